From an optimization exercise on the open Yosys and OpenROAD flow, aimed at small area, a short achievable clock period and few clock cycles per item; shortcuts taken in it are not production practice.
Where RTL was checked, it was by simulation tests only, not by an equivalence proof against the original.
Order is by start time. A run may have started before the one above it ended, and the first run may already hold edits.
Some runs may be left out. An edit can pass the tests and still lose a function that they never use.
Function not checked in runs 2 to 4, 6, 15, 17, 18, 22, 24, 25, 27, 28, 31, 32, 35, 36, 39, 40, 44 and 45: the RTL went through the layout flow alone.
Power is estimated from default activity; no workload was simulated.

## flow/design.v

```verilog
package fp_addsub_pkg;
  typedef struct packed {
    logic                 sign;
    logic [8-1:0] exp;
    logic [23-1:0] frac;
  } fp_word_t;
  typedef struct packed {
    fp_word_t a;
    fp_word_t b;
    logic     sub;    
  } fp_op_t;
  typedef struct packed {
    logic overflow;
    logic underflow;
    logic inexact;
  } fp_flags_t;
  typedef struct packed {
    fp_word_t  value;
    fp_flags_t flags;
  } fp_res_t;
  typedef enum logic [2:0] {
    IDLE,
    PRE_NORMALIZING,
    OPERATION,
    NORMALIZING,
    SHIFTING_EXPONENT,
    ROUNDING,
    RESULT,
    RELEASE
  } lane_state_t;
endpackage
module add_sub_fsm (
  input  logic        clk,
  input  logic        rst_n,
  input  logic        start,
  input  logic        out_ack,
  output fp_addsub_pkg::lane_state_t state,
  output logic        load_operands,
  output logic        load_aligned,
  output logic        load_sum,
  output logic        load_normalized,
  output logic        load_result,
  output logic        done
);
  fp_addsub_pkg::lane_state_t next;
  always_ff @(posedge clk) begin
    if (!rst_n) begin
      state <= fp_addsub_pkg::IDLE;
    end else begin
      state <= next;
    end
  end
  always_comb begin
    next = state;
    case (state)
      fp_addsub_pkg::IDLE:              next = start ? fp_addsub_pkg::PRE_NORMALIZING : fp_addsub_pkg::IDLE;
      fp_addsub_pkg::PRE_NORMALIZING:   next = fp_addsub_pkg::OPERATION;
      fp_addsub_pkg::OPERATION:         next = fp_addsub_pkg::NORMALIZING;
      fp_addsub_pkg::NORMALIZING:       next = fp_addsub_pkg::SHIFTING_EXPONENT;
      fp_addsub_pkg::SHIFTING_EXPONENT: next = fp_addsub_pkg::ROUNDING;
      fp_addsub_pkg::ROUNDING:          next = fp_addsub_pkg::RESULT;
      fp_addsub_pkg::RESULT:            next = out_ack ? fp_addsub_pkg::RELEASE : fp_addsub_pkg::RESULT;    
      fp_addsub_pkg::RELEASE:           next = out_ack ? fp_addsub_pkg::RELEASE : fp_addsub_pkg::IDLE;      
      default:           next = fp_addsub_pkg::IDLE;
    endcase
  end
  always_comb begin
    load_operands   = 1'b0;
    load_aligned    = 1'b0;
    load_sum        = 1'b0;
    load_normalized = 1'b0;
    load_result     = 1'b0;
    done            = 1'b0;
    case (state)
      fp_addsub_pkg::PRE_NORMALIZING:   load_operands   = 1'b1;
      fp_addsub_pkg::OPERATION:         load_aligned    = 1'b1;
      fp_addsub_pkg::NORMALIZING:       load_sum        = 1'b1;
      fp_addsub_pkg::SHIFTING_EXPONENT: load_normalized = 1'b1;
      fp_addsub_pkg::ROUNDING:          load_result     = 1'b1;
      fp_addsub_pkg::RESULT:            done            = 1'b1;
      default: begin
      end
    endcase
  end
endmodule
module fp_addsub_lane (
  input  logic      clk,
  input  logic      rst_n,
  input  logic      issue_req,
  output logic      issue_ack,
  input  fp_addsub_pkg::fp_op_t    issue_payload,
  output logic      result_req,
  input  logic      result_ack,
  output fp_addsub_pkg::fp_res_t   result_payload
);
  localparam int E_W     = 8;
  localparam int M_W     = 23 + 1;        
  localparam int A_W     = M_W + 3;              
  localparam int LZ_W    = $clog2(A_W + 1);
  localparam int EXP_MAX = 2 * 127 + 1;
  fp_addsub_pkg::lane_state_t state;
  logic start, ack_q;
  logic load_operands, load_aligned, load_sum, load_normalized, load_result, done;
  fp_addsub_pkg::fp_op_t            op_q;
  fp_addsub_pkg::fp_word_t          b_eff;
  logic [E_W+M_W-2:0] mag_a, mag_b;
  logic [M_W-1:0]    mant_a, mant_b;
  logic              swap;
  logic              l_sign, s_sign;
  logic [E_W-1:0]    l_exp, s_exp, exp_diff;
  logic [M_W-1:0]    l_mant, s_mant;
  logic [A_W-1:0]    s_ext, s_shift, s_mask, small_al;
  logic              s_sticky, sub_r, sign_r;
  logic [A_W:0]      sum;
  logic [LZ_W-1:0]   lz, lz_r;
  logic [A_W-1:0]    norm_mant;
  logic              carry_r, zero_r, uf_r;
  logic signed [E_W+1:0] exp_adj, exp_r, exp_fin;
  logic [M_W-1:0]    mant_keep;
  logic [M_W:0]      mant_rnd;
  logic              guard, round_bit, sticky, lost, round_up;
  fp_addsub_pkg::fp_res_t           res_next, res_q;
  add_sub_fsm fsm_i (
    .clk             (clk),
    .rst_n           (rst_n),
    .start           (start),
    .out_ack         (result_ack),
    .state           (state),
    .load_operands   (load_operands),
    .load_aligned    (load_aligned),
    .load_sum        (load_sum),
    .load_normalized (load_normalized),
    .load_result     (load_result),
    .done            (done)
  );
  assign start = (state == fp_addsub_pkg::IDLE) & issue_req & ~ack_q;
  always_ff @(posedge clk) begin
    if (!rst_n) begin
      ack_q <= 1'b0;
    end else begin
      ack_q <= issue_req & (ack_q | start);    
    end
  end
  always_ff @(posedge clk) begin
    if (start) begin
      op_q <= issue_payload;
    end
  end
  assign issue_ack      = ack_q;
  assign result_req     = done;
  assign result_payload = res_q;
  always_comb begin
    b_eff      = op_q.b;
    b_eff.sign = op_q.b.sign ^ op_q.sub;
    mant_a     = (op_q.a.exp == '0) ? '0 : {1'b1, op_q.a.frac};    
    mant_b     = (op_q.b.exp == '0) ? '0 : {1'b1, op_q.b.frac};
    mag_a      = (op_q.a.exp == '0) ? '0 : {op_q.a.exp, op_q.a.frac};
    mag_b      = (op_q.b.exp == '0) ? '0 : {op_q.b.exp, op_q.b.frac};
    swap       = mag_b > mag_a;
  end
  always_ff @(posedge clk) begin
    if (load_operands) begin
      l_sign <= swap ? b_eff.sign : op_q.a.sign;
      l_exp  <= swap ? b_eff.exp : op_q.a.exp;
      l_mant <= swap ? mant_b : mant_a;
      s_sign <= swap ? op_q.a.sign : b_eff.sign;
      s_exp  <= swap ? op_q.a.exp : b_eff.exp;
      s_mant <= swap ? mant_a : mant_b;
    end
  end
  always_comb begin
    exp_diff = l_exp - s_exp;
    s_ext    = {s_mant, 3'b000};
    s_mask   = (A_W'(1) << exp_diff) - A_W'(1);
    if (exp_diff >= E_W'(A_W)) begin
      s_shift  = '0;
      s_sticky = |s_mant;                      
    end else begin
      s_shift  = s_ext >> exp_diff;
      s_sticky = |(s_ext & s_mask);
    end
  end
  always_ff @(posedge clk) begin
    if (load_aligned) begin
      small_al <= {s_shift[A_W-1:1], s_shift[0] | s_sticky};
      sub_r    <= l_sign ^ s_sign;               
      sign_r   <= l_sign;
    end
  end
  always_comb begin
    if (sub_r) begin
      sum = {1'b0, l_mant, 3'b000} - {1'b0, small_al};
    end else begin
      sum = {1'b0, l_mant, 3'b000} + {1'b0, small_al};
    end
    lz = LZ_W'(A_W);
    for (int i = 0; i < A_W; i++) begin
      if (sum[i]) begin
        lz = LZ_W'(A_W - 1 - i);
      end
    end
  end
  always_ff @(posedge clk) begin
    if (load_sum) begin
      carry_r <= sum[A_W];
      zero_r  <= (sum == '0);
      lz_r    <= sum[A_W] ? '0 : lz;
      if (sum[A_W]) begin
        norm_mant <= {sum[A_W:2], sum[1] | sum[0]};    
      end else begin
        norm_mant <= sum[A_W-1:0] << lz;
      end
    end
  end
  assign exp_adj = {2'b00, l_exp} + (E_W+2)'(carry_r) - (E_W+2)'(lz_r);
  always_ff @(posedge clk) begin
    if (load_normalized) begin
      exp_r <= exp_adj;
      uf_r  <= ~zero_r & (exp_adj <= 0);         
    end
  end
  always_comb begin
    mant_keep = norm_mant[A_W-1:3];
    guard     = norm_mant[2];
    round_bit = norm_mant[1];
    sticky    = norm_mant[0];
    lost      = guard | round_bit | sticky;
    round_up  = guard & (round_bit | sticky | mant_keep[0]);
    mant_rnd  = {1'b0, mant_keep} + (M_W+1)'(round_up);
    exp_fin   = exp_r + (E_W+2)'(mant_rnd[M_W]);    
    res_next  = '0;
    if (zero_r) begin
      res_next.value.sign = sign_r & ~sub_r;         
    end else if (uf_r) begin
      res_next.value.sign      = sign_r;
      res_next.flags.underflow = 1'b1;
      res_next.flags.inexact   = 1'b1;
    end else if (exp_fin >= EXP_MAX) begin
      res_next.value.sign     = sign_r;
      res_next.value.exp      = '1;
      res_next.flags.overflow = 1'b1;
      res_next.flags.inexact  = 1'b1;
    end else begin
      res_next.value.sign    = sign_r;
      res_next.value.exp     = exp_fin[E_W-1:0];
      res_next.value.frac    = mant_rnd[M_W] ? mant_rnd[M_W-1:1] : mant_rnd[M_W-2:0];
      res_next.flags.inexact = lost;
    end
  end
  always_ff @(posedge clk) begin
    if (load_result) begin
      res_q <= res_next;
    end
  end
endmodule
module op_dispatch (
  input  logic                clk,
  input  logic                rst_n,
  input  logic                in_req,
  output logic                in_ack,
  input  fp_addsub_pkg::fp_op_t              in_op,
  output logic [4-1:0] lane_req,
  input  logic [4-1:0] lane_ack,
  output fp_addsub_pkg::fp_op_t              lane_op
);
  localparam int PTR_W = $clog2(4);
  typedef enum logic [1:0] {
    D_IDLE,
    D_ISSUE,
    D_HOLD
  } disp_state_t;
  disp_state_t          state;
  logic [PTR_W-1:0]     ptr;
  logic                 req_q;
  fp_addsub_pkg::fp_op_t               op_q;
  for (genvar i = 0; i < 4; i++) begin : g_lane
    assign lane_req[i] = req_q & (ptr == PTR_W'(i));
  end
  assign lane_op = op_q;
  always_ff @(posedge clk) begin
    if (!rst_n) begin
      state  <= D_IDLE;
      ptr    <= '0;
      req_q  <= 1'b0;
      in_ack <= 1'b0;
    end else begin
      case (state)
        D_IDLE: begin
          if (in_req) begin
            req_q <= 1'b1;
            state <= D_ISSUE;
          end
        end
        D_ISSUE: begin
          if (lane_ack[ptr]) begin               
            req_q  <= 1'b0;
            in_ack <= 1'b1;
            state  <= D_HOLD;
          end
        end
        D_HOLD: begin
          if (!in_req && !lane_ack[ptr]) begin
            in_ack <= 1'b0;
            ptr    <= (ptr == PTR_W'(4 - 1)) ? '0 : ptr + 1'b1;
            state  <= D_IDLE;
          end
        end
        default: state <= D_IDLE;
      endcase
    end
  end
  always_ff @(posedge clk) begin
    if (state == D_IDLE && in_req) begin
      op_q <= in_op;
    end
  end
endmodule
module result_collect (
  input  logic                clk,
  input  logic                rst_n,
  input  logic [4-1:0] lane_req,
  output logic [4-1:0] lane_ack,
  input  logic [4*35-1:0] lane_res,    
  output logic                out_req,
  input  logic                out_ack,
  output fp_addsub_pkg::fp_res_t             out_res
);
  localparam int PTR_W = $clog2(4);
  typedef enum logic [1:0] {
    C_WAIT,
    C_ACK,
    C_LANE,
    C_OUT
  } coll_state_t;
  coll_state_t          state;
  logic [PTR_W-1:0]     ptr;
  logic                 ack_q;
  for (genvar i = 0; i < 4; i++) begin : g_lane
    assign lane_ack[i] = ack_q & (ptr == PTR_W'(i));
  end
  always_ff @(posedge clk) begin
    if (!rst_n) begin
      state   <= C_WAIT;
      ptr     <= '0;
      ack_q   <= 1'b0;
      out_req <= 1'b0;
    end else begin
      case (state)
        C_WAIT: begin
          if (lane_req[ptr]) begin
            out_req <= 1'b1;
            state   <= C_ACK;
          end
        end
        C_ACK: begin
          ack_q <= 1'b1;                         
          state <= C_LANE;
        end
        C_LANE: begin
          if (!lane_req[ptr]) begin
            ack_q <= 1'b0;
            state <= C_OUT;
          end
        end
        C_OUT: begin
          if (!out_req && !out_ack) begin       
            ptr   <= (ptr == PTR_W'(4 - 1)) ? '0 : ptr + 1'b1;
            state <= C_WAIT;
          end
        end
        default: state <= C_WAIT;
      endcase
      if (out_req && out_ack) begin
        out_req <= 1'b0;
      end
    end
  end
  always_ff @(posedge clk) begin
    if (state == C_WAIT && lane_req[ptr]) begin
      out_res <= lane_res[ptr*35 +: 35];
    end
  end
endmodule
module fp_addsub_top (
  input  logic        clk,
  input  logic        rst_n,
  input  logic        in_req,
  output logic        in_ack,
  input  logic [64:0] in_op,      
  output logic        out_req,
  input  logic        out_ack,
  output logic [34:0] out_res     
);
  logic [4-1:0] issue_req, issue_ack, done_req, done_ack;
  fp_addsub_pkg::fp_op_t              issue_op;
  logic [4*35-1:0]  done_res;
  fp_addsub_pkg::fp_res_t             out_res_s;
  op_dispatch dispatch_i (
    .clk      (clk),
    .rst_n    (rst_n),
    .in_req   (in_req),
    .in_ack   (in_ack),
    .in_op    (fp_addsub_pkg::fp_op_t'(in_op)),
    .lane_req (issue_req),
    .lane_ack (issue_ack),
    .lane_op  (issue_op)
  );
  for (genvar g = 0; g < 4; g++) begin : g_lanes
    fp_addsub_lane lane_i (
      .clk            (clk),
      .rst_n          (rst_n),
      .issue_req      (issue_req[g]),
      .issue_ack      (issue_ack[g]),
      .issue_payload  (issue_op),
      .result_req     (done_req[g]),
      .result_ack     (done_ack[g]),
      .result_payload (done_res[g*35 +: 35])
    );
  end
  result_collect collect_i (
    .clk      (clk),
    .rst_n    (rst_n),
    .lane_req (done_req),
    .lane_ack (done_ack),
    .lane_res (done_res),
    .out_req  (out_req),
    .out_ack  (out_ack),
    .out_res  (out_res_s)
  );
  assign out_res = out_res_s;
endmodule
```

## flow/run.sh

```bash
#!/bin/bash
# synth_recipe.tcl (not shown) runs the flow's synth.tcl, then flattens the netlist and writes it again
# the make line also repeats each setting of config.mk as NAME=value (left out here)
make -C /OpenROAD-flow-scripts/flow DESIGN_CONFIG=/design/flow/config.mk WORK_HOME=/design/flow/orfs CLKGATE_MAP_FILE= SYNTH_SCRIPT=/design/flow/synth_recipe.tcl finish
```

## flow/constraint.sdc

```tcl
create_clock -name core_clock -period 6.5 [get_ports {clk}]
set_input_delay 1.3000 -clock core_clock [delete_from_list [all_inputs] [get_ports {clk}]]
set_output_delay 1.3000 -clock core_clock [all_outputs]
set_load 0.01 [all_outputs]
```

## flow/config.mk

```make
export PLATFORM = sky130hd
export DESIGN_NAME = fp_addsub_top
export DESIGN_NICKNAME = fp_addsub_top
export VERILOG_FILES = /design/flow/design.v
export SDC_FILE = /design/flow/constraint.sdc
export NUM_CORES = 4
export LEC_CHECK = 0
export CAP_MARGIN = 20
export CORE_MARGIN = 2
export CORE_UTILIZATION = 40
export SLEW_MARGIN = 20
```

==> results of run 1 <==
-- power groups by stage --
stage / clock, uW / combinational, uW / sequential [uW]
global route: 7300 / 2590 / 8060
CTS: 7050 / 2350 / 8050
global placement: 0 / 2360 / 8200
finish: 6940 / 2420 / 8060
floorplan: 0 / 1560 / 8070
detailed placement: 0 / 2340 / 8200
-- sequential cells by signal, indices dropped and copies added (netlist names), 12 cells and up --
signal / count
g_lanes.lane_i.op_q: 260
g_lanes.lane_i.res_q: 140
g_lanes.lane_i.norm_mant: 108
g_lanes.lane_i.small_al: 108
g_lanes.lane_i.l_mant: 96
g_lanes.lane_i.s_mant: 96
dispatch_i.op_q: 65
g_lanes.lane_i.exp_r: 40
collect_i.out_res: 35
g_lanes.lane_i.l_exp: 32
g_lanes.lane_i.s_exp: 32
g_lanes.lane_i.lz_r: 20
g_lanes.lane_i.fsm_i.state: 12
-- cell type report --
class | count | area share (%)
clock inverter | 83 | 1.14
antenna | 3 | 0.00917
timing repair buffer | 272 | 2.89
clock buffer | 135 | 3.71
inverter | 462 | 2.12
tap | 2464 | 3.76
multi-input combinational | 5381 | 46.8
sequential | 1088 | 39.6
-- through the flow --
stage / hold WS [ns] / worst slack [ns] / area [um2] / instances / utilization (%)
after floorplan: 0.440 / 0.491 / 73800 / 7319 / -
after global placement: 0.452 / 0.474 / 77900 / 9667 / 42.5
after detailed placement: 0.463 / 0.501 / 77900 / 9667 / 42.5
after CTS: 0.476 / 0.472 / 81900 / 9885 / 44.7
after global routing: 0.491 / 0.0891 / 81900 / 9885 / 44.7
final: 0.475 / 0.339 / 81900 / 9888 / 44.7
-- layer usage --
layer / wire [um] / part of all wire (%) / global-route usage, % / vias up
met4: 9770 / 4.0 / 9.14 / 2
met2: 105000 / 43 / 38.1 / 2403
met1: 114000 / 46 / 38.6 / 28811
met5: 13 / 0.0053 / 0 / -
met3: 17800 / 7.2 / 3.40 / 321
li1: - / - / - / 27426
-- layout by cell type (no fill, tap or decap), types with 84 or more instances in the layout --
master | netlist | final
a211oi_1 | 94 | 93
a21o_1 | 89 | 89
a21oi_1 | 469 | 469
buf_4 | 11 | 162
clkbuf_16 | 0 | 118
clkdlybuf4s50_1 | 0 | 105
edfxtp_1 | 1060 | 1060
ha_1 | 404 | 404
inv_1 | 450 | 450
mux2_2 | 132 | 132
mux2i_1 | 391 | 391
nand2_1 | 655 | 654
nand2b_1 | 93 | 93
nand3_1 | 207 | 207
nand4_1 | 84 | 84
nor2_1 | 542 | 538
nor2b_1 | 102 | 100
nor3_1 | 184 | 179
o21ai_0 | 382 | 381
xnor2_1 | 148 | 144
xor2_1 | 111 | 107
-- cell usage after synthesis (84+ instances only) --
library cell | n | area share [%]
nand2_1 | 655 | 3.3
o21ai_0 | 382 | 2.6
clkbuf_1 | 290 | 1.5
nand3_1 | 207 | 1.4
nor2_1 | 542 | 2.8
xor2_1 | 111 | 1.3
nor3_1 | 184 | 1.2
nand2b_1 | 93 | 0.79
xnor2_1 | 148 | 1.8
a211oi_1 | 94 | 0.96
a21oi_1 | 469 | 3.2
edfxtp_1 | 1060 | 43
inv_1 | 450 | 2.3
nor2b_1 | 102 | 0.86
nand4_1 | 84 | 0.71
a21o_1 | 89 | 0.91
mux2i_1 | 391 | 5.3
ha_1 | 404 | 6.8
mux2_2 | 132 | 2.0
-- cells by family after synthesis --
kind of cell | share of synthesized area, %
muxes | 9.59
buffers and inverters | 4.53
adders and majority gates | 7.19
AOI/OAI and AO/OA | 16.6
DFF | 43.9
and+or+nand+nor | 15.0
xor gates and xnor gates | 3.21
-- how the worst max path moves through the flow --
stage	slack, ns	depth (start not counted)	endpoint
floorplan	0.49	2	g_lanes[2].lane_i.l_exp[0]
global placement	0.47	15	g_lanes[3].lane_i.norm_mant[24]
detailed placement	0.50	15	g_lanes[3].lane_i.norm_mant[24]
CTS	0.47	15	g_lanes[3].lane_i.norm_mant[24]
global route	0.09	16	g_lanes[3].lane_i.norm_mant[24]
finish	0.34	15	g_lanes[3].lane_i.norm_mant[8]
==> results.json, run 1 <==
{
  "slew_viol_final": 0,
  "hold_viol_final": 0,
  "syn_nets": 7804,
  "fin_nets": 7806,
  "p_seq_share_pct": 46.3,
  "die_area_um2": 188000,
  "totalPowerFinal_uw": 17400,
  "hold_path_class": "reg -> reg",
  "grt_setup_unrepaired": "false",
  "tightest_slew_ns": 1.12,
  "gp_congestion": 0.952,
  "leakagePower_uw": 0.0306,
  "first_pass_iters": 7,
  "rows": 157,
  "cp_slowest_cell": "mux2i_1",
  "r2r_start": "g_lanes[3].lane_i.l_mant[0]",
  "drtIter0Drc": 6681,
  "ant_nets": 0,
  "cp_top_family": "compound AO/OA/AOI/OAI gates",
  "clock_latency_ns": 0.78,
  "crit_path_frequent_cell": "mux2i_1",
  "ioPinCount": 106,
  "async_flop_share_pct": 0,
  "rrSetupSlack_ns": 0.34,
  "cts_hold_buf": 0,
  "cts_tree": "built",
  "setup.worst_path.class": "reg -> reg",
  "p_per_area_nw_per_um2": 213,
  "startpoint": "g_lanes[3].lane_i.l_mant[0]",
  "grt_max_degree": 68,
  "synth_seq_cells": 1088,
  "path_cells": "ha_1, or4b_1, a211o_1, a21oi_4, o2111a_1, o21ai_1, a31oi_1, xnor2_1, o211ai_1, o2111ai_4, buf_12, mux2i_1, o22ai_1, mux2i_1, o21ai_0",
  "drv_cap": 0,
  "min_period_ns": 6.16,
  "wire_per_inst_um": 25.0,
  "remaining_drc_errors": 0,
  "power.switching_uw": 4760,
  "status": "no timing/DRC/antenna violations",
  "core_um2": 183000,
  "holdPathEnd": "g_lanes[0].lane_i.sign_r",
  "cp_num_buf_inv": 1,
  "clockBufferDepth": 3,
  "multi_input_area_um2": 38300,
  "pwr-share-comb_pct": 13.9,
  "fmax_mhz": 162,
  "max_slew_margin_pct": 25.0,
  "yosys_warnings": 4,
  "regArea_um2": 32400,
  "n_fill_cell": 17211,
  "syn_inst": 7319,
  "ir_drop_mv": 0.218,
  "vias": 58963,
  "hold_depth": 0,
  "setup_viol": 0,
  "routed_wirelength_um": 247000,
  "grt_usage_pct": 25.8,
  "clk_pin_slew_ns": 0.06,
  "clock_sinks": 1088,
  "die_height_um": 434,
  "switching_share_pct": 27.3,
  "syn_area_per_cell_um2": 10.1,
  "post_cts_resized": 0,
  "cp_data_arrival_time_ns": 6.60,
  "syn_to_final_growth_pct": 10.9,
  "cp_max_fo": 21,
  "start_util_pct": 40.3,
  "reg2regPathDepth": 15,
  "routed_via_density": 5.96,
  "grt_pass1_wl_um": 366000,
  "r2r_end": "g_lanes[3].lane_i.norm_mant[8]",
  "grt_remaining_overflow": 0,
  "cpPeakStageDelay_ns": 0.67,
  "grt_pass1_vias": 55438,
  "cts-root-buf": "clkbuf_16",
  "io_buffer_count": 105,
  "tns_ns": 0,
  "holdCritStartpoint": "g_lanes[0].lane_i.l_sign",
  "worst_setup_path_end_kind": "register",
  "fin_skew_ns": 0.0417,
  "ys_types": 125,
  "cp_data_required_time_ns": 6.94,
  "dieWidth_um": 434,
  "post_cts_buffers": 0,
  "power.share.clock_pct": 39.8,
  "hpwlAfterDp_um": 192000,
  "finalCritPeriodShare_pct": 94.8,
  "layout-drive-gt1-share_pct": 10.0,
  "synthFlopType": "edfxtp_1",
  "synth_edf_count": 1060,
  "htree_levels": 3,
  "synth_area_um2": 73800,
  "p_int_uw": 12600,
  "start_kind": "register",
  "seq_area_frac_synth_pct": 43.9,
  "antenna_found_initial": 18,
  "cts_buffers": 116
}
Testbench counts, summed over its fixed seeds: cycles 19,224, items 3,200.
==> run 2, diff against run 1 <==
==> flow/design.v (replaced) <==
package fp_addsub_pkg;
  typedef struct packed {
    logic                 sign;
    logic [8-1:0] exp;
    logic [23-1:0] frac;
  } fp_word_t;
  typedef struct packed {
    fp_word_t a;
    fp_word_t b;
    logic     sub;    
  } fp_op_t;
  typedef struct packed {
    logic overflow;
    logic underflow;
    logic inexact;
  } fp_flags_t;
  typedef struct packed {
    fp_word_t  value;
    fp_flags_t flags;
  } fp_res_t;
  typedef enum logic [2:0] {
    IDLE,
    PRE_NORMALIZING,
    OPERATION,
    NORMALIZING,
    SHIFTING_EXPONENT,
    ROUNDING,
    RESULT,
    RELEASE
  } lane_state_t;
endpackage
module fp_addsub_top (
  input  logic        clk,
  input  logic        rst_n,
  input  logic        in_req,
  output logic        in_ack,
  input  logic [64:0] in_op,      
  output logic        out_req,
  input  logic        out_ack,
  output logic [34:0] out_res     
);
  logic v1, v2, v3, rq, acc;
  logic xfer, pair, ready, accept, mv23;
  assign xfer    = v3 & rq & out_ack;              
  assign out_req = v3 & (rq | ~out_ack);
  assign pair    = (v1 & v2) | (v1 & v3) | (v2 & v3);
  assign ready   = ~pair | xfer;                   
  assign in_ack  = in_req & (acc | ready);
  assign accept  = in_req & ~acc & ready;
  assign mv23    = v2 & (~v3 | xfer);
  always_ff @(posedge clk) begin
    if (!rst_n) begin
      v1  <= 1'b0;
      v2  <= 1'b0;
      v3  <= 1'b0;
      rq  <= 1'b0;
      acc <= 1'b0;
    end else begin
      v1  <= accept;
      v2  <= v1 | (v2 & ~mv23);
      v3  <= mv23 | (v3 & ~xfer);
      rq  <= out_req & ~out_ack;
      acc <= in_req & in_ack;
    end
  end
  logic        a_s, b_s, op_sub;
  logic [7:0]  a_e, b_e;
  logic [22:0] a_f, b_f;
  logic        a_nz, b_nz, swap, s_nz;
  logic [7:0]  d_ab, d_ba, e_d_a;
  logic        sign_a, subx_a, l_nz_a;
  logic [7:0]  l_e_a;
  logic [22:0] l_f_a;
  logic [23:0] s_m_a;
  logic [4:0]  sh_a;
  always_comb begin
    {a_s, a_e, a_f, b_s, b_e, b_f, op_sub} = in_op;
    a_nz   = |a_e;
    b_nz   = |b_e;
    swap   = ({b_e, b_f} > {a_e, a_f}) & b_nz;
    d_ab   = a_e - b_e;
    d_ba   = b_e - a_e;
    sign_a = swap ? (b_s ^ op_sub) : a_s;
    subx_a = a_s ^ b_s ^ op_sub;
    l_nz_a = a_nz | b_nz;
    l_e_a  = swap ? b_e : a_e;
    l_f_a  = (swap ? b_f : a_f) & {23{l_nz_a}};
    s_nz   = swap ? a_nz : b_nz;
    s_m_a  = {s_nz, (swap ? a_f : b_f) & {23{s_nz}}};
    e_d_a  = (b_e > a_e) ? d_ba : d_ab;
    sh_a   = (e_d_a > 8'd26) ? 5'd27 : e_d_a[4:0];
  end
  logic        sign1, subx1, l_nz1;
  logic [7:0]  l_e1;
  logic [22:0] l_f1;
  logic [23:0] s_m1;
  logic [4:0]  sh1;
  always_ff @(posedge clk) begin
    sign1 <= sign_a;
    subx1 <= subx_a;
    l_nz1 <= l_nz_a;
    l_e1  <= l_e_a;
    l_f1  <= l_f_a;
    s_m1  <= s_m_a;
    sh1   <= sh_a;
  end
  logic [26:0] s_sh, al;
  logic        sticky;
  logic [27:0] sum_b;
  always_comb begin
    s_sh   = {s_m1, 3'b000} >> sh1;
    sticky = 1'b0;
    for (int j = 0; j < 24; j++) begin
      if (5'(j + 3) < sh1) sticky = sticky | s_m1[j];
    end
    al = {s_sh[26:1], s_sh[0] | sticky};
    if (subx1) sum_b = {1'b0, l_nz1, l_f1, 3'b000} - {1'b0, al};
    else       sum_b = {1'b0, l_nz1, l_f1, 3'b000} + {1'b0, al};
  end
  logic        sign2, subx2;
  logic [7:0]  l_e2;
  logic [27:0] sum2;
  always_ff @(posedge clk) begin
    if (v1) begin
      sign2 <= sign1;
      subx2 <= subx1;
      l_e2  <= l_e1;
      sum2  <= sum_b;
    end
  end
  logic        carry, zero, uf, ov, up, lost, rc, kill;
  logic [4:0]  lz;
  logic [31:0] lzx;
  logic [26:0] norm;
  logic [8:0]  e_f;
  logic        sign_d, up_d;
  logic [7:0]  e_d;
  logic [22:0] f_d;
  logic [2:0]  fl_d;
  logic [15:0] z1;  logic [15:0]   c1;
  logic [7:0]  z2;  logic [7:0][1:0] c2;
  logic [3:0]  z3;  logic [3:0][2:0] c3;
  logic [1:0]  z4;  logic [1:0][3:0] c4;
  always_comb begin
    lzx = {sum2[26:0], 5'b11111};
    for (int k = 0; k < 16; k++) begin
      z1[k] = ~lzx[2*k+1] & ~lzx[2*k];
      c1[k] = ~lzx[2*k+1];
    end
    for (int k = 0; k < 8; k++) begin
      z2[k] = z1[2*k+1] & z1[2*k];
      c2[k] = z1[2*k+1] ? {1'b1, c1[2*k]} : {1'b0, c1[2*k+1]};
    end
    for (int k = 0; k < 4; k++) begin
      z3[k] = z2[2*k+1] & z2[2*k];
      c3[k] = z2[2*k+1] ? {1'b1, c2[2*k]} : {1'b0, c2[2*k+1]};
    end
    for (int k = 0; k < 2; k++) begin
      z4[k] = z3[2*k+1] & z3[2*k];
      c4[k] = z3[2*k+1] ? {1'b1, c3[2*k]} : {1'b0, c3[2*k+1]};
    end
    lz = z4[1] ? {1'b1, c4[0]} : {1'b0, c4[1]};
  end
  always_comb begin
    carry = sum2[27];
    zero  = (sum2 == 28'd0);
    if (carry) norm = {sum2[27:2], sum2[1] | sum2[0]};
    else       norm = sum2[26:0] << lz;
    if (carry) begin
      up   = sum2[3] & (sum2[4] | sum2[2] | sum2[1] | sum2[0]);
      lost = |sum2[3:0];
      rc   = up & (&sum2[27:4]);
      ov   = ({1'b0, l_e2} + 9'(rc)) >= 9'd254;
    end else if (sum2[26]) begin
      up   = sum2[2] & (sum2[3] | sum2[1] | sum2[0]);
      lost = |sum2[2:0];
      rc   = up & (&sum2[26:3]);
      ov   = ({1'b0, l_e2} + 9'(rc)) >= 9'd255;
    end else if (sum2[25]) begin
      up   = sum2[1] & (sum2[2] | sum2[0]);
      lost = |sum2[1:0];
      rc   = up & (&sum2[25:2]);
      ov   = (l_e2 == 8'd255) & rc;
    end else begin
      up   = 1'b0;
      lost = 1'b0;
      rc   = 1'b0;
      ov   = 1'b0;
    end
    uf   = ~zero & ~carry & ({1'b0, l_e2} <= {4'd0, lz});
    kill = uf | ov;
    e_f  = {1'b0, l_e2} + 9'(carry) + 9'(rc) - {4'd0, (carry ? 5'd0 : lz)};
    sign_d = zero ? (sign2 & ~subx2) : sign2;
    e_d    = ov ? 8'hff : ((zero | uf) ? 8'd0 : e_f[7:0]);
    f_d    = kill ? 23'd0 : norm[25:3];
    up_d   = up & ~kill;
    fl_d   = {ov, uf, lost | kill};
  end
  logic        sign3, up3;
  logic [7:0]  e3;
  logic [22:0] f3;
  logic [2:0]  fl3;
  always_ff @(posedge clk) begin
    if (mv23) begin
      sign3 <= sign_d;
      up3   <= up_d;
      e3    <= e_d;
      f3    <= f_d;
      fl3   <= fl_d;
    end
  end
  assign out_res = {sign3, e3, f3 + 23'(up3), fl3};
endmodule
--- a/flow/config.mk
+++ b/flow/config.mk
@@ -6,4 +6,5 @@
 export NUM_CORES = 4
 export LEC_CHECK = 0
+export ABC_AREA = 1
 export CAP_MARGIN = 20
 export CORE_MARGIN = 2
==> run 2 against run 1 <==
  * Sequential share of layout area shrank 17 points
  * Area after synthesis fell by 81%
  * Critical path type unchanged
  * Via count decreased by 75%
  * Worst setup slack improved by 1.1 ns
  * Maximum frequency rose by 21%
  * Combinational power is 41% lower
  * Flip-flop and latch count down 946
  * Hold slack worse by 0.071 ns
  * Sequential power fell by 85%
  * Count of clock-buffer cells in the layout decreased by 114
  * Total power fell by 79%
  * Global-route usage is 0.69 points higher
  * Largest cell class unchanged
==> results.json, run 2 <==
{
  "synth.most_common_cell": "nand2_1",
  "syn_inst": 2143,
  "cpPeakStageDelay_ns": 0.96,
  "mostFrequentLayoutCell": "nand2_1",
  "syn_to_final_growth_pct": 14.3,
  "finalCritPeriodShare_pct": 78.3,
  "synth_area_um2": 13700,
  "start_util_pct": 40.7,
  "crit_path_frequent_cell": "nand2_1",
  "setup_viol": 0,
  "routed_via_density": 5.49,
  "fin_skew_ns": 0.0181,
  "remaining_drc_errors": 0,
  "vias": 14623,
  "reg.largest.list": "sum2 (28), s_m1 (24)",
  "synth_seq_cells": 142,
  "cp_data_arrival_time_ns": 5.29,
  "fin_nets": 2388,
  "slew_viol_final": 0,
  "setup.worst_path.class": "reg -> reg",
  "regMostFlops": "sum2",
  "tightest_slew_ns": 1.01,
  "dpl_cell_area_um2": 15100,
  "grt_setup_unrepaired": "false",
  "ys_types": 58,
  "cts-root-buf": "clkbuf_16",
  "start_kind": "register",
  "drtIter0Drc": 1270,
  "p_per_area_nw_per_um2": 231,
  "post_cts_buffers": 0,
  "clock_sinks": 142,
  "grt_pass1_wl_um": 74700,
  "worst_setup_path_end_kind": "register",
  "hold_viol_final": 0,
  "syn_area_per_cell_um2": 6.40,
  "largest_register_ffs": 28,
  "grt_usage_pct": 26.5,
  "cp_data_required_time_ns": 6.70,
  "cts_tree": "built",
  "synth_edf_count": 74,
  "grt_remaining_overflow": 0,
  "hpwlAfterDp_um": 38400,
  "die_height_um": 189,
  "cp_slowest_cell": "dfxtp_1",
  "min_period_ns": 5.09,
  "io_buffer_count": 105,
  "leakagePower_uw": 0.00726,
  "layout-drive-gt1-share_pct": 3.75,
  "async_flop_share_pct": 0,
  "hold_path_class": "reg -> reg",
  "ir_drop_mv": 0.197,
  "gp_congestion": 0.977,
  "ioPinCount": 106,
  "wire_per_inst_um": 17.9,
  "grt_max_degree": 50,
  "path_cells": "inv_2, nor2_1, nand2_1, o211ai_1, a221oi_1, inv_1, ha_1, inv_1, fa_1, inv_1, a21oi_1, o21ai_0, a21oi_1, o31ai_1, a21oi_1, nand2_1, nand2_1, nand2_1, nand2_1",
  "cts_hold_buf": 0,
  "dieWidth_um": 189,
  "clockBufferDepth": 2,
  "routed_wirelength_um": 47800,
  "antenna_found_initial": 0,
  "syn_nets": 2328,
  "core_um2": 33700,
  "die_area_um2": 35800,
  "rows": 67,
  "ant_nets": 0,
  "postLayoutCellArea_um2": 15700,
  "status": "no timing/DRC/antenna violations",
  "final_util_pct": 46.6,
  "antennaDiodeCount": 0,
  "cts_buffers": 17,
  "clk_pin_slew_ns": 0.08,
  "yosys_warnings": 1,
  "synthTopCellsByArea": "edfxtp_1 (16%), nand2_1 (16%), ha_1 (10%)",
  "synthTopCellsByCount": "nand2_1 (589), nand3_1 (261), inv_1 (253)",
  "synth_top_area_share_pct": 16.2,
  "drv_cap": 0,
  "synthFlopType": "edfxtp_1",
  "clock_latency_ns": 0.44,
  "post_cts_resized": 0,
  "grt_pass1_vias": 13626,
  "tns_ns": 0,
  "fmax_mhz": 197,
  "htree_levels": 4,
  "seq_area_frac_synth_pct": 26.1,
  "first_pass_iters": 5,
  "cp_max_fo": 27,
  "netlist.top_cell.by_area": "edfxtp_1",
  "mostFrequentLayoutCells": "nand2_1 (589), nand3_1 (261), inv_1 (253)",
  "max_slew_margin_pct": 32.2
}
-- run 2: changes by cell type after synthesis, sizes merged, moves of 97 or more --
| cell | delta |
|---|---|
| edfxtp | -986 |
| inv | -197 |
| nor2b | -102 |
| a21oi | -334 |
| xnor2 | -142 |
| o21ai | -240 |
| clkbuf | -249 |
| ha | -293 |
| nor2 | -360 |
| mux2i | -390 |
| mux2 | -135 |
| a211oi | -97 |
| nor3 | -163 |
-- run 2: routing by layer --
| metal | routed length (um) | track usage (%) |
|---|---|---|
| met2 | 21400 | 42.4 |
| met3 | 3490 | 3.73 |
| met1 | 21400 | 36.5 |
| met5 | 0 | 0 |
| met4 | 1460 | 9.57 |
-- run 2: where the power goes --
group          leakage [uW]  internal, uW  switching (uW)
logic               0.00570           466             950
registers           0.00125          1060             119
clock network      0.000306           596             435
-- run 2: metrics by stage --
step | setup WS, ns | cells | power [uW] | hold WS (ns)
floorplan | 2.90 | 2143 | 2130 | 0.386
global placement | 1.61 | 2632 | 2580 | 0.387
detailed placement | 1.48 | 2632 | 2580 | 0.389
CTS | 1.50 | 2664 | 3610 | 0.405
global route | 1.04 | 2664 | 3860 | 0.409
finish | 1.41 | 2664 | 3630 | 0.404
-- run 2: logic make-up after synthesis --
kind of cell | share of synthesized area [%]
mux | 0.0729
fa+ha+maj | 10.8
flops | 26.1
xor+xnor | 3.38
simple gates | 35.3
buf+inv | 9.91
compound gates | 14.4
-- run 2: final cells by class --
type	instances	area, um2
inverter	263	988
clock inverter	11	118
clock buffer	21	494
fill	3479	18000
sequential	142	3580
multi-input combinational	1660	8790
tap	448	561
timing repair buffer	119	1160
-- run 2: worst max-delay path, delay by kind of cell, from the launching register on --
family | cells | cell delay (ns)
buf+inv | 4 | 0.71
simple gates | 6 | 0.83
compound gates | 7 | 1.76
flops | 1 | 0.96
fa+ha+maj | 2 | 0.58
-- run 2: path summary, 6_finish.rpt --
kind            from  endpoint  slack [ns]  cells after the start
max           sh1[1]  sum2[21]        1.41                     19
max reg2reg   sh1[1]  sum2[21]        1.41                     19
min reg2reg  l_e1[3]   l_e2[3]        0.40                      0
min          l_e1[3]   l_e2[3]        0.40                      0
==> run 3, diff against run 2 <==
--- a/flow/design.v
+++ b/flow/design.v
@@ -48,5 +48,5 @@
   assign in_ack  = in_req & (acc | ready);
   assign accept  = in_req & ~acc & ready;
-  assign mv23    = v2 & (~v3 | xfer);
+  assign mv23    = v2 & ~v3;                      
   always_ff @(posedge clk) begin
     if (!rst_n) begin
@@ -129,10 +129,12 @@
     end
   end
-  logic        carry, zero, uf, ov, up, lost, rc, kill;
+  logic        carry, zero, uf, ov, up, lost, rc, kill, g, rs, wsel;
+  logic [23:0] keep;
+  logic [22:0] rnd;
   logic [4:0]  lz;
   logic [31:0] lzx;
   logic [26:0] norm;
   logic [8:0]  e_f;
-  logic        sign_d, up_d;
+  logic        sign_d;
   logic [7:0]  e_d;
   logic [22:0] f_d;
@@ -165,27 +167,27 @@
     carry = sum2[27];
     zero  = (sum2 == 28'd0);
-    if (carry) norm = {sum2[27:2], sum2[1] | sum2[0]};
-    else       norm = sum2[26:0] << lz;
+    norm  = sum2[26:0] << lz;                  
     if (carry) begin
-      up   = sum2[3] & (sum2[4] | sum2[2] | sum2[1] | sum2[0]);
-      lost = |sum2[3:0];
-      rc   = up & (&sum2[27:4]);
-      ov   = ({1'b0, l_e2} + 9'(rc)) >= 9'd254;
+      keep = sum2[27:4];
+      g    = sum2[3];
+      rs   = |sum2[2:0];
     end else if (sum2[26]) begin
-      up   = sum2[2] & (sum2[3] | sum2[1] | sum2[0]);
-      lost = |sum2[2:0];
-      rc   = up & (&sum2[26:3]);
-      ov   = ({1'b0, l_e2} + 9'(rc)) >= 9'd255;
-    end else if (sum2[25]) begin
-      up   = sum2[1] & (sum2[2] | sum2[0]);
-      lost = |sum2[1:0];
-      rc   = up & (&sum2[25:2]);
-      ov   = (l_e2 == 8'd255) & rc;
+      keep = sum2[26:3];
+      g    = sum2[2];
+      rs   = |sum2[1:0];
     end else begin
-      up   = 1'b0;
-      lost = 1'b0;
-      rc   = 1'b0;
-      ov   = 1'b0;
-    end
+      keep = sum2[25:2];
+      g    = sum2[1];
+      rs   = sum2[0];
+    end
+    up   = g & (rs | keep[0]);
+    lost = g | rs;
+    rc   = up & (&keep);
+    rnd  = keep[22:0] + 23'(up);
+    wsel = carry | sum2[26] | sum2[25];
+    if (carry)          ov = ({1'b0, l_e2} + 9'(rc)) >= 9'd254;
+    else if (sum2[26])  ov = ({1'b0, l_e2} + 9'(rc)) >= 9'd255;
+    else if (sum2[25])  ov = (l_e2 == 8'd255) & rc;
+    else                ov = 1'b0;
     uf   = ~zero & ~carry & ({1'b0, l_e2} <= {4'd0, lz});
     kill = uf | ov;
@@ -193,9 +195,8 @@
     sign_d = zero ? (sign2 & ~subx2) : sign2;
     e_d    = ov ? 8'hff : ((zero | uf) ? 8'd0 : e_f[7:0]);
-    f_d    = kill ? 23'd0 : norm[25:3];
-    up_d   = up & ~kill;
+    f_d    = kill ? 23'd0 : (wsel ? rnd : norm[25:3]);
     fl_d   = {ov, uf, lost | kill};
   end
-  logic        sign3, up3;
+  logic        sign3;
   logic [7:0]  e3;
   logic [22:0] f3;
@@ -204,5 +205,4 @@
     if (mv23) begin
       sign3 <= sign_d;
-      up3   <= up_d;
       e3    <= e_d;
       f3    <= f_d;
@@ -210,4 +210,4 @@
     end
   end
-  assign out_res = {sign3, e3, f3 + 23'(up3), fl3};
+  assign out_res = {sign3, e3, f3, fl3};
 endmodule
--- a/flow/config.mk
+++ b/flow/config.mk
@@ -10,3 +10,4 @@
 export CORE_MARGIN = 2
 export CORE_UTILIZATION = 40
+export SETUP_SLACK_MARGIN = 3.1
 export SLEW_MARGIN = 20
==> run 3 against run 2 <==
  * Still clean on timing, DRC and antenna
  * Via count is 16% higher
  * Critical path depth is 5 higher
  * Flip-flop and latch count is 1 lower
  * Die area is 3.6% higher
  * Critical endpoint is now e3[7]
  * Highest routed layer unchanged
==> results.json, run 3 <==
{
  "status": "no timing/DRC/antenna violations",
  "ys_types": 60,
  "syn_to_final_growth_pct": 45.4,
  "cp_max_fo": 5,
  "setup_viol": 0,
  "fin_nets": 2716,
  "setup.worst_path.class": "reg -> reg",
  "cts_hold_buf": 0,
  "syn_inst": 2269,
  "slew_viol_final": 0,
  "min_period_ns": 3.69,
  "wl_met1_um": 25000,
  "finalCritPeriodShare_pct": 56.8,
  "tightest_slew_ns": 0.989,
  "die_height_um": 193,
  "vias": 16979,
  "start_util_pct": 40.3,
  "reg.largest.list": "sum2 (28), s_m1 (24)",
  "synth-simple-area-share_pct": 35.4,
  "fmax_mhz": 271,
  "seq_area_frac_synth_pct": 25.0,
  "mostFrequentLayoutCells": "nand2_1 (523), inv_1 (242), nand3_1 (200)",
  "first_pass_iters": 6,
  "top_usage_layer": "met2",
  "ir_drop_mv": 0.205,
  "hpwlAfterDp_um": 40600,
  "routed_via_density": 5.64,
  "wire_per_inst_um": 19.4,
  "routed_wirelength_um": 58500,
  "die_area_um2": 37100,
  "cts-root-buf": "clkbuf_16",
  "remaining_drc_errors": 0,
  "largest_register_ffs": 28,
  "tns_ns": 0,
  "grt_setup_unrepaired": "true",
  "synth_area_um2": 14200,
  "synth_seq_cells": 141,
  "htree_levels": 4,
  "cp_data_arrival_time_ns": 3.89,
  "netlist.top_cell.by_area": "nand2_1",
  "core_um2": 35300,
  "ioPinCount": 106,
  "async_flop_share_pct": 0,
  "grt_usage_pct": 30.3,
  "clock_sinks": 141,
  "io_buffer_count": 105,
  "wl_met2_um": 26300,
  "fin_skew_ns": 0.0132,
  "synthTopCellsByArea": "nand2_1 (15%), edfxtp_1 (15%), ha_1 (9.6%)",
  "antenna_found_initial": 1,
  "synth_top_area_share_pct": 15.5,
  "ant_nets": 0,
  "synthMuxAreaShare_pct": 0.0703,
  "synthAdderAreaFrac_pct": 10.3,
  "worst_slack_ns": 2.81,
  "yosys_warnings": 1,
  "synthFlopType": "edfxtp_1",
  "p_per_area_nw_per_um2": 210,
  "synth_comb_area_leader": "simple AND/OR/NAND/NOR gates",
  "clockBufferDepth": 2,
  "regMostFlops": "sum2",
  "leakagePower_uw": 0.00940,
  "n_fill_cell": 3338,
  "layout-drive-gt1-share_pct": 27.6,
  "gp_congestion": 0.971,
  "post-place-ws_ns": 1.50,
  "grt_pass1_wl_um": 86400,
  "grt_remaining_overflow": 0,
  "clock_latency_ns": 0.44,
  "syn_nets": 2452,
  "cts_tree": "built",
  "max_slew_margin_pct": 34.0,
  "clk_pin_slew_ns": 0.07,
  "mostFrequentLayoutCell": "nand2_1",
  "synthTopCellsByCount": "nand2_1 (586), inv_1 (267), nor2_1 (260)",
  "cts_buffers": 17,
  "grt_max_degree": 42,
  "synth_edf_count": 73,
  "synthXorXnorAreaFrac_pct": 3.02,
  "dieWidth_um": 193,
  "hold_path_class": "reg -> reg",
  "worst_setup_path_end_kind": "register",
  "cp_data_required_time_ns": 6.69,
  "top_layer": "met4",
  "use_met3_pct": 6.20,
  "grt_use_met1_pct": 41.0,
  "hold_viol_final": 0,
  "use_met2_pct": 48.1,
  "worst_hold_slack_ns": 0.403,
  "drv_cap": 0,
  "wl_met3_um": 5260,
  "synth.most_common_cell": "nand2_1",
  "rows": 69,
  "drtIter0Drc": 1890,
  "grt_pass1_vias": 15360,
  "synth-compound-area-share_pct": 15.4,
  "start_kind": "register",
  "syn_area_per_cell_um2": 6.27
}
[run 3: cell types whose count changed in the layout (fill, tap and decap cells not counted), moves of 37 or more]
cell / before / now
nand2_1: 589 / 523
dlymetal6s2s_1: 0 / 42
buf_4: 14 / 162
o21ai_1: 12 / 49
a21oi_1: 140 / 75
a21oi_2: 0 / 53
nand3_1: 261 / 200
ha_1: 111 / 63
nor2_2: 3 / 55
o21ai_0: 145 / 100
ha_4: 0 / 41
nand2_2: 8 / 52
clkdlybuf4s50_1: 105 / 51
[run 3: layout make-up]
cell class              instances  area, um2  area share, %
repair inverters                6       46.3          0.224
diodes                          1       2.50         0.0121
clock buffers                  24        536           2.59
flip-flops and latches        141       3570           17.3
repair buffers                317       3160           15.3
inverters                     292       1230           5.93
multi-input cells            1758      11500           55.6
clock inverters                 8       72.6          0.351
well taps                     461        577           2.79
[run 3: path summary, 6_finish.rpt]
check | depth (start not counted) | slack (ns) | from | endpoint
hold / removal | 0 | 0.40 | l_e1[6] | l_e2[6]
hold reg to reg | 0 | 0.40 | l_e1[6] | l_e2[6]
setup / recovery | 24 | 2.81 | sum2[26] | e3[7]
setup reg to reg | 24 | 2.81 | sum2[26] | e3[7]
[run 3: through the flow]
| step | cells | utilization, % | power (uW) | area (um2) |
|---|---|---|---|---|
| after global placement | 2755 | 43.9 | 2630 | 15500 |
| after CTS | 2919 | 52.9 | 3990 | 18700 |
| after floorplan | 2269 | - | 2150 | 14200 |
| final | 3008 | 58.6 | 4350 | 20700 |
| after detailed placement | 2755 | 43.9 | 2630 | 15500 |
| after global routing | 3008 | 58.6 | 4570 | 20700 |
[run 3: kinds of logic after synthesis]
logic type      after synthesis
compound gates              400
xor+xnor                     49
fa+ha+maj                   114
buf+inv                     383
flops                       141
mux                           1
simple gates               1181
[run 3: what timing repair did]
action,in CTS,in global routing
setup endpoints to repair,121,116
hold endpoints to repair,0,0
gates resized for setup,366,335
setup buffers,108,86
cloned,24,2
pin swaps,77,129
[run 3: report_power, final]
group / switching (uW) / internal, uW
sequential: 120 / 1050
clock: 412 / 616
combinational: 1290 / 857
[run 3: worst max-delay path: stages (launching register included)]
cell and delay [ns]:
edfxtp_1 0.43, buf_6 0.17, buf_6 0.12, nor2_4 0.10
nand2_4 0.08, nor2_4 0.15, inv_4 0.05, nor2_4 0.22
buf_6 0.16, buf_12 0.10, nand2_8 0.06, nand2_8 0.10
nand2_4 0.05, fa_2 0.41, buf_6 0.13, a21oi_4 0.14
nor2_2 0.06, o21ai_2 0.14, nand2_1 0.08, a21oi_2 0.16
nor2_2 0.05, o21ai_1 0.14, nand2_1 0.08, xor2_1 0.14
o21ai_1 0.08
==> run 4, diff against run 3 <==
--- a/flow/config.mk
+++ b/flow/config.mk
@@ -10,4 +10,5 @@
 export CORE_MARGIN = 2
 export CORE_UTILIZATION = 40
-export SETUP_SLACK_MARGIN = 3.1
+export SETUP_SLACK_MARGIN = 2.9
 export SLEW_MARGIN = 20
+export TNS_END_PERCENT = 5
==> run 4 against run 3 <==
  * Still clean on timing, DRC and antenna
  * Combinational power down 25%
  * Total power down 13%
  * Maximum frequency down 2.6%
  * Hold slack worse by 0.0069 ns
  * Sequential share of layout area up 3.3 points
  * Routed wire length down 9.2%
  * Area after synthesis unchanged
  * Cell count down 5.2%
  * Utilization down 9.5 points
  * Largest cell class unchanged
  * Largest power group unchanged
  * Highest routed layer is now met5
==> results.json, run 4 <==
{
  "status": "no timing/DRC/antenna violations",
  "rows": 69,
  "routed_via_density": 5.60,
  "antenna_found_initial": 2,
  "synthTopCellsByCount": "nand2_1 (586), inv_1 (267), nor2_1 (260)",
  "startpoint": "sum2[26]",
  "holdCritStartpoint": "sign1",
  "power.share.clock_pct": 27.2,
  "dpl_cell_area_um2": 15500,
  "dieWidth_um": 193,
  "routed_wirelength_um": 53100,
  "reg.largest.list": "sum2 (28), s_m1 (24)",
  "synth-compound-area-share_pct": 15.4,
  "grt_pass1_vias": 14304,
  "syn_to_final_growth_pct": 21.7,
  "p_per_area_nw_per_um2": 220,
  "clock_sinks": 141,
  "cts_hold_buf": 0,
  "slew_viol_final": 0,
  "wl_met1_um": 23600,
  "async_flop_share_pct": 0,
  "p_int_uw": 2220,
  "cp_num_buf_inv": 5,
  "hold_viol_final": 0,
  "finalCritPeriodShare_pct": 58.4,
  "mostFrequentLayoutCells": "nand2_1 (577), inv_1 (257), nor2_1 (241)",
  "tightest_slew_ns": 1.02,
  "cts_tree": "built",
  "grt_remaining_overflow": 0,
  "tns_ns": 0,
  "synth_top_area_share_pct": 15.5,
  "cp_data_arrival_time_ns": 4.00,
  "cp_slowest_cell": "edfxtp_1",
  "placed_cells": 2755,
  "gp_congestion": 0.972,
  "wire_per_inst_um": 18.6,
  "ys_types": 60,
  "yosys_warnings": 1,
  "start_kind": "register",
  "first_pass_iters": 7,
  "syn_inst": 2269,
  "regMostFlops": "sum2",
  "clk_pin_slew_ns": 0.07,
  "ir_drop_mv": 0.199,
  "fin_cells": 2851,
  "cp_max_fo": 5,
  "core_um2": 35300,
  "hold_depth": 0,
  "r2r_end": "e3[6]",
  "hold_path_class": "reg -> reg",
  "setup_viol": 0,
  "layout-drive-gt1-share_pct": 10.6,
  "synthXorXnorAreaFrac_pct": 3.02,
  "wl_met3_um": 4430,
  "syn_area_per_cell_um2": 6.27,
  "postLayoutCellArea_um2": 17300,
  "fin_nets": 2560,
  "cp_top_family": "simple AND/OR/NAND/NOR gates",
  "htree_levels": 4,
  "synth_seq_cells": 141,
  "largest_register_ffs": 28,
  "pwr-share-comb_pct": 42.3,
  "cts-root-buf": "clkbuf_16",
  "clock_latency_ns": 0.46,
  "min_period_ns": 3.79,
  "grt_max_degree": 45,
  "start_util_pct": 40.3,
  "cts_buffers": 17,
  "path_cells": "buf_6, buf_16, nand2_1, o211ai_1, o21ai_1, nand2_1, nor2_4, inv_1, nor4_4, buf_4, fa_2, inv_2, fa_2, o31ai_4, and2_4, nor2_1, nor2_1, o21ai_1, nand2_1, o21ai_1",
  "ioPinCount": 106,
  "synthTopCellsByArea": "nand2_1 (15%), edfxtp_1 (15%), ha_1 (9.6%)",
  "vias": 15952,
  "cp_num_cells": 20,
  "worst_setup_path_end_kind": "register",
  "drtIter0Drc": 1577,
  "ant_nets": 0,
  "holdPathEnd": "sign2",
  "synth.most_common_cell": "nand2_1",
  "switching_share_pct": 41.8,
  "synthFlopType": "edfxtp_1",
  "die_area_um2": 37100,
  "grt_usage_pct": 27.9,
  "grt_pass1_wl_um": 79600,
  "synth_area_um2": 14200,
  "synthAdderAreaFrac_pct": 10.3,
  "max_slew_margin_pct": 31.8,
  "synth-simple-area-share_pct": 35.4,
  "clockBufferDepth": 2,
  "fmax_mhz": 264,
  "leakagePower_uw": 0.00789,
  "rrSetupSlack_ns": 2.71,
  "synth_edf_count": 73,
  "netlist.top_cell.by_area": "nand2_1",
  "r2r_start": "sum2[26]",
  "grt_setup_unrepaired": "true",
  "top_layer": "met5",
  "worst_slack_ns": 2.71,
  "io_buffer_count": 105,
  "synthMuxAreaShare_pct": 0.0703,
  "cp_data_required_time_ns": 6.71,
  "cpPeakStageDelay_ns": 0.44,
  "mostFrequentLayoutCell": "nand2_1",
  "p_seq_share_pct": 30.5,
  "synth_comb_area_leader": "simple AND/OR/NAND/NOR gates",
  "drv_cap": 0,
  "power.switching_uw": 1590,
  "hpwlAfterDp_um": 40200,
  "wl_met2_um": 23700,
  "fin_skew_ns": 0.0155,
  "antennaDiodeCount": 0,
  "seq_area_frac_synth_pct": 25.0,
  "syn_nets": 2452,
  "die_height_um": 193,
  "setup.worst_path.class": "reg -> reg",
  "reg2regPathDepth": 20,
  "post-place-ws_ns": 1.57,
  "remaining_drc_errors": 0
}
[run 4: how the worst max path moves through the flow]
| stage | end | slack, ns |
|---|---|---|
| floorplan | sum2[19] | 2.91 |
| global placement | sum2[26] | 1.55 |
| detailed placement | s_m1[19] | 1.57 |
| CTS | e3[7] | 2.77 |
| global route | e3[6] | 2.54 |
| finish | e3[6] | 2.71 |
[run 4: per-stage QoR]
| step | util (%) | hold slack [ns] | power [uW] |
|---|---|---|---|
| 4_1_cts | 47.5 | 0.398 | 3720 |
| 3_3_place_gp | 43.9 | 0.387 | 2610 |
| 3_5_place_dp | 43.9 | 0.391 | 2610 |
| 2_1_floorplan | - | 0.386 | 2150 |
| 6_report | 49.1 | 0.396 | 3810 |
| 5_1_grt | 49.1 | 0.408 | 4020 |
[run 4: cell families after synthesis]
kind of cell / Yosys count
AND/OR/NAND/NOR: 1181
AO/OA/AOI/OAI: 400
flip-flops: 141
buffers and inverters: 383
XOR/XNOR: 49
multiplexers: 1
adder cells (fa/ha/maj): 114
[run 4: power by group through the flow]
stage	clock network [uW]	logic (uW)	registers, uW
floorplan	0	1020	1130
global placement	0	1430	1180
detailed placement	0	1430	1180
CTS	1040	1510	1160
global route	1080	1770	1170
finish	1030	1610	1160
[run 4: timing repair]
item,CTS,global route
setup endpoints to repair,122,113
resized for setup,106,97
setup buffers,26,27
pin swaps,15,29
gates cloned,9,2
[run 4: worst reg2reg max path, delay by kind of cell, from the launching register on]
kind,cells,cell delay [ns]
simple gates,8,1.18
compound gates,5,0.68
buf+inv,5,0.64
flops,1,0.44
fa+ha+maj,2,0.62
[run 4: area by class of cell]
type | instances | area (um2)
Timing Repair Buffer | 173 | 1740
Tap cell | 461 | 577
Timing Repair inverter | 1 | 5.00
Clock inverter | 13 | 164
Fill cell | 3606 | 18000
Sequential cell | 141 | 3560
Clock buffer | 19 | 433
Multi-Input combinational cell | 1751 | 9680
Inverter | 292 | 1170
[run 4: per-layer routing]
| layer | GRT usage, % | vias to the layer above |
|---|---|---|
| li1 | - | 7689 |
| met1 | 39.2 | 7368 |
| met2 | 44.1 | 792 |
| met3 | 4.53 | 101 |
| met4 | 7.90 | 2 |
| met5 | 0 | - |
==> run 5, diff against run 4 <==
--- a/flow/design.v
+++ b/flow/design.v
@@ -48,5 +48,5 @@
   assign in_ack  = in_req & (acc | ready);
   assign accept  = in_req & ~acc & ready;
-  assign mv23    = v2 & ~v3;                      
+  assign mv23    = v2 & ~v3;                       
   always_ff @(posedge clk) begin
     if (!rst_n) begin
@@ -67,6 +67,7 @@
   logic [7:0]  a_e, b_e;
   logic [22:0] a_f, b_f;
-  logic        a_nz, b_nz, swap, s_nz;
-  logic [7:0]  d_ab, d_ba, e_d_a;
+  logic        a_nz, b_nz, b_gt, a_ge_e, swap, s_nz;
+  logic [7:0]  d_ab, d_ba;
+  logic [4:0]  sh_ab, sh_ba;
   logic        sign_a, subx_a, l_nz_a;
   logic [7:0]  l_e_a;
@@ -76,9 +77,12 @@
   always_comb begin
     {a_s, a_e, a_f, b_s, b_e, b_f, op_sub} = in_op;
+  end
+  pfx_gt #(31) cmp_i (.a({a_e, a_f}), .b({b_e, b_f}), .gt(b_gt));
+  bk_add #(8) dab_i (.a(a_e), .b(~b_e), .cin(1'b1), .s(d_ab), .cout(a_ge_e));
+  bk_add #(8) dba_i (.a(b_e), .b(~a_e), .cin(1'b1), .s(d_ba), .cout());
+  always_comb begin
     a_nz   = |a_e;
     b_nz   = |b_e;
-    swap   = ({b_e, b_f} > {a_e, a_f}) & b_nz;
-    d_ab   = a_e - b_e;
-    d_ba   = b_e - a_e;
+    swap   = b_gt & b_nz;
     sign_a = swap ? (b_s ^ op_sub) : a_s;
     subx_a = a_s ^ b_s ^ op_sub;
@@ -88,6 +92,7 @@
     s_nz   = swap ? a_nz : b_nz;
     s_m_a  = {s_nz, (swap ? a_f : b_f) & {23{s_nz}}};
-    e_d_a  = (b_e > a_e) ? d_ba : d_ab;
-    sh_a   = (e_d_a > 8'd26) ? 5'd27 : e_d_a[4:0];
+    sh_ab  = ((|d_ab[7:5]) | (d_ab[4:0] > 5'd26)) ? 5'd27 : d_ab[4:0];
+    sh_ba  = ((|d_ba[7:5]) | (d_ba[4:0] > 5'd26)) ? 5'd27 : d_ba[4:0];
+    sh_a   = a_ge_e ? sh_ab : sh_ba;
   end
   logic        sign1, subx1, l_nz1;
@@ -106,5 +111,6 @@
   end
   logic [26:0] s_sh, al;
-  logic        sticky;
+  logic        sticky, c_b;
+  logic [26:0] s_b;
   logic [27:0] sum_b;
   always_comb begin
@@ -115,7 +121,8 @@
     end
     al = {s_sh[26:1], s_sh[0] | sticky};
-    if (subx1) sum_b = {1'b0, l_nz1, l_f1, 3'b000} - {1'b0, al};
-    else       sum_b = {1'b0, l_nz1, l_f1, 3'b000} + {1'b0, al};
-  end
+  end
+  sk_add #(27) add_i (.a({l_nz1, l_f1, 3'b000}), .b(al ^ {27{subx1}}), .cin(subx1),
+                      .s(s_b), .cout(c_b));
+  assign sum_b = {c_b & ~subx1, s_b};
   logic        sign2, subx2;
   logic [7:0]  l_e2;
@@ -135,5 +142,5 @@
   logic [31:0] lzx;
   logic [26:0] norm;
-  logic [8:0]  e_f;
+  logic [7:0]  e_f, le1;
   logic        sign_d;
   logic [7:0]  e_d;
@@ -184,15 +191,18 @@
     lost = g | rs;
     rc   = up & (&keep);
-    rnd  = keep[22:0] + 23'(up);
     wsel = carry | sum2[26] | sum2[25];
-    if (carry)          ov = ({1'b0, l_e2} + 9'(rc)) >= 9'd254;
-    else if (sum2[26])  ov = ({1'b0, l_e2} + 9'(rc)) >= 9'd255;
+  end
+  bk_add #(23) rnd_i (.a(keep[22:0]), .b(23'd0), .cin(up), .s(rnd), .cout());
+  bk_add #(8)  le1_i (.a(l_e2), .b(8'd0), .cin(1'b1), .s(le1), .cout());
+  bk_add #(8)  ef_i  (.a(le1), .b(carry ? 8'h00 : {3'b111, ~lz}), .cin(rc), .s(e_f), .cout());
+  always_comb begin
+    if (carry)          ov = (l_e2 >= 8'd254) | ((l_e2 == 8'd253) & rc);
+    else if (sum2[26])  ov = (l_e2 == 8'd255) | ((l_e2 == 8'd254) & rc);
     else if (sum2[25])  ov = (l_e2 == 8'd255) & rc;
     else                ov = 1'b0;
-    uf   = ~zero & ~carry & ({1'b0, l_e2} <= {4'd0, lz});
+    uf   = ~zero & ~carry & (l_e2[7:5] == 3'd0) & (l_e2[4:0] <= lz);
     kill = uf | ov;
-    e_f  = {1'b0, l_e2} + 9'(carry) + 9'(rc) - {4'd0, (carry ? 5'd0 : lz)};
     sign_d = zero ? (sign2 & ~subx2) : sign2;
-    e_d    = ov ? 8'hff : ((zero | uf) ? 8'd0 : e_f[7:0]);
+    e_d    = ov ? 8'hff : ((zero | uf) ? 8'd0 : e_f);
     f_d    = kill ? 23'd0 : (wsel ? rnd : norm[25:3]);
     fl_d   = {ov, uf, lost | kill};
@@ -212,2 +222,86 @@
   assign out_res = {sign3, e3, f3, fl3};
 endmodule
+module bk_add #(parameter int N = 8) (
+  input  logic [N-1:0] a,
+  input  logic [N-1:0] b,
+  input  logic         cin,
+  output logic [N-1:0] s,
+  output logic         cout
+);
+  logic [N-1:0] p, gg, pp;
+  always_comb begin
+    p     = a ^ b;
+    gg    = a & b;
+    pp    = p;
+    gg[0] = gg[0] | (p[0] & cin);
+    for (int l = 0; (1 << l) < N; l++) begin
+      for (int i = (2 << l) - 1; i < N; i += (2 << l)) begin
+        gg[i] = gg[i] | (pp[i] & gg[i - (1 << l)]);
+        pp[i] = pp[i] & pp[i - (1 << l)];
+      end
+    end
+    for (int l = 30; l >= 0; l--) begin
+      if ((2 << l) <= N) begin
+        for (int i = 3 * (1 << l) - 1; i < N; i += (2 << l)) begin
+          gg[i] = gg[i] | (pp[i] & gg[i - (1 << l)]);
+          pp[i] = pp[i] & pp[i - (1 << l)];
+        end
+      end
+    end
+    s[0] = p[0] ^ cin;
+    for (int i = 1; i < N; i++) s[i] = p[i] ^ gg[i - 1];
+    cout = gg[N - 1];
+  end
+endmodule
+module sk_add #(parameter int N = 8) (
+  input  logic [N-1:0] a,
+  input  logic [N-1:0] b,
+  input  logic         cin,
+  output logic [N-1:0] s,
+  output logic         cout
+);
+  logic [N-1:0] p, gg, pp;
+  always_comb begin
+    p     = a ^ b;
+    gg    = a & b;
+    pp    = p;
+    gg[0] = gg[0] | (p[0] & cin);
+    for (int l = 0; (1 << l) < N; l++) begin
+      for (int i = 0; i < N; i++) begin
+        if ((i & (1 << l)) != 0) begin
+          gg[i] = gg[i] | (pp[i] & gg[(i & ~((1 << l) - 1)) - 1]);
+          pp[i] = pp[i] & pp[(i & ~((1 << l) - 1)) - 1];
+        end
+      end
+    end
+    s[0] = p[0] ^ cin;
+    for (int i = 1; i < N; i++) s[i] = p[i] ^ gg[i - 1];
+    cout = gg[N - 1];
+  end
+endmodule
+module pfx_gt #(parameter int N = 8) (
+  input  logic [N-1:0] a,
+  input  logic [N-1:0] b,
+  output logic         gt
+);
+  logic [N-1:0] gg, tt;
+  always_comb begin
+    gg = b & ~a;
+    tt = b | ~a;
+    for (int l = 0; (1 << l) < N; l++) begin
+      for (int i = (2 << l) - 1; i < N; i += (2 << l)) begin
+        gg[i] = gg[i] | (tt[i] & gg[i - (1 << l)]);
+        tt[i] = tt[i] & tt[i - (1 << l)];
+      end
+    end
+    for (int l = 30; l >= 0; l--) begin
+      if ((2 << l) <= N) begin
+        for (int i = 3 * (1 << l) - 1; i < N; i += (2 << l)) begin
+          gg[i] = gg[i] | (tt[i] & gg[i - (1 << l)]);
+          tt[i] = tt[i] & tt[i - (1 << l)];
+        end
+      end
+    end
+    gt = gg[N - 1];
+  end
+endmodule
--- a/flow/config.mk
+++ b/flow/config.mk
@@ -10,5 +10,5 @@
 export CORE_MARGIN = 2
 export CORE_UTILIZATION = 40
-export SETUP_SLACK_MARGIN = 2.9
+export SETUP_SLACK_MARGIN = 3.0
 export SLEW_MARGIN = 20
 export TNS_END_PERCENT = 5
==> run 5 against run 4 <==
  * Die area decreased by 14%
  * Area after synthesis decreased by 14%
  * Critical path depth increased by 3
  * Still clean
  * Combinational power increased by 9%
  * Highest routed layer is now met4
  * Non-clock buffer count increased by 27
  * Sequential power about the same
==> results.json, run 5 <==
{
  "synthTopCellsByCount": "nand2_1 (506), inv_1 (209), nand3_1 (186)",
  "pwr-share-comb_pct": 45.2,
  "tightest_slew_ns": 0.953,
  "post-place-ws_ns": 1.40,
  "first_pass_iters": 5,
  "ioPinCount": 106,
  "leakagePower_uw": 0.00745,
  "cp_data_arrival_time_ns": 3.78,
  "p_int_uw": 2330,
  "cts-root-buf": "clkbuf_16",
  "synthTopCellsByArea": "edfxtp_1 (18%), nand2_1 (16%), dfxtp_1 (11%)",
  "ir_drop_mv": 0.200,
  "clk_pin_slew_ns": 0.06,
  "start_kind": "register",
  "tns_ns": 0,
  "seq_area_frac_synth_pct": 29.0,
  "io_buffer_count": 105,
  "core_um2": 30300,
  "power.share.clock_pct": 24.4,
  "mostFrequentLayoutCell": "nand2_1",
  "dieWidth_um": 179,
  "clock_latency_ns": 0.44,
  "cp_max_fo": 5,
  "syn_area_per_cell_um2": 6.65,
  "reg.largest.list": "sum2 (28), s_m1 (24)",
  "grt_remaining_overflow": 0,
  "drv_cap": 0,
  "antennaDiodeCount": 0,
  "cts_buffers": 17,
  "syn_to_final_growth_pct": 28.1,
  "setup.worst_path.class": "reg -> reg",
  "startpoint": "sh1[2]",
  "cp_num_buf_inv": 5,
  "cts_tree": "built",
  "fin_skew_ns": 0.0123,
  "synth_seq_cells": 141,
  "clockBufferDepth": 2,
  "grt_pass1_wl_um": 59100,
  "crit_path_frequent_cell": "nand2_1",
  "max_slew_margin_pct": 36.3,
  "fin_nets": 2148,
  "finalCritPeriodShare_pct": 55.2,
  "worst_slack_ns": 2.91,
  "cpPeakStageDelay_ns": 0.51,
  "hpwlAfterDp_um": 27100,
  "routed_wirelength_um": 39200,
  "hold_viol_final": 0,
  "grt_pass1_vias": 11528,
  "layout-drive-gt1-share_pct": 15.8,
  "r2r_start": "sh1[2]",
  "path_cells": "buf_12, clkinvlp_4, nor2_4, inv_2, o31ai_2, nand3_1, o21ai_0, nand4_1, nand2_1, a21oi_1, nor2_1, a21oi_1, nor2_1, ha_2, ha_4, nand2_1, nand3b_1, nand2_2, nand2_1, nand2_2, inv_2, fa_2, inv_1",
  "holdCritStartpoint": "l_e1[4]",
  "hold_path_class": "reg -> reg",
  "netlist.top_cell.by_area": "edfxtp_1",
  "grt_usage_pct": 23.5,
  "n_fill_cell": 3026,
  "syn_inst": 1841,
  "gp_congestion": 0.962,
  "mostFrequentLayoutCells": "nand2_1 (474), inv_1 (193), nand3_1 (181)",
  "synth_edf_count": 73,
  "antenna_found_initial": 0,
  "rows": 64,
  "p_seq_share_pct": 30.4,
  "synthFlopType": "edfxtp_1",
  "die_area_um2": 32000,
  "ant_nets": 0,
  "slew_viol_final": 0,
  "drtIter0Drc": 1226,
  "cp_top_family": "simple AND/OR/NAND/NOR gates",
  "grt_max_degree": 52,
  "ys_types": 58,
  "regMostFlops": "sum2",
  "cp_slowest_cell": "fa_2",
  "remaining_drc_errors": 0,
  "htree_levels": 4,
  "setup_viol": 0,
  "worst_setup_path_end_kind": "register",
  "synth_top_area_share_pct": 17.9,
  "yosys_warnings": 38,
  "switching_share_pct": 40.0,
  "cp_data_required_time_ns": 6.69,
  "async_flop_share_pct": 0,
  "p_per_area_nw_per_um2": 247,
  "vias": 12757,
  "synth.most_common_cell": "nand2_1",
  "start_util_pct": 40.4,
  "largest_register_ffs": 28,
  "syn_nets": 1996,
  "min_period_ns": 3.59,
  "synth_area_um2": 12200,
  "wire_per_inst_um": 16.3,
  "power.switching_uw": 1550,
  "grt_setup_unrepaired": "true",
  "fmax_mhz": 279,
  "clock_sinks": 141,
  "status": "no timing/DRC/antenna violations",
  "routed_via_density": 5.31,
  "die_height_um": 179
}
## run 5: through the flow
stage / std cells / instance area (um2) / power (uW) / hold WS [ns] / utilization [%]
6_report: 2402 / 15700 / 3880 / 0.404 / 51.7
5_1_grt: 2402 / 15700 / 4160 / 0.409 / 51.7
4_1_cts: 2342 / 14600 / 3660 / 0.406 / 48.1
3_5_place_dp: 2279 / 13500 / 2590 / 0.391 / 44.5
3_3_place_gp: 2279 / 13500 / 2580 / 0.391 / 44.5
2_1_floorplan: 1841 / 12200 / 2220 / 0.386 / -
## run 5: final cells by class
| cell class | count | area, um2 | area share [%] |
|---|---|---|---|
| clock buffer | 22 | 495 | 3.16 |
| clock inverter | 10 | 76.3 | 0.486 |
| inverter | 223 | 915 | 5.83 |
| multi-input combinational | 1407 | 8090 | 51.5 |
| sequential | 141 | 3570 | 22.7 |
| tap | 396 | 495 | 3.16 |
| timing repair buffer | 200 | 2040 | 13.0 |
| timing repair inverter | 3 | 20.0 | 0.128 |
## run 5: kinds of logic after synthesis
kind of cell               count (synthesis)  synth area share, %
and+or+nand+nor                          941                 32.5
AOI/OAI and AO/OA                        320                 14.7
buffers and inverters                    300                 10.3
DFF                                      141                 29.0
adders and majority gates                 86                 9.70
xor gates and xnor gates                  50                 3.58
muxes                                      3                0.245
## run 5: power by group through the flow
stage	logic (uW)	registers [uW]	clock network [uW]
3_3_place_gp	1390	1190	0
6_report	1750	1180	948
3_5_place_dp	1400	1190	0
5_1_grt	1960	1190	1010
2_1_floorplan	1060	1160	0
4_1_cts	1530	1170	962
## run 5: final timing paths
path	endpoint	slack, ns	cells past startpoint
worst max-delay path	sum2[8]	2.91	23
worst min-delay path	l_e2[4]	0.40	0
worst max register to register	sum2[8]	2.91	23
worst min register to register	l_e2[4]	0.40	0
## run 5: what timing repair did
item                                    in CTS  in global routing
pin swaps                                   14                 35
hold endpoints to repair                     0                  0
hold buffers                                 0                  0
endpoints found under the setup margin     123                118
setup buffers                               23                 50
gates resized for setup                     94                164
gates cloned                                 8                 10
## run 5: per-layer routing
layer | wire [um] | GRT usage [%] | vias up | share of wire [%]
met3 | 2100 | 2.46 | 130 | 5.4
met2 | 18400 | 39.1 | 525 | 47
li1 | - | - | 6365 | -
met5 | 0 | 0 | - | 0
met4 | 1950 | 9.96 | 0 | 5.0
met1 | 16800 | 30.9 | 5737 | 43
Testbench counts for the RTL of run 5, summed over its fixed seeds: cycles 9,608, items 3,200.
==> run 6, diff against run 5 <==
--- a/flow/design.v
+++ b/flow/design.v
@@ -40,13 +40,13 @@
   output logic [34:0] out_res     
 );
-  logic v1, v2, v3, rq, acc;
-  logic xfer, pair, ready, accept, mv23;
-  assign xfer    = v3 & rq & out_ack;              
-  assign out_req = v3 & (rq | ~out_ack);
-  assign pair    = (v1 & v2) | (v1 & v3) | (v2 & v3);
+  logic v1, v2, v3, v4, rq, acc;
+  logic xfer, pair, ready, accept, mv34;
+  assign xfer    = v4 & rq & out_ack;              
+  assign out_req = v4 & (rq | ~out_ack);
+  assign pair    = (v1 & (v2 | v3 | v4)) | (v2 & (v3 | v4)) | (v3 & v4);
   assign ready   = ~pair | xfer;                   
   assign in_ack  = in_req & (acc | ready);
   assign accept  = in_req & ~acc & ready;
-  assign mv23    = v2 & ~v3;                       
+  assign mv34    = v3 & ~v4;                       
   always_ff @(posedge clk) begin
     if (!rst_n) begin
@@ -54,10 +54,12 @@
       v2  <= 1'b0;
       v3  <= 1'b0;
+      v4  <= 1'b0;
       rq  <= 1'b0;
       acc <= 1'b0;
     end else begin
       v1  <= accept;
-      v2  <= v1 | (v2 & ~mv23);
-      v3  <= mv23 | (v3 & ~xfer);
+      v2  <= v1;
+      v3  <= v2 | (v3 & ~mv34);
+      v4  <= mv34 | (v4 & ~xfer);
       rq  <= out_req & ~out_ack;
       acc <= in_req & in_ack;
@@ -69,10 +71,9 @@
   logic        a_nz, b_nz, b_gt, a_ge_e, swap, s_nz;
   logic [7:0]  d_ab, d_ba;
-  logic [4:0]  sh_ab, sh_ba;
   logic        sign_a, subx_a, l_nz_a;
   logic [7:0]  l_e_a;
   logic [22:0] l_f_a;
   logic [23:0] s_m_a;
-  logic [4:0]  sh_a;
+  logic [7:0]  ed_a;
   always_comb begin
     {a_s, a_e, a_f, b_s, b_e, b_f, op_sub} = in_op;
@@ -92,7 +93,5 @@
     s_nz   = swap ? a_nz : b_nz;
     s_m_a  = {s_nz, (swap ? a_f : b_f) & {23{s_nz}}};
-    sh_ab  = ((|d_ab[7:5]) | (d_ab[4:0] > 5'd26)) ? 5'd27 : d_ab[4:0];
-    sh_ba  = ((|d_ba[7:5]) | (d_ba[4:0] > 5'd26)) ? 5'd27 : d_ba[4:0];
-    sh_a   = a_ge_e ? sh_ab : sh_ba;
+    ed_a   = a_ge_e ? d_ab : d_ba;
   end
   logic        sign1, subx1, l_nz1;
@@ -100,5 +99,5 @@
   logic [22:0] l_f1;
   logic [23:0] s_m1;
-  logic [4:0]  sh1;
+  logic [7:0]  ed1;
   always_ff @(posedge clk) begin
     sign1 <= sign_a;
@@ -108,11 +107,11 @@
     l_f1  <= l_f_a;
     s_m1  <= s_m_a;
-    sh1   <= sh_a;
+    ed1   <= ed_a;
   end
   logic [26:0] s_sh, al;
-  logic        sticky, c_b;
-  logic [26:0] s_b;
-  logic [27:0] sum_b;
+  logic [4:0]  sh1;
+  logic        sticky;
   always_comb begin
+    sh1    = ((|ed1[7:5]) | (ed1[4:0] > 5'd26)) ? 5'd27 : ed1[4:0];
     s_sh   = {s_m1, 3'b000} >> sh1;
     sticky = 1'b0;
@@ -122,16 +121,28 @@
     al = {s_sh[26:1], s_sh[0] | sticky};
   end
-  sk_add #(27) add_i (.a({l_nz1, l_f1, 3'b000}), .b(al ^ {27{subx1}}), .cin(subx1),
-                      .s(s_b), .cout(c_b));
-  assign sum_b = {c_b & ~subx1, s_b};
-  logic        sign2, subx2;
+  logic        sign2, subx2, l_nz2;
   logic [7:0]  l_e2;
-  logic [27:0] sum2;
+  logic [22:0] l_f2;
+  logic [26:0] al2;
   always_ff @(posedge clk) begin
-    if (v1) begin
-      sign2 <= sign1;
-      subx2 <= subx1;
-      l_e2  <= l_e1;
-      sum2  <= sum_b;
+    sign2 <= sign1;
+    subx2 <= subx1;
+    l_nz2 <= l_nz1;
+    l_e2  <= l_e1;
+    l_f2  <= l_f1;
+    al2   <= al ^ {27{subx1}};
+  end
+  logic        c_c;
+  logic [26:0] s_c;
+  sk_add #(27) add_i (.a({l_nz2, l_f2, 3'b000}), .b(al2), .cin(subx2), .s(s_c), .cout(c_c));
+  logic        sign3, subx3;
+  logic [7:0]  l_e3;
+  logic [27:0] sum3;
+  always_ff @(posedge clk) begin
+    if (v2) begin
+      sign3 <= sign2;
+      subx3 <= subx2;
+      l_e3  <= l_e2;
+      sum3  <= {c_c & ~subx2, s_c};
     end
   end
@@ -142,5 +153,6 @@
   logic [31:0] lzx;
   logic [26:0] norm;
-  logic [7:0]  e_f, le1;
+  logic [7:0]  e_f, e_w, e_n, e_p1, e_p2, e_m1;
+  logic [26:0] hmask;
   logic        sign_d;
   logic [7:0]  e_d;
@@ -152,5 +164,5 @@
   logic [1:0]  z4;  logic [1:0][3:0] c4;
   always_comb begin
-    lzx = {sum2[26:0], 5'b11111};
+    lzx = {sum3[26:0], 5'b11111};
     for (int k = 0; k < 16; k++) begin
       z1[k] = ~lzx[2*k+1] & ~lzx[2*k];
@@ -172,53 +184,60 @@
   end
   always_comb begin
-    carry = sum2[27];
-    zero  = (sum2 == 28'd0);
-    norm  = sum2[26:0] << lz;                  
+    carry = sum3[27];
+    zero  = (sum3 == 28'd0);
+    norm  = sum3[26:0] << lz;                  
     if (carry) begin
-      keep = sum2[27:4];
-      g    = sum2[3];
-      rs   = |sum2[2:0];
-    end else if (sum2[26]) begin
-      keep = sum2[26:3];
-      g    = sum2[2];
-      rs   = |sum2[1:0];
+      keep = sum3[27:4];
+      g    = sum3[3];
+      rs   = |sum3[2:0];
+    end else if (sum3[26]) begin
+      keep = sum3[26:3];
+      g    = sum3[2];
+      rs   = |sum3[1:0];
     end else begin
-      keep = sum2[25:2];
-      g    = sum2[1];
-      rs   = sum2[0];
+      keep = sum3[25:2];
+      g    = sum3[1];
+      rs   = sum3[0];
     end
     up   = g & (rs | keep[0]);
     lost = g | rs;
     rc   = up & (&keep);
-    wsel = carry | sum2[26] | sum2[25];
+    wsel = carry | sum3[26] | sum3[25];
   end
   bk_add #(23) rnd_i (.a(keep[22:0]), .b(23'd0), .cin(up), .s(rnd), .cout());
-  bk_add #(8)  le1_i (.a(l_e2), .b(8'd0), .cin(1'b1), .s(le1), .cout());
-  bk_add #(8)  ef_i  (.a(le1), .b(carry ? 8'h00 : {3'b111, ~lz}), .cin(rc), .s(e_f), .cout());
-  always_comb begin
-    if (carry)          ov = (l_e2 >= 8'd254) | ((l_e2 == 8'd253) & rc);
-    else if (sum2[26])  ov = (l_e2 == 8'd255) | ((l_e2 == 8'd254) & rc);
-    else if (sum2[25])  ov = (l_e2 == 8'd255) & rc;
+  assign e_p1 = l_e3 + 8'd1;
+  assign e_p2 = l_e3 + 8'd2;
+  assign e_m1 = l_e3 - 8'd1;
+  assign e_w  = carry    ? (rc ? e_p2 : e_p1) :
+                sum3[26] ? (rc ? e_p1 : l_e3) :
+                           (rc ? l_e3 : e_m1);
+  bk_add #(8)  en_i  (.a(l_e3), .b({3'b111, ~lz}), .cin(1'b1), .s(e_n), .cout());
+  assign e_f = wsel ? e_w : e_n;
+  always_comb begin
+    if (carry)          ov = (l_e3 >= 8'd254) | ((l_e3 == 8'd253) & rc);
+    else if (sum3[26])  ov = (l_e3 == 8'd255) | ((l_e3 == 8'd254) & rc);
+    else if (sum3[25])  ov = (l_e3 == 8'd255) & rc;
     else                ov = 1'b0;
-    uf   = ~zero & ~carry & (l_e2[7:5] == 3'd0) & (l_e2[4:0] <= lz);
+    for (int i = 0; i < 27; i++) hmask[i] = (l_e3[4:0] >= 5'(27 - i));
+    uf   = ~zero & ~carry & (l_e3[7:5] == 3'd0) & ~|(sum3[26:0] & hmask);
     kill = uf | ov;
-    sign_d = zero ? (sign2 & ~subx2) : sign2;
+    sign_d = zero ? (sign3 & ~subx3) : sign3;
     e_d    = ov ? 8'hff : ((zero | uf) ? 8'd0 : e_f);
     f_d    = kill ? 23'd0 : (wsel ? rnd : norm[25:3]);
     fl_d   = {ov, uf, lost | kill};
   end
-  logic        sign3;
-  logic [7:0]  e3;
-  logic [22:0] f3;
-  logic [2:0]  fl3;
+  logic        sign4;
+  logic [7:0]  e4;
+  logic [22:0] f4;
+  logic [2:0]  fl4;
   always_ff @(posedge clk) begin
-    if (mv23) begin
-      sign3 <= sign_d;
-      e3    <= e_d;
-      f3    <= f_d;
-      fl3   <= fl_d;
+    if (mv34) begin
+      sign4 <= sign_d;
+      e4    <= e_d;
+      f4    <= f_d;
+      fl4   <= fl_d;
     end
   end
-  assign out_res = {sign3, e3, f3, fl3};
+  assign out_res = {sign4, e4, f4, fl4};
 endmodule
 module bk_add #(parameter int N = 8) (
--- a/flow/config.mk
+++ b/flow/config.mk
@@ -10,5 +10,5 @@
 export CORE_MARGIN = 2
 export CORE_UTILIZATION = 40
-export SETUP_SLACK_MARGIN = 3.0
+export SETUP_SLACK_MARGIN = 3.2
 export SLEW_MARGIN = 20
 export TNS_END_PERCENT = 5
==> run 6 against run 5 <==
  * Hold slack worse by 0.079 ns
  * Global-route usage is 1.9 points higher
  * First-iteration DRC count is 5.8% lower
  * Largest power group is now registers
  * Cell area is 12% higher
  * Sequential power is 39% higher
  * Clock power is about 40% higher
  * Clock skew is 0.014 ns higher
  * Sequential share of layout area is 4.8 points higher
  * Maximum frequency is 3.2% higher
  * Routed wire length is 24% higher
  * Flip-flop and latch count is 65 higher
  * Critical endpoint is now in_ack
==> results.json, run 6 <==
{
  "placed_cells": 2571,
  "clock_sinks": 206,
  "rows": 69,
  "reg.largest.list": "sum3 (28), al2 (27), s_m1 (24)",
  "pwr-share-comb_pct": 31.8,
  "cp_data_required_time_ns": 5.20,
  "grt_remaining_overflow": 0,
  "hold_path_class": "reg -> reg",
  "fin_skew_ns": 0.0259,
  "tightest_slew_ns": 1.03,
  "ant_nets": 0,
  "synth.most_common_cell": "nand2_1",
  "htree_levels": 1,
  "min_period_ns": 3.47,
  "hpwlAfterDp_um": 35100,
  "largest_register_ffs": 28,
  "drtIter0Drc": 1155,
  "clk_pin_slew_ns": 0.06,
  "die_height_um": 193,
  "antenna_found_initial": 1,
  "drv_cap": 0,
  "power.share.clock_pct": 30.5,
  "grt_setup_unrepaired": "true",
  "async_flop_share_pct": 0,
  "netlist.top_cell.by_area": "dfxtp_1",
  "synth_seq_cells": 206,
  "clockBufferDepth": 3,
  "tns_ns": 0,
  "fin_nets": 2374,
  "grt_pass1_wl_um": 72900,
  "mostFrequentLayoutCell": "nand2_1",
  "synth_area_um2": 14200,
  "grt_pass1_vias": 13275,
  "first_pass_iters": 8,
  "antennaDiodeCount": 0,
  "cts_hold_buf": 0,
  "core_um2": 35300,
  "clock_latency_ns": 0.54,
  "worst_setup_path_end_kind": "output port",
  "syn_nets": 2232,
  "grt_use_met1_pct": 31.2,
  "cts_tree": "built",
  "hold_viol_final": 0,
  "top_usage_layer": "met2",
  "n_fill_cell": 3488,
  "post-place-ws_ns": 1.43,
  "routed_wirelength_um": 48700,
  "layout-drive-gt1-share_pct": 10.6,
  "ir_drop_mv": 0.155,
  "remaining_drc_errors": 0,
  "synthFlopType": "dfxtp_1",
  "setup_viol": 0,
  "fin_cells": 2697,
  "mostFrequentLayoutCells": "nand2_1 (586), nor2_1 (211), nand3_1 (185)",
  "seq_area_frac_synth_pct": 34.1,
  "gp_congestion": 0.986,
  "setup.worst_path.class": "in -> out",
  "cp_slowest_cell": "dlygate4sd2_1",
  "vias": 14432,
  "path_cells": "dlygate4sd2_1, nand3_1, and3_1, a21boi_1, buf_2",
  "synth_top_area_share_pct": 18.7,
  "finalCritPeriodShare_pct": 53.4,
  "status": "no timing/DRC/antenna violations",
  "synthTopCellsByArea": "dfxtp_1 (19%), nand2_1 (16%), edfxtp_1 (15%)",
  "cp_top_family": "buffers and inverters",
  "p_seq_share_pct": 37.6,
  "start_util_pct": 40.3,
  "cp_max_fo": 3,
  "die_area_um2": 37100,
  "syn_area_per_cell_um2": 6.84,
  "leakagePower_uw": 0.00832,
  "io_buffer_count": 105,
  "wire_per_inst_um": 18.1,
  "routed_via_density": 5.35,
  "final_util_pct": 49.9,
  "cpPeakStageDelay_ns": 0.25,
  "regMostFlops": "sum3",
  "switching_share_pct": 34.5,
  "grt_usage_pct": 25.3,
  "cts_buffers": 23,
  "synthTopCellsByCount": "nand2_1 (602), nor2_1 (221), inv_1 (206)",
  "dieWidth_um": 193,
  "p_per_area_nw_per_um2": 248,
  "grt_max_degree": 52,
  "p_int_uw": 2860,
  "ys_types": 48,
  "fmax_mhz": 288,
  "syn_to_final_growth_pct": 23.8,
  "max_slew_margin_pct": 31.3,
  "yosys_warnings": 38,
  "slew_viol_final": 0,
  "syn_inst": 2078,
  "cp_num_buf_inv": 2,
  "totalPowerFinal_uw": 4370,
  "worst_slack_ns": 3.03,
  "use_met3_pct": 2.69,
  "cts-root-buf": "clkbuf_16",
  "ioPinCount": 106,
  "power.switching_uw": 1510,
  "start_kind": "primary input",
  "synth_edf_count": 73,
  "use_met2_pct": 44.1,
  "cp_data_arrival_time_ns": 2.17
}
-- run 6: path summary, 6_finish.rpt --
check                 from  endpoint  slack (ns)  cells past startpoint
setup reg to reg  sum3[27]    f4[15]        3.08                     21
hold reg to reg    l_e1[1]   l_e2[1]        0.32                      0
setup / recovery   out_ack    in_ack        3.03                      5
hold / removal     l_e1[1]   l_e2[1]        0.32                      0
-- run 6: cells by family (layout without fill, tap and decap cells) --
group,count (synthesis),count (layout),synth area share [%]
xor gates and xnor gates,52,52,3.20
AOI/OAI and AO/OA,345,345,13.8
and+or+nand+nor,1073,1081,31.1
DFF,206,206,34.1
muxes,12,12,0.845
buffers and inverters,305,455,8.67
adders and majority gates,85,85,8.22
-- run 6: through the flow --
| stage | instance area, um2 | hold slack, ns |
|---|---|---|
| floorplan | 14200 | 0.310 |
| global placement | 15600 | 0.310 |
| detailed placement | 15600 | 0.312 |
| CTS | 17000 | 0.325 |
| global route | 17600 | 0.331 |
| finish | 17600 | 0.325 |
-- run 6: power by group through the flow --
| stage | registers [uW] | logic, uW | clock network, uW |
|---|---|---|---|
| 2_1_floorplan | 1630 | 891 | 0 |
| 3_3_place_gp | 1680 | 1220 | 0 |
| 3_5_place_dp | 1690 | 1230 | 0 |
| 4_1_cts | 1650 | 1310 | 1370 |
| 5_1_grt | 1660 | 1550 | 1420 |
| 6_report | 1640 | 1390 | 1330 |
-- run 6: what timing repair did --
item / 4_1_cts / 5_1_grt
setup buffers: 42 / 29
gates cloned: 6 / 8
gates resized for setup: 76 / 81
pin swaps: 11 / 30
endpoints found under the setup margin: 120 / 116
-- run 6: final cells by class --
class                      count  area, um2  area share (%)
clock buffer                  34        721            4.09
timing repair inverter         2       15.0          0.0853
multi-input combinational   1575       8560            48.6
inverter                     219        892            5.07
timing repair buffer         193       1930            11.0
sequential                   206       4850            27.6
tap                          461        577            3.28
clock inverter                 7       65.1           0.369
-- run 6: metal layers --
metal | vias to the layer above | part of all wire [%]
li1 | 7125 | -
met1 | 6564 | 41
met2 | 588 | 48
met3 | 153 | 5.8
met4 | 2 | 5.2
met5 | - | 0.023
==> run 7, diff against run 6 <==
==> flow/design.v: back to that of run 5 <==
==> flow/flow/run.sh (new file) <==
#!/bin/bash
set -e
echo 'export BUFFER_PORTS_ARGS = -buffer_cell sky130_fd_sc_hd__buf_2' >> config.mk
bash standard.sh > standard.log 2>&1
==> flow/standard.sh (new file) <==
#!/bin/bash
# synth_recipe.tcl (not shown) runs the flow's synth.tcl, then flattens the netlist and writes it again
# the make line also repeats each setting of config.mk as NAME=value (left out here)
make -C /OpenROAD-flow-scripts/flow DESIGN_CONFIG=/design/flow/config.mk WORK_HOME=/design/flow/orfs CLKGATE_MAP_FILE= SYNTH_SCRIPT=/design/flow/synth_recipe.tcl "${@:-finish}"
--- a/flow/config.mk
+++ b/flow/config.mk
@@ -10,5 +10,6 @@
 export CORE_MARGIN = 2
 export CORE_UTILIZATION = 40
-export SETUP_SLACK_MARGIN = 3.2
+export SETUP_SLACK_MARGIN = 3.0
 export SLEW_MARGIN = 20
 export TNS_END_PERCENT = 5
+export BUFFER_PORTS_ARGS = -buffer_cell sky130_fd_sc_hd__buf_2
removed: flow/run.sh
==> run 7 against run 6 <==
  * Register-to-register slack got worse by 0.17 ns
  * Largest power group is now combinational logic
  * Clock skew fell by 0.014 ns
  * Combinational power rose by 29%
  * First-iteration DRC count rose by 12%
  * Maximum frequency fell by 3.1%
  * Total power fell by 9.8%
  * Utilization rose by 0.64 points
==> results.json, run 7 <==
{
  "status": "no timing/DRC/antenna violations",
  "p_per_area_nw_per_um2": 257,
  "finalCritPeriodShare_pct": 55.2,
  "crit_path_frequent_cell": "nand2_1",
  "hold_path_class": "reg -> reg",
  "worst_slack_ns": 2.91,
  "path_cells": "buf_12, buf_16, nand2_1, nand3_1, nand3_2, nand2_1, nand2_1, o21ai_0, a21oi_1, xor2_1, inv_1, ha_4, inv_2, o21ai_2, a21oi_2, inv_2, a211oi_4, nand2_2, buf_6, xor2_1",
  "netlist.top_cell.by_area": "edfxtp_1",
  "top_usage_layer": "met2",
  "vias": 12945,
  "totalPowerFinal_uw": 3940,
  "die_height_um": 179,
  "drtIter0Drc": 1299,
  "io_buffer_count": 105,
  "wl_met1_um": 17300,
  "grt_setup_unrepaired": "true",
  "reg2regPathDepth": 20,
  "gp_congestion": 0.928,
  "syn_area_per_cell_um2": 6.65,
  "top_layer": "met4",
  "cts_buffers": 17,
  "grt_use_met1_pct": 31.3,
  "post-place-ws_ns": 1.88,
  "fin_nets": 2158,
  "async_flop_share_pct": 0,
  "synthFlopType": "edfxtp_1",
  "clk_pin_slew_ns": 0.06,
  "cp_slowest_cell": "dfxtp_4",
  "clock_sinks": 141,
  "clock_latency_ns": 0.44,
  "hold_viol_final": 0,
  "worst_setup_path_end_kind": "register",
  "hpwlAfterDp_um": 27700,
  "use_met3_pct": 2.97,
  "synth.most_common_cell": "nand2_1",
  "cpPeakStageDelay_ns": 0.37,
  "start_util_pct": 40.4,
  "rows": 64,
  "synth_top_area_share_pct": 17.9,
  "largest_register_ffs": 28,
  "ant_nets": 0,
  "synth_edf_count": 73,
  "use_met2_pct": 38.8,
  "remaining_drc_errors": 0,
  "mostFrequentLayoutCells": "nand2_1 (475), inv_1 (190), nand3_1 (176)",
  "dieWidth_um": 179,
  "drv_cap": 0,
  "start_kind": "register",
  "wl_met2_um": 19100,
  "syn_to_final_growth_pct": 25.2,
  "synth_area_um2": 12200,
  "synth_seq_cells": 141,
  "seq_area_frac_synth_pct": 29.0,
  "regMostFlops": "sum2",
  "antenna_found_initial": 0,
  "wl_met3_um": 2700,
  "min_period_ns": 3.59,
  "setup_viol": 0,
  "grt_pass1_vias": 11440,
  "slew_viol_final": 0,
  "antennaDiodeCount": 0,
  "hold_depth": 0,
  "cts_hold_buf": 0,
  "syn_nets": 1996,
  "setup.worst_path.class": "reg -> reg",
  "cp_data_required_time_ns": 6.68,
  "die_area_um2": 32000,
  "reg.largest.list": "sum2 (28), s_m1 (24)",
  "layout-drive-gt1-share_pct": 22.0,
  "ioPinCount": 106,
  "mostFrequentLayoutCell": "nand2_1",
  "cts_tree": "built",
  "clockBufferDepth": 2,
  "syn_inst": 1841,
  "tightest_slew_ns": 0.970,
  "cp_num_cells": 20,
  "tns_ns": 0,
  "ir_drop_mv": 0.202,
  "cp_top_family": "compound AO/OA/AOI/OAI gates",
  "core_um2": 30300,
  "max_slew_margin_pct": 35.2,
  "leakagePower_uw": 0.00745,
  "routed_wirelength_um": 40600,
  "first_pass_iters": 6,
  "cp_num_buf_inv": 6,
  "grt_usage_pct": 23.6,
  "grt_max_degree": 64,
  "yosys_warnings": 38,
  "grt_pass1_wl_um": 59500,
  "fmax_mhz": 279,
  "cts-root-buf": "clkbuf_16",
  "ys_types": 58,
  "routed_via_density": 5.37,
  "htree_levels": 4,
  "cp_data_arrival_time_ns": 3.77,
  "grt_remaining_overflow": 0,
  "cp_max_fo": 9,
  "synthTopCellsByCount": "nand2_1 (506), inv_1 (209), nand3_1 (186)",
  "fin_skew_ns": 0.0117,
  "wire_per_inst_um": 16.8,
  "synthTopCellsByArea": "edfxtp_1 (18%), nand2_1 (16%), dfxtp_1 (11%)"
}
[run 7: cell types whose count changed in the layout (fill, tap and decap cells not counted), sizes merged, moves of 8 or more]
cell	previous run	this run
mux2i	12	3
dlymetal6s2s	21	0
dfxtp	133	68
nand4	18	10
o221ai	22	4
clkbuf	37	26
a22oi	1	12
o211ai	25	13
buf	85	207
nand2	617	519
clkdlybuf4s50	81	0
o21ai	151	134
nor2	225	190
[run 7: worst reg2reg max path, cell delays in order (launching register included)]
cell and delay [ns]:
dfxtp_4 0.37, buf_12 0.14, buf_16 0.15, nand2_1 0.12
nand3_1 0.15, nand3_2 0.11, nand2_1 0.05, nand2_1 0.07
o21ai_0 0.19, a21oi_1 0.23, xor2_1 0.21, inv_1 0.11
ha_4 0.24, inv_2 0.09, o21ai_2 0.08, a21oi_2 0.16
inv_2 0.07, a211oi_4 0.34, nand2_2 0.19, buf_6 0.16
xor2_1 0.13
[run 7: repair_timing]
action                                  CTS  global route
setup buffers                            19            65
cloned                                    8            10
pin swaps                                16            73
endpoints found under the setup margin  114           115
resized for setup                        84           188
[run 7: cell type report]
class                           instances  area, um2
Clock buffer                           22        488
Clock inverter                         10       73.8
Fill cell                            3008      15000
Inverter                              223        918
Multi-Input combinational cell       1405       8130
Sequential cell                       141       3570
Tap cell                              396        495
Timing Repair Buffer                  212       1630
Timing Repair inverter                  3       20.0
[run 7: where the power goes]
part / internal (uW) / switching [uW] / total [uW]
sequential: 1090 / 99.0 / 1190
clock: 540 / 425 / 965
combinational: 696 / 1100 / 1790
[run 7: path summary, 6_finish.rpt]
kind / start / to / slack [ns]
worst min register to register: l_e1[4] / l_e2[4] / 0.41
worst min-delay path: l_e1[4] / l_e2[4] / 0.41
worst max-delay path: sh1[0] / sum2[16] / 2.91
worst max register to register: sh1[0] / sum2[16] / 2.91
[run 7: kinds of logic (layout without fill, tap and decap cells)]
group | after synthesis | count (layout) | synth area share [%]
AOI/OAI and AO/OA | 320 | 320 | 14.7
xor gates and xnor gates | 50 | 50 | 3.58
adders and majority gates | 86 | 86 | 9.70
buffers and inverters | 300 | 470 | 10.3
DFF | 141 | 141 | 29.0
muxes | 3 | 3 | 0.245
and+or+nand+nor | 941 | 946 | 32.5
[run 7: metrics by stage]
stage	instance area (um2)	utilization, %	hold slack (ns)	instances
after detailed placement	13000	42.7	0.391	2278
final	15300	50.5	0.408	2412
after global routing	15300	50.5	0.411	2412
after floorplan	12200	-	0.386	1841
after CTS	14000	46.3	0.406	2337
after global placement	13000	42.7	0.390	2278
Testbench counts for the RTL of run 7, summed over its fixed seeds: cycles 9,608, items 3,200.
==> run 8, diff against run 7 <==
--- a/flow/config.mk
+++ b/flow/config.mk
@@ -9,5 +9,5 @@
 export CAP_MARGIN = 20
 export CORE_MARGIN = 2
-export CORE_UTILIZATION = 40
+export CORE_UTILIZATION = 60
 export SETUP_SLACK_MARGIN = 3.0
 export SLEW_MARGIN = 20
==> run 8 against run 7 <==
  * Total power decreased by 1.7%
  * Synthesized cell count unchanged
  * Clock power increased by 0.9%
  * Utilization increased by 23 points
  * Cell area decreased by 3.7%
  * Cell count decreased by 6.1%
  * Critical path depth decreased by 3
  * Hold slack improved by 0.0026 ns
  * Global-route usage increased by 9.3 points
  * Flip-flop and latch count unchanged
  * Critical path type unchanged
  * Critical endpoint is now sum2[17]
==> results.json, run 8 <==
{
  "status": "no timing/DRC/antenna violations",
  "antennaDiodeCount": 0,
  "synth-compound-area-share_pct": 14.7,
  "synth_area_um2": 12200,
  "first_pass_iters": 7,
  "cts-root-buf": "clkbuf_16",
  "seq_area_frac_synth_pct": 29.0,
  "grt_setup_unrepaired": "true",
  "clockBufferDepth": 2,
  "clk_pin_slew_ns": 0.06,
  "ant_nets": 0,
  "use_met3_pct": 4.66,
  "syn_to_final_growth_pct": 20.5,
  "regArea_um2": 3570,
  "cts_buffers": 17,
  "setup.worst_path.class": "reg -> reg",
  "cts_hold_buf": 0,
  "largest_register_ffs": 28,
  "synth.most_common_cell": "nand2_1",
  "routed_via_density": 5.80,
  "ys_types": 58,
  "syn_area_per_cell_um2": 6.65,
  "synth_top_area_share_pct": 17.9,
  "final_util_pct": 73.4,
  "clock_sinks": 141,
  "reg.largest.list": "sum2 (28), s_m1 (24)",
  "fmax_mhz": 277,
  "hold_path_class": "reg -> reg",
  "synthMuxAreaShare_pct": 0.245,
  "antenna_found_initial": 0,
  "grt_use_met1_pct": 40.4,
  "holdPathEnd": "l_e2[4]",
  "layout-drive-gt1-share_pct": 18.6,
  "r2r_end": "sum2[17]",
  "cp_data_required_time_ns": 6.69,
  "slew_viol_final": 0,
  "async_flop_share_pct": 0,
  "min_period_ns": 3.61,
  "wire_per_inst_um": 16.7,
  "grt_usage_pct": 32.9,
  "totalPowerFinal_uw": 3880,
  "max_slew_margin_pct": 39.5,
  "cp_top_family": "simple AND/OR/NAND/NOR gates",
  "clock_latency_ns": 0.44,
  "syn_nets": 1996,
  "cp_max_fo": 9,
  "drtIter0Drc": 1622,
  "tns_ns": 0,
  "vias": 13126,
  "cp_data_arrival_time_ns": 3.80,
  "synthTopCellsByCount": "nand2_1 (506), inv_1 (209), nand3_1 (186)",
  "n_fill_cell": 1559,
  "netlist.top_cell.by_area": "edfxtp_1",
  "start_kind": "register",
  "die_area_um2": 21600,
  "hold_depth": 0,
  "io_buffer_count": 105,
  "reg2regPathDepth": 17,
  "synth_edf_count": 73,
  "grt_pass1_wl_um": 57100,
  "leakagePower_uw": 0.00731,
  "mostFrequentLayoutCell": "nand2_1",
  "dieWidth_um": 147,
  "synth_comb_area_leader": "simple AND/OR/NAND/NOR gates",
  "cpPeakStageDelay_ns": 0.44,
  "rrSetupSlack_ns": 2.89,
  "top_usage_layer": "met2",
  "ioPinCount": 106,
  "hpwlAfterDp_um": 25700,
  "use_met2_pct": 55.7,
  "drv_cap": 0,
  "fin_skew_ns": 0.0182,
  "ir_drop_mv": 0.188,
  "path_cells": "bufbuf_16, o21ai_4, nand2_1, o21ai_0, mux2i_1, a22o_1, xor2_1, inv_1, ha_1, inv_1, nor3_1, and2_1, nand2_4, nand2_4, nand2_1, o21ai_0, nor2_1",
  "grt_pass1_vias": 11661,
  "die_height_um": 147,
  "core_um2": 20100,
  "multi_input_area_um2": 7970,
  "htree_levels": 4,
  "syn_inst": 1841,
  "tightest_slew_ns": 0.905,
  "synth-simple-area-share_pct": 32.5,
  "yosys_warnings": 38,
  "hold_viol_final": 0,
  "grt_max_degree": 64,
  "p_per_area_nw_per_um2": 263,
  "remaining_drc_errors": 0,
  "grt_remaining_overflow": 0,
  "synth_seq_cells": 141,
  "rows": 52,
  "start_util_pct": 60.9,
  "regMostFlops": "sum2",
  "mostFrequentLayoutCells": "nand2_1 (488), inv_1 (199), nand3_1 (184)",
  "setup_viol": 0,
  "gp_congestion": 1.03,
  "cts_tree": "built",
  "finalCritPeriodShare_pct": 55.6,
  "synthFlopType": "edfxtp_1",
  "r2r_start": "sh1[0]",
  "synthXorXnorAreaFrac_pct": 3.58,
  "routed_wirelength_um": 37900,
  "synthAdderAreaFrac_pct": 9.70,
  "cp_num_buf_inv": 3,
  "synthTopCellsByArea": "edfxtp_1 (18%), nand2_1 (16%), dfxtp_1 (11%)",
  "worst_setup_path_end_kind": "register",
  "cp_slowest_cell": "nor3_1",
  "fin_nets": 2137,
  "holdCritStartpoint": "l_e1[4]"
}
==> run 8: cell types whose count changed in the layout (fill, tap and decap cells not counted), moves of 8 or more <==
cell     previous run  this run
buf_4              77        68
inv_1             190       199
nand2_1           475       488
nand2_2            31        18
nand3_1           176       184
nand3_2            11         2
==> run 8: power by group <==
part	switching, uW	total (uW)	internal [uW]	leakage (uW)
clock	442	974	532	0.000289
sequential	90.3	1180	1090	0.00124
combinational	1070	1720	654	0.00578
total	1600	3880	2270	0.00731
==> run 8: layout make-up <==
type                       count  share of cell area, %
multi-input combinational   1405                   54.0
timing repair inverter         4                  0.187
timing repair buffer         190                   9.25
inverter                     223                   6.10
clock buffer                  18                   3.05
clock inverter                14                  0.975
sequential                   141                   24.2
tap                          270                   2.29
==> run 8: worst max-delay path by stage <==
stage	start	to	slack, ns	depth (start not counted)
2_1_floorplan	sh1[0]	sum2[27]	3.04	18
3_3_place_gp	sh1[1]	sum2[18]	2.01	18
3_5_place_dp	sh1[1]	sum2[18]	1.95	19
4_1_cts	sum2[26]	e3[7]	2.88	20
5_1_grt	sh1[0]	sum2[17]	2.73	16
6_report	sh1[0]	sum2[17]	2.89	17
==> run 8: repair_timing <==
action                     CTS  global route
pin swaps                   10            32
setup buffers               27            39
gates resized for setup     74           125
cloned                      11             4
setup endpoints to repair  113           115
==> run 8: metrics by stage <==
stage | cell area (um2) | cells | hold WS (ns) | worst slack [ns]
after floorplan | 12200 | 1841 | 0.386 | 3.04
after global placement | 12800 | 2152 | 0.390 | 2.01
after detailed placement | 12800 | 2152 | 0.398 | 1.95
after CTS | 14000 | 2222 | 0.413 | 2.88
after global routing | 14800 | 2265 | 0.421 | 2.73
final | 14800 | 2265 | 0.410 | 2.89
==> run 8: worst register-to-register path, delay by kind of cell (launching register included) <==
family / cells / cell delay [ns]
flops: 1 / 0.37
mux: 1 / 0.20
fa+ha+maj: 1 / 0.33
buf+inv: 3 / 0.43
simple gates: 7 / 1.13
compound gates: 4 / 0.72
xor+xnor: 1 / 0.19
==> run 8: kinds of logic (layout without fill, tap and decap cells) <==
group | count (synthesis) | count (layout)
and+or+nand+nor | 941 | 946
AOI/OAI and AO/OA | 320 | 320
DFF | 141 | 141
adders and majority gates | 86 | 86
muxes | 3 | 3
xor gates and xnor gates | 50 | 50
buffers and inverters | 300 | 449
==> run 8: per-layer routing <==
metal	up-vias	share of wire (%)
li1	6343	-
met3	174	7.5
met1	5848	39
met2	761	48
met5	-	0
met4	0	5.5
==> run 9, diff against run 8 <==
--- a/flow/config.mk
+++ b/flow/config.mk
@@ -9,6 +9,6 @@
 export CAP_MARGIN = 20
 export CORE_MARGIN = 2
-export CORE_UTILIZATION = 60
-export SETUP_SLACK_MARGIN = 3.0
+export CORE_UTILIZATION = 40
+export SETUP_SLACK_MARGIN = 3.3
 export SLEW_MARGIN = 20
 export TNS_END_PERCENT = 5
==> run 9 against run 8 <==
  * Still clean
  * Clock power increased by 1%
  * Count of clock-buffer cells in the layout unchanged
  * Sequential power about the same
  * Utilization decreased by 24 points
  * First-iteration DRC count decreased by 43%
  * Critical path depth increased by 3
  * Non-clock buffer count increased by 3
  * Maximum frequency increased by 1.4%
  * Area after synthesis unchanged
  * Sequential share of layout area decreased by 0.53 points
  * Die area increased by 49%
  * Cell area increased by 2.3%
  * Critical endpoint is now sum2[8]
  * Largest cell class unchanged
==> results.json, run 9 <==
{
  "antennaDiodeCount": 0,
  "min_period_ns": 3.56,
  "dieWidth_um": 179,
  "max_slew_margin_pct": 33.2,
  "synthTopCellsByCount": "nand2_1 (506), inv_1 (209), nand3_1 (186)",
  "path_cells": "bufbuf_16, nor2_4, nand3_1, a21oi_2, a31oi_1, nor4_2, a21oi_2, nor2_1, a21oi_1, nor2_2, ha_2, ha_4, nand2_1, nand3b_1, nand2_2, nand2_2, nand2_4, inv_4, fa_2, inv_1",
  "gp_congestion": 0.953,
  "syn_nets": 1996,
  "postLayoutCellArea_um2": 15100,
  "final_util_pct": 49.8,
  "grt_max_degree": 64,
  "cts_tree": "built",
  "grt_remaining_overflow": 0,
  "die_height_um": 179,
  "clk_pin_slew_ns": 0.07,
  "drv_cap": 0,
  "routed_wirelength_um": 38600,
  "die_area_um2": 32000,
  "start_kind": "register",
  "reg.largest.list": "sum2 (28), s_m1 (24)",
  "cp_slowest_cell": "fa_2",
  "synthTopCellsByArea": "edfxtp_1 (18%), nand2_1 (16%), dfxtp_1 (11%)",
  "grt_pass1_vias": 11851,
  "async_flop_share_pct": 0,
  "p_per_area_nw_per_um2": 257,
  "rows": 64,
  "synth_edf_count": 73,
  "ioPinCount": 106,
  "setup_viol": 0,
  "synth_top_area_share_pct": 17.9,
  "largest_register_ffs": 28,
  "hpwlAfterDp_um": 27800,
  "synth_seq_cells": 141,
  "leakagePower_uw": 0.00734,
  "mostFrequentLayoutCells": "nand2_1 (480), inv_1 (190), nand3_1 (182)",
  "htree_levels": 4,
  "cp_data_arrival_time_ns": 3.76,
  "synth_area_um2": 12200,
  "fin_skew_ns": 0.0196,
  "holdCritStartpoint": "sign1",
  "syn_to_final_growth_pct": 23.3,
  "netlist.top_cell.by_area": "edfxtp_1",
  "synthFlopType": "edfxtp_1",
  "io_buffer_count": 105,
  "first_pass_iters": 8,
  "finalCritPeriodShare_pct": 54.8,
  "cp_max_fo": 5,
  "ir_drop_mv": 0.201,
  "grt_usage_pct": 24.4,
  "remaining_drc_errors": 0,
  "start_util_pct": 40.4,
  "cts_buffers": 17,
  "startpoint": "sh1[1]",
  "seq_area_frac_synth_pct": 29.0,
  "worst_setup_path_end_kind": "register",
  "fmax_mhz": 281,
  "slew_viol_final": 0,
  "hold_viol_final": 0,
  "drtIter0Drc": 926,
  "syn_area_per_cell_um2": 6.65,
  "cp_num_buf_inv": 3,
  "cpPeakStageDelay_ns": 0.53,
  "cp_top_family": "simple AND/OR/NAND/NOR gates",
  "grt_setup_unrepaired": "true",
  "vias": 12556,
  "clockBufferDepth": 2,
  "yosys_warnings": 38,
  "hold_path_class": "reg -> reg",
  "layout-drive-gt1-share_pct": 19.8,
  "tns_ns": 0,
  "routed_via_density": 5.25,
  "ys_types": 58,
  "clock_latency_ns": 0.45,
  "fin_nets": 2139,
  "status": "no timing/DRC/antenna violations",
  "clock_sinks": 141,
  "dpl_cell_area_um2": 13000,
  "mostFrequentLayoutCell": "nand2_1",
  "syn_inst": 1841,
  "tightest_slew_ns": 1.00,
  "ant_nets": 0,
  "regMostFlops": "sum2",
  "synth.most_common_cell": "nand2_1",
  "grt_pass1_wl_um": 61500,
  "r2r_start": "sh1[1]",
  "cts-root-buf": "clkbuf_16",
  "cp_data_required_time_ns": 6.70,
  "wire_per_inst_um": 16.1,
  "antenna_found_initial": 0,
  "setup.worst_path.class": "reg -> reg",
  "core_um2": 30300
}
## run 9: cell counts after synthesis
No cell type changed its count.
## run 9: layout make-up
cell class,instances,area [um2]
Timing Repair inverter,4,27.5
Timing Repair Buffer,193,1470
Inverter,223,928
Clock buffer,18,450
Multi-Input combinational cell,1404,8030
Sequential cell,141,3570
Fill cell,3074,15200
Clock inverter,14,133
Tap cell,396,495
## run 9: path summary, 6_finish.rpt
path | depth (start not counted) | endpoint | slack, ns
max | 20 | sum2[8] | 2.94
min | 0 | sign2 | 0.41
max reg2reg | 20 | sum2[8] | 2.94
min reg2reg | 0 | sign2 | 0.41
## run 9: cell families (layout without fill, tap and decap cells)
logic type	count (synthesis)	in the layout	share of synthesized area, %
flops	141	141	29.0
fa+ha+maj	86	86	9.70
xor+xnor	50	50	3.58
buf+inv	300	452	10.3
mux	3	3	0.245
compound gates	320	320	14.7
simple gates	941	945	32.5
## run 9: worst register-to-register path, delay by kind of cell, from the launching register on
family / cells / cell delay [ns]
compound gates: 4 / 0.39
fa+ha+maj: 3 / 0.88
buf+inv: 3 / 0.35
flops: 1 / 0.36
simple gates: 10 / 1.34
## run 9: what timing repair did
item	in CTS	in global routing
cloned	15	0
pin swaps	31	18
setup endpoints to repair	121	118
hold buffers	0	0
setup buffers	50	17
gates resized for setup	150	70
## run 9: through the flow
stage               hold slack, ns  worst slack, ns  total power, uW  cells
floorplan                    0.386             3.22             2220   1841
global placement             0.388             1.99             2570   2279
detailed placement           0.403             1.99             2590   2279
CTS                          0.416             2.92             3790   2376
global route                 0.428             2.73             4160   2393
finish                       0.410             2.94             3880   2393
## run 9: layer usage
metal | wire length (um) | track usage (%)
met1 | 17300 | 31.4
met2 | 17800 | 41.2
met3 | 1870 | 3.10
met4 | 1640 | 10.6
met5 | 0 | 0
## run 9: where the power goes
part / switching, uW / internal (uW)
clock network: 455 / 533
registers: 87.8 / 1090
logic: 1060 / 664
total: 1600 / 2280
==> run 10, diff against run 9 <==
==> flow/flow/run.sh (replaced) <==
#!/bin/bash
set -e
echo 'export BUFFER_PORTS_ARGS = -buffer_cell sky130_fd_sc_hd__buf_1' >> config.mk
bash standard.sh > standard.log 2>&1
--- a/flow/config.mk
+++ b/flow/config.mk
@@ -10,6 +10,7 @@
 export CORE_MARGIN = 2
 export CORE_UTILIZATION = 40
+export CTS_BUF_LIST = sky130_fd_sc_hd__clkbuf_4 sky130_fd_sc_hd__clkbuf_8
 export SETUP_SLACK_MARGIN = 3.3
 export SLEW_MARGIN = 20
 export TNS_END_PERCENT = 5
-export BUFFER_PORTS_ARGS = -buffer_cell sky130_fd_sc_hd__buf_2
+export BUFFER_PORTS_ARGS = -buffer_cell sky130_fd_sc_hd__buf_1
==> run 10 against run 9 <==
  * Still clean
  * Flip-flop and latch count stayed put
  * Via count is 3.6% higher
  * Clock power fell by 22%
  * Die area unchanged
  * Combinational power up 9.9%
  * First-iteration DRC count grew 40%
  * Cell count grew 2.2%
  * Sequential share of layout area is 0.71 points lower
  * Cell area increased by 3.1%
  * Hold slack gained 0.0021 ns
  * Global-route usage fell by 0.37 points
  * Area after synthesis stayed put
  * Critical path type unchanged
  * Critical endpoint is now e3[7]
==> results.json, run 10 <==
{
  "cp_data_required_time_ns": 6.73,
  "synthFlopType": "edfxtp_1",
  "ir_drop_mv": 0.140,
  "dieWidth_um": 179,
  "cts_buffers": 17,
  "clockBufferDepth": 2,
  "syn_nets": 1996,
  "finalCritPeriodShare_pct": 53.5,
  "pwr-share-comb_pct": 49.4,
  "synth_top_area_share_pct": 17.9,
  "p_seq_share_pct": 30.6,
  "status": "no timing/DRC/antenna violations",
  "grt_pass1_wl_um": 60400,
  "power.switching_uw": 1660,
  "synth_seq_cells": 141,
  "largest_register_ffs": 28,
  "hold_viol_final": 0,
  "gp_congestion": 0.935,
  "cts_hold_buf": 0,
  "cp_data_arrival_time_ns": 3.71,
  "p_int_uw": 2160,
  "cp_max_fo": 12,
  "seq_area_frac_synth_pct": 29.0,
  "p_per_area_nw_per_um2": 246,
  "switching_share_pct": 43.5,
  "mostFrequentLayoutCells": "nand2_1 (461), inv_1 (189), nand3_1 (180)",
  "drv_cap": 0,
  "hold_path_class": "reg -> reg",
  "reg.largest.list": "sum2 (28), s_m1 (24)",
  "min_period_ns": 3.48,
  "ioPinCount": 106,
  "power.share.clock_pct": 20.0,
  "grt_setup_unrepaired": "true",
  "ant_nets": 0,
  "clock_latency_ns": 0.48,
  "mostFrequentLayoutCell": "nand2_1",
  "fin_skew_ns": 0.0200,
  "remaining_drc_errors": 0,
  "routed_wirelength_um": 40200,
  "regMostFlops": "sum2",
  "yosys_warnings": 38,
  "slew_viol_final": 0,
  "grt_max_degree": 64,
  "start_kind": "register",
  "syn_area_per_cell_um2": 6.65,
  "htree_levels": 4,
  "drtIter0Drc": 1296,
  "totalPowerFinal_uw": 3830,
  "synthTopCellsByArea": "edfxtp_1 (18%), nand2_1 (16%), dfxtp_1 (11%)",
  "tightest_slew_ns": 0.983,
  "antenna_found_initial": 0,
  "cts_tree": "built",
  "antennaDiodeCount": 0,
  "tns_ns": 0,
  "grt_pass1_vias": 11387,
  "n_fill_cell": 2969,
  "ys_types": 58,
  "first_pass_iters": 8,
  "fmax_mhz": 288,
  "grt_remaining_overflow": 0,
  "layout-drive-gt1-share_pct": 20.0,
  "setup_viol": 0,
  "clk_pin_slew_ns": 0.10,
  "cts-root-buf": "clkbuf_8",
  "synthTopCellsByCount": "nand2_1 (506), inv_1 (209), nand3_1 (186)",
  "die_area_um2": 32000,
  "clock_sinks": 141,
  "worst_hold_slack_ns": 0.412,
  "max_slew_margin_pct": 34.3,
  "core_um2": 30300,
  "start_util_pct": 40.4,
  "worst_setup_path_end_kind": "register",
  "synth_edf_count": 73,
  "syn_inst": 1841,
  "io_buffer_count": 105,
  "synth_area_um2": 12200,
  "leakagePower_uw": 0.00732,
  "async_flop_share_pct": 0,
  "synth.most_common_cell": "nand2_1",
  "setup.worst_path.class": "reg -> reg",
  "vias": 13008,
  "grt_usage_pct": 24.1,
  "routed_via_density": 5.32,
  "netlist.top_cell.by_area": "edfxtp_1",
  "wire_per_inst_um": 16.4,
  "hpwlAfterDp_um": 27300,
  "syn_to_final_growth_pct": 27.1,
  "die_height_um": 179,
  "fin_nets": 2192,
  "rows": 64
}
run 10: changes by cell type in the layout (fill, tap and decap cells not counted), sizes merged, moves of 2 or more:
cell,change
buf,+46
clkbuf,+5
bufbuf,-3
clkinv,+3
clkinvlp,-2
nand2,+2
run 10: kinds of logic after synthesis:
group                    after synthesis  share of synthesized area [%]
AND/OR/NAND/NOR                      941                           32.5
AO/OA/AOI/OAI                        320                           14.7
buffers and inverters                300                           10.3
flip-flops                           141                           29.0
adder cells (fa/ha/maj)               86                           9.70
XOR/XNOR                              50                           3.58
multiplexers                           3                          0.245
run 10: metal layers:
metal,vias up,wire length (um),GRT usage (%)
met3,111,2190,3.10
met4,0,1630,9.18
met5,-,0,0
met1,5878,17400,31.8
met2,567,19000,39.9
li1,6452,-,-
run 10: final timing paths:
kind                  from       to  slack, ns  cells after the start
setup / recovery  sum2[21]    e3[7]       3.02                     19
hold / removal     l_e1[4]  l_e2[4]       0.41                      0
setup reg to reg  sum2[21]    e3[7]       3.02                     19
hold reg to reg    l_e1[4]  l_e2[4]       0.41                      0
run 10: worst max-delay path: stages, from the launching register on:
cell	delay, ns
edfxtp_1	0.44
inv_2	0.14
nand2_2	0.09
nor3_4	0.24
nand2_4	0.12
nor2_8	0.27
inv_8	0.08
nor2_4	0.13
nor2_2	0.07
buf_6	0.16
nor2_2	0.09
ha_1	0.27
a21oi_1	0.18
nand2_2	0.08
nand3_1	0.07
nand2_1	0.06
fa_2	0.33
xor2_1	0.15
xnor2_1	0.16
o21ai_1	0.07
run 10: timing repair:
action	in CTS	in global routing
gates resized for setup	171	150
cloned	12	8
pin swaps	37	50
setup endpoints to repair	122	118
setup buffers	40	76
run 10: power groups by stage:
stage	registers (uW)	logic [uW]	clock network, uW
after CTS	1170	1600	784
after detailed placement	1190	1380	0
after global routing	1180	2090	827
final	1170	1890	766
after floorplan	1160	1070	0
after global placement	1190	1370	0
run 10: through the flow:
stage,utilization [%],setup slack (ns),std cells,cell area (um2)
after global routing,51.3,2.86,2446,15600
after global placement,42.5,1.96,2278,12900
after CTS,47.3,2.97,2362,14400
final,51.3,3.02,2446,15600
after detailed placement,42.5,1.91,2278,12900
after floorplan,-,3.22,1841,12300
run 10: cell type report:
class                   instances  area (um2)  share of cell area [%]
well taps                     396         495                    3.18
repair buffers                242        1710                    11.0
multi-input cells            1407        8410                    54.0
repair inverters                5        33.8                   0.217
clock buffers                  17         234                    1.50
inverters                     223         933                    5.99
flip-flops and latches        141        3570                    22.9
clock inverters                15         188                    1.21
==> run 11, diff against run 10 <==
--- a/flow/design.v
+++ b/flow/design.v
@@ -40,26 +40,24 @@
   output logic [34:0] out_res     
 );
-  logic v1, v2, v3, rq, acc;
-  logic xfer, pair, ready, accept, mv23;
+  logic req_d, acc, v2, v3, rq;
+  logic xfer, r1v, ld2;
   assign xfer    = v3 & rq & out_ack;              
   assign out_req = v3 & (rq | ~out_ack);
-  assign pair    = (v1 & v2) | (v1 & v3) | (v2 & v3);
-  assign ready   = ~pair | xfer;                   
-  assign in_ack  = in_req & (acc | ready);
-  assign accept  = in_req & ~acc & ready;
-  assign mv23    = v2 & ~v3;                       
+  assign r1v     = req_d & ~acc;                   
+  assign ld2     = in_req & r1v & (~v2 | xfer);    
+  assign in_ack  = in_req & (acc | ld2);
   always_ff @(posedge clk) begin
     if (!rst_n) begin
-      v1  <= 1'b0;
-      v2  <= 1'b0;
-      v3  <= 1'b0;
-      rq  <= 1'b0;
-      acc <= 1'b0;
+      req_d <= 1'b0;
+      acc   <= 1'b0;
+      v2    <= 1'b0;
+      v3    <= 1'b0;
+      rq    <= 1'b0;
     end else begin
-      v1  <= accept;
-      v2  <= v1 | (v2 & ~mv23);
-      v3  <= mv23 | (v3 & ~xfer);
-      rq  <= out_req & ~out_ack;
-      acc <= in_req & in_ack;
+      req_d <= in_req;
+      acc   <= in_req & in_ack;
+      v2    <= ld2 | (v2 & ~xfer);
+      v3    <= v2 & ~xfer;
+      rq    <= out_req & ~out_ack;
     end
   end
@@ -129,5 +127,5 @@
   logic [27:0] sum2;
   always_ff @(posedge clk) begin
-    if (v1) begin
+    if (ld2) begin
       sign2 <= sign1;
       subx2 <= subx1;
@@ -213,10 +211,8 @@
   logic [2:0]  fl3;
   always_ff @(posedge clk) begin
-    if (mv23) begin
-      sign3 <= sign_d;
-      e3    <= e_d;
-      f3    <= f_d;
-      fl3   <= fl_d;
-    end
+    sign3 <= sign_d;
+    e3    <= e_d;
+    f3    <= f_d;
+    fl3   <= fl_d;
   end
   assign out_res = {sign3, e3, f3, fl3};
--- a/flow/config.mk
+++ b/flow/config.mk
@@ -10,5 +10,4 @@
 export CORE_MARGIN = 2
 export CORE_UTILIZATION = 40
-export CTS_BUF_LIST = sky130_fd_sc_hd__clkbuf_4 sky130_fd_sc_hd__clkbuf_8
 export SETUP_SLACK_MARGIN = 3.3
 export SLEW_MARGIN = 20
==> run 11 against run 10 <==
  * Critical path depth is 2 higher
  * Register-to-register slack lost 0.02 ns
  * Clock power rose by 37%
  * Sequential share of layout area decreased by 0.88 points
  * Area after synthesis decreased by 2.1%
  * Clock skew fell by 0.0085 ns
  * Routed wire length down 3.6%
  * Largest cell class unchanged
  * Highest routed layer unchanged
==> results.json, run 11 <==
{
  "fmax_mhz": 286,
  "grt_pass1_wl_um": 59900,
  "clock_sinks": 141,
  "grt_setup_unrepaired": "true",
  "syn_to_final_growth_pct": 21.8,
  "remaining_drc_errors": 0,
  "tightest_slew_ns": 1.07,
  "synth.most_common_cell": "nand2_1",
  "netlist.top_cell.by_area": "dfxtp_1",
  "rrSetupSlack_ns": 3.00,
  "max_slew_margin_pct": 28.1,
  "seq_area_frac_synth_pct": 26.7,
  "vias": 12632,
  "leakagePower_uw": 0.00703,
  "gp_congestion": 0.921,
  "cts-root-buf": "clkbuf_16",
  "ioPinCount": 106,
  "grt_pass1_vias": 11442,
  "placed_cells": 2277,
  "reg.largest.list": "sum2 (28), s_m1 (24)",
  "mostFrequentLayoutCell": "nand2_1",
  "cts_tree": "built",
  "crit_path_end": "sum2[8]",
  "clockBufferDepth": 2,
  "routed_via_density": 5.29,
  "clk_pin_slew_ns": 0.07,
  "die_height_um": 177,
  "use_met3_pct": 2.88,
  "die_area_um2": 31400,
  "synthTopCellsByCount": "nand2_1 (523), nand3_1 (219), inv_1 (200)",
  "r2r_start": "sh1[0]",
  "synth_edf_count": 38,
  "setup_viol": 0,
  "r2r_end": "sum2[8]",
  "syn_nets": 2005,
  "n_fill_cell": 3043,
  "synth_seq_cells": 141,
  "fin_cells": 2388,
  "finalCritPeriodShare_pct": 53.9,
  "grt_usage_pct": 24.0,
  "synthFlopType": "dfxtp_1",
  "min_period_ns": 3.50,
  "reg2regPathDepth": 21,
  "routed_wirelength_um": 38700,
  "startpoint": "sh1[0]",
  "clock_latency_ns": 0.44,
  "drv_cap": 0,
  "dieWidth_um": 177,
  "htree_levels": 4,
  "slew_viol_final": 0,
  "drtIter0Drc": 1062,
  "io_buffer_count": 105,
  "wire_per_inst_um": 16.2,
  "hpwlAfterDp_um": 27800,
  "cts_hold_buf": 0,
  "core_um2": 29600,
  "tns_ns": 0,
  "yosys_warnings": 38,
  "antenna_found_initial": 0,
  "cp_data_arrival_time_ns": 3.70,
  "mostFrequentLayoutCells": "nand2_1 (500), nand3_1 (214), inv_1 (195)",
  "ant_nets": 0,
  "regMostFlops": "sum2",
  "worst_setup_path_end_kind": "register",
  "hold_viol_final": 0,
  "cp_data_required_time_ns": 6.70,
  "status": "no timing/DRC/antenna violations",
  "antennaDiodeCount": 0,
  "synth_top_area_share_pct": 17.2,
  "p_per_area_nw_per_um2": 252,
  "ir_drop_mv": 0.198,
  "grt_use_met1_pct": 31.6,
  "setup.worst_path.class": "reg -> reg",
  "largest_register_ffs": 28,
  "grt_remaining_overflow": 0,
  "syn_area_per_cell_um2": 6.48,
  "fin_nets": 2140,
  "synthTopCellsByArea": "dfxtp_1 (17%), nand2_1 (16%), edfxtp_1 (9.5%)",
  "use_met2_pct": 40.1,
  "start_util_pct": 40.6,
  "fin_skew_ns": 0.0115,
  "grt_max_degree": 64,
  "top_usage_layer": "met2",
  "syn_inst": 1850,
  "cts_buffers": 17,
  "totalPowerFinal_uw": 3690,
  "hold_path_class": "reg -> reg",
  "first_pass_iters": 5,
  "start_kind": "register",
  "dpl_cell_area_um2": 12600,
  "synth_area_um2": 12000,
  "ys_types": 60,
  "layout-drive-gt1-share_pct": 13.7,
  "cp_max_fo": 7,
  "postLayoutCellArea_um2": 14600,
  "async_flop_share_pct": 0,
  "rows": 63
}
## run 11: cell count changes in the layout (fill, tap and decap cells not counted), moves of 21 or more
cell / previous run / this run
buf_4: 110 / 67
dfxtp_1: 63 / 98
edfxtp_1: 73 / 38
nand2_1: 461 / 500
nand2_2: 39 / 18
nand3_1: 180 / 214
## run 11: timing repair
item / CTS / global route
gates resized for setup: 114 / 104
setup buffers: 31 / 35
cloned: 8 / 5
pin swaps: 12 / 27
setup endpoints to repair: 122 / 119
## run 11: per-stage QoR
step | hold slack, ns | util (%) | setup WS [ns]
after floorplan | 0.386 | - | 2.81
after global routing | 0.409 | 49.4 | 2.82
after global placement | 0.386 | 42.5 | 2.07
after detailed placement | 0.389 | 42.5 | 2.02
final | 0.402 | 49.4 | 3.00
after CTS | 0.404 | 47.0 | 2.93
## run 11: kinds of logic after synthesis
logic type	count (synthesis)	synth area share (%)
XOR/XNOR	49	3.58
adder cells (fa/ha/maj)	86	9.91
multiplexers	2	0.167
flip-flops	141	26.7
AO/OA/AOI/OAI	293	14.3
buffers and inverters	293	10.2
AND/OR/NAND/NOR	986	35.1
## run 11: cell type report
cell class                      count  area [um2]  share of cell area [%]
Multi-Input combinational cell   1422        8180                    56.0
Sequential cell                   141        3220                    22.0
Timing Repair Buffer              187        1200                    8.25
Inverter                          213         871                    5.96
Tap cell                          390         488                    3.34
Clock buffer                       17         425                    2.91
Clock inverter                     15         193                    1.32
Timing Repair inverter              3        18.8                   0.129
## run 11: where the power goes
group	leakage (uW)	internal [uW]	switching (uW)
combinational	0.00551	571	947
clock	0.000307	589	459
sequential	0.00121	1050	72.8
total	0.00703	2210	1480
## run 11: worst min-delay path by stage
stage / end / startpoint / slack, ns / cells after the start
final: l_e2[3] / l_e1[3] / 0.40 / 0
after global routing: l_e2[3] / l_e1[3] / 0.41 / 0
after floorplan: l_e2[0] / l_e1[0] / 0.39 / 0
after global placement: l_e2[2] / l_e1[2] / 0.39 / 0
after CTS: l_e2[3] / l_e1[3] / 0.40 / 0
after detailed placement: l_e2[3] / l_e1[3] / 0.39 / 0
## run 11: worst max-delay path, stage by stage, from the launching register on
cell and delay, ns:
dfxtp_4 0.37, buf_12 0.15, buf_8 0.13, nand2_4 0.06
nand3_2 0.07, nand2_2 0.08, nor2_2 0.04, a31oi_2 0.18
o21ai_2 0.11, a2111oi_4 0.33, nand3_1 0.13, nor3_2 0.21
ha_2 0.23, ha_4 0.13, nand2_1 0.04, nand3b_1 0.16
nand2_2 0.10, nand2_2 0.06, nand2_4 0.09, inv_2 0.04
fa_2 0.50, inv_1 0.03
## run 11: metal layers
layer  wire, um  vias up
li1           -     6343
met1      16900     5718
met4       1400        0
met3       1970       89
met5          0        -
met2      18400      482
Testbench counts for the RTL of run 11, summed over its fixed seeds: cycles 9,608, items 3,200.
==> run 12, diff against run 11 <==
--- a/flow/config.mk
+++ b/flow/config.mk
@@ -10,5 +10,5 @@
 export CORE_MARGIN = 2
 export CORE_UTILIZATION = 40
-export SETUP_SLACK_MARGIN = 3.3
+export SETUP_SLACK_MARGIN = 3.6
 export SLEW_MARGIN = 20
 export TNS_END_PERCENT = 5
==> run 12 against run 11 <==
  * Clock skew about the same
  * Cell area is 1.0% higher
  * Worst setup slack improved by 0.0020 ns
  * Largest power group unchanged
  * Clock power hardly changed
  * Area after synthesis is the same
  * Routed wire length rose by 1.5%
  * Synthesized cell count did not move
  * Cell count up 0.13%
  * Total power increased by 0.47%
==> results.json, run 12 <==
{
  "status": "no timing/DRC/antenna violations",
  "cp_top_family": "simple AND/OR/NAND/NOR gates",
  "fmax_mhz": 286,
  "ir_drop_mv": 0.195,
  "vias": 12765,
  "cts-root-buf": "clkbuf_16",
  "clockBufferDepth": 2,
  "finalCritPeriodShare_pct": 53.8,
  "die_area_um2": 31400,
  "syn_nets": 2005,
  "synth.most_common_cell": "nand2_1",
  "wire_per_inst_um": 16.5,
  "remaining_drc_errors": 0,
  "max_slew_margin_pct": 27.6,
  "crit_path_frequent_cell": "nand2_2",
  "netlist.top_cell.by_area": "dfxtp_1",
  "path_cells": "buf_12, buf_8, nand2_4, nand3_2, nand2_2, nor2_2, a31oi_2, o21ai_2, a2111oi_4, nand3_1, nor3_2, ha_2, ha_4, nand2_1, nand3b_1, nand2_2, nand2_2, nand2_4, inv_2, fa_2, inv_1",
  "cp_data_arrival_time_ns": 3.69,
  "antenna_found_initial": 0,
  "routed_wirelength_um": 39300,
  "syn_inst": 1850,
  "synthTopCellsByArea": "dfxtp_1 (17%), nand2_1 (16%), edfxtp_1 (9.5%)",
  "fin_nets": 2143,
  "routed_via_density": 5.34,
  "dieWidth_um": 177,
  "r2r_end": "sum2[8]",
  "htree_levels": 4,
  "ioPinCount": 106,
  "synth_area_um2": 12000,
  "rows": 63,
  "io_buffer_count": 105,
  "ant_nets": 0,
  "synth-simple-area-share_pct": 35.1,
  "synthFlopType": "dfxtp_1",
  "grt_pass1_wl_um": 59900,
  "die_height_um": 177,
  "synth_edf_count": 38,
  "reg2regPathDepth": 21,
  "grt_max_degree": 64,
  "worst_slack_ns": 3.00,
  "min_period_ns": 3.50,
  "gp_congestion": 0.921,
  "synth-compound-area-share_pct": 14.3,
  "grt_pass1_vias": 11442,
  "hold_viol_final": 0,
  "synthAdderAreaFrac_pct": 9.91,
  "cts_buffers": 17,
  "tns_ns": 0,
  "cp_data_required_time_ns": 6.69,
  "async_flop_share_pct": 0,
  "ys_types": 60,
  "drv_cap": 0,
  "syn_area_per_cell_um2": 6.48,
  "synth_seq_cells": 141,
  "holdCritStartpoint": "l_e1[3]",
  "start_kind": "register",
  "cp_max_fo": 7,
  "reg.largest.list": "sum2 (28), s_m1 (24)",
  "regMostFlops": "sum2",
  "synth_comb_area_leader": "simple AND/OR/NAND/NOR gates",
  "antennaDiodeCount": 0,
  "n_fill_cell": 3037,
  "synth_top_area_share_pct": 17.2,
  "synthMuxAreaShare_pct": 0.167,
  "setup_viol": 0,
  "clock_latency_ns": 0.43,
  "hpwlAfterDp_um": 27800,
  "grt_usage_pct": 24.0,
  "synthTopCellsByCount": "nand2_1 (523), nand3_1 (219), inv_1 (200)",
  "post-place-ws_ns": 2.02,
  "slew_viol_final": 0,
  "grt_remaining_overflow": 0,
  "yosys_warnings": 38,
  "grt_setup_unrepaired": "true",
  "start_util_pct": 40.6,
  "clk_pin_slew_ns": 0.07,
  "fin_skew_ns": 0.0115,
  "cts_tree": "built",
  "core_um2": 29600,
  "drtIter0Drc": 961,
  "cpPeakStageDelay_ns": 0.50,
  "holdPathEnd": "l_e2[3]",
  "p_per_area_nw_per_um2": 251,
  "largest_register_ffs": 28,
  "cts_hold_buf": 0,
  "clock_sinks": 141,
  "worst_setup_path_end_kind": "register",
  "rrSetupSlack_ns": 3.00,
  "hold_path_class": "reg -> reg",
  "seq_area_frac_synth_pct": 26.7,
  "mostFrequentLayoutCells": "nand2_1 (490), nand3_1 (211), inv_1 (192)",
  "tightest_slew_ns": 1.08,
  "leakagePower_uw": 0.00709,
  "hold_depth": 0,
  "first_pass_iters": 8,
  "setup.worst_path.class": "reg -> reg",
  "mostFrequentLayoutCell": "nand2_1",
  "synthXorXnorAreaFrac_pct": 3.58,
  "layout-drive-gt1-share_pct": 15.6,
  "r2r_start": "sh1[0]",
  "syn_to_final_growth_pct": 23.0,
  "cp_num_buf_inv": 4,
  "cp_slowest_cell": "fa_2"
}
==> run 12: logic make-up (layout without fill, tap and decap cells) <==
family | Yosys count | after routing
AND/OR/NAND/NOR | 986 | 993
AO/OA/AOI/OAI | 293 | 294
buffers and inverters | 293 | 436
flip-flops | 141 | 141
adder cells (fa/ha/maj) | 86 | 86
XOR/XNOR | 49 | 49
multiplexers | 2 | 2
==> run 12: layout make-up <==
class                   instances  area [um2]  area share (%)
flip-flops and latches        141        3220            21.8
repair inverters                3        18.8           0.127
inverters                     213         871            5.90
clock buffers                  17         425            2.88
repair buffers                188        1240            8.41
well taps                     390         488            3.31
clock inverters                15         193            1.31
multi-input cells            1424        8300            56.2
==> run 12: worst max-delay path by stage <==
stage                        start  endpoint  slack [ns]  cells after the start
final                       sh1[0]   sum2[8]        3.00                     21
after global routing        sh1[0]  sum2[18]        2.82                     23
after CTS                 sum2[27]     e3[7]        2.93                     19
after detailed placement    sh1[2]  sum2[18]        2.02                     18
after global placement      sh1[0]  sum2[17]        2.07                     23
after floorplan             in_req    in_ack        2.81                      4
==> run 12: metal layers <==
metal | vias to the layer above | global-route usage, % | routed length, um
li1 | 6354 | - | -
met1 | 5842 | 31.6 | 17100
met2 | 482 | 40.1 | 18900
met3 | 87 | 2.88 | 1930
met4 | 0 | 8.88 | 1450
met5 | - | 0 | 0
==> run 12: per-stage QoR <==
stage / hold WS (ns) / total power, uW / instances / instance area, um2 / util, %
finish: 0.401 / 3700 / 2391 / 14800 / 49.9
global route: 0.409 / 3960 / 2391 / 14800 / 49.9
CTS: 0.404 / 3560 / 2348 / 13900 / 47.0
detailed placement: 0.389 / 2380 / 2277 / 12600 / 42.5
global placement: 0.386 / 2360 / 2277 / 12600 / 42.5
floorplan: 0.386 / 2060 / 1850 / 12000 / -
==> run 12: worst reg2reg max path, cell delays in order (launching register included) <==
cell	delay, ns
dfxtp_4	0.37
buf_12	0.15
buf_8	0.13
nand2_4	0.06
nand3_2	0.07
nand2_2	0.08
nor2_2	0.04
a31oi_2	0.18
o21ai_2	0.11
a2111oi_4	0.33
nand3_1	0.13
nor3_2	0.21
ha_2	0.23
ha_4	0.13
nand2_1	0.04
nand3b_1	0.16
nand2_2	0.10
nand2_2	0.06
nand2_4	0.09
inv_2	0.04
fa_2	0.51
inv_1	0.03
==> run 12: report_power, final <==
group          total [uW]  internal (uW)  switching (uW)
clock                1050            589             458
combinational        1540            579             956
sequential           1120           1050            72.8
total                3700           2220            1490
==> run 12: what timing repair did <==
item | 4_1_cts | 5_1_grt
endpoints found under the setup margin | 125 | 123
gates cloned | 8 | 8
setup buffers | 31 | 35
gates resized for setup | 114 | 147
pin swaps | 12 | 38
==> run 13, diff against run 12 <==
--- a/flow/config.mk
+++ b/flow/config.mk
@@ -10,5 +10,5 @@
 export CORE_MARGIN = 2
 export CORE_UTILIZATION = 40
-export SETUP_SLACK_MARGIN = 3.6
+export SETUP_SLACK_MARGIN = 3.0
 export SLEW_MARGIN = 20
 export TNS_END_PERCENT = 5
==> run 13 against run 12 <==
  * Total power is 1.6% higher
  * Global-route usage is 0.35 points lower
  * Combinational power is 4% higher
  * Critical path depth stayed put
  * Synthesized cell count stayed put
  * Utilization is 0.55 points higher
  * Sequential power hardly changed
  * Worst setup slack better by 0.027 ns
  * Critical path type unchanged
  * Critical endpoint unchanged
==> results.json, run 13 <==
{
  "status": "no timing/DRC/antenna violations",
  "leakagePower_uw": 0.00720,
  "synthTopCellsByCount": "nand2_1 (523), nand3_1 (219), inv_1 (200)",
  "cp_top_family": "simple AND/OR/NAND/NOR gates",
  "io_buffer_count": 105,
  "routed_wirelength_um": 39400,
  "cpPeakStageDelay_ns": 0.50,
  "cts_hold_buf": 0,
  "syn_area_per_cell_um2": 6.48,
  "n_fill_cell": 3006,
  "core_um2": 29600,
  "path_cells": "buf_12, inv_16, nand2_2, nand3_2, nand2_2, nor2_2, a31oi_2, o21ai_2, a2111oi_4, nand3_1, nor3_2, ha_2, ha_4, nand2_1, nand3b_1, nand2_2, nand2_2, nand2_4, inv_2, fa_2, inv_1",
  "crit_path_frequent_cell": "nand2_2",
  "hold_path_class": "reg -> reg",
  "fmax_mhz": 288,
  "wire_per_inst_um": 16.3,
  "syn_to_final_growth_pct": 24.4,
  "synth.most_common_cell": "nand2_1",
  "regMostFlops": "sum2",
  "seq_area_frac_synth_pct": 26.7,
  "syn_nets": 2005,
  "ir_drop_mv": 0.191,
  "start_util_pct": 40.6,
  "vias": 12879,
  "yosys_warnings": 38,
  "ioPinCount": 106,
  "worst_slack_ns": 3.03,
  "grt_pass1_wl_um": 58900,
  "synth_seq_cells": 141,
  "totalPowerFinal_uw": 3760,
  "drtIter0Drc": 1187,
  "routed_via_density": 5.34,
  "fin_skew_ns": 0.0120,
  "grt_pass1_vias": 11371,
  "grt_usage_pct": 23.6,
  "cts_buffers": 17,
  "clock_sinks": 141,
  "post-place-ws_ns": 2.02,
  "max_slew_margin_pct": 26.9,
  "fin_cells": 2413,
  "dieWidth_um": 177,
  "hpwlAfterDp_um": 27800,
  "drv_cap": 0,
  "remaining_drc_errors": 0,
  "grt_setup_unrepaired": "true",
  "placed_cells": 2277,
  "finalCritPeriodShare_pct": 53.4,
  "gp_congestion": 0.921,
  "mostFrequentLayoutCells": "nand2_1 (496), nand3_1 (212), inv_1 (192)",
  "grt_max_degree": 64,
  "htree_levels": 4,
  "p_per_area_nw_per_um2": 252,
  "ant_nets": 0,
  "synth_area_um2": 12000,
  "syn_inst": 1850,
  "antenna_found_initial": 0,
  "tightest_slew_ns": 1.09,
  "cts-root-buf": "clkbuf_16",
  "cp_num_buf_inv": 4,
  "async_flop_share_pct": 0,
  "fin_nets": 2165,
  "setup.worst_path.class": "reg -> reg",
  "die_area_um2": 31400,
  "ys_types": 60,
  "layout-drive-gt1-share_pct": 16.2,
  "cp_data_arrival_time_ns": 3.66,
  "rrSetupSlack_ns": 3.03,
  "postLayoutCellArea_um2": 14900,
  "synthTopCellsByArea": "dfxtp_1 (17%), nand2_1 (16%), edfxtp_1 (9.5%)",
  "clk_pin_slew_ns": 0.07,
  "setup_viol": 0,
  "netlist.top_cell.by_area": "dfxtp_1",
  "synth_edf_count": 38,
  "reg.largest.list": "sum2 (28), s_m1 (24)",
  "antennaDiodeCount": 0,
  "clock_latency_ns": 0.43,
  "tns_ns": 0,
  "grt_remaining_overflow": 0,
  "cp_data_required_time_ns": 6.69,
  "die_height_um": 177,
  "synthFlopType": "dfxtp_1",
  "mostFrequentLayoutCell": "nand2_1",
  "hold_viol_final": 0,
  "cts_tree": "built",
  "largest_register_ffs": 28,
  "min_period_ns": 3.47,
  "dpl_cell_area_um2": 12600,
  "clockBufferDepth": 2,
  "synth_top_area_share_pct": 17.2,
  "cp_slowest_cell": "fa_2",
  "cp_max_fo": 17,
  "first_pass_iters": 7,
  "worst_setup_path_end_kind": "register",
  "rows": 63,
  "start_kind": "register",
  "slew_viol_final": 0
}
[run 13: cell counts after synthesis]
No cell type changed its count.
[run 13: repair_timing]
item                       CTS  global route
setup endpoints to repair  115           117
setup buffers               19            70
resized for setup           80           178
gates cloned                 6             9
pin swaps                   11            44
[run 13: path summary, 6_finish.rpt]
path              cells after the start    start      end
setup / recovery                     21   sh1[0]  sum2[8]
hold / removal                        0  l_e1[3]  l_e2[3]
setup reg to reg                     21   sh1[0]  sum2[8]
hold reg to reg                       0  l_e1[3]  l_e2[3]
[run 13: area by class of cell]
class / count / area [um2] / share of cell area (%)
Tap cell: 390 / 488 / 3.27
Clock buffer: 17 / 425 / 2.85
Timing Repair Buffer: 211 / 1380 / 9.25
Inverter: 213 / 880 / 5.90
Sequential cell: 141 / 3220 / 21.6
Clock inverter: 15 / 193 / 1.29
Timing Repair inverter: 3 / 18.8 / 0.126
Multi-Input combinational cell: 1423 / 8310 / 55.7
[run 13: metal layers]
| layer | part of all wire [%] | up-vias | global-route usage, % |
|---|---|---|---|
| li1 | - | 6393 | - |
| met1 | 43 | 5844 | 31.0 |
| met2 | 48 | 525 | 39.0 |
| met3 | 5.8 | 117 | 3.29 |
| met4 | 4.0 | 0 | 9.54 |
| met5 | 0 | - | 0 |
[run 13: logic make-up (layout without fill, tap and decap cells)]
group | Yosys count | in the layout | share of synthesized area [%]
adders and majority gates | 86 | 86 | 9.91
DFF | 141 | 141 | 26.7
xor gates and xnor gates | 49 | 49 | 3.58
and+or+nand+nor | 986 | 992 | 35.1
muxes | 2 | 2 | 0.167
AOI/OAI and AO/OA | 293 | 294 | 14.3
buffers and inverters | 293 | 459 | 10.2
[run 13: power breakdown]
part	total, uW	internal (uW)	switching, uW
combinational	1600	613	982
sequential	1120	1050	73.7
clock	1040	589	455
total	3760	2250	1510
[run 13: stage by stage]
stage               utilization [%]  hold WS [ns]
finish                         50.5         0.402
global route                   50.5         0.409
CTS                            46.3         0.404
detailed placement             42.5         0.389
global placement               42.5         0.386
floorplan                         -         0.386
==> run 14, diff against run 13 <==
--- a/flow/config.mk
+++ b/flow/config.mk
@@ -10,5 +10,7 @@
 export CORE_MARGIN = 2
 export CORE_UTILIZATION = 40
-export SETUP_SLACK_MARGIN = 3.0
+export CTS_BUF_LIST = sky130_fd_sc_hd__clkbuf_8
+export CTS_CLUSTER_SIZE = 30
+export SETUP_SLACK_MARGIN = 3.3
 export SLEW_MARGIN = 20
 export TNS_END_PERCENT = 5
==> run 14 against run 13 <==
  * Global-route usage increased by 0.26 points
  * Register-to-register slack got worse by 0.03 ns
  * Critical path type unchanged
  * Count of clock-buffer cells in the layout unchanged
  * Combinational power about the same
  * Clock skew increased by 0.0023 ns
  * Area after synthesis unchanged
  * Synthesized cell count unchanged
  * Hold slack improved by 0.0024 ns
  * Routed wire length decreased by 0.69%
  * Critical path depth decreased by 1
==> results.json, run 14 <==
{
  "n_fill_cell": 3029,
  "fin_skew_ns": 0.0143,
  "reg.largest.list": "sum2 (28), s_m1 (24)",
  "clock_sinks": 141,
  "synth-compound-area-share_pct": 14.3,
  "synthMuxAreaShare_pct": 0.167,
  "start_kind": "register",
  "seq_area_frac_synth_pct": 26.7,
  "top_usage_layer": "met2",
  "grt_setup_unrepaired": "true",
  "start_util_pct": 40.6,
  "multi_input_area_um2": 8240,
  "yosys_warnings": 38,
  "syn_area_per_cell_um2": 6.48,
  "gp_congestion": 0.921,
  "tightest_slew_ns": 1.15,
  "routed_via_density": 5.27,
  "setup.worst_path.class": "reg -> reg",
  "hold_path_class": "reg -> reg",
  "grt_max_degree": 64,
  "ioPinCount": 106,
  "slew_viol_final": 0,
  "grt_remaining_overflow": 0,
  "syn_to_final_growth_pct": 21.9,
  "clk_pin_slew_ns": 0.10,
  "async_flop_share_pct": 0,
  "min_period_ns": 3.50,
  "grt_pass1_wl_um": 59700,
  "tns_ns": 0,
  "grt_use_met1_pct": 31.4,
  "ys_types": 60,
  "synth_comb_area_leader": "simple AND/OR/NAND/NOR gates",
  "synth_edf_count": 38,
  "netlist.top_cell.by_area": "dfxtp_1",
  "cp_max_fo": 5,
  "p_per_area_nw_per_um2": 239,
  "ir_drop_mv": 0.128,
  "cts-root-buf": "clkbuf_8",
  "mostFrequentLayoutCells": "nand2_1 (496), nand3_1 (210), inv_1 (193)",
  "die_area_um2": 31400,
  "rows": 63,
  "hold_viol_final": 0,
  "cts_tree": "built",
  "regArea_um2": 3220,
  "die_height_um": 177,
  "wire_per_inst_um": 16.3,
  "worst_setup_path_end_kind": "register",
  "clock_latency_ns": 0.47,
  "synth_seq_cells": 141,
  "finalCritPeriodShare_pct": 53.8,
  "vias": 12677,
  "synthAdderAreaFrac_pct": 9.91,
  "grt_usage_pct": 23.9,
  "antenna_found_initial": 0,
  "synthFlopType": "dfxtp_1",
  "setup_viol": 0,
  "core_um2": 29600,
  "remaining_drc_errors": 0,
  "fmax_mhz": 286,
  "cp_data_arrival_time_ns": 3.73,
  "largest_register_ffs": 28,
  "synthXorXnorAreaFrac_pct": 3.58,
  "status": "no timing/DRC/antenna violations",
  "use_met3_pct": 3.26,
  "drtIter0Drc": 940,
  "hpwlAfterDp_um": 27800,
  "synth-simple-area-share_pct": 35.1,
  "syn_nets": 2005,
  "cts_buffers": 17,
  "routed_wirelength_um": 39100,
  "layout-drive-gt1-share_pct": 15.4,
  "max_slew_margin_pct": 22.8,
  "synthTopCellsByCount": "nand2_1 (523), nand3_1 (219), inv_1 (200)",
  "grt_pass1_vias": 11489,
  "fin_nets": 2158,
  "dieWidth_um": 177,
  "cp_data_required_time_ns": 6.73,
  "antennaDiodeCount": 0,
  "use_met2_pct": 39.7,
  "ant_nets": 0,
  "synth.most_common_cell": "nand2_1",
  "synth_area_um2": 12000,
  "htree_levels": 4,
  "synth_top_area_share_pct": 17.2,
  "cts_hold_buf": 0,
  "io_buffer_count": 105,
  "regMostFlops": "sum2",
  "final_util_pct": 49.5,
  "clockBufferDepth": 2,
  "mostFrequentLayoutCell": "nand2_1",
  "syn_inst": 1850,
  "drv_cap": 0,
  "first_pass_iters": 6,
  "synthTopCellsByArea": "dfxtp_1 (17%), nand2_1 (16%), edfxtp_1 (9.5%)",
  "leakagePower_uw": 0.00705,
  "rrSetupSlack_ns": 3.00
}
-- run 14: through the flow --
step / cell area (um2) / std cells / total power, uW / hold WS [ns] / worst slack, ns
after floorplan: 12000 / 1850 / 2060 / 0.386 / 2.81
after global routing: 14600 / 2406 / 3740 / 0.416 / 2.81
after CTS: 13800 / 2354 / 3310 / 0.404 / 2.94
after global placement: 12600 / 2277 / 2360 / 0.386 / 2.07
after detailed placement: 12600 / 2277 / 2380 / 0.389 / 2.02
final: 14600 / 2406 / 3490 / 0.404 / 3.00
-- run 14: routing by layer --
metal	vias to the layer above	share of wire, %
li1	6379	-
met1	5737	43
met2	483	48
met3	78	5.5
met4	0	3.5
met5	-	0
-- run 14: power breakdown --
group / internal (uW) / switching, uW / total (uW) / leakage (uW)
Clock: 364 / 425 / 789 / 0.000220
Combinational: 612 / 970 / 1580 / 0.00562
Sequential: 1050 / 72.5 / 1120 / 0.00121
Total: 2020 / 1470 / 3490 / 0.00705
-- run 14: final timing paths --
check / from / endpoint / cells past startpoint
hold / removal: l_e1[3] / l_e2[3] / 0
setup reg to reg: sh1[0] / sum2[8] / 20
hold reg to reg: l_e1[3] / l_e2[3] / 0
setup / recovery: sh1[0] / sum2[8] / 20
-- run 14: worst max-delay path, cell delays in order, from the launching register on --
cell and delay, ns:
dfxtp_4 0.38, buf_12 0.14, buf_8 0.13, buf_6 0.13
nand2_4 0.05, nand3_2 0.09, a31oi_4 0.19, o21ai_2 0.10
a2111oi_4 0.31, nand3_1 0.13, nor3_2 0.22, ha_2 0.23
ha_4 0.13, nand2_1 0.04, nand3b_1 0.16, nand2_2 0.10
nand2_2 0.06, nand2_4 0.09, inv_2 0.04, fa_2 0.50
inv_1 0.03
-- run 14: cell families after synthesis --
family / Yosys count
AOI/OAI and AO/OA: 293
xor gates and xnor gates: 49
adders and majority gates: 86
buffers and inverters: 293
DFF: 141
muxes: 2
and+or+nand+nor: 986
-- run 14: area by class of cell --
| class | count | area share [%] |
|---|---|---|
| Clock buffer | 17 | 1.60 |
| Clock inverter | 15 | 1.32 |
| Inverter | 213 | 5.96 |
| Multi-Input combinational cell | 1422 | 56.3 |
| Sequential cell | 141 | 22.0 |
| Tap cell | 390 | 3.34 |
| Timing Repair Buffer | 205 | 9.29 |
| Timing Repair inverter | 3 | 0.128 |
-- run 14: what timing repair did --
item	in CTS	in global routing
hold endpoints to repair	0	0
setup buffers	37	44
gates resized for setup	117	120
endpoints found under the setup margin	122	119
pin swaps	15	44
gates cloned	8	8
==> run 15, diff against run 14 <==
--- a/flow/design.v
+++ b/flow/design.v
@@ -68,5 +68,5 @@
   logic [7:0]  d_ab, d_ba;
   logic [4:0]  sh_ab, sh_ba;
-  logic        sign_a, subx_a, l_nz_a;
+  logic        sign_a, subx_a;
   logic [7:0]  l_e_a;
   logic [22:0] l_f_a;
@@ -85,14 +85,13 @@
     sign_a = swap ? (b_s ^ op_sub) : a_s;
     subx_a = a_s ^ b_s ^ op_sub;
-    l_nz_a = a_nz | b_nz;
     l_e_a  = swap ? b_e : a_e;
-    l_f_a  = (swap ? b_f : a_f) & {23{l_nz_a}};
-    s_nz   = swap ? a_nz : b_nz;
-    s_m_a  = {s_nz, (swap ? a_f : b_f) & {23{s_nz}}};
-    sh_ab  = ((|d_ab[7:5]) | (d_ab[4:0] > 5'd26)) ? 5'd27 : d_ab[4:0];
-    sh_ba  = ((|d_ba[7:5]) | (d_ba[4:0] > 5'd26)) ? 5'd27 : d_ba[4:0];
+    l_f_a  = swap ? b_f : a_f;
+    s_nz   = a_nz & b_nz;
+    s_m_a  = {s_nz, swap ? a_f : b_f};
+    sh_ab  = (~s_nz | (|d_ab[7:5]) | (d_ab[4:0] > 5'd26)) ? 5'd27 : d_ab[4:0];
+    sh_ba  = (~s_nz | (|d_ba[7:5]) | (d_ba[4:0] > 5'd26)) ? 5'd27 : d_ba[4:0];
     sh_a   = a_ge_e ? sh_ab : sh_ba;
   end
-  logic        sign1, subx1, l_nz1;
+  logic        sign1, subx1;
   logic [7:0]  l_e1;
   logic [22:0] l_f1;
@@ -102,5 +101,4 @@
     sign1 <= sign_a;
     subx1 <= subx_a;
-    l_nz1 <= l_nz_a;
     l_e1  <= l_e_a;
     l_f1  <= l_f_a;
@@ -118,7 +116,7 @@
       if (5'(j + 3) < sh1) sticky = sticky | s_m1[j];
     end
-    al = {s_sh[26:1], s_sh[0] | sticky};
+    al = {s_sh[26:1], s_sh[0] | (sticky & s_m1[23])};
   end
-  sk_add #(27) add_i (.a({l_nz1, l_f1, 3'b000}), .b(al ^ {27{subx1}}), .cin(subx1),
+  sk_add #(27) add_i (.a({1'b1, l_f1, 3'b000}), .b(al ^ {27{subx1}}), .cin(subx1),
                       .s(s_b), .cout(c_b));
   assign sum_b = {c_b & ~subx1, s_b};
@@ -171,5 +169,5 @@
   always_comb begin
     carry = sum2[27];
-    zero  = (sum2 == 28'd0);
+    zero  = (l_e2 == 8'd0) | (sum2 == 28'd0);
     norm  = sum2[26:0] << lz;                  
     if (carry) begin
@@ -203,6 +201,6 @@
     sign_d = zero ? (sign2 & ~subx2) : sign2;
     e_d    = ov ? 8'hff : ((zero | uf) ? 8'd0 : e_f);
-    f_d    = kill ? 23'd0 : (wsel ? rnd : norm[25:3]);
-    fl_d   = {ov, uf, lost | kill};
+    f_d    = (kill | zero) ? 23'd0 : (wsel ? rnd : norm[25:3]);
+    fl_d   = {ov, uf, (lost & ~zero) | kill};
   end
   logic        sign3;
--- a/flow/config.mk
+++ b/flow/config.mk
@@ -10,6 +10,4 @@
 export CORE_MARGIN = 2
 export CORE_UTILIZATION = 40
-export CTS_BUF_LIST = sky130_fd_sc_hd__clkbuf_8
-export CTS_CLUSTER_SIZE = 30
 export SETUP_SLACK_MARGIN = 3.3
 export SLEW_MARGIN = 20
==> run 15 against run 14 <==
  * Still clean
  * Global-route usage increased by 0.67 points
  * Clock skew increased by 0.0028 ns
  * Via count decreased by 0.76%
  * Critical path type unchanged
  * Critical endpoint is now f3[15]
  * Non-clock buffer count increased by 34
==> results.json, run 15 <==
{
  "status": "no timing/DRC/antenna violations",
  "reg2regPathDepth": 23,
  "hold_path_class": "reg -> reg",
  "routed_wirelength_um": 38000,
  "die_area_um2": 31000,
  "max_slew_margin_pct": 51.7,
  "tightest_slew_ns": 0.724,
  "setup_viol": 0,
  "setup.worst_path.class": "reg -> reg",
  "cp_data_required_time_ns": 6.87,
  "fmax_mhz": 294,
  "worst_setup_path_end_kind": "register",
  "synth.most_common_cell": "nand2_1",
  "grt_usage_pct": 24.5,
  "mostFrequentLayoutCell": "nand2_1",
  "dieWidth_um": 176,
  "syn_to_final_growth_pct": 27.8,
  "remaining_drc_errors": 0,
  "cts_tree": "built",
  "holdCritStartpoint": "l_e1[6]",
  "synthTopCellsByArea": "dfxtp_1 (17%), nand2_1 (17%), nand3_1 (10%)",
  "clk_pin_slew_ns": 0.07,
  "leakagePower_uw": 0.00724,
  "ir_drop_mv": 0.187,
  "synthTopCellsByCount": "nand2_1 (537), nand3_1 (236), inv_1 (194)",
  "cp_data_arrival_time_ns": 3.78,
  "grt_setup_unrepaired": "true",
  "fin_nets": 2131,
  "tns_ns": 0,
  "antenna_found_initial": 1,
  "grt_pass1_vias": 11696,
  "crit_path_end": "f3[15]",
  "hpwlAfterDp_um": 25500,
  "finalCritPeriodShare_pct": 52.4,
  "cts_buffers": 17,
  "synth_top_area_share_pct": 17.2,
  "p_int_uw": 2230,
  "rows": 62,
  "grt_max_degree": 57,
  "grt_pass1_wl_um": 60300,
  "fin_skew_ns": 0.0171,
  "cts_hold_buf": 0,
  "ant_nets": 0,
  "synth-compound-area-share_pct": 13.3,
  "start_util_pct": 40.9,
  "n_fill_cell": 2808,
  "synth_comb_area_leader": "simple AND/OR/NAND/NOR gates",
  "antennaDiodeCount": 0,
  "syn_area_per_cell_um2": 6.62,
  "drv_cap": 0,
  "die_height_um": 176,
  "htree_levels": 4,
  "p_per_area_nw_per_um2": 245,
  "synthFlopType": "dfxtp_1",
  "min_period_ns": 3.41,
  "clock_latency_ns": 0.44,
  "r2r_start": "sum2[26]",
  "regArea_um2": 3200,
  "syn_inst": 1789,
  "regMostFlops": "sum2",
  "cts-root-buf": "clkbuf_16",
  "switching_share_pct": 39.6,
  "multi_input_area_um2": 8270,
  "io_buffer_count": 105,
  "wire_per_inst_um": 16.0,
  "power.share.clock_pct": 27.3,
  "hold_depth": 0,
  "synthXorXnorAreaFrac_pct": 3.48,
  "worst_slack_ns": 3.09,
  "largest_register_ffs": 28,
  "netlist.top_cell.by_area": "dfxtp_1",
  "cp_max_fo": 5,
  "ys_types": 62,
  "synthAdderAreaFrac_pct": 9.94,
  "reg.largest.list": "sum2 (28), s_m1 (24)",
  "slew_viol_final": 0,
  "seq_area_frac_synth_pct": 26.9,
  "core_um2": 28900,
  "r2r_end": "f3[15]",
  "rrSetupSlack_ns": 3.09,
  "clockBufferDepth": 2,
  "clock_sinks": 140,
  "async_flop_share_pct": 0,
  "synth_area_um2": 11800,
  "synth_edf_count": 38,
  "hold_viol_final": 0,
  "yosys_warnings": 38,
  "p_seq_share_pct": 30.6,
  "synth_seq_cells": 140,
  "routed_via_density": 5.30,
  "drtIter0Drc": 1054,
  "grt_remaining_overflow": 0,
  "gp_congestion": 0.917,
  "start_kind": "register",
  "first_pass_iters": 7,
  "power.switching_uw": 1460,
  "synth-simple-area-share_pct": 35.9,
  "vias": 12581,
  "synthMuxAreaShare_pct": 0.0846,
  "mostFrequentLayoutCells": "nand2_1 (510), nand3_1 (220), inv_1 (178)",
  "layout-drive-gt1-share_pct": 20.3,
  "syn_nets": 1943,
  "post-place-ws_ns": 2.00,
  "startpoint": "sum2[26]",
  "pwr-share-comb_pct": 42.1,
  "ioPinCount": 106
}
## run 15: changes by cell type after synthesis, sizes merged, moves of 6 or more
cell   previous run  this run
o21a              4        11
nor2            182       109
nand2           529       559
inv             211       205
a21oi            99        67
nand3           220       241
## run 15: worst min path at each step
stage                    to  slack, ns
finish              l_e2[6]       0.40
global route        l_e2[6]       0.42
CTS                 l_e2[6]       0.41
detailed placement  l_e2[2]       0.40
global placement    l_e2[2]       0.39
floorplan           l_e2[0]       0.39
## run 15: repair_timing
| item | CTS | global route |
|---|---|---|
| pin swaps | 48 | 62 |
| setup buffers | 102 | 16 |
| setup endpoints to repair | 118 | 115 |
| resized for setup | 188 | 115 |
| gates cloned | 14 | 1 |
## run 15: kinds of logic after synthesis
logic type                 count (synthesis)
adders and majority gates                 85
xor gates and xnor gates                  47
DFF                                      140
muxes                                      1
AOI/OAI and AO/OA                        266
buffers and inverters                    283
and+or+nand+nor                          967
## run 15: per-layer routing
metal / GRT usage, % / share of wire (%)
met3: 3.81 / 5.9
met1: 31.3 / 43
met2: 40.8 / 47
met5: 0 / 0
met4: 11.3 / 4.3
## run 15: stage by stage
step	std cells	util (%)	power, uW	cell area, um2	hold slack (ns)
after floorplan	1789	-	2020	11900	0.386
after global placement	2209	42.7	2290	12300	0.389
after detailed placement	2209	42.7	2300	12300	0.403
after CTS	2357	50.3	3530	14600	0.410
after global routing	2374	52.3	3940	15100	0.425
final	2374	52.3	3700	15100	0.403
## run 15: critical path: stages (launching register included)
cell	delay, ns
edfxtp_1	0.38
buf_6	0.15
buf_12	0.12
buf_16	0.13
nand2_1	0.06
o211ai_1	0.07
o21ai_1	0.12
nand2_1	0.11
buf_4	0.14
buf_4	0.12
buf_4	0.12
buf_4	0.12
buf_4	0.12
buf_4	0.12
buf_4	0.12
buf_4	0.13
nor3_1	0.30
and2_1	0.20
ha_1	0.16
xor2_1	0.19
nand2_1	0.07
o21ai_0	0.11
a21oi_1	0.06
nor2_1	0.10
## run 15: area by class of cell
class | count | share of cell area, %
Multi-Input combinational cell | 1371 | 54.6
Sequential cell | 140 | 21.2
Timing Repair Buffer | 239 | 11.3
Timing Repair inverter | 2 | 0.116
Tap cell | 384 | 3.18
Inverter | 206 | 5.71
Clock buffer | 17 | 2.81
Clock inverter | 15 | 1.06
## run 15: power by group through the flow
stage                     logic (uW)  clock network (uW)  registers [uW]
after floorplan                  906                   0            1110
after global placement          1140                   0            1150
after detailed placement        1150                   0            1150
after CTS                       1380                1030            1120
after global routing            1730                1070            1140
final                           1560                1010            1130
==> run 16, diff against run 15 <==
--- a/flow/design.v
+++ b/flow/design.v
@@ -66,5 +66,5 @@
   logic [22:0] a_f, b_f;
   logic        a_nz, b_nz, b_gt, a_ge_e, swap, s_nz;
-  logic [7:0]  d_ab, d_ba;
+  logic [7:0]  d_ab, d_ba, d_abm1;
   logic [4:0]  sh_ab, sh_ba;
   logic        sign_a, subx_a;
@@ -77,6 +77,6 @@
   end
   pfx_gt #(31) cmp_i (.a({a_e, a_f}), .b({b_e, b_f}), .gt(b_gt));
-  bk_add #(8) dab_i (.a(a_e), .b(~b_e), .cin(1'b1), .s(d_ab), .cout(a_ge_e));
-  bk_add #(8) dba_i (.a(b_e), .b(~a_e), .cin(1'b1), .s(d_ba), .cout());
+  cmp_add #(8) ed_i (.a(a_e), .b(~b_e), .s0(d_abm1), .s1(d_ab), .c1(a_ge_e));
+  assign d_ba = ~d_abm1;
   always_comb begin
     a_nz   = |a_e;
@@ -138,5 +138,5 @@
   logic [31:0] lzx;
   logic [26:0] norm;
-  logic [7:0]  e_f, le1;
+  logic [7:0]  e_f, e_w0, e_w1, e_n0, e_n1;
   logic        sign_d;
   logic [7:0]  e_d;
@@ -170,5 +170,10 @@
     carry = sum2[27];
     zero  = (l_e2 == 8'd0) | (sum2 == 28'd0);
-    norm  = sum2[26:0] << lz;                  
+    norm  = sum2[26:0];
+    if (lz[4]) norm = norm << 16;
+    if (lz[3]) norm = norm << 8;
+    if (lz[2]) norm = norm << 4;
+    if (lz[1]) norm = norm << 2;
+    if (lz[0]) norm = norm << 1;
     if (carry) begin
       keep = sum2[27:4];
@@ -190,6 +195,7 @@
   end
   bk_add #(23) rnd_i (.a(keep[22:0]), .b(23'd0), .cin(up), .s(rnd), .cout());
-  bk_add #(8)  le1_i (.a(l_e2), .b(8'd0), .cin(1'b1), .s(le1), .cout());
-  bk_add #(8)  ef_i  (.a(le1), .b(carry ? 8'h00 : {3'b111, ~lz}), .cin(rc), .s(e_f), .cout());
+  cmp_add #(8) ew_i (.a(l_e2), .b(carry ? 8'h01 : {8{~sum2[26]}}), .s0(e_w0), .s1(e_w1), .c1());
+  cmp_add #(8) en_i (.a(l_e2), .b({3'b111, ~lz[4:1], 1'b1}), .s0(e_n0), .s1(e_n1), .c1());
+  assign e_f = wsel ? (rc ? e_w1 : e_w0) : (lz[0] ? e_n0 : e_n1);
   always_comb begin
     if (carry)          ov = (l_e2 >= 8'd254) | ((l_e2 == 8'd253) & rc);
@@ -274,4 +280,63 @@
   end
 endmodule
+module ks_add #(parameter int N = 8) (
+  input  logic [N-1:0] a,
+  input  logic [N-1:0] b,
+  input  logic         cin,
+  output logic [N-1:0] s,
+  output logic         cout
+);
+  logic [N-1:0] p, gg, pp, gn, pn;
+  always_comb begin
+    p     = a ^ b;
+    gg    = a & b;
+    pp    = p;
+    gg[0] = gg[0] | (p[0] & cin);
+    for (int l = 0; (1 << l) < N; l++) begin
+      gn = gg;
+      pn = pp;
+      for (int i = (1 << l); i < N; i++) begin
+        gn[i] = gg[i] | (pp[i] & gg[i - (1 << l)]);
+        pn[i] = pp[i] & pp[i - (1 << l)];
+      end
+      gg = gn;
+      pp = pn;
+    end
+    s[0] = p[0] ^ cin;
+    for (int i = 1; i < N; i++) s[i] = p[i] ^ gg[i - 1];
+    cout = gg[N - 1];
+  end
+endmodule
+module cmp_add #(parameter int N = 8) (
+  input  logic [N-1:0] a,
+  input  logic [N-1:0] b,
+  output logic [N-1:0] s0,
+  output logic [N-1:0] s1,
+  output logic         c1
+);
+  logic [N-1:0] p, gg, pp, gn, pn;
+  always_comb begin
+    p  = a ^ b;
+    gg = a & b;
+    pp = p;
+    for (int l = 0; (1 << l) < N; l++) begin
+      gn = gg;
+      pn = pp;
+      for (int i = (1 << l); i < N; i++) begin
+        gn[i] = gg[i] | (pp[i] & gg[i - (1 << l)]);
+        pn[i] = pp[i] & pp[i - (1 << l)];
+      end
+      gg = gn;
+      pp = pn;
+    end
+    s0[0] = p[0];
+    s1[0] = ~p[0];
+    for (int i = 1; i < N; i++) begin
+      s0[i] = p[i] ^ gg[i - 1];
+      s1[i] = p[i] ^ (gg[i - 1] | pp[i - 1]);
+    end
+    c1 = gg[N - 1] | pp[N - 1];
+  end
+endmodule
 module pfx_gt #(parameter int N = 8) (
   input  logic [N-1:0] a,
==> run 16 against run 15 <==
  * First-iteration DRC count down 1.4%
  * Combinational power is 6% higher
  * Total power rose by 1.6%
  * Cell count down 0.34%
  * Register-to-register slack got worse by 0.19 ns
  * Area after synthesis rose by 0.60%
  * Flip-flop and latch count unchanged
  * Die area grew 0.59%
  * Clock power decreased by 4%
  * Clock skew down 0.0037 ns
  * Utilization down 4.2 points
  * Routed wire length down 0.20%
  * Highest routed layer unchanged
==> results.json, run 16 <==
{
  "synth.most_common_cell": "nand2_1",
  "reg2regPathDepth": 20,
  "grt_usage_pct": 24.3,
  "clockBufferDepth": 2,
  "rows": 63,
  "regArea_um2": 3200,
  "dieWidth_um": 177,
  "start_kind": "register",
  "cp_data_arrival_time_ns": 3.79,
  "synthTopCellsByArea": "dfxtp_1 (17%), nand2_1 (17%), edfxtp_1 (9.6%)",
  "wire_per_inst_um": 16.0,
  "cp_data_required_time_ns": 6.69,
  "first_pass_iters": 6,
  "antenna_found_initial": 0,
  "hpwlAfterDp_um": 27900,
  "routed_via_density": 5.44,
  "clock_sinks": 140,
  "cts_hold_buf": 0,
  "io_buffer_count": 105,
  "largest_register_ffs": 28,
  "hold_viol_final": 0,
  "multi_input_area_um2": 8070,
  "synthTopCellsByCount": "nand2_1 (539), nand3_1 (225), inv_1 (199)",
  "grt_pass1_wl_um": 60600,
  "r2r_start": "sh1[0]",
  "post_cts_buffers": 30,
  "holdCritStartpoint": "l_e1[4]",
  "gp_congestion": 0.998,
  "syn_to_final_growth_pct": 19.0,
  "synth_area_um2": 11900,
  "clk_pin_slew_ns": 0.06,
  "fin_skew_ns": 0.0134,
  "async_flop_share_pct": 0,
  "slew_viol_final": 0,
  "ioPinCount": 106,
  "n_fill_cell": 3060,
  "post_cts_resized": 92,
  "ir_drop_mv": 0.199,
  "vias": 12873,
  "r2r_end": "sum2[17]",
  "holdPathEnd": "l_e2[4]",
  "setup.worst_path.class": "reg -> reg",
  "synthFlopType": "dfxtp_1",
  "fmax_mhz": 278,
  "core_um2": 29500,
  "netlist.top_cell.by_area": "dfxtp_1",
  "drtIter0Drc": 1039,
  "worst_setup_path_end_kind": "register",
  "cp_max_fo": 7,
  "grt_remaining_overflow": 0,
  "cts-root-buf": "clkbuf_16",
  "reg.largest.list": "sum2 (28), s_m1 (24)",
  "drv_cap": 0,
  "tightest_slew_ns": 0.736,
  "grt_max_degree": 57,
  "hold_depth": 0,
  "rrSetupSlack_ns": 2.90,
  "ant_nets": 0,
  "min_period_ns": 3.60,
  "mostFrequentLayoutCells": "nand2_1 (519), nand3_1 (215), inv_1 (191)",
  "cts_tree": "built",
  "syn_nets": 1983,
  "p_per_area_nw_per_um2": 265,
  "synth_edf_count": 38,
  "synth_seq_cells": 140,
  "syn_area_per_cell_um2": 6.47,
  "remaining_drc_errors": 0,
  "status": "no timing/DRC/antenna violations",
  "grt_setup_unrepaired": "true",
  "finalCritPeriodShare_pct": 55.4,
  "tns_ns": 0,
  "fin_cells": 2366,
  "yosys_warnings": 27,
  "seq_area_frac_synth_pct": 26.7,
  "syn_inst": 1840,
  "ys_types": 65,
  "synth_top_area_share_pct": 17.1,
  "antennaDiodeCount": 0,
  "start_util_pct": 40.4,
  "clock_latency_ns": 0.44,
  "grt_pass1_vias": 11822,
  "htree_levels": 4,
  "mostFrequentLayoutCell": "nand2_1",
  "cts_buffers": 17,
  "leakagePower_uw": 0.00679,
  "setup_viol": 0,
  "die_height_um": 177,
  "die_area_um2": 31200,
  "worst_hold_slack_ns": 0.404,
  "placed_cells": 2276,
  "max_slew_margin_pct": 50.9,
  "regMostFlops": "sum2",
  "layout-drive-gt1-share_pct": 13.1,
  "fin_nets": 2106,
  "routed_wirelength_um": 38000,
  "hold_path_class": "reg -> reg"
}
==> run 16: cell count changes after synthesis, moves of 11 or more <==
| cell | before | now |
|---|---|---|
| buf_2 | 26 | 15 |
| xor2_1 | 38 | 49 |
| nor2_1 | 99 | 142 |
| a22oi_1 | 2 | 23 |
| a21oi_1 | 66 | 80 |
| nand3_1 | 236 | 225 |
| nand2_2 | 18 | 6 |
==> run 16: cell families (layout without fill, tap and decap cells) <==
logic type	Yosys count	count (layout)	synth area share [%]
muxes	4	4	0.336
adders and majority gates	74	74	8.09
buffers and inverters	283	418	9.74
AOI/OAI and AO/OA	303	303	15.7
and+or+nand+nor	980	981	35.3
xor gates and xnor gates	56	56	4.12
DFF	140	140	26.7
==> run 16: critical path, cell delays in order (launching register included) <==
cell	delay [ns]
dfxtp_4	0.36
buf_12	0.12
clkinvlp_4	0.22
buf_6	0.21
nand2_4	0.06
nand3_2	0.07
o21ai_2	0.08
inv_2	0.06
nand2_2	0.07
o21ai_2	0.06
a211oi_2	0.33
xor2_1	0.19
ha_1	0.31
nand2_2	0.11
nor2_2	0.04
a211oi_2	0.28
nand2_4	0.11
nand2_2	0.08
nand2_2	0.07
fa_2	0.36
xor2_1	0.14
==> run 16: worst max path at each step <==
| stage | start | to | slack, ns |
|---|---|---|---|
| finish | sh1[0] | sum2[17] | 2.90 |
| global route | sh1[0] | sum2[17] | 2.75 |
| CTS | sh1[0] | sum2[17] | 2.92 |
| detailed placement | sh1[0] | sum2[17] | 1.84 |
| global placement | sh1[0] | sum2[17] | 1.82 |
| floorplan | in_req | in_ack | 2.81 |
==> run 16: power by group <==
group | switching (uW) | internal, uW
Combinational | 1020 | 626
Sequential | 90.0 | 1050
Clock | 427 | 544
==> run 16: metrics by stage <==
stage | instance area [um2] | worst slack (ns) | utilization, % | total power, uW
2_1_floorplan | 11900 | 2.81 | - | 2120
3_3_place_gp | 12500 | 1.82 | 42.5 | 2470
3_5_place_dp | 12500 | 1.84 | 42.5 | 2470
4_1_cts | 13700 | 2.92 | 46.4 | 3600
5_1_grt | 14200 | 2.75 | 48.1 | 4010
6_report | 14200 | 2.90 | 48.1 | 3760
==> run 16: per-layer routing <==
| layer | part of all wire, % | GRT usage, % | routed length (um) |
|---|---|---|---|
| met1 | 43 | 30.6 | 16200 |
| met5 | 0 | 0 | 0 |
| met3 | 6.4 | 4.05 | 2440 |
| met4 | 4.6 | 12.3 | 1750 |
| met2 | 46 | 39.9 | 17500 |
==> run 16: cell type report <==
class,instances,share of cell area (%)
Clock buffer,18,3.10
Tap cell,390,3.44
Inverter,214,5.85
Multi-Input combinational cell,1418,57.0
Sequential cell,140,22.6
Timing Repair Buffer,169,6.98
Clock inverter,14,0.945
Timing Repair inverter,3,0.159
Testbench counts for the RTL of run 16, summed over its fixed seeds: cycles 9,608, items 3,200.
==> run 17, diff against run 16 <==
--- a/flow/design.v
+++ b/flow/design.v
@@ -118,5 +118,5 @@
     al = {s_sh[26:1], s_sh[0] | (sticky & s_m1[23])};
   end
-  sk_add #(27) add_i (.a({1'b1, l_f1, 3'b000}), .b(al ^ {27{subx1}}), .cin(subx1),
+  ks_add #(27) add_i (.a({1'b1, l_f1, 3'b000}), .b(al ^ {27{subx1}}), .cin(subx1),
                       .s(s_b), .cout(c_b));
   assign sum_b = {c_b & ~subx1, s_b};
==> run 17 against run 16 <==
  * Via count grew 15%
  * Utilization rose by 3.6 points
  * Synthesized cell count rose by 7.9%
  * Hold slack got worse by 0.00069 ns
  * Total power up 9.4%
  * Combinational power rose by 21%
  * Cell count up 9.7%
  * Global-route usage rose by 4.1 points
  * Critical path type is now in -> out
  * Critical endpoint is now in_ack
  * Largest cell class unchanged
==> results.json, run 17 <==
{
  "status": "no timing/DRC/antenna violations",
  "fin_nets": 2319,
  "synth_seq_cells": 140,
  "cp_num_buf_inv": 3,
  "min_period_ns": 3.31,
  "cp_data_arrival_time_ns": 2.01,
  "reg2regPathDepth": 19,
  "cts_hold_buf": 0,
  "mostFrequentLayoutCell": "nand2_1",
  "clock_latency_ns": 0.44,
  "clockBufferDepth": 2,
  "io_buffer_count": 105,
  "hold_viol_final": 0,
  "seq_area_frac_synth_pct": 25.1,
  "cts-root-buf": "clkbuf_16",
  "cts_tree": "built",
  "grt_remaining_overflow": 0,
  "synthFlopType": "dfxtp_1",
  "ioPinCount": 106,
  "synthTopCellsByArea": "nand2_1 (18%), dfxtp_1 (16%), nand3_1 (9.2%)",
  "routed_via_density": 5.68,
  "setup.worst_path.class": "in -> out",
  "tns_ns": 0,
  "synthTopCellsByCount": "nand2_1 (594), nand3_1 (233), inv_1 (189)",
  "clock_sinks": 140,
  "cp_num_cells": 7,
  "fin_skew_ns": 0.0157,
  "regMostFlops": "sum2",
  "syn_area_per_cell_um2": 6.38,
  "grt_usage_pct": 28.4,
  "grt_setup_unrepaired": "true",
  "clk_pin_slew_ns": 0.07,
  "remaining_drc_errors": 0,
  "syn_inst": 1985,
  "routed_wirelength_um": 48400,
  "netlist.top_cell.by_area": "nand2_1",
  "htree_levels": 4,
  "die_height_um": 182,
  "cp_data_required_time_ns": 5.20,
  "start_kind": "primary input",
  "placed_cells": 2433,
  "yosys_warnings": 27,
  "wire_per_inst_um": 18.7,
  "tightest_slew_ns": 0.705,
  "layout-drive-gt1-share_pct": 21.2,
  "hpwlAfterDp_um": 34800,
  "cts_buffers": 17,
  "synth.most_common_cell": "nand2_1",
  "fmax_mhz": 303,
  "grt_pass1_wl_um": 73800,
  "synth_area_um2": 12700,
  "antennaDiodeCount": 0,
  "vias": 14744,
  "gp_congestion": 1.03,
  "synth_top_area_share_pct": 17.6,
  "ant_nets": 0,
  "mostFrequentLayoutCells": "nand2_1 (559), nand3_1 (223), inv_1 (176)",
  "cpPeakStageDelay_ns": 0.16,
  "first_pass_iters": 6,
  "start_util_pct": 40.4,
  "crit_path_frequent_cell": "nor2_2",
  "path_cells": "buf_6, nand3b_1, buf_4, a21oi_4, nor2_2, nor2_2, buf_2",
  "cp_max_fo": 3,
  "dieWidth_um": 182,
  "synth_edf_count": 38,
  "syn_nets": 2124,
  "hold_path_class": "reg -> reg",
  "reg.largest.list": "sum2 (28), s_m1 (24)",
  "slew_viol_final": 0,
  "largest_register_ffs": 28,
  "leakagePower_uw": 0.00735,
  "async_flop_share_pct": 0,
  "core_um2": 31400,
  "setup_viol": 0,
  "fin_cells": 2595,
  "rows": 65,
  "worst_setup_path_end_kind": "output port",
  "ir_drop_mv": 0.209,
  "die_area_um2": 33100,
  "grt_pass1_vias": 13703,
  "p_per_area_nw_per_um2": 254,
  "ys_types": 64,
  "cp_slowest_cell": "buf_4",
  "grt_max_degree": 58,
  "finalCritPeriodShare_pct": 50.9,
  "max_slew_margin_pct": 53.0,
  "hold_depth": 0,
  "cp_top_family": "buffers and inverters",
  "syn_to_final_growth_pct": 27.9,
  "drv_cap": 0,
  "drtIter0Drc": 1471,
  "antenna_found_initial": 0
}
## run 17: path summary, 6_finish.rpt
| path | start | to | slack [ns] |
|---|---|---|---|
| max | in_req | in_ack | 3.19 |
| min | l_e1[5] | l_e2[5] | 0.40 |
| max reg2reg | sh1[0] | sum2[26] | 3.20 |
| min reg2reg | l_e1[5] | l_e2[5] | 0.40 |
## run 17: report_power, final
part	switching, uW	internal [uW]
Combinational	1230	760
Sequential	84.4	1040
Clock	458	550
Total	1770	2350
## run 17: cell families (layout without fill, tap and decap cells)
kind of cell	after synthesis	after routing	synth area share (%)
compound gates	357	357	17.7
xor+xnor	54	54	3.73
fa+ha+maj	70	70	7.03
buf+inv	273	477	9.21
flops	140	140	25.1
simple gates	1091	1095	37.2
## run 17: through the flow
stage          total power, uW  worst slack (ns)  utilization, %  instance area (um2)  hold WS, ns
2_1_floorplan             2130              2.81               -                12700        0.386
3_3_place_gp              2550              1.94            42.3                13300        0.388
3_5_place_dp              2550              1.81            42.3                13300        0.389
6_report                  4110              3.19            51.6                16200        0.403
5_1_grt                   4340              3.10            51.6                16200        0.411
4_1_cts                   3840              3.25            48.7                15300        0.406
## run 17: area by class of cell
| cell class | count | area [um2] |
|---|---|---|
| repair inverters | 2 | 12.5 |
| clock inverters | 15 | 176 |
| clock buffers | 17 | 425 |
| flip-flops and latches | 140 | 3200 |
| inverters | 202 | 801 |
| fillers | 3060 | 15200 |
| repair buffers | 241 | 1720 |
| multi-input cells | 1576 | 9380 |
| well taps | 402 | 503 |
## run 17: timing repair
action | 4_1_cts | 5_1_grt
resized for setup | 176 | 143
gates cloned | 11 | 3
setup endpoints to repair | 120 | 117
hold endpoints to repair | 0 | 0
setup buffers | 81 | 35
pin swaps | 39 | 52
## run 17: metal layers
layer,global-route usage [%],up-vias,wire [um],part of all wire (%)
met4,15.1,0,2960,6.1
met1,33.9,6783,19200,40
li1,-,7038,-,-
met5,0,-,0,0
met3,3.73,189,2940,6.1
met2,49.7,734,23400,48
==> run 18, diff against run 17 <==
--- a/flow/design.v
+++ b/flow/design.v
@@ -97,5 +97,5 @@
   logic [22:0] l_f1;
   logic [23:0] s_m1;
-  logic [4:0]  sh1;
+  logic [4:0]  sh1, sh1_n;
   always_ff @(posedge clk) begin
     sign1 <= sign_a;
@@ -105,6 +105,7 @@
     s_m1  <= s_m_a;
     sh1   <= sh_a;
+    sh1_n <= ~sh_a;                     
   end
-  logic [26:0] s_sh, al;
+  logic [26:0] s_sh, s_sh_l, al;
   logic        sticky, c_b;
   logic [26:0] s_b;
@@ -112,11 +113,13 @@
   always_comb begin
     s_sh   = {s_m1, 3'b000} >> sh1;
+    s_sh_l = {s_m1, 3'b000} >> ~sh1_n;
+    s_sh[12:0] = s_sh_l[12:0];
     sticky = 1'b0;
     for (int j = 0; j < 24; j++) begin
-      if (5'(j + 3) < sh1) sticky = sticky | s_m1[j];
+      if (5'(j + 3) < ~sh1_n) sticky = sticky | s_m1[j];
     end
     al = {s_sh[26:1], s_sh[0] | (sticky & s_m1[23])};
   end
-  ks_add #(27) add_i (.a({1'b1, l_f1, 3'b000}), .b(al ^ {27{subx1}}), .cin(subx1),
+  sk_add #(27) add_i (.a({1'b1, l_f1, 3'b000}), .b(al ^ {27{subx1}}), .cin(subx1),
                       .s(s_b), .cout(c_b));
   assign sum_b = {c_b & ~subx1, s_b};
==> run 18 against run 17 <==
  * Still clean
  * Cell count fell by 3.6%
  * Sequential share of layout area rose by 2.4 points
  * Via count fell by 8.3%
  * Die area shrank 1.5%
  * First-iteration DRC count decreased by 17%
  * Clock power about the same
  * Critical path type is now reg -> reg
  * Critical endpoint is now sum2[17]
  * Largest cell class unchanged
  * Largest power group unchanged
  * Highest routed layer unchanged
==> results.json, run 18 <==
{
  "reg.largest.list": "sum2 (28), s_m1 (24)",
  "grt_usage_pct": 24.8,
  "antenna_found_initial": 0,
  "leakagePower_uw": 0.00711,
  "grt_max_degree": 57,
  "finalCritPeriodShare_pct": 53.5,
  "die_height_um": 181,
  "synthXorXnorAreaFrac_pct": 3.65,
  "clk_pin_slew_ns": 0.06,
  "ioPinCount": 106,
  "hold_depth": 0,
  "rrSetupSlack_ns": 3.02,
  "worst_slack_ns": 3.02,
  "hpwlAfterDp_um": 30400,
  "die_area_um2": 32600,
  "syn_area_per_cell_um2": 6.34,
  "drv_cap": 0,
  "yosys_warnings": 27,
  "final_util_pct": 48.7,
  "r2r_start": "sh1_n[0]",
  "drtIter0Drc": 1216,
  "synthFlopType": "dfxtp_1",
  "cts_buffers": 17,
  "synth_area_um2": 12500,
  "syn_inst": 1969,
  "seq_area_frac_synth_pct": 26.3,
  "synth_seq_cells": 145,
  "core_um2": 30700,
  "grt_remaining_overflow": 0,
  "max_slew_margin_pct": 50.0,
  "clock_sinks": 145,
  "n_fill_cell": 3114,
  "fin_skew_ns": 0.0110,
  "vias": 13519,
  "slew_viol_final": 0,
  "setup.worst_path.class": "reg -> reg",
  "syn_to_final_growth_pct": 19.7,
  "start_util_pct": 40.7,
  "grt_setup_unrepaired": "true",
  "routed_wirelength_um": 41100,
  "hold_viol_final": 0,
  "rows": 64,
  "synth_comb_area_leader": "simple AND/OR/NAND/NOR gates",
  "netlist.top_cell.by_area": "nand2_1",
  "clockBufferDepth": 2,
  "synthMuxAreaShare_pct": 0.802,
  "reg2regPathDepth": 18,
  "regMostFlops": "sum2",
  "min_period_ns": 3.48,
  "synth_edf_count": 38,
  "synth-compound-area-share_pct": 14.5,
  "io_buffer_count": 105,
  "grt_pass1_vias": 12814,
  "dieWidth_um": 181,
  "async_flop_share_pct": 0,
  "antennaDiodeCount": 0,
  "wire_per_inst_um": 16.4,
  "cp_data_required_time_ns": 6.68,
  "cp_max_fo": 7,
  "cts_tree": "built",
  "tightest_slew_ns": 0.743,
  "fin_nets": 2235,
  "mostFrequentLayoutCells": "nand2_1 (590), nand3_1 (227), inv_1 (209)",
  "status": "no timing/DRC/antenna violations",
  "p_per_area_nw_per_um2": 245,
  "fmax_mhz": 288,
  "synthTopCellsByCount": "nand2_1 (608), nand3_1 (238), inv_1 (223)",
  "worst_hold_slack_ns": 0.404,
  "clock_latency_ns": 0.43,
  "largest_register_ffs": 28,
  "synthAdderAreaFrac_pct": 7.72,
  "start_kind": "register",
  "syn_nets": 2112,
  "grt_pass1_wl_um": 65800,
  "layout-drive-gt1-share_pct": 13.3,
  "r2r_end": "sum2[17]",
  "synthTopCellsByArea": "nand2_1 (18%), dfxtp_1 (17%), nand3_1 (9.5%)",
  "tns_ns": 0,
  "synth_top_area_share_pct": 18.3,
  "post-place-ws_ns": 2.06,
  "cts_hold_buf": 0,
  "synth.most_common_cell": "nand2_1",
  "ys_types": 59,
  "holdPathEnd": "l_e2[6]",
  "htree_levels": 4,
  "remaining_drc_errors": 0,
  "holdCritStartpoint": "l_e1[6]",
  "first_pass_iters": 5,
  "synth-simple-area-share_pct": 37.4,
  "setup_viol": 0,
  "ir_drop_mv": 0.207,
  "hold_path_class": "reg -> reg",
  "cp_data_arrival_time_ns": 3.65,
  "routed_via_density": 5.41,
  "ant_nets": 0,
  "gp_congestion": 1.00,
  "worst_setup_path_end_kind": "register",
  "cts-root-buf": "clkbuf_16",
  "mostFrequentLayoutCell": "nand2_1"
}
-- run 18: cell count changes after synthesis, sizes merged, moves of 12 or more --
cell / change
a21oi: -28
a22oi: -15
a31oi: -12
buf: -19
clkbuf: +20
inv: +29
nor2: -23
o21ai: -13
o221ai: +20
-- run 18: repair_timing --
item                       CTS  global route
gates resized for setup    135            41
setup buffers               40             8
gates cloned                 8             3
setup endpoints to repair  124           123
pin swaps                   22            17
-- run 18: through the flow --
step,total power (uW),instances,instance area [um2]
after floorplan,2070,1969,12600
after global placement,2390,2410,13200
after detailed placement,2390,2410,13200
after CTS,3610,2490,14700
after global routing,3910,2501,14900
final,3660,2501,14900
-- run 18: worst max-delay path by stage --
stage / to / from / slack (ns) / cells past startpoint
after floorplan: in_ack / in_req / 2.81 / 4
after global placement: sum2[16] / sh1_n[0] / 2.04 / 19
after detailed placement: sum2[17] / sh1_n[1] / 2.06 / 17
after CTS: l_e1[6] / in_op[24] / 3.02 / 19
after global routing: sum2[16] / sh1_n[0] / 2.84 / 19
final: sum2[17] / sh1_n[0] / 3.02 / 18
-- run 18: logic make-up (layout without fill, tap and decap cells) --
family / count (synthesis) / count (layout)
simple gates: 1084 / 1088
xor+xnor: 52 / 52
fa+ha+maj: 74 / 74
compound gates: 301 / 301
flops: 145 / 145
mux: 10 / 10
buf+inv: 303 / 435
-- run 18: metal layers --
| metal | track usage, % | share of wire (%) | up-vias | routed length [um] |
|---|---|---|---|---|
| met3 | 3.62 | 5.3 | 120 | 2180 |
| met5 | 0 | 0 | - | 0 |
| met2 | 42.7 | 48 | 500 | 19600 |
| li1 | - | - | 6782 | - |
| met4 | 11.2 | 4.6 | 0 | 1880 |
| met1 | 30.6 | 42 | 6117 | 17400 |
-- run 18: critical path: stages (launching register included) --
cell,delay [ns]
dfxtp_4,0.37
buf_12,0.13
clkinvlp_4,0.20
buf_6,0.19
a21oi_4,0.18
mux2i_4,0.11
buf_4,0.15
o311ai_4,0.23
xor2_1,0.16
inv_1,0.09
ha_4,0.24
a21oi_4,0.13
nor2_1,0.06
a211oi_2,0.19
nand2_2,0.11
nand2_1,0.09
nand2_2,0.08
fa_2,0.34
xor2_1,0.16
-- run 18: where the power goes --
part           total [uW]  switching, uW  internal [uW]
combinational        1440            899            546
clock                1040            411            631
sequential           1170            101           1070
total                3660           1410           2250
-- run 18: final cells by class --
cell class,count,area (um2),share of cell area (%)
Sequential cell,145,3310,22.1
Tap cell,396,495,3.32
Timing Repair Buffer,168,1020,6.86
Inverter,231,892,5.97
Multi-Input combinational cell,1525,8560,57.3
Clock buffer,21,493,3.30
Clock inverter,11,138,0.921
Timing Repair inverter,4,23.8,0.159
==> run 19, diff against run 18 <==
--- a/flow/design.v
+++ b/flow/design.v
@@ -97,5 +97,5 @@
   logic [22:0] l_f1;
   logic [23:0] s_m1;
-  logic [4:0]  sh1, sh1_n;
+  logic [4:0]  sh1;
   always_ff @(posedge clk) begin
     sign1 <= sign_a;
@@ -105,7 +105,6 @@
     s_m1  <= s_m_a;
     sh1   <= sh_a;
-    sh1_n <= ~sh_a;                     
   end
-  logic [26:0] s_sh, s_sh_l, al;
+  logic [26:0] s_sh, al;
   logic        sticky, c_b;
   logic [26:0] s_b;
@@ -113,9 +112,7 @@
   always_comb begin
     s_sh   = {s_m1, 3'b000} >> sh1;
-    s_sh_l = {s_m1, 3'b000} >> ~sh1_n;
-    s_sh[12:0] = s_sh_l[12:0];
     sticky = 1'b0;
     for (int j = 0; j < 24; j++) begin
-      if (5'(j + 3) < ~sh1_n) sticky = sticky | s_m1[j];
+      if (5'(j + 3) < sh1) sticky = sticky | s_m1[j];
     end
     al = {s_sh[26:1], s_sh[0] | (sticky & s_m1[23])};
--- a/flow/config.mk
+++ b/flow/config.mk
@@ -10,5 +10,5 @@
 export CORE_MARGIN = 2
 export CORE_UTILIZATION = 40
-export SETUP_SLACK_MARGIN = 3.3
+export SETUP_SLACK_MARGIN = 3.0
 export SLEW_MARGIN = 20
 export TNS_END_PERCENT = 5
==> run 19 against run 18 <==
  * Still clean on timing, DRC and antenna
  * Synthesized cell count down 6.6%
  * Global-route usage down 0.62 points
  * Via count down 3.9%
  * Non-clock buffer count up 2
  * Hold slack worse by 0.00062 ns
  * Area after synthesis down 4.6%
  * Critical path depth up 2
  * Sequential power about the same
  * First-iteration DRC count down 1.5%
  * Count of clock-buffer cells in the layout down 3
  * Clock power down 7%
  * Critical endpoint is now sum2[16]
==> results.json, run 19 <==
{
  "status": "no timing/DRC/antenna violations",
  "regMostFlops": "sum2",
  "cp_max_fo": 7,
  "async_flop_share_pct": 0,
  "vias": 12992,
  "grt_pass1_wl_um": 60400,
  "yosys_warnings": 27,
  "dieWidth_um": 177,
  "setup_viol": 0,
  "mostFrequentLayoutCells": "nand2_1 (515), nand3_1 (214), inv_1 (190)",
  "cp_data_required_time_ns": 6.67,
  "htree_levels": 4,
  "syn_to_final_growth_pct": 20.0,
  "slew_viol_final": 0,
  "tightest_slew_ns": 0.731,
  "n_fill_cell": 3053,
  "reg2regPathDepth": 20,
  "cts-root-buf": "clkbuf_16",
  "remaining_drc_errors": 0,
  "antenna_found_initial": 0,
  "syn_inst": 1840,
  "routed_via_density": 5.49,
  "cts_hold_buf": 0,
  "r2r_start": "sh1[0]",
  "grt_remaining_overflow": 0,
  "antennaDiodeCount": 0,
  "die_height_um": 177,
  "startpoint": "sh1[0]",
  "first_pass_iters": 5,
  "cp_data_arrival_time_ns": 3.79,
  "ioPinCount": 106,
  "grt_pass1_vias": 11800,
  "leakagePower_uw": 0.00684,
  "synth_edf_count": 38,
  "io_buffer_count": 105,
  "postLayoutCellArea_um2": 14300,
  "crit_path_end": "sum2[16]",
  "cts_buffers": 17,
  "core_um2": 29500,
  "rows": 63,
  "synth_area_um2": 11900,
  "drtIter0Drc": 1198,
  "seq_area_frac_synth_pct": 26.7,
  "mostFrequentLayoutCell": "nand2_1",
  "p_seq_share_pct": 29.9,
  "largest_register_ffs": 28,
  "synthFlopType": "dfxtp_1",
  "wl_met2_um": 18800,
  "syn_area_per_cell_um2": 6.47,
  "ys_types": 65,
  "p_per_area_nw_per_um2": 266,
  "power.switching_uw": 1570,
  "totalPowerFinal_uw": 3800,
  "synthTopCellsByArea": "dfxtp_1 (17%), nand2_1 (17%), edfxtp_1 (9.6%)",
  "die_area_um2": 31200,
  "worst_setup_path_end_kind": "register",
  "hold_viol_final": 0,
  "worst_hold_slack_ns": 0.404,
  "wl_met1_um": 16800,
  "top_layer": "met4",
  "grt_usage_pct": 24.2,
  "fmax_mhz": 276,
  "clock_sinks": 140,
  "dpl_cell_area_um2": 12500,
  "syn_nets": 1983,
  "finalCritPeriodShare_pct": 55.7,
  "max_slew_margin_pct": 51.1,
  "grt_setup_unrepaired": "true",
  "tns_ns": 0,
  "synthTopCellsByCount": "nand2_1 (539), nand3_1 (225), inv_1 (199)",
  "hpwlAfterDp_um": 27900,
  "wire_per_inst_um": 16.7,
  "ant_nets": 0,
  "switching_share_pct": 41.3,
  "clk_pin_slew_ns": 0.06,
  "clockBufferDepth": 2,
  "pwr-share-comb_pct": 44.5,
  "start_kind": "register",
  "reg.largest.list": "sum2 (28), s_m1 (24)",
  "gp_congestion": 0.998,
  "synth_seq_cells": 140,
  "ir_drop_mv": 0.199,
  "synth.most_common_cell": "nand2_1",
  "wl_met3_um": 2360,
  "synth_top_area_share_pct": 17.1,
  "grt_max_degree": 57,
  "clock_latency_ns": 0.44,
  "min_period_ns": 3.62,
  "routed_wirelength_um": 39600,
  "fin_nets": 2107,
  "start_util_pct": 40.4,
  "hold_path_class": "reg -> reg",
  "netlist.top_cell.by_area": "dfxtp_1",
  "cts_tree": "built",
  "setup.worst_path.class": "reg -> reg",
  "fin_skew_ns": 0.0162,
  "power.share.clock_pct": 25.5,
  "rrSetupSlack_ns": 2.88,
  "drv_cap": 0,
  "layout-drive-gt1-share_pct": 13.5,
  "r2r_end": "sum2[16]",
  "p_int_uw": 2230
}
## run 19: stage by stage
stage,setup WS [ns],utilization (%),std cells
floorplan,2.81,-,1840
global placement,1.82,42.5,2276
detailed placement,1.84,42.5,2276
CTS,2.87,46.2,2335
global route,2.75,48.5,2367
finish,2.88,48.5,2367
## run 19: worst max-delay path: stages (launching register included)
cell	delay (ns)
dfxtp_4	0.36
buf_12	0.13
buf_4	0.14
clkinvlp_2	0.26
nand2_1	0.16
nand3_1	0.08
o21ai_1	0.22
o32ai_2	0.16
a221o_1	0.38
a21oi_2	0.11
ha_2	0.20
ha_4	0.13
nand2_1	0.06
inv_2	0.05
nand3_2	0.07
nand2_2	0.11
nand2_2	0.08
nand2_4	0.09
nand2_2	0.06
nand2_2	0.08
fa_2	0.43
## run 19: timing repair
item / CTS / global route
pin swaps: 8 / 38
setup buffers: 22 / 26
cloned: 5 / 6
endpoints found under the setup margin: 112 / 115
resized for setup: 85 / 100
## run 19: how the worst min path moves through the flow
| stage | startpoint | endpoint | slack (ns) | cells after the start |
|---|---|---|---|---|
| after CTS | l_e1[6] | l_e2[6] | 0.41 | 0 |
| after detailed placement | sign1 | sign2 | 0.39 | 0 |
| after global placement | l_e1[0] | l_e2[0] | 0.39 | 0 |
| after global routing | l_e1[1] | l_e2[1] | 0.41 | 0 |
| final | l_e1[6] | l_e2[6] | 0.40 | 0 |
| after floorplan | l_e1[0] | l_e2[0] | 0.39 | 0 |
## run 19: logic make-up (layout without fill, tap and decap cells)
logic type / after synthesis / after routing / synth area share [%]
xor+xnor: 56 / 56 / 4.12
compound gates: 303 / 303 / 15.7
mux: 4 / 4 / 0.336
buf+inv: 283 / 420 / 9.74
simple gates: 980 / 980 / 35.3
fa+ha+maj: 74 / 74 / 8.09
flops: 140 / 140 / 26.7
## run 19: cell type report
class	count	area [um2]	share of cell area [%]
Inverter	214	825	5.77
Timing Repair inverter	4	27.5	0.193
Tap cell	390	488	3.41
Sequential cell	140	3200	22.4
Clock buffer	18	439	3.07
Multi-Input combinational cell	1417	8090	56.6
Clock inverter	14	134	0.936
Timing Repair Buffer	170	1090	7.65
## run 19: power by group through the flow
stage	registers, uW	logic, uW	clock network (uW)
after global placement	1150	1320	0
after CTS	1140	1460	988
after floorplan	1130	988	0
after global routing	1150	1880	1030
after detailed placement	1150	1320	0
final	1140	1690	971
## run 19: per-layer routing
metal	vias up	GRT usage (%)
met5	-	0
met2	564	39.8
met1	5936	30.6
met4	0	12.1
li1	6361	-
met3	131	3.96
Testbench counts for the RTL of run 19, summed over its fixed seeds: cycles 9,608, items 3,200.
==> run 20, diff against run 19 <==
--- a/flow/config.mk
+++ b/flow/config.mk
@@ -10,5 +10,5 @@
 export CORE_MARGIN = 2
 export CORE_UTILIZATION = 40
-export SETUP_SLACK_MARGIN = 3.0
+export SETUP_SLACK_MARGIN = 2.8
 export SLEW_MARGIN = 20
 export TNS_END_PERCENT = 5
==> run 20 against run 19 <==
  * Cell area shrank 2.6%
  * Sequential power barely moved
  * Count of clock-buffer cells in the layout is 5 higher
  * Non-clock buffer count fell by 1
  * Maximum frequency decreased by 1.3%
  * Register-to-register slack got worse by 0.05 ns
  * Largest power group unchanged
  * Critical path depth down 3
  * Highest routed layer unchanged
  * Still clean
==> results.json, run 20 <==
{
  "status": "no timing/DRC/antenna violations",
  "io_buffer_count": 105,
  "worst_setup_path_end_kind": "register",
  "vias": 12776,
  "regMostFlops": "sum2",
  "synth_seq_cells": 140,
  "synth_top_area_share_pct": 17.1,
  "synthFlopType": "dfxtp_1",
  "synthTopCellsByCount": "nand2_1 (539), nand3_1 (225), inv_1 (199)",
  "rrSetupSlack_ns": 2.83,
  "start_util_pct": 40.4,
  "fin_skew_ns": 0.0167,
  "antennaDiodeCount": 0,
  "layout-drive-gt1-share_pct": 10.6,
  "finalCritPeriodShare_pct": 56.4,
  "grt_remaining_overflow": 0,
  "synth_edf_count": 38,
  "clock_sinks": 140,
  "reg.largest.list": "sum2 (28), s_m1 (24)",
  "grt_usage_pct": 23.9,
  "cts_tree": "built",
  "fin_nets": 2107,
  "regArea_um2": 3200,
  "min_period_ns": 3.67,
  "cp_data_arrival_time_ns": 3.84,
  "hold_viol_final": 0,
  "n_fill_cell": 3082,
  "async_flop_share_pct": 0,
  "die_height_um": 177,
  "rows": 63,
  "ys_types": 65,
  "hold_path_class": "reg -> reg",
  "slew_viol_final": 0,
  "switching_share_pct": 40.5,
  "ir_drop_mv": 0.211,
  "synthMuxAreaShare_pct": 0.336,
  "gp_congestion": 1.03,
  "mostFrequentLayoutCell": "nand2_1",
  "ant_nets": 0,
  "worst_hold_slack_ns": 0.402,
  "htree_levels": 4,
  "ioPinCount": 106,
  "holdCritStartpoint": "sign1",
  "cp_data_required_time_ns": 6.67,
  "start_kind": "register",
  "use_met3_pct": 3.29,
  "mostFrequentLayoutCells": "nand2_1 (529), nand3_1 (222), inv_1 (195)",
  "p_seq_share_pct": 31.1,
  "grt_use_met1_pct": 32.1,
  "yosys_warnings": 27,
  "tightest_slew_ns": 0.732,
  "synthXorXnorAreaFrac_pct": 4.12,
  "drv_cap": 0,
  "hpwlAfterDp_um": 28000,
  "synth_area_um2": 11900,
  "use_met2_pct": 39.1,
  "synth_comb_area_leader": "simple AND/OR/NAND/NOR gates",
  "clk_pin_slew_ns": 0.06,
  "cts_buffers": 17,
  "grt_max_degree": 57,
  "p_int_uw": 2180,
  "antenna_found_initial": 0,
  "dpl_cell_area_um2": 12500,
  "grt_setup_unrepaired": "true",
  "synth-simple-area-share_pct": 35.3,
  "r2r_start": "sh1[1]",
  "syn_to_final_growth_pct": 16.9,
  "drtIter0Drc": 1271,
  "power.share.clock_pct": 26.2,
  "r2r_end": "sum2[17]",
  "core_um2": 29500,
  "synthTopCellsByArea": "dfxtp_1 (17%), nand2_1 (17%), edfxtp_1 (9.6%)",
  "syn_inst": 1840,
  "grt_pass1_vias": 11421,
  "synth-compound-area-share_pct": 15.7,
  "setup.worst_path.class": "reg -> reg",
  "cts_hold_buf": 0,
  "tns_ns": 0,
  "top_usage_layer": "met2",
  "clockBufferDepth": 2,
  "fmax_mhz": 273,
  "first_pass_iters": 7,
  "postLayoutCellArea_um2": 13900,
  "power.switching_uw": 1480,
  "synthAdderAreaFrac_pct": 8.09,
  "syn_nets": 1983,
  "grt_pass1_wl_um": 59800,
  "routed_wirelength_um": 38200,
  "max_slew_margin_pct": 51.1,
  "reg2regPathDepth": 17,
  "seq_area_frac_synth_pct": 26.7,
  "setup_viol": 0,
  "hold_depth": 0,
  "holdPathEnd": "sign2",
  "clock_latency_ns": 0.43,
  "netlist.top_cell.by_area": "dfxtp_1",
  "synth.most_common_cell": "nand2_1",
  "routed_via_density": 5.40,
  "die_area_um2": 31200,
  "p_per_area_nw_per_um2": 263,
  "pwr-share-comb_pct": 42.7,
  "dieWidth_um": 177,
  "cp_max_fo": 12,
  "cts-root-buf": "clkbuf_16",
  "final_util_pct": 47.2,
  "leakagePower_uw": 0.00672,
  "wire_per_inst_um": 16.1,
  "multi_input_area_um2": 7840,
  "largest_register_ffs": 28,
  "syn_area_per_cell_um2": 6.47,
  "remaining_drc_errors": 0
}
-- run 20: cell types whose count changed in the layout (fill, tap and decap cells not counted), sizes merged --
| cell | delta |
|---|---|
| bufbuf | -1 |
| buf | +5 |
| inv | -6 |
| clkinv | +2 |
-- run 20: cell type report --
| class | instances | area share [%] |
|---|---|---|
| Inverter | 214 | 5.90 |
| Multi-Input combinational cell | 1417 | 56.3 |
| Timing Repair inverter | 5 | 0.234 |
| Timing Repair Buffer | 169 | 7.12 |
| Clock buffer | 23 | 3.36 |
| Tap cell | 390 | 3.50 |
| Sequential cell | 140 | 23.0 |
| Clock inverter | 9 | 0.638 |
-- run 20: metal layers --
metal | wire (um) | up-vias
li1 | - | 6352
met1 | 16700 | 5699
met2 | 17400 | 610
met3 | 2600 | 115
met4 | 1440 | 0
met5 | 0 | -
-- run 20: worst max-delay path, cell delays in order (launching register included) --
cell	delay [ns]
dfxtp_2	0.42
buf_12	0.17
clkinvlp_4	0.13
buf_12	0.15
o21ai_2	0.21
mux2i_1	0.14
a22oi_1	0.23
nand2_1	0.13
xor2_1	0.16
ha_1	0.35
a21oi_2	0.18
o21ai_2	0.07
a21oi_2	0.16
inv_2	0.06
a211oi_2	0.23
nand2_2	0.10
fa_2	0.34
xor2_1	0.16
-- run 20: how the worst max path moves through the flow --
stage / start / to / slack, ns / cells after the start
global route: sum2[26] / e3[0] / 2.70 / 14
CTS: sum2[26] / e3[4] / 2.76 / 17
finish: sh1[1] / sum2[17] / 2.83 / 17
global placement: sh1[0] / sum2[17] / 1.82 / 21
floorplan: in_req / in_ack / 2.81 / 4
detailed placement: sh1[0] / sum2[17] / 1.79 / 21
-- run 20: timing repair --
| item | in CTS | in global routing |
|---|---|---|
| endpoints found under the setup margin | 56 | 76 |
| cloned | 4 | 3 |
| pin swaps | 6 | 18 |
| setup buffers | 16 | 36 |
| gates resized for setup | 44 | 61 |
| hold endpoints to repair | 0 | 0 |
-- run 20: power groups by stage --
| stage | logic (uW) | clock network [uW] | registers, uW |
|---|---|---|---|
| after floorplan | 988 | 0 | 1130 |
| after global placement | 1320 | 0 | 1150 |
| after detailed placement | 1320 | 0 | 1150 |
| after CTS | 1410 | 962 | 1140 |
| after global routing | 1740 | 1010 | 1150 |
| final | 1560 | 958 | 1140 |
-- run 20: stage by stage --
stage	power, uW	setup slack [ns]	std cells
4_1_cts	3510	2.76	2328
6_report	3660	2.83	2367
3_3_place_gp	2470	1.82	2276
5_1_grt	3900	2.70	2367
3_5_place_dp	2480	1.79	2276
2_1_floorplan	2120	2.81	1840
-- run 20: cell families after synthesis --
group,Yosys count
flops,140
buf+inv,283
fa+ha+maj,74
simple gates,980
xor+xnor,56
mux,4
compound gates,303
==> run 21, diff against run 20 <==
--- a/flow/config.mk
+++ b/flow/config.mk
@@ -10,4 +10,5 @@
 export CORE_MARGIN = 2
 export CORE_UTILIZATION = 40
+export CTS_BUF_LIST = sky130_fd_sc_hd__clkbuf_8
 export SETUP_SLACK_MARGIN = 2.8
 export SLEW_MARGIN = 20
==> run 21 against run 20 <==
  * Synthesized cell count unchanged
  * Flip-flop and latch count unchanged
  * Worst setup slack got worse by 0.082 ns
  * First-iteration DRC count is essentially flat
  * Combinational power is 3% lower
  * Count of clock-buffer cells in the layout decreased by 4
  * Utilization is 1.1 points lower
  * Area after synthesis unchanged
  * Via count fell by 0.18%
  * Non-clock buffer count fell by 7
  * Die area unchanged
  * Largest power group unchanged
  * Highest routed layer unchanged
==> results.json, run 21 <==
{
  "cpPeakStageDelay_ns": 0.39,
  "p_int_uw": 1930,
  "tightest_slew_ns": 0.738,
  "holdCritStartpoint": "sign1",
  "switching_share_pct": 42.6,
  "cts_buffers": 17,
  "die_area_um2": 31200,
  "power.switching_uw": 1430,
  "setup_viol": 0,
  "rrSetupSlack_ns": 2.75,
  "htree_levels": 4,
  "final_util_pct": 46.1,
  "syn_area_per_cell_um2": 6.47,
  "syn_inst": 1840,
  "clk_pin_slew_ns": 0.08,
  "synthTopCellsByCount": "nand2_1 (539), nand3_1 (225), inv_1 (199)",
  "core_um2": 29500,
  "cp_max_fo": 8,
  "drtIter0Drc": 1272,
  "ys_types": 65,
  "wire_per_inst_um": 16.0,
  "seq_area_frac_synth_pct": 26.7,
  "placed_cells": 2276,
  "grt_max_degree": 57,
  "die_height_um": 177,
  "slew_viol_final": 0,
  "start_util_pct": 40.4,
  "r2r_start": "sh1[0]",
  "pwr-share-comb_pct": 45.4,
  "rows": 63,
  "synth_seq_cells": 140,
  "first_pass_iters": 6,
  "start_kind": "register",
  "setup.worst_path.class": "reg -> reg",
  "cp_top_family": "compound AO/OA/AOI/OAI gates",
  "grt_remaining_overflow": 0,
  "finalCritPeriodShare_pct": 57.7,
  "synth_edf_count": 38,
  "routed_wirelength_um": 37700,
  "leakagePower_uw": 0.00660,
  "cp_slowest_cell": "dfxtp_4",
  "syn_to_final_growth_pct": 14.2,
  "mostFrequentLayoutCell": "nand2_1",
  "grt_usage_pct": 23.8,
  "cp_data_required_time_ns": 6.72,
  "reg2regPathDepth": 18,
  "dieWidth_um": 177,
  "regMostFlops": "sum2",
  "routed_via_density": 5.41,
  "holdPathEnd": "sign2",
  "worst_setup_path_end_kind": "register",
  "ir_drop_mv": 0.147,
  "mostFrequentLayoutCells": "nand2_1 (534), nand3_1 (223), inv_1 (199)",
  "cts_hold_buf": 0,
  "layout-drive-gt1-share_pct": 9.55,
  "synthTopCellsByArea": "dfxtp_1 (17%), nand2_1 (17%), edfxtp_1 (9.6%)",
  "crit_path_frequent_cell": "nand2_1",
  "grt_setup_unrepaired": "true",
  "synth_area_um2": 11900,
  "fin_skew_ns": 0.0253,
  "grt_pass1_wl_um": 59600,
  "tns_ns": 0,
  "grt_pass1_vias": 11450,
  "hold_viol_final": 0,
  "io_buffer_count": 105,
  "antenna_found_initial": 0,
  "drv_cap": 0,
  "cp_num_cells": 18,
  "ioPinCount": 106,
  "fin_cells": 2358,
  "netlist.top_cell.by_area": "dfxtp_1",
  "fin_nets": 2098,
  "hold_depth": 0,
  "clock_latency_ns": 0.48,
  "syn_nets": 1983,
  "hpwlAfterDp_um": 28000,
  "p_seq_share_pct": 33.9,
  "largest_register_ffs": 28,
  "max_slew_margin_pct": 50.7,
  "p_per_area_nw_per_um2": 247,
  "n_fill_cell": 3135,
  "path_cells": "buf_12, clkinvlp_4, buf_4, o21ai_0, o21ai_0, a32o_1, a221oi_2, xor2_1, ha_1, nand2_1, inv_1, nand3_1, nand2_1, nand2_1, nand2_1, buf_4, fa_1, xor2_1",
  "clockBufferDepth": 2,
  "synth_top_area_share_pct": 17.1,
  "power.share.clock_pct": 20.7,
  "min_period_ns": 3.75,
  "synthFlopType": "dfxtp_1",
  "async_flop_share_pct": 0,
  "antennaDiodeCount": 0,
  "vias": 12753,
  "gp_congestion": 1.03,
  "cts_tree": "built",
  "totalPowerFinal_uw": 3360,
  "cts-root-buf": "clkbuf_8",
  "ant_nets": 0,
  "reg.largest.list": "sum2 (28), s_m1 (24)",
  "cp_num_buf_inv": 5,
  "clock_sinks": 140,
  "fmax_mhz": 267,
  "hold_path_class": "reg -> reg",
  "status": "no timing/DRC/antenna violations",
  "r2r_end": "sum2[9]",
  "yosys_warnings": 27,
  "cp_data_arrival_time_ns": 3.97,
  "remaining_drc_errors": 0,
  "synth.most_common_cell": "nand2_1"
}
-- run 21: cell counts after synthesis --
Identical to the previous run, type by type.
-- run 21: power by group through the flow --
stage / combinational (uW) / clock (uW) / sequential, uW
global route: 1710 / 743 / 1150
floorplan: 988 / 0 / 1130
CTS: 1410 / 706 / 1130
finish: 1520 / 695 / 1140
detailed placement: 1320 / 0 / 1150
global placement: 1320 / 0 / 1150
-- run 21: kinds of logic after synthesis --
logic type / count (synthesis) / share of synthesized area [%]
buffers and inverters: 283 / 9.74
XOR/XNOR: 56 / 4.12
multiplexers: 4 / 0.336
adder cells (fa/ha/maj): 74 / 8.09
AO/OA/AOI/OAI: 303 / 15.7
AND/OR/NAND/NOR: 980 / 35.3
flip-flops: 140 / 26.7
-- run 21: worst max path at each step --
stage,startpoint,end,slack (ns)
4_1_cts,sh1[1],sum2[17],2.77
3_3_place_gp,sh1[0],sum2[17],1.82
6_report,sh1[0],sum2[9],2.75
3_5_place_dp,sh1[0],sum2[17],1.79
2_1_floorplan,in_req,in_ack,2.81
5_1_grt,sh1[1],sum2[9],2.57
-- run 21: routing by layer --
metal,global-route usage (%),part of all wire (%),vias up
li1,-,-,6345
met1,32.0,44,5713
met2,39.2,46,584
met3,3.10,6.5,111
met4,8.47,3.6,0
met5,0,0,-
-- run 21: through the flow --
stage / instance area (um2) / hold slack, ns / setup slack [ns]
after global placement: 12500 / 0.391 / 1.82
after global routing: 13600 / 0.425 / 2.57
final: 13600 / 0.405 / 2.75
after floorplan: 11900 / 0.386 / 2.81
after CTS: 13200 / 0.407 / 2.77
after detailed placement: 12500 / 0.392 / 1.79
-- run 21: area by class of cell --
class,instances,area (um2),area share [%]
clock buffers,19,262,1.92
clock inverters,13,104,0.763
inverters,214,822,6.04
multi-input cells,1417,7780,57.2
flip-flops and latches,140,3200,23.5
well taps,390,488,3.59
repair buffers,162,922,6.78
repair inverters,3,22.5,0.166
-- run 21: what timing repair did --
item,CTS,global route
gates resized for setup,45,43
pin swaps,6,14
gates cloned,4,1
setup buffers,17,28
setup endpoints to repair,57,59
==> run 22, diff against run 21 <==
--- a/flow/design.v
+++ b/flow/design.v
@@ -138,5 +138,5 @@
   logic [31:0] lzx;
   logic [26:0] norm;
-  logic [7:0]  e_f, e_w0, e_w1, e_n0, e_n1;
+  logic [7:0]  e_f, le1;
   logic        sign_d;
   logic [7:0]  e_d;
@@ -195,7 +195,6 @@
   end
   bk_add #(23) rnd_i (.a(keep[22:0]), .b(23'd0), .cin(up), .s(rnd), .cout());
-  cmp_add #(8) ew_i (.a(l_e2), .b(carry ? 8'h01 : {8{~sum2[26]}}), .s0(e_w0), .s1(e_w1), .c1());
-  cmp_add #(8) en_i (.a(l_e2), .b({3'b111, ~lz[4:1], 1'b1}), .s0(e_n0), .s1(e_n1), .c1());
-  assign e_f = wsel ? (rc ? e_w1 : e_w0) : (lz[0] ? e_n0 : e_n1);
+  bk_add #(8)  le1_i (.a(l_e2), .b(8'd0), .cin(1'b1), .s(le1), .cout());
+  bk_add #(8)  ef_i  (.a(le1), .b(carry ? 8'h00 : {3'b111, ~lz}), .cin(rc), .s(e_f), .cout());
   always_comb begin
     if (carry)          ov = (l_e2 >= 8'd254) | ((l_e2 == 8'd253) & rc);
--- a/flow/config.mk
+++ b/flow/config.mk
@@ -11,5 +11,5 @@
 export CORE_UTILIZATION = 40
 export CTS_BUF_LIST = sky130_fd_sc_hd__clkbuf_8
-export SETUP_SLACK_MARGIN = 2.8
+export SETUP_SLACK_MARGIN = 3.3
 export SLEW_MARGIN = 20
 export TNS_END_PERCENT = 5
==> run 22 against run 21 <==
  * Combinational power is 12% higher
  * Non-clock buffer count grew 145
  * Maximum frequency grew 8.2%
  * Sequential share of layout area down 2.7 points
  * Global-route usage grew 1.5 points
  * Clock skew is 0.0014 ns higher
  * Critical path depth is 2 higher
  * Routed wire length is 7.2% higher
  * Highest routed layer unchanged
  * Synthesized cell count is 5.0% lower
  * Largest power group unchanged
  * Area after synthesis is 1.7% lower
  * Utilization rose by 7.2 points
  * Worst setup slack better by 0.28 ns
  * Still clean on timing, DRC and antenna
==> results.json, run 22 <==
{
  "status": "no timing/DRC/antenna violations",
  "cts_tree": "built",
  "fin_nets": 2152,
  "synth_edf_count": 38,
  "reg.largest.list": "sum2 (28), s_m1 (24)",
  "syn_to_final_growth_pct": 31.2,
  "synth_top_area_share_pct": 17.4,
  "syn_area_per_cell_um2": 6.70,
  "fmax_mhz": 289,
  "syn_nets": 1894,
  "first_pass_iters": 7,
  "finalCritPeriodShare_pct": 53.3,
  "fin_skew_ns": 0.0266,
  "cpPeakStageDelay_ns": 0.41,
  "worst_slack_ns": 3.04,
  "yosys_warnings": 39,
  "grt_usage_pct": 25.3,
  "cp_data_required_time_ns": 6.71,
  "clockBufferDepth": 2,
  "routed_via_density": 5.34,
  "rows": 62,
  "cts_buffers": 17,
  "fin_cells": 2403,
  "cts_hold_buf": 0,
  "cts-root-buf": "clkbuf_8",
  "ir_drop_mv": 0.148,
  "async_flop_share_pct": 0,
  "max_slew_margin_pct": 61.0,
  "regMostFlops": "sum2",
  "die_height_um": 175,
  "vias": 12828,
  "ys_types": 60,
  "clk_pin_slew_ns": 0.09,
  "p_per_area_nw_per_um2": 232,
  "hold_depth": 0,
  "clock_sinks": 140,
  "r2r_start": "sh1[0]",
  "grt_max_degree": 57,
  "synth_area_um2": 11700,
  "setup_viol": 0,
  "synth.most_common_cell": "nand2_1",
  "crit_path_frequent_cell": "nand2_2",
  "syn_inst": 1748,
  "tns_ns": 0,
  "tightest_slew_ns": 0.586,
  "ioPinCount": 106,
  "hold_path_class": "reg -> reg",
  "ant_nets": 0,
  "antenna_found_initial": 0,
  "clock_latency_ns": 0.47,
  "cp_slowest_cell": "dfxtp_4",
  "dieWidth_um": 175,
  "gp_congestion": 0.924,
  "path_cells": "buf_12, inv_12, buf_6, nand2_2, o211ai_1, o2111ai_2, a211oi_2, nand3_2, a21oi_2, ha_2, ha_4, nand2_1, inv_1, nand3_1, nand2_2, nand2_2, nand2_4, inv_1, fa_1, xnor2_1",
  "r2r_end": "sum2[9]",
  "synth_seq_cells": 140,
  "min_period_ns": 3.46,
  "start_kind": "register",
  "grt_setup_unrepaired": "true",
  "drv_cap": 0,
  "rrSetupSlack_ns": 3.04,
  "grt_pass1_vias": 12148,
  "layout-drive-gt1-share_pct": 23.8,
  "reg2regPathDepth": 20,
  "wire_per_inst_um": 16.8,
  "seq_area_frac_synth_pct": 27.2,
  "htree_levels": 4,
  "setup.worst_path.class": "reg -> reg",
  "remaining_drc_errors": 0,
  "hpwlAfterDp_um": 26300,
  "worst_setup_path_end_kind": "register",
  "core_um2": 28800,
  "drtIter0Drc": 1208,
  "grt_remaining_overflow": 0,
  "grt_pass1_wl_um": 62300,
  "cp_max_fo": 8,
  "slew_viol_final": 0,
  "routed_wirelength_um": 40400,
  "synthFlopType": "dfxtp_1",
  "antennaDiodeCount": 0,
  "placed_cells": 2173,
  "holdPathEnd": "l_e2[7]",
  "hold_viol_final": 0,
  "holdCritStartpoint": "l_e1[7]",
  "post-place-ws_ns": 2.02,
  "die_area_um2": 30700,
  "synthTopCellsByArea": "dfxtp_1 (17%), nand2_1 (16%), edfxtp_1 (9.7%)",
  "cp_data_arrival_time_ns": 3.67,
  "totalPowerFinal_uw": 3560,
  "leakagePower_uw": 0.00735,
  "io_buffer_count": 105,
  "mostFrequentLayoutCell": "nand2_1",
  "mostFrequentLayoutCells": "nand2_1 (475), nand3_1 (192), inv_1 (174)",
  "final_util_pct": 53.4,
  "synthTopCellsByCount": "nand2_1 (508), nand3_1 (202), inv_1 (181)",
  "largest_register_ffs": 28,
  "start_util_pct": 40.7,
  "netlist.top_cell.by_area": "dfxtp_1"
}
run 22: repair_timing:
item | 4_1_cts | 5_1_grt
cloned | 16 | 6
endpoints found under the setup margin | 120 | 117
setup buffers | 148 | 28
pin swaps | 41 | 61
resized for setup | 156 | 118
run 22: final cells by class:
class | count | area (um2)
clock buffer | 17 | 234
clock inverter | 15 | 161
fill | 2733 | 13400
inverter | 205 | 852
multi-input combinational | 1333 | 7990
sequential | 140 | 3200
tap | 384 | 480
timing repair buffer | 307 | 2420
timing repair inverter | 2 | 17.5
run 22: routing by layer:
| layer | wire length (um) | GRT usage [%] | up-vias |
|---|---|---|---|
| li1 | - | - | 6304 |
| met5 | 0 | 0 | - |
| met3 | 2260 | 2.89 | 144 |
| met2 | 19300 | 43.5 | 564 |
| met4 | 2090 | 13.2 | 0 |
| met1 | 16800 | 31.2 | 5816 |
run 22: how the worst max path moves through the flow:
stage,slack (ns),start,end
detailed placement,2.02,sum2[26],e3[6]
global placement,2.05,sum2[26],e3[6]
floorplan,2.81,in_req,in_ack
global route,2.87,sh1[0],sum2[15]
CTS,3.10,sum2[20],f3[3]
finish,3.04,sh1[0],sum2[9]
run 22: power by group:
group	switching, uW	internal [uW]	total, uW
Clock	389	348	737
Combinational	970	726	1700
Sequential	88.3	1040	1130
Total	1450	2110	3560
run 22: cell families after synthesis:
logic type	count (synthesis)	share of synthesized area (%)
compound gates	293	15.8
buf+inv	281	10.5
mux	5	0.428
simple gates	894	33.0
xor+xnor	58	4.34
flops	140	27.2
fa+ha+maj	77	8.74
run 22: metrics by stage:
step	hold slack [ns]	instance area, um2
finish	0.414	15400
CTS	0.415	14600
floorplan	0.386	11700
global route	0.417	15400
global placement	0.391	12200
detailed placement	0.391	12200
run 22: critical path: cells and delay by family, from the launching register on:
family | cells | cell delay [ns]
AOI/OAI and AO/OA | 4 | 0.89
xor gates and xnor gates | 1 | 0.13
adders and majority gates | 3 | 0.71
buffers and inverters | 5 | 0.48
DFF | 1 | 0.41
and+or+nand+nor | 7 | 0.60
==> run 23, diff against run 22 <==
--- a/flow/design.v
+++ b/flow/design.v
@@ -138,5 +138,5 @@
   logic [31:0] lzx;
   logic [26:0] norm;
-  logic [7:0]  e_f, le1;
+  logic [7:0]  e_f, e_w0, e_w1, e_n0, e_n1;
   logic        sign_d;
   logic [7:0]  e_d;
@@ -195,6 +195,7 @@
   end
   bk_add #(23) rnd_i (.a(keep[22:0]), .b(23'd0), .cin(up), .s(rnd), .cout());
-  bk_add #(8)  le1_i (.a(l_e2), .b(8'd0), .cin(1'b1), .s(le1), .cout());
-  bk_add #(8)  ef_i  (.a(le1), .b(carry ? 8'h00 : {3'b111, ~lz}), .cin(rc), .s(e_f), .cout());
+  cmp_add #(8) ew_i (.a(l_e2), .b(carry ? 8'h01 : {8{~sum2[26]}}), .s0(e_w0), .s1(e_w1), .c1());
+  cmp_add #(8) en_i (.a(l_e2), .b({3'b111, ~lz[4:1], 1'b1}), .s0(e_n0), .s1(e_n1), .c1());
+  assign e_f = wsel ? (rc ? e_w1 : e_w0) : (lz[0] ? e_n0 : e_n1);
   always_comb begin
     if (carry)          ov = (l_e2 >= 8'd254) | ((l_e2 == 8'd253) & rc);
==> run 23 against run 22 <==
  * Register-to-register slack got worse by 0.12 ns
  * Still clean on timing, DRC and antenna
  * Combinational power hardly changed
  * Global-route usage shrank 0.88 points
  * Die area is 1.7% higher
  * Critical path depth decreased by 2
  * Cell count is 1.5% lower
  * Critical endpoint is now sum2[17]
  * Sequential power about the same
  * Highest routed layer unchanged
  * Largest power group unchanged
  * Via count grew 0.43%
  * Clock skew shrank 0.0038 ns
  * Hold slack got worse by 0.013 ns
  * Flip-flop and latch count did not move
  * Maximum frequency shrank 3.5%
==> results.json, run 23 <==
{
  "grt_pass1_wl_um": 61000,
  "vias": 12883,
  "setup_viol": 0,
  "totalPowerFinal_uw": 3530,
  "r2r_start": "sh1[1]",
  "regMostFlops": "sum2",
  "rows": 63,
  "start_kind": "register",
  "leakagePower_uw": 0.00673,
  "fmax_mhz": 279,
  "setup.worst_path.class": "reg -> reg",
  "async_flop_share_pct": 0,
  "worst_slack_ns": 2.91,
  "fin_skew_ns": 0.0229,
  "synth_seq_cells": 140,
  "first_pass_iters": 6,
  "cp_max_fo": 9,
  "ant_nets": 0,
  "clk_pin_slew_ns": 0.09,
  "syn_to_final_growth_pct": 17.6,
  "clock_sinks": 140,
  "clockBufferDepth": 2,
  "synth_top_area_share_pct": 17.1,
  "layout-drive-gt1-share_pct": 13.1,
  "reg.largest.list": "sum2 (28), s_m1 (24)",
  "startpoint": "sh1[1]",
  "synthTopCellsByCount": "nand2_1 (539), nand3_1 (225), inv_1 (199)",
  "routed_via_density": 5.44,
  "start_util_pct": 40.4,
  "cp_data_arrival_time_ns": 3.81,
  "drv_cap": 0,
  "antenna_found_initial": 0,
  "die_area_um2": 31200,
  "largest_register_ffs": 28,
  "status": "no timing/DRC/antenna violations",
  "min_period_ns": 3.59,
  "synthFlopType": "dfxtp_1",
  "synth_area_um2": 11900,
  "netlist.top_cell.by_area": "dfxtp_1",
  "final_util_pct": 47.5,
  "mostFrequentLayoutCell": "nand2_1",
  "slew_viol_final": 0,
  "cts_tree": "built",
  "seq_area_frac_synth_pct": 26.7,
  "synth_edf_count": 38,
  "mostFrequentLayoutCells": "nand2_1 (520), nand3_1 (215), inv_1 (192)",
  "holdCritStartpoint": "l_e1[6]",
  "cts_buffers": 17,
  "clock_latency_ns": 0.48,
  "max_slew_margin_pct": 50.8,
  "grt_setup_unrepaired": "true",
  "hold_viol_final": 0,
  "synthTopCellsByArea": "dfxtp_1 (17%), nand2_1 (17%), edfxtp_1 (9.6%)",
  "post-place-ws_ns": 1.84,
  "grt_pass1_vias": 11865,
  "core_um2": 29500,
  "wire_per_inst_um": 16.1,
  "cts_hold_buf": 0,
  "worst_hold_slack_ns": 0.401,
  "hold_path_class": "reg -> reg",
  "worst_setup_path_end_kind": "register",
  "fin_nets": 2107,
  "grt_usage_pct": 24.5,
  "yosys_warnings": 27,
  "remaining_drc_errors": 0,
  "hpwlAfterDp_um": 27900,
  "grt_max_degree": 57,
  "drtIter0Drc": 1235,
  "die_height_um": 177,
  "io_buffer_count": 105,
  "ioPinCount": 106,
  "antennaDiodeCount": 0,
  "n_fill_cell": 3092,
  "htree_levels": 4,
  "ir_drop_mv": 0.130,
  "syn_area_per_cell_um2": 6.47,
  "finalCritPeriodShare_pct": 55.2,
  "tns_ns": 0,
  "ys_types": 65,
  "grt_remaining_overflow": 0,
  "cp_data_required_time_ns": 6.72,
  "rrSetupSlack_ns": 2.91,
  "dieWidth_um": 177,
  "syn_inst": 1840,
  "synth.most_common_cell": "nand2_1",
  "gp_congestion": 0.998,
  "routed_wirelength_um": 38100,
  "p_per_area_nw_per_um2": 252,
  "syn_nets": 1983,
  "tightest_slew_ns": 0.737,
  "cts-root-buf": "clkbuf_8"
}
run 23: area by class of cell:
type	instances	area (um2)	area share [%]
timing repair buffer	171	1030	7.38
clock buffer	18	248	1.77
timing repair inverter	3	22.5	0.161
tap	390	488	3.48
clock inverter	14	134	0.956
multi-input combinational	1417	8060	57.5
inverter	214	826	5.89
sequential	140	3200	22.8
run 23: final timing paths:
check,to,cells past startpoint
hold / removal,l_e2[6],0
hold reg to reg,l_e2[6],0
setup / recovery,sum2[17],18
setup reg to reg,sum2[17],18
run 23: power breakdown:
group | total, uW | internal, uW | switching [uW] | leakage [uW]
Sequential | 1140 | 1050 | 90.3 | 0.00121
Clock | 715 | 320 | 394 | 0.000194
Combinational | 1680 | 648 | 1030 | 0.00533
Total | 3530 | 2020 | 1520 | 0.00673
run 23: critical path, cell delays in order, from the launching register on:
cell and delay, ns:
dfxtp_4 0.39, buf_12 0.14, clkinvlp_4 0.19, buf_4 0.19
nand3_2 0.07, o21ai_2 0.09, mux2i_2 0.22, a22oi_2 0.09
nand2_2 0.10, xor2_1 0.14, ha_1 0.27, a21oi_2 0.19
o21ai_1 0.11, a21oi_2 0.17, inv_2 0.07, a211oi_4 0.27
nand2_4 0.10, fa_2 0.36, xor2_1 0.14
run 23: what timing repair did:
action,CTS,global route
gates cloned,6,1
hold endpoints to repair,0,0
pin swaps,23,31
setup buffers,41,11
endpoints found under the setup margin,120,119
gates resized for setup,108,67
run 23: per-layer routing:
layer	GRT usage [%]	wire (um)	up-vias
met5	0	0	-
met2	41.0	17900	537
li1	-	-	6350
met1	30.9	16300	5889
met3	3.90	2330	107
met4	10.9	1500	0
run 23: through the flow:
stage | std cells | instance area [um2]
floorplan | 1840 | 11900
global placement | 2276 | 12500
detailed placement | 2276 | 12500
CTS | 2355 | 13700
global route | 2367 | 14000
finish | 2367 | 14000
run 23: cell families after synthesis:
logic type	count (synthesis)	synth area share (%)
xor+xnor	56	4.12
mux	4	0.336
compound gates	303	15.7
fa+ha+maj	74	8.09
flops	140	26.7
simple gates	980	35.3
buf+inv	283	9.74
Testbench counts for the RTL of run 23, summed over its fixed seeds: cycles 9,608, items 3,200.
==> run 24, diff against run 23 <==
--- a/flow/design.v
+++ b/flow/design.v
@@ -40,11 +40,17 @@
   output logic [34:0] out_res     
 );
-  logic req_d, acc, v2, v3, rq;
+  logic req_d, acc, v2, v3, rq, ak_a, ak_b;
   logic xfer, r1v, ld2;
+  logic acc_n, v2_n, v3_n, rq_n, r1v_n;
   assign xfer    = v3 & rq & out_ack;              
   assign out_req = v3 & (rq | ~out_ack);
   assign r1v     = req_d & ~acc;                   
   assign ld2     = in_req & r1v & (~v2 | xfer);    
-  assign in_ack  = in_req & (acc | ld2);
+  assign in_ack  = in_req & (ak_a | (ak_b & out_ack));
+  assign acc_n = in_req & in_ack;
+  assign v2_n  = ld2 | (v2 & ~xfer);
+  assign v3_n  = v2 & ~xfer;
+  assign rq_n  = out_req & ~out_ack;
+  assign r1v_n = in_req & ~acc_n;
   always_ff @(posedge clk) begin
     if (!rst_n) begin
@@ -54,10 +60,14 @@
       v3    <= 1'b0;
       rq    <= 1'b0;
+      ak_a  <= 1'b0;
+      ak_b  <= 1'b0;
     end else begin
       req_d <= in_req;
-      acc   <= in_req & in_ack;
-      v2    <= ld2 | (v2 & ~xfer);
-      v3    <= v2 & ~xfer;
-      rq    <= out_req & ~out_ack;
+      acc   <= acc_n;
+      v2    <= v2_n;
+      v3    <= v3_n;
+      rq    <= rq_n;
+      ak_a  <= acc_n | (r1v_n & ~v2_n);
+      ak_b  <= r1v_n & v3_n & rq_n;
     end
   end
@@ -118,10 +128,10 @@
     al = {s_sh[26:1], s_sh[0] | (sticky & s_m1[23])};
   end
-  sk_add #(27) add_i (.a({1'b1, l_f1, 3'b000}), .b(al ^ {27{subx1}}), .cin(subx1),
+  sk_add #(27) add_i (.a({1'b1, l_f1, 3'b000} ^ {27{subx1}}), .b(al), .cin(1'b0),
                       .s(s_b), .cout(c_b));
-  assign sum_b = {c_b & ~subx1, s_b};
+  assign sum_b = {c_b, s_b};
   logic        sign2, subx2;
   logic [7:0]  l_e2;
-  logic [27:0] sum2;
+  logic [27:0] tsum2, sum2;
   always_ff @(posedge clk) begin
     if (ld2) begin
@@ -129,7 +139,8 @@
       subx2 <= subx1;
       l_e2  <= l_e1;
-      sum2  <= sum_b;
+      tsum2 <= sum_b;
     end
   end
+  assign sum2 = {tsum2[27] & ~subx2, tsum2[26:0] ^ {27{subx2}}};
   logic        carry, zero, uf, ov, up, lost, rc, kill, g, rs, wsel;
   logic [23:0] keep;
==> run 24 against run 23 <==
  * Global-route usage increased by 1.1 points
  * Hold slack barely moved
  * Cell count rose by 9.5%
  * Clock power is 3.6% higher
  * Flip-flop and latch count up 2
  * Critical path depth rose by 2
  * Highest routed layer unchanged
==> results.json, run 24 <==
{
  "status": "no timing/DRC/antenna violations",
  "leakagePower_uw": 0.00774,
  "syn_inst": 1990,
  "rows": 65,
  "drtIter0Drc": 1210,
  "cpPeakStageDelay_ns": 0.38,
  "grt_max_degree": 56,
  "syn_nets": 2135,
  "synthTopCellsByArea": "nand2_1 (18%), dfxtp_1 (16%), nand3_1 (11%)",
  "ir_drop_mv": 0.113,
  "gp_congestion": 0.935,
  "antenna_found_initial": 0,
  "synth_edf_count": 38,
  "tightest_slew_ns": 0.775,
  "htree_levels": 4,
  "synth_area_um2": 12600,
  "syn_area_per_cell_um2": 6.34,
  "path_cells": "buf_6, buf_16, a21oi_4, o22ai_2, a2111oi_2, a31oi_1, or2_4, ha_4, fa_2, a21o_1, a21oi_2, o21ai_2, a21oi_2, inv_1, nand2_1, nand2_2, nand3_4, nand2_8, buf_4, xor2_1",
  "layout-drive-gt1-share_pct": 15.4,
  "seq_area_frac_synth_pct": 25.5,
  "start_kind": "register",
  "mostFrequentLayoutCell": "nand2_1",
  "antennaDiodeCount": 0,
  "multi_input_area_um2": 8990,
  "syn_to_final_growth_pct": 24.9,
  "core_um2": 31300,
  "grt_usage_pct": 25.6,
  "netlist.top_cell.by_area": "nand2_1",
  "synthFlopType": "dfxtp_1",
  "reg.largest.list": "tsum2 (28), s_m1 (24)",
  "cp_slowest_cell": "dfxtp_4",
  "wire_per_inst_um": 16.8,
  "cp_data_arrival_time_ns": 4.01,
  "crit_path_frequent_cell": "a21oi_2",
  "fmax_mhz": 263,
  "remaining_drc_errors": 0,
  "ys_types": 59,
  "grt_setup_unrepaired": "true",
  "die_height_um": 182,
  "grt_pass1_wl_um": 67000,
  "die_area_um2": 33000,
  "regMostFlops": "tsum2",
  "setup_viol": 0,
  "ant_nets": 0,
  "grt_remaining_overflow": 0,
  "vias": 14084,
  "synth.most_common_cell": "nand2_1",
  "worst_hold_slack_ns": 0.401,
  "min_period_ns": 3.80,
  "worst_setup_path_end_kind": "register",
  "drv_cap": 0,
  "cts-root-buf": "clkbuf_8",
  "fin_skew_ns": 0.0156,
  "first_pass_iters": 7,
  "finalCritPeriodShare_pct": 58.4,
  "clk_pin_slew_ns": 0.08,
  "hold_path_class": "reg -> reg",
  "start_util_pct": 40.3,
  "dieWidth_um": 182,
  "regArea_um2": 3240,
  "fin_nets": 2322,
  "cts_tree": "built",
  "cts_buffers": 17,
  "cts_hold_buf": 0,
  "routed_via_density": 5.43,
  "ioPinCount": 106,
  "cp_max_fo": 6,
  "clock_latency_ns": 0.48,
  "synth_seq_cells": 142,
  "slew_viol_final": 0,
  "largest_register_ffs": 28,
  "n_fill_cell": 3177,
  "cp_data_required_time_ns": 6.72,
  "tns_ns": 0,
  "synthTopCellsByCount": "nand2_1 (607), nand3_1 (267), inv_1 (213)",
  "max_slew_margin_pct": 47.9,
  "grt_pass1_vias": 12872,
  "clock_sinks": 142,
  "yosys_warnings": 27,
  "hpwlAfterDp_um": 31600,
  "mostFrequentLayoutCells": "nand2_1 (578), nand3_1 (258), inv_1 (204)",
  "clockBufferDepth": 2,
  "async_flop_share_pct": 0,
  "routed_wirelength_um": 43700,
  "p_per_area_nw_per_um2": 221,
  "io_buffer_count": 105,
  "synth_top_area_share_pct": 18.0,
  "hold_viol_final": 0,
  "setup.worst_path.class": "reg -> reg"
}
## run 24: metrics by stage
stage	instances	power, uW	utilization, %	setup WS (ns)	cell area, um2
6_report	2592	3480	50.3	2.70	15800
5_1_grt	2592	3700	50.3	2.57	15800
4_1_cts	2512	3330	46.4	2.82	14500
3_5_place_dp	2428	2410	42.4	1.57	13300
3_3_place_gp	2428	2400	42.4	1.74	13300
2_1_floorplan	1990	2050	-	2.79	12700
## run 24: final cells by class
| type | instances | area share [%] |
|---|---|---|
| Sequential cell | 142 | 20.6 |
| Timing Repair inverter | 3 | 0.143 |
| Clock inverter | 15 | 1.09 |
| Tap cell | 402 | 3.19 |
| Inverter | 221 | 5.78 |
| Multi-Input combinational cell | 1553 | 57.0 |
| Timing Repair Buffer | 239 | 10.7 |
| Clock buffer | 17 | 1.48 |
## run 24: timing repair
action / CTS / global route
cloned: 10 / 6
setup buffers: 42 / 73
gates resized for setup: 103 / 123
setup endpoints to repair: 68 / 119
pin swaps: 23 / 47
## run 24: layer usage
| metal | global-route usage (%) | routed length [um] | vias up |
|---|---|---|---|
| met2 | 42.9 | 20400 | 511 |
| li1 | - | - | 6919 |
| met4 | 10.3 | 1530 | 0 |
| met5 | 0 | 0 | - |
| met1 | 33.0 | 18900 | 6546 |
| met3 | 3.81 | 2850 | 108 |
## run 24: worst paths after layout
kind / startpoint / end / slack (ns) / depth (start not counted)
worst min register to register: l_e1[1] / l_e2[1] / 0.40 / 0
worst max register to register: sh1[0] / tsum2[16] / 2.70 / 20
worst min-delay path: l_e1[1] / l_e2[1] / 0.40 / 0
worst max-delay path: sh1[0] / tsum2[16] / 2.70 / 20
## run 24: kinds of logic (layout without fill, tap and decap cells)
logic type / after synthesis / count (layout) / synth area share, %
AND/OR/NAND/NOR: 1107 / 1112 / 38.0
buffers and inverters: 300 / 495 / 9.86
XOR/XNOR: 77 / 77 / 5.40
AO/OA/AOI/OAI: 281 / 281 / 12.8
multiplexers: 7 / 7 / 0.555
adder cells (fa/ha/maj): 76 / 76 / 7.89
flip-flops: 142 / 142 / 25.5
## run 24: critical path, delay by kind of cell (launching register included)
family	cells	cell delay [ns]
AO/OA/AOI/OAI	8	1.41
AND/OR/NAND/NOR	5	0.66
adder cells (fa/ha/maj)	2	0.49
buffers and inverters	4	0.45
flip-flops	1	0.38
XOR/XNOR	1	0.14
## run 24: where the power goes
| group | internal (uW) | total (uW) | leakage, uW | switching (uW) |
|---|---|---|---|---|
| Clock | 378 | 741 | 0.000213 | 363 |
| Sequential | 1050 | 1130 | 0.00122 | 78.5 |
| Combinational | 626 | 1610 | 0.00631 | 984 |
==> run 25, diff against run 24 <==
--- a/flow/design.v
+++ b/flow/design.v
@@ -360,18 +360,15 @@
     tt = b | ~a;
     for (int l = 0; (1 << l) < N; l++) begin
-      for (int i = (2 << l) - 1; i < N; i += (2 << l)) begin
-        gg[i] = gg[i] | (tt[i] & gg[i - (1 << l)]);
-        tt[i] = tt[i] & tt[i - (1 << l)];
-      end
-    end
-    for (int l = 30; l >= 0; l--) begin
-      if ((2 << l) <= N) begin
-        for (int i = 3 * (1 << l) - 1; i < N; i += (2 << l)) begin
-          gg[i] = gg[i] | (tt[i] & gg[i - (1 << l)]);
-          tt[i] = tt[i] & tt[i - (1 << l)];
+      for (int k = 0; 2 * k < ((N + (1 << l) - 1) >> l); k++) begin
+        if (2 * k + 1 < ((N + (1 << l) - 1) >> l)) begin
+          gg[k] = gg[2 * k + 1] | (tt[2 * k + 1] & gg[2 * k]);
+          tt[k] = tt[2 * k + 1] & tt[2 * k];
+        end else begin
+          gg[k] = gg[2 * k];
+          tt[k] = tt[2 * k];
         end
       end
     end
-    gt = gg[N - 1];
+    gt = gg[0];
   end
 endmodule
==> run 25 against run 24 <==
  * Still clean
  * Cell area shrank 3.6%
  * Die area decreased by 1.2%
  * Clock skew is 0.0012 ns higher
  * Utilization is 0.77 points lower
  * Clock power shrank about 10%
  * Total power is 7.8% lower
  * Register-to-register slack improved by 0.11 ns
  * Critical path type unchanged
  * Largest power group unchanged
==> results.json, run 25 <==
{
  "max_slew_margin_pct": 60.1,
  "hold_path_class": "reg -> reg",
  "reg.largest.list": "tsum2 (28), s_m1 (24)",
  "routed_via_density": 5.45,
  "die_area_um2": 32600,
  "n_fill_cell": 3144,
  "fin_cells": 2532,
  "start_kind": "register",
  "path_cells": "clkinvlp_4, nor2_4, inv_1, o32ai_2, a22oi_1, o21ai_1, nand3_1, nand2_1, o21ai_2, ha_2, fa_2, a21o_1, a21oi_2, o21ai_2, a21o_1, a21oi_4, inv_2, nand2_2, nand2_4, a21oi_2, xor2_1",
  "synth_top_area_share_pct": 17.2,
  "start_util_pct": 40.6,
  "r2r_start": "sh1[1]",
  "synth_seq_cells": 142,
  "hpwlAfterDp_um": 32300,
  "setup_viol": 0,
  "placed_cells": 2387,
  "synth_edf_count": 38,
  "ir_drop_mv": 0.142,
  "cts_hold_buf": 0,
  "tightest_slew_ns": 0.593,
  "status": "no timing/DRC/antenna violations",
  "ant_nets": 0,
  "fin_skew_ns": 0.0167,
  "io_buffer_count": 105,
  "cts_tree": "built",
  "grt_setup_unrepaired": "true",
  "drv_cap": 0,
  "worst_hold_slack_ns": 0.402,
  "cp_max_fo": 5,
  "clock_sinks": 142,
  "antenna_found_initial": 0,
  "postLayoutCellArea_um2": 15200,
  "synth.most_common_cell": "nand2_1",
  "clock_latency_ns": 0.48,
  "mostFrequentLayoutCell": "nand2_1",
  "syn_to_final_growth_pct": 22.0,
  "grt_max_degree": 74,
  "worst_setup_path_end_kind": "register",
  "grt_remaining_overflow": 0,
  "synthFlopType": "dfxtp_1",
  "setup.worst_path.class": "reg -> reg",
  "clockBufferDepth": 2,
  "post-place-ws_ns": 1.65,
  "vias": 13792,
  "rows": 64,
  "yosys_warnings": 16,
  "async_flop_share_pct": 0,
  "hold_viol_final": 0,
  "grt_pass1_wl_um": 66700,
  "syn_nets": 2100,
  "cp_data_arrival_time_ns": 3.91,
  "p_per_area_nw_per_um2": 211,
  "cp_data_required_time_ns": 6.72,
  "dpl_cell_area_um2": 13100,
  "largest_register_ffs": 28,
  "cts_buffers": 17,
  "routed_wirelength_um": 43500,
  "leakagePower_uw": 0.00731,
  "cts-root-buf": "clkbuf_8",
  "fmax_mhz": 271,
  "startpoint": "sh1[1]",
  "remaining_drc_errors": 0,
  "syn_inst": 1955,
  "seq_area_frac_synth_pct": 25.9,
  "synthTopCellsByCount": "nand2_1 (571), nand3_1 (228), inv_1 (210)",
  "regMostFlops": "tsum2",
  "holdCritStartpoint": "l_e1[6]",
  "drtIter0Drc": 1020,
  "mostFrequentLayoutCells": "nand2_1 (529), nand3_1 (221), inv_1 (199)",
  "antennaDiodeCount": 0,
  "cp_top_family": "compound AO/OA/AOI/OAI gates",
  "grt_pass1_vias": 12695,
  "dieWidth_um": 181,
  "die_height_um": 181,
  "finalCritPeriodShare_pct": 56.7,
  "slew_viol_final": 0,
  "htree_levels": 4,
  "cpPeakStageDelay_ns": 0.41,
  "first_pass_iters": 10,
  "wire_per_inst_um": 17.2,
  "layout-drive-gt1-share_pct": 15.8,
  "netlist.top_cell.by_area": "nand2_1",
  "min_period_ns": 3.69,
  "gp_congestion": 0.977,
  "worst_slack_ns": 2.81,
  "fin_nets": 2268,
  "synth_area_um2": 12500,
  "cp_num_buf_inv": 3,
  "synthTopCellsByArea": "nand2_1 (17%), dfxtp_1 (17%), nand3_1 (9.2%)",
  "syn_area_per_cell_um2": 6.38,
  "core_um2": 30700,
  "grt_usage_pct": 25.7,
  "clk_pin_slew_ns": 0.08,
  "cp_slowest_cell": "dfxtp_4",
  "ioPinCount": 106,
  "tns_ns": 0,
  "ys_types": 61
}
==> run 25: area by class of cell <==
class	instances	area (um2)	share of cell area, %
multi-input cells	1514	8770	57.7
flip-flops and latches	142	3240	21.3
repair buffers	218	1390	9.17
inverters	227	928	6.11
well taps	396	495	3.26
clock buffers	18	248	1.63
clock inverters	14	106	0.700
repair inverters	3	17.5	0.115
==> run 25: stage by stage <==
step | utilization [%] | total power, uW
2_1_floorplan | - | 2000
3_3_place_gp | 42.6 | 2330
3_5_place_dp | 42.6 | 2340
4_1_cts | 45.8 | 3090
5_1_grt | 49.6 | 3410
6_report | 49.6 | 3210
==> run 25: logic make-up (layout without fill, tap and decap cells) <==
family                     count (synthesis)  count (layout)  share of synthesized area, %
xor gates and xnor gates                  67              67                          4.83
AOI/OAI and AO/OA                        320             321                          14.5
and+or+nand+nor                         1035            1040                          35.8
muxes                                     10              10                         0.803
DFF                                      142             142                          25.9
adders and majority gates                 76              76                          7.99
buffers and inverters                    305             480                          10.2
==> run 25: path summary, 6_finish.rpt <==
| check | end | slack, ns | cells past startpoint |
|---|---|---|---|
| max reg2reg | tsum2[15] | 2.81 | 21 |
| min reg2reg | l_e2[6] | 0.40 | 0 |
| max | tsum2[15] | 2.81 | 21 |
| min | l_e2[6] | 0.40 | 0 |
==> run 25: timing repair <==
item / 4_1_cts / 5_1_grt
setup buffers: 32 / 68
pin swaps: 20 / 55
endpoints found under the setup margin: 83 / 108
cloned: 7 / 5
resized for setup: 86 / 137
==> run 25: report_power, final <==
part | internal, uW | switching [uW]
Clock | 281 | 384
Sequential | 1040 | 78.0
Combinational | 511 | 907
Total | 1840 | 1370
==> run 25: metal layers <==
| layer | wire [um] | GRT usage (%) |
|---|---|---|
| met3 | 2940 | 3.62 |
| met2 | 20200 | 43.0 |
| met4 | 1440 | 8.94 |
| met1 | 18900 | 33.8 |
| met5 | 0 | 0 |
==> run 26, diff against run 25 <==
--- a/flow/design.v
+++ b/flow/design.v
@@ -128,10 +128,10 @@
     al = {s_sh[26:1], s_sh[0] | (sticky & s_m1[23])};
   end
-  sk_add #(27) add_i (.a({1'b1, l_f1, 3'b000} ^ {27{subx1}}), .b(al), .cin(1'b0),
+  sk_add #(27) add_i (.a({1'b1, l_f1, 3'b000}), .b(al ^ {27{subx1}}), .cin(subx1),
                       .s(s_b), .cout(c_b));
-  assign sum_b = {c_b, s_b};
+  assign sum_b = {c_b & ~subx1, s_b};
   logic        sign2, subx2;
   logic [7:0]  l_e2;
-  logic [27:0] tsum2, sum2;
+  logic [27:0] sum2;
   always_ff @(posedge clk) begin
     if (ld2) begin
@@ -139,8 +139,7 @@
       subx2 <= subx1;
       l_e2  <= l_e1;
-      tsum2 <= sum_b;
+      sum2  <= sum_b;
     end
   end
-  assign sum2 = {tsum2[27] & ~subx2, tsum2[26:0] ^ {27{subx2}}};
   logic        carry, zero, uf, ov, up, lost, rc, kill, g, rs, wsel;
   logic [23:0] keep;
==> run 26 against run 25 <==
  * Die area shrank 4.8%
  * Total power up 0.64%
  * Sequential power about the same
  * Routed wire length down 21%
  * Worst setup slack improved by 0.30 ns
  * Sequential share of layout area is 2.0 points higher
  * Flip-flop and latch count unchanged
  * Global-route usage is 3.5 points lower
  * Critical path type unchanged
==> results.json, run 26 <==
{
  "status": "no timing/DRC/antenna violations",
  "clk_pin_slew_ns": 0.10,
  "synth_seq_cells": 142,
  "fin_nets": 2052,
  "first_pass_iters": 5,
  "hold_viol_final": 0,
  "ir_drop_mv": 0.114,
  "worst_setup_path_end_kind": "register",
  "synthTopCellsByCount": "nand2_1 (478), inv_1 (206), nand3_1 (154)",
  "ys_types": 65,
  "syn_nets": 1925,
  "cp_data_required_time_ns": 6.74,
  "reg2regPathDepth": 15,
  "grt_pass1_vias": 11195,
  "multi_input_area_um2": 7860,
  "setup_viol": 0,
  "cp_data_arrival_time_ns": 3.63,
  "drtIter0Drc": 879,
  "seq_area_frac_synth_pct": 27.2,
  "hold_path_class": "reg -> reg",
  "ioPinCount": 106,
  "r2r_start": "sh1[0]",
  "setup.worst_path.class": "reg -> reg",
  "routed_wirelength_um": 34500,
  "async_flop_share_pct": 0,
  "grt_usage_pct": 22.1,
  "grt_remaining_overflow": 0,
  "leakagePower_uw": 0.00644,
  "htree_levels": 4,
  "grt_setup_unrepaired": "true",
  "regArea_um2": 3230,
  "tns_ns": 0,
  "yosys_warnings": 16,
  "die_height_um": 176,
  "mostFrequentLayoutCell": "nand2_1",
  "dieWidth_um": 176,
  "syn_to_final_growth_pct": 17.0,
  "synth.most_common_cell": "nand2_1",
  "vias": 12118,
  "synth_area_um2": 11800,
  "start_util_pct": 40.3,
  "wire_per_inst_um": 14.9,
  "die_area_um2": 31000,
  "crit_path_end": "sum2[9]",
  "p_per_area_nw_per_um2": 233,
  "r2r_end": "sum2[9]",
  "min_period_ns": 3.39,
  "cts-root-buf": "clkbuf_8",
  "top_usage_layer": "met2",
  "clock_sinks": 142,
  "grt_pass1_wl_um": 55700,
  "netlist.top_cell.by_area": "dfxtp_1",
  "post-place-ws_ns": 2.18,
  "remaining_drc_errors": 0,
  "rrSetupSlack_ns": 3.11,
  "core_um2": 29400,
  "regMostFlops": "sum2",
  "slew_viol_final": 0,
  "syn_inst": 1782,
  "gp_congestion": 0.955,
  "ant_nets": 0,
  "fin_skew_ns": 0.0219,
  "synthTopCellsByArea": "dfxtp_1 (18%), nand2_1 (15%), edfxtp_1 (9.6%)",
  "cts_buffers": 17,
  "startpoint": "sh1[0]",
  "reg.largest.list": "sum2 (28), s_m1 (24)",
  "clockBufferDepth": 2,
  "use_met3_pct": 3.10,
  "start_kind": "register",
  "largest_register_ffs": 28,
  "antenna_found_initial": 0,
  "drv_cap": 0,
  "cp_max_fo": 7,
  "io_buffer_count": 105,
  "finalCritPeriodShare_pct": 52.1,
  "layout-drive-gt1-share_pct": 14.0,
  "synth_top_area_share_pct": 17.6,
  "hpwlAfterDp_um": 25700,
  "syn_area_per_cell_um2": 6.65,
  "mostFrequentLayoutCells": "nand2_1 (470), inv_1 (197), nand3_1 (145)",
  "worst_slack_ns": 3.11,
  "routed_via_density": 5.24,
  "synthFlopType": "dfxtp_1",
  "rows": 63,
  "fmax_mhz": 295,
  "cts_tree": "built",
  "antennaDiodeCount": 0,
  "grt_use_met1_pct": 29.0,
  "n_fill_cell": 3013,
  "grt_max_degree": 110,
  "use_met2_pct": 37.2,
  "max_slew_margin_pct": 33.8,
  "cts_hold_buf": 0,
  "tightest_slew_ns": 0.990,
  "synth_edf_count": 38,
  "clock_latency_ns": 0.49
}
-- run 26: cell types whose count changed after synthesis, sizes merged, moves of 6 or more --
| cell | previous run | this run |
|---|---|---|
| xnor2 | 14 | 6 |
| xor2 | 53 | 43 |
| o221ai | 6 | 25 |
| nand3 | 231 | 156 |
| nor2 | 146 | 153 |
| o21ai | 133 | 139 |
| nand4 | 23 | 15 |
| nand2 | 590 | 494 |
| clkbuf | 37 | 24 |
-- run 26: repair_timing --
action	CTS	global route
setup buffers	27	26
cloned	2	2
pin swaps	23	6
gates resized for setup	119	49
endpoints found under the setup margin	89	117
-- run 26: cell families (layout without fill, tap and decap cells) --
family	after synthesis	in the layout	synth area share [%]
muxes	7	7	0.591
buffers and inverters	286	424	10.2
AOI/OAI and AO/OA	362	362	18.5
and+or+nand+nor	862	864	31.7
adders and majority gates	74	74	8.13
xor gates and xnor gates	49	49	3.62
DFF	142	142	27.2
-- run 26: area by class of cell --
type | instances | area share (%)
clock buffer | 18 | 1.79
timing repair buffer | 169 | 6.99
inverter | 223 | 6.54
clock inverter | 14 | 1.07
multi-input combinational | 1356 | 56.8
tap | 390 | 3.52
sequential | 142 | 23.3
-- run 26: report_power, final --
part / total [uW] / switching, uW / internal (uW) / leakage, uW
clock network: 741 / 414 / 327 / 0.000198
registers: 1140 / 82.1 / 1050 / 0.00122
logic: 1350 / 833 / 517 / 0.00502
-- run 26: routing by layer --
layer / wire length (um) / vias to the layer above
li1: - / 6202
met3: 1790 / 70
met1: 15600 / 5484
met4: 1000 / 0
met5: 0 / -
met2: 16100 / 362
-- run 26: worst min-delay path by stage --
stage	start	endpoint	slack, ns	cells past startpoint
finish	l_e1[4]	l_e2[4]	0.41	0
CTS	l_e1[4]	l_e2[4]	0.41	0
floorplan	l_e1[0]	l_e2[0]	0.39	0
global placement	l_e1[0]	l_e2[0]	0.39	0
global route	l_e1[4]	l_e2[4]	0.42	0
detailed placement	l_e1[3]	l_e2[3]	0.39	0
-- run 26: metrics by stage --
step / cell area, um2 / cells / total power, uW / hold WS (ns) / utilization (%)
CTS: 13500 / 2284 / 3180 / 0.408 / 45.8
global route: 13900 / 2312 / 3470 / 0.422 / 47.1
floorplan: 11800 / 1782 / 2020 / 0.386 / -
detailed placement: 12400 / 2223 / 2310 / 0.389 / 42.3
finish: 13900 / 2312 / 3230 / 0.405 / 47.1
global placement: 12400 / 2223 / 2300 / 0.391 / 42.3
-- run 26: critical path, stage by stage, from the launching register on --
cell,delay (ns)
dfxtp_4,0.46
buf_6,0.13
mux2i_2,0.24
nand2_1,0.12
o21ai_2,0.09
mux2i_1,0.13
a221oi_2,0.33
xor2_1,0.18
ha_1,0.28
a21oi_2,0.16
nor2_1,0.07
a211oi_2,0.17
nand2_2,0.11
buf_4,0.15
fa_1,0.37
xor2_1,0.17
Testbench counts for the RTL of run 26, summed over its fixed seeds: cycles 9,608, items 3,200.
==> run 27, diff against run 26 <==
--- a/flow/design.v
+++ b/flow/design.v
@@ -77,5 +77,5 @@
   logic        a_nz, b_nz, b_gt, a_ge_e, swap, s_nz;
   logic [7:0]  d_ab, d_ba, d_abm1;
-  logic [4:0]  sh_ab, sh_ba;
+  logic        big_ab, big_ba, big_a;
   logic        sign_a, subx_a;
   logic [7:0]  l_e_a;
@@ -95,11 +95,12 @@
     sign_a = swap ? (b_s ^ op_sub) : a_s;
     subx_a = a_s ^ b_s ^ op_sub;
-    l_e_a  = swap ? b_e : a_e;
+    l_e_a  = a_ge_e ? a_e : b_e;                
     l_f_a  = swap ? b_f : a_f;
     s_nz   = a_nz & b_nz;
     s_m_a  = {s_nz, swap ? a_f : b_f};
-    sh_ab  = (~s_nz | (|d_ab[7:5]) | (d_ab[4:0] > 5'd26)) ? 5'd27 : d_ab[4:0];
-    sh_ba  = (~s_nz | (|d_ba[7:5]) | (d_ba[4:0] > 5'd26)) ? 5'd27 : d_ba[4:0];
-    sh_a   = a_ge_e ? sh_ab : sh_ba;
+    big_ab = ~s_nz | (|d_ab[7:5]) | (d_ab[4:0] > 5'd26);
+    big_ba = ~s_nz | (|d_ba[7:5]) | (d_ba[4:0] > 5'd26);
+    sh_a   = a_ge_e ? d_ab[4:0] : d_ba[4:0];
+    big_a  = a_ge_e ? big_ab : big_ba;
   end
   logic        sign1, subx1;
@@ -108,4 +109,5 @@
   logic [23:0] s_m1;
   logic [4:0]  sh1;
+  logic        big1;
   always_ff @(posedge clk) begin
     sign1 <= sign_a;
@@ -115,4 +117,5 @@
     s_m1  <= s_m_a;
     sh1   <= sh_a;
+    big1  <= big_a;
   end
   logic [26:0] s_sh, al;
@@ -121,9 +124,10 @@
   logic [27:0] sum_b;
   always_comb begin
-    s_sh   = {s_m1, 3'b000} >> sh1;
+    s_sh   = {s_m1 & {24{~big1}}, 3'b000} >> sh1;
     sticky = 1'b0;
     for (int j = 0; j < 24; j++) begin
       if (5'(j + 3) < sh1) sticky = sticky | s_m1[j];
     end
+    if (big1) sticky = 1'b1;                     
     al = {s_sh[26:1], s_sh[0] | (sticky & s_m1[23])};
   end
==> run 27 against run 26 <==
  * Still clean
  * Register-to-register slack lost 0.14 ns
  * Area after synthesis shrank 0.11%
  * Cell count grew 1.5%
  * Hold slack lost 0.0027 ns
  * Maximum frequency shrank 4.0%
  * Flip-flop and latch count grew 1
  * Largest power group unchanged
  * Highest routed layer unchanged
==> results.json, run 27 <==
{
  "vias": 12565,
  "antenna_found_initial": 1,
  "wire_per_inst_um": 15.8,
  "cpPeakStageDelay_ns": 0.38,
  "synth_seq_cells": 143,
  "slew_viol_final": 0,
  "gp_congestion": 0.972,
  "cts_tree": "built",
  "grt_max_degree": 50,
  "synthTopCellsByArea": "dfxtp_1 (18%), nand2_1 (16%), nand3_1 (9.8%)",
  "syn_inst": 1842,
  "finalCritPeriodShare_pct": 54.3,
  "fin_nets": 2092,
  "postLayoutCellArea_um2": 13800,
  "max_slew_margin_pct": 33.1,
  "post-place-ws_ns": 1.76,
  "cts-root-buf": "clkbuf_8",
  "rrSetupSlack_ns": 2.97,
  "fin_skew_ns": 0.0210,
  "synthTopCellsByCount": "nand2_1 (501), nand3_1 (231), inv_1 (214)",
  "io_buffer_count": 105,
  "mostFrequentLayoutCells": "nand2_1 (485), nand3_1 (226), inv_1 (206)",
  "grt_pass1_vias": 11285,
  "start_util_pct": 40.9,
  "syn_to_final_growth_pct": 16.2,
  "setup.worst_path.class": "reg -> reg",
  "syn_nets": 1984,
  "rows": 62,
  "dpl_cell_area_um2": 12500,
  "worst_setup_path_end_kind": "register",
  "syn_area_per_cell_um2": 6.42,
  "grt_setup_unrepaired": "true",
  "antennaDiodeCount": 0,
  "yosys_warnings": 16,
  "clockBufferDepth": 2,
  "htree_levels": 4,
  "netlist.top_cell.by_area": "dfxtp_1",
  "r2r_end": "sum2[18]",
  "leakagePower_uw": 0.00649,
  "reg.largest.list": "sum2 (28), s_m1 (24)",
  "core_um2": 28900,
  "routed_via_density": 5.35,
  "wl_met1_um": 16800,
  "p_per_area_nw_per_um2": 287,
  "drtIter0Drc": 1246,
  "synth_area_um2": 11800,
  "setup_viol": 0,
  "worst_slack_ns": 2.97,
  "regMostFlops": "sum2",
  "holdPathEnd": "l_e2[1]",
  "cp_slowest_cell": "dfxtp_4",
  "grt_remaining_overflow": 0,
  "synth_edf_count": 38,
  "ir_drop_mv": 0.130,
  "min_period_ns": 3.53,
  "seq_area_frac_synth_pct": 27.4,
  "clk_pin_slew_ns": 0.09,
  "wl_met2_um": 17400,
  "cp_data_required_time_ns": 6.70,
  "grt_pass1_wl_um": 58800,
  "hold_path_class": "reg -> reg",
  "mostFrequentLayoutCell": "nand2_1",
  "cp_max_fo": 6,
  "hpwlAfterDp_um": 27600,
  "ioPinCount": 106,
  "holdCritStartpoint": "l_e1[1]",
  "r2r_start": "sh1[0]",
  "hold_depth": 0,
  "top_layer": "met4",
  "status": "no timing/DRC/antenna violations",
  "synth.most_common_cell": "nand2_1",
  "clock_latency_ns": 0.45,
  "reg2regPathDepth": 23,
  "die_area_um2": 31000,
  "grt_usage_pct": 23.6,
  "start_kind": "register",
  "cp_data_arrival_time_ns": 3.73,
  "routed_wirelength_um": 37100,
  "clock_sinks": 143,
  "wl_met3_um": 1860,
  "async_flop_share_pct": 0,
  "tns_ns": 0,
  "drv_cap": 0,
  "final_util_pct": 47.5,
  "remaining_drc_errors": 0,
  "dieWidth_um": 176,
  "largest_register_ffs": 28,
  "ys_types": 59,
  "cts_hold_buf": 0,
  "die_height_um": 176,
  "first_pass_iters": 6,
  "layout-drive-gt1-share_pct": 10.9,
  "synthFlopType": "dfxtp_1",
  "cts_buffers": 17,
  "path_cells": "buf_12, clkinvlp_4, buf_6, nand3_4, nand2_2, nor2_2, a31oi_2, nor3_1, a211oi_1, o221ai_1, xor2_1, inv_1, ha_2, a21oi_2, nor2_1, a211oi_2, nand2_4, nand2_4, nand2_4, nand2_2, nand2_1, nand2_1, nand2_1",
  "hold_viol_final": 0,
  "synth_top_area_share_pct": 17.8,
  "fmax_mhz": 283,
  "tightest_slew_ns": 1.00,
  "ant_nets": 0
}
==> run 27: worst max-delay path: cells and delay by family, from the launching register on <==
family          cells  cell delay [ns]
compound gates      5             1.03
simple gates       12             0.98
flops               1             0.38
xor+xnor            1             0.25
fa+ha+maj           1             0.18
buf+inv             4             0.47
==> run 27: final cells by class <==
cell class,instances,area [um2]
clock buffer,18,248
inverter,224,876
sequential,143,3260
tap,384,480
timing repair buffer,159,912
fill,3006,15200
timing repair inverter,4,23.8
multi-input combinational,1401,7810
clock inverter,14,146
==> run 27: logic make-up after synthesis <==
logic type	count (synthesis)	share of synthesized area, %
buffers and inverters	299	10.1
XOR/XNOR	51	3.77
adder cells (fa/ha/maj)	73	7.97
flip-flops	143	27.4
AO/OA/AOI/OAI	333	16.7
AND/OR/NAND/NOR	940	33.8
multiplexers	3	0.254
==> run 27: timing repair <==
action	CTS	global route
pin swaps	12	31
setup buffers	24	17
resized for setup	88	64
endpoints found under the setup margin	121	117
cloned	6	0
==> run 27: layer usage <==
layer,up-vias,GRT usage [%]
met5,-,0
li1,6365,-
met3,71,3.06
met4,0,8.64
met2,459,38.8
met1,5670,31.7
==> run 27: power by group <==
part           switching [uW]  internal, uW
clock network             416           330
registers                 110          1100
logic                    1260           730
total                    1780          2160
==> run 27: metrics by stage <==
step           hold slack (ns)  cells  total power [uW]
2_1_floorplan            0.386   1842              2450
3_3_place_gp             0.388   2267              2870
3_5_place_dp             0.389   2268              2880
4_1_cts                  0.403   2330              3800
5_1_grt                  0.417   2347              4250
6_report                 0.403   2347              3940
==> run 27: worst max-delay path by stage <==
stage | from | to | slack, ns | depth (start not counted)
finish | sh1[0] | sum2[18] | 2.97 | 23
global route | sh1[0] | sum2[18] | 2.77 | 23
CTS | in_op[24] | l_f1[12] | 2.97 | 15
detailed placement | sh1[1] | sum2[18] | 1.76 | 20
global placement | sh1[1] | sum2[18] | 1.89 | 19
floorplan | big1 | sum2[27] | 2.84 | 20
==> run 28, diff against run 27 <==
--- a/flow/config.mk
+++ b/flow/config.mk
@@ -11,5 +11,5 @@
 export CORE_UTILIZATION = 40
 export CTS_BUF_LIST = sky130_fd_sc_hd__clkbuf_8
-export SETUP_SLACK_MARGIN = 3.3
+export SETUP_SLACK_MARGIN = 3.6
 export SLEW_MARGIN = 20
 export TNS_END_PERCENT = 5
==> run 28 against run 27 <==
  * Still clean on timing, DRC and antenna
  * Count of clock-buffer cells in the layout decreased by 1
  * Critical path depth fell by 4
  * Synthesized cell count is the same
  * Via count up 5.2%
  * Sequential power barely moved
  * First-iteration DRC count is 20% lower
  * Global-route usage increased by 0.72 points
  * Die area is the same
  * Area after synthesis did not move
  * Critical path type unchanged
==> results.json, run 28 <==
{
  "cp_max_fo": 6,
  "syn_area_per_cell_um2": 6.42,
  "clock_sinks": 143,
  "clk_pin_slew_ns": 0.10,
  "hpwlAfterDp_um": 27800,
  "largest_register_ffs": 28,
  "synth_seq_cells": 143,
  "remaining_drc_errors": 0,
  "reg2regPathDepth": 19,
  "regArea_um2": 3260,
  "grt_pass1_wl_um": 60500,
  "first_pass_iters": 7,
  "n_fill_cell": 2956,
  "fin_nets": 2159,
  "ir_drop_mv": 0.127,
  "start_util_pct": 40.9,
  "synth.most_common_cell": "nand2_1",
  "synth_edf_count": 38,
  "min_period_ns": 3.44,
  "mostFrequentLayoutCell": "nand2_1",
  "ioPinCount": 106,
  "regMostFlops": "sum2",
  "synthFlopType": "dfxtp_1",
  "cts_buffers": 17,
  "cp_data_required_time_ns": 6.74,
  "multi_input_area_um2": 8190,
  "seq_area_frac_synth_pct": 27.4,
  "die_height_um": 176,
  "mostFrequentLayoutCells": "nand2_1 (477), nand3_1 (222), inv_1 (198)",
  "gp_congestion": 0.984,
  "hold_viol_final": 0,
  "leakagePower_uw": 0.00691,
  "p_per_area_nw_per_um2": 275,
  "tightest_slew_ns": 1.02,
  "fmax_mhz": 291,
  "grt_setup_unrepaired": "true",
  "tns_ns": 0,
  "cts_hold_buf": 0,
  "synthTopCellsByArea": "dfxtp_1 (18%), nand2_1 (16%), nand3_1 (9.8%)",
  "reg.largest.list": "sum2 (28), s_m1 (24)",
  "async_flop_share_pct": 0,
  "core_um2": 28900,
  "wire_per_inst_um": 16.2,
  "worst_slack_ns": 3.06,
  "hold_path_class": "reg -> reg",
  "start_kind": "register",
  "grt_pass1_vias": 11537,
  "clockBufferDepth": 2,
  "startpoint": "sh1[4]",
  "worst_setup_path_end_kind": "register",
  "grt_usage_pct": 24.3,
  "r2r_start": "sh1[4]",
  "routed_via_density": 5.47,
  "ys_types": 59,
  "max_slew_margin_pct": 32.2,
  "grt_max_degree": 50,
  "rrSetupSlack_ns": 3.06,
  "routed_wirelength_um": 39200,
  "synth_top_area_share_pct": 17.8,
  "cts_tree": "built",
  "finalCritPeriodShare_pct": 52.9,
  "grt_remaining_overflow": 0,
  "antenna_found_initial": 0,
  "die_area_um2": 31000,
  "synth_area_um2": 11800,
  "yosys_warnings": 16,
  "worst_hold_slack_ns": 0.413,
  "synthTopCellsByCount": "nand2_1 (501), nand3_1 (231), inv_1 (214)",
  "layout-drive-gt1-share_pct": 17.0,
  "netlist.top_cell.by_area": "dfxtp_1",
  "syn_inst": 1842,
  "syn_nets": 1984,
  "post-place-ws_ns": 1.74,
  "cp_data_arrival_time_ns": 3.68,
  "status": "no timing/DRC/antenna violations",
  "drv_cap": 0,
  "r2r_end": "sum2[8]",
  "clock_latency_ns": 0.48,
  "setup_viol": 0,
  "io_buffer_count": 105,
  "ant_nets": 0,
  "fin_skew_ns": 0.0239,
  "rows": 62,
  "cts-root-buf": "clkbuf_8",
  "dieWidth_um": 176,
  "antennaDiodeCount": 0,
  "drtIter0Drc": 1000,
  "slew_viol_final": 0,
  "htree_levels": 4,
  "syn_to_final_growth_pct": 24.7,
  "crit_path_end": "sum2[8]",
  "vias": 13216,
  "setup.worst_path.class": "reg -> reg"
}
run 28: changes by cell type in the layout (fill, tap and decap cells not counted), moves of 5 or more:
cell      delta
o221ai_1     -8
nor2_2       +9
nand2_1      -8
a21oi_2      +5
o21ai_0      -9
o221ai_2     +8
buf_6        -5
buf_4       +61
nand2_4      +6
a21oi_1      -5
nor2_1      -12
inv_1        -8
o21ai_2      +6
run 28: kinds of logic after synthesis:
kind of cell               count (synthesis)  share of synthesized area [%]
and+or+nand+nor                          940                           33.8
xor gates and xnor gates                  51                           3.77
AOI/OAI and AO/OA                        333                           16.7
adders and majority gates                 73                           7.97
buffers and inverters                    299                           10.1
muxes                                      3                          0.254
DFF                                      143                           27.4
run 28: how the worst min path moves through the flow:
stage / start / endpoint / slack (ns) / cells after the start
floorplan: l_e1[0] / l_e2[0] / 0.39 / 0
global placement: l_e1[1] / l_e2[1] / 0.39 / 0
detailed placement: l_e1[3] / l_e2[3] / 0.39 / 0
CTS: l_e1[3] / l_e2[3] / 0.41 / 0
global route: l_e1[2] / l_e2[2] / 0.41 / 0
finish: l_e1[3] / l_e2[3] / 0.41 / 0
run 28: cell type report:
class / count / share of cell area [%]
repair inverters: 4 / 0.144
repair buffers: 224 / 10.2
clock inverters: 15 / 0.975
well taps: 384 / 3.26
multi-input cells: 1403 / 55.5
flip-flops and latches: 143 / 22.1
inverters: 224 / 6.30
clock buffers: 17 / 1.59
run 28: per-layer routing:
metal	track usage (%)	up-vias	wire, um
li1	-	6496	-
met1	31.5	6101	16800
met2	40.5	504	18200
met3	3.40	115	2450
met4	10.3	0	1780
met5	0	-	0
run 28: critical path, stage by stage, from the launching register on:
cell      delay [ns]
dfxtp_4         0.45
clkbuf_4        0.22
nand2_2         0.11
o311ai_4        0.30
nand2_1         0.11
nor4_2          0.19
nand3_1         0.16
a32o_1          0.24
inv_1           0.06
ha_1            0.14
ha_2            0.17
nand2_1         0.05
inv_1           0.05
nand3_1         0.08
nand2_2         0.09
nand2_1         0.06
nand2_2         0.13
inv_2           0.05
fa_2            0.51
inv_1           0.03
run 28: repair_timing:
action / CTS / global route
endpoints found under the setup margin: 124 / 120
resized for setup: 124 / 151
cloned: 6 / 6
endpoints found under the hold margin: 0 / 0
pin swaps: 24 / 61
setup buffers: 33 / 70
run 28: per-stage QoR:
step | area (um2) | power, uW | instances | utilization, %
after CTS | 13600 | 3840 | 2338 | 46.9
after detailed placement | 12500 | 2890 | 2267 | 43.1
final | 14800 | 4060 | 2414 | 51.0
after global placement | 12500 | 2880 | 2267 | 43.1
after global routing | 14800 | 4390 | 2414 | 51.0
after floorplan | 11900 | 2460 | 1842 | -
run 28: report_power, final:
part,leakage [uW],switching [uW],internal [uW],total [uW]
sequential,0.00123,110,1100,1210
clock,0.000198,433,285,718
combinational,0.00548,1310,818,2130
==> run 29, diff against run 28 <==
--- a/flow/design.v
+++ b/flow/design.v
@@ -77,5 +77,5 @@
   logic        a_nz, b_nz, b_gt, a_ge_e, swap, s_nz;
   logic [7:0]  d_ab, d_ba, d_abm1;
-  logic        big_ab, big_ba, big_a;
+  logic [4:0]  sh_ab, sh_ba;
   logic        sign_a, subx_a;
   logic [7:0]  l_e_a;
@@ -95,12 +95,11 @@
     sign_a = swap ? (b_s ^ op_sub) : a_s;
     subx_a = a_s ^ b_s ^ op_sub;
-    l_e_a  = a_ge_e ? a_e : b_e;                
+    l_e_a  = swap ? b_e : a_e;
     l_f_a  = swap ? b_f : a_f;
     s_nz   = a_nz & b_nz;
     s_m_a  = {s_nz, swap ? a_f : b_f};
-    big_ab = ~s_nz | (|d_ab[7:5]) | (d_ab[4:0] > 5'd26);
-    big_ba = ~s_nz | (|d_ba[7:5]) | (d_ba[4:0] > 5'd26);
-    sh_a   = a_ge_e ? d_ab[4:0] : d_ba[4:0];
-    big_a  = a_ge_e ? big_ab : big_ba;
+    sh_ab  = (~s_nz | (|d_ab[7:5]) | (d_ab[4:0] > 5'd26)) ? 5'd27 : d_ab[4:0];
+    sh_ba  = (~s_nz | (|d_ba[7:5]) | (d_ba[4:0] > 5'd26)) ? 5'd27 : d_ba[4:0];
+    sh_a   = a_ge_e ? sh_ab : sh_ba;
   end
   logic        sign1, subx1;
@@ -109,5 +108,4 @@
   logic [23:0] s_m1;
   logic [4:0]  sh1;
-  logic        big1;
   always_ff @(posedge clk) begin
     sign1 <= sign_a;
@@ -117,5 +115,4 @@
     s_m1  <= s_m_a;
     sh1   <= sh_a;
-    big1  <= big_a;
   end
   logic [26:0] s_sh, al;
@@ -124,10 +121,9 @@
   logic [27:0] sum_b;
   always_comb begin
-    s_sh   = {s_m1 & {24{~big1}}, 3'b000} >> sh1;
+    s_sh   = {s_m1, 3'b000} >> sh1;
     sticky = 1'b0;
     for (int j = 0; j < 24; j++) begin
       if (5'(j + 3) < sh1) sticky = sticky | s_m1[j];
     end
-    if (big1) sticky = 1'b1;                     
     al = {s_sh[26:1], s_sh[0] | (sticky & s_m1[23])};
   end
--- a/flow/config.mk
+++ b/flow/config.mk
@@ -11,5 +11,5 @@
 export CORE_UTILIZATION = 40
 export CTS_BUF_LIST = sky130_fd_sc_hd__clkbuf_8
-export SETUP_SLACK_MARGIN = 3.6
+export SETUP_SLACK_MARGIN = 3.9
 export SLEW_MARGIN = 20
 export TNS_END_PERCENT = 5
==> run 29 against run 28 <==
  * Critical path depth shrank 1
  * Sequential power shrank 6%
  * Via count shrank 5.5%
  * Non-clock buffer count shrank 18
  * Clock skew grew 0.0054 ns
  * Hold slack is essentially flat
  * Critical path type unchanged
  * Largest cell class unchanged
  * Largest power group unchanged
==> results.json, run 29 <==
{
  "dieWidth_um": 176,
  "netlist.top_cell.by_area": "dfxtp_1",
  "reg.largest.list": "sum2 (28), s_m1 (24)",
  "htree_levels": 4,
  "hpwlAfterDp_um": 26200,
  "remaining_drc_errors": 0,
  "worst_setup_path_end_kind": "register",
  "cp_slowest_cell": "dfxtp_4",
  "fin_nets": 2091,
  "die_height_um": 176,
  "totalPowerFinal_uw": 3440,
  "routed_via_density": 5.31,
  "cp_max_fo": 6,
  "cp_data_required_time_ns": 6.74,
  "regMostFlops": "sum2",
  "clock_sinks": 142,
  "finalCritPeriodShare_pct": 51.7,
  "p_per_area_nw_per_um2": 237,
  "syn_area_per_cell_um2": 6.65,
  "setup_viol": 0,
  "first_pass_iters": 6,
  "synthTopCellsByArea": "dfxtp_1 (18%), nand2_1 (15%), edfxtp_1 (9.6%)",
  "leakagePower_uw": 0.00670,
  "fmax_mhz": 297,
  "hold_path_class": "reg -> reg",
  "clock_latency_ns": 0.48,
  "antennaDiodeCount": 0,
  "synth_seq_cells": 142,
  "io_buffer_count": 105,
  "status": "no timing/DRC/antenna violations",
  "drv_cap": 0,
  "fin_cells": 2351,
  "setup.worst_path.class": "reg -> reg",
  "antenna_found_initial": 0,
  "vias": 12494,
  "max_slew_margin_pct": 36.3,
  "yosys_warnings": 16,
  "mostFrequentLayoutCells": "nand2_1 (458), inv_1 (186), nand3_1 (143)",
  "gp_congestion": 0.934,
  "async_flop_share_pct": 0,
  "path_cells": "buf_12, nand2_1, o21ai_1, o21ai_2, mux2i_2, nand2_1, nand3_1, xor2_1, inv_1, ha_4, a21oi_4, o21ai_1, a21oi_2, inv_2, a211oi_4, nand2_4, fa_2, xor2_1",
  "ioPinCount": 106,
  "cts-root-buf": "clkbuf_8",
  "rows": 63,
  "n_fill_cell": 2979,
  "grt_pass1_wl_um": 56800,
  "tightest_slew_ns": 0.953,
  "cp_data_arrival_time_ns": 3.60,
  "grt_setup_unrepaired": "true",
  "min_period_ns": 3.36,
  "worst_slack_ns": 3.14,
  "hold_viol_final": 0,
  "wire_per_inst_um": 15.6,
  "routed_wirelength_um": 36800,
  "ant_nets": 0,
  "synth_edf_count": 38,
  "syn_inst": 1782,
  "start_util_pct": 40.3,
  "ir_drop_mv": 0.133,
  "post-place-ws_ns": 2.05,
  "seq_area_frac_synth_pct": 27.2,
  "cp_top_family": "compound AO/OA/AOI/OAI gates",
  "start_kind": "register",
  "syn_nets": 1925,
  "cts_tree": "built",
  "largest_register_ffs": 28,
  "fin_skew_ns": 0.0293,
  "synthFlopType": "dfxtp_1",
  "core_um2": 29400,
  "placed_cells": 2220,
  "mostFrequentLayoutCell": "nand2_1",
  "drtIter0Drc": 937,
  "slew_viol_final": 0,
  "clk_pin_slew_ns": 0.10,
  "grt_pass1_vias": 11269,
  "grt_remaining_overflow": 0,
  "cp_num_buf_inv": 3,
  "synth.most_common_cell": "nand2_1",
  "grt_max_degree": 58,
  "clockBufferDepth": 2,
  "synth_area_um2": 11800,
  "cpPeakStageDelay_ns": 0.41,
  "synthTopCellsByCount": "nand2_1 (478), inv_1 (206), nand3_1 (154)",
  "die_area_um2": 31000,
  "cts_buffers": 17,
  "tns_ns": 0,
  "synth_top_area_share_pct": 17.6,
  "layout-drive-gt1-share_pct": 18.3,
  "grt_usage_pct": 22.7,
  "ys_types": 65,
  "syn_to_final_growth_pct": 22.5
}
run 29: cell count changes after synthesis, sizes merged, moves of 6 or more:
cell | previous run | this run
nor2 | 142 | 153
o21ai | 128 | 139
nand2 | 507 | 494
o211ai | 13 | 19
clkbuf | 36 | 24
nand3 | 233 | 156
a21oi | 93 | 110
run 29: report_power, final:
part | leakage [uW] | internal [uW] | switching, uW
sequential | 0.00122 | 1050 | 88.3
clock | 0.000214 | 368 | 419
combinational | 0.00526 | 602 | 911
total | 0.00670 | 2020 | 1420
run 29: what timing repair did:
action                                  CTS  global route
endpoints found under the setup margin  125           123
setup buffers                            34            56
hold buffers                              0             0
resized for setup                       101           135
gates cloned                              3             6
pin swaps                                28            44
run 29: worst paths after layout:
kind	from	end	slack, ns	cells after the start
max	sh1[0]	sum2[17]	3.14	18
min	sign1	sign2	0.41	0
max reg2reg	sh1[0]	sum2[17]	3.14	18
min reg2reg	sign1	sign2	0.41	0
run 29: cell families after synthesis:
| kind of cell | after synthesis | synth area share (%) |
|---|---|---|
| buf+inv | 286 | 10.2 |
| simple gates | 862 | 31.7 |
| mux | 7 | 0.591 |
| flops | 142 | 27.2 |
| fa+ha+maj | 74 | 8.13 |
| xor+xnor | 49 | 3.62 |
| compound gates | 362 | 18.5 |
run 29: routing by layer:
metal	global-route usage, %	up-vias	share of wire, %
li1	-	6285	-
met1	29.2	5630	43
met2	38.0	481	47
met3	3.96	98	6.2
met4	8.37	0	3.8
met5	0	-	0
run 29: worst reg2reg max path, stage by stage (launching register included):
cell and delay, ns:
dfxtp_4 0.41, buf_12 0.17, nand2_1 0.09, o21ai_1 0.12, o21ai_2 0.11, mux2i_2 0.24, nand2_1 0.09, nand3_1 0.09
xor2_1 0.15, inv_1 0.09, ha_4 0.24, a21oi_4 0.16, o21ai_1 0.09, a21oi_2 0.18, inv_2 0.08, a211oi_4 0.25
nand2_4 0.10, fa_2 0.34, xor2_1 0.16
run 29: per-stage QoR:
stage / instance area [um2] / hold slack, ns / util, %
3_5_place_dp: 12500 / 0.389 / 42.4
5_1_grt: 14500 / 0.427 / 49.4
2_1_floorplan: 11900 / 0.386 / -
3_3_place_gp: 12500 / 0.391 / 42.4
4_1_cts: 13500 / 0.414 / 46.0
6_report: 14500 / 0.413 / 49.4
run 29: layout make-up:
cell class / instances / area (um2) / area share (%)
Timing Repair Buffer: 206 / 1280 / 8.81
Sequential cell: 142 / 3240 / 22.3
Multi-Input combinational cell: 1357 / 8120 / 55.9
Timing Repair inverter: 1 / 8.76 / 0.0603
Inverter: 223 / 951 / 6.55
Clock inverter: 14 / 178 / 1.22
Clock buffer: 18 / 248 / 1.71
Tap cell: 390 / 488 / 3.36
Testbench counts for the RTL of run 29, summed over its fixed seeds: cycles 9,608, items 3,200.
==> run 30, diff against run 29 <==
--- a/flow/config.mk
+++ b/flow/config.mk
@@ -11,6 +11,6 @@
 export CORE_UTILIZATION = 40
 export CTS_BUF_LIST = sky130_fd_sc_hd__clkbuf_8
-export SETUP_SLACK_MARGIN = 3.9
+export SETUP_SLACK_MARGIN = 3.6
 export SLEW_MARGIN = 20
-export TNS_END_PERCENT = 5
+export TNS_END_PERCENT = 20
 export BUFFER_PORTS_ARGS = -buffer_cell sky130_fd_sc_hd__buf_1
==> run 30 against run 29 <==
  * Still clean
  * Area after synthesis unchanged
  * Hold slack got worse by 0.0029 ns
  * Non-clock buffer count increased by 26
  * Utilization increased by 1.8 points
  * Clock power is 3.2% lower
  * Maximum frequency is 3.2% lower
  * Die area is the same
  * Count of clock-buffer cells in the layout did not move
  * Global-route usage rose by 0.89 points
==> results.json, run 30 <==
{
  "status": "no timing/DRC/antenna violations",
  "synth_comb_area_leader": "simple AND/OR/NAND/NOR gates",
  "syn_area_per_cell_um2": 6.65,
  "seq_area_frac_synth_pct": 27.2,
  "worst_hold_slack_ns": 0.410,
  "cp_top_family": "compound AO/OA/AOI/OAI gates",
  "tightest_slew_ns": 0.978,
  "synth_top_area_share_pct": 17.6,
  "synth_area_um2": 11800,
  "yosys_warnings": 16,
  "setup.worst_path.class": "reg -> reg",
  "cpPeakStageDelay_ns": 0.39,
  "cts_buffers": 17,
  "async_flop_share_pct": 0,
  "gp_congestion": 0.946,
  "first_pass_iters": 5,
  "cts_tree": "built",
  "grt_max_degree": 39,
  "drv_cap": 0,
  "synth-compound-area-share_pct": 18.5,
  "cp_max_fo": 22,
  "holdCritStartpoint": "sign1",
  "fin_nets": 2122,
  "grt_remaining_overflow": 0,
  "synthTopCellsByArea": "dfxtp_1 (18%), nand2_1 (15%), edfxtp_1 (9.6%)",
  "syn_to_final_growth_pct": 26.9,
  "cts_hold_buf": 0,
  "ioPinCount": 106,
  "clockBufferDepth": 2,
  "mostFrequentLayoutCell": "nand2_1",
  "worst_setup_path_end_kind": "register",
  "netlist.top_cell.by_area": "dfxtp_1",
  "crit_path_frequent_cell": "nand2_1",
  "totalPowerFinal_uw": 3520,
  "r2r_start": "sh1[0]",
  "synthXorXnorAreaFrac_pct": 3.62,
  "synthTopCellsByCount": "nand2_1 (478), inv_1 (206), nand3_1 (154)",
  "syn_nets": 1925,
  "io_buffer_count": 105,
  "htree_levels": 4,
  "fin_skew_ns": 0.0219,
  "antenna_found_initial": 0,
  "clk_pin_slew_ns": 0.09,
  "dpl_cell_area_um2": 12500,
  "regMostFlops": "sum2",
  "synth-simple-area-share_pct": 31.7,
  "ys_types": 65,
  "layout-drive-gt1-share_pct": 21.0,
  "remaining_drc_errors": 0,
  "hold_viol_final": 0,
  "fmax_mhz": 288,
  "setup_viol": 0,
  "core_um2": 29400,
  "syn_inst": 1782,
  "cp_data_arrival_time_ns": 3.71,
  "dieWidth_um": 176,
  "grt_setup_unrepaired": "true",
  "drtIter0Drc": 998,
  "grt_pass1_wl_um": 58700,
  "die_height_um": 176,
  "clock_latency_ns": 0.48,
  "tns_ns": 0,
  "largest_register_ffs": 28,
  "slew_viol_final": 0,
  "startpoint": "sh1[0]",
  "start_kind": "register",
  "wire_per_inst_um": 16.1,
  "mostFrequentLayoutCells": "nand2_1 (447), inv_1 (187), nand3_1 (143)",
  "grt_usage_pct": 23.6,
  "path_cells": "buf_12, clkinv_8, nand2_1, nand2_1, nor2_1, a31oi_1, nand2_1, nand2_2, nand2_1, nand3_1, xor2_1, inv_1, ha_2, a21oi_4, o21ai_2, a21oi_2, inv_2, a211oi_4, nand2_4, fa_2, xor2_1",
  "cp_num_buf_inv": 4,
  "p_per_area_nw_per_um2": 234,
  "cp_slowest_cell": "dfxtp_4",
  "synthAdderAreaFrac_pct": 8.13,
  "min_period_ns": 3.48,
  "cts-root-buf": "clkbuf_8",
  "synth.most_common_cell": "nand2_1",
  "reg.largest.list": "sum2 (28), s_m1 (24)",
  "postLayoutCellArea_um2": 15000,
  "vias": 12754,
  "synthFlopType": "dfxtp_1",
  "routed_via_density": 5.35,
  "cp_data_required_time_ns": 6.73,
  "leakagePower_uw": 0.00694,
  "synth_edf_count": 38,
  "rrSetupSlack_ns": 3.02,
  "die_area_um2": 31000,
  "rows": 63,
  "start_util_pct": 40.3,
  "hold_path_class": "reg -> reg",
  "synthMuxAreaShare_pct": 0.591,
  "synth_seq_cells": 142,
  "ir_drop_mv": 0.145,
  "ant_nets": 0,
  "clock_sinks": 142,
  "routed_wirelength_um": 38400,
  "max_slew_margin_pct": 34.6,
  "grt_pass1_vias": 11475,
  "antennaDiodeCount": 0,
  "finalCritPeriodShare_pct": 53.5,
  "hpwlAfterDp_um": 26400
}
[run 30: cell counts after synthesis]
No cell type changed its count.
[run 30: metal layers]
metal | part of all wire [%] | vias up | GRT usage (%)
met5 | 0 | - | 0
met4 | 3.5 | 0 | 8.13
met3 | 5.8 | 106 | 3.45
met2 | 48 | 467 | 40.5
met1 | 43 | 5837 | 30.2
li1 | - | 6344 | -
[run 30: repair_timing]
item                                    4_1_cts  5_1_grt
pin swaps                                    32       65
endpoints found under the setup margin      124      120
setup buffers                                45       67
resized for setup                           132      176
gates cloned                                 11        7
[run 30: cell type report]
| type | instances | area, um2 |
|---|---|---|
| multi-input combinational | 1360 | 8310 |
| timing repair buffer | 232 | 1630 |
| timing repair inverter | 3 | 23.8 |
| clock inverter | 14 | 153 |
| inverter | 223 | 932 |
| clock buffer | 18 | 248 |
| sequential | 142 | 3240 |
| fill | 2916 | 14400 |
| tap | 390 | 488 |
[run 30: kinds of logic (layout without fill, tap and decap cells)]
logic type | Yosys count | count (layout)
AO/OA/AOI/OAI | 362 | 362
multiplexers | 7 | 7
XOR/XNOR | 49 | 49
flip-flops | 142 | 142
buffers and inverters | 286 | 490
AND/OR/NAND/NOR | 862 | 868
adder cells (fa/ha/maj) | 74 | 74
[run 30: power by group]
part | internal, uW | switching (uW) | total (uW)
Clock | 358 | 404 | 762
Sequential | 1050 | 86.8 | 1140
Combinational | 660 | 953 | 1610
Total | 2070 | 1440 | 3520
[run 30: worst paths after layout]
kind | cells after the start | end
setup reg to reg | 21 | sum2[17]
setup / recovery | 21 | sum2[17]
hold reg to reg | 0 | sign2
hold / removal | 0 | sign2
[run 30: through the flow]
step                worst slack (ns)  std cells  util, %
floorplan                       3.10       1782        -
detailed placement              2.04       2220     42.4
finish                          3.02       2382     51.1
global route                    2.86       2382     51.1
global placement                2.00       2220     42.4
CTS                             3.18       2308     47.1
==> run 31, diff against run 30 <==
--- a/flow/design.v
+++ b/flow/design.v
@@ -95,5 +95,5 @@
     sign_a = swap ? (b_s ^ op_sub) : a_s;
     subx_a = a_s ^ b_s ^ op_sub;
-    l_e_a  = swap ? b_e : a_e;
+    l_e_a  = a_ge_e ? a_e : b_e;                
     l_f_a  = swap ? b_f : a_f;
     s_nz   = a_nz & b_nz;
--- a/flow/config.mk
+++ b/flow/config.mk
@@ -11,6 +11,6 @@
 export CORE_UTILIZATION = 40
 export CTS_BUF_LIST = sky130_fd_sc_hd__clkbuf_8
-export SETUP_SLACK_MARGIN = 3.6
+export SETUP_SLACK_MARGIN = 3.3
 export SLEW_MARGIN = 20
-export TNS_END_PERCENT = 20
+export TNS_END_PERCENT = 5
 export BUFFER_PORTS_ARGS = -buffer_cell sky130_fd_sc_hd__buf_1
==> run 31 against run 30 <==
  * Utilization is 4.4 points lower
  * Global-route usage fell by 0.88 points
  * Clock skew is essentially flat
==> results.json, run 31 <==
{
  "n_fill_cell": 3042,
  "grt_usage_pct": 22.7,
  "core_um2": 29400,
  "worst_setup_path_end_kind": "register",
  "syn_area_per_cell_um2": 6.70,
  "postLayoutCellArea_um2": 13700,
  "synthTopCellsByArea": "dfxtp_1 (18%), nand2_1 (15%), edfxtp_1 (9.6%)",
  "cp_data_required_time_ns": 6.75,
  "ant_nets": 0,
  "fin_cells": 2277,
  "rows": 63,
  "reg.largest.list": "sum2 (28), s_m1 (24)",
  "tightest_slew_ns": 0.996,
  "setup.worst_path.class": "reg -> reg",
  "dieWidth_um": 176,
  "ioPinCount": 106,
  "mostFrequentLayoutCell": "nand2_1",
  "antenna_found_initial": 0,
  "first_pass_iters": 7,
  "min_period_ns": 3.67,
  "rrSetupSlack_ns": 2.83,
  "r2r_start": "sh1[0]",
  "r2r_end": "sum2[24]",
  "max_slew_margin_pct": 33.5,
  "htree_levels": 4,
  "multi_input_area_um2": 7780,
  "cp_num_cells": 21,
  "status": "no timing/DRC/antenna violations",
  "cp_max_fo": 5,
  "clockBufferDepth": 2,
  "cp_slowest_cell": "dfxtp_4",
  "ir_drop_mv": 0.112,
  "syn_inst": 1768,
  "synthTopCellsByCount": "nand2_1 (467), inv_1 (214), nand3_1 (162)",
  "async_flop_share_pct": 0,
  "cpPeakStageDelay_ns": 0.40,
  "regMostFlops": "sum2",
  "grt_pass1_vias": 11257,
  "finalCritPeriodShare_pct": 56.4,
  "post-place-ws_ns": 2.13,
  "cts-root-buf": "clkbuf_8",
  "clock_sinks": 142,
  "setup_viol": 0,
  "hold_path_class": "reg -> reg",
  "hpwlAfterDp_um": 25900,
  "syn_to_final_growth_pct": 15.9,
  "die_height_um": 176,
  "io_buffer_count": 105,
  "fin_nets": 2017,
  "grt_max_degree": 94,
  "placed_cells": 2212,
  "cp_data_arrival_time_ns": 3.91,
  "crit_path_frequent_cell": "nand2_1",
  "grt_pass1_wl_um": 56800,
  "seq_area_frac_synth_pct": 27.2,
  "die_area_um2": 31000,
  "remaining_drc_errors": 0,
  "gp_congestion": 0.958,
  "hold_viol_final": 0,
  "largest_register_ffs": 28,
  "syn_nets": 1911,
  "start_kind": "register",
  "p_per_area_nw_per_um2": 252,
  "start_util_pct": 40.3,
  "reg2regPathDepth": 21,
  "clock_latency_ns": 0.48,
  "worst_slack_ns": 2.83,
  "synth_top_area_share_pct": 17.6,
  "synth.most_common_cell": "nand2_1",
  "netlist.top_cell.by_area": "dfxtp_1",
  "synth_edf_count": 38,
  "drtIter0Drc": 824,
  "grt_remaining_overflow": 0,
  "startpoint": "sh1[0]",
  "cts_tree": "built",
  "ys_types": 66,
  "leakagePower_uw": 0.00643,
  "synthFlopType": "dfxtp_1",
  "clk_pin_slew_ns": 0.11,
  "cp_top_family": "compound AO/OA/AOI/OAI gates",
  "routed_via_density": 5.32,
  "layout-drive-gt1-share_pct": 12.8,
  "antennaDiodeCount": 0,
  "cts_hold_buf": 0,
  "vias": 12117,
  "synth_area_um2": 11900,
  "routed_wirelength_um": 34900,
  "dpl_cell_area_um2": 12500,
  "fmax_mhz": 273,
  "fin_skew_ns": 0.0214,
  "crit_path_end": "sum2[24]",
  "final_util_pct": 46.7,
  "slew_viol_final": 0,
  "cp_num_buf_inv": 4,
  "drv_cap": 0,
  "regArea_um2": 3240,
  "path_cells": "buf_6, buf_16, nand2_1, o21ai_1, o21ai_2, mux2i_1, a221oi_2, xor2_1, ha_1, a21oi_2, nor2_1, a211oi_2, nand2_2, nand2_2, nand2_2, buf_6, clkbuf_16, nand2_1, nand2_1, nand2_1, nand2_1",
  "cts_buffers": 17,
  "grt_setup_unrepaired": "true",
  "tns_ns": 0,
  "synth_seq_cells": 142,
  "yosys_warnings": 16,
  "wire_per_inst_um": 15.3,
  "mostFrequentLayoutCells": "nand2_1 (451), inv_1 (209), nand3_1 (159)"
}
==> run 31: changes by cell type after synthesis, sizes merged, moves of 2 or more <==
| cell | previous run | this run |
|---|---|---|
| clkbuf | 24 | 33 |
| nand4 | 15 | 13 |
| a21boi | 4 | 2 |
| inv | 223 | 226 |
| buf | 39 | 30 |
| nand3 | 156 | 165 |
| o21bai | 5 | 3 |
| nand2 | 494 | 480 |
| o211ai | 19 | 15 |
| mux2i | 7 | 9 |
| nor2 | 153 | 147 |
==> run 31: metal layers <==
metal	global-route usage (%)	vias up	routed length [um]
met3	3.12	102	1720
met2	37.5	459	16100
met1	29.3	5435	15500
met4	10.7	0	1470
met5	0	-	0
li1	-	6121	-
==> run 31: metrics by stage <==
step           hold WS [ns]  total power, uW
6_report              0.401             3460
5_1_grt               0.419             3710
4_1_cts               0.404             3390
3_5_place_dp          0.389             2480
3_3_place_gp          0.392             2470
2_1_floorplan         0.386             2150
==> run 31: worst min-delay path by stage <==
stage / startpoint / endpoint / slack, ns / cells past startpoint
finish: l_e1[6] / l_e2[6] / 0.40 / 0
global route: l_e1[6] / l_e2[6] / 0.42 / 0
CTS: l_e1[6] / l_e2[6] / 0.40 / 0
detailed placement: l_e1[4] / l_e2[4] / 0.39 / 0
global placement: l_e1[2] / l_e2[2] / 0.39 / 0
floorplan: l_e1[0] / l_e2[0] / 0.39 / 0
==> run 31: repair_timing <==
item / 4_1_cts / 5_1_grt
pin swaps: 7 / 11
setup buffers: 23 / 2
endpoints found under the setup margin: 119 / 117
gates resized for setup: 107 / 31
gates cloned: 6 / 2
==> run 31: where the power goes <==
group          total (uW)  leakage (uW)  switching [uW]  internal, uW
combinational        1560       0.00501             960           600
clock                 744      0.000203             421           323
sequential           1150       0.00122            86.5          1070
==> run 31: area by class of cell <==
type                            count  area share, %
Sequential cell                   142           23.6
Multi-Input combinational cell   1337           56.7
Timing Repair Buffer              148           6.81
Clock buffer                       17           1.70
Inverter                          227           6.45
Timing Repair inverter              1         0.0547
Tap cell                          390           3.55
Clock inverter                     15           1.21
==> run 31: cell families (layout without fill, tap and decap cells) <==
kind of cell / Yosys count / in the layout / synth area share (%)
xor+xnor: 49 / 49 / 3.62
flops: 142 / 142 / 27.2
fa+ha+maj: 74 / 74 / 8.13
compound gates: 356 / 356 / 18.8
buf+inv: 290 / 408 / 10.1
simple gates: 848 / 849 / 31.4
mux: 9 / 9 / 0.760
==> run 32, diff against run 31 <==
--- a/flow/config.mk
+++ b/flow/config.mk
@@ -11,5 +11,5 @@
 export CORE_UTILIZATION = 40
 export CTS_BUF_LIST = sky130_fd_sc_hd__clkbuf_8
-export SETUP_SLACK_MARGIN = 3.3
+export SETUP_SLACK_MARGIN = 3.6
 export SLEW_MARGIN = 20
 export TNS_END_PERCENT = 5
==> run 32 against run 31 <==
  * Largest cell class unchanged
  * Critical endpoint is now sum2[17]
  * Die area stayed put
  * Flip-flop and latch count stayed put
  * Sequential share of layout area is 1.6 points lower
  * Utilization is 3.4 points higher
==> results.json, run 32 <==
{
  "status": "no timing/DRC/antenna violations",
  "tightest_slew_ns": 0.963,
  "ir_drop_mv": 0.132,
  "hold_path_class": "reg -> reg",
  "reg2regPathDepth": 15,
  "power.switching_uw": 1510,
  "crit_path_frequent_cell": "xor2_1",
  "first_pass_iters": 6,
  "tns_ns": 0,
  "cts-root-buf": "clkbuf_8",
  "pwr-share-comb_pct": 46.8,
  "rows": 63,
  "path_cells": "buf_12, nand2_1, o21ai_4, o21ai_0, mux2i_1, buf_4, a22o_1, xor2_1, ha_1, a21oi_1, inv_1, a211oi_2, nand2_4, fa_2, xor2_1",
  "cp_data_arrival_time_ns": 3.76,
  "yosys_warnings": 16,
  "holdPathEnd": "l_e2[1]",
  "setup.worst_path.class": "reg -> reg",
  "p_int_uw": 2100,
  "worst_setup_path_end_kind": "register",
  "synth_area_um2": 11900,
  "cp_top_family": "compound AO/OA/AOI/OAI gates",
  "cts_tree": "built",
  "antenna_found_initial": 0,
  "fin_nets": 2081,
  "n_fill_cell": 2951,
  "dieWidth_um": 176,
  "switching_share_pct": 41.8,
  "hold_viol_final": 0,
  "r2r_start": "sh1[0]",
  "grt_pass1_wl_um": 57100,
  "io_buffer_count": 105,
  "routed_wirelength_um": 36500,
  "fin_cells": 2341,
  "drtIter0Drc": 966,
  "die_area_um2": 31000,
  "holdCritStartpoint": "l_e1[1]",
  "hpwlAfterDp_um": 26300,
  "r2r_end": "sum2[17]",
  "htree_levels": 4,
  "synth_top_area_share_pct": 17.6,
  "grt_usage_pct": 22.9,
  "cts_buffers": 17,
  "min_period_ns": 3.52,
  "leakagePower_uw": 0.00684,
  "routed_via_density": 5.29,
  "syn_area_per_cell_um2": 6.70,
  "cts_hold_buf": 0,
  "reg.largest.list": "sum2 (28), s_m1 (24)",
  "ant_nets": 0,
  "vias": 12374,
  "synthTopCellsByArea": "dfxtp_1 (18%), nand2_1 (15%), edfxtp_1 (9.6%)",
  "placed_cells": 2214,
  "async_flop_share_pct": 0,
  "cp_data_required_time_ns": 6.74,
  "hold_depth": 0,
  "netlist.top_cell.by_area": "dfxtp_1",
  "mostFrequentLayoutCells": "nand2_1 (444), inv_1 (196), nand3_1 (149)",
  "synth_edf_count": 38,
  "remaining_drc_errors": 0,
  "p_per_area_nw_per_um2": 246,
  "grt_max_degree": 53,
  "setup_viol": 0,
  "start_kind": "register",
  "grt_setup_unrepaired": "true",
  "synth.most_common_cell": "nand2_1",
  "largest_register_ffs": 28,
  "die_height_um": 176,
  "fmax_mhz": 284,
  "regMostFlops": "sum2",
  "rrSetupSlack_ns": 2.98,
  "grt_pass1_vias": 11241,
  "layout-drive-gt1-share_pct": 19.3,
  "mostFrequentLayoutCell": "nand2_1",
  "syn_to_final_growth_pct": 24.2,
  "clockBufferDepth": 2,
  "ioPinCount": 106,
  "start_util_pct": 40.3,
  "core_um2": 29400,
  "synthTopCellsByCount": "nand2_1 (467), inv_1 (214), nand3_1 (162)",
  "syn_inst": 1768,
  "ys_types": 66,
  "synth_seq_cells": 142,
  "antennaDiodeCount": 0,
  "grt_remaining_overflow": 0,
  "synthFlopType": "dfxtp_1",
  "power.share.clock_pct": 21.4,
  "cp_slowest_cell": "dfxtp_4",
  "cp_max_fo": 5,
  "fin_skew_ns": 0.0178,
  "slew_viol_final": 0,
  "syn_nets": 1911,
  "wire_per_inst_um": 15.6,
  "gp_congestion": 0.942,
  "max_slew_margin_pct": 35.6,
  "clk_pin_slew_ns": 0.10,
  "seq_area_frac_synth_pct": 27.2,
  "cpPeakStageDelay_ns": 0.38,
  "cp_num_buf_inv": 3,
  "p_seq_share_pct": 31.8,
  "clock_sinks": 142,
  "clock_latency_ns": 0.48,
  "finalCritPeriodShare_pct": 54.1,
  "drv_cap": 0
}
-- run 32: cell counts after synthesis --
No cell type changed its count.
-- run 32: kinds of logic (layout without fill, tap and decap cells) --
family                     count (synthesis)  in the layout  share of synthesized area, %
muxes                                      9              9                         0.760
buffers and inverters                    290            471                          10.1
and+or+nand+nor                          848            850                          31.4
adders and majority gates                 74             74                          8.13
AOI/OAI and AO/OA                        356            356                          18.8
DFF                                      142            142                          27.2
xor gates and xnor gates                  49             49                          3.62
-- run 32: area by class of cell --
cell class	instances	area (um2)	share of cell area, %
Multi-Input combinational cell	1338	8160	55.5
Sequential cell	142	3240	22.0
Timing Repair Buffer	210	1460	9.93
Inverter	227	937	6.37
Tap cell	390	488	3.31
Clock buffer	17	234	1.59
Clock inverter	15	180	1.22
Timing Repair inverter	2	16.3	0.110
-- run 32: timing repair --
| item | in CTS | in global routing |
|---|---|---|
| cloned | 9 | 5 |
| setup buffers | 26 | 55 |
| setup endpoints to repair | 124 | 122 |
| gates resized for setup | 123 | 121 |
| pin swaps | 18 | 50 |
-- run 32: power by group through the flow --
stage | registers, uW | logic [uW] | clock network [uW]
after CTS | 1150 | 1510 | 784
final | 1150 | 1690 | 774
after floorplan | 1150 | 1030 | 0
after global placement | 1170 | 1330 | 0
after detailed placement | 1170 | 1340 | 0
after global routing | 1160 | 1890 | 821
-- run 32: layer usage --
layer  vias up  wire length (um)  global-route usage, %
li1       6246                 -                      -
met1      5620             16000                   29.0
met2       407             17400                   39.5
met3       101              1720                   3.12
met4         0              1400                   9.02
met5         -                 0                      0
-- run 32: per-stage QoR --
stage	worst slack, ns	hold slack (ns)	total power, uW	utilization, %	instance area (um2)
finish	2.98	0.401	3620	50.1	14700
global route	2.86	0.424	3880	50.1	14700
CTS	3.07	0.402	3450	46.8	13800
detailed placement	2.02	0.389	2500	42.7	12600
global placement	2.04	0.388	2500	42.7	12600
floorplan	3.10	0.386	2180	-	11900
-- run 32: worst max path at each step --
stage / cells after the start / slack (ns) / start / end
after floorplan: 19 / 3.10 / sh1[0] / sum2[17]
after global placement: 21 / 2.04 / sh1[2] / sum2[16]
after detailed placement: 21 / 2.02 / sh1[2] / sum2[16]
after CTS: 19 / 3.07 / sh1[0] / sum2[17]
after global routing: 15 / 2.86 / sh1[0] / sum2[17]
final: 15 / 2.98 / sh1[0] / sum2[17]
==> run 33, diff against run 32 <==
--- a/flow/design.v
+++ b/flow/design.v
@@ -95,5 +95,5 @@
     sign_a = swap ? (b_s ^ op_sub) : a_s;
     subx_a = a_s ^ b_s ^ op_sub;
-    l_e_a  = a_ge_e ? a_e : b_e;                
+    l_e_a  = swap ? b_e : a_e;
     l_f_a  = swap ? b_f : a_f;
     s_nz   = a_nz & b_nz;
==> run 33 against run 32 <==
  * Worst setup slack gained 0.12 ns
  * Clock power shrank 2%
  * Largest cell class unchanged
  * Highest routed layer unchanged
  * Critical endpoint unchanged
  * Global-route usage shrank 0.21 points
  * Sequential share of layout area grew 1.5 points
  * Combinational power shrank 18%
==> results.json, run 33 <==
{
  "hpwlAfterDp_um": 26400,
  "regMostFlops": "sum2",
  "r2r_end": "sum2[17]",
  "syn_inst": 1782,
  "layout-drive-gt1-share_pct": 13.6,
  "wire_per_inst_um": 15.4,
  "synthTopCellsByArea": "dfxtp_1 (18%), nand2_1 (15%), edfxtp_1 (9.6%)",
  "leakagePower_uw": 0.00640,
  "synthMuxAreaShare_pct": 0.591,
  "p_int_uw": 1940,
  "worst_setup_path_end_kind": "register",
  "cts-root-buf": "clkbuf_8",
  "cts_hold_buf": 0,
  "dieWidth_um": 176,
  "synth-simple-area-share_pct": 31.7,
  "mostFrequentLayoutCells": "nand2_1 (467), inv_1 (200), nand3_1 (148)",
  "synth.most_common_cell": "nand2_1",
  "slew_viol_final": 0,
  "async_flop_share_pct": 0,
  "ys_types": 65,
  "cp_data_required_time_ns": 6.73,
  "reg.largest.list": "sum2 (28), s_m1 (24)",
  "min_period_ns": 3.40,
  "grt_use_met1_pct": 29.1,
  "synth-compound-area-share_pct": 18.5,
  "crit_path_end": "sum2[17]",
  "cts_buffers": 17,
  "ant_nets": 0,
  "syn_nets": 1925,
  "antenna_found_initial": 0,
  "max_slew_margin_pct": 34.6,
  "mostFrequentLayoutCell": "nand2_1",
  "cp_slowest_cell": "dfxtp_4",
  "cts_tree": "built",
  "yosys_warnings": 16,
  "cpPeakStageDelay_ns": 0.46,
  "grt_max_degree": 70,
  "htree_levels": 4,
  "clockBufferDepth": 2,
  "synthTopCellsByCount": "nand2_1 (478), inv_1 (206), nand3_1 (154)",
  "grt_usage_pct": 22.7,
  "syn_area_per_cell_um2": 6.65,
  "postLayoutCellArea_um2": 13800,
  "synth_area_um2": 11800,
  "finalCritPeriodShare_pct": 52.3,
  "cp_data_arrival_time_ns": 3.63,
  "p_per_area_nw_per_um2": 238,
  "seq_area_frac_synth_pct": 27.2,
  "synthAdderAreaFrac_pct": 8.13,
  "synthFlopType": "dfxtp_1",
  "grt_remaining_overflow": 0,
  "first_pass_iters": 6,
  "clock_sinks": 142,
  "reg2regPathDepth": 18,
  "use_met2_pct": 38.9,
  "routed_via_density": 5.30,
  "syn_to_final_growth_pct": 16.4,
  "core_um2": 29400,
  "pwr-share-comb_pct": 42.0,
  "p_seq_share_pct": 34.9,
  "placed_cells": 2220,
  "io_buffer_count": 105,
  "cp_max_fo": 6,
  "synth_seq_cells": 142,
  "grt_pass1_vias": 11236,
  "clock_latency_ns": 0.47,
  "path_cells": "buf_6, mux2i_2, nand2_1, o21ai_2, mux2i_1, nand2_1, nand3_2, xor2_1, inv_1, ha_4, a21oi_4, o21ai_1, a21oi_2, inv_2, a211oi_4, nand2_4, fa_2, xor2_1",
  "die_area_um2": 31000,
  "tightest_slew_ns": 0.978,
  "die_height_um": 176,
  "tns_ns": 0,
  "netlist.top_cell.by_area": "dfxtp_1",
  "use_met3_pct": 3.32,
  "setup.worst_path.class": "reg -> reg",
  "clk_pin_slew_ns": 0.09,
  "rows": 63,
  "routed_wirelength_um": 35500,
  "ir_drop_mv": 0.142,
  "top_usage_layer": "met2",
  "fmax_mhz": 294,
  "start_util_pct": 40.3,
  "synth_edf_count": 38,
  "rrSetupSlack_ns": 3.10,
  "remaining_drc_errors": 0,
  "drv_cap": 0,
  "fin_cells": 2305,
  "drtIter0Drc": 781,
  "hold_viol_final": 0,
  "r2r_start": "sh1[0]",
  "ioPinCount": 106,
  "dpl_cell_area_um2": 12500,
  "switching_share_pct": 40.9,
  "hold_path_class": "reg -> reg",
  "gp_congestion": 0.946,
  "start_kind": "register",
  "setup_viol": 0,
  "grt_pass1_wl_um": 56700,
  "fin_skew_ns": 0.0189,
  "status": "no timing/DRC/antenna violations",
  "power.switching_uw": 1340,
  "grt_setup_unrepaired": "true",
  "vias": 12211,
  "synth_top_area_share_pct": 17.6,
  "antennaDiodeCount": 0,
  "startpoint": "sh1[0]",
  "synth_comb_area_leader": "simple AND/OR/NAND/NOR gates",
  "synthXorXnorAreaFrac_pct": 3.62,
  "fin_nets": 2045,
  "power.share.clock_pct": 23.1,
  "largest_register_ffs": 28
}
[run 33: changes by cell type in the layout (fill, tap and decap cells not counted), sizes merged, moves of 3 or more]
| cell | delta |
|---|---|
| o211ai | +4 |
| clkinv | -3 |
| nand3 | -10 |
| buf | -45 |
| nor2 | +6 |
| nand4 | +3 |
| nand2 | +14 |
[run 33: worst min-delay path by stage]
stage	to	startpoint	cells past startpoint
floorplan	l_e2[0]	l_e1[0]	0
global placement	l_e2[4]	l_e1[4]	0
detailed placement	sign2	sign1	0
CTS	sign2	sign1	0
global route	l_e2[5]	l_e1[5]	0
finish	sign2	sign1	0
[run 33: cells by family after synthesis]
logic type / Yosys count
AO/OA/AOI/OAI: 362
XOR/XNOR: 49
adder cells (fa/ha/maj): 74
buffers and inverters: 286
flip-flops: 142
multiplexers: 7
AND/OR/NAND/NOR: 862
[run 33: stage by stage]
stage	setup WS [ns]	total power, uW	util (%)	hold slack [ns]
4_1_cts	3.18	3210	45.8	0.412
3_3_place_gp	2.00	2310	42.4	0.390
5_1_grt	2.98	3520	46.9	0.432
6_report	3.10	3280	46.9	0.410
2_1_floorplan	3.10	2040	-	0.386
3_5_place_dp	2.04	2320	42.4	0.393
[run 33: per-layer routing]
metal | vias to the layer above | share of wire (%)
met5 | - | 0
met4 | 0 | 3.4
met3 | 89 | 5.7
met2 | 427 | 47
met1 | 5515 | 44
li1 | 6180 | -
[run 33: final cells by class]
type / count / area (um2)
clock buffers: 18 / 248
clock inverters: 14 / 153
fillers: 3071 / 15600
inverters: 223 / 910
multi-input cells: 1356 / 7860
flip-flops and latches: 142 / 3240
well taps: 390 / 488
repair buffers: 162 / 898
[run 33: what timing repair did]
action | in CTS | in global routing
setup buffers | 32 | 16
endpoints found under the setup margin | 124 | 120
gates resized for setup | 107 | 50
pin swaps | 27 | 28
gates cloned | 3 | 2
[run 33: power by group through the flow]
| stage | Clock, uW | Combinational [uW] | Sequential [uW] |
|---|---|---|---|
| 6_report | 758 | 1380 | 1150 |
| 5_1_grt | 815 | 1550 | 1160 |
| 4_1_cts | 778 | 1290 | 1140 |
| 3_5_place_dp | 0 | 1160 | 1170 |
| 3_3_place_gp | 0 | 1140 | 1170 |
| 2_1_floorplan | 0 | 902 | 1140 |
[run 33: worst max-delay path: cells and delay by family, from the launching register on]
kind	cells	cell delay (ns)
flip-flops	1	0.46
AND/OR/NAND/NOR	4	0.35
AO/OA/AOI/OAI	5	0.78
XOR/XNOR	2	0.30
buffers and inverters	3	0.34
multiplexers	2	0.36
adder cells (fa/ha/maj)	2	0.54
Testbench counts for the RTL of run 33, summed over its fixed seeds: cycles 9,608, items 3,200.
==> run 34, diff against run 33 <==
--- a/flow/config.mk
+++ b/flow/config.mk
@@ -9,5 +9,5 @@
 export CAP_MARGIN = 20
 export CORE_MARGIN = 2
-export CORE_UTILIZATION = 40
+export CORE_UTILIZATION = 50
 export CTS_BUF_LIST = sky130_fd_sc_hd__clkbuf_8
 export SETUP_SLACK_MARGIN = 3.6
==> run 34 against run 33 <==
  * First-iteration DRC count up 27%
  * Utilization up 16 points
  * Synthesized cell count unchanged
  * Clock power down 7.3%
  * Count of clock-buffer cells in the layout up 2
  * Register-to-register slack about the same
  * Maximum frequency down 0.19%
  * Combinational power up 7%
  * Still clean on timing, DRC and antenna
  * Global-route usage up 6.1 points
  * Largest power group unchanged
  * Cell count down 0.69%
  * Via count up 4.0%
  * Hold slack worse by 0.0027 ns
==> results.json, run 34 <==
{
  "first_pass_iters": 6,
  "seq_area_frac_synth_pct": 27.2,
  "cts_buffers": 17,
  "worst_setup_path_end_kind": "register",
  "power.share.clock_pct": 21.1,
  "cp_max_fo": 7,
  "synth.most_common_cell": "nand2_1",
  "hold_depth": 0,
  "vias": 12704,
  "grt_pass1_vias": 11122,
  "cp_data_arrival_time_ns": 3.62,
  "min_period_ns": 3.41,
  "r2r_end": "sum2[17]",
  "async_flop_share_pct": 0,
  "start_kind": "register",
  "dieWidth_um": 158,
  "power.switching_uw": 1360,
  "clock_latency_ns": 0.46,
  "status": "no timing/DRC/antenna violations",
  "placed_cells": 2149,
  "synth_edf_count": 38,
  "die_height_um": 158,
  "clockBufferDepth": 2,
  "htree_levels": 4,
  "clk_pin_slew_ns": 0.09,
  "reg.largest.list": "sum2 (28), s_m1 (24)",
  "fin_skew_ns": 0.0182,
  "fmax_mhz": 294,
  "layout-drive-gt1-share_pct": 18.6,
  "synth_area_um2": 11800,
  "routed_via_density": 5.55,
  "mostFrequentLayoutCell": "nand2_1",
  "yosys_warnings": 16,
  "remaining_drc_errors": 0,
  "switching_share_pct": 40.8,
  "cts_tree": "built",
  "p_seq_share_pct": 34.4,
  "cp_data_required_time_ns": 6.72,
  "synth_seq_cells": 142,
  "grt_usage_pct": 28.8,
  "hold_viol_final": 0,
  "synthTopCellsByArea": "dfxtp_1 (18%), nand2_1 (15%), edfxtp_1 (9.6%)",
  "p_per_area_nw_per_um2": 228,
  "regMostFlops": "sum2",
  "antennaDiodeCount": 0,
  "max_slew_margin_pct": 33.7,
  "finalCritPeriodShare_pct": 52.4,
  "clock_sinks": 142,
  "hold_path_class": "reg -> reg",
  "startpoint": "sh1[0]",
  "synthTopCellsByCount": "nand2_1 (478), inv_1 (206), nand3_1 (154)",
  "io_buffer_count": 105,
  "grt_remaining_overflow": 0,
  "ant_nets": 0,
  "syn_inst": 1782,
  "wire_per_inst_um": 16.8,
  "start_util_pct": 50.8,
  "gp_congestion": 0.983,
  "tightest_slew_ns": 0.992,
  "syn_nets": 1925,
  "syn_area_per_cell_um2": 6.65,
  "ys_types": 65,
  "fin_nets": 2100,
  "r2r_start": "sh1[0]",
  "setup_viol": 0,
  "grt_setup_unrepaired": "true",
  "rrSetupSlack_ns": 3.09,
  "netlist.top_cell.by_area": "dfxtp_1",
  "pwr-share-comb_pct": 44.5,
  "drv_cap": 0,
  "die_area_um2": 24900,
  "tns_ns": 0,
  "fin_cells": 2289,
  "syn_to_final_growth_pct": 23.5,
  "grt_max_degree": 58,
  "mostFrequentLayoutCells": "nand2_1 (459), inv_1 (193), nand3_1 (141)",
  "grt_pass1_wl_um": 56400,
  "leakagePower_uw": 0.00673,
  "setup.worst_path.class": "reg -> reg",
  "reg2regPathDepth": 18,
  "synthFlopType": "dfxtp_1",
  "ir_drop_mv": 0.127,
  "cts-root-buf": "clkbuf_8",
  "p_int_uw": 1970,
  "hpwlAfterDp_um": 26400,
  "antenna_found_initial": 0,
  "rows": 56,
  "routed_wirelength_um": 38500,
  "crit_path_end": "sum2[17]",
  "largest_register_ffs": 28,
  "core_um2": 23300,
  "synth_top_area_share_pct": 17.6,
  "slew_viol_final": 0,
  "final_util_pct": 62.7,
  "ioPinCount": 106,
  "drtIter0Drc": 992
}
-- run 34: cell counts after synthesis --
Identical to the previous run, type by type.
-- run 34: metal layers --
metal	vias to the layer above	global-route usage, %	wire length [um]
met5	-	0	0
met1	5748	36.0	16100
met3	124	4.41	2360
met2	516	49.4	18300
li1	6316	-	-
met4	0	12.0	1790
-- run 34: layout make-up --
type / count / area [um2]
clock buffer: 20 / 275
timing repair buffer: 210 / 1370
multi-input combinational: 1357 / 8200
sequential: 142 / 3240
timing repair inverter: 6 / 57.6
fill: 2188 / 8700
inverter: 223 / 986
clock inverter: 12 / 110
tap: 319 / 399
-- run 34: worst min path at each step --
stage                        from       to  slack, ns
after detailed placement  l_e1[1]  l_e2[1]       0.40
after global placement      sign1    sign2       0.39
after global routing        sign1    sign2       0.42
final                     l_e1[3]  l_e2[3]       0.41
after floorplan           l_e1[0]  l_e2[0]       0.39
after CTS                 l_e1[3]  l_e2[3]       0.41
-- run 34: per-stage QoR --
stage,power [uW],instance area [um2],hold slack [ns],worst slack [ns]
floorplan,2040,11900,0.386,3.10
detailed placement,2330,12400,0.397,1.99
CTS,3160,13400,0.406,3.18
finish,3330,14600,0.407,3.09
global route,3550,14600,0.416,2.99
global placement,2310,12400,0.390,2.11
-- run 34: cell families after synthesis --
family                     count (synthesis)  share of synthesized area, %
AOI/OAI and AO/OA                        362                          18.5
and+or+nand+nor                          862                          31.7
muxes                                      7                         0.591
DFF                                      142                          27.2
buffers and inverters                    286                          10.2
adders and majority gates                 74                          8.13
xor gates and xnor gates                  49                          3.62
-- run 34: power by group through the flow --
| stage | clock network, uW | logic, uW | registers [uW] |
|---|---|---|---|
| 2_1_floorplan | 0 | 902 | 1140 |
| 3_3_place_gp | 0 | 1150 | 1170 |
| 4_1_cts | 717 | 1300 | 1140 |
| 6_report | 703 | 1480 | 1150 |
| 3_5_place_dp | 0 | 1160 | 1170 |
| 5_1_grt | 752 | 1640 | 1160 |
-- run 34: timing repair --
| item | in CTS | in global routing |
|---|---|---|
| hold buffers | 0 | 0 |
| cloned | 3 | 9 |
| setup endpoints to repair | 124 | 158 |
| pin swaps | 23 | 51 |
| gates resized for setup | 120 | 141 |
| hold endpoints to repair | 0 | 0 |
| setup buffers | 28 | 68 |
-- run 34: worst max-delay path, cell delays in order, from the launching register on --
cell and delay (ns):
dfxtp_4 0.39, buf_8 0.15, buf_4 0.16, nor2_2 0.17, o21ai_2 0.09, nor2_2 0.16
a31oi_4 0.06, buf_4 0.15, o211ai_1 0.27, xor2_1 0.17, ha_2 0.23, a21oi_2 0.15
nor2_1 0.07, a211oi_2 0.17, nand2_2 0.12, nand2_2 0.08, nand2_2 0.07, fa_2 0.34
xor2_1 0.16
==> run 35, diff against run 34 <==
--- a/flow/design.v
+++ b/flow/design.v
@@ -78,4 +78,5 @@
   logic [7:0]  d_ab, d_ba, d_abm1;
   logic [4:0]  sh_ab, sh_ba;
+  logic [3:0]  s10_a, s32_a;
   logic        sign_a, subx_a;
   logic [7:0]  l_e_a;
@@ -102,4 +103,8 @@
     sh_ba  = (~s_nz | (|d_ba[7:5]) | (d_ba[4:0] > 5'd26)) ? 5'd27 : d_ba[4:0];
     sh_a   = a_ge_e ? sh_ab : sh_ba;
+    for (int k = 0; k < 4; k++) begin
+      s10_a[k] = a_ge_e ? (sh_ab[1:0] == 2'(k)) : (sh_ba[1:0] == 2'(k));
+      s32_a[k] = a_ge_e ? (sh_ab[3:2] == 2'(k)) : (sh_ba[3:2] == 2'(k));
+    end
   end
   logic        sign1, subx1;
@@ -108,4 +113,6 @@
   logic [23:0] s_m1;
   logic [4:0]  sh1;
+  logic [3:0]  s10_1, s32_1;
+  logic        s4_1;
   always_ff @(posedge clk) begin
     sign1 <= sign_a;
@@ -114,12 +121,24 @@
     l_f1  <= l_f_a;
     s_m1  <= s_m_a;
-    sh1   <= sh_a;
+    s10_1 <= s10_a;
+    s32_1 <= s32_a;
+    s4_1  <= sh_a[4];
   end
-  logic [26:0] s_sh, al;
+  logic [26:0] s_sh, al, sx, sy, sz;
   logic        sticky, c_b;
   logic [26:0] s_b;
   logic [27:0] sum_b;
   always_comb begin
-    s_sh   = {s_m1, 3'b000} >> sh1;
+    sh1    = {s4_1, s32_1[3] | s32_1[2], s32_1[3] | s32_1[1], s10_1[3] | s10_1[2], s10_1[3] | s10_1[1]};
+    sx     = {s_m1, 3'b000};
+    for (int i = 0; i < 27; i++) begin
+      sy[i] = 1'b0;
+      for (int k = 0; k < 4; k++) if (i + k < 27) sy[i] = sy[i] | (s10_1[k] & sx[i + k]);
+    end
+    for (int i = 0; i < 27; i++) begin
+      sz[i] = 1'b0;
+      for (int k = 0; k < 4; k++) if (i + 4 * k < 27) sz[i] = sz[i] | (s32_1[k] & sy[i + 4 * k]);
+    end
+    for (int i = 0; i < 27; i++) s_sh[i] = s4_1 ? ((i + 16 < 27) ? sz[i + 16] : 1'b0) : sz[i];
     sticky = 1'b0;
     for (int j = 0; j < 24; j++) begin
--- a/flow/config.mk
+++ b/flow/config.mk
@@ -9,5 +9,5 @@
 export CAP_MARGIN = 20
 export CORE_MARGIN = 2
-export CORE_UTILIZATION = 50
+export CORE_UTILIZATION = 40
 export CTS_BUF_LIST = sky130_fd_sc_hd__clkbuf_8
 export SETUP_SLACK_MARGIN = 3.6
==> run 35 against run 34 <==
  * Maximum frequency is 1.8% higher
  * Utilization down 15 points
  * Register-to-register slack improved by 0.06 ns
  * Combinational power up 4%
  * Hold slack better by 0.0022 ns
  * Sequential power about the same
  * Area after synthesis increased by 4.5%
  * Non-clock buffer count down 29
  * Worst setup slack improved by 0.059 ns
  * Cell count rose by 7.0%
  * Count of clock-buffer cells in the layout is 3 lower
  * Critical endpoint is now sum2[11]
  * Largest cell class unchanged
==> results.json, run 35 <==
{
  "status": "no timing/DRC/antenna violations",
  "fin_skew_ns": 0.0207,
  "setup.worst_path.class": "reg -> reg",
  "grt_usage_pct": 26.5,
  "grt_pass1_vias": 12748,
  "remaining_drc_errors": 0,
  "syn_inst": 1898,
  "ant_nets": 0,
  "gp_congestion": 0.960,
  "synth.most_common_cell": "nand2_1",
  "syn_nets": 2040,
  "async_flop_share_pct": 0,
  "rows": 64,
  "cts_hold_buf": 0,
  "final_util_pct": 48.2,
  "ioPinCount": 106,
  "syn_area_per_cell_um2": 6.52,
  "p_per_area_nw_per_um2": 234,
  "seq_area_frac_synth_pct": 26.7,
  "mostFrequentLayoutCell": "nand2_1",
  "regArea_um2": 3330,
  "synth_edf_count": 38,
  "vias": 13393,
  "grt_setup_unrepaired": "true",
  "cp_data_arrival_time_ns": 3.62,
  "wire_per_inst_um": 17.7,
  "grt_max_degree": 55,
  "cts_buffers": 17,
  "grt_remaining_overflow": 0,
  "hold_viol_final": 0,
  "synthTopCellsByCount": "nand2_1 (516), inv_1 (216), nor2_1 (162)",
  "leakagePower_uw": 0.00681,
  "drv_cap": 0,
  "rrSetupSlack_ns": 3.15,
  "ys_types": 60,
  "synth_seq_cells": 146,
  "tightest_slew_ns": 0.605,
  "clockBufferDepth": 2,
  "drtIter0Drc": 1306,
  "clk_pin_slew_ns": 0.11,
  "largest_register_ffs": 28,
  "yosys_warnings": 16,
  "n_fill_cell": 3124,
  "fin_nets": 2181,
  "first_pass_iters": 6,
  "fmax_mhz": 299,
  "start_util_pct": 40.6,
  "reg.largest.list": "sum2 (28), s_m1 (24)",
  "io_buffer_count": 105,
  "synthTopCellsByArea": "dfxtp_1 (17%), nand2_1 (16%), edfxtp_1 (9.2%)",
  "synthFlopType": "dfxtp_1",
  "finalCritPeriodShare_pct": 51.5,
  "clock_sinks": 146,
  "cts-root-buf": "clkbuf_8",
  "routed_via_density": 5.47,
  "syn_to_final_growth_pct": 18.7,
  "hold_path_class": "reg -> reg",
  "layout-drive-gt1-share_pct": 16.8,
  "die_area_um2": 32400,
  "regMostFlops": "sum2",
  "totalPowerFinal_uw": 3450,
  "slew_viol_final": 0,
  "synth_area_um2": 12400,
  "cts_tree": "built",
  "netlist.top_cell.by_area": "dfxtp_1",
  "grt_pass1_wl_um": 68600,
  "hpwlAfterDp_um": 32100,
  "htree_levels": 4,
  "synth_top_area_share_pct": 17.5,
  "mostFrequentLayoutCells": "nand2_1 (490), inv_1 (199), nor2_1 (138)",
  "antenna_found_initial": 1,
  "cp_max_fo": 10,
  "core_um2": 30500,
  "dieWidth_um": 180,
  "clock_latency_ns": 0.51,
  "start_kind": "register",
  "ir_drop_mv": 0.136,
  "setup_viol": 0,
  "max_slew_margin_pct": 59.5,
  "cp_data_required_time_ns": 6.77,
  "worst_setup_path_end_kind": "register",
  "tns_ns": 0,
  "multi_input_area_um2": 8470,
  "die_height_um": 180,
  "routed_wirelength_um": 43300,
  "min_period_ns": 3.35
}
-- run 35: final timing paths --
path,endpoint,from,depth (start not counted)
worst max-delay path,sum2[11],s10_1[3],21
worst min-delay path,l_e2[2],l_e1[2],0
worst min register to register,l_e2[2],l_e1[2],0
worst max register to register,sum2[11],s10_1[3],21
-- run 35: layout make-up --
class | count | share of cell area, %
flip-flops and latches | 146 | 22.7
inverters | 239 | 6.52
repair buffers | 181 | 7.13
clock inverters | 15 | 1.06
clock buffers | 17 | 1.59
multi-input cells | 1454 | 57.6
well taps | 396 | 3.37
diodes | 1 | 0.0170
-- run 35: timing repair --
item                       4_1_cts  5_1_grt
setup endpoints to repair      129      123
cloned                           5        0
setup buffers                   58       13
pin swaps                       31       29
gates resized for setup        122       82
-- run 35: metrics by stage --
| step | setup WS [ns] | hold WS [ns] | area, um2 | instances |
|---|---|---|---|---|
| 3_3_place_gp | 2.22 | 0.388 | 13000 | 2339 |
| 2_1_floorplan | 3.33 | 0.386 | 12500 | 1898 |
| 4_1_cts | 3.17 | 0.411 | 14300 | 2434 |
| 3_5_place_dp | 2.25 | 0.389 | 13000 | 2339 |
| 5_1_grt | 2.93 | 0.416 | 14700 | 2448 |
| 6_report | 3.15 | 0.409 | 14700 | 2449 |
-- run 35: kinds of logic (layout without fill, tap and decap cells) --
family / count (synthesis) / count (layout) / share of synthesized area, %
other cells: 0 / 1 / 0
flops: 146 / 146 / 26.7
xor+xnor: 45 / 45 / 3.18
compound gates: 382 / 382 / 18.0
fa+ha+maj: 73 / 73 / 7.62
mux: 3 / 3 / 0.243
simple gates: 946 / 951 / 34.1
buf+inv: 303 / 452 / 10.2
-- run 35: critical path: stages, from the launching register on --
cell      delay (ns)
dfxtp_4         0.46
clkinv_4        0.12
o21ai_0         0.35
nor2_4          0.10
buf_4           0.16
o21ai_2         0.13
nand2_1         0.08
nand2_2         0.08
xor2_2          0.19
inv_1           0.08
ha_2            0.20
a21oi_2         0.17
nor2_1          0.07
a211oi_2        0.27
nand2_4         0.11
buf_4           0.16
nand2_1         0.05
nand2_1         0.07
nand2_1         0.09
nand2_1         0.05
nand2_1         0.05
nand2_1         0.06
-- run 35: where the power goes --
part | switching, uW | leakage (uW) | internal [uW]
Combinational | 975 | 0.00535 | 564
Clock | 436 | 0.000200 | 289
Sequential | 103 | 0.00126 | 1080
-- run 35: metal layers --
metal	routed length [um]	share of wire [%]	global-route usage, %
met1	19300	45	35.3
met2	19900	46	44.2
met3	2750	6.4	3.59
met4	1310	3.0	9.20
met5	0	0	0
==> run 36, diff against run 35 <==
--- a/flow/config.mk
+++ b/flow/config.mk
@@ -11,5 +11,5 @@
 export CORE_UTILIZATION = 40
 export CTS_BUF_LIST = sky130_fd_sc_hd__clkbuf_8
-export SETUP_SLACK_MARGIN = 3.6
+export SETUP_SLACK_MARGIN = 3.3
 export SLEW_MARGIN = 20
 export TNS_END_PERCENT = 5
==> run 36 against run 35 <==
  * Area after synthesis is the same
  * Count of clock-buffer cells in the layout is the same
  * Cell count shrank 0.37%
  * First-iteration DRC count grew 2.5%
  * Hold slack is essentially flat
  * Sequential power is essentially flat
  * Sequential share of layout area grew 0.31 points
  * Register-to-register slack lost 0.06 ns
  * Critical path type unchanged
  * Largest cell class unchanged
==> results.json, run 36 <==
{
  "status": "no timing/DRC/antenna violations",
  "layout-drive-gt1-share_pct": 15.2,
  "leakagePower_uw": 0.00672,
  "cpPeakStageDelay_ns": 0.53,
  "synth_top_area_share_pct": 17.5,
  "clock_latency_ns": 0.50,
  "syn_nets": 2040,
  "clk_pin_slew_ns": 0.09,
  "synthTopCellsByArea": "dfxtp_1 (17%), nand2_1 (16%), edfxtp_1 (9.2%)",
  "cts-root-buf": "clkbuf_8",
  "cts_buffers": 17,
  "ir_drop_mv": 0.207,
  "clock_sinks": 146,
  "hold_viol_final": 0,
  "cts_hold_buf": 0,
  "wire_per_inst_um": 17.6,
  "setup_viol": 0,
  "ant_nets": 0,
  "async_flop_share_pct": 0,
  "cp_data_required_time_ns": 6.76,
  "grt_max_degree": 56,
  "yosys_warnings": 16,
  "start_util_pct": 40.6,
  "dieWidth_um": 180,
  "remaining_drc_errors": 0,
  "rows": 64,
  "clockBufferDepth": 2,
  "worst_slack_ns": 3.10,
  "routed_via_density": 5.53,
  "grt_usage_pct": 26.0,
  "reg.largest.list": "sum2 (28), s_m1 (24)",
  "mostFrequentLayoutCells": "nand2_1 (499), inv_1 (201), nor2_1 (142)",
  "ioPinCount": 106,
  "syn_area_per_cell_um2": 6.52,
  "regMostFlops": "sum2",
  "netlist.top_cell.by_area": "dfxtp_1",
  "syn_inst": 1898,
  "cp_max_fo": 4,
  "post-place-ws_ns": 2.29,
  "die_area_um2": 32400,
  "path_cells": "nor2_4, inv_4, nor3_4, a21oi_2, nor3_2, o211ai_1, a21oi_2, o21ai_2, a21oi_2, ha_2, ha_4, nand2_2, inv_2, nand3_2, nand2_2, nand2_2, nand2_4, inv_2, fa_2, inv_2",
  "p_int_uw": 1950,
  "cts_tree": "built",
  "drv_cap": 0,
  "tightest_slew_ns": 0.651,
  "synthTopCellsByCount": "nand2_1 (516), inv_1 (216), nor2_1 (162)",
  "n_fill_cell": 3133,
  "hold_path_class": "reg -> reg",
  "max_slew_margin_pct": 56.1,
  "hpwlAfterDp_um": 31900,
  "gp_congestion": 0.997,
  "slew_viol_final": 0,
  "die_height_um": 180,
  "synth_seq_cells": 146,
  "cp_slowest_cell": "fa_2",
  "min_period_ns": 3.40,
  "first_pass_iters": 6,
  "syn_to_final_growth_pct": 17.1,
  "regArea_um2": 3330,
  "synth_edf_count": 38,
  "worst_setup_path_end_kind": "register",
  "grt_setup_unrepaired": "true",
  "multi_input_area_um2": 8370,
  "largest_register_ffs": 28,
  "grt_remaining_overflow": 0,
  "grt_pass1_vias": 12424,
  "drtIter0Drc": 1338,
  "start_kind": "register",
  "p_seq_share_pct": 35.1,
  "core_um2": 30500,
  "tns_ns": 0,
  "pwr-share-comb_pct": 42.6,
  "synth_area_um2": 12400,
  "fin_skew_ns": 0.0218,
  "switching_share_pct": 42.6,
  "cp_data_arrival_time_ns": 3.66,
  "htree_levels": 4,
  "ys_types": 60,
  "synthFlopType": "dfxtp_1",
  "antenna_found_initial": 0,
  "mostFrequentLayoutCell": "nand2_1",
  "rrSetupSlack_ns": 3.10,
  "fin_nets": 2172,
  "setup.worst_path.class": "reg -> reg",
  "io_buffer_count": 105,
  "power.share.clock_pct": 22.2,
  "routed_wirelength_um": 42900,
  "seq_area_frac_synth_pct": 26.7,
  "p_per_area_nw_per_um2": 234,
  "vias": 13502,
  "grt_pass1_wl_um": 66900,
  "power.switching_uw": 1450,
  "synth.most_common_cell": "nand2_1",
  "fmax_mhz": 294,
  "finalCritPeriodShare_pct": 52.4
}
-- run 36: cell counts after synthesis --
No cell type changed its count.
-- run 36: logic make-up after synthesis --
kind of cell	share of synthesized area, %
AND/OR/NAND/NOR	34.1
XOR/XNOR	3.18
flip-flops	26.7
adder cells (fa/ha/maj)	7.62
multiplexers	0.243
buffers and inverters	10.2
AO/OA/AOI/OAI	18.0
-- run 36: final timing paths --
| check | start | endpoint | cells after the start |
|---|---|---|---|
| max | s32_1[1] | sum2[8] | 20 |
| min | l_e1[2] | l_e2[2] | 0 |
| max reg2reg | s32_1[1] | sum2[8] | 20 |
| min reg2reg | l_e1[2] | l_e2[2] | 0 |
-- run 36: timing repair --
action	4_1_cts	5_1_grt
setup buffers	34	28
gates resized for setup	85	107
setup endpoints to repair	125	122
cloned	4	1
pin swaps	11	33
endpoints found under the hold margin	0	0
-- run 36: metal layers --
metal  track usage, %  share of wire (%)
met1             35.2                 44
met2             41.5                 44
met3             4.19                7.6
met4             9.89                3.9
met5                0                  0
-- run 36: cell type report --
type,instances,area share (%)
Antenna cell,1,0.0173
Clock inverter,15,1.17
Clock buffer,17,1.61
Inverter,239,6.54
Tap cell,396,3.42
Timing Repair Buffer,172,6.51
Sequential cell,146,23.0
Multi-Input combinational cell,1454,57.7
-- run 36: worst max-delay path: cells and delay by family (launching register included) --
kind | cells | cell delay (ns)
simple gates | 8 | 0.92
compound gates | 5 | 0.75
fa+ha+maj | 3 | 0.92
buf+inv | 4 | 0.19
flops | 1 | 0.39
-- run 36: stage by stage --
step / hold slack, ns / area, um2 / std cells / power, uW / util (%)
after floorplan: 0.386 / 12400 / 1898 / 2080 / -
after global placement: 0.386 / 13000 / 2339 / 2430 / 42.5
after detailed placement: 0.389 / 13000 / 2339 / 2430 / 42.5
after CTS: 0.409 / 13900 / 2409 / 3280 / 45.6
after global routing: 0.419 / 14500 / 2439 / 3630 / 47.5
final: 0.409 / 14500 / 2440 / 3390 / 47.5
-- run 36: power groups by stage --
stage	registers, uW	clock network (uW)	logic [uW]
2_1_floorplan	1160	0	921
3_3_place_gp	1220	0	1220
3_5_place_dp	1220	0	1220
4_1_cts	1180	779	1320
5_1_grt	1200	816	1620
6_report	1190	755	1450
==> run 37, diff against run 36 <==
--- a/flow/design.v
+++ b/flow/design.v
@@ -78,5 +78,4 @@
   logic [7:0]  d_ab, d_ba, d_abm1;
   logic [4:0]  sh_ab, sh_ba;
-  logic [3:0]  s10_a, s32_a;
   logic        sign_a, subx_a;
   logic [7:0]  l_e_a;
@@ -103,8 +102,4 @@
     sh_ba  = (~s_nz | (|d_ba[7:5]) | (d_ba[4:0] > 5'd26)) ? 5'd27 : d_ba[4:0];
     sh_a   = a_ge_e ? sh_ab : sh_ba;
-    for (int k = 0; k < 4; k++) begin
-      s10_a[k] = a_ge_e ? (sh_ab[1:0] == 2'(k)) : (sh_ba[1:0] == 2'(k));
-      s32_a[k] = a_ge_e ? (sh_ab[3:2] == 2'(k)) : (sh_ba[3:2] == 2'(k));
-    end
   end
   logic        sign1, subx1;
@@ -113,6 +108,4 @@
   logic [23:0] s_m1;
   logic [4:0]  sh1;
-  logic [3:0]  s10_1, s32_1;
-  logic        s4_1;
   always_ff @(posedge clk) begin
     sign1 <= sign_a;
@@ -121,24 +114,12 @@
     l_f1  <= l_f_a;
     s_m1  <= s_m_a;
-    s10_1 <= s10_a;
-    s32_1 <= s32_a;
-    s4_1  <= sh_a[4];
+    sh1   <= sh_a;
   end
-  logic [26:0] s_sh, al, sx, sy, sz;
+  logic [26:0] s_sh, al;
   logic        sticky, c_b;
   logic [26:0] s_b;
   logic [27:0] sum_b;
   always_comb begin
-    sh1    = {s4_1, s32_1[3] | s32_1[2], s32_1[3] | s32_1[1], s10_1[3] | s10_1[2], s10_1[3] | s10_1[1]};
-    sx     = {s_m1, 3'b000};
-    for (int i = 0; i < 27; i++) begin
-      sy[i] = 1'b0;
-      for (int k = 0; k < 4; k++) if (i + k < 27) sy[i] = sy[i] | (s10_1[k] & sx[i + k]);
-    end
-    for (int i = 0; i < 27; i++) begin
-      sz[i] = 1'b0;
-      for (int k = 0; k < 4; k++) if (i + 4 * k < 27) sz[i] = sz[i] | (s32_1[k] & sy[i + 4 * k]);
-    end
-    for (int i = 0; i < 27; i++) s_sh[i] = s4_1 ? ((i + 16 < 27) ? sz[i + 16] : 1'b0) : sz[i];
+    s_sh   = {s_m1, 3'b000} >> sh1;
     sticky = 1'b0;
     for (int j = 0; j < 24; j++) begin
--- a/flow/config.mk
+++ b/flow/config.mk
@@ -11,5 +11,6 @@
 export CORE_UTILIZATION = 40
 export CTS_BUF_LIST = sky130_fd_sc_hd__clkbuf_8
-export SETUP_SLACK_MARGIN = 3.3
+export GPL_ROUTABILITY_DRIVEN = 0
+export SETUP_SLACK_MARGIN = 3.6
 export SLEW_MARGIN = 20
 export TNS_END_PERCENT = 5
==> run 37 against run 36 <==
  * Cell count shrank 2.2%
  * Hold slack worse by 0.0054 ns
  * Synthesized cell count fell by 6.1%
  * Critical endpoint is now sum2[16]
==> results.json, run 37 <==
{
  "status": "no timing/DRC/antenna violations",
  "remaining_drc_errors": 0,
  "start_util_pct": 40.3,
  "async_flop_share_pct": 0,
  "syn_to_final_growth_pct": 27.7,
  "fmax_mhz": 288,
  "fin_nets": 2126,
  "regMostFlops": "sum2",
  "syn_inst": 1782,
  "synth-simple-area-share_pct": 31.7,
  "core_um2": 29400,
  "synth_top_area_share_pct": 17.6,
  "rows": 63,
  "tightest_slew_ns": 0.962,
  "totalPowerFinal_uw": 3420,
  "ioPinCount": 106,
  "vias": 12869,
  "yosys_warnings": 16,
  "tns_ns": 0,
  "cts-root-buf": "clkbuf_8",
  "drv_cap": 0,
  "clockBufferDepth": 2,
  "wire_per_inst_um": 15.6,
  "hold_viol_final": 0,
  "die_area_um2": 31000,
  "grt_setup_unrepaired": "true",
  "grt_pass1_vias": 11555,
  "io_buffer_count": 105,
  "grt_remaining_overflow": 0,
  "leakagePower_uw": 0.00691,
  "routed_wirelength_um": 37100,
  "cpPeakStageDelay_ns": 0.43,
  "largest_register_ffs": 28,
  "cp_data_arrival_time_ns": 3.71,
  "grt_max_degree": 70,
  "synth.most_common_cell": "nand2_1",
  "routed_via_density": 5.39,
  "cp_slowest_cell": "fa_2",
  "finalCritPeriodShare_pct": 53.4,
  "clock_latency_ns": 0.50,
  "min_period_ns": 3.47,
  "grt_usage_pct": 22.6,
  "seq_area_frac_synth_pct": 27.2,
  "ir_drop_mv": 0.171,
  "layout-drive-gt1-share_pct": 21.9,
  "slew_viol_final": 0,
  "worst_setup_path_end_kind": "register",
  "synth_area_um2": 11800,
  "synth_comb_area_leader": "simple AND/OR/NAND/NOR gates",
  "syn_area_per_cell_um2": 6.65,
  "setup_viol": 0,
  "synthXorXnorAreaFrac_pct": 3.62,
  "p_per_area_nw_per_um2": 226,
  "synthAdderAreaFrac_pct": 8.13,
  "clock_sinks": 142,
  "drtIter0Drc": 1089,
  "synth-compound-area-share_pct": 18.5,
  "mostFrequentLayoutCells": "nand2_1 (451), inv_1 (186), nand3_1 (141)",
  "reg.largest.list": "sum2 (28), s_m1 (24)",
  "synthFlopType": "dfxtp_1",
  "hpwlAfterDp_um": 25700,
  "max_slew_margin_pct": 35.7,
  "clk_pin_slew_ns": 0.10,
  "cts_buffers": 17,
  "antenna_found_initial": 0,
  "cp_data_required_time_ns": 6.74,
  "cp_max_fo": 8,
  "final_util_pct": 51.4,
  "start_kind": "register",
  "n_fill_cell": 2805,
  "fin_skew_ns": 0.0246,
  "htree_levels": 4,
  "die_height_um": 176,
  "netlist.top_cell.by_area": "dfxtp_1",
  "ys_types": 65,
  "grt_pass1_wl_um": 57100,
  "syn_nets": 1925,
  "ant_nets": 0,
  "antennaDiodeCount": 0,
  "path_cells": "buf_8, buf_4, buf_16, nor2_4, a211oi_2, a21oi_1, o21ai_1, o32ai_2, o2111ai_1, nor2_1, nand2_1, a21oi_2, ha_2, ha_4, nand2_1, inv_1, nand3_1, nand2_2, nand2_1, nand2_2, nand2_2, nand2_4, fa_2",
  "cts_tree": "built",
  "hold_path_class": "reg -> reg",
  "mostFrequentLayoutCell": "nand2_1",
  "synthTopCellsByCount": "nand2_1 (478), inv_1 (206), nand3_1 (154)",
  "first_pass_iters": 8,
  "synthTopCellsByArea": "dfxtp_1 (18%), nand2_1 (15%), edfxtp_1 (9.6%)",
  "setup.worst_path.class": "reg -> reg",
  "synth_seq_cells": 142,
  "synthMuxAreaShare_pct": 0.591,
  "cts_hold_buf": 0,
  "synth_edf_count": 38,
  "dieWidth_um": 176
}
run 37: power by group:
part	total, uW	internal [uW]	leakage [uW]	switching [uW]
clock	711	285	0.000197	426
sequential	1140	1050	0.00122	88.0
combinational	1570	638	0.00549	927
run 37: worst paths after layout:
check                           slack [ns]  endpoint  depth (start not counted)    start
worst min register to register        0.40   l_e2[5]                          0  l_e1[5]
worst min-delay path                  0.40   l_e2[5]                          0  l_e1[5]
worst max-delay path                  3.03  sum2[16]                         23   sh1[0]
worst max register to register        3.03  sum2[16]                         23   sh1[0]
run 37: per-layer routing:
layer | vias to the layer above | global-route usage, % | part of all wire, %
li1 | 6358 | - | -
met5 | - | 0 | 0
met2 | 539 | 38.2 | 47
met1 | 5845 | 28.9 | 43
met3 | 127 | 3.29 | 6.2
met4 | 0 | 8.88 | 4.0
run 37: kinds of logic (layout without fill, tap and decap cells):
group                    after synthesis  after routing
AO/OA/AOI/OAI                        362            362
XOR/XNOR                              49             49
adder cells (fa/ha/maj)               74             74
buffers and inverters                286            497
flip-flops                           142            142
multiplexers                           7              7
AND/OR/NAND/NOR                      862            865
run 37: worst max-delay path, delay by kind of cell, from the launching register on:
kind,cells,cell delay (ns)
compound gates,6,0.78
fa+ha+maj,3,0.77
buf+inv,4,0.49
flops,1,0.39
simple gates,10,0.82
run 37: area by class of cell:
cell class	instances	area (um2)	area share, %
multi-input cells	1357	8400	55.6
flip-flops and latches	142	3230	21.4
repair buffers	240	1630	10.8
inverters	223	966	6.39
well taps	390	488	3.23
clock buffers	17	234	1.55
clock inverters	15	149	0.985
repair inverters	2	17.5	0.116
run 37: stage by stage:
step                worst slack (ns)  area, um2  cells  hold slack [ns]
finish                          3.03      15100   2386            0.404
global route                    2.86      15100   2386            0.425
CTS                             3.11      13700   2305            0.404
detailed placement              2.09      12500   2220            0.391
global placement                2.20      12500   2220            0.389
floorplan                       3.10      11900   1782            0.386
run 37: timing repair:
item                       in CTS  in global routing
pin swaps                      26                 44
cloned                          3                  7
setup buffers                  50                 74
hold endpoints to repair        0                  0
setup endpoints to repair     124                122
resized for setup             127                192
Testbench counts for the RTL of run 37, summed over its fixed seeds: cycles 9,608, items 3,200.
==> run 38, diff against run 37 <==
--- a/flow/config.mk
+++ b/flow/config.mk
@@ -11,5 +11,5 @@
 export CORE_UTILIZATION = 40
 export CTS_BUF_LIST = sky130_fd_sc_hd__clkbuf_8
-export GPL_ROUTABILITY_DRIVEN = 0
+export PLACE_DENSITY = 0.75
 export SETUP_SLACK_MARGIN = 3.6
 export SLEW_MARGIN = 20
==> run 38 against run 37 <==
  * Critical endpoint is now sum2[17]
  * Clock skew decreased by 0.0049 ns
  * Routed wire length increased by 1.6%
  * Synthesized cell count did not move
  * Count of clock-buffer cells in the layout did not move
  * Utilization shrank 1.3 points
  * Area after synthesis is the same
  * Combinational power shrank 4%
==> results.json, run 38 <==
{
  "layout-drive-gt1-share_pct": 19.3,
  "synth_area_um2": 11800,
  "grt_usage_pct": 22.7,
  "synthTopCellsByCount": "nand2_1 (478), inv_1 (206), nand3_1 (154)",
  "antenna_found_initial": 0,
  "fin_skew_ns": 0.0197,
  "gp_congestion": 0.990,
  "syn_nets": 1925,
  "clock_latency_ns": 0.48,
  "reg.largest.list": "sum2 (28), s_m1 (24)",
  "synthFlopType": "dfxtp_1",
  "cp_data_required_time_ns": 6.74,
  "setup.worst_path.class": "reg -> reg",
  "largest_register_ffs": 28,
  "synth_edf_count": 38,
  "drtIter0Drc": 1302,
  "wl_met2_um": 17800,
  "hold_path_class": "reg -> reg",
  "dieWidth_um": 176,
  "ir_drop_mv": 0.127,
  "fin_nets": 2110,
  "cts-root-buf": "clkbuf_8",
  "leakagePower_uw": 0.00680,
  "ant_nets": 0,
  "yosys_warnings": 16,
  "crit_path_frequent_cell": "nand2_2",
  "netlist.top_cell.by_area": "dfxtp_1",
  "multi_input_area_um2": 8160,
  "synth_top_area_share_pct": 17.6,
  "tightest_slew_ns": 0.972,
  "routed_wirelength_um": 37700,
  "finalCritPeriodShare_pct": 54.4,
  "clk_pin_slew_ns": 0.10,
  "clock_sinks": 142,
  "path_cells": "buf_12, buf_12, nand2_2, o21ai_4, nand2_2, o21ai_4, o22ai_4, a221oi_2, xor2_1, ha_1, a21oi_2, nor2_1, a211oi_2, nand2_4, nand2_2, nand2_2, fa_2, xor2_1",
  "vias": 13010,
  "die_area_um2": 31000,
  "first_pass_iters": 8,
  "regArea_um2": 3240,
  "totalPowerFinal_uw": 3480,
  "hold_viol_final": 0,
  "min_period_ns": 3.54,
  "cts_buffers": 17,
  "final_util_pct": 50.1,
  "grt_pass1_wl_um": 57000,
  "routed_via_density": 5.49,
  "slew_viol_final": 0,
  "cts_hold_buf": 0,
  "start_util_pct": 40.3,
  "fmax_mhz": 283,
  "top_layer": "met4",
  "p_per_area_nw_per_um2": 236,
  "syn_to_final_growth_pct": 24.4,
  "cpPeakStageDelay_ns": 0.39,
  "mostFrequentLayoutCell": "nand2_1",
  "worst_setup_path_end_kind": "register",
  "mostFrequentLayoutCells": "nand2_1 (455), inv_1 (192), nand3_1 (141)",
  "grt_pass1_vias": 11547,
  "die_height_um": 176,
  "setup_viol": 0,
  "core_um2": 29400,
  "seq_area_frac_synth_pct": 27.2,
  "rows": 63,
  "grt_remaining_overflow": 0,
  "tns_ns": 0,
  "syn_inst": 1782,
  "grt_max_degree": 110,
  "synth_seq_cells": 142,
  "regMostFlops": "sum2",
  "n_fill_cell": 2835,
  "dpl_cell_area_um2": 12500,
  "synth.most_common_cell": "nand2_1",
  "antennaDiodeCount": 0,
  "io_buffer_count": 105,
  "remaining_drc_errors": 0,
  "cp_max_fo": 7,
  "grt_setup_unrepaired": "true",
  "synthTopCellsByArea": "dfxtp_1 (18%), nand2_1 (15%), edfxtp_1 (9.6%)",
  "syn_area_per_cell_um2": 6.65,
  "drv_cap": 0,
  "htree_levels": 4,
  "wl_met1_um": 15600,
  "max_slew_margin_pct": 35.0,
  "ioPinCount": 106,
  "postLayoutCellArea_um2": 14700,
  "cp_slowest_cell": "fa_2",
  "cts_tree": "built",
  "clockBufferDepth": 2,
  "status": "no timing/DRC/antenna violations",
  "async_flop_share_pct": 0,
  "hpwlAfterDp_um": 25800,
  "ys_types": 65,
  "start_kind": "register",
  "cp_data_arrival_time_ns": 3.78,
  "wl_met3_um": 2760,
  "wire_per_inst_um": 15.9
}
## run 38: cell types whose count changed in the layout (fill, tap and decap cells not counted), moves of 6 or more
cell	delta
buf_4	-11
nand2_2	-7
nor2_1	+7
o221ai_1	+7
ha_1	+6
inv_1	+6
nor2_4	-6
o21ai_0	+6
## run 38: worst paths after layout
| path | start | to | depth (start not counted) | slack [ns] |
|---|---|---|---|---|
| max | sh1[0] | sum2[17] | 18 | 2.96 |
| min | l_e1[4] | l_e2[4] | 0 | 0.40 |
| max reg2reg | sh1[0] | sum2[17] | 18 | 2.96 |
| min reg2reg | l_e1[4] | l_e2[4] | 0 | 0.40 |
## run 38: per-stage QoR
step | std cells | hold WS (ns) | setup slack, ns
after global placement | 2219 | 0.389 | 2.06
after floorplan | 1782 | 0.386 | 3.10
after detailed placement | 2219 | 0.389 | 2.07
final | 2370 | 0.404 | 2.96
after CTS | 2292 | 0.404 | 3.17
after global routing | 2370 | 0.415 | 2.88
## run 38: timing repair
| action | CTS | global route |
|---|---|---|
| endpoints found under the hold margin | 0 | 0 |
| endpoints found under the setup margin | 124 | 160 |
| gates resized for setup | 106 | 146 |
| pin swaps | 18 | 57 |
| setup buffers | 38 | 72 |
| gates cloned | 3 | 6 |
## run 38: critical path, delay by kind of cell, from the launching register on
family                     cells  cell delay (ns)
AOI/OAI and AO/OA              6             1.06
adders and majority gates      2             0.67
and+or+nand+nor                6             0.55
DFF                            1             0.38
xor gates and xnor gates       2             0.33
buffers and inverters          2             0.28
## run 38: area by class of cell
cell class,count,share of cell area (%)
timing repair buffer,224,9.69
inverter,223,6.47
timing repair inverter,3,0.195
tap,390,3.31
clock inverter,15,1.41
multi-input combinational,1356,55.3
clock buffer,17,1.59
sequential,142,22.0
## run 38: cell families (layout without fill, tap and decap cells)
logic type	count (synthesis)	in the layout	share of synthesized area (%)
fa+ha+maj	74	74	8.13
flops	142	142	27.2
xor+xnor	49	49	3.62
mux	7	7	0.591
buf+inv	286	482	10.2
simple gates	862	864	31.7
compound gates	362	362	18.5
## run 38: power by group
| group | switching (uW) | internal, uW |
|---|---|---|
| Clock | 396 | 426 |
| Sequential | 94.4 | 1050 |
| Combinational | 916 | 593 |
| Total | 1410 | 2070 |
## run 38: routing by layer
layer | up-vias | global-route usage, %
met3 | 143 | 3.85
met2 | 657 | 38.9
met4 | 0 | 8.64
met1 | 5888 | 28.4
met5 | - | 0
li1 | 6322 | -
==> run 39, diff against run 38 <==
--- a/flow/design.v
+++ b/flow/design.v
@@ -117,5 +117,6 @@
   end
   logic [26:0] s_sh, al;
-  logic        sticky, c_b;
+  logic        sticky, c_b, c_lo;
+  logic [13:0] s_h0, s_h1;
   logic [26:0] s_b;
   logic [27:0] sum_b;
@@ -128,6 +129,9 @@
     al = {s_sh[26:1], s_sh[0] | (sticky & s_m1[23])};
   end
-  sk_add #(27) add_i (.a({1'b1, l_f1, 3'b000}), .b(al ^ {27{subx1}}), .cin(subx1),
-                      .s(s_b), .cout(c_b));
+  sk_add #(14)  addl_i (.a({l_f1[10:0], 3'b000}), .b(al[13:0] ^ {14{subx1}}), .cin(subx1),
+                        .s(s_b[13:0]), .cout(c_lo));
+  cmp_add #(14) addh_i (.a({1'b0, 1'b1, l_f1[22:11]}), .b({1'b0, al[26:14] ^ {13{subx1}}}),
+                        .s0(s_h0), .s1(s_h1), .c1());
+  assign {c_b, s_b[26:14]} = c_lo ? s_h1 : s_h0;
   assign sum_b = {c_b & ~subx1, s_b};
   logic        sign2, subx2;
--- a/flow/config.mk
+++ b/flow/config.mk
@@ -11,6 +11,5 @@
 export CORE_UTILIZATION = 40
 export CTS_BUF_LIST = sky130_fd_sc_hd__clkbuf_8
-export PLACE_DENSITY = 0.75
-export SETUP_SLACK_MARGIN = 3.6
+export SETUP_SLACK_MARGIN = 3.3
 export SLEW_MARGIN = 20
 export TNS_END_PERCENT = 5
==> run 39 against run 38 <==
  * Still clean on timing, DRC and antenna
  * Area after synthesis increased by 2.5%
  * Synthesized cell count increased by 5.7%
  * Sequential share of layout area decreased by 0.16 points
  * Clock power decreased by 22%
  * Flip-flop and latch count unchanged
  * Worst setup slack got worse by 0.017 ns
  * Largest cell class unchanged
==> results.json, run 39 <==
{
  "first_pass_iters": 5,
  "seq_area_frac_synth_pct": 26.5,
  "antennaDiodeCount": 0,
  "cpPeakStageDelay_ns": 0.50,
  "crit_path_frequent_cell": "o21ai_0",
  "routed_via_density": 5.50,
  "ys_types": 61,
  "hold_path_class": "reg -> reg",
  "regMostFlops": "sum2",
  "netlist.top_cell.by_area": "dfxtp_1",
  "reg.largest.list": "sum2 (28), s_m1 (24)",
  "mostFrequentLayoutCells": "nand2_1 (487), inv_1 (224), nand3_1 (170)",
  "synthFlopType": "dfxtp_1",
  "hpwlAfterDp_um": 31200,
  "placed_cells": 2325,
  "syn_area_per_cell_um2": 6.45,
  "io_buffer_count": 105,
  "die_area_um2": 31800,
  "use_met2_pct": 43.0,
  "leakagePower_uw": 0.00694,
  "synth_edf_count": 38,
  "clk_pin_slew_ns": 0.10,
  "drv_cap": 0,
  "status": "no timing/DRC/antenna violations",
  "p_per_area_nw_per_um2": 249,
  "fin_cells": 2441,
  "mostFrequentLayoutCell": "nand2_1",
  "antenna_found_initial": 0,
  "finalCritPeriodShare_pct": 54.7,
  "hold_depth": 0,
  "setup.worst_path.class": "in -> reg",
  "synthTopCellsByCount": "nand2_1 (509), inv_1 (239), nand3_1 (184)",
  "synthTopCellsByArea": "dfxtp_1 (17%), nand2_1 (16%), edfxtp_1 (9.4%)",
  "post-place-ws_ns": 2.01,
  "synth_area_um2": 12100,
  "synth_seq_cells": 142,
  "largest_register_ffs": 28,
  "cp_max_fo": 79,
  "drtIter0Drc": 1262,
  "grt_max_degree": 80,
  "reg2regPathDepth": 23,
  "path_cells": "buf_1, inv_1, ha_1, a21oi_1, o21ai_0, nor4_1, nand3_1, nand2_1, nand2_2, buf_4, o21ai_0",
  "cts-root-buf": "clkbuf_8",
  "grt_setup_unrepaired": "true",
  "n_fill_cell": 3074,
  "gp_congestion": 0.937,
  "async_flop_share_pct": 0,
  "syn_nets": 2027,
  "vias": 13422,
  "worst_slack_ns": 2.94,
  "grt_usage_pct": 26.9,
  "cp_slowest_cell": "nor4_1",
  "fin_skew_ns": 0.0214,
  "clock_latency_ns": 0.48,
  "cp_num_buf_inv": 3,
  "grt_remaining_overflow": 0,
  "setup_viol": 0,
  "dpl_cell_area_um2": 12800,
  "routed_wirelength_um": 42600,
  "grt_pass1_wl_um": 66700,
  "cp_top_family": "compound AO/OA/AOI/OAI gates",
  "synth.most_common_cell": "nand2_1",
  "multi_input_area_um2": 8500,
  "top_usage_layer": "met2",
  "remaining_drc_errors": 0,
  "hold_viol_final": 0,
  "core_um2": 29800,
  "start_util_pct": 40.8,
  "fin_nets": 2181,
  "clockBufferDepth": 2,
  "grt_use_met1_pct": 35.8,
  "use_met3_pct": 4.13,
  "yosys_warnings": 17,
  "syn_to_final_growth_pct": 22.3,
  "cts_buffers": 17,
  "wire_per_inst_um": 17.5,
  "die_height_um": 178,
  "postLayoutCellArea_um2": 14800,
  "max_slew_margin_pct": 52.7,
  "fmax_mhz": 281,
  "dieWidth_um": 178,
  "syn_inst": 1884,
  "grt_pass1_vias": 12582,
  "cts_hold_buf": 0,
  "tightest_slew_ns": 0.708,
  "clock_sinks": 142,
  "regArea_um2": 3240,
  "synth_top_area_share_pct": 17.1,
  "tns_ns": 0,
  "start_kind": "primary input",
  "slew_viol_final": 0,
  "min_period_ns": 3.56,
  "ioPinCount": 106,
  "worst_setup_path_end_kind": "register",
  "cp_data_arrival_time_ns": 3.88,
  "cp_num_cells": 11,
  "ir_drop_mv": 0.118,
  "layout-drive-gt1-share_pct": 15.0,
  "cts_tree": "built",
  "rows": 63,
  "ant_nets": 0,
  "htree_levels": 4,
  "cp_data_required_time_ns": 6.83
}
[run 39: final timing paths]
kind	startpoint	endpoint	slack (ns)
worst max-delay path	in_op[24]	l_f1[11]	2.94
worst min-delay path	l_e1[1]	l_e2[1]	0.40
worst max register to register	sh1[0]	sum2[25]	2.98
worst min register to register	l_e1[1]	l_e2[1]	0.40
[run 39: final cells by class]
class	instances	area share, %
clock buffers	17	1.58
clock inverters	15	0.657
inverters	246	6.68
multi-input cells	1437	57.2
flip-flops and latches	142	21.8
well taps	390	3.29
repair buffers	192	8.60
repair inverters	2	0.118
[run 39: kinds of logic after synthesis]
kind of cell | after synthesis | share of synthesized area (%)
and+or+nand+nor | 930 | 32.8
AOI/OAI and AO/OA | 369 | 18.1
buffers and inverters | 311 | 10.4
DFF | 142 | 26.5
adders and majority gates | 74 | 7.87
xor gates and xnor gates | 52 | 3.75
muxes | 6 | 0.495
[run 39: report_power, final]
part / switching [uW] / total (uW) / internal, uW
Sequential: 96.4 / 1160 / 1070
Clock: 381 / 642 / 261
Combinational: 1180 / 1900 / 717
Total: 1660 / 3700 / 2050
[run 39: per-stage QoR]
step                power, uW  hold slack (ns)  util, %
CTS                      3550            0.409     47.7
global placement         2640            0.387     43.1
global route             3970            0.416     49.8
finish                   3700            0.404     49.8
detailed placement       2650            0.389     43.1
floorplan                2250            0.386        -
[run 39: routing by layer]
| layer | share of wire [%] | up-vias |
|---|---|---|
| li1 | - | 6613 |
| met1 | 44 | 6131 |
| met2 | 45 | 572 |
| met3 | 6.8 | 106 |
| met4 | 3.9 | 0 |
| met5 | 0 | - |
[run 39: repair_timing]
action                                  4_1_cts  5_1_grt
pin swaps                                    30       37
endpoints found under the setup margin      102      118
gates cloned                                 10        3
gates resized for setup                     167       76
setup buffers                                38       31
==> run 40, diff against run 39 <==
--- a/flow/config.mk
+++ b/flow/config.mk
@@ -11,5 +11,5 @@
 export CORE_UTILIZATION = 40
 export CTS_BUF_LIST = sky130_fd_sc_hd__clkbuf_8
-export SETUP_SLACK_MARGIN = 3.3
+export SETUP_SLACK_MARGIN = 3.6
 export SLEW_MARGIN = 20
 export TNS_END_PERCENT = 5
==> run 40 against run 39 <==
  * Critical path depth up 8
  * Cell count grew 1.9%
  * Total power rose by 3.7%
  * Cell area up 5.7%
  * Sequential share of layout area decreased by 1.2 points
  * First-iteration DRC count is 1.6% higher
  * Utilization increased by 2.8 points
==> results.json, run 40 <==
{
  "p_seq_share_pct": 30.3,
  "leakagePower_uw": 0.00721,
  "htree_levels": 4,
  "die_height_um": 178,
  "synth_top_area_share_pct": 17.1,
  "seq_area_frac_synth_pct": 26.5,
  "start_kind": "register",
  "max_slew_margin_pct": 51.6,
  "tns_ns": 0,
  "synth_comb_area_leader": "simple AND/OR/NAND/NOR gates",
  "regMostFlops": "sum2",
  "syn_nets": 2027,
  "ant_nets": 0,
  "wl_met1_um": 19200,
  "remaining_drc_errors": 0,
  "die_area_um2": 31800,
  "clock_sinks": 142,
  "setup.worst_path.class": "reg -> reg",
  "routed_wirelength_um": 44700,
  "netlist.top_cell.by_area": "dfxtp_1",
  "vias": 13825,
  "first_pass_iters": 6,
  "ir_drop_mv": 0.131,
  "fin_nets": 2227,
  "setup_viol": 0,
  "wire_per_inst_um": 18.0,
  "top_layer": "met4",
  "p_per_area_nw_per_um2": 245,
  "synth_seq_cells": 142,
  "power.switching_uw": 1730,
  "worst_setup_path_end_kind": "register",
  "synthTopCellsByArea": "dfxtp_1 (17%), nand2_1 (16%), edfxtp_1 (9.4%)",
  "slew_viol_final": 0,
  "hpwlAfterDp_um": 31600,
  "io_buffer_count": 105,
  "syn_inst": 1884,
  "synthAdderAreaFrac_pct": 7.87,
  "grt_setup_unrepaired": "true",
  "mostFrequentLayoutCell": "nand2_1",
  "gp_congestion": 0.928,
  "switching_share_pct": 45.1,
  "synthXorXnorAreaFrac_pct": 3.75,
  "rrSetupSlack_ns": 3.06,
  "final_util_pct": 52.7,
  "synth-compound-area-share_pct": 18.1,
  "drtIter0Drc": 1282,
  "largest_register_ffs": 28,
  "core_um2": 29800,
  "cp_data_arrival_time_ns": 3.68,
  "cp_max_fo": 11,
  "cp_data_required_time_ns": 6.75,
  "fmax_mhz": 291,
  "grt_pass1_wl_um": 66600,
  "syn_area_per_cell_um2": 6.45,
  "clockBufferDepth": 2,
  "routed_via_density": 5.56,
  "mostFrequentLayoutCells": "nand2_1 (478), inv_1 (218), nand3_1 (169)",
  "cts_tree": "built",
  "ioPinCount": 106,
  "cts_buffers": 17,
  "grt_pass1_vias": 12385,
  "status": "no timing/DRC/antenna violations",
  "fin_skew_ns": 0.0207,
  "dieWidth_um": 178,
  "power.share.clock_pct": 17.9,
  "clk_pin_slew_ns": 0.10,
  "synthMuxAreaShare_pct": 0.495,
  "tightest_slew_ns": 0.719,
  "min_period_ns": 3.44,
  "wl_met2_um": 20400,
  "grt_usage_pct": 26.9,
  "grt_remaining_overflow": 0,
  "wl_met3_um": 3500,
  "start_util_pct": 40.8,
  "synth_edf_count": 38,
  "finalCritPeriodShare_pct": 52.9,
  "hold_viol_final": 0,
  "cts_hold_buf": 0,
  "reg.largest.list": "sum2 (28), s_m1 (24)",
  "rows": 63,
  "p_int_uw": 2110,
  "async_flop_share_pct": 0,
  "pwr-share-comb_pct": 51.9,
  "clock_latency_ns": 0.49,
  "yosys_warnings": 17,
  "synthTopCellsByCount": "nand2_1 (509), inv_1 (239), nand3_1 (184)",
  "antennaDiodeCount": 0,
  "synthFlopType": "dfxtp_1",
  "syn_to_final_growth_pct": 29.2,
  "synth-simple-area-share_pct": 32.8,
  "synth_area_um2": 12100,
  "hold_path_class": "reg -> reg",
  "layout-drive-gt1-share_pct": 19.8,
  "drv_cap": 0,
  "grt_max_degree": 82,
  "antenna_found_initial": 0,
  "ys_types": 61,
  "cts-root-buf": "clkbuf_8",
  "synth.most_common_cell": "nand2_1"
}
[run 40: cell counts after synthesis]
No cell type changed its count.
[run 40: logic make-up (layout without fill, tap and decap cells)]
kind of cell | Yosys count | count (layout)
compound gates | 369 | 370
xor+xnor | 52 | 52
fa+ha+maj | 74 | 74
buf+inv | 311 | 517
flops | 142 | 142
mux | 6 | 6
simple gates | 930 | 936
[run 40: critical path, cell delays in order, from the launching register on]
cell and delay (ns):
dfxtp_4 0.37, buf_4 0.14, bufbuf_16 0.29, o21ai_4 0.17, nor2_2 0.07, a31oi_4 0.23, o221ai_2 0.17, xor2_1 0.17
ha_1 0.34, a21oi_2 0.17, nor2_1 0.07, a211oi_2 0.28, nand2_4 0.10, buf_12 0.15, nand2_8 0.13, nand2_8 0.11
nand2_2 0.08, nand2_1 0.05, nand2_1 0.06, nand2_1 0.05
[run 40: worst paths after layout]
kind               to  depth (start not counted)    start
max          sum2[19]                         19   sh1[1]
max reg2reg  sum2[19]                         19   sh1[1]
min reg2reg   l_e2[0]                          0  l_e1[0]
min           l_e2[0]                          0  l_e1[0]
[run 40: area by class of cell]
type                            instances  area (um2)
Clock buffer                           17         234
Clock inverter                         15         126
Fill cell                            3039       14100
Inverter                              246        1030
Multi-Input combinational cell       1438        8900
Sequential cell                       142        3240
Tap cell                              390         488
Timing Repair Buffer                  235        1640
Timing Repair inverter                  4        33.8
[run 40: power groups by stage]
stage | logic [uW] | clock network [uW] | registers [uW]
after floorplan | 1110 | 0 | 1160
after global placement | 1470 | 0 | 1180
after detailed placement | 1480 | 0 | 1180
after CTS | 1660 | 707 | 1160
after global routing | 2200 | 738 | 1170
final | 1990 | 687 | 1160
[run 40: metrics by stage]
stage	hold WS (ns)	std cells	power, uW	instance area (um2)	setup WS, ns
finish	0.402	2487	3840	15700	3.06
global route	0.413	2487	4110	15700	2.91
CTS	0.408	2392	3530	13900	3.00
detailed placement	0.390	2326	2660	12900	1.90
global placement	0.389	2326	2650	12900	1.99
floorplan	0.386	1884	2270	12300	3.22
[run 40: timing repair]
action | 4_1_cts | 5_1_grt
setup buffers | 27 | 84
endpoints found under the setup margin | 124 | 122
gates resized for setup | 105 | 224
pin swaps | 17 | 55
cloned | 7 | 9
[run 40: per-layer routing]
metal  GRT usage, %  up-vias
met3           4.71      124
met2           43.9      645
met1           35.8     6344
met4           9.79        0
li1               -     6712
met5              0        -
==> run 41, diff against run 40 <==
--- a/flow/design.v
+++ b/flow/design.v
@@ -117,6 +117,5 @@
   end
   logic [26:0] s_sh, al;
-  logic        sticky, c_b, c_lo;
-  logic [13:0] s_h0, s_h1;
+  logic        sticky, c_b;
   logic [26:0] s_b;
   logic [27:0] sum_b;
@@ -129,9 +128,6 @@
     al = {s_sh[26:1], s_sh[0] | (sticky & s_m1[23])};
   end
-  sk_add #(14)  addl_i (.a({l_f1[10:0], 3'b000}), .b(al[13:0] ^ {14{subx1}}), .cin(subx1),
-                        .s(s_b[13:0]), .cout(c_lo));
-  cmp_add #(14) addh_i (.a({1'b0, 1'b1, l_f1[22:11]}), .b({1'b0, al[26:14] ^ {13{subx1}}}),
-                        .s0(s_h0), .s1(s_h1), .c1());
-  assign {c_b, s_b[26:14]} = c_lo ? s_h1 : s_h0;
+  sk_add #(27) add_i (.a({1'b1, l_f1, 3'b000}), .b(al ^ {27{subx1}}), .cin(subx1),
+                      .s(s_b), .cout(c_b));
   assign sum_b = {c_b & ~subx1, s_b};
   logic        sign2, subx2;
--- a/flow/config.mk
+++ b/flow/config.mk
@@ -7,10 +7,10 @@
 export LEC_CHECK = 0
 export ABC_AREA = 1
-export CAP_MARGIN = 20
+export CAP_MARGIN = 10
 export CORE_MARGIN = 2
 export CORE_UTILIZATION = 40
 export CTS_BUF_LIST = sky130_fd_sc_hd__clkbuf_8
 export SETUP_SLACK_MARGIN = 3.6
-export SLEW_MARGIN = 20
+export SLEW_MARGIN = 10
 export TNS_END_PERCENT = 5
 export BUFFER_PORTS_ARGS = -buffer_cell sky130_fd_sc_hd__buf_1
==> run 41 against run 40 <==
  * Synthesized cell count fell by 5.4%
  * Utilization fell by 5.7 points
  * Largest power group unchanged
  * Via count fell by 12%
  * Cell area fell by 12%
  * Critical path depth fell by 1
  * Maximum frequency rose by 1.2%
  * Combinational power fell by 31%
==> results.json, run 41 <==
{
  "status": "no timing/DRC/antenna violations",
  "synthTopCellsByCount": "nand2_1 (478), inv_1 (206), nand3_1 (154)",
  "synthFlopType": "dfxtp_1",
  "tns_ns": 0,
  "pwr-share-comb_pct": 42.0,
  "min_period_ns": 3.40,
  "r2r_end": "sum2[17]",
  "synth-simple-area-share_pct": 31.7,
  "synthMuxAreaShare_pct": 0.591,
  "syn_nets": 1925,
  "worst_setup_path_end_kind": "register",
  "antennaDiodeCount": 0,
  "tightest_slew_ns": 0.978,
  "die_height_um": 176,
  "clock_sinks": 142,
  "cp_num_buf_inv": 3,
  "power.switching_uw": 1340,
  "mostFrequentLayoutCell": "nand2_1",
  "seq_area_frac_synth_pct": 27.2,
  "cp_data_required_time_ns": 6.73,
  "ir_drop_mv": 0.142,
  "fin_nets": 2045,
  "syn_area_per_cell_um2": 6.65,
  "setup_viol": 0,
  "layout-drive-gt1-share_pct": 13.6,
  "clockBufferDepth": 2,
  "grt_max_degree": 70,
  "drtIter0Drc": 781,
  "io_buffer_count": 105,
  "wire_per_inst_um": 15.4,
  "start_util_pct": 40.3,
  "cts_tree": "built",
  "p_per_area_nw_per_um2": 238,
  "postLayoutCellArea_um2": 13800,
  "hold_depth": 0,
  "holdPathEnd": "sign2",
  "reg.largest.list": "sum2 (28), s_m1 (24)",
  "power.share.clock_pct": 23.1,
  "drv_cap": 0,
  "synth_area_um2": 11800,
  "cts_buffers": 17,
  "netlist.top_cell.by_area": "dfxtp_1",
  "synth-compound-area-share_pct": 18.5,
  "grt_usage_pct": 22.7,
  "cp_slowest_cell": "dfxtp_4",
  "regMostFlops": "sum2",
  "synth_top_area_share_pct": 17.6,
  "worst_hold_slack_ns": 0.410,
  "die_area_um2": 31000,
  "p_int_uw": 1940,
  "synth_seq_cells": 142,
  "rrSetupSlack_ns": 3.10,
  "clk_pin_slew_ns": 0.09,
  "mostFrequentLayoutCells": "nand2_1 (467), inv_1 (200), nand3_1 (148)",
  "syn_to_final_growth_pct": 16.4,
  "syn_inst": 1782,
  "holdCritStartpoint": "sign1",
  "yosys_warnings": 16,
  "grt_setup_unrepaired": "true",
  "grt_pass1_wl_um": 56700,
  "synthTopCellsByArea": "dfxtp_1 (18%), nand2_1 (15%), edfxtp_1 (9.6%)",
  "slew_viol_final": 0,
  "synth_edf_count": 38,
  "cts_hold_buf": 0,
  "fin_skew_ns": 0.0189,
  "path_cells": "buf_6, mux2i_2, nand2_1, o21ai_2, mux2i_1, nand2_1, nand3_2, xor2_1, inv_1, ha_4, a21oi_4, o21ai_1, a21oi_2, inv_2, a211oi_4, nand2_4, fa_2, xor2_1",
  "setup.worst_path.class": "reg -> reg",
  "fmax_mhz": 294,
  "routed_wirelength_um": 35500,
  "max_slew_margin_pct": 34.6,
  "rows": 63,
  "switching_share_pct": 40.9,
  "core_um2": 29400,
  "antenna_found_initial": 0,
  "routed_via_density": 5.30,
  "cts-root-buf": "clkbuf_8",
  "synth.most_common_cell": "nand2_1",
  "cpPeakStageDelay_ns": 0.46,
  "dpl_cell_area_um2": 12500,
  "htree_levels": 4,
  "synthAdderAreaFrac_pct": 8.13,
  "ant_nets": 0,
  "hpwlAfterDp_um": 26400,
  "grt_pass1_vias": 11236,
  "totalPowerFinal_uw": 3280,
  "gp_congestion": 0.946,
  "start_kind": "register",
  "largest_register_ffs": 28,
  "leakagePower_uw": 0.00640,
  "vias": 12211,
  "reg2regPathDepth": 18,
  "ys_types": 65,
  "clock_latency_ns": 0.47,
  "synthXorXnorAreaFrac_pct": 3.62,
  "fin_cells": 2305,
  "placed_cells": 2220,
  "async_flop_share_pct": 0,
  "cp_data_arrival_time_ns": 3.63,
  "hold_viol_final": 0,
  "cp_max_fo": 6,
  "cp_top_family": "compound AO/OA/AOI/OAI gates",
  "ioPinCount": 106,
  "remaining_drc_errors": 0,
  "hold_path_class": "reg -> reg",
  "r2r_start": "sh1[0]",
  "finalCritPeriodShare_pct": 52.3,
  "grt_remaining_overflow": 0,
  "dieWidth_um": 176,
  "synth_comb_area_leader": "simple AND/OR/NAND/NOR gates",
  "first_pass_iters": 6,
  "p_seq_share_pct": 34.9
}
==> run 41: cell count changes after synthesis, sizes merged, moves of 4 or more <==
cell	change
nand3	-29
nand2	-26
inv	-22
o21ai	-20
a21oi	+18
nor4	-9
a22oi	-7
o211ai	+7
a31oi	-6
clkbuf	-5
o221ai	-5
o21a	-4
==> run 41: timing repair <==
| item | in CTS | in global routing |
|---|---|---|
| gates cloned | 3 | 2 |
| pin swaps | 27 | 28 |
| gates resized for setup | 107 | 50 |
| setup buffers | 32 | 16 |
| endpoints found under the setup margin | 124 | 120 |
| hold endpoints to repair | 0 | 0 |
==> run 41: logic make-up after synthesis <==
family / Yosys count
flops: 142
simple gates: 862
xor+xnor: 49
mux: 7
compound gates: 362
buf+inv: 286
fa+ha+maj: 74
==> run 41: worst max-delay path by stage <==
stage	start	endpoint	slack [ns]	cells past startpoint
final	sh1[0]	sum2[17]	3.10	18
after global routing	sh1[0]	sum2[17]	2.98	18
after CTS	sh1[0]	sum2[16]	3.18	21
after detailed placement	sh1[3]	sum2[16]	2.04	21
after global placement	sh1[3]	sum2[16]	2.00	21
after floorplan	sh1[0]	sum2[17]	3.10	22
==> run 41: area by class of cell <==
type                    count  area, um2
multi-input cells        1356       7860
well taps                 390        488
clock buffers              18        248
clock inverters            14        153
repair buffers            162        898
fillers                  3071      15600
flip-flops and latches    142       3240
inverters                 223        910
==> run 41: worst register-to-register path, delay by kind of cell (launching register included) <==
family                     cells  cell delay (ns)
DFF                            1             0.46
xor gates and xnor gates       2             0.31
buffers and inverters          3             0.34
and+or+nand+nor                4             0.35
AOI/OAI and AO/OA              5             0.78
adders and majority gates      2             0.54
muxes                          2             0.37
==> run 41: stage by stage <==
stage                     utilization (%)  setup slack, ns
after CTS                            45.8             3.18
after floorplan                         -             3.10
after global placement               42.4             2.00
after detailed placement             42.4             2.04
final                                46.9             3.10
after global routing                 46.9             2.98
==> run 41: layer usage <==
metal | routed length, um | share of wire [%] | track usage (%) | up-vias
li1 | - | - | - | 6180
met2 | 16700 | 47 | 38.9 | 427
met1 | 15600 | 44 | 29.1 | 5515
met3 | 2030 | 5.7 | 3.32 | 89
met4 | 1200 | 3.4 | 7.99 | 0
met5 | 0 | 0 | 0 | -
==> run 41: power by group through the flow <==
stage | Sequential, uW | Clock [uW] | Combinational (uW)
detailed placement | 1170 | 0 | 1160
finish | 1150 | 758 | 1380
floorplan | 1140 | 0 | 902
global placement | 1170 | 0 | 1140
global route | 1160 | 815 | 1550
CTS | 1140 | 778 | 1290
Testbench counts for the RTL of run 41, summed over its fixed seeds: cycles 9,608, items 3,200.
==> run 42, diff against run 41 <==
--- a/flow/config.mk
+++ b/flow/config.mk
@@ -7,10 +7,10 @@
 export LEC_CHECK = 0
 export ABC_AREA = 1
-export CAP_MARGIN = 10
+export CAP_MARGIN = 20
 export CORE_MARGIN = 2
 export CORE_UTILIZATION = 40
 export CTS_BUF_LIST = sky130_fd_sc_hd__clkbuf_8
 export SETUP_SLACK_MARGIN = 3.6
-export SLEW_MARGIN = 10
-export TNS_END_PERCENT = 5
+export SLEW_MARGIN = 20
+export TNS_END_PERCENT = 0
 export BUFFER_PORTS_ARGS = -buffer_cell sky130_fd_sc_hd__buf_1
==> run 42 against run 41 <==
  * Cell area is 0.67% lower
  * Hold slack improved by 0.0028 ns
  * Largest power group unchanged
  * Total power down 1.2%
  * Critical path type unchanged
  * First-iteration DRC count increased by 22%
  * Via count is 0.18% higher
  * Still clean on timing, DRC and antenna
  * Count of clock-buffer cells in the layout fell by 1
  * Utilization shrank 0.31 points
  * Clock power about the same
  * Highest routed layer unchanged
==> results.json, run 42 <==
{
  "power.switching_uw": 1360,
  "r2r_start": "sh1[0]",
  "start_util_pct": 40.3,
  "cts_buffers": 17,
  "reg2regPathDepth": 16,
  "grt_setup_unrepaired": "true",
  "ant_nets": 0,
  "n_fill_cell": 3059,
  "grt_max_degree": 74,
  "syn_to_final_growth_pct": 15.7,
  "worst_setup_path_end_kind": "register",
  "cts_hold_buf": 0,
  "synth_comb_area_leader": "simple AND/OR/NAND/NOR gates",
  "io_buffer_count": 105,
  "synth-compound-area-share_pct": 18.5,
  "holdPathEnd": "l_e2[4]",
  "synthTopCellsByArea": "dfxtp_1 (18%), nand2_1 (15%), edfxtp_1 (9.6%)",
  "setup.worst_path.class": "reg -> reg",
  "routed_via_density": 5.33,
  "die_area_um2": 31000,
  "synth_seq_cells": 142,
  "drtIter0Drc": 949,
  "cp_max_fo": 7,
  "switching_share_pct": 41.9,
  "clockBufferDepth": 2,
  "first_pass_iters": 5,
  "remaining_drc_errors": 0,
  "largest_register_ffs": 28,
  "clk_pin_slew_ns": 0.10,
  "seq_area_frac_synth_pct": 27.2,
  "vias": 12233,
  "cts-root-buf": "clkbuf_8",
  "rrSetupSlack_ns": 3.16,
  "mostFrequentLayoutCells": "nand2_1 (472), inv_1 (198), nand3_1 (149)",
  "synthTopCellsByCount": "nand2_1 (478), inv_1 (206), nand3_1 (154)",
  "async_flop_share_pct": 0,
  "antenna_found_initial": 0,
  "mostFrequentLayoutCell": "nand2_1",
  "reg.largest.list": "sum2 (28), s_m1 (24)",
  "clock_sinks": 142,
  "wire_per_inst_um": 15.5,
  "regMostFlops": "sum2",
  "placed_cells": 2220,
  "netlist.top_cell.by_area": "dfxtp_1",
  "power.share.clock_pct": 23.3,
  "antennaDiodeCount": 0,
  "leakagePower_uw": 0.00635,
  "r2r_end": "sum2[27]",
  "start_kind": "register",
  "gp_congestion": 0.934,
  "cts_tree": "built",
  "worst_hold_slack_ns": 0.412,
  "fmax_mhz": 300,
  "core_um2": 29400,
  "grt_remaining_overflow": 0,
  "ir_drop_mv": 0.143,
  "synth_edf_count": 38,
  "hold_depth": 0,
  "grt_pass1_wl_um": 57800,
  "drv_cap": 0,
  "synth-simple-area-share_pct": 31.7,
  "layout-drive-gt1-share_pct": 13.1,
  "syn_nets": 1925,
  "p_per_area_nw_per_um2": 236,
  "grt_usage_pct": 23.1,
  "htree_levels": 4,
  "cp_data_required_time_ns": 6.73,
  "routed_wirelength_um": 35500,
  "die_height_um": 176,
  "syn_area_per_cell_um2": 6.65,
  "fin_nets": 2035,
  "max_slew_margin_pct": 36.2,
  "hold_viol_final": 0,
  "ioPinCount": 106,
  "synth_area_um2": 11800,
  "holdCritStartpoint": "l_e1[4]",
  "cp_data_arrival_time_ns": 3.57,
  "hold_path_class": "reg -> reg",
  "synthXorXnorAreaFrac_pct": 3.62,
  "tns_ns": 0,
  "hpwlAfterDp_um": 26300,
  "fin_skew_ns": 0.0163,
  "pwr-share-comb_pct": 41.4,
  "synth.most_common_cell": "nand2_1",
  "rows": 63,
  "setup_viol": 0,
  "status": "no timing/DRC/antenna violations",
  "clock_latency_ns": 0.49,
  "min_period_ns": 3.34,
  "synthFlopType": "dfxtp_1",
  "yosys_warnings": 16,
  "synth_top_area_share_pct": 17.6,
  "syn_inst": 1782,
  "fin_cells": 2295,
  "p_seq_share_pct": 35.3,
  "tightest_slew_ns": 0.955,
  "p_int_uw": 1880,
  "dieWidth_um": 176,
  "ys_types": 65,
  "synthMuxAreaShare_pct": 0.591,
  "finalCritPeriodShare_pct": 51.3,
  "synthAdderAreaFrac_pct": 8.13,
  "grt_pass1_vias": 11516,
  "slew_viol_final": 0
}
run 42: what timing repair did:
| item | CTS | global route |
|---|---|---|
| pin swaps | 21 | 19 |
| gates resized for setup | 101 | 46 |
| cloned | 5 | 2 |
| setup buffers | 26 | 10 |
| endpoints found under the setup margin | 124 | 120 |
run 42: area by class of cell:
| type | instances | area [um2] | share of cell area, % |
|---|---|---|---|
| Multi-Input combinational cell | 1356 | 7830 | 57.1 |
| Inverter | 223 | 915 | 6.68 |
| Timing Repair inverter | 1 | 8.76 | 0.0639 |
| Tap cell | 390 | 488 | 3.56 |
| Clock buffer | 17 | 234 | 1.71 |
| Timing Repair Buffer | 151 | 818 | 5.97 |
| Sequential cell | 142 | 3240 | 23.7 |
| Clock inverter | 15 | 173 | 1.26 |
run 42: power by group through the flow:
stage,sequential [uW],clock (uW),combinational (uW)
CTS,1140,773,1280
global placement,1170,0,1140
detailed placement,1170,0,1160
floorplan,1140,0,902
global route,1150,807,1520
finish,1140,755,1340
run 42: kinds of logic (layout without fill, tap and decap cells):
logic type,after synthesis,count (layout)
xor+xnor,49,49
flops,142,142
simple gates,862,864
compound gates,362,362
buf+inv,286,407
mux,7,7
fa+ha+maj,74,74
run 42: metal layers:
metal | vias to the layer above | GRT usage (%) | wire, um
li1 | 6166 | - | -
met1 | 5566 | 29.5 | 15700
met2 | 405 | 39.5 | 16500
met3 | 96 | 3.08 | 1900
met4 | 0 | 8.82 | 1320
met5 | - | 0 | 0
run 42: through the flow:
| step | setup slack [ns] | utilization (%) | power [uW] | cell area, um2 |
|---|---|---|---|---|
| floorplan | 3.10 | - | 2040 | 11900 |
| global placement | 2.01 | 42.4 | 2310 | 12500 |
| detailed placement | 1.99 | 42.4 | 2330 | 12500 |
| CTS | 3.21 | 45.9 | 3200 | 13500 |
| global route | 2.94 | 46.6 | 3480 | 13700 |
| finish | 3.16 | 46.6 | 3240 | 13700 |
run 42: critical path, stage by stage (launching register included):
cell      delay, ns
dfxtp_4        0.42
buf_6          0.14
nor2_1         0.07
a21oi_2        0.13
inv_1          0.12
o21ai_0        0.29
o21ai_2        0.14
nor2_1         0.14
xor2_1         0.15
ha_1           0.27
a21o_1         0.21
a21oi_2        0.19
o21bai_2       0.11
a21boi_2       0.18
o21bai_2       0.11
a211oi_2       0.29
a21oi_1        0.10
run 42: worst max path at each step:
stage | startpoint | end | slack [ns] | cells after the start
after floorplan | sh1[0] | sum2[17] | 3.10 | 22
after global placement | sh1[3] | sum2[16] | 2.01 | 21
after detailed placement | sh1[3] | sum2[16] | 1.99 | 21
after CTS | sh1[0] | sum2[17] | 3.21 | 21
after global routing | sh1[0] | sum2[27] | 2.94 | 16
final | sh1[0] | sum2[27] | 3.16 | 16
==> run 43, diff against run 42 <==
--- a/flow/config.mk
+++ b/flow/config.mk
@@ -11,5 +11,5 @@
 export CORE_UTILIZATION = 40
 export CTS_BUF_LIST = sky130_fd_sc_hd__clkbuf_8
-export SETUP_SLACK_MARGIN = 3.6
+export SETUP_SLACK_MARGIN = 4.0
 export SLEW_MARGIN = 20
 export TNS_END_PERCENT = 0
==> run 43 against run 42 <==
  * Still clean
  * Worst setup slack unchanged
  * Synthesized cell count unchanged
  * Non-clock buffer count unchanged
  * Count of clock-buffer cells in the layout unchanged
  * Register-to-register slack about the same
  * Critical path type unchanged
  * Largest cell class unchanged
==> results.json, run 43 <==
{
  "r2r_start": "sh1[0]",
  "wire_per_inst_um": 15.5,
  "dieWidth_um": 176,
  "antennaDiodeCount": 0,
  "status": "no timing/DRC/antenna violations",
  "drv_cap": 0,
  "syn_to_final_growth_pct": 15.7,
  "fmax_mhz": 300,
  "syn_nets": 1925,
  "cp_data_arrival_time_ns": 3.57,
  "clk_pin_slew_ns": 0.10,
  "hpwlAfterDp_um": 26300,
  "io_buffer_count": 105,
  "syn_area_per_cell_um2": 6.65,
  "slew_viol_final": 0,
  "ant_nets": 0,
  "seq_area_frac_synth_pct": 27.2,
  "rows": 63,
  "tightest_slew_ns": 0.955,
  "regMostFlops": "sum2",
  "ioPinCount": 106,
  "multi_input_area_um2": 7830,
  "max_slew_margin_pct": 36.2,
  "worst_setup_path_end_kind": "register",
  "hold_path_class": "reg -> reg",
  "start_kind": "register",
  "min_period_ns": 3.34,
  "clockBufferDepth": 2,
  "die_area_um2": 31000,
  "mostFrequentLayoutCells": "nand2_1 (472), inv_1 (198), nand3_1 (149)",
  "largest_register_ffs": 28,
  "grt_max_degree": 74,
  "finalCritPeriodShare_pct": 51.3,
  "start_util_pct": 40.3,
  "cp_data_required_time_ns": 6.73,
  "fin_skew_ns": 0.0163,
  "routed_wirelength_um": 35500,
  "synth_area_um2": 11800,
  "cp_max_fo": 7,
  "cts-root-buf": "clkbuf_8",
  "clock_latency_ns": 0.49,
  "grt_remaining_overflow": 0,
  "clock_sinks": 142,
  "synth_top_area_share_pct": 17.6,
  "vias": 12233,
  "n_fill_cell": 3059,
  "grt_usage_pct": 23.1,
  "cp_slowest_cell": "dfxtp_4",
  "syn_inst": 1782,
  "grt_pass1_wl_um": 57800,
  "synth.most_common_cell": "nand2_1",
  "core_um2": 29400,
  "drtIter0Drc": 949,
  "setup_viol": 0,
  "holdCritStartpoint": "l_e1[4]",
  "synthTopCellsByCount": "nand2_1 (478), inv_1 (206), nand3_1 (154)",
  "synth_edf_count": 38,
  "synth_seq_cells": 142,
  "die_height_um": 176,
  "htree_levels": 4,
  "remaining_drc_errors": 0,
  "setup.worst_path.class": "reg -> reg",
  "cts_buffers": 17,
  "cts_tree": "built",
  "synthTopCellsByArea": "dfxtp_1 (18%), nand2_1 (15%), edfxtp_1 (9.6%)",
  "async_flop_share_pct": 0,
  "cp_num_buf_inv": 2,
  "grt_pass1_vias": 11516,
  "regArea_um2": 3240,
  "fin_nets": 2035,
  "reg.largest.list": "sum2 (28), s_m1 (24)",
  "final_util_pct": 46.6,
  "hold_viol_final": 0,
  "p_per_area_nw_per_um2": 236,
  "gp_congestion": 0.934,
  "cpPeakStageDelay_ns": 0.42,
  "routed_via_density": 5.33,
  "netlist.top_cell.by_area": "dfxtp_1",
  "first_pass_iters": 5,
  "tns_ns": 0,
  "ir_drop_mv": 0.143,
  "grt_setup_unrepaired": "true",
  "leakagePower_uw": 0.00635,
  "path_cells": "buf_6, nor2_1, a21oi_2, inv_1, o21ai_0, o21ai_2, nor2_1, xor2_1, ha_1, a21o_1, a21oi_2, o21bai_2, a21boi_2, o21bai_2, a211oi_2, a21oi_1",
  "mostFrequentLayoutCell": "nand2_1",
  "cp_top_family": "compound AO/OA/AOI/OAI gates",
  "yosys_warnings": 16,
  "ys_types": 65,
  "antenna_found_initial": 0,
  "startpoint": "sh1[0]",
  "synthFlopType": "dfxtp_1",
  "layout-drive-gt1-share_pct": 13.1
}
==> run 43: cell counts after synthesis <==
No cell type changed its count.
==> run 43: worst paths after layout <==
kind | end | cells after the start | slack [ns]
max | sum2[27] | 16 | 3.16
min | l_e2[4] | 0 | 0.41
max reg2reg | sum2[27] | 16 | 3.16
min reg2reg | l_e2[4] | 0 | 0.41
==> run 43: cell families (layout without fill, tap and decap cells) <==
kind of cell	count (synthesis)	in the layout	synth area share (%)
flops	142	142	27.2
simple gates	862	864	31.7
mux	7	7	0.591
buf+inv	286	407	10.2
compound gates	362	362	18.5
fa+ha+maj	74	74	8.13
xor+xnor	49	49	3.62
==> run 43: cell type report <==
cell class                      instances  area share (%)
Multi-Input combinational cell       1356            57.1
Timing Repair inverter                  1          0.0639
Clock buffer                           17            1.71
Tap cell                              390            3.56
Clock inverter                         15            1.26
Sequential cell                       142            23.7
Timing Repair Buffer                  151            5.97
Inverter                              223            6.68
==> run 43: per-layer routing <==
metal / up-vias / GRT usage, % / wire, um
met4: 0 / 8.82 / 1320
met2: 405 / 39.5 / 16500
met5: - / 0 / 0
met3: 96 / 3.08 / 1900
li1: 6166 / - / -
met1: 5566 / 29.5 / 15700
==> run 43: through the flow <==
| step | total power (uW) | instances | worst slack [ns] | hold slack [ns] | area (um2) |
|---|---|---|---|---|---|
| finish | 3240 | 2295 | 3.16 | 0.412 | 13700 |
| global route | 3480 | 2295 | 2.94 | 0.418 | 13700 |
| CTS | 3200 | 2283 | 3.21 | 0.413 | 13500 |
| detailed placement | 2330 | 2220 | 1.99 | 0.389 | 12500 |
| global placement | 2310 | 2220 | 2.01 | 0.389 | 12500 |
| floorplan | 2040 | 1782 | 3.10 | 0.386 | 11900 |
==> run 43: timing repair <==
item | in CTS | in global routing
endpoints found under the setup margin | 163 | 163
gates cloned | 5 | 2
hold endpoints to repair | 0 | 0
gates resized for setup | 101 | 46
setup buffers | 26 | 10
hold buffers | 0 | 0
pin swaps | 21 | 19
==> run 43: where the power goes <==
| part | switching (uW) | internal [uW] |
|---|---|---|
| clock network | 431 | 324 |
| registers | 88.0 | 1050 |
| logic | 838 | 503 |
==> run 44, diff against run 43 <==
--- a/flow/design.v
+++ b/flow/design.v
@@ -95,5 +95,5 @@
     sign_a = swap ? (b_s ^ op_sub) : a_s;
     subx_a = a_s ^ b_s ^ op_sub;
-    l_e_a  = swap ? b_e : a_e;
+    l_e_a  = a_ge_e ? a_e : b_e;                
     l_f_a  = swap ? b_f : a_f;
     s_nz   = a_nz & b_nz;
--- a/flow/config.mk
+++ b/flow/config.mk
@@ -11,5 +11,5 @@
 export CORE_UTILIZATION = 40
 export CTS_BUF_LIST = sky130_fd_sc_hd__clkbuf_8
-export SETUP_SLACK_MARGIN = 4.0
+export SETUP_SLACK_MARGIN = 3.6
 export SLEW_MARGIN = 20
 export TNS_END_PERCENT = 0
==> run 44 against run 43 <==
  * Total power increased by 9.0%
  * Count of clock-buffer cells in the layout increased by 2
  * Synthesized cell count decreased by 0.79%
  * First-iteration DRC count fell by 9.4%
  * Hold slack got worse by 0.0036 ns
  * Critical endpoint is now sum2[16]
  * Largest cell class unchanged
  * Largest power group unchanged
==> results.json, run 44 <==
{
  "switching_share_pct": 41.7,
  "rows": 63,
  "multi_input_area_um2": 7970,
  "cts_hold_buf": 0,
  "htree_levels": 4,
  "n_fill_cell": 3117,
  "max_slew_margin_pct": 36.2,
  "antenna_found_initial": 0,
  "clock_sinks": 142,
  "fin_nets": 2031,
  "ant_nets": 0,
  "worst_slack_ns": 3.06,
  "hpwlAfterDp_um": 26300,
  "cts-root-buf": "clkbuf_8",
  "drtIter0Drc": 860,
  "routed_wirelength_um": 35500,
  "clockBufferDepth": 2,
  "power.switching_uw": 1470,
  "syn_to_final_growth_pct": 18.5,
  "netlist.top_cell.by_area": "dfxtp_1",
  "yosys_warnings": 16,
  "gp_congestion": 0.934,
  "layout-drive-gt1-share_pct": 14.8,
  "p_per_area_nw_per_um2": 251,
  "post-place-ws_ns": 1.99,
  "regMostFlops": "sum2",
  "tightest_slew_ns": 0.955,
  "status": "no timing/DRC/antenna violations",
  "wire_per_inst_um": 15.5,
  "die_height_um": 176,
  "io_buffer_count": 105,
  "async_flop_share_pct": 0,
  "r2r_start": "sh1[3]",
  "grt_pass1_vias": 11459,
  "leakagePower_uw": 0.00652,
  "reg.largest.list": "sum2 (28), s_m1 (24)",
  "slew_viol_final": 0,
  "routed_via_density": 5.31,
  "post_cts_buffers": 19,
  "finalCritPeriodShare_pct": 52.9,
  "cp_data_required_time_ns": 6.68,
  "start_util_pct": 40.3,
  "cp_max_fo": 5,
  "fin_skew_ns": 0.0270,
  "synth_top_area_share_pct": 17.6,
  "start_kind": "register",
  "largest_register_ffs": 28,
  "post_cts_resized": 118,
  "cp_data_arrival_time_ns": 3.62,
  "hold_path_class": "reg -> reg",
  "mostFrequentLayoutCell": "nand2_1",
  "grt_setup_unrepaired": "true",
  "startpoint": "sh1[3]",
  "hold_viol_final": 0,
  "cts_buffers": 17,
  "grt_pass1_wl_um": 57500,
  "ys_types": 66,
  "fmax_mhz": 291,
  "regArea_um2": 3240,
  "synth.most_common_cell": "nand2_1",
  "vias": 12174,
  "core_um2": 29400,
  "tns_ns": 0,
  "synth_area_um2": 11900,
  "setup.worst_path.class": "reg -> reg",
  "synth_seq_cells": 142,
  "p_int_uw": 2060,
  "power.share.clock_pct": 21.9,
  "pwr-share-comb_pct": 45.3,
  "seq_area_frac_synth_pct": 27.2,
  "syn_nets": 1911,
  "drv_cap": 0,
  "synthTopCellsByArea": "dfxtp_1 (18%), nand2_1 (15%), edfxtp_1 (9.6%)",
  "synthFlopType": "dfxtp_1",
  "grt_remaining_overflow": 0,
  "syn_area_per_cell_um2": 6.70,
  "first_pass_iters": 6,
  "remaining_drc_errors": 0,
  "ioPinCount": 106,
  "syn_inst": 1768,
  "mostFrequentLayoutCells": "nand2_1 (459), inv_1 (200), nand3_1 (156)",
  "ir_drop_mv": 0.168,
  "holdCritStartpoint": "l_e1[7]",
  "die_area_um2": 31000,
  "min_period_ns": 3.44,
  "setup_viol": 0,
  "synth_edf_count": 38,
  "antennaDiodeCount": 0,
  "grt_usage_pct": 22.9,
  "synthTopCellsByCount": "nand2_1 (467), inv_1 (214), nand3_1 (162)",
  "cts_tree": "built",
  "dieWidth_um": 176,
  "p_seq_share_pct": 32.7,
  "worst_setup_path_end_kind": "register",
  "clock_latency_ns": 0.46,
  "grt_max_degree": 53,
  "clk_pin_slew_ns": 0.09
}
-- run 44: cell count changes after synthesis, sizes merged, moves of 3 or more --
| cell | change |
|---|---|
| inv | +3 |
| nor2 | -6 |
| nand3 | +9 |
| o211ai | -4 |
| clkbuf | +9 |
| nand2 | -14 |
| buf | -9 |
-- run 44: final timing paths --
kind / slack [ns] / depth (start not counted) / to
setup reg to reg: 3.06 / 22 / sum2[16]
hold / removal: 0.41 / 0 / l_e2[7]
setup / recovery: 3.06 / 22 / sum2[16]
hold reg to reg: 0.41 / 0 / l_e2[7]
-- run 44: logic make-up (layout without fill, tap and decap cells) --
group | count (synthesis) | count (layout) | synth area share (%)
adders and majority gates | 74 | 74 | 8.13
buffers and inverters | 290 | 421 | 10.1
xor gates and xnor gates | 49 | 49 | 3.62
and+or+nand+nor | 848 | 850 | 31.4
muxes | 9 | 9 | 0.760
AOI/OAI and AO/OA | 356 | 356 | 18.8
DFF | 142 | 142 | 27.2
-- run 44: power groups by stage --
stage                     Clock, uW  Sequential (uW)  Combinational (uW)
after floorplan                   0             1150                1030
after global placement            0             1170                1330
after detailed placement          0             1170                1330
after CTS                       795             1160                1490
after global routing            829             1170                1800
final                           774             1160                1600
-- run 44: layout make-up --
class | instances | share of cell area [%]
clock buffers | 19 | 1.86
multi-input cells | 1338 | 56.7
clock inverters | 13 | 1.09
flip-flops and latches | 142 | 23.1
well taps | 390 | 3.48
repair inverters | 4 | 0.214
inverters | 227 | 6.59
repair buffers | 158 | 6.96
-- run 44: stage by stage --
step / instances / hold slack (ns) / total power [uW] / area (um2) / util, %
floorplan: 1768 / 0.386 / 2180 / 11900 / -
detailed placement: 2211 / 0.389 / 2500 / 12500 / 42.6
finish: 2291 / 0.409 / 3530 / 14000 / 47.8
global placement: 2211 / 0.390 / 2490 / 12500 / 42.6
global route: 2291 / 0.417 / 3790 / 14000 / 47.8
CTS: 2270 / 0.409 / 3440 / 13600 / 46.4
-- run 44: critical path, cell delays in order, from the launching register on --
cell        delay (ns)
dfxtp_4           0.38
inv_4             0.06
nor2_4            0.12
buf_6             0.12
clkinvlp_4        0.13
o31ai_2           0.21
o311ai_1          0.13
o21ai_1           0.10
nand2_1           0.08
a21oi_2           0.17
a21oi_2           0.08
a211oi_2          0.21
ha_2              0.24
ha_4              0.13
nand2_1           0.05
inv_2             0.05
nand3_2           0.07
nand2_2           0.09
nand2_1           0.06
nand2_2           0.09
nand2_2           0.08
nand2_4           0.07
fa_2              0.41
-- run 44: routing by layer --
metal  up-vias  track usage (%)  routed length [um]
li1       6146                -                   -
met1      5539             29.7               15800
met2       393             38.6               16700
met3        96             2.73                1660
met4         0             9.30                1330
met5         -                0                   0
==> run 45, diff against run 44 <==
--- a/flow/design.v
+++ b/flow/design.v
@@ -78,4 +78,5 @@
   logic [7:0]  d_ab, d_ba, d_abm1;
   logic [4:0]  sh_ab, sh_ba;
+  logic [3:0]  s10_a, s32_a;
   logic        sign_a, subx_a;
   logic [7:0]  l_e_a;
@@ -95,5 +96,5 @@
     sign_a = swap ? (b_s ^ op_sub) : a_s;
     subx_a = a_s ^ b_s ^ op_sub;
-    l_e_a  = a_ge_e ? a_e : b_e;                
+    l_e_a  = swap ? b_e : a_e;
     l_f_a  = swap ? b_f : a_f;
     s_nz   = a_nz & b_nz;
@@ -102,4 +103,8 @@
     sh_ba  = (~s_nz | (|d_ba[7:5]) | (d_ba[4:0] > 5'd26)) ? 5'd27 : d_ba[4:0];
     sh_a   = a_ge_e ? sh_ab : sh_ba;
+    for (int k = 0; k < 4; k++) begin
+      s10_a[k] = a_ge_e ? (sh_ab[1:0] == 2'(k)) : (sh_ba[1:0] == 2'(k));
+      s32_a[k] = a_ge_e ? (sh_ab[3:2] == 2'(k)) : (sh_ba[3:2] == 2'(k));
+    end
   end
   logic        sign1, subx1;
@@ -108,4 +113,6 @@
   logic [23:0] s_m1;
   logic [4:0]  sh1;
+  logic [3:0]  s10_1, s32_1;
+  logic        s4_1;
   always_ff @(posedge clk) begin
     sign1 <= sign_a;
@@ -114,12 +121,24 @@
     l_f1  <= l_f_a;
     s_m1  <= s_m_a;
-    sh1   <= sh_a;
+    s10_1 <= s10_a;
+    s32_1 <= s32_a;
+    s4_1  <= sh_a[4];
   end
-  logic [26:0] s_sh, al;
+  logic [26:0] s_sh, al, sx, sy, sz;
   logic        sticky, c_b;
   logic [26:0] s_b;
   logic [27:0] sum_b;
   always_comb begin
-    s_sh   = {s_m1, 3'b000} >> sh1;
+    sh1    = {s4_1, s32_1[3] | s32_1[2], s32_1[3] | s32_1[1], s10_1[3] | s10_1[2], s10_1[3] | s10_1[1]};
+    sx     = {s_m1, 3'b000};
+    for (int i = 0; i < 27; i++) begin
+      sy[i] = 1'b0;
+      for (int k = 0; k < 4; k++) if (i + k < 27) sy[i] = sy[i] | (s10_1[k] & sx[i + k]);
+    end
+    for (int i = 0; i < 27; i++) begin
+      sz[i] = 1'b0;
+      for (int k = 0; k < 4; k++) if (i + 4 * k < 27) sz[i] = sz[i] | (s32_1[k] & sy[i + 4 * k]);
+    end
+    for (int i = 0; i < 27; i++) s_sh[i] = s4_1 ? ((i + 16 < 27) ? sz[i + 16] : 1'b0) : sz[i];
     sticky = 1'b0;
     for (int j = 0; j < 24; j++) begin
==> run 45 against run 44 <==
  * Synthesized cell count rose by 7.4%
  * Count of clock-buffer cells in the layout fell by 2
  * Cell count rose by 6.5%
  * Utilization fell by 0.15 points
  * Maximum frequency rose by 2.2%
  * Sequential power barely moved
  * Combinational power fell by 5%
  * Total power fell by 2.8%
  * Worst setup slack improved by 0.074 ns
  * Flip-flop and latch count rose by 4
  * Via count rose by 10%
  * Sequential share of layout area fell by 0.13 points
  * Largest cell class unchanged
  * Highest routed layer is now met5
==> results.json, run 45 <==
{
  "status": "no timing/DRC/antenna violations",
  "synth_edf_count": 38,
  "vias": 13406,
  "leakagePower_uw": 0.00675,
  "die_area_um2": 32400,
  "remaining_drc_errors": 0,
  "gp_congestion": 0.960,
  "hold_viol_final": 0,
  "regArea_um2": 3330,
  "max_slew_margin_pct": 47.0,
  "drv_cap": 0,
  "cp_data_arrival_time_ns": 3.63,
  "slew_viol_final": 0,
  "syn_inst": 1898,
  "tightest_slew_ns": 0.794,
  "path_cells": "clkinv_4, o21ai_0, nor2_4, buf_4, o21ai_2, nand2_1, nand2_2, xor2_2, inv_1, ha_2, a21oi_2, nor2_1, a211oi_2, nand2_4, buf_4, nand2_2, nand2_2, nand2_2, nand2_1, nand2_1, nand2_1",
  "mostFrequentLayoutCell": "nand2_1",
  "cts_hold_buf": 0,
  "clock_sinks": 146,
  "yosys_warnings": 16,
  "grt_setup_unrepaired": "true",
  "final_util_pct": 47.6,
  "n_fill_cell": 3151,
  "grt_remaining_overflow": 0,
  "cp_slowest_cell": "dfxtp_4",
  "synth_top_area_share_pct": 17.5,
  "synthTopCellsByCount": "nand2_1 (516), inv_1 (216), nor2_1 (162)",
  "io_buffer_count": 105,
  "syn_area_per_cell_um2": 6.52,
  "clockBufferDepth": 2,
  "grt_usage_pct": 26.3,
  "ioPinCount": 106,
  "min_period_ns": 3.36,
  "synth.most_common_cell": "nand2_1",
  "clk_pin_slew_ns": 0.10,
  "dieWidth_um": 180,
  "clock_latency_ns": 0.51,
  "seq_area_frac_synth_pct": 26.7,
  "rows": 64,
  "synth_seq_cells": 146,
  "drtIter0Drc": 1326,
  "synth_area_um2": 12400,
  "regMostFlops": "sum2",
  "hpwlAfterDp_um": 32100,
  "netlist.top_cell.by_area": "dfxtp_1",
  "post-place-ws_ns": 2.25,
  "finalCritPeriodShare_pct": 51.7,
  "synthTopCellsByArea": "dfxtp_1 (17%), nand2_1 (16%), edfxtp_1 (9.2%)",
  "postLayoutCellArea_um2": 14500,
  "cts_buffers": 17,
  "syn_to_final_growth_pct": 17.3,
  "start_kind": "register",
  "ant_nets": 0,
  "fin_nets": 2172,
  "multi_input_area_um2": 8400,
  "start_util_pct": 40.6,
  "grt_max_degree": 55,
  "p_per_area_nw_per_um2": 236,
  "ir_drop_mv": 0.136,
  "cp_data_required_time_ns": 6.77,
  "cpPeakStageDelay_ns": 0.46,
  "setup.worst_path.class": "reg -> reg",
  "dpl_cell_area_um2": 13000,
  "largest_register_ffs": 28,
  "antenna_found_initial": 1,
  "core_um2": 30500,
  "fmax_mhz": 297,
  "reg.largest.list": "sum2 (28), s_m1 (24)",
  "wire_per_inst_um": 17.7,
  "worst_slack_ns": 3.14,
  "syn_nets": 2040,
  "routed_wirelength_um": 43100,
  "worst_setup_path_end_kind": "register",
  "cp_max_fo": 10,
  "cts_tree": "built",
  "mostFrequentLayoutCells": "nand2_1 (494), inv_1 (200), nor2_1 (141)",
  "first_pass_iters": 8,
  "layout-drive-gt1-share_pct": 15.8,
  "htree_levels": 4,
  "setup_viol": 0,
  "async_flop_share_pct": 0,
  "cts-root-buf": "clkbuf_8",
  "die_height_um": 180,
  "fin_skew_ns": 0.0218,
  "tns_ns": 0,
  "grt_pass1_wl_um": 68100,
  "routed_via_density": 5.49,
  "grt_pass1_vias": 12675,
  "ys_types": 60,
  "hold_path_class": "reg -> reg",
  "synthFlopType": "dfxtp_1"
}
==> run 45: cell count changes in the layout (fill, tap and decap cells not counted), sizes merged, moves of 6 or more <==
cell | previous run | this run
nand2 | 481 | 532
nor2 | 147 | 193
o22ai | 13 | 39
a21oi | 110 | 129
o221ai | 26 | 7
buf | 155 | 173
nand3 | 166 | 150
nand4 | 13 | 26
inv | 230 | 239
nor3 | 20 | 28
mux2i | 9 | 3
o211ai | 15 | 21
==> run 45: where the power goes <==
| group | switching [uW] | internal, uW |
|---|---|---|
| Clock | 436 | 289 |
| Sequential | 107 | 1080 |
| Combinational | 966 | 554 |
==> run 45: critical path: cells and delay by family (launching register included) <==
kind / cells / cell delay [ns]
AO/OA/AOI/OAI: 4 / 0.93
XOR/XNOR: 1 / 0.19
adder cells (fa/ha/maj): 1 / 0.20
buffers and inverters: 4 / 0.52
flip-flops: 1 / 0.46
AND/OR/NAND/NOR: 11 / 0.83
==> run 45: what timing repair did <==
action | 4_1_cts | 5_1_grt
pin swaps | 25 | 27
setup endpoints to repair | 129 | 126
setup buffers | 46 | 17
resized for setup | 102 | 76
gates cloned | 4 | 0
==> run 45: logic make-up after synthesis <==
| logic type | after synthesis | synth area share (%) |
|---|---|---|
| buffers and inverters | 303 | 10.2 |
| and+or+nand+nor | 946 | 34.1 |
| DFF | 146 | 26.7 |
| xor gates and xnor gates | 45 | 3.18 |
| AOI/OAI and AO/OA | 382 | 18.0 |
| adders and majority gates | 73 | 7.62 |
| muxes | 3 | 0.243 |
==> run 45: routing by layer <==
layer / vias to the layer above / GRT usage (%) / wire length, um
li1: 6578 / - / -
met1: 6183 / 34.8 / 19200
met2: 553 / 44.1 / 20000
met3: 90 / 3.67 / 2670
met4: 2 / 8.85 / 1160
met5: - / 0 / 65
==> run 45: cell type report <==
cell class | count | share of cell area (%)
repair buffers | 173 | 6.61
inverters | 239 | 6.53
clock buffers | 17 | 1.61
flip-flops and latches | 146 | 22.9
well taps | 396 | 3.41
diodes | 1 | 0.0172
clock inverters | 15 | 1.07
multi-input cells | 1453 | 57.8
==> run 45: metrics by stage <==
step                hold slack [ns]  instances  power (uW)
finish                        0.409       2440        3430
CTS                           0.411       2421        3310
detailed placement            0.389       2339        2450
global placement              0.388       2339        2440
global route                  0.416       2439        3660
floorplan                     0.386       1898        2100
==> run 45: final timing paths <==
path / start / slack [ns] / depth (start not counted) / endpoint
max reg2reg: s10_1[3] / 3.14 / 21 / sum2[15]
min: l_e1[2] / 0.41 / 0 / l_e2[2]
max: s10_1[3] / 3.14 / 21 / sum2[15]
min reg2reg: l_e1[2] / 0.41 / 0 / l_e2[2]
==> run 46, diff against run 45 <==
==> flow/design.v: back to that of run 16 <==
==> run 46 against run 45 <==
  * Still clean
  * Cell count fell by 3.4%
  * Clock power fell by 0.8%
  * Cell area fell by 4.2%
  * Via count fell by 4.3%
  * Area after synthesis fell by 3.8%
  * Critical path type unchanged
==> results.json, run 46 <==
{
  "cts_tree": "built",
  "hpwlAfterDp_um": 27900,
  "syn_area_per_cell_um2": 6.47,
  "fin_nets": 2098,
  "clk_pin_slew_ns": 0.09,
  "ys_types": 65,
  "synthTopCellsByCount": "nand2_1 (539), nand3_1 (225), inv_1 (199)",
  "syn_inst": 1840,
  "antennaDiodeCount": 0,
  "cts_buffers": 17,
  "setup.worst_path.class": "reg -> reg",
  "power.switching_uw": 1510,
  "wire_per_inst_um": 16.1,
  "worst_slack_ns": 2.85,
  "min_period_ns": 3.65,
  "grt_remaining_overflow": 0,
  "worst_hold_slack_ns": 0.401,
  "setup_viol": 0,
  "synth_top_area_share_pct": 17.1,
  "largest_register_ffs": 28,
  "power.share.clock_pct": 20.5,
  "worst_setup_path_end_kind": "register",
  "pwr-share-comb_pct": 47.0,
  "grt_pass1_vias": 11746,
  "io_buffer_count": 105,
  "yosys_warnings": 27,
  "cp_data_arrival_time_ns": 3.88,
  "routed_via_density": 5.44,
  "reg.largest.list": "sum2 (28), s_m1 (24)",
  "hold_depth": 0,
  "switching_share_pct": 43.1,
  "die_height_um": 177,
  "finalCritPeriodShare_pct": 56.2,
  "fmax_mhz": 274,
  "p_per_area_nw_per_um2": 252,
  "antenna_found_initial": 0,
  "synth_area_um2": 11900,
  "layout-drive-gt1-share_pct": 12.5,
  "grt_usage_pct": 24.2,
  "cp_max_fo": 13,
  "hold_path_class": "reg -> reg",
  "htree_levels": 4,
  "start_kind": "register",
  "clock_sinks": 140,
  "routed_wirelength_um": 38000,
  "cts-root-buf": "clkbuf_8",
  "fin_cells": 2358,
  "tns_ns": 0,
  "netlist.top_cell.by_area": "dfxtp_1",
  "vias": 12830,
  "synthFlopType": "dfxtp_1",
  "regArea_um2": 3200,
  "fin_skew_ns": 0.0233,
  "grt_max_degree": 57,
  "cp_data_required_time_ns": 6.73,
  "synth_seq_cells": 140,
  "p_int_uw": 1990,
  "grt_pass1_wl_um": 60400,
  "drtIter0Drc": 1227,
  "die_area_um2": 31200,
  "ir_drop_mv": 0.145,
  "drv_cap": 0,
  "post-place-ws_ns": 1.84,
  "mostFrequentLayoutCells": "nand2_1 (520), nand3_1 (215), inv_1 (193)",
  "ant_nets": 0,
  "synth_edf_count": 38,
  "start_util_pct": 40.4,
  "mostFrequentLayoutCell": "nand2_1",
  "multi_input_area_um2": 8050,
  "dieWidth_um": 177,
  "n_fill_cell": 3114,
  "synthTopCellsByArea": "dfxtp_1 (17%), nand2_1 (17%), edfxtp_1 (9.6%)",
  "p_seq_share_pct": 32.5,
  "remaining_drc_errors": 0,
  "status": "no timing/DRC/antenna violations",
  "placed_cells": 2276,
  "totalPowerFinal_uw": 3500,
  "core_um2": 29500,
  "syn_nets": 1983,
  "clock_latency_ns": 0.48,
  "seq_area_frac_synth_pct": 26.7,
  "clockBufferDepth": 2,
  "max_slew_margin_pct": 51.7,
  "syn_to_final_growth_pct": 16.9,
  "synth.most_common_cell": "nand2_1",
  "regMostFlops": "sum2",
  "grt_setup_unrepaired": "true",
  "rows": 63,
  "reg2regPathDepth": 17,
  "slew_viol_final": 0,
  "gp_congestion": 0.998,
  "first_pass_iters": 7,
  "tightest_slew_ns": 0.723,
  "leakagePower_uw": 0.00670,
  "hold_viol_final": 0,
  "async_flop_share_pct": 0,
  "ioPinCount": 106
}
## run 46: kinds of logic after synthesis
family / Yosys count / synth area share (%)
AND/OR/NAND/NOR: 980 / 35.3
AO/OA/AOI/OAI: 303 / 15.7
buffers and inverters: 283 / 9.74
flip-flops: 140 / 26.7
adder cells (fa/ha/maj): 74 / 8.09
XOR/XNOR: 56 / 4.12
multiplexers: 4 / 0.336
## run 46: area by class of cell
| type | count | area share (%) |
|---|---|---|
| clock buffer | 18 | 1.78 |
| clock inverter | 14 | 0.962 |
| inverter | 214 | 5.92 |
| multi-input combinational | 1417 | 57.8 |
| sequential | 140 | 23.0 |
| tap | 390 | 3.51 |
| timing repair buffer | 162 | 6.89 |
| timing repair inverter | 3 | 0.162 |
## run 46: metrics by stage
stage | instance area (um2) | util [%]
after global routing | 13900 | 47.2
after detailed placement | 12500 | 42.5
after floorplan | 11900 | -
after CTS | 13500 | 45.6
final | 13900 | 47.2
after global placement | 12500 | 42.5
## run 46: power groups by stage
| stage | Combinational, uW | Sequential (uW) | Clock, uW |
|---|---|---|---|
| 2_1_floorplan | 988 | 1130 | 0 |
| 3_3_place_gp | 1320 | 1150 | 0 |
| 3_5_place_dp | 1320 | 1150 | 0 |
| 4_1_cts | 1470 | 1140 | 732 |
| 5_1_grt | 1830 | 1150 | 772 |
| 6_report | 1640 | 1140 | 719 |
## run 46: layer usage
metal	share of wire [%]	up-vias	global-route usage (%)
met5	0	-	0
met4	4.5	0	11.3
met3	6.2	137	3.81
met2	46	552	40.2
met1	43	5803	30.8
li1	-	6338	-
## run 46: path summary, 6_finish.rpt
path / start / endpoint / slack (ns)
worst max-delay path: sh1[1] / sum2[17] / 2.85
worst min-delay path: l_e1[6] / l_e2[6] / 0.40
worst max register to register: sh1[1] / sum2[17] / 2.85
worst min register to register: l_e1[6] / l_e2[6] / 0.40
## run 46: repair_timing
action | CTS | global route
pin swaps | 19 | 37
hold buffers | 0 | 0
setup endpoints to repair | 125 | 123
gates cloned | 5 | 1
setup buffers | 25 | 19
gates resized for setup | 86 | 83
## run 46: worst max-delay path, stage by stage, from the launching register on
cell,delay [ns]
dfxtp_4,0.39
buf_12,0.16
clkinvlp_4,0.21
buf_4,0.20
o21ai_2,0.17
mux2i_2,0.11
a22oi_2,0.17
nand2_2,0.09
xor2_1,0.14
ha_1,0.32
a21oi_2,0.20
o21ai_1,0.11
a21oi_2,0.18
inv_2,0.08
a211oi_4,0.28
nand2_4,0.09
fa_2,0.36
xor2_1,0.14
Testbench counts for the RTL of run 46, summed over its fixed seeds: cycles 9,608, items 3,200.
==> run 47, diff against run 46 <==
--- a/flow/design.v
+++ b/flow/design.v
@@ -40,11 +40,17 @@
   output logic [34:0] out_res     
 );
-  logic req_d, acc, v2, v3, rq;
+  logic req_d, acc, v2, v3, rq, ak_a, ak_b;
   logic xfer, r1v, ld2;
+  logic acc_n, v2_n, v3_n, rq_n, r1v_n;
   assign xfer    = v3 & rq & out_ack;              
   assign out_req = v3 & (rq | ~out_ack);
   assign r1v     = req_d & ~acc;                   
   assign ld2     = in_req & r1v & (~v2 | xfer);    
-  assign in_ack  = in_req & (acc | ld2);
+  assign in_ack  = in_req & (ak_a | (ak_b & out_ack));
+  assign acc_n = in_req & in_ack;
+  assign v2_n  = ld2 | (v2 & ~xfer);
+  assign v3_n  = v2 & ~xfer;
+  assign rq_n  = out_req & ~out_ack;
+  assign r1v_n = in_req & ~acc_n;
   always_ff @(posedge clk) begin
     if (!rst_n) begin
@@ -54,10 +60,14 @@
       v3    <= 1'b0;
       rq    <= 1'b0;
+      ak_a  <= 1'b0;
+      ak_b  <= 1'b0;
     end else begin
       req_d <= in_req;
-      acc   <= in_req & in_ack;
-      v2    <= ld2 | (v2 & ~xfer);
-      v3    <= v2 & ~xfer;
-      rq    <= out_req & ~out_ack;
+      acc   <= acc_n;
+      v2    <= v2_n;
+      v3    <= v3_n;
+      rq    <= rq_n;
+      ak_a  <= acc_n | (r1v_n & ~v2_n);
+      ak_b  <= r1v_n & v3_n & rq_n;
     end
   end
@@ -349,18 +359,15 @@
     tt = b | ~a;
     for (int l = 0; (1 << l) < N; l++) begin
-      for (int i = (2 << l) - 1; i < N; i += (2 << l)) begin
-        gg[i] = gg[i] | (tt[i] & gg[i - (1 << l)]);
-        tt[i] = tt[i] & tt[i - (1 << l)];
-      end
-    end
-    for (int l = 30; l >= 0; l--) begin
-      if ((2 << l) <= N) begin
-        for (int i = 3 * (1 << l) - 1; i < N; i += (2 << l)) begin
-          gg[i] = gg[i] | (tt[i] & gg[i - (1 << l)]);
-          tt[i] = tt[i] & tt[i - (1 << l)];
+      for (int k = 0; 2 * k < ((N + (1 << l) - 1) >> l); k++) begin
+        if (2 * k + 1 < ((N + (1 << l) - 1) >> l)) begin
+          gg[k] = gg[2 * k + 1] | (tt[2 * k + 1] & gg[2 * k]);
+          tt[k] = tt[2 * k + 1] & tt[2 * k];
+        end else begin
+          gg[k] = gg[2 * k];
+          tt[k] = tt[2 * k];
         end
       end
     end
-    gt = gg[N - 1];
+    gt = gg[0];
   end
 endmodule
--- a/flow/config.mk
+++ b/flow/config.mk
@@ -11,5 +11,5 @@
 export CORE_UTILIZATION = 40
 export CTS_BUF_LIST = sky130_fd_sc_hd__clkbuf_8
-export SETUP_SLACK_MARGIN = 3.6
+export SETUP_SLACK_MARGIN = 3.3
 export SLEW_MARGIN = 20
 export TNS_END_PERCENT = 0
==> run 47 against run 46 <==
  * Clock skew fell by 0.0035 ns
  * Largest cell class unchanged
  * Hold slack improved by 0.0043 ns
  * Cell count fell by 3.1%
  * Area after synthesis fell by 0.53%
==> results.json, run 47 <==
{
  "synth_top_area_share_pct": 17.6,
  "layout-drive-gt1-share_pct": 11.9,
  "largest_register_ffs": 28,
  "mostFrequentLayoutCell": "nand2_1",
  "tns_ns": 0,
  "grt_pass1_vias": 11170,
  "die_height_um": 176,
  "clockBufferDepth": 2,
  "grt_max_degree": 110,
  "htree_levels": 4,
  "drtIter0Drc": 873,
  "start_util_pct": 40.3,
  "fmax_mhz": 294,
  "antennaDiodeCount": 0,
  "routed_via_density": 5.26,
  "cp_num_buf_inv": 3,
  "routed_wirelength_um": 34200,
  "finalCritPeriodShare_pct": 52.4,
  "die_area_um2": 31000,
  "cp_max_fo": 109,
  "rows": 63,
  "ys_types": 65,
  "clock_sinks": 142,
  "ant_nets": 0,
  "grt_setup_unrepaired": "true",
  "cpPeakStageDelay_ns": 0.41,
  "wire_per_inst_um": 15.0,
  "max_slew_margin_pct": 33.7,
  "synth_edf_count": 38,
  "min_period_ns": 3.41,
  "clk_pin_slew_ns": 0.10,
  "synthTopCellsByArea": "dfxtp_1 (18%), nand2_1 (15%), edfxtp_1 (9.6%)",
  "cts-root-buf": "clkbuf_8",
  "slew_viol_final": 0,
  "cp_slowest_cell": "o21ai_0",
  "cp_data_arrival_time_ns": 3.77,
  "multi_input_area_um2": 7770,
  "synth_seq_cells": 142,
  "hpwlAfterDp_um": 25700,
  "synth_area_um2": 11800,
  "grt_pass1_wl_um": 55700,
  "worst_setup_path_end_kind": "register",
  "reg.largest.list": "sum2 (28), s_m1 (24)",
  "remaining_drc_errors": 0,
  "syn_nets": 1925,
  "clock_latency_ns": 0.48,
  "fin_cells": 2286,
  "drv_cap": 0,
  "gp_congestion": 0.955,
  "p_per_area_nw_per_um2": 236,
  "crit_path_frequent_cell": "nand2_1",
  "hold_viol_final": 0,
  "cp_top_family": "simple AND/OR/NAND/NOR gates",
  "setup_viol": 0,
  "grt_remaining_overflow": 0,
  "ioPinCount": 106,
  "synthFlopType": "dfxtp_1",
  "tightest_slew_ns": 0.992,
  "regArea_um2": 3230,
  "path_cells": "buf_1, inv_1, ha_1, or2_2, nor4_1, and3_1, nand2_1, nand2_1, nand2_2, buf_4, o21ai_0",
  "grt_usage_pct": 22.1,
  "fin_skew_ns": 0.0198,
  "synth.most_common_cell": "nand2_1",
  "placed_cells": 2223,
  "cp_data_required_time_ns": 6.87,
  "seq_area_frac_synth_pct": 27.2,
  "regMostFlops": "sum2",
  "synthTopCellsByCount": "nand2_1 (478), inv_1 (206), nand3_1 (154)",
  "mostFrequentLayoutCells": "nand2_1 (472), inv_1 (202), nand3_1 (146)",
  "status": "no timing/DRC/antenna violations",
  "yosys_warnings": 16,
  "first_pass_iters": 5,
  "n_fill_cell": 3057,
  "start_kind": "primary input",
  "dieWidth_um": 176,
  "async_flop_share_pct": 0,
  "cts_buffers": 17,
  "syn_inst": 1782,
  "fin_nets": 2026,
  "leakagePower_uw": 0.00629,
  "cts_tree": "built",
  "syn_to_final_growth_pct": 14.2,
  "ir_drop_mv": 0.112,
  "antenna_found_initial": 0,
  "hold_path_class": "reg -> reg",
  "syn_area_per_cell_um2": 6.65,
  "core_um2": 29400,
  "setup.worst_path.class": "in -> reg",
  "vias": 12030,
  "netlist.top_cell.by_area": "dfxtp_1",
  "io_buffer_count": 105
}
==> run 47: stage by stage <==
stage	utilization, %	setup slack [ns]	area (um2)	power [uW]	hold WS, ns
after floorplan	-	2.84	11800	2020	0.386
after global placement	42.3	2.28	12400	2300	0.391
after detailed placement	42.3	2.18	12400	2310	0.389
after CTS	45.7	3.15	13400	3170	0.408
after global routing	46.0	2.91	13500	3430	0.422
final	46.0	3.09	13500	3190	0.406
==> run 47: worst register-to-register path, cell delays in order, from the launching register on <==
cell      delay (ns)
dfxtp_4         0.41
buf_12          0.15
buf_16          0.13
nand2_1         0.05
inv_1           0.05
a21oi_1         0.16
nand2_1         0.08
o21ai_0         0.11
a21oi_1         0.12
a221oi_2        0.25
xor2_1          0.18
ha_1            0.28
a21oi_2         0.16
nor2_1          0.07
a211oi_2        0.17
nand2_2         0.11
buf_4           0.15
fa_1            0.37
xor2_1          0.17
==> run 47: routing by layer <==
layer	vias up	wire [um]	global-route usage, %
li1	6157	-	-
met1	5461	15700	29.0
met2	344	15900	37.1
met5	-	0	0
met3	68	1690	3.10
met4	0	976	8.20
==> run 47: cell families after synthesis <==
group | Yosys count | share of synthesized area, %
AND/OR/NAND/NOR | 862 | 31.7
XOR/XNOR | 49 | 3.62
flip-flops | 142 | 27.2
AO/OA/AOI/OAI | 362 | 18.5
multiplexers | 7 | 0.591
adder cells (fa/ha/maj) | 74 | 8.13
buffers and inverters | 286 | 10.2
==> run 47: power by group <==
group          internal, uW  total [uW]  switching (uW)
logic                   495        1310             819
clock network           327         740             413
registers              1050        1140            84.3
==> run 47: cell type report <==
| cell class | instances | area share (%) |
|---|---|---|
| clock buffer | 18 | 1.83 |
| clock inverter | 14 | 1.10 |
| inverter | 223 | 6.48 |
| multi-input combinational | 1356 | 57.4 |
| sequential | 142 | 23.9 |
| tap | 390 | 3.61 |
| timing repair buffer | 143 | 5.62 |
==> run 47: worst paths after layout <==
| kind | from | cells after the start | slack, ns | endpoint |
|---|---|---|---|---|
| setup / recovery | in_op[25] | 11 | 3.09 | l_f1[11] |
| hold / removal | l_e1[4] | 0 | 0.41 | l_e2[4] |
| setup reg to reg | sh1[0] | 18 | 3.10 | sum2[9] |
| hold reg to reg | l_e1[4] | 0 | 0.41 | l_e2[4] |
==> run 47: what timing repair did <==
item                       CTS  global route
resized for setup          116            19
setup endpoints to repair   89           117
pin swaps                   19             5
hold buffers                 0             0
setup buffers               24             3
gates cloned                 2             2
Testbench counts for the RTL of run 47, summed over its fixed seeds: cycles 9,608, items 3,200.

-- port drivers added, routing unchanged --
The results above use ideal ports. As a check the final layouts listed here were re-extracted and re-timed, cells and wires unchanged. Step 1 assumes that a clkbuf_16 drives the clock port and a buf_2 every other input. Step 2 times the ports against the registers' clock, not the clock port: input delays grow and output delays shrink by t, the midpoint of the rising clock arrivals with the driver on. Slacks: ideal / step 1 / step 2; pairs: ideal / step 1.
run	t (ns)	setup slack, ns	hold WS [ns]	slew at the worst register clock pin (ns)
run 1	0.849	0.339 / 0.339 / 0.339	0.475 / 0.475 / 0.475	0.07 / 0.07
run 2	0.485	1.413 / 1.413 / 1.413	0.404 / 0.404 / 0.404	0.08 / 0.08
run 3	0.486	2.805 / 2.805 / 2.707	0.403 / 0.403 / 0.403	0.07 / 0.07
run 4	0.497	2.706 / 2.706 / 2.331	0.396 / 0.396 / 0.396	0.07 / 0.07
run 5	0.479	2.914 / 2.914 / 2.468	0.404 / 0.404 / 0.404	0.07 / 0.07
run 6	0.574	3.026 / 3.005 / 2.648	0.325 / 0.325 / 0.325	0.07 / 0.07
run 7	0.485	2.913 / 2.913 / 2.638	0.408 / 0.408 / 0.408	0.07 / 0.07
run 8	0.480	2.887 / 2.887 / 2.562	0.410 / 0.410 / 0.410	0.07 / 0.07
run 9	0.487	2.938 / 2.938 / 2.675	0.410 / 0.410 / 0.410	0.07 / 0.07
run 10	0.516	3.023 / 3.023 / 2.688	0.412 / 0.412 / 0.412	0.10 / 0.10
run 11	0.485	2.999 / 2.999 / 2.683	0.402 / 0.402 / 0.402	0.07 / 0.07
run 12	0.480	3.001 / 3.001 / 2.678	0.401 / 0.401 / 0.401	0.07 / 0.07
run 13	0.477	3.028 / 3.028 / 2.644	0.402 / 0.402 / 0.402	0.07 / 0.07
run 14	0.502	3.001 / 3.001 / 2.683	0.404 / 0.404 / 0.404	0.10 / 0.10
run 15	0.485	3.094 / 3.094 / 2.641	0.403 / 0.403 / 0.403	0.07 / 0.07
run 16	0.486	2.901 / 2.901 / 2.631	0.404 / 0.404 / 0.404	0.07 / 0.07
run 17	0.487	3.194 / 3.156 / 2.763	0.403 / 0.403 / 0.403	0.07 / 0.07
run 18	0.475	3.022 / 3.022 / 2.677	0.404 / 0.404 / 0.404	0.07 / 0.07
run 19	0.483	2.882 / 2.882 / 2.714	0.404 / 0.404 / 0.404	0.07 / 0.07
run 20	0.476	2.834 / 2.834 / 2.517	0.402 / 0.402 / 0.402	0.07 / 0.07
run 21	0.508	2.752 / 2.752 / 2.465	0.405 / 0.405 / 0.405	0.10 / 0.10
run 22	0.497	3.036 / 3.036 / 2.561	0.414 / 0.414 / 0.414	0.10 / 0.10
run 23	0.510	2.911 / 2.911 / 2.613	0.401 / 0.401 / 0.401	0.10 / 0.10
run 24	0.514	2.704 / 2.704 / 2.334	0.401 / 0.401 / 0.401	0.09 / 0.09
run 25	0.514	2.813 / 2.813 / 2.647	0.402 / 0.402 / 0.402	0.10 / 0.10
run 26	0.518	3.113 / 3.113 / 2.622	0.405 / 0.405 / 0.405	0.11 / 0.11
run 27	0.488	2.970 / 2.970 / 2.580	0.403 / 0.403 / 0.403	0.10 / 0.10
run 28	0.512	3.060 / 3.060 / 2.763	0.413 / 0.413 / 0.413	0.10 / 0.10
run 29	0.514	3.137 / 3.137 / 2.691	0.413 / 0.413 / 0.413	0.11 / 0.11
run 30	0.513	3.025 / 3.025 / 3.025	0.410 / 0.410 / 0.410	0.10 / 0.10
run 31	0.515	2.835 / 2.835 / 2.447	0.401 / 0.401 / 0.401	0.11 / 0.11
run 32	0.522	2.982 / 2.982 / 2.678	0.401 / 0.401 / 0.401	0.10 / 0.10
run 33	0.508	3.101 / 3.101 / 2.775	0.410 / 0.410 / 0.410	0.10 / 0.10
run 34	0.504	3.094 / 3.094 / 2.663	0.407 / 0.407 / 0.407	0.09 / 0.09
run 35	0.546	3.153 / 3.153 / 2.615	0.409 / 0.409 / 0.409	0.11 / 0.11
run 36	0.536	3.096 / 3.096 / 2.597	0.409 / 0.409 / 0.409	0.10 / 0.10
run 37	0.532	3.028 / 3.028 / 2.725	0.404 / 0.404 / 0.404	0.11 / 0.11
run 38	0.507	2.961 / 2.961 / 2.621	0.404 / 0.404 / 0.404	0.10 / 0.10
run 39	0.516	2.944 / 2.966 / 2.450	0.404 / 0.404 / 0.404	0.10 / 0.10
run 40	0.530	3.061 / 3.061 / 2.619	0.402 / 0.402 / 0.402	0.10 / 0.10
run 41	0.508	3.101 / 3.101 / 2.775	0.410 / 0.410 / 0.410	0.10 / 0.10
run 42	0.528	3.165 / 3.165 / 2.734	0.412 / 0.412 / 0.412	0.10 / 0.10
run 43	0.528	3.165 / 3.165 / 2.734	0.412 / 0.412 / 0.412	0.10 / 0.10
run 44	0.493	3.064 / 3.064 / 2.674	0.409 / 0.409 / 0.409	0.11 / 0.11
run 45	0.544	3.138 / 3.138 / 2.611	0.409 / 0.409 / 0.409	0.10 / 0.10
run 46	0.516	2.849 / 2.849 / 2.617	0.401 / 0.401 / 0.401	0.10 / 0.10
run 47	0.515	3.094 / 3.101 / 2.596	0.406 / 0.406 / 0.406	0.10 / 0.10
After both steps every run listed still meets setup and hold. The setup slack of run 35, which loses most, moves by 0.000 ns with the drivers and by -0.538 ns with both steps.
